What follows belongs to an exercise in optimizing a design on an open flow for small area, a short achievable clock period and few clock cycles per item; a production flow would make more cautious choices.
Where RTL was checked, it was by simulation tests only, not by an equivalence proof against the original.
The runs stand in the order in which they began. Some may have run side by side, so a run need not build on the results above it, and the first need not be the original design.
Not every run is shown, and edits may drop behaviour that the tests do not exercise.
No functional check of the RTL was part of runs 3, 6, 8, 9, 14 to 16, 18, 20, 21 and 25.
Power and IR drop assume default switching activity.

--- design/flow/run.sh ---
#!/bin/bash
# synth_recipe.tcl (not shown) runs the flow's synth.tcl, then flattens the netlist and writes it again
# the make line also repeats each setting of config.mk as NAME=value (left out here)
make -C /OpenROAD-flow-scripts/flow DESIGN_CONFIG=/design/flow/config.mk WORK_HOME=/design/flow/orfs CLKGATE_MAP_FILE= SYNTH_SCRIPT=/design/flow/synth_recipe.tcl finish
--- design/flow/config.mk ---
export PLATFORM = sky130hd
export DESIGN_NAME = servo_slew_limited_pwm_top
export DESIGN_NICKNAME = servo_slew_limited_pwm_top
export VERILOG_FILES = /design/flow/design.v
export SDC_FILE = /design/flow/constraint.sdc
export NUM_CORES = 4
export LEC_CHECK = 0
export CAP_MARGIN = 20
export CORE_MARGIN = 2
export CORE_UTILIZATION = 40
export SLEW_MARGIN = 20
--- design/flow/constraint.sdc ---
create_clock -name core_clock -period 11.0 [get_ports {clk}]
set_input_delay 2.2000 -clock core_clock [delete_from_list [all_inputs] [get_ports {clk}]]
set_output_delay 2.2000 -clock core_clock [all_outputs]
set_load 0.01 [all_outputs]
--- design/flow/design.v ---
`timescale 1ns / 1ps
package sslp_pkg;
  localparam logic OP_SET  = 1'b0;
  localparam logic OP_TICK = 1'b1;
  localparam logic [1:0] CFG_PULSE_GAIN = 2'd0;
  localparam logic [1:0] CFG_PULSE_MID  = 2'd1;
  localparam logic [1:0] CFG_CHAN_USE   = 2'd2;
  localparam logic [11:0] GAIN_RST     = 12'd800;
  localparam logic [11:0] MID_RST      = 12'd2040;
  localparam logic [2:0]  CHAN_USE_RST = 3'd5;
  localparam logic signed [11:0] TARGET_MAX = 12'sd1024;
  localparam logic signed [11:0] TARGET_MIN = -12'sd1024;
  localparam logic signed [13:0] PWM_MIN    = 14'sd200;
  localparam logic signed [13:0] PWM_MAX    = 14'sd3250;
endpackage
`timescale 1ns / 1ps
module servo_slew_limited_pwm_top #(
  parameter int CHANNELS = 5
) (
  input  logic               clk,
  input  logic               rst_n,
  input  logic               in_valid,
  output logic               in_ready,
  input  logic               in_op,
  input  logic [2:0]         in_channel,
  input  logic signed [11:0] in_target_pos,
  input  logic [11:0]        in_step_limit,
  input  logic               in_enable_req,
  input  logic [4:0]         in_pins_low,
  output logic               out_valid,
  input  logic               out_ready,
  output logic [2:0]         out_channel,
  output logic               out_pwm_write,
  output logic [11:0]        out_pwm_value,
  output logic               out_last,
  input  logic               cfg_we,
  input  logic [1:0]         cfg_index,
  input  logic [11:0]        cfg_wdata
);
  logic [11:0] gain_r;
  logic [11:0] mid_r;
  logic [2:0]  n_r;       
  always_ff @(posedge clk) begin
    if (!rst_n) begin
      gain_r <= sslp_pkg::GAIN_RST;
      mid_r  <= sslp_pkg::MID_RST;
      n_r    <= sslp_pkg::CHAN_USE_RST;
    end else if (cfg_we) begin
      case (cfg_index)
        sslp_pkg::CFG_PULSE_GAIN: gain_r <= cfg_wdata;
        sslp_pkg::CFG_PULSE_MID:  mid_r  <= cfg_wdata;
        sslp_pkg::CFG_CHAN_USE:   n_r    <= (cfg_wdata[2:0] > 3'd5) ? 3'd5 : cfg_wdata[2:0];
        default: ;
      endcase
    end
  end
  logic [2:0] h;   
  always_ff @(posedge clk) begin
    if (!rst_n)       h <= 3'd0;
    else if (h == 3'd4) h <= 3'd0;
    else              h <= h + 3'd1;
  end
  logic               slot_v;
  logic               slot_op;
  logic [2:0]         slot_ch;
  logic signed [11:0] slot_tgt;    
  logic [11:0]        slot_lim;
  logic               slot_en;
  logic [4:0]         slot_pins;
  logic signed [11:0] tgt_sat;
  always_comb begin
    if (in_target_pos > sslp_pkg::TARGET_MAX)      tgt_sat = sslp_pkg::TARGET_MAX;
    else if (in_target_pos < sslp_pkg::TARGET_MIN) tgt_sat = sslp_pkg::TARGET_MIN;
    else                                           tgt_sat = in_target_pos;
  end
  logic       wact;     
  logic [2:0] wj;       
  logic [4:0] wpins;
  logic       ready;    
  logic       tick_start, tick_noop, set_drain, drain;
  logic       wa_e, step, step_last;
  logic [2:0] wj_e;
  logic [4:0] pins_e;
  logic       accept;
  always_comb begin
    tick_start = slot_v && slot_op && !wact && (n_r != 3'd0);
    tick_noop  = slot_v && slot_op && (n_r == 3'd0);
    wa_e       = wact || tick_start;
    wj_e       = tick_start ? 3'd0 : wj;
    pins_e     = tick_start ? slot_pins : wpins;
    step       = wa_e && (h == wj_e) && ready;
    step_last  = step && (wj_e == n_r - 3'd1);
    set_drain  = slot_v && !slot_op &&
                 (slot_ch > 3'd4 || !wact || slot_ch < wj || (slot_ch == wj && step));
    drain      = tick_start || tick_noop || set_drain;
    in_ready   = !slot_v || drain;
    accept     = in_valid && in_ready;
  end
  always_ff @(posedge clk) begin
    if (!rst_n) begin
      slot_v <= 1'b0;
      wact   <= 1'b0;
      wj     <= 3'd0;
    end else begin
      slot_v <= accept || (slot_v && !drain);
      wact   <= wa_e && !step_last;
      wj     <= step ? wj_e + 3'd1 : wj_e;
    end
  end
  always_ff @(posedge clk) begin
    if (accept) begin
      slot_op   <= in_op;
      slot_ch   <= in_channel;
      slot_tgt  <= tgt_sat;
      slot_lim  <= in_step_limit;
      slot_en   <= in_enable_req;
      slot_pins <= in_pins_low;
    end
    if (tick_start) wpins <= slot_pins;
  end
  logic [22:0] lim_x;
  logic [5:0]  set_lq;
  logic [6:0]  set_lr;
  assign lim_x  = ({11'd0, slot_lim} << 10) + ({11'd0, slot_lim} << 8)
                + ({11'd0, slot_lim} << 5) - {11'd0, slot_lim};
  assign set_lq = lim_x[22:17];
  assign set_lr = 7'(slot_lim[6:0] - ({1'b0, set_lq} * 7'd100));
  logic [4:0] swe;
  logic [3:0] pos;
  always_comb begin
    pos = 4'(h) + 4'd6 - 4'(slot_ch);
    if (pos >= 4'd5) pos = pos - 4'd5;
    if (pos >= 4'd5) pos = pos - 4'd5;
    for (int k = 0; k < 5; k++)
      swe[k] = set_drain && (slot_ch < 3'd5) && (pos == 4'(k));
  end
  logic signed [11:0] rt  [5];
  logic [5:0]         rlq [5];
  logic [6:0]         rlr [5];
  logic               rreq[5];
  logic               ren [5];
  logic               rz  [5];    
  logic signed [11:0] rq  [5];
  logic [6:0]         rr  [5];
  logic signed [11:0] q0, t0;
  logic [6:0]         r0, lr0;
  logic [5:0]         lq0;
  logic               pin, en_new, dis, mov;
  logic signed [12:0] d;
  logic signed [13:0] dm, dp;
  logic [7:0]         s;
  logic               e_pos, e_zero, e_neg, rate_nz, up, dn, cy, bw;
  logic signed [11:0] qn;
  logic [6:0]         rn;
  always_comb begin
    t0      = rt[0];
    q0      = rz[0] ? 12'sd0 : rq[0];
    r0      = rz[0] ? 7'd0 : rr[0];
    lq0     = rlq[0];
    lr0     = rlr[0];
    pin     = pins_e[h];
    en_new  = rreq[0] || (ren[0] && !pin);
    dis     = ren[0] && !rreq[0] && pin;
    d       = 13'(t0) - 13'(q0);
    dm      = 14'(d) - 14'($signed({1'b0, lq0}));
    dp      = 14'(d) + 14'($signed({1'b0, lq0}));
    s       = 8'(r0) + 8'(lr0);
    e_pos   = d > 13'sd0;
    e_zero  = (d == 13'sd0) && (r0 == 7'd0);
    e_neg   = !e_pos && !e_zero;
    rate_nz = (lq0 != 6'd0) || (lr0 != 7'd0);
    up      = e_pos && rate_nz && (dm > 14'sd1 || (dm == 14'sd1 && s < 8'd100));
    dn      = e_neg && rate_nz && (dp < 14'sd0 || (dp == 14'sd0 && lr0 < r0));
    cy      = s >= 8'd100;
    bw      = r0 < lr0;
    if (up) begin
      qn = q0 + 12'($signed({1'b0, lq0})) + 12'(cy);
      rn = cy ? 7'(s - 8'd100) : s[6:0];
    end else if (dn) begin
      qn = q0 - 12'($signed({1'b0, lq0})) - 12'(bw);
      rn = bw ? 7'(r0 - lr0 + 7'd100) : 7'(r0 - lr0);
    end else begin
      qn = t0;
      rn = 7'd0;
    end
    mov = en_new && !e_zero;
  end
  always_ff @(posedge clk) begin
    for (int k = 0; k < 5; k++) begin
      if (swe[k]) begin
        rt[k]  <= slot_tgt;
        rlq[k] <= set_lq;
        rlr[k] <= set_lr;
      end else begin
        rt[k]  <= rt[(k + 4) % 5];
        rlq[k] <= rlq[(k + 4) % 5];
        rlr[k] <= rlr[(k + 4) % 5];
      end
      if (k == 1 && step && en_new) begin
        rq[k] <= qn;
        rr[k] <= rn;
      end else begin
        rq[k] <= rq[(k + 4) % 5];
        rr[k] <= rr[(k + 4) % 5];
      end
    end
    for (int k = 0; k < 5; k++) begin
      if (!rst_n) begin
        rreq[k] <= 1'b0;
        ren[k]  <= 1'b0;
        rz[k]   <= 1'b1;
      end else begin
        rreq[k] <= swe[k] ? slot_en : rreq[(k + 4) % 5];
        if (k == 1 && step) begin
          ren[k] <= en_new;
          rz[k]  <= rz[0] && !en_new;
        end else begin
          ren[k] <= ren[(k + 4) % 5];
          rz[k]  <= rz[(k + 4) % 5];
        end
      end
    end
  end
  logic               p1_v, p1_calc, p1_dis, p1_rnz;
  logic signed [11:0] p1_q;
  logic               p2_v, p2_calc, p2_dis;
  logic signed [13:0] p2_raw;
  logic               inc;
  logic signed [11:0] qt;
  logic signed [25:0] acc;
  logic [11:0]        pwm_c;
  always_ff @(posedge clk) begin
    if (!rst_n) begin
      p1_v <= 1'b0;
      p2_v <= 1'b0;
    end else if (ready) begin
      p1_v <= step;
      p2_v <= p1_v;
    end
  end
  always_ff @(posedge clk) begin
    if (ready) begin
      p1_calc <= mov;
      p1_dis  <= dis;
      p1_q    <= qn;
      p1_rnz  <= rn != 7'd0;
      p2_calc <= p1_calc;
      p2_dis  <= p1_dis;
      p2_raw  <= acc[23:10];
    end
  end
  always_comb begin
    inc = p1_q[11] && p1_rnz;
    qt  = p1_q + 12'(inc);
    acc = $signed({2'b0, mid_r, 10'd0}) + 26'($signed(qt) * $signed({1'b0, gain_r}))
        + (p1_q[11] ? 26'sd1023 : 26'sd0);
  end
  always_comb begin
    if (p2_raw < sslp_pkg::PWM_MIN)      pwm_c = 12'd200;
    else if (p2_raw > sslp_pkg::PWM_MAX) pwm_c = 12'd3250;
    else                                 pwm_c = p2_raw[11:0];
  end
  logic        v0, v1, wr0, wr1;
  logic [11:0] val0, val1;
  logic        push, pop;
  logic        nwr;
  logic [11:0] nval;
  logic [2:0]  chn;
  assign ready = !v1;
  assign push  = p2_v && ready;
  assign pop   = v0 && out_ready;
  assign nwr   = p2_calc || p2_dis;
  assign nval  = p2_calc ? pwm_c : 12'd0;
  always_ff @(posedge clk) begin
    if (!rst_n) begin
      v0  <= 1'b0;
      v1  <= 1'b0;
      chn <= 3'd0;
    end else begin
      if (v1) begin
        if (pop) v1 <= 1'b0;
      end else if (push) begin
        if (v0 && !pop) v1 <= 1'b1;
        v0 <= 1'b1;
      end else if (pop) begin
        v0 <= 1'b0;
      end
      if (pop) chn <= (chn == n_r - 3'd1) ? 3'd0 : chn + 3'd1;
    end
  end
  always_ff @(posedge clk) begin
    if (v1) begin
      if (pop) begin
        wr0  <= wr1;
        val0 <= val1;
      end
    end else if (push) begin
      if (v0 && !pop) begin
        wr1  <= nwr;
        val1 <= nval;
      end else begin
        wr0  <= nwr;
        val0 <= nval;
      end
    end
  end
  assign out_valid     = v0;
  assign out_channel   = chn;
  assign out_pwm_write = wr0;
  assign out_pwm_value = val0;
  assign out_last      = (chn == n_r - 3'd1);
endmodule
==> impl_metrics.yaml, run 1 <==
logic_synthesis:
  netlist-cell-type-count: 87
  synth-seq-cells: 373
  syn-num-nets: 2539
  async_flop_share_pct: 0
  yosysTopAreaCell: "dfxtp_1"
  syn-mean-instance-area_um2: 10.3
  synth_top_area_share_pct: 25.4
  synth_edf_count: 91
  synth_top_cells_by_area: "dfxtp_1 25%, fa_1 13%, edfxtp_1 12%"
  synth_flop_cell: "dfxtp_1"
  yosys_warnings: 9
  ys_seq_area_share_pct: 37.7
  netlist_instances: 2152
  synth_area_um2: 22200
route:
  drt-pass1-iter-count: 5
  drt_drc_violations_left: 0
  vias: 15100
  drt-total-wl_mm: 49.0
  wire_per_inst_um: 16.4
  drt.antenna.violating_nets: 0
  drtIter0Drc: 763
  via_per_inst: 5.05
critical_path:
  crit_path_max_fanout: 14
  path_class: "reg -> reg"
  worstSetupStartpointType: "register"
  path_depth: 26
  crit_path_top_delay_cell: "edfxtp_1"
  cp_top_family: "adder cells"
  max_stage_delay_ns: 0.63
  critPathMostFrequentCell: "fa_1"
  crit_buf_inv: 4
  reg2reg_depth: 26
  required_ns: 11.31
  crit_arrival_ns: 8.53
  cp-end-kind: "register"
finish:
  mostFrequentLayoutCells: "282 x dfxtp_1, 254 x inv_1, 200 x nand2_1"
  layout_commonest_cell: "dfxtp_1"
  diodes: 0
  syn_to_final_growth_pct: 12.3
  nNetsFinal: 2599
  drive_above_1_share_pct: 10.4
global_routing:
  grt_pass1_vias: 15900
  grt_use_met2_pct: 30.4
  antenna_found_initial: 0
  grt_use_total_pct: 17.7
  grt_max_degree: 56
  globalRouteMet3Util_pct: 2.30
  grtUsageMet1_pct: 22.8
  grt_pass1_wl_mm: 81.2
  grt_busiest_layer: "met2"
  grt-ovfl-total: 0
sta:
  setup_tns_ns: 0
  slew_violations: 0
  fmax_ghz: 0.122
  fin_skew_ns: 0.0201
  whs_ns: 0.313
  setup_violations: 0
  tightest_slew_ns: 1.05
  period_minus_slack_ns: 8.22
  rsz0062_at_grt: "false"
  hold_viol: 0
  slew_headroom_pct: 30.2
  fin_crit_sh_pct: 74.7
clock_network:
  clk_latency_ns: 0.58
  ctsHoldBuffers: 0
  cts_tree: "done"
  cts_sinks: 373
  cts_buffer_depth: 3
  clkTransAtPathRegs_ns: 0.06
  numCtsBuffers: 39
  post-cts-setup-buffers: 0
  htree_levels: 2
  clockRootBuffer: "clkbuf_16"
  post_cts_resize_count: 0
floorplan:
  fp.dieH_um: 240
  core-area_um2: 55000
  top_level_ports: 72
  dieArea_um2: 57500
  die_w_um: 240
  rows: 86
  start_util_pct: 40.4
worst_hold_path:
  holdCritPathClass: "reg -> reg"
  whs_path_depth: 0
run_status:
  status: "finished clean"
placed_design:
  hpwl_mm: 36.7
  globalplace.congestion: 0.910
  numPortBuffers: 71
run:
  maxCapViolations: 0
==> worst reg2reg max path, cell delays in order, from the launching register on <==
cell and delay, ns:
edfxtp_1 0.63, and2_1 0.20, ha_1 0.21, nand2_1 0.09
nor3_1 0.30, nand3_1 0.15, xnor2_1 0.15, buf_4 0.21
or2_2 0.31, fa_1 0.52, fa_1 0.54, inv_1 0.06
fa_1 0.51, fa_1 0.53, fa_1 0.56, inv_1 0.06
fa_1 0.50, inv_1 0.04, ha_1 0.32, and4_1 0.20
a32o_1 0.30, a41o_1 0.33, a41o_1 0.31, or4_1 0.43
a31o_2 0.27, a21oi_1 0.17, xnor2_1 0.08
==> synth_stat cells, types with 14 or more instances <==
master	count
dfxtp_1	282
inv_1	254
nand2_1	200
ha_1	192
fa_1	142
mux2_2	123
edfxtp_1	91
nor2_1	90
and2_1	74
a21oi_1	70
xnor2_1	68
clkbuf_1	50
o21ai_0	50
nor2b_1	43
nand3_1	40
nor3_1	28
xor2_1	23
nand2b_1	21
o21a_1	19
a31oi_1	18
a21boi_0	16
a21o_1	16
buf_2	16
mux2i_1	14
==> routing by layer <==
metal | wire length, µm | up-vias | part of all wire (%)
met3 | 1790 | 90 | 3.6
met2 | 23400 | 284 | 48
li1 | - | 7360 | -
met1 | 22400 | 7375 | 46
met5 | 0 | - | 0
met4 | 1370 | 0 | 2.8
==> stage by stage <==
stage	worst slack, ns	cell area, µm²	instances	utilization [%]
final	2.78	25000	2990	45.4
after global routing	2.31	25000	2990	45.4
after CTS	2.63	25000	2989	45.4
after detailed placement	2.66	23700	2918	43.2
after global placement	2.81	23700	2918	43.2
after floorplan	3.20	22200	2152	-
==> final cells by class <==
cell class	instances	area, µm²
clock buffer	54	1050
clock inverter	17	169
fill	5159	30000
inverter	257	965
multi-input combinational	1449	12600
sequential	373	8380
tap	748	936
timing repair buffer	92	863
==> worst paths after layout <==
check	startpoint	end	slack, ns
worst max-delay path	p1_q[11]	p2_raw[13]	2.78
worst min-delay path	rq[1][11]	rq[2][11]	0.31
worst max register to register	p1_q[11]	p2_raw[13]	2.78
worst min register to register	rq[1][11]	rq[2][11]	0.31
==> sequential cells by signal, summed over array words and instances, names as in the netlist, 14 cells and up <==
register / cells
rq: 60
rt: 60
rlr: 35
rr: 35
rlq: 30
p2_raw: 14
==> kinds of logic (layout without fill, tap and decap cells) <==
family                     after synthesis  count (layout)  share of synthesized area, %
AOI/OAI and AO/OA                      297             297                          8.91
xor gates and xnor gates                91              91                          3.58
adders and majority gates              334             334                          23.6
buffers and inverters                  330             420                          5.74
DFF                                    373             373                          37.7
muxes                                  145             145                          7.26
and+or+nand+nor                        582             582                          13.2
Testbench counts, summed over its fixed seeds: cycles 11,359, items 9,600.
Power of run 1 is not shown: the default activity estimate is doubtful for this run.
==> inputs of run 2 (changes only) <==
--- a/design/flow/config.mk
+++ b/design/flow/config.mk
@@ -5,7 +5,9 @@
 export SDC_FILE = /design/flow/constraint.sdc
 export NUM_CORES = 4
 export LEC_CHECK = 0
+export ABC_CLOCK_PERIOD_IN_PS = 5000
 export CAP_MARGIN = 20
 export CORE_MARGIN = 2
 export CORE_UTILIZATION = 40
+export SETUP_SLACK_MARGIN = 5
 export SLEW_MARGIN = 20
==> run 2 against run 1 <==
Net effect: global-route usage fell by 0.31 points; highest routed layer unchanged; first-iteration DRC count decreased by 21%; clock skew increased by 0.0076 ns; critical path depth down 1; critical path type unchanged; non-clock buffer count grew 23; count of clock-buffer cells in the layout grew 5; still clean.
==> impl_metrics.yaml, run 2 <==
placed_design:
  globalplace.congestion: 0.863
  place_ws_ns: 3.03
  hpwl_mm: 36.3
  numPortBuffers: 71
global_routing:
  grt_pass1_vias: 15700
  grt_use_total_pct: 17.4
  grt_pass1_wl_mm: 80.2
  antenna_found_initial: 0
  grt_max_degree: 56
  grt-ovfl-total: 0
logic_synthesis:
  yosysTopAreaCell: "dfxtp_1"
  syn-mean-instance-area_um2: 10.3
  synth-seq-cells: 373
  yosys_warnings: 9
  synth_flop_cell: "dfxtp_1"
  synth_top_cells_by_area: "dfxtp_1 25%, fa_1 13%, edfxtp_1 12%"
  synth_edf_count: 91
  synth_common_cells: "282 x dfxtp_1, 254 x inv_1, 200 x nand2_1"
  syn-num-nets: 2539
  netlist-cell-type-count: 87
  yosysMostFrequentCell: "dfxtp_1"
  async_flop_share_pct: 0
  netlist_instances: 2152
  ys_seq_area_share_pct: 37.7
  synth_area_um2: 22200
  synth_top_area_share_pct: 25.4
clock_network:
  clkTransAtPathRegs_ns: 0.07
  clockRootBuffer: "clkbuf_16"
  numCtsBuffers: 40
  cts_tree: "done"
  cts_sinks: 373
  htree_levels: 2
  cts_buffer_depth: 3
  ctsHoldBuffers: 0
  clk_latency_ns: 0.58
critical_path:
  crit-reg2reg-launch: "p1_rnz"
  startpoint: "p1_rnz"
  path_class: "reg -> reg"
  crit_end: "p2_raw[13]"
  crit_arrival_ns: 7.30
  reg2reg_depth: 25
  required_ns: 11.32
  cp-end-kind: "register"
  ff2ff_setup_slack_ns: 4.02
  crit_path_max_fanout: 12
  worstSetupStartpointType: "register"
  rr_endpoint: "p2_raw[13]"
sta:
  tightest_slew_ns: 0.943
  fmax_ghz: 0.143
  fin_skew_ns: 0.0277
  hold_viol: 0
  period_minus_slack_ns: 6.98
  slew_headroom_pct: 37.1
  finalWorstSetupSlack_ns: 4.02
  slew_violations: 0
  rsz0062_at_grt: "true"
  setup_tns_ns: 0
  setup_violations: 0
  fin_crit_sh_pct: 63.4
route:
  drt-total-wl_mm: 48.8
  wire_per_inst_um: 16.2
  drtIter0Drc: 602
  drt-pass1-iter-count: 5
  drt_drc_violations_left: 0
  via_per_inst: 5.04
  drt.antenna.violating_nets: 0
  vias: 15200
floorplan:
  dieArea_um2: 57500
  die_w_um: 240
  core-area_um2: 55000
  rows: 86
  fp.dieH_um: 240
  start_util_pct: 40.4
  top_level_ports: 72
finish:
  layout_commonest_cell: "dfxtp_1"
  top_regs: "rq (60), rt (60)"
  syn_to_final_growth_pct: 16.2
  nNetsFinal: 2623
  n_fill_cell: 5033
  drive_above_1_share_pct: 14.2
  mostFrequentLayoutCells: "281 x dfxtp_1, 251 x inv_1, 190 x nand2_1"
worst_hold_path:
  hold_start: "rq[3][9]"
  holdCritPathClass: "reg -> reg"
run:
  maxCapViolations: 0
run_status:
  status: "finished clean"
-- run 2: cell counts after synthesis --
No cell type changed its count.
-- run 2: how the worst min path moves through the flow --
stage | endpoint | slack [ns] | depth (start not counted)
3_3_place_gp | rr[2][3] | 0.31 | 0
4_1_cts | rq[4][9] | 0.31 | 0
5_1_grt | rq[3][8] | 0.33 | 0
6_report | rq[4][9] | 0.31 | 0
2_1_floorplan | rq[0][0] | 0.31 | 0
3_5_place_dp | rq[0][9] | 0.31 | 0
-- run 2: routing by layer --
layer,part of all wire [%],GRT usage [%],up-vias
met5,0,0,-
met3,3.7,2.52,75
li1,-,-,7407
met1,46,22.7,7498
met2,48,29.7,234
met4,2.6,5.34,0
-- run 2: logic make-up (layout without fill, tap and decap cells) --
logic type | count (synthesis) | in the layout | share of synthesized area, %
xor+xnor | 91 | 91 | 3.58
compound gates | 297 | 297 | 8.91
flops | 373 | 373 | 37.7
fa+ha+maj | 334 | 334 | 23.6
other cells | 0 | 1 | 0
simple gates | 582 | 582 | 13.2
mux | 145 | 145 | 7.26
buf+inv | 330 | 446 | 5.74
-- run 2: what timing repair did --
action,in CTS,in global routing
endpoints found under the setup margin,34,31
pin swaps,12,13
hold endpoints to repair,0,0
gates resized for setup,34,41
setup buffers,19,12
-- run 2: per-stage QoR --
stage                     cell area, µm²  hold slack [ns]  util [%]  instances
final                              25800            0.313      47.0       3017
after global placement             23700            0.310      43.2       2911
after CTS                          25500            0.315      46.5       3004
after global routing               25800            0.326      47.0       3016
after detailed placement           23700            0.312      43.2       2911
after floorplan                    22300            0.310         -       2152
-- run 2: cell type report --
class,instances,area (µm²),share of cell area [%]
diodes,1,2.50,0.00968
clock buffers,59,1220,4.72
clock inverters,15,201,0.779
inverters,257,967,3.74
multi-input cells,1449,13100,50.6
flip-flops and latches,373,8380,32.4
well taps,748,936,3.62
repair buffers,115,1050,4.05
-- run 2: worst max-delay path: stages, from the launching register on --
cell and delay, ns:
edfxtp_1 0.44, and2_4 0.18, ha_4 0.18, ha_1 0.21, nand2_1 0.15, xnor2_4 0.15
and2_1 0.22, fa_1 0.55, inv_2 0.04, fa_1 0.53, inv_1 0.05, fa_1 0.49
fa_1 0.43, fa_1 0.50, inv_1 0.05, fa_1 0.49, inv_2 0.05, ha_4 0.22
and4_1 0.14, a32o_2 0.28, a41o_1 0.22, a41o_1 0.21, or4_4 0.50, a31o_4 0.24
a21oi_2 0.13, xnor2_1 0.09
Power of run 2 is not shown: the default activity estimate is doubtful for this run.
==> inputs of run 3 (changes only) <==
--- a/design/flow/design.v
+++ b/design/flow/design.v
@@ -118,12 +118,12 @@
     end
     if (tick_start) wpins <= slot_pins;
   end
-  logic [22:0] lim_x;
+  logic [15:0] lim_x;
   logic [5:0]  set_lq;
   logic [6:0]  set_lr;
-  assign lim_x  = ({11'd0, slot_lim} << 10) + ({11'd0, slot_lim} << 8)
-                + ({11'd0, slot_lim} << 5) - {11'd0, slot_lim};
-  assign set_lq = lim_x[22:17];
+  assign lim_x  = ({6'd0, slot_lim[11:2]} << 5) + ({6'd0, slot_lim[11:2]} << 3)
+                + {6'd0, slot_lim[11:2]};
+  assign set_lq = lim_x[15:10];
   assign set_lr = 7'(slot_lim[6:0] - ({1'b0, set_lq} * 7'd100));
   logic [4:0] swe;
   logic [3:0] pos;
@@ -162,8 +162,8 @@
     en_new  = rreq[0] || (ren[0] && !pin);
     dis     = ren[0] && !rreq[0] && pin;
     d       = 13'(t0) - 13'(q0);
-    dm      = 14'(d) - 14'($signed({1'b0, lq0}));
-    dp      = 14'(d) + 14'($signed({1'b0, lq0}));
+    dm      = 14'(t0) - 14'(q0) - 14'($signed({1'b0, lq0}));
+    dp      = 14'(t0) - 14'(q0) + 14'($signed({1'b0, lq0}));
     s       = 8'(r0) + 8'(lr0);
     e_pos   = d > 13'sd0;
     e_zero  = (d == 13'sd0) && (r0 == 7'd0);
@@ -223,11 +223,13 @@
   end
   logic               p1_v, p1_calc, p1_dis, p1_rnz;
   logic signed [11:0] p1_q;
-  logic               p2_v, p2_calc, p2_dis;
-  logic signed [13:0] p2_raw;
-  logic               inc;
-  logic signed [11:0] qt;
-  logic signed [25:0] acc;
+  logic               p2_v, p2_calc, p2_dis, p2_s;
+  logic [16:0]        p2_a, p2_b;
+  logic               s1, inc1;
+  logic [10:0]        m1;
+  logic [16:0]        a1, b1;
+  logic [25:0]        acc;
+  logic signed [13:0] raw;
   logic [11:0]        pwm_c;
   always_ff @(posedge clk) begin
     if (!rst_n) begin
@@ -246,19 +248,25 @@
       p1_rnz  <= rn != 7'd0;
       p2_calc <= p1_calc;
       p2_dis  <= p1_dis;
-      p2_raw  <= acc[23:10];
+      p2_s    <= s1;
+      p2_a    <= a1;
+      p2_b    <= b1;
     end
   end
   always_comb begin
-    inc = p1_q[11] && p1_rnz;
-    qt  = p1_q + 12'(inc);
-    acc = $signed({2'b0, mid_r, 10'd0}) + 26'($signed(qt) * $signed({1'b0, gain_r}))
-        + (p1_q[11] ? 26'sd1023 : 26'sd0);
+    s1   = p1_q[11];
+    inc1 = s1 && !p1_rnz;
+    m1   = s1 ? ~p1_q[10:0] : p1_q[10:0];
+    a1   = 17'(m1 * gain_r[5:0]) + (inc1 ? 17'(gain_r[5:0]) : 17'd0);
+    b1   = 17'(m1 * gain_r[11:6]) + (inc1 ? 17'(gain_r[11:6]) : 17'd0);
   end
   always_comb begin
-    if (p2_raw < sslp_pkg::PWM_MIN)      pwm_c = 12'd200;
-    else if (p2_raw > sslp_pkg::PWM_MAX) pwm_c = 12'd3250;
-    else                                 pwm_c = p2_raw[11:0];
+    acc = {4'd0, mid_r, 10'd0} + ({9'd0, p2_a} ^ {26{p2_s}})
+        + (({9'd0, p2_b} ^ {26{p2_s}}) << 6) + (p2_s ? 26'd1088 : 26'd0);
+    raw = acc[23:10];
+    if (raw < sslp_pkg::PWM_MIN)      pwm_c = 12'd200;
+    else if (raw > sslp_pkg::PWM_MAX) pwm_c = 12'd3250;
+    else                              pwm_c = raw[11:0];
   end
   logic        v0, v1, wr0, wr1;
   logic [11:0] val0, val1;
--- a/design/flow/config.mk
+++ b/design/flow/config.mk
@@ -5,9 +5,7 @@
 export SDC_FILE = /design/flow/constraint.sdc
 export NUM_CORES = 4
 export LEC_CHECK = 0
-export ABC_CLOCK_PERIOD_IN_PS = 5000
 export CAP_MARGIN = 20
 export CORE_MARGIN = 2
 export CORE_UTILIZATION = 40
-export SETUP_SLACK_MARGIN = 5
 export SLEW_MARGIN = 20
==> run 3 against run 2 <==
Net effect: global-route usage shrank 0.38 points; core utilization down 1.1 points; die area increased by 0.79%; synthesized area up 0.80%; worst hold slack better by 0.0081 ns; clock skew fell by 0.0018 ns; sequential share of layout area is 2.4 points higher; count of clock-buffer cells in the layout decreased by 3; flip-flop and latch count grew 15.
==> impl_metrics.yaml, run 3 <==
logic_synthesis:
  synth_area_um2: 22400
  netlist-cell-type-count: 84
  netlist_instances: 2171
  synth_top_area_share_pct: 25.2
  syn-mean-instance-area_um2: 10.3
  synth_common_cells: "282 x dfxtp_1, 251 x nand2_1, 198 x ha_1"
  synth_top_cells_by_area: "dfxtp_1 25%, edfxtp_1 14%, ha_1 11%"
  yosysTopAreaCell: "dfxtp_1"
  ys_seq_area_share_pct: 39.4
  yosys_warnings: 9
  syn-num-nets: 2525
  synth_edf_count: 106
  synth-seq-cells: 388
  async_flop_share_pct: 0
  yosysMostFrequentCell: "dfxtp_1"
  synth_flop_cell: "dfxtp_1"
route:
  drtIter0Drc: 925
  wire_per_inst_um: 16.0
  drt-pass1-iter-count: 7
  drt_drc_violations_left: 0
  drt-total-wl_mm: 48.1
  via_per_inst: 5.10
  drt.antenna.violating_nets: 0
  vias: 15400
sta:
  rsz0062_at_grt: "false"
  setup_tns_ns: 0
  setup_violations: 0
  fin_crit_sh_pct: 57.2
  fmax_ghz: 0.159
  slew_headroom_pct: 32.7
  tightest_slew_ns: 1.01
  slew_violations: 0
  hold_viol: 0
  period_minus_slack_ns: 6.29
  fin_skew_ns: 0.0259
clock_network:
  htree_levels: 2
  clockRootBuffer: "clkbuf_16"
  post-cts-setup-buffers: 0
  clkTransAtPathRegs_ns: 0.06
  cts_sinks: 388
  cts_tree: "done"
  ctsHoldBuffers: 0
  post_cts_resize_count: 0
  clk_latency_ns: 0.58
  cts_buffer_depth: 3
  numCtsBuffers: 43
finish:
  drive_above_1_share_pct: 11.0
  nNetsFinal: 2583
  syn_to_final_growth_pct: 13.1
  layout_commonest_cell: "dfxtp_1"
  top_regs: "rq (60), rt (60)"
  mostFrequentLayoutCells: "282 x dfxtp_1, 251 x nand2_1, 198 x ha_1"
  diodes: 0
critical_path:
  crit-reg2reg-launch: "p1_q[11]"
  crit_path_max_fanout: 13
  cp_top_family: "adder cells"
  startpoint: "p1_q[11]"
  required_ns: 11.31
  critPathMostFrequentCell: "inv_1"
  crit_buf_inv: 4
  worstSetupStartpointType: "register"
  max_stage_delay_ns: 0.80
  path_class: "reg -> reg"
  cp-end-kind: "register"
  crit_arrival_ns: 6.60
  crit_path_top_delay_cell: "xor2_1"
  path_cells: "xor2_1 > nand2_1 > fa_1 > inv_1 > ha_1 > inv_1 > fa_1 > fa_1 > inv_1 > ha_1 > inv_1 > o21bai_1 > a21oi_1 > nor2b_1 > o21a_1 > o31a_1 > o41ai_1 > o2111ai_1 > a21oi_1 > xnor2_1"
floorplan:
  dieArea_um2: 57900
  fp.dieH_um: 241
  die_w_um: 241
  core-area_um2: 55200
  top_level_ports: 72
  rows: 86
  start_util_pct: 40.6
run:
  maxCapViolations: 0
placed_design:
  globalplace.congestion: 0.889
  numPortBuffers: 71
  hpwl_mm: 36.1
global_routing:
  antenna_found_initial: 0
  grt-ovfl-total: 0
  grt_max_degree: 56
  grt_pass1_vias: 15400
  grt_use_total_pct: 17.0
  grt_pass1_wl_mm: 78.9
run_status:
  status: "finished clean"
worst_hold_path:
  hold_start: "rr[1][2]"
  holdCritPathClass: "reg -> reg"
## run 3: final cells by class
class | instances | area [µm²]
Fill cell | 5140 | 29800
Multi-Input combinational cell | 1514 | 12600
Sequential cell | 388 | 8830
Clock buffer | 56 | 1250
Tap cell | 748 | 936
Timing Repair Buffer | 87 | 823
Inverter | 195 | 732
Clock inverter | 24 | 201
## run 3: routing by layer
metal | up-vias | global-route usage [%] | routed length, µm
met5 | - | 0 | 0
met3 | 83 | 2.46 | 2080
met1 | 7409 | 21.8 | 21600
met2 | 317 | 29.1 | 22900
met4 | 0 | 6.23 | 1450
li1 | 7550 | - | -
## run 3: path summary, 6_finish.rpt
| kind | end | slack (ns) | cells after the start |
|---|---|---|---|
| setup / recovery | p2_b[16] | 4.71 | 20 |
| hold / removal | rr[2][2] | 0.32 | 0 |
| setup reg to reg | p2_b[16] | 4.71 | 20 |
| hold reg to reg | rr[2][2] | 0.32 | 0 |
## run 3: cell families after synthesis
| kind of cell | Yosys count | share of synthesized area, % |
|---|---|---|
| AOI/OAI and AO/OA | 330 | 10.2 |
| xor gates and xnor gates | 138 | 5.39 |
| adders and majority gates | 301 | 20.3 |
| buffers and inverters | 269 | 4.59 |
| DFF | 388 | 39.4 |
| muxes | 143 | 7.17 |
| and+or+nand+nor | 602 | 13.0 |
## run 3: per-stage QoR
step | utilization, % | instances | hold slack [ns] | area [µm²] | worst slack (ns)
after floorplan | - | 2171 | 0.310 | 22400 | 5.39
after global placement | 43.3 | 2931 | 0.310 | 23900 | 4.88
after detailed placement | 43.3 | 2932 | 0.312 | 23900 | 4.78
after CTS | 45.9 | 3012 | 0.321 | 25400 | 4.74
after global routing | 45.9 | 3012 | 0.328 | 25400 | 4.27
final | 45.9 | 3012 | 0.321 | 25400 | 4.71
## run 3: worst register-to-register path, stage by stage (launching register included)
cell and delay, ns:
edfxtp_1 0.72, xor2_1 0.80, nand2_1 0.19, fa_1 0.57
inv_1 0.04, ha_1 0.26, inv_1 0.05, fa_1 0.50
fa_1 0.54, inv_1 0.04, ha_1 0.33, inv_1 0.07
o21bai_1 0.07, a21oi_1 0.22, nor2b_1 0.07, o21a_1 0.18
o31a_1 0.25, o41ai_1 0.61, o2111ai_1 0.23, a21oi_1 0.21
xnor2_1 0.08
Power of run 3 is not shown: the default activity estimate is doubtful for this run.
==> inputs of run 4 (changes only) <==
--- a/design/flow/design.v
+++ b/design/flow/design.v
@@ -77,34 +77,58 @@
   logic [2:0] wj;       
   logic [4:0] wpins;
   logic       ready;    
-  logic       tick_start, tick_noop, set_drain, drain;
+  logic       v0, v1;   
+  logic       pop;
+  logic       p2_v;
+  logic       tick_start, set_drain, drain;
   logic       wa_e, step, step_last;
   logic [2:0] wj_e;
   logic [4:0] pins_e;
   logic       accept;
+  function automatic logic drain_f(input logic sv, input logic sop, input logic [2:0] sch,
+                                   input logic act, input logic [2:0] j, input logic [2:0] ph,
+                                   input logic rdy, input logic [2:0] n);
+    logic tick_d, set_d;
+    tick_d  = sop && (!act || n == 3'd0);
+    set_d   = !sop && (sch > 3'd4 || !act || sch < j || (sch == j && ph == j && rdy));
+    drain_f = sv && (tick_d || set_d);
+  endfunction
+  logic       in_ready_r;
+  logic       slot_v_n, slot_op_n, wact_n, v1_n;
+  logic [2:0] slot_ch_n, wj_n, h_n, n_n;
   always_comb begin
     tick_start = slot_v && slot_op && !wact && (n_r != 3'd0);
-    tick_noop  = slot_v && slot_op && (n_r == 3'd0);
     wa_e       = wact || tick_start;
     wj_e       = tick_start ? 3'd0 : wj;
     pins_e     = tick_start ? slot_pins : wpins;
     step       = wa_e && (h == wj_e) && ready;
     step_last  = step && (wj_e == n_r - 3'd1);
-    set_drain  = slot_v && !slot_op &&
-                 (slot_ch > 3'd4 || !wact || slot_ch < wj || (slot_ch == wj && step));
-    drain      = tick_start || tick_noop || set_drain;
-    in_ready   = !slot_v || drain;
+    drain      = drain_f(slot_v, slot_op, slot_ch, wact, wj, h, ready, n_r);
+    set_drain  = drain && !slot_op;
+    in_ready   = in_ready_r;
     accept     = in_valid && in_ready;
+    slot_v_n   = accept || (slot_v && !drain);
+    slot_op_n  = accept ? in_op : slot_op;
+    slot_ch_n  = accept ? in_channel : slot_ch;
+    wact_n     = wa_e && !step_last;
+    wj_n       = step ? wj_e + 3'd1 : wj_e;
+    h_n        = (h == 3'd4) ? 3'd0 : h + 3'd1;
+    v1_n       = !pop && (v1 || (p2_v && v0));
+    n_n        = (cfg_we && cfg_index == sslp_pkg::CFG_CHAN_USE)
+                 ? ((cfg_wdata[2:0] > 3'd5) ? 3'd5 : cfg_wdata[2:0]) : n_r;
   end
   always_ff @(posedge clk) begin
     if (!rst_n) begin
-      slot_v <= 1'b0;
-      wact   <= 1'b0;
-      wj     <= 3'd0;
+      slot_v     <= 1'b0;
+      wact       <= 1'b0;
+      wj         <= 3'd0;
+      in_ready_r <= 1'b1;
     end else begin
-      slot_v <= accept || (slot_v && !drain);
-      wact   <= wa_e && !step_last;
-      wj     <= step ? wj_e + 3'd1 : wj_e;
+      slot_v     <= slot_v_n;
+      wact       <= wact_n;
+      wj         <= wj_n;
+      in_ready_r <= !slot_v_n ||
+                    drain_f(slot_v_n, slot_op_n, slot_ch_n, wact_n, wj_n, h_n, !v1_n, n_n);
     end
   end
   always_ff @(posedge clk) begin
@@ -223,7 +247,7 @@
   end
   logic               p1_v, p1_calc, p1_dis, p1_rnz;
   logic signed [11:0] p1_q;
-  logic               p2_v, p2_calc, p2_dis, p2_s;
+  logic               p2_calc, p2_dis, p2_s;
   logic [16:0]        p2_a, p2_b;
   logic               s1, inc1;
   logic [10:0]        m1;
@@ -268,9 +292,9 @@
     else if (raw > sslp_pkg::PWM_MAX) pwm_c = 12'd3250;
     else                              pwm_c = raw[11:0];
   end
-  logic        v0, v1, wr0, wr1;
+  logic        wr0, wr1;
   logic [11:0] val0, val1;
-  logic        push, pop;
+  logic        push;
   logic        nwr;
   logic [11:0] nval;
   logic [2:0]  chn;
--- a/design/flow/config.mk
+++ b/design/flow/config.mk
@@ -5,7 +5,9 @@
 export SDC_FILE = /design/flow/constraint.sdc
 export NUM_CORES = 4
 export LEC_CHECK = 0
+export ABC_CLOCK_PERIOD_IN_PS = 3000
 export CAP_MARGIN = 20
 export CORE_MARGIN = 2
 export CORE_UTILIZATION = 40
+export SETUP_SLACK_MARGIN = 5
 export SLEW_MARGIN = 20
==> run 4 against run 3 <==
Net effect: core utilization down 0.51 points; first-iteration DRC count down 21%; synthesized area up 0.77%; critical path depth down 2; maximum frequency up 15%; register-to-register slack better by 0.83 ns; sequential share of layout area down 0.23 points; final area up 0.43%; die area up 0.76%; setup slack better by 0.83 ns; global-route usage up 0.14 points; count of clock-buffer cells in the layout down 6.
==> impl_metrics.yaml, run 4 <==
finish:
  drive_above_1_share_pct: 11.4
  mostFrequentLayoutCells: "287 x dfxtp_1, 218 x nand2_1, 209 x inv_1"
  syn_to_final_growth_pct: 12.7
  layout_commonest_cell: "dfxtp_1"
  stdcell_area_um2: 25500
  final_util_pct: 45.4
  n_fill_cell: 5256
  nNetsFinal: 2618
  diodes: 0
  top_regs: "rq (60), rt (60)"
critical_path:
  crit_path_max_fanout: 12
  path_class: "reg -> reg"
  required_ns: 11.31
  crit_arrival_ns: 5.77
  cp-end-kind: "register"
  worstSetupStartpointType: "register"
  ff2ff_setup_slack_ns: 5.54
clock_network:
  ctsHoldBuffers: 0
  numCtsBuffers: 39
  cts_buffer_depth: 3
  htree_levels: 2
  cts_sinks: 389
  clk_latency_ns: 0.56
  cts_tree: "done"
  clockRootBuffer: "clkbuf_16"
  clkTransAtPathRegs_ns: 0.06
sta:
  hold_viol: 0
  slew_headroom_pct: 41.8
  fmax_ghz: 0.183
  period_minus_slack_ns: 5.46
  slew_violations: 0
  finalWorstSetupSlack_ns: 5.54
  rsz0062_at_grt: "false"
  fin_crit_sh_pct: 49.7
  setup_violations: 0
  setup_tns_ns: 0
  fin_skew_ns: 0.0250
  tightest_slew_ns: 0.849
route:
  drtIter0Drc: 735
  via_per_inst: 5.08
  drt.antenna.violating_nets: 0
  vias: 15500
  wire_per_inst_um: 16.3
  drt-total-wl_mm: 49.8
  drt-pass1-iter-count: 5
  drt_drc_violations_left: 0
floorplan:
  core-area_um2: 56100
  dieArea_um2: 58400
  rows: 87
  start_util_pct: 40.3
  fp.dieH_um: 242
  top_level_ports: 72
  die_w_um: 242
global_routing:
  grt_pass1_wl_mm: 81.8
  grt-ovfl-total: 0
  grt_max_degree: 52
  grt_use_total_pct: 17.1
  grt_pass1_vias: 15800
  antenna_found_initial: 1
logic_synthesis:
  synth_comb_area_leader: "adder cells"
  yosys_warnings: 9
  synth_edf_count: 102
  netlist_instances: 2201
  yosysTopAreaCell: "dfxtp_1"
  yosysMostFrequentCell: "dfxtp_1"
  synth_common_cells: "287 x dfxtp_1, 218 x nand2_1, 210 x inv_1"
  ys_seq_area_share_pct: 39.0
  syn-mean-instance-area_um2: 10.3
  synth_flop_cell: "dfxtp_1"
  synth_compound_area_share_pct: 10.1
  synth_fa_ha_area_share_pct: 20.3
  netlist-cell-type-count: 87
  synth_area_um2: 22600
  synth_top_cells_by_area: "dfxtp_1 25%, edfxtp_1 14%, ha_1 11%"
  synth_xor_area_share_pct: 5.74
  synth-seq-cells: 389
  async_flop_share_pct: 0
  synthSimpleGateAreaFrac_pct: 13.0
  synth_top_area_share_pct: 25.4
  syn-num-nets: 2558
  muxShareOfSynthArea_pct: 7.01
placed_design:
  globalplace.congestion: 0.847
  hpwl_mm: 37.6
  numPortBuffers: 71
  place_ws_ns: 4.61
  place_area_um2: 24100
run:
  maxCapViolations: 0
worst_hold_path:
  holdCritPathClass: "reg -> reg"
run_status:
  status: "finished clean"
==> run 4: cell count changes after synthesis, sizes merged, moves of 9 or more <==
cell / previous run / this run
a21oi: 83 / 99
a31oi: 13 / 22
and2: 59 / 79
inv: 194 / 210
nor2: 90 / 103
o21ai: 45 / 63
a21boi: 19 / 3
nor2b: 47 / 36
nand2: 251 / 219
==> run 4: kinds of logic after synthesis <==
family                   count (synthesis)
AO/OA/AOI/OAI                          335
XOR/XNOR                               148
adder cells (fa/ha/maj)                304
buffers and inverters                  284
flip-flops                             389
multiplexers                           143
AND/OR/NAND/NOR                        598
==> run 4: timing repair <==
item | in CTS | in global routing
resized for setup | 7 | 3
endpoints found under the setup margin | 7 | 3
setup buffers | 3 | 0
==> run 4: stage by stage <==
step	hold WS, ns	cells
global placement	0.310	2973
finish	0.323	3047
global route	0.329	3047
detailed placement	0.312	2973
floorplan	0.310	2201
CTS	0.325	3047
==> run 4: area by class of cell <==
cell class | instances | area (µm²) | share of cell area, %
clock inverter | 21 | 191 | 0.752
timing repair buffer | 92 | 881 | 3.46
multi-input combinational | 1528 | 12800 | 50.1
clock buffer | 50 | 1090 | 4.28
inverter | 211 | 792 | 3.11
tap | 756 | 946 | 3.71
sequential | 389 | 8810 | 34.6
==> run 4: worst paths after layout <==
kind / depth (start not counted) / end / start
setup / recovery: 18 / p2_a[16] / p1_q[11]
setup reg to reg: 18 / p2_a[16] / p1_q[11]
hold reg to reg: 0 / rq[2][4] / rq[1][4]
hold / removal: 0 / rq[2][4] / rq[1][4]
==> run 4: worst max-delay path, stage by stage (launching register included) <==
cell and delay (ns):
edfxtp_1 0.42, buf_12 0.18, xor2_2 0.50, nand2_1 0.16
fa_1 0.56, inv_1 0.04, ha_1 0.26, inv_1 0.05
fa_1 0.51, fa_1 0.56, inv_1 0.04, ha_1 0.27
nor2b_1 0.15, o41ai_2 0.49, o211ai_1 0.24, a311oi_1 0.35
o21bai_1 0.15, a21oi_1 0.19, xnor2_1 0.07
==> run 4: per-layer routing <==
layer	vias to the layer above	part of all wire (%)	track usage (%)
met1	7575	45	21.8
li1	7611	-	-
met2	227	50	30.6
met5	-	0	0
met3	66	3.4	2.38
met4	0	1.9	4.11
Testbench counts for the RTL of run 4, summed over its fixed seeds: cycles 11,359, items 9,600.
Power of run 4 is not shown: the default activity estimate is doubtful for this run.
==> inputs of run 5 (changes only) <==
--- a/design/flow/config.mk
+++ b/design/flow/config.mk
@@ -5,7 +5,8 @@
 export SDC_FILE = /design/flow/constraint.sdc
 export NUM_CORES = 4
 export LEC_CHECK = 0
-export ABC_CLOCK_PERIOD_IN_PS = 3000
+export ABC_AREA = 1
+export ABC_CLOCK_PERIOD_IN_PS = 5000
 export CAP_MARGIN = 20
 export CORE_MARGIN = 2
 export CORE_UTILIZATION = 40
==> run 5 against run 4 <==
Net effect: global-route usage rose by 1.6 points; synthesized cell count rose by 27%; maximum frequency shrank 1.9%; first-iteration DRC count increased by 41%; core utilization shrank 0.31 points; critical path depth increased by 1; die area rose by 2.4%; wire length is 11% higher.
==> impl_metrics.yaml, run 5 <==
sta:
  setup_tns_ns: 0
  hold_viol: 0
  slew_headroom_pct: 40.8
  setup_violations: 0
  fin_crit_sh_pct: 50.6
  period_minus_slack_ns: 5.57
  slew_violations: 0
  fin_skew_ns: 0.0181
  fmax_ghz: 0.180
  tightest_slew_ns: 0.886
  finalWorstSetupSlack_ns: 5.43
  rsz0062_at_grt: "false"
logic_synthesis:
  ys_seq_area_share_pct: 38.1
  yosysMostFrequentCell: "nand2_1"
  synth_flop_cell: "dfxtp_1"
  synth_top_cells_by_area: "dfxtp_1 25%, edfxtp_1 13%, ha_1 11%"
  synth_edf_count: 102
  yosysTopAreaCell: "dfxtp_1"
  synth-seq-cells: 389
  netlist-cell-type-count: 56
  yosys_warnings: 9
  async_flop_share_pct: 0
  synth_top_area_share_pct: 24.8
  syn-num-nets: 3158
  netlist_instances: 2801
  syn-mean-instance-area_um2: 8.26
  synth_common_cells: "661 x nand2_1, 393 x inv_1, 287 x dfxtp_1"
  synth_area_um2: 23100
floorplan:
  core-area_um2: 57500
  rows: 88
  die_w_um: 245
  dieArea_um2: 59800
  start_util_pct: 40.3
  fp.dieH_um: 245
  top_level_ports: 72
route:
  drt_drc_violations_left: 0
  wire_per_inst_um: 15.1
  via_per_inst: 4.90
  vias: 17900
  drt-pass1-iter-count: 5
  drt-total-wl_mm: 55.1
  drtIter0Drc: 1038
  drt.antenna.violating_nets: 0
critical_path:
  critPathMostFrequentCell: "fa_1"
  crit_arrival_ns: 5.89
  worstSetupStartpointType: "register"
  cp_top_family: "adder cells"
  crit_path_max_fanout: 23
  path_cells: "or2_2 > nand2_1 > inv_1 > nand2_1 > fa_1 > fa_1 > fa_1 > inv_1 > fa_1 > ha_1 > a21oi_1 > nand2_1 > a21oi_1 > inv_1 > a21oi_1 > o21ai_0 > a31oi_1 > o21ai_0 > xor2_1"
  crit_buf_inv: 3
  ff2ff_setup_slack_ns: 5.43
  reg2reg_depth: 19
  max_stage_delay_ns: 0.65
  crit-reg2reg-launch: "p1_q[11]"
  cp-end-kind: "register"
  required_ns: 11.32
  rr_endpoint: "p2_b[14]"
  crit_path_top_delay_cell: "edfxtp_1"
  path_class: "reg -> reg"
placed_design:
  globalplace.congestion: 0.908
  place_ws_ns: 5.30
  numPortBuffers: 71
  hpwl_mm: 42.4
clock_network:
  clockRootBuffer: "clkbuf_16"
  cts_tree: "done"
  numCtsBuffers: 42
  cts_buffer_depth: 3
  htree_levels: 2
  clk_latency_ns: 0.59
  clkTransAtPathRegs_ns: 0.06
  ctsHoldBuffers: 0
  cts_sinks: 389
finish:
  top_regs: "rq (60), rt (60)"
  nNetsFinal: 3212
  diodes: 0
  layout_commonest_cell: "nand2_1"
  syn_to_final_growth_pct: 12.1
  drive_above_1_share_pct: 5.30
  mostFrequentLayoutCells: "661 x nand2_1, 392 x inv_1, 287 x dfxtp_1"
  n_fill_cell: 5742
worst_hold_path:
  holdCritPathClass: "reg -> reg"
  whs_path_depth: 0
  min_to: "rr[0][0]"
  hold_start: "rr[4][0]"
run_status:
  status: "finished clean"
global_routing:
  grt_pass1_wl_mm: 90.5
  grt_max_degree: 57
  antenna_found_initial: 0
  grt_pass1_vias: 17600
  grt_use_total_pct: 18.8
  grt-ovfl-total: 0
run:
  maxCapViolations: 0
run 5: cells by family after synthesis:
| group | synth area share [%] |
|---|---|
| XOR/XNOR | 4.56 |
| AO/OA/AOI/OAI | 8.67 |
| buffers and inverters | 8.26 |
| AND/OR/NAND/NOR | 20.6 |
| multiplexers | 0.0433 |
| adder cells (fa/ha/maj) | 19.8 |
| flip-flops | 38.1 |
run 5: what timing repair did:
action,CTS,global route
gates resized for setup,0,1
setup buffers,0,0
endpoints found under the setup margin,0,5
run 5: routing by layer:
metal | part of all wire (%) | track usage [%] | up-vias
met1 | 47 | 24.8 | 8470
met4 | 2.4 | 5.70 | 0
li1 | - | - | 9065
met2 | 47 | 32.1 | 283
met3 | 3.5 | 2.26 | 74
met5 | 0 | 0 | -
run 5: worst max-delay path by stage:
| stage | from | slack [ns] | end | cells past startpoint |
|---|---|---|---|---|
| 2_1_floorplan | p1_q[11] | 5.70 | p2_b[14] | 20 |
| 3_3_place_gp | p1_q[11] | 5.38 | p2_b[14] | 17 |
| 3_5_place_dp | p1_q[11] | 5.30 | p2_b[14] | 17 |
| 4_1_cts | p1_q[11] | 5.31 | p2_b[14] | 17 |
| 5_1_grt | p1_q[11] | 5.01 | p2_b[14] | 19 |
| 6_report | p1_q[11] | 5.43 | p2_b[14] | 19 |
run 5: per-stage QoR:
stage / utilization, % / std cells / instance area [µm²] / hold WS (ns)
after CTS: 45.1 / 3653 / 25900 / 0.319
after floorplan: - / 2801 / 23100 / 0.310
after detailed placement: 42.7 / 3575 / 24500 / 0.312
final: 45.1 / 3654 / 25900 / 0.321
after global routing: 45.1 / 3654 / 25900 / 0.331
after global placement: 42.7 / 3575 / 24500 / 0.310
run 5: final cells by class:
cell class	count	area [µm²]	share of cell area, %
clock inverters	20	194	0.748
inverters	416	1560	6.02
clock buffers	58	1170	4.52
well taps	765	957	3.69
flip-flops and latches	389	8810	34.0
multi-input cells	1924	12400	48.0
repair buffers	82	793	3.06
run 5: worst register-to-register path: cells and delay by family, from the launching register on:
family | cells | cell delay (ns)
fa+ha+maj | 5 | 2.33
buf+inv | 3 | 0.25
flops | 1 | 0.65
compound gates | 6 | 1.05
simple gates | 4 | 0.87
xor+xnor | 1 | 0.15
Power of run 5 is not shown: the default activity estimate is doubtful for this run.
==> inputs of run 6 (changes only) <==
==> design/flow/design.v (replaced) <==
`timescale 1ns / 1ps
package sslp_pkg;
  localparam logic OP_SET  = 1'b0;
  localparam logic OP_TICK = 1'b1;
  localparam logic [1:0] CFG_PULSE_GAIN = 2'd0;
  localparam logic [1:0] CFG_PULSE_MID  = 2'd1;
  localparam logic [1:0] CFG_CHAN_USE   = 2'd2;
  localparam logic [11:0] GAIN_RST     = 12'd800;
  localparam logic [11:0] MID_RST      = 12'd2040;
  localparam logic [2:0]  CHAN_USE_RST = 3'd5;
  localparam logic signed [11:0] TARGET_MAX = 12'sd1024;
  localparam logic signed [11:0] TARGET_MIN = -12'sd1024;
  localparam logic signed [13:0] PWM_MIN    = 14'sd200;
  localparam logic signed [13:0] PWM_MAX    = 14'sd3250;
endpackage
`timescale 1ns / 1ps
module servo_slew_limited_pwm_top #(
  parameter int CHANNELS = 5
) (
  input  logic               clk,
  input  logic               rst_n,
  input  logic               in_valid,
  output logic               in_ready,
  input  logic               in_op,
  input  logic [2:0]         in_channel,
  input  logic signed [11:0] in_target_pos,
  input  logic [11:0]        in_step_limit,
  input  logic               in_enable_req,
  input  logic [4:0]         in_pins_low,
  output logic               out_valid,
  input  logic               out_ready,
  output logic [2:0]         out_channel,
  output logic               out_pwm_write,
  output logic [11:0]        out_pwm_value,
  output logic               out_last,
  input  logic               cfg_we,
  input  logic [1:0]         cfg_index,
  input  logic [11:0]        cfg_wdata
);
  logic [11:0] gain_r;
  logic [11:0] mid_r;
  logic [2:0]  n_r;       
  logic [2:0]  n_n;
  always_comb begin
    n_n = n_r;
    if (cfg_we && cfg_index == sslp_pkg::CFG_CHAN_USE)
      n_n = (cfg_wdata[2:0] > 3'd5) ? 3'd5 : cfg_wdata[2:0];
  end
  always_ff @(posedge clk) begin
    if (!rst_n) begin
      gain_r <= sslp_pkg::GAIN_RST;
      mid_r  <= sslp_pkg::MID_RST;
      n_r    <= sslp_pkg::CHAN_USE_RST;
    end else begin
      n_r <= n_n;
      if (cfg_we && cfg_index == sslp_pkg::CFG_PULSE_GAIN) gain_r <= cfg_wdata;
      if (cfg_we && cfg_index == sslp_pkg::CFG_PULSE_MID)  mid_r  <= cfg_wdata;
    end
  end
  logic [2:0] h;   
  logic [2:0] h_n;
  assign h_n = (h == 3'd4) ? 3'd0 : h + 3'd1;
  always_ff @(posedge clk) begin
    if (!rst_n) h <= 3'd0;
    else        h <= h_n;
  end
  logic               slot_v;
  logic               slot_op;
  logic [2:0]         slot_ch;
  logic signed [11:0] slot_tgt;    
  logic [5:0]         slot_lq;     
  logic [6:0]         slot_llo;    
  logic               slot_en;
  logic [4:0]         slot_pins;
  logic signed [11:0] tgt_sat;
  logic [15:0]        lim_x;
  always_comb begin
    if (in_target_pos > sslp_pkg::TARGET_MAX)      tgt_sat = sslp_pkg::TARGET_MAX;
    else if (in_target_pos < sslp_pkg::TARGET_MIN) tgt_sat = sslp_pkg::TARGET_MIN;
    else                                           tgt_sat = in_target_pos;
  end
  assign lim_x = ({6'd0, in_step_limit[11:2]} << 5) + ({6'd0, in_step_limit[11:2]} << 3)
               + {6'd0, in_step_limit[11:2]};
  logic       wact;     
  logic [2:0] wj;       
  logic [4:0] wpins;
  logic       rdy;      
  logic       adv;      
  logic       v0, v1, v2;
  logic       v1_n;
  logic       pop;
  logic       tick_start, set_drain, drain;
  logic       wa_e, step, step_last;
  logic [2:0] wj_e;
  logic [4:0] pins_e;
  logic       accept;
  function automatic logic drain_f(input logic sv, input logic sop, input logic [2:0] sch,
                                   input logic act, input logic [2:0] j, input logic [2:0] ph,
                                   input logic rd, input logic [2:0] n);
    logic tick_d, set_d;
    tick_d  = sop && (!act || n == 3'd0);
    set_d   = !sop && (sch > 3'd4 || !act || sch < j || (sch == j && ph == j && rd));
    drain_f = sv && (tick_d || set_d);
  endfunction
  logic       in_ready_r;
  logic       slot_v_n, slot_op_n, wact_n;
  logic [2:0] slot_ch_n, wj_n;
  always_comb begin
    tick_start = slot_v && slot_op && !wact && (n_r != 3'd0);
    wa_e       = wact || tick_start;
    wj_e       = tick_start ? 3'd0 : wj;
    pins_e     = tick_start ? slot_pins : wpins;
    step       = wa_e && (h == wj_e) && rdy;
    step_last  = step && (wj_e == n_r - 3'd1);
    drain      = drain_f(slot_v, slot_op, slot_ch, wact, wj, h, rdy, n_r);
    set_drain  = drain && !slot_op;
    in_ready   = in_ready_r;
    accept     = in_valid && in_ready;
    slot_v_n   = accept || (slot_v && !drain);
    slot_op_n  = accept ? in_op : slot_op;
    slot_ch_n  = accept ? in_channel : slot_ch;
    wact_n     = wa_e && !step_last;
    wj_n       = step ? wj_e + 3'd1 : wj_e;
  end
  always_ff @(posedge clk) begin
    if (!rst_n) begin
      slot_v     <= 1'b0;
      wact       <= 1'b0;
      wj         <= 3'd0;
      in_ready_r <= 1'b1;
    end else begin
      slot_v     <= slot_v_n;
      wact       <= wact_n;
      wj         <= wj_n;
      in_ready_r <= !slot_v_n ||
                    drain_f(slot_v_n, slot_op_n, slot_ch_n, wact_n, wj_n, h_n, !v1_n, n_n);
    end
  end
  always_ff @(posedge clk) begin
    if (accept) begin
      slot_op   <= in_op;
      slot_ch   <= in_channel;
      slot_tgt  <= tgt_sat;
      slot_lq   <= lim_x[15:10];
      slot_llo  <= in_step_limit[6:0];
      slot_en   <= in_enable_req;
      slot_pins <= in_pins_low;
    end
    if (tick_start) wpins <= slot_pins;
  end
  logic [6:0] set_lr;
  assign set_lr = 7'(slot_llo - ({1'b0, slot_lq} * 7'd100));
  logic [3:0] pos;
  logic [4:0] swe;
  always_comb begin
    pos = 4'(h) + 4'd6 - 4'(slot_ch);
    if (pos >= 4'd5) pos = pos - 4'd5;
    if (pos >= 4'd5) pos = pos - 4'd5;
    for (int k = 0; k < 5; k++)
      swe[k] = set_drain && (slot_ch < 3'd5) && (pos == 4'(k));
  end
  logic signed [11:0] rt  [5];
  logic [5:0]         rlq [5];
  logic [6:0]         rlr [5];
  logic               rreq[5];
  logic               ren [5];
  logic               rz  [5];    
  logic signed [11:0] rq  [5];
  logic [6:0]         rr  [5];
  logic signed [11:0] q0, t0;
  logic [6:0]         r0, lr0, rn;
  logic [5:0]         lq0;
  logic               pin, en_new, dis;
  logic signed [12:0] d;
  logic signed [13:0] dm, dp;
  logic [7:0]         s;
  logic               e_pos, e_zero, e_neg, rate_nz, up, dn, cy, bw;
  always_comb begin
    t0      = rt[0];
    q0      = rz[0] ? 12'sd0 : rq[0];
    r0      = rz[0] ? 7'd0 : rr[0];
    lq0     = rlq[0];
    lr0     = rlr[0];
    pin     = pins_e[h];
    en_new  = rreq[0] || (ren[0] && !pin);
    dis     = ren[0] && !rreq[0] && pin;
    d       = 13'(t0) - 13'(q0);
    dm      = 14'(t0) - 14'(q0) - 14'($signed({1'b0, lq0}));
    dp      = 14'(t0) - 14'(q0) + 14'($signed({1'b0, lq0}));
    s       = 8'(r0) + 8'(lr0);
    e_pos   = d > 13'sd0;
    e_zero  = (d == 13'sd0) && (r0 == 7'd0);
    e_neg   = !e_pos && !e_zero;
    rate_nz = (lq0 != 6'd0) || (lr0 != 7'd0);
    up      = e_pos && rate_nz && (dm > 14'sd1 || (dm == 14'sd1 && s < 8'd100));
    dn      = e_neg && rate_nz && (dp < 14'sd0 || (dp == 14'sd0 && lr0 < r0));
    cy      = s >= 8'd100;
    bw      = r0 < lr0;
    if (up)      rn = cy ? 7'(s - 8'd100) : s[6:0];
    else if (dn) rn = bw ? 7'(r0 - lr0 + 7'd100) : 7'(r0 - lr0);
    else         rn = 7'd0;
  end
  logic               s1_v, s1_en, s1_dis, s1_mov, s1_up, s1_dn, s1_cy, s1_bw;
  logic signed [11:0] s1_t;
  logic [5:0]         s1_lq;
  logic [6:0]         s1_rn;
  logic signed [11:0] q1, qn;
  always_ff @(posedge clk) begin
    if (!rst_n) s1_v <= 1'b0;
    else        s1_v <= step;
  end
  always_ff @(posedge clk) begin
    s1_en  <= en_new;
    s1_dis <= dis;
    s1_mov <= en_new && !e_zero;
    s1_up  <= up;
    s1_dn  <= dn;
    s1_cy  <= cy;
    s1_bw  <= bw;
    s1_t   <= t0;
    s1_lq  <= lq0;
    s1_rn  <= rn;
  end
  always_comb begin
    q1 = rz[1] ? 12'sd0 : rq[1];
    if (s1_up)      qn = q1 + 12'($signed({1'b0, s1_lq})) + 12'(s1_cy);
    else if (s1_dn) qn = q1 - 12'($signed({1'b0, s1_lq})) - 12'(s1_bw);
    else            qn = s1_t;
  end
  always_ff @(posedge clk) begin
    for (int k = 0; k < 5; k++) begin
      if (swe[k]) begin
        rt[k]  <= slot_tgt;
        rlq[k] <= slot_lq;
        rlr[k] <= set_lr;
      end else begin
        rt[k]  <= rt[(k + 4) % 5];
        rlq[k] <= rlq[(k + 4) % 5];
        rlr[k] <= rlr[(k + 4) % 5];
      end
      if (k == 2 && s1_v && s1_en) begin
        rq[k] <= qn;
        rr[k] <= s1_rn;
      end else begin
        rq[k] <= rq[(k + 4) % 5];
        rr[k] <= rr[(k + 4) % 5];
      end
    end
    for (int k = 0; k < 5; k++) begin
      if (!rst_n) begin
        rreq[k] <= 1'b0;
        ren[k]  <= 1'b0;
        rz[k]   <= 1'b1;
      end else begin
        rreq[k] <= swe[k] ? slot_en : rreq[(k + 4) % 5];
        if (k == 2 && s1_v) begin
          ren[k] <= s1_en;
          rz[k]  <= rz[1] && !s1_en;
        end else begin
          ren[k] <= ren[(k + 4) % 5];
          rz[k]  <= rz[(k + 4) % 5];
        end
      end
    end
  end
  logic               p1_v, p1_calc, p1_dis, p1_s, p1_inc;
  logic [10:0]        p1_m;
  logic               p2_v, p2_calc, p2_dis, p2_s;
  logic [16:0]        p2_a, p2_b;
  logic               p3_v, p3_calc, p3_dis;
  logic signed [13:0] p3_raw;
  logic [16:0]        a1, b1;
  logic [25:0]        acc;
  logic [11:0]        pwm_c;
  always_ff @(posedge clk) begin
    if (!rst_n) begin
      p1_v <= 1'b0;
      p2_v <= 1'b0;
      p3_v <= 1'b0;
    end else if (adv) begin
      p1_v <= s1_v;
      p2_v <= p1_v;
      p3_v <= p2_v;
    end
  end
  always_comb begin
    a1  = 17'(p1_m * gain_r[5:0]) + (p1_inc ? 17'(gain_r[5:0]) : 17'd0);
    b1  = 17'(p1_m * gain_r[11:6]) + (p1_inc ? 17'(gain_r[11:6]) : 17'd0);
    acc = {4'd0, mid_r, 10'd0} + ({9'd0, p2_a} ^ {26{p2_s}})
        + (({9'd0, p2_b} ^ {26{p2_s}}) << 6) + (p2_s ? 26'd1088 : 26'd0);
    if (p3_raw < sslp_pkg::PWM_MIN)      pwm_c = 12'd200;
    else if (p3_raw > sslp_pkg::PWM_MAX) pwm_c = 12'd3250;
    else                                 pwm_c = p3_raw[11:0];
  end
  always_ff @(posedge clk) begin
    if (adv) begin
      p1_calc <= s1_mov;
      p1_dis  <= s1_dis;
      p1_s    <= qn[11];
      p1_m    <= qn[11] ? ~qn[10:0] : qn[10:0];
      p1_inc  <= qn[11] && (s1_rn == 7'd0);
      p2_calc <= p1_calc;
      p2_dis  <= p1_dis;
      p2_s    <= p1_s;
      p2_a    <= a1;
      p2_b    <= b1;
      p3_calc <= p2_calc;
      p3_dis  <= p2_dis;
      p3_raw  <= acc[23:10];
    end
  end
  logic        wr0, wr1, wr2;
  logic [11:0] val0, val1, val2;
  logic        push;
  logic        nwr;
  logic [11:0] nval;
  logic [2:0]  chn, chn_n;
  logic        last_r;
  logic        t0v, t1v, t2v;    
  assign rdy  = !v1;
  assign adv  = !v2;
  assign push = p3_v && adv;
  assign pop  = v0 && out_ready;
  assign nwr  = p3_calc || p3_dis;
  assign nval = p3_calc ? pwm_c : 12'd0;
  always_comb begin
    t0v   = pop ? v1 : v0;
    t1v   = pop ? v2 : v1;
    t2v   = pop ? 1'b0 : v2;
    v1_n  = t1v || (push && t0v);
    chn_n = pop ? ((chn == n_r - 3'd1) ? 3'd0 : chn + 3'd1) : chn;
  end
  always_ff @(posedge clk) begin
    if (!rst_n) begin
      v0     <= 1'b0;
      v1     <= 1'b0;
      v2     <= 1'b0;
      chn    <= 3'd0;
      last_r <= 1'b0;
    end else begin
      v0     <= t0v || push;
      v1     <= v1_n;
      v2     <= t2v || (push && t1v);
      chn    <= chn_n;
      last_r <= (chn_n == n_n - 3'd1);
    end
  end
  always_ff @(posedge clk) begin
    if (pop) begin
      wr0  <= wr1;
      val0 <= val1;
      wr1  <= wr2;
      val1 <= val2;
    end
    if (push) begin
      if (!t0v) begin
        wr0  <= nwr;
        val0 <= nval;
      end else if (!t1v) begin
        wr1  <= nwr;
        val1 <= nval;
      end else begin
        wr2  <= nwr;
        val2 <= nval;
      end
    end
  end
  assign out_valid     = v0;
  assign out_channel   = chn;
  assign out_pwm_write = wr0;
  assign out_pwm_value = val0;
  assign out_last      = last_r;
endmodule
--- a/design/flow/config.mk
+++ b/design/flow/config.mk
@@ -5,7 +5,6 @@
 export SDC_FILE = /design/flow/constraint.sdc
 export NUM_CORES = 4
 export LEC_CHECK = 0
-export ABC_AREA = 1
 export ABC_CLOCK_PERIOD_IN_PS = 5000
 export CAP_MARGIN = 20
 export CORE_MARGIN = 2
==> run 6 against run 5 <==
Net effect: worst hold slack hardly changed; via count fell by 5.0%; final area grew 8.6%; highest routed layer unchanged; die area grew 8.5%; still clean; global-route usage down 1.5 points; flip-flop and latch count increased by 66; register-to-register slack better by 0.36 ns; first-iteration DRC count fell by 11%; clock skew rose by 0.010 ns; non-clock buffer count increased by 3; final cell count shrank 8.4%.
==> impl_metrics.yaml, run 6 <==
run_status:
  status: "finished clean"
critical_path:
  path_class: "reg -> reg"
  crit-reg2reg-launch: "p1_m[4]"
  cp-end-kind: "register"
  crit_arrival_ns: 5.53
  required_ns: 11.33
  crit_path_max_fanout: 12
  worstSetupStartpointType: "register"
  startpoint: "p1_m[4]"
sta:
  slew_violations: 0
  period_minus_slack_ns: 5.21
  fin_skew_ns: 0.0283
  whs_ns: 0.322
  setup_tns_ns: 0
  tightest_slew_ns: 0.918
  fin_crit_sh_pct: 47.3
  fmax_ghz: 0.192
  slew_headroom_pct: 38.7
  setup_violations: 0
  hold_viol: 0
  rsz0062_at_grt: "false"
clock_network:
  numCtsBuffers: 46
  cts_tree: "done"
  post-cts-setup-buffers: 0
  clockRootBuffer: "clkbuf_16"
  clk_latency_ns: 0.59
  ctsHoldBuffers: 0
  post_cts_resize_count: 0
  htree_levels: 2
  cts_buffer_depth: 3
  clkTransAtPathRegs_ns: 0.06
  cts_sinks: 455
global_routing:
  grt-ovfl-total: 0
  grt_pass1_wl_mm: 90.8
  grt_use_total_pct: 17.2
  grt_max_degree: 63
  grt_pass1_vias: 17600
  antenna_found_initial: 1
logic_synthesis:
  syn-mean-instance-area_um2: 10.4
  yosys_warnings: 9
  yosysMostFrequentCell: "dfxtp_1"
  synth_top_cells_by_area: "dfxtp_1 28%, edfxtp_1 13%, ha_1 10%"
  synth_common_cells: "349 x dfxtp_1, 253 x nand2_1, 212 x inv_1"
  synth_edf_count: 106
  yosysTopAreaCell: "dfxtp_1"
  synth_area_um2: 25100
  syn-num-nets: 2786
  synth_top_area_share_pct: 27.8
  netlist-cell-type-count: 82
  synth-seq-cells: 455
  async_flop_share_pct: 0
  synth_flop_cell: "dfxtp_1"
  ys_seq_area_share_pct: 40.4
  netlist_instances: 2427
route:
  drtIter0Drc: 920
  wire_per_inst_um: 16.3
  drt-total-wl_mm: 54.5
  drt.antenna.violating_nets: 0
  via_per_inst: 5.08
  vias: 17000
  drt-pass1-iter-count: 6
  drt_drc_violations_left: 0
power_and_ir_drop:
  p_leak_nw: 12.3
  pwr_density_cell_nw_per_um2: 270
  peakVddDrop_mv: 0.178
floorplan:
  core-area_um2: 61900
  rows: 91
  dieArea_um2: 64900
  top_level_ports: 72
  die_w_um: 255
  start_util_pct: 40.6
  fp.dieH_um: 255
finish:
  mostFrequentLayoutCells: "349 x dfxtp_1, 252 x nand2_1, 211 x inv_1"
  register_area_um2: 10200
  diodes: 0
  nNetsFinal: 2833
  top_regs: "rq (60), rt (60)"
  final_util_pct: 45.5
  stdcell_area_um2: 28200
  multiInputGateArea_um2: 13800
  layout_commonest_cell: "dfxtp_1"
  n_fill_cell: 5893
  drive_above_1_share_pct: 9.68
  syn_to_final_growth_pct: 12.0
run:
  maxCapViolations: 0
placed_design:
  hpwl_mm: 40.6
  globalplace.congestion: 0.849
  numPortBuffers: 71
  place_area_um2: 26600
worst_hold_path:
  holdCritPathClass: "reg -> reg"
  hold_start: "rr[4][3]"
-- run 6: cell count changes in the layout (fill, tap and decap cells not counted), sizes merged, moves of 79 or more --
cell	change
nand2	-416
inv	-196
mux2	+131
o21ai	-115
nor2	-96
nand3	-79
-- run 6: cell type report --
type | instances | share of cell area (%)
Timing Repair Buffer | 85 | 2.90
Multi-Input combinational cell | 1673 | 49.0
Tap cell | 837 | 3.72
Sequential cell | 455 | 36.1
Inverter | 213 | 2.84
Clock buffer | 59 | 4.48
Clock inverter | 25 | 0.938
-- run 6: per-stage QoR --
stage | instances | total power [W] | setup slack [ns]
after global placement | 3263 | 0.00601 | 5.66
final | 3347 | 0.00761 | 5.79
after floorplan | 2427 | 0.00524 | 6.41
after detailed placement | 3263 | 0.00608 | 5.64
after global routing | 3347 | 0.00825 | 5.44
after CTS | 3347 | 0.00770 | 5.75
-- run 6: logic make-up (layout without fill, tap and decap cells) --
logic type | count (synthesis) | count (layout) | share of synthesized area (%)
flip-flops | 455 | 455 | 40.4
adder cells (fa/ha/maj) | 306 | 306 | 18.3
multiplexers | 181 | 181 | 9.01
buffers and inverters | 299 | 382 | 4.76
AO/OA/AOI/OAI | 374 | 374 | 9.74
XOR/XNOR | 128 | 128 | 4.46
AND/OR/NAND/NOR | 684 | 684 | 13.3
-- run 6: final timing paths --
check | end | slack [ns] | depth (start not counted)
worst max-delay path | p2_a[16] | 5.79 | 15
worst min-delay path | rr[0][3] | 0.32 | 0
worst min register to register | rr[0][3] | 0.32 | 0
worst max register to register | p2_a[16] | 5.79 | 15
-- run 6: power breakdown --
group / internal [W] / switching, W / leakage [nW]
Clock: 0.000895 / 0.000674 / 0.746
Sequential: 0.00223 / 0.000332 / 4.00
Combinational: 0.00163 / 0.00185 / 7.56
Total: 0.00476 / 0.00285 / 12.3
-- run 6: metal layers --
metal / GRT usage, % / part of all wire (%)
met3: 2.37 / 3.6
met1: 21.8 / 44
met2: 30.5 / 49
met4: 5.28 / 2.5
met5: 0 / 0
-- run 6: worst max-delay path, cell delays in order, from the launching register on --
cell and delay, ns:
edfxtp_1 0.58, and2_1 0.26, fa_1 0.50, inv_1 0.05, fa_1 0.46, fa_1 0.54, inv_1 0.06, fa_1 0.47
ha_1 0.31, nand2_1 0.05, o21ai_0 0.52, a211oi_1 0.19, o31ai_1 0.52, nor4_1 0.10, nor3_1 0.24, xnor2_1 0.08
==> inputs of run 7 (changes only) <==
==> design/flow/design.v: back to that of run 4 <==
==> design/flow/flow/run.sh (new file) <==
#!/bin/bash
set -euo pipefail
bash standard.sh SETUP_SLACK_MARGIN=6.5 finish > standard.log 2>&1
==> design/flow/standard.sh (new file) <==
#!/bin/bash
# synth_recipe.tcl (not shown) runs the flow's synth.tcl, then flattens the netlist and writes it again
# the make line also repeats each setting of config.mk as NAME=value (left out here)
make -C /OpenROAD-flow-scripts/flow DESIGN_CONFIG=/design/flow/config.mk WORK_HOME=/design/flow/orfs CLKGATE_MAP_FILE= SYNTH_SCRIPT=/design/flow/synth_recipe.tcl "${@:-finish}"
--- a/design/flow/config.mk
+++ b/design/flow/config.mk
@@ -5,9 +5,7 @@
 export SDC_FILE = /design/flow/constraint.sdc
 export NUM_CORES = 4
 export LEC_CHECK = 0
-export ABC_CLOCK_PERIOD_IN_PS = 5000
 export CAP_MARGIN = 20
 export CORE_MARGIN = 2
 export CORE_UTILIZATION = 40
-export SETUP_SLACK_MARGIN = 5
 export SLEW_MARGIN = 20
removed: design/flow/run.sh
==> run 7 against run 6 <==
Net effect: setup slack improved by 0.18 ns; flip-flop and latch count decreased by 66; register-to-register slack improved by 0.18 ns; global-route usage increased by 0.52 points; clock skew increased by 0.00084 ns; core utilization increased by 4.2 points; largest cell class unchanged; synthesized cell count decreased by 9.3%; count of clock-buffer cells in the layout increased by 1; worst hold slack about the same; final area decreased by 1.2%; critical path type unchanged.
==> impl_metrics.yaml, run 7 <==
logic_synthesis:
  syn-mean-instance-area_um2: 10.3
  netlist-cell-type-count: 87
  yosysMostFrequentCell: "dfxtp_1"
  synth_top_cells_by_area: "dfxtp_1 25%, edfxtp_1 14%, ha_1 11%"
  ys_seq_area_share_pct: 39.0
  syn-num-nets: 2558
  synth_top_area_share_pct: 25.4
  synth_flop_cell: "dfxtp_1"
  synth-seq-cells: 389
  netlist_instances: 2201
  yosysTopAreaCell: "dfxtp_1"
  yosys_warnings: 9
  synth_area_um2: 22600
  synth_common_cells: "287 x dfxtp_1, 218 x nand2_1, 210 x inv_1"
  async_flop_share_pct: 0
  synth_edf_count: 102
finish:
  nNetsFinal: 2724
  drive_above_1_share_pct: 22.3
  mostFrequentLayoutCells: "282 x dfxtp_1, 206 x nand2_1, 197 x inv_1"
  syn_to_final_growth_pct: 23.1
  top_regs: "rq (60), rt (60)"
  fin_cells: 3156
  diodes: 0
  layout_commonest_cell: "dfxtp_1"
critical_path:
  crit-reg2reg-launch: "p1_q[11]"
  max_stage_delay_ns: 0.54
  crit_path_top_delay_cell: "fa_1"
  cp_top_family: "adder cells"
  crit_arrival_ns: 5.34
  crit_path_max_fanout: 5
  worstSetupStartpointType: "register"
  cp-end-kind: "register"
  ff2ff_setup_slack_ns: 5.98
  critPathMostFrequentCell: "fa_1"
  rr_endpoint: "p2_a[16]"
  crit_buf_inv: 3
  path_cells: "buf_12 > xor2_4 > buf_6 > nand2_4 > fa_1 > fa_1 > fa_1 > inv_2 > fa_1 > ha_4 > o41ai_4 > o211ai_1 > a311oi_2 > o21bai_1 > a21oi_1 > xnor2_1"
  reg2reg_depth: 16
  required_ns: 11.32
  path_class: "reg -> reg"
route:
  drt.antenna.violating_nets: 0
  drt-total-wl_mm: 54.7
  drtIter0Drc: 864
  via_per_inst: 5.11
  wire_per_inst_um: 17.3
  drt_drc_violations_left: 0
  vias: 16100
  drt-pass1-iter-count: 5
clock_network:
  numCtsBuffers: 41
  cts_sinks: 389
  clk_latency_ns: 0.57
  clkTransAtPathRegs_ns: 0.07
  clockRootBuffer: "clkbuf_16"
  cts_tree: "done"
  htree_levels: 2
  cts_buffer_depth: 3
sta:
  tightest_slew_ns: 0.912
  setup_tns_ns: 0
  fin_skew_ns: 0.0292
  setup_violations: 0
  fmax_ghz: 0.199
  hold_viol: 0
  fin_crit_sh_pct: 45.7
  slew_headroom_pct: 37.5
  rsz0062_at_grt: "true"
  period_minus_slack_ns: 5.02
  slew_violations: 0
worst_hold_path:
  whs_path_depth: 0
  min_to: "rr[0][3]"
  holdCritPathClass: "reg -> reg"
  hold_start: "rr[4][3]"
floorplan:
  dieArea_um2: 58400
  fp.dieH_um: 242
  top_level_ports: 72
  rows: 87
  die_w_um: 242
  core-area_um2: 56100
  start_util_pct: 40.3
global_routing:
  grt_use_total_pct: 17.8
  grt-ovfl-total: 0
  grt_pass1_vias: 16400
  grt_pass1_wl_mm: 84.9
  grt_max_degree: 51
  antenna_found_initial: 0
run:
  maxCapViolations: 0
placed_design:
  numPortBuffers: 71
  hpwl_mm: 38.0
  dp.cells: 2971
  globalplace.congestion: 0.880
run_status:
  status: "finished clean"
## run 7: changes by cell type after synthesis, moves of 15 or more
cell      previous run  this run
a211oi_1            20         3
clkbuf_1            65        50
dfxtp_1            349       287
mux2_2              57       122
mux2_4              74         0
mux2i_1             49        21
nand2_1            253       218
nor2_1             125       101
o21ai_0             87        60
## run 7: cell families after synthesis
group,Yosys count,share of synthesized area [%]
buf+inv,284,4.90
compound gates,335,10.1
flops,389,39.0
simple gates,598,13.0
fa+ha+maj,304,20.3
xor+xnor,148,5.74
mux,143,7.01
## run 7: worst reg2reg max path, cell delays in order, from the launching register on
cell      delay [ns]
edfxtp_1        0.47
buf_12          0.20
xor2_4          0.26
buf_6           0.15
nand2_4         0.04
fa_1            0.49
fa_1            0.52
fa_1            0.54
inv_2           0.04
fa_1            0.49
ha_4            0.20
o41ai_4         0.45
o211ai_1        0.24
a311oi_2        0.28
o21bai_1        0.12
a21oi_1         0.20
xnor2_1         0.09
## run 7: layer usage
layer	share of wire, %	track usage [%]	vias up
met3	3.5	2.35	84
met1	43	22.4	7931
met5	0	0	-
met2	51	31.7	290
met4	2.5	5.24	0
li1	-	-	7814
## run 7: cell type report
class / count / area (µm²)
Multi-Input combinational cell: 1532 / 14000
Clock inverter: 16 / 179
Fill cell: 5063 / 28200
Clock buffer: 60 / 1190
Sequential cell: 389 / 8820
Inverter: 211 / 796
Tap cell: 756 / 946
Timing Repair Buffer: 192 / 1900
## run 7: worst max path at each step
stage                     to     start  cells past startpoint
floorplan           p2_a[16]  p1_q[11]                     19
global placement    p2_a[16]  p1_q[11]                     17
detailed placement  p2_a[16]  p1_q[11]                     15
CTS                 p2_a[16]  p1_q[11]                     19
global route        p2_b[15]  p1_q[11]                     22
finish              p2_a[16]  p1_q[11]                     16
## run 7: timing repair
item | 4_1_cts | 5_1_grt
gates resized for setup | 93 | 142
cloned | 3 | 7
endpoints found under the setup margin | 178 | 199
hold buffers | 0 | 0
pin swaps | 42 | 77
setup buffers | 57 | 42
## run 7: metrics by stage
step / worst slack, ns / instance area, µm² / hold WS [ns] / utilization [%]
2_1_floorplan: 6.32 / 22900 / 0.310 / -
3_5_place_dp: 5.19 / 24300 / 0.312 / 43.3
6_report: 5.98 / 27800 / 0.322 / 49.6
4_1_cts: 6.00 / 26700 / 0.324 / 47.7
5_1_grt: 5.81 / 27800 / 0.327 / 49.6
3_3_place_gp: 5.31 / 24300 / 0.310 / 43.3
Testbench counts for the RTL of run 7, summed over its fixed seeds: cycles 11,359, items 9,600.
Power of run 7 is not shown: the default activity estimate is doubtful for this run.
==> inputs of run 8 (changes only) <==
--- a/design/flow/design.v
+++ b/design/flow/design.v
@@ -60,19 +60,27 @@
     else if (h == 3'd4) h <= 3'd0;
     else              h <= h + 3'd1;
   end
-  logic               slot_v;
-  logic               slot_op;
-  logic [2:0]         slot_ch;
-  logic signed [11:0] slot_tgt;    
-  logic [11:0]        slot_lim;
-  logic               slot_en;
-  logic [4:0]         slot_pins;
+  logic               q0_v, q0_op, q0_en, q0_pre;    
+  logic [2:0]         q0_ch;
+  logic signed [11:0] q0_tgt;
+  logic [5:0]         q0_lq;
+  logic [6:0]         q0_llo;
+  logic               q1_v, q1_op, q1_en;
+  logic [2:0]         q1_ch;
+  logic signed [11:0] q1_tgt;
+  logic [5:0]         q1_lq;
+  logic [6:0]         q1_llo;
   logic signed [11:0] tgt_sat;
+  logic [15:0]        lim_x;
+  logic [6:0]         in_llo;
   always_comb begin
     if (in_target_pos > sslp_pkg::TARGET_MAX)      tgt_sat = sslp_pkg::TARGET_MAX;
     else if (in_target_pos < sslp_pkg::TARGET_MIN) tgt_sat = sslp_pkg::TARGET_MIN;
     else                                           tgt_sat = in_target_pos;
   end
+  assign lim_x  = ({6'd0, in_step_limit[11:2]} << 5) + ({6'd0, in_step_limit[11:2]} << 3)
+                + {6'd0, in_step_limit[11:2]};
+  assign in_llo = in_op ? {2'b0, in_pins_low} : in_step_limit[6:0];
   logic       wact;     
   logic [2:0] wj;       
   logic [4:0] wpins;
@@ -80,83 +88,125 @@
   logic       v0, v1;   
   logic       pop;
   logic       p2_v;
-  logic       tick_start, set_drain, drain;
+  logic       nz, ts0, ts1, noop0, noop1, tick_start, blk;
+  logic       d0, d1, set_drain, rm0, rm1, keep0, keep1;
   logic       wa_e, step, step_last;
   logic [2:0] wj_e;
   logic [4:0] pins_e;
   logic       accept;
-  function automatic logic drain_f(input logic sv, input logic sop, input logic [2:0] sch,
-                                   input logic act, input logic [2:0] j, input logic [2:0] ph,
-                                   input logic rdy, input logic [2:0] n);
-    logic tick_d, set_d;
-    tick_d  = sop && (!act || n == 3'd0);
-    set_d   = !sop && (sch > 3'd4 || !act || sch < j || (sch == j && ph == j && rdy));
-    drain_f = sv && (tick_d || set_d);
+  function automatic logic set_ok(input logic [2:0] c, input logic pre, input logic act,
+                                  input logic [2:0] j, input logic [2:0] ph, input logic rdy);
+    set_ok = c > 3'd4 || pre || !act || c < j || (c == j && ph == j && rdy);
+  endfunction
+  function automatic logic rm0_f(input logic v, input logic op, input logic [2:0] c,
+                                 input logic pre, input logic act, input logic [2:0] j,
+                                 input logic [2:0] ph, input logic rdy, input logic [2:0] n);
+    rm0_f = v && (op ? (!act || n == 3'd0) : set_ok(c, pre, act, j, ph, rdy));
   endfunction
   logic       in_ready_r;
-  logic       slot_v_n, slot_op_n, wact_n, v1_n;
-  logic [2:0] slot_ch_n, wj_n, h_n, n_n;
+  logic       q0_v_n, q0_op_n, q0_pre_n, q1_v_n, wact_n, v1_n;
+  logic [2:0] q0_ch_n, wj_n, n_n;
   always_comb begin
-    tick_start = slot_v && slot_op && !wact && (n_r != 3'd0);
+    nz         = n_r != 3'd0;
+    ts0        = q0_v && q0_op && !wact && nz;
+    ts1        = q0_v && !q0_op && q1_v && q1_op && !wact && nz;
+    noop0      = q0_v && q0_op && !nz;
+    noop1      = q0_v && !q0_op && q1_v && q1_op && !nz;
+    tick_start = ts0 || ts1;
     wa_e       = wact || tick_start;
     wj_e       = tick_start ? 3'd0 : wj;
-    pins_e     = tick_start ? slot_pins : wpins;
-    step       = wa_e && (h == wj_e) && ready;
+    pins_e     = tick_start ? (ts0 ? q0_llo[4:0] : q1_llo[4:0]) : wpins;
+    blk        = q0_v && !q0_op && (q0_pre || ts1) && (q0_ch == h);
+    step       = wa_e && (h == wj_e) && ready && !blk;
     step_last  = step && (wj_e == n_r - 3'd1);
-    drain      = drain_f(slot_v, slot_op, slot_ch, wact, wj, h, ready, n_r);
-    set_drain  = drain && !slot_op;
+    d0         = q0_v && !q0_op && set_ok(q0_ch, q0_pre, wact, wj, h, ready);
+    d1         = !d0 && q0_v && !q0_op && q1_v && !q1_op && (q1_ch != q0_ch)
+                 && set_ok(q1_ch, 1'b0, wact, wj, h, ready);
+    set_drain  = d0 || d1;
+    rm0        = d0 || ts0 || noop0;
+    rm1        = d1 || ts1 || noop1;
+    keep0      = q0_v && !rm0;
+    keep1      = q1_v && !rm1;
     in_ready   = in_ready_r;
     accept     = in_valid && in_ready;
-    slot_v_n   = accept || (slot_v && !drain);
-    slot_op_n  = accept ? in_op : slot_op;
-    slot_ch_n  = accept ? in_channel : slot_ch;
+    q0_v_n     = keep0 || keep1 || accept;
+    q1_v_n     = (keep0 && keep1) || ((keep0 || keep1) && accept);
+    q0_op_n    = keep0 ? q0_op  : keep1 ? q1_op : in_op;
+    q0_ch_n    = keep0 ? q0_ch  : keep1 ? q1_ch : in_channel;
+    q0_pre_n   = keep0 && (q0_pre || ts1);
     wact_n     = wa_e && !step_last;
     wj_n       = step ? wj_e + 3'd1 : wj_e;
-    h_n        = (h == 3'd4) ? 3'd0 : h + 3'd1;
     v1_n       = !pop && (v1 || (p2_v && v0));
     n_n        = (cfg_we && cfg_index == sslp_pkg::CFG_CHAN_USE)
                  ? ((cfg_wdata[2:0] > 3'd5) ? 3'd5 : cfg_wdata[2:0]) : n_r;
   end
   always_ff @(posedge clk) begin
     if (!rst_n) begin
-      slot_v     <= 1'b0;
+      q0_v       <= 1'b0;
+      q1_v       <= 1'b0;
+      q0_pre     <= 1'b0;
       wact       <= 1'b0;
       wj         <= 3'd0;
       in_ready_r <= 1'b1;
     end else begin
-      slot_v     <= slot_v_n;
+      q0_v       <= q0_v_n;
+      q1_v       <= q1_v_n;
+      q0_pre     <= q0_pre_n;
       wact       <= wact_n;
       wj         <= wj_n;
-      in_ready_r <= !slot_v_n ||
-                    drain_f(slot_v_n, slot_op_n, slot_ch_n, wact_n, wj_n, h_n, !v1_n, n_n);
+      in_ready_r <= !(q0_v_n && q1_v_n) ||
+                    rm0_f(q0_v_n, q0_op_n, q0_ch_n, q0_pre_n, wact_n, wj_n,
+                          (h == 3'd4) ? 3'd0 : h + 3'd1, !v1_n, n_n);
     end
   end
   always_ff @(posedge clk) begin
-    if (accept) begin
-      slot_op   <= in_op;
-      slot_ch   <= in_channel;
-      slot_tgt  <= tgt_sat;
-      slot_lim  <= in_step_limit;
-      slot_en   <= in_enable_req;
-      slot_pins <= in_pins_low;
+    if (!keep0) begin
+      if (keep1) begin
+        q0_op  <= q1_op;
+        q0_ch  <= q1_ch;
+        q0_tgt <= q1_tgt;
+        q0_lq  <= q1_lq;
+        q0_llo <= q1_llo;
+        q0_en  <= q1_en;
+      end else begin
+        q0_op  <= in_op;
+        q0_ch  <= in_channel;
+        q0_tgt <= tgt_sat;
+        q0_lq  <= lim_x[15:10];
+        q0_llo <= in_llo;
+        q0_en  <= in_enable_req;
+      end
+    end
+    if (!(keep0 && keep1)) begin
+      q1_op  <= in_op;
+      q1_ch  <= in_channel;
+      q1_tgt <= tgt_sat;
+      q1_lq  <= lim_x[15:10];
+      q1_llo <= in_llo;
+      q1_en  <= in_enable_req;
     end
-    if (tick_start) wpins <= slot_pins;
+    if (tick_start) wpins <= pins_e;
+  end
+  logic [2:0]         set_ch;
+  logic signed [11:0] set_tgt;
+  logic [5:0]         set_lq;
+  logic [6:0]         set_lr;
+  logic               set_en;
+  always_comb begin
+    set_ch  = d0 ? q0_ch  : q1_ch;
+    set_tgt = d0 ? q0_tgt : q1_tgt;
+    set_lq  = d0 ? q0_lq  : q1_lq;
+    set_lr  = 7'((d0 ? q0_llo : q1_llo) - ({1'b0, set_lq} * 7'd100));
+    set_en  = d0 ? q0_en  : q1_en;
   end
-  logic [15:0] lim_x;
-  logic [5:0]  set_lq;
-  logic [6:0]  set_lr;
-  assign lim_x  = ({6'd0, slot_lim[11:2]} << 5) + ({6'd0, slot_lim[11:2]} << 3)
-                + {6'd0, slot_lim[11:2]};
-  assign set_lq = lim_x[15:10];
-  assign set_lr = 7'(slot_lim[6:0] - ({1'b0, set_lq} * 7'd100));
-  logic [4:0] swe;
   logic [3:0] pos;
+  logic [4:0] swe;
   always_comb begin
-    pos = 4'(h) + 4'd6 - 4'(slot_ch);
+    pos = 4'(h) + 4'd6 - 4'(set_ch);
     if (pos >= 4'd5) pos = pos - 4'd5;
     if (pos >= 4'd5) pos = pos - 4'd5;
     for (int k = 0; k < 5; k++)
-      swe[k] = set_drain && (slot_ch < 3'd5) && (pos == 4'(k));
+      swe[k] = set_drain && (set_ch < 3'd5) && (pos == 4'(k));
   end
   logic signed [11:0] rt  [5];
   logic [5:0]         rlq [5];
@@ -212,7 +262,7 @@
   always_ff @(posedge clk) begin
     for (int k = 0; k < 5; k++) begin
       if (swe[k]) begin
-        rt[k]  <= slot_tgt;
+        rt[k]  <= set_tgt;
         rlq[k] <= set_lq;
         rlr[k] <= set_lr;
       end else begin
@@ -234,7 +284,7 @@
         ren[k]  <= 1'b0;
         rz[k]   <= 1'b1;
       end else begin
-        rreq[k] <= swe[k] ? slot_en : rreq[(k + 4) % 5];
+        rreq[k] <= swe[k] ? set_en : rreq[(k + 4) % 5];
         if (k == 1 && step) begin
           ren[k] <= en_new;
           rz[k]  <= rz[0] && !en_new;
@@ -297,17 +347,20 @@
   logic        push;
   logic        nwr;
   logic [11:0] nval;
-  logic [2:0]  chn;
+  logic [2:0]  chn, chn_n;
+  logic        last_r;
   assign ready = !v1;
   assign push  = p2_v && ready;
   assign pop   = v0 && out_ready;
   assign nwr   = p2_calc || p2_dis;
   assign nval  = p2_calc ? pwm_c : 12'd0;
+  assign chn_n = pop ? ((chn == n_r - 3'd1) ? 3'd0 : chn + 3'd1) : chn;
   always_ff @(posedge clk) begin
     if (!rst_n) begin
       v0  <= 1'b0;
       v1  <= 1'b0;
-      chn <= 3'd0;
+      chn    <= 3'd0;
+      last_r <= 1'b0;
     end else begin
       if (v1) begin
         if (pop) v1 <= 1'b0;
@@ -317,7 +370,8 @@
       end else if (pop) begin
         v0 <= 1'b0;
       end
-      if (pop) chn <= (chn == n_r - 3'd1) ? 3'd0 : chn + 3'd1;
+      chn    <= chn_n;
+      last_r <= (chn_n == n_n - 3'd1);
     end
   end
   always_ff @(posedge clk) begin
@@ -340,5 +394,5 @@
   assign out_channel   = chn;
   assign out_pwm_write = wr0;
   assign out_pwm_value = val0;
-  assign out_last      = (chn == n_r - 3'd1);
+  assign out_last      = last_r;
 endmodule
==> design/flow/run.sh (new file) <==
#!/bin/bash
# synth_recipe.tcl (not shown) runs the flow's synth.tcl, then flattens the netlist and writes it again
# the make line also repeats each setting of config.mk as NAME=value (left out here)
make -C /OpenROAD-flow-scripts/flow DESIGN_CONFIG=/design/flow/config.mk WORK_HOME=/design/flow/orfs CLKGATE_MAP_FILE= SYNTH_SCRIPT=/design/flow/synth_recipe.tcl finish
--- a/design/flow/config.mk
+++ b/design/flow/config.mk
@@ -5,7 +5,9 @@
 export SDC_FILE = /design/flow/constraint.sdc
 export NUM_CORES = 4
 export LEC_CHECK = 0
+export ABC_CLOCK_PERIOD_IN_PS = 5000
 export CAP_MARGIN = 20
 export CORE_MARGIN = 2
 export CORE_UTILIZATION = 40
+export SETUP_SLACK_MARGIN = 5
 export SLEW_MARGIN = 20
removed: design/flow/flow/run.sh
removed: design/flow/standard.sh
==> run 8 against run 7 <==
Net effect: still clean on timing, DRC and antenna; setup slack lost 0.65 ns; global-route usage grew 0.20 points; clock skew shrank 0.017 ns; wire length grew 7.2%; first-iteration DRC count grew 17%; sequential share of layout area grew 2.7 points; worst hold slack gained 0.0026 ns; synthesized cell count grew 15%.
==> impl_metrics.yaml, run 8 <==
sta:
  slew_violations: 0
  setup_tns_ns: 0
  fin_crit_sh_pct: 51.6
  hold_viol: 0
  fmax_ghz: 0.176
  tightest_slew_ns: 1.02
  fin_skew_ns: 0.0126
  slew_headroom_pct: 31.5
  setup_violations: 0
  period_minus_slack_ns: 5.67
  rsz0062_at_grt: "false"
power_and_ir_drop:
  power_w: 0.00814
  power_frac_seq_pct: 26.8
  p_leak_nw: 12.4
  switching_share_pct: 43.2
  pwr-share-comb_pct: 54.9
  p_sw_w: 0.00351
  peakVddDrop_mv: 0.170
  p_int_w: 0.00462
  pwr_density_cell_nw_per_um2: 288
  power_frac_clock_pct: 18.4
floorplan:
  die_w_um: 253
  rows: 91
  top_level_ports: 72
  core-area_um2: 61500
  fp.dieH_um: 253
  dieArea_um2: 64000
  start_util_pct: 40.4
logic_synthesis:
  syn-mean-instance-area_um2: 9.80
  async_flop_share_pct: 0
  yosys_warnings: 9
  synth_area_um2: 24800
  ys_seq_area_share_pct: 39.1
  yosysMostFrequentCell: "nand2_1"
  synth_top_area_share_pct: 23.0
  netlist-cell-type-count: 101
  synth_top_cells_by_area: "dfxtp_1 23%, edfxtp_1 16%, ha_1 10%"
  netlist_instances: 2531
  yosysTopAreaCell: "dfxtp_1"
  syn-num-nets: 2893
  synth-seq-cells: 418
  synth_common_cells: "300 x nand2_1, 285 x dfxtp_1, 217 x inv_1"
  synth_edf_count: 133
  synth_flop_cell: "dfxtp_1"
route:
  drt-pass1-iter-count: 6
  drt.antenna.violating_nets: 0
  vias: 18100
  wire_per_inst_um: 17.2
  via_per_inst: 5.31
  drt-total-wl_mm: 58.6
  drt_drc_violations_left: 0
  drtIter0Drc: 1008
run:
  maxCapViolations: 0
clock_network:
  numCtsBuffers: 44
  htree_levels: 2
  ctsHoldBuffers: 0
  cts_sinks: 418
  cts_tree: "done"
  clockRootBuffer: "clkbuf_16"
  cts_buffer_depth: 3
  clkTransAtPathRegs_ns: 0.07
  clk_latency_ns: 0.58
critical_path:
  ff2ff_setup_slack_ns: 5.33
  required_ns: 11.46
  crit-reg2reg-launch: "wj[1]"
  crit_arrival_ns: 6.13
  crit_path_max_fanout: 24
  cp-end-kind: "register"
  reg2reg_depth: 24
  rr_endpoint: "rlr[0][6]"
  path_class: "reg -> reg"
  worstSetupStartpointType: "register"
run_status:
  status: "finished clean"
finish:
  nNetsFinal: 2943
  layout_commonest_cell: "nand2_1"
  final_util_pct: 45.9
  stdcell_area_um2: 28200
  fin_cells: 3408
  drive_above_1_share_pct: 9.78
  syn_to_final_growth_pct: 13.7
  mostFrequentLayoutCells: "300 x nand2_1, 279 x dfxtp_1, 216 x inv_1"
  top_regs: "rq (60), rt (60)"
placed_design:
  globalplace.congestion: 0.859
  hpwl_mm: 42.5
  place_area_um2: 26200
  numPortBuffers: 71
  dp.cells: 3306
global_routing:
  grt_pass1_wl_mm: 93.0
  grt_use_total_pct: 18.0
  grt_pass1_vias: 18100
  grt_max_degree: 58
  grt-ovfl-total: 0
  antenna_found_initial: 0
worst_hold_path:
  hold_start: "rr[4][5]"
  whs_path_depth: 0
  holdCritPathClass: "reg -> reg"
  min_to: "rr[0][5]"
run 8: changes by cell type after synthesis, sizes merged, moves of 9 or more:
cell    delta
a21oi     +42
a22oi     -12
a31oi      -9
and2      -13
buf        +9
clkbuf    +21
edfxtp    +31
mux2      -48
mux2i     +31
nand2     +81
nor2      +57
o21ai     +58
run 8: cell type report:
type,count,area (µm²)
clock buffer,64,1350
tap,790,988
sequential,418,9710
timing repair buffer,107,1120
fill,5761,33300
multi-input combinational,1791,14100
inverter,219,826
clock inverter,18,143
antenna,1,2.50
run 8: cell families (layout without fill, tap and decap cells):
| kind of cell | count (synthesis) | after routing | share of synthesized area [%] |
|---|---|---|---|
| fa+ha+maj | 309 | 309 | 18.7 |
| other cells | 0 | 1 | 0 |
| compound gates | 462 | 462 | 12.2 |
| flops | 418 | 418 | 39.1 |
| xor+xnor | 142 | 142 | 5.12 |
| mux | 127 | 127 | 5.55 |
| buf+inv | 322 | 408 | 5.06 |
| simple gates | 751 | 751 | 14.3 |
run 8: power groups by stage:
stage	clock [W]	sequential (W)	combinational [W]
after CTS	0.00153	0.00219	0.00439
after floorplan	0	0.00210	0.00338
final	0.00149	0.00218	0.00446
after global routing	0.00159	0.00221	0.00505
after detailed placement	0	0.00221	0.00433
after global placement	0	0.00221	0.00424
run 8: routing by layer:
layer	vias up	routed length [µm]	GRT usage [%]
li1	8791	-	-
met1	8874	26800	23.5
met2	347	28100	31.0
met3	98	2340	2.34
met4	0	1390	5.21
met5	-	0	0
run 8: worst max-delay path by stage:
stage	startpoint	to	slack, ns
after floorplan	h[0]	rt[1][10]	5.05
after global placement	v1	rlr[0][6]	4.65
after detailed placement	v1	rlr[0][5]	4.45
after CTS	wj[1]	rlr[0][6]	5.04
after global routing	wj[1]	rt[4][8]	4.99
final	wj[1]	rlr[0][6]	5.33
run 8: repair_timing:
action	in CTS	in global routing
resized for setup	21	31
gates cloned	0	5
setup buffers	0	14
pin swaps	0	3
endpoints found under the setup margin	135	143
run 8: worst max-delay path: stages (launching register included):
cell      delay (ns)
dfxtp_2         0.36
inv_1           0.10
ha_1            0.30
nor2b_1         0.14
o21ai_0         0.14
a21oi_1         0.14
a21oi_4         0.20
buf_12          0.18
mux2_2          0.35
ha_1            0.27
inv_1           0.04
ha_1            0.20
fa_1            0.40
xnor2_2         0.22
a21boi_4        0.29
mux2i_4         0.32
ha_2            0.24
inv_1           0.05
o21ai_0         0.15
mux2i_1         0.11
a22o_1          0.34
nor2b_4         0.19
and3_4          0.27
buf_12          0.19
mux2_2          0.34
run 8: through the flow:
| stage | setup WS (ns) | hold WS (ns) |
|---|---|---|
| final | 5.33 | 0.325 |
| after global routing | 4.99 | 0.331 |
| after CTS | 5.04 | 0.326 |
| after detailed placement | 4.45 | 0.312 |
| after global placement | 4.65 | 0.310 |
| after floorplan | 5.05 | 0.310 |
==> inputs of run 9 (changes only) <==
==> design/flow/design.v (replaced) <==
`timescale 1ns / 1ps
package sslp_pkg;
  localparam logic OP_SET  = 1'b0;
  localparam logic OP_TICK = 1'b1;
  localparam logic [1:0] CFG_PULSE_GAIN = 2'd0;
  localparam logic [1:0] CFG_PULSE_MID  = 2'd1;
  localparam logic [1:0] CFG_CHAN_USE   = 2'd2;
  localparam logic [11:0] GAIN_RST     = 12'd800;
  localparam logic [11:0] MID_RST      = 12'd2040;
  localparam logic [2:0]  CHAN_USE_RST = 3'd5;
  localparam logic signed [11:0] TARGET_MAX = 12'sd1024;
  localparam logic signed [11:0] TARGET_MIN = -12'sd1024;
  localparam logic signed [13:0] PWM_MIN    = 14'sd200;
  localparam logic signed [13:0] PWM_MAX    = 14'sd3250;
endpackage
`timescale 1ns / 1ps
module servo_slew_limited_pwm_top #(
  parameter int CHANNELS = 5
) (
  input  logic               clk,
  input  logic               rst_n,
  input  logic               in_valid,
  output logic               in_ready,
  input  logic               in_op,
  input  logic [2:0]         in_channel,
  input  logic signed [11:0] in_target_pos,
  input  logic [11:0]        in_step_limit,
  input  logic               in_enable_req,
  input  logic [4:0]         in_pins_low,
  output logic               out_valid,
  input  logic               out_ready,
  output logic [2:0]         out_channel,
  output logic               out_pwm_write,
  output logic [11:0]        out_pwm_value,
  output logic               out_last,
  input  logic               cfg_we,
  input  logic [1:0]         cfg_index,
  input  logic [11:0]        cfg_wdata
);
  logic [11:0] gain_r;
  logic [11:0] mid_r;
  logic [2:0]  n_r;       
  always_ff @(posedge clk) begin
    if (!rst_n) begin
      gain_r <= sslp_pkg::GAIN_RST;
      mid_r  <= sslp_pkg::MID_RST;
      n_r    <= sslp_pkg::CHAN_USE_RST;
    end else if (cfg_we) begin
      case (cfg_index)
        sslp_pkg::CFG_PULSE_GAIN: gain_r <= cfg_wdata;
        sslp_pkg::CFG_PULSE_MID:  mid_r  <= cfg_wdata;
        sslp_pkg::CFG_CHAN_USE:   n_r    <= (cfg_wdata[2:0] > 3'd5) ? 3'd5 : cfg_wdata[2:0];
        default: ;
      endcase
    end
  end
  logic [2:0] h;   
  always_ff @(posedge clk) begin
    if (!rst_n)       h <= 3'd0;
    else if (h == 3'd4) h <= 3'd0;
    else              h <= h + 3'd1;
  end
  logic               slot_v;
  logic               slot_op;
  logic [2:0]         slot_ch;
  logic signed [11:0] slot_tgt;    
  logic [11:0]        slot_lim;
  logic               slot_en;
  logic [4:0]         slot_pins;
  logic signed [11:0] tgt_sat;
  always_comb begin
    if (in_target_pos > sslp_pkg::TARGET_MAX)      tgt_sat = sslp_pkg::TARGET_MAX;
    else if (in_target_pos < sslp_pkg::TARGET_MIN) tgt_sat = sslp_pkg::TARGET_MIN;
    else                                           tgt_sat = in_target_pos;
  end
  logic       wact;     
  logic [2:0] wj;       
  logic [4:0] wpins;
  logic       ready;    
  logic       v0, v1;   
  logic       pop;
  logic       p2_v;
  logic       tick_start, set_drain, drain;
  logic       wa_e, step, step_last;
  logic [2:0] wj_e;
  logic [4:0] pins_e;
  logic       accept;
  function automatic logic drain_f(input logic sv, input logic sop, input logic [2:0] sch,
                                   input logic act, input logic [2:0] j, input logic [2:0] ph,
                                   input logic rdy, input logic [2:0] n);
    logic tick_d, set_d;
    tick_d  = sop && (!act || n == 3'd0);
    set_d   = !sop && (sch > 3'd4 || !act || sch < j || (sch == j && ph == j && rdy));
    drain_f = sv && (tick_d || set_d);
  endfunction
  logic       in_ready_r;
  logic       slot_v_n, slot_op_n, wact_n, v1_n;
  logic [2:0] slot_ch_n, wj_n, h_n, n_n;
  always_comb begin
    tick_start = slot_v && slot_op && !wact && (n_r != 3'd0);
    wa_e       = wact || tick_start;
    wj_e       = tick_start ? 3'd0 : wj;
    pins_e     = tick_start ? slot_pins : wpins;
    step       = wa_e && (h == wj_e) && ready;
    step_last  = step && (wj_e == n_r - 3'd1);
    drain      = drain_f(slot_v, slot_op, slot_ch, wact, wj, h, ready, n_r);
    set_drain  = drain && !slot_op;
    in_ready   = in_ready_r;
    accept     = in_valid && in_ready;
    slot_v_n   = accept || (slot_v && !drain);
    slot_op_n  = accept ? in_op : slot_op;
    slot_ch_n  = accept ? in_channel : slot_ch;
    wact_n     = wa_e && !step_last;
    wj_n       = step ? wj_e + 3'd1 : wj_e;
    h_n        = (h == 3'd4) ? 3'd0 : h + 3'd1;
    v1_n       = !pop && (v1 || (p2_v && v0));
    n_n        = (cfg_we && cfg_index == sslp_pkg::CFG_CHAN_USE)
                 ? ((cfg_wdata[2:0] > 3'd5) ? 3'd5 : cfg_wdata[2:0]) : n_r;
  end
  always_ff @(posedge clk) begin
    if (!rst_n) begin
      slot_v     <= 1'b0;
      wact       <= 1'b0;
      wj         <= 3'd0;
      in_ready_r <= 1'b1;
    end else begin
      slot_v     <= slot_v_n;
      wact       <= wact_n;
      wj         <= wj_n;
      in_ready_r <= !slot_v_n ||
                    drain_f(slot_v_n, slot_op_n, slot_ch_n, wact_n, wj_n, h_n, !v1_n, n_n);
    end
  end
  always_ff @(posedge clk) begin
    if (accept) begin
      slot_op   <= in_op;
      slot_ch   <= in_channel;
      slot_tgt  <= tgt_sat;
      slot_lim  <= in_step_limit;
      slot_en   <= in_enable_req;
      slot_pins <= in_pins_low;
    end
    if (tick_start) wpins <= slot_pins;
  end
  logic [15:0] lim_x;
  logic [5:0]  set_lq;
  logic [6:0]  set_lr;
  assign lim_x  = ({6'd0, slot_lim[11:2]} << 5) + ({6'd0, slot_lim[11:2]} << 3)
                + {6'd0, slot_lim[11:2]};
  assign set_lq = lim_x[15:10];
  assign set_lr = 7'(slot_lim[6:0] - ({1'b0, set_lq} * 7'd100));
  logic [4:0] swe;
  logic [3:0] pos;
  always_comb begin
    pos = 4'(h) + 4'd6 - 4'(slot_ch);
    if (pos >= 4'd5) pos = pos - 4'd5;
    if (pos >= 4'd5) pos = pos - 4'd5;
    for (int k = 0; k < 5; k++)
      swe[k] = set_drain && (slot_ch < 3'd5) && (pos == 4'(k));
  end
  logic signed [11:0] rt  [5];
  logic [5:0]         rlq [5];
  logic [6:0]         rlr [5];
  logic               rreq[5];
  logic               ren [5];
  logic               rz  [5];    
  logic signed [11:0] rq  [5];
  logic [6:0]         rr  [5];
  logic signed [11:0] q0, t0;
  logic [6:0]         r0, lr0;
  logic [5:0]         lq0;
  logic               pin, en_new, dis, mov;
  logic signed [12:0] d;
  logic signed [13:0] dm, dp;
  logic [7:0]         s;
  logic               e_pos, e_zero, e_neg, rate_nz, up, dn, cy, bw;
  logic signed [11:0] qn;
  logic [6:0]         rn;
  always_comb begin
    t0      = rt[0];
    q0      = rz[0] ? 12'sd0 : rq[0];
    r0      = rz[0] ? 7'd0 : rr[0];
    lq0     = rlq[0];
    lr0     = rlr[0];
    pin     = pins_e[h];
    en_new  = rreq[0] || (ren[0] && !pin);
    dis     = ren[0] && !rreq[0] && pin;
    d       = 13'(t0) - 13'(q0);
    dm      = 14'(t0) - 14'(q0) - 14'($signed({1'b0, lq0}));
    dp      = 14'(t0) - 14'(q0) + 14'($signed({1'b0, lq0}));
    s       = 8'(r0) + 8'(lr0);
    e_pos   = d > 13'sd0;
    e_zero  = (d == 13'sd0) && (r0 == 7'd0);
    e_neg   = !e_pos && !e_zero;
    rate_nz = (lq0 != 6'd0) || (lr0 != 7'd0);
    up      = e_pos && rate_nz && (dm > 14'sd1 || (dm == 14'sd1 && s < 8'd100));
    dn      = e_neg && rate_nz && (dp < 14'sd0 || (dp == 14'sd0 && lr0 < r0));
    cy      = s >= 8'd100;
    bw      = r0 < lr0;
    if (up) begin
      qn = q0 + 12'($signed({1'b0, lq0})) + 12'(cy);
      rn = cy ? 7'(s - 8'd100) : s[6:0];
    end else if (dn) begin
      qn = q0 - 12'($signed({1'b0, lq0})) - 12'(bw);
      rn = bw ? 7'(r0 - lr0 + 7'd100) : 7'(r0 - lr0);
    end else begin
      qn = t0;
      rn = 7'd0;
    end
    mov = en_new && !e_zero;
  end
  always_ff @(posedge clk) begin
    for (int k = 0; k < 5; k++) begin
      if (swe[k]) begin
        rt[k]  <= slot_tgt;
        rlq[k] <= set_lq;
        rlr[k] <= set_lr;
      end else begin
        rt[k]  <= rt[(k + 4) % 5];
        rlq[k] <= rlq[(k + 4) % 5];
        rlr[k] <= rlr[(k + 4) % 5];
      end
      if (k == 1 && step && en_new) begin
        rq[k] <= qn;
        rr[k] <= rn;
      end else begin
        rq[k] <= rq[(k + 4) % 5];
        rr[k] <= rr[(k + 4) % 5];
      end
    end
    for (int k = 0; k < 5; k++) begin
      if (!rst_n) begin
        rreq[k] <= 1'b0;
        ren[k]  <= 1'b0;
        rz[k]   <= 1'b1;
      end else begin
        rreq[k] <= swe[k] ? slot_en : rreq[(k + 4) % 5];
        if (k == 1 && step) begin
          ren[k] <= en_new;
          rz[k]  <= rz[0] && !en_new;
        end else begin
          ren[k] <= ren[(k + 4) % 5];
          rz[k]  <= rz[(k + 4) % 5];
        end
      end
    end
  end
  logic               p1_v, p1_calc, p1_dis, p1_rnz;
  logic signed [11:0] p1_q;
  logic               p2_calc, p2_dis, p2_s;
  logic [11:0]        p2_m;
  logic               s1, inc1;
  logic [10:0]        m1;
  logic [22:0]        prod1;
  logic signed [13:0] raw;
  logic [11:0]        pwm_c;
  always_ff @(posedge clk) begin
    if (!rst_n) begin
      p1_v <= 1'b0;
      p2_v <= 1'b0;
    end else if (ready) begin
      p1_v <= step;
      p2_v <= p1_v;
    end
  end
  always_ff @(posedge clk) begin
    if (ready) begin
      p1_calc <= mov;
      p1_dis  <= dis;
      p1_q    <= qn;
      p1_rnz  <= rn != 7'd0;
      p2_calc <= p1_calc;
      p2_dis  <= p1_dis;
      p2_s    <= s1;
      p2_m    <= prod1[21:10];
    end
  end
  always_comb begin
    s1    = p1_q[11];
    inc1  = s1 && !p1_rnz;
    m1    = s1 ? ~p1_q[10:0] : p1_q[10:0];
    prod1 = 23'(m1 * gain_r) + (inc1 ? 23'(gain_r) : 23'd0);
  end
  always_comb begin
    raw = p2_s ? 14'($signed({2'b0, mid_r}) - $signed({2'b0, p2_m}))
               : 14'($signed({2'b0, mid_r}) + $signed({2'b0, p2_m}));
    if (raw < sslp_pkg::PWM_MIN)      pwm_c = 12'd200;
    else if (raw > sslp_pkg::PWM_MAX) pwm_c = 12'd3250;
    else                              pwm_c = raw[11:0];
  end
  logic        wr0, wr1;
  logic [11:0] val0, val1;
  logic        push;
  logic        nwr;
  logic [11:0] nval;
  logic [2:0]  chn;
  assign ready = !v1;
  assign push  = p2_v && ready;
  assign pop   = v0 && out_ready;
  assign nwr   = p2_calc || p2_dis;
  assign nval  = p2_calc ? pwm_c : 12'd0;
  always_ff @(posedge clk) begin
    if (!rst_n) begin
      v0  <= 1'b0;
      v1  <= 1'b0;
      chn <= 3'd0;
    end else begin
      if (v1) begin
        if (pop) v1 <= 1'b0;
      end else if (push) begin
        if (v0 && !pop) v1 <= 1'b1;
        v0 <= 1'b1;
      end else if (pop) begin
        v0 <= 1'b0;
      end
      if (pop) chn <= (chn == n_r - 3'd1) ? 3'd0 : chn + 3'd1;
    end
  end
  always_ff @(posedge clk) begin
    if (v1) begin
      if (pop) begin
        wr0  <= wr1;
        val0 <= val1;
      end
    end else if (push) begin
      if (v0 && !pop) begin
        wr1  <= nwr;
        val1 <= nval;
      end else begin
        wr0  <= nwr;
        val0 <= nval;
      end
    end
  end
  assign out_valid     = v0;
  assign out_channel   = chn;
  assign out_pwm_write = wr0;
  assign out_pwm_value = val0;
  assign out_last      = (chn == n_r - 3'd1);
endmodule
==> run 9 against run 8 <==
Net effect: maximum frequency down 5.3%; first-iteration DRC count shrank 9.4%; final area is 9.8% lower; synthesized cell count down 14%; sequential share of layout area shrank 1.7 points; synthesized area shrank 12%; critical path type unchanged.
==> impl_metrics.yaml, run 9 <==
placed_design:
  hpwl_mm: 36.0
  numPortBuffers: 71
  globalplace.congestion: 0.868
finish:
  diodes: 0
  multiInputGateArea_um2: 12700
  layout_commonest_cell: "dfxtp_1"
  n_fill_cell: 4968
  mostFrequentLayoutCells: "286 x dfxtp_1, 232 x nand2_1, 226 x inv_1"
  top_regs: "rq (60), rt (60)"
  drive_above_1_share_pct: 13.9
  syn_to_final_growth_pct: 16.4
  nNetsFinal: 2608
  register_area_um2: 8330
logic_synthesis:
  synth_common_cells: "287 x dfxtp_1, 239 x inv_1, 236 x nand2_1"
  synth_top_area_share_pct: 26.3
  netlist-cell-type-count: 97
  synth-seq-cells: 373
  yosys_warnings: 9
  yosysTopAreaCell: "dfxtp_1"
  netlist_instances: 2177
  synth_flop_cell: "dfxtp_1"
  syn-num-nets: 2518
  synth_top_cells_by_area: "dfxtp_1 26%, edfxtp_1 12%, fa_1 11%"
  synth_area_um2: 21900
  ys_seq_area_share_pct: 38.1
  yosysMostFrequentCell: "dfxtp_1"
  syn-mean-instance-area_um2: 10.0
  async_flop_share_pct: 0
  synth_edf_count: 86
global_routing:
  grt_max_degree: 56
  grt_use_total_pct: 17.5
  grt_pass1_vias: 15800
  antenna_found_initial: 1
  grt_pass1_wl_mm: 80.0
  grt-ovfl-total: 0
route:
  drt_drc_violations_left: 0
  drt.antenna.violating_nets: 0
  drtIter0Drc: 913
  wire_per_inst_um: 16.5
  drt-pass1-iter-count: 5
  vias: 15500
  drt-total-wl_mm: 49.5
  via_per_inst: 5.17
sta:
  tightest_slew_ns: 1.02
  period_minus_slack_ns: 5.99
  rsz0062_at_grt: "true"
  fin_skew_ns: 0.0181
  fin_crit_sh_pct: 54.4
  slew_headroom_pct: 31.9
  setup_tns_ns: 0
  slew_violations: 0
  hold_viol: 0
  fmax_ghz: 0.167
  setup_violations: 0
clock_network:
  htree_levels: 2
  numCtsBuffers: 40
  cts_buffer_depth: 3
  clk_latency_ns: 0.56
  clkTransAtPathRegs_ns: 0.06
  ctsHoldBuffers: 0
  clockRootBuffer: "clkbuf_16"
  cts_tree: "done"
  cts_sinks: 373
critical_path:
  crit_path_max_fanout: 5
  crit_arrival_ns: 6.29
  worstSetupStartpointType: "register"
  path_cells: "buf_12 > buf_6 > xor2_4 > buf_6 > nand2_1 > fa_1 > fa_1 > inv_1 > ha_4 > fa_1 > fa_1 > ha_4 > a21o_1 > a21oi_4 > o221ai_4 > a41o_1 > o41a_1 > a211o_1 > a21o_1 > a21oi_2 > xnor2_1"
  crit_path_top_delay_cell: "fa_1"
  cp-end-kind: "register"
  path_class: "reg -> reg"
  critPathMostFrequentCell: "fa_1"
  max_stage_delay_ns: 0.56
  required_ns: 11.30
floorplan:
  fp.dieH_um: 238
  top_level_ports: 72
  rows: 85
  core-area_um2: 53900
  dieArea_um2: 56500
  die_w_um: 238
  start_util_pct: 40.5
run:
  maxCapViolations: 0
worst_hold_path:
  holdCritPathClass: "reg -> reg"
run_status:
  status: "finished clean"
## run 9: path summary, 6_finish.rpt
kind / start / endpoint / slack, ns / cells past startpoint
max: p1_q[11] / p2_m[11] / 5.01 / 21
min: rr[2][3] / rr[3][3] / 0.32 / 0
max reg2reg: p1_q[11] / p2_m[11] / 5.01 / 21
min reg2reg: rr[2][3] / rr[3][3] / 0.32 / 0
## run 9: logic make-up after synthesis
kind of cell    Yosys count  synth area share (%)
simple gates            608                  13.9
flops                   373                  38.1
compound gates          353                  11.1
buf+inv                 321                  5.65
fa+ha+maj               288                  20.5
mux                     132                  6.68
xor+xnor                102                  4.09
## run 9: area by class of cell
type	count	share of cell area (%)
clock buffers	56	4.62
well taps	696	3.42
multi-input cells	1485	49.9
clock inverters	18	0.772
inverters	240	3.56
flip-flops and latches	373	32.7
repair buffers	127	5.00
## run 9: worst max-delay path, delay by kind of cell, from the launching register on
kind / cells / cell delay [ns]
DFF: 1 / 0.44
xor gates and xnor gates: 2 / 0.35
buffers and inverters: 4 / 0.50
AOI/OAI and AO/OA: 8 / 1.83
and+or+nand+nor: 1 / 0.06
adders and majority gates: 6 / 2.51
## run 9: routing by layer
layer,track usage [%],part of all wire [%],vias to the layer above
li1,-,-,7577
met1,22.8,46,7503
met2,29.8,48,307
met3,2.45,3.9,85
met4,5.60,2.6,2
met5,0,0.038,-
## run 9: stage by stage
step,setup WS (ns),hold slack [ns],instances,area (µm²),util [%]
after detailed placement,4.10,0.312,2875,23200,43.0
after floorplan,5.02,0.310,2177,21900,-
after global routing,4.82,0.327,2995,25400,47.2
after CTS,4.87,0.320,2965,24900,46.2
after global placement,4.25,0.310,2875,23200,43.0
final,5.01,0.320,2995,25400,47.2
## run 9: repair_timing
item,CTS,global route
setup buffers,16,27
endpoints found under the setup margin,12,7
cloned,0,3
gates resized for setup,19,59
endpoints found under the hold margin,0,0
pin swaps,6,43
Power of run 9 is not shown: the default activity estimate is doubtful for this run.
==> inputs of run 10 (changes only) <==
--- a/design/flow/design.v
+++ b/design/flow/design.v
@@ -60,19 +60,27 @@
     else if (h == 3'd4) h <= 3'd0;
     else              h <= h + 3'd1;
   end
-  logic               slot_v;
-  logic               slot_op;
-  logic [2:0]         slot_ch;
-  logic signed [11:0] slot_tgt;    
-  logic [11:0]        slot_lim;
-  logic               slot_en;
-  logic [4:0]         slot_pins;
+  logic               q0_v, q0_op, q0_en, q0_pre;    
+  logic [2:0]         q0_ch;
+  logic signed [11:0] q0_tgt;
+  logic [5:0]         q0_lq;
+  logic [6:0]         q0_llo;
+  logic               q1_v, q1_op, q1_en;
+  logic [2:0]         q1_ch;
+  logic signed [11:0] q1_tgt;
+  logic [5:0]         q1_lq;
+  logic [6:0]         q1_llo;
   logic signed [11:0] tgt_sat;
+  logic [15:0]        lim_x;
+  logic [6:0]         in_llo;
   always_comb begin
     if (in_target_pos > sslp_pkg::TARGET_MAX)      tgt_sat = sslp_pkg::TARGET_MAX;
     else if (in_target_pos < sslp_pkg::TARGET_MIN) tgt_sat = sslp_pkg::TARGET_MIN;
     else                                           tgt_sat = in_target_pos;
   end
+  assign lim_x  = ({6'd0, in_step_limit[11:2]} << 5) + ({6'd0, in_step_limit[11:2]} << 3)
+                + {6'd0, in_step_limit[11:2]};
+  assign in_llo = in_op ? {2'b0, in_pins_low} : in_step_limit[6:0];
   logic       wact;     
   logic [2:0] wj;       
   logic [4:0] wpins;
@@ -80,83 +88,125 @@
   logic       v0, v1;   
   logic       pop;
   logic       p2_v;
-  logic       tick_start, set_drain, drain;
+  logic       nz, ts0, ts1, noop0, noop1, tick_start, blk;
+  logic       d0, d1, set_drain, rm0, rm1, keep0, keep1;
   logic       wa_e, step, step_last;
   logic [2:0] wj_e;
   logic [4:0] pins_e;
   logic       accept;
-  function automatic logic drain_f(input logic sv, input logic sop, input logic [2:0] sch,
-                                   input logic act, input logic [2:0] j, input logic [2:0] ph,
-                                   input logic rdy, input logic [2:0] n);
-    logic tick_d, set_d;
-    tick_d  = sop && (!act || n == 3'd0);
-    set_d   = !sop && (sch > 3'd4 || !act || sch < j || (sch == j && ph == j && rdy));
-    drain_f = sv && (tick_d || set_d);
+  function automatic logic set_ok(input logic [2:0] c, input logic pre, input logic act,
+                                  input logic [2:0] j, input logic [2:0] ph, input logic rdy);
+    set_ok = c > 3'd4 || pre || !act || c < j || (c == j && ph == j && rdy);
+  endfunction
+  function automatic logic rm0_f(input logic v, input logic op, input logic [2:0] c,
+                                 input logic pre, input logic act, input logic [2:0] j,
+                                 input logic [2:0] ph, input logic rdy, input logic [2:0] n);
+    rm0_f = v && (op ? (!act || n == 3'd0) : set_ok(c, pre, act, j, ph, rdy));
   endfunction
   logic       in_ready_r;
-  logic       slot_v_n, slot_op_n, wact_n, v1_n;
-  logic [2:0] slot_ch_n, wj_n, h_n, n_n;
+  logic       q0_v_n, q0_op_n, q0_pre_n, q1_v_n, wact_n, v1_n;
+  logic [2:0] q0_ch_n, wj_n, n_n;
   always_comb begin
-    tick_start = slot_v && slot_op && !wact && (n_r != 3'd0);
+    nz         = n_r != 3'd0;
+    ts0        = q0_v && q0_op && !wact && nz;
+    ts1        = q0_v && !q0_op && q1_v && q1_op && !wact && nz;
+    noop0      = q0_v && q0_op && !nz;
+    noop1      = q0_v && !q0_op && q1_v && q1_op && !nz;
+    tick_start = ts0 || ts1;
     wa_e       = wact || tick_start;
     wj_e       = tick_start ? 3'd0 : wj;
-    pins_e     = tick_start ? slot_pins : wpins;
-    step       = wa_e && (h == wj_e) && ready;
+    pins_e     = tick_start ? (ts0 ? q0_llo[4:0] : q1_llo[4:0]) : wpins;
+    blk        = q0_v && !q0_op && (q0_pre || ts1) && (q0_ch == h);
+    step       = wa_e && (h == wj_e) && ready && !blk;
     step_last  = step && (wj_e == n_r - 3'd1);
-    drain      = drain_f(slot_v, slot_op, slot_ch, wact, wj, h, ready, n_r);
-    set_drain  = drain && !slot_op;
+    d0         = q0_v && !q0_op && set_ok(q0_ch, q0_pre, wact, wj, h, ready);
+    d1         = !d0 && q0_v && !q0_op && q1_v && !q1_op && (q1_ch != q0_ch)
+                 && set_ok(q1_ch, 1'b0, wact, wj, h, ready);
+    set_drain  = d0 || d1;
+    rm0        = d0 || ts0 || noop0;
+    rm1        = d1 || ts1 || noop1;
+    keep0      = q0_v && !rm0;
+    keep1      = q1_v && !rm1;
     in_ready   = in_ready_r;
     accept     = in_valid && in_ready;
-    slot_v_n   = accept || (slot_v && !drain);
-    slot_op_n  = accept ? in_op : slot_op;
-    slot_ch_n  = accept ? in_channel : slot_ch;
+    q0_v_n     = keep0 || keep1 || accept;
+    q1_v_n     = (keep0 && keep1) || ((keep0 || keep1) && accept);
+    q0_op_n    = keep0 ? q0_op  : keep1 ? q1_op : in_op;
+    q0_ch_n    = keep0 ? q0_ch  : keep1 ? q1_ch : in_channel;
+    q0_pre_n   = keep0 && (q0_pre || ts1);
     wact_n     = wa_e && !step_last;
     wj_n       = step ? wj_e + 3'd1 : wj_e;
-    h_n        = (h == 3'd4) ? 3'd0 : h + 3'd1;
     v1_n       = !pop && (v1 || (p2_v && v0));
     n_n        = (cfg_we && cfg_index == sslp_pkg::CFG_CHAN_USE)
                  ? ((cfg_wdata[2:0] > 3'd5) ? 3'd5 : cfg_wdata[2:0]) : n_r;
   end
   always_ff @(posedge clk) begin
     if (!rst_n) begin
-      slot_v     <= 1'b0;
+      q0_v       <= 1'b0;
+      q1_v       <= 1'b0;
+      q0_pre     <= 1'b0;
       wact       <= 1'b0;
       wj         <= 3'd0;
       in_ready_r <= 1'b1;
     end else begin
-      slot_v     <= slot_v_n;
+      q0_v       <= q0_v_n;
+      q1_v       <= q1_v_n;
+      q0_pre     <= q0_pre_n;
       wact       <= wact_n;
       wj         <= wj_n;
-      in_ready_r <= !slot_v_n ||
-                    drain_f(slot_v_n, slot_op_n, slot_ch_n, wact_n, wj_n, h_n, !v1_n, n_n);
+      in_ready_r <= !(q0_v_n && q1_v_n) ||
+                    rm0_f(q0_v_n, q0_op_n, q0_ch_n, q0_pre_n, wact_n, wj_n,
+                          (h == 3'd4) ? 3'd0 : h + 3'd1, !v1_n, n_n);
     end
   end
   always_ff @(posedge clk) begin
-    if (accept) begin
-      slot_op   <= in_op;
-      slot_ch   <= in_channel;
-      slot_tgt  <= tgt_sat;
-      slot_lim  <= in_step_limit;
-      slot_en   <= in_enable_req;
-      slot_pins <= in_pins_low;
+    if (!keep0) begin
+      if (keep1) begin
+        q0_op  <= q1_op;
+        q0_ch  <= q1_ch;
+        q0_tgt <= q1_tgt;
+        q0_lq  <= q1_lq;
+        q0_llo <= q1_llo;
+        q0_en  <= q1_en;
+      end else begin
+        q0_op  <= in_op;
+        q0_ch  <= in_channel;
+        q0_tgt <= tgt_sat;
+        q0_lq  <= lim_x[15:10];
+        q0_llo <= in_llo;
+        q0_en  <= in_enable_req;
+      end
+    end
+    if (!(keep0 && keep1)) begin
+      q1_op  <= in_op;
+      q1_ch  <= in_channel;
+      q1_tgt <= tgt_sat;
+      q1_lq  <= lim_x[15:10];
+      q1_llo <= in_llo;
+      q1_en  <= in_enable_req;
     end
-    if (tick_start) wpins <= slot_pins;
+    if (tick_start) wpins <= pins_e;
+  end
+  logic [2:0]         set_ch;
+  logic signed [11:0] set_tgt;
+  logic [5:0]         set_lq;
+  logic [6:0]         set_lr;
+  logic               set_en;
+  always_comb begin
+    set_ch  = d0 ? q0_ch  : q1_ch;
+    set_tgt = d0 ? q0_tgt : q1_tgt;
+    set_lq  = d0 ? q0_lq  : q1_lq;
+    set_lr  = 7'((d0 ? q0_llo : q1_llo) - ({1'b0, set_lq} * 7'd100));
+    set_en  = d0 ? q0_en  : q1_en;
   end
-  logic [15:0] lim_x;
-  logic [5:0]  set_lq;
-  logic [6:0]  set_lr;
-  assign lim_x  = ({6'd0, slot_lim[11:2]} << 5) + ({6'd0, slot_lim[11:2]} << 3)
-                + {6'd0, slot_lim[11:2]};
-  assign set_lq = lim_x[15:10];
-  assign set_lr = 7'(slot_lim[6:0] - ({1'b0, set_lq} * 7'd100));
-  logic [4:0] swe;
   logic [3:0] pos;
+  logic [4:0] swe;
   always_comb begin
-    pos = 4'(h) + 4'd6 - 4'(slot_ch);
+    pos = 4'(h) + 4'd6 - 4'(set_ch);
     if (pos >= 4'd5) pos = pos - 4'd5;
     if (pos >= 4'd5) pos = pos - 4'd5;
     for (int k = 0; k < 5; k++)
-      swe[k] = set_drain && (slot_ch < 3'd5) && (pos == 4'(k));
+      swe[k] = set_drain && (set_ch < 3'd5) && (pos == 4'(k));
   end
   logic signed [11:0] rt  [5];
   logic [5:0]         rlq [5];
@@ -212,7 +262,7 @@
   always_ff @(posedge clk) begin
     for (int k = 0; k < 5; k++) begin
       if (swe[k]) begin
-        rt[k]  <= slot_tgt;
+        rt[k]  <= set_tgt;
         rlq[k] <= set_lq;
         rlr[k] <= set_lr;
       end else begin
@@ -234,7 +284,7 @@
         ren[k]  <= 1'b0;
         rz[k]   <= 1'b1;
       end else begin
-        rreq[k] <= swe[k] ? slot_en : rreq[(k + 4) % 5];
+        rreq[k] <= swe[k] ? set_en : rreq[(k + 4) % 5];
         if (k == 1 && step) begin
           ren[k] <= en_new;
           rz[k]  <= rz[0] && !en_new;
@@ -293,17 +343,20 @@
   logic        push;
   logic        nwr;
   logic [11:0] nval;
-  logic [2:0]  chn;
+  logic [2:0]  chn, chn_n;
+  logic        last_r;
   assign ready = !v1;
   assign push  = p2_v && ready;
   assign pop   = v0 && out_ready;
   assign nwr   = p2_calc || p2_dis;
   assign nval  = p2_calc ? pwm_c : 12'd0;
+  assign chn_n = pop ? ((chn == n_r - 3'd1) ? 3'd0 : chn + 3'd1) : chn;
   always_ff @(posedge clk) begin
     if (!rst_n) begin
       v0  <= 1'b0;
       v1  <= 1'b0;
-      chn <= 3'd0;
+      chn    <= 3'd0;
+      last_r <= 1'b0;
     end else begin
       if (v1) begin
         if (pop) v1 <= 1'b0;
@@ -313,7 +366,8 @@
       end else if (pop) begin
         v0 <= 1'b0;
       end
-      if (pop) chn <= (chn == n_r - 3'd1) ? 3'd0 : chn + 3'd1;
+      chn    <= chn_n;
+      last_r <= (chn_n == n_n - 3'd1);
     end
   end
   always_ff @(posedge clk) begin
@@ -336,5 +390,5 @@
   assign out_channel   = chn;
   assign out_pwm_write = wr0;
   assign out_pwm_value = val0;
-  assign out_last      = (chn == n_r - 3'd1);
+  assign out_last      = last_r;
 endmodule
==> run 10 against run 9 <==
Net effect: register-to-register slack improved by 0.24 ns; first-iteration DRC count rose by 21%; synthesized cell count rose by 18%; wire length rose by 20%; synthesized area rose by 10%; die area rose by 10%; final cell count rose by 15%; still clean on timing, DRC and antenna; critical path type unchanged; critical endpoint is now p2_m[10]; clock skew rose by 0.037 ns.
==> impl_metrics.yaml, run 10 <==
clock_network:
  clkTransAtPathRegs_ns: 0.07
  cts_sinks: 402
  numCtsBuffers: 44
  clk_latency_ns: 0.61
  clockRootBuffer: "clkbuf_16"
  cts_buffer_depth: 3
  ctsHoldBuffers: 0
  cts_tree: "done"
  htree_levels: 2
finish:
  n_fill_cell: 5627
  syn_to_final_growth_pct: 15.2
  final_util_pct: 46.3
  nNetsFinal: 2971
  layout_commonest_cell: "nand2_1"
  top_regs: "rq (60), rt (60)"
  drive_above_1_share_pct: 8.95
  diodes: 0
  mostFrequentLayoutCells: "328 x nand2_1, 282 x dfxtp_1, 251 x inv_1"
critical_path:
  required_ns: 11.36
  max_stage_delay_ns: 0.53
  cp_top_family: "adder cells"
  startpoint: "p1_q[11]"
  crit_path_max_fanout: 9
  crit-reg2reg-launch: "p1_q[11]"
  path_cells: "buf_12 > buf_4 > xor2_4 > and2_1 > fa_1 > fa_1 > inv_1 > fa_1 > inv_1 > fa_1 > inv_1 > fa_1 > inv_1 > ha_1 > nand3_1 > nand2_1 > a41oi_4 > a211oi_4 > a211o_1 > a21oi_1 > xnor2_1"
  critPathMostFrequentCell: "fa_1"
  path_class: "reg -> reg"
  crit_buf_inv: 6
  worstSetupStartpointType: "register"
  crit_path_top_delay_cell: "fa_1"
  crit_arrival_ns: 6.12
  cp-end-kind: "register"
route:
  drt-total-wl_mm: 59.2
  via_per_inst: 5.34
  drtIter0Drc: 1101
  drt.antenna.violating_nets: 0
  wire_per_inst_um: 17.2
  vias: 18400
  drt_drc_violations_left: 0
  drt-pass1-iter-count: 5
sta:
  period_minus_slack_ns: 5.75
  rsz0062_at_grt: "false"
  fmax_ghz: 0.174
  tightest_slew_ns: 1.04
  finalWorstSetupSlack_ns: 5.25
  hold_viol: 0
  fin_crit_sh_pct: 52.3
  fin_skew_ns: 0.0554
  slew_headroom_pct: 30.6
  setup_violations: 0
  setup_tns_ns: 0
  slew_violations: 0
logic_synthesis:
  yosysTopAreaCell: "dfxtp_1"
  yosysMostFrequentCell: "nand2_1"
  yosys_warnings: 9
  synth_top_area_share_pct: 23.6
  synth-seq-cells: 402
  netlist_instances: 2563
  syn-mean-instance-area_um2: 9.42
  synth_common_cells: "329 x nand2_1, 285 x dfxtp_1, 251 x inv_1"
  netlist-cell-type-count: 88
  synth_flop_cell: "dfxtp_1"
  syn-num-nets: 2909
  synth_top_cells_by_area: "dfxtp_1 24%, edfxtp_1 15%, fa_1 9.7%"
  ys_seq_area_share_pct: 38.2
  synth_edf_count: 117
  synth_area_um2: 24200
  async_flop_share_pct: 0
power_and_ir_drop:
  switching_share_pct: 43.1
  pwr-share-comb_pct: 54.7
  power_frac_clock_pct: 18.6
  peakVddDrop_mv: 0.216
  power_frac_seq_pct: 26.7
  pwr_density_cell_nw_per_um2: 290
  power_w: 0.00807
  p_int_w: 0.00459
  p_leak_nw: 12.0
  p_sw_w: 0.00348
floorplan:
  dieArea_um2: 62400
  start_util_pct: 40.2
  rows: 90
  fp.dieH_um: 250
  die_w_um: 250
  core-area_um2: 60000
  top_level_ports: 72
global_routing:
  grt_use_total_pct: 18.9
  antenna_found_initial: 0
  grt_pass1_wl_mm: 96.1
  grt_max_degree: 61
  grt-ovfl-total: 0
  grt_pass1_vias: 18300
placed_design:
  globalplace.congestion: 0.894
  hpwl_mm: 42.7
  numPortBuffers: 71
  place_ws_ns: 4.02
worst_hold_path:
  hold_start: "rq[4][8]"
  holdCritPathClass: "reg -> reg"
run_status:
  status: "finished clean"
run:
  maxCapViolations: 0
==> run 10: through the flow <==
stage,instance area [µm²],cells,hold slack (ns)
floorplan,24200,2563,0.310
global placement,25500,3322,0.310
detailed placement,25500,3322,0.312
CTS,27400,3413,0.293
global route,27800,3440,0.303
finish,27800,3440,0.289
==> run 10: area by class of cell <==
class	instances	area, µm²	area share, %
clock buffers	56	1230	4.42
clock inverters	23	269	0.967
flip-flops and latches	402	9220	33.2
multi-input cells	1798	13900	50.1
repair buffers	126	1220	4.40
well taps	782	978	3.52
inverters	253	953	3.43
==> run 10: logic make-up after synthesis <==
family                   count (synthesis)  synth area share, %
XOR/XNOR                                99                 3.59
multiplexers                            81                 3.62
flip-flops                             402                 38.2
buffers and inverters                  364                 5.84
adder cells (fa/ha/maj)                293                 18.8
AO/OA/AOI/OAI                          513                 14.0
AND/OR/NAND/NOR                        811                 15.9
==> run 10: final timing paths <==
kind,to,slack (ns),cells after the start
setup / recovery,p2_m[10],5.25,21
hold / removal,rq[0][8],0.29,0
setup reg to reg,p2_m[10],5.25,21
hold reg to reg,rq[0][8],0.29,0
==> run 10: timing repair <==
item / in CTS / in global routing
hold endpoints to repair: 0 / 0
setup endpoints to repair: 138 / 144
gates resized for setup: 36 / 32
gates cloned: 1 / 3
pin swaps: 5 / 13
setup buffers: 11 / 24
==> run 10: power groups by stage <==
stage               logic, W  registers, W  clock network, W
floorplan            0.00318       0.00206                 0
global placement     0.00394       0.00217                 0
detailed placement   0.00405       0.00218                 0
CTS                  0.00419       0.00215           0.00154
global route         0.00500       0.00219           0.00160
finish               0.00441       0.00215           0.00150
==> run 10: worst reg2reg max path, delay by kind of cell (launching register included) <==
family                   cells  cell delay, ns
flip-flops                   1            0.40
AND/OR/NAND/NOR              3            0.41
XOR/XNOR                     2            0.35
AO/OA/AOI/OAI                4            0.90
adder cells (fa/ha/maj)      6            2.88
buffers and inverters        6            0.61
==> run 10: per-layer routing <==
| metal | vias up | routed length, µm | global-route usage, % |
|---|---|---|---|
| met1 | 9005 | 27000 | 24.8 |
| met5 | - | 0 | 0 |
| met4 | 0 | 1290 | 5.51 |
| met2 | 380 | 28300 | 32.3 |
| li1 | 8894 | - | - |
| met3 | 77 | 2640 | 2.80 |
Testbench counts for the RTL of run 10, summed over its fixed seeds: cycles 9,884, items 9,600.
==> inputs of run 11 (changes only) <==
==> design/flow/design.v: back to that of run 4 <==
==> run 11 against run 10 <==
Net effect: still clean; via count is 16% lower; wire length shrank 16%; final cell count down 11%; clock skew decreased by 0.030 ns; global-route usage shrank 1.8 points; maximum frequency rose by 5.3%; die area decreased by 6.4%; critical path depth down 3; largest cell class unchanged; highest routed layer unchanged.
==> impl_metrics.yaml, run 11 <==
finish:
  diodes: 0
  n_fill_cell: 5256
  nNetsFinal: 2618
  multiInputGateArea_um2: 12800
  drive_above_1_share_pct: 11.4
  top_regs: "rq (60), rt (60)"
  mostFrequentLayoutCells: "287 x dfxtp_1, 218 x nand2_1, 209 x inv_1"
  syn_to_final_growth_pct: 12.7
  register_area_um2: 8810
  layout_commonest_cell: "dfxtp_1"
placed_design:
  place_ws_ns: 4.61
  numPortBuffers: 71
  hpwl_mm: 37.6
  globalplace.congestion: 0.847
global_routing:
  grt-ovfl-total: 0
  grt_max_degree: 52
  antenna_found_initial: 1
  grt_pass1_vias: 15800
  grt_use_total_pct: 17.1
  grt_pass1_wl_mm: 81.8
floorplan:
  fp.dieH_um: 242
  rows: 87
  top_level_ports: 72
  die_w_um: 242
  start_util_pct: 40.3
  core-area_um2: 56100
  dieArea_um2: 58400
route:
  drtIter0Drc: 735
  wire_per_inst_um: 16.3
  drt-pass1-iter-count: 5
  drt_drc_violations_left: 0
  drt-total-wl_mm: 49.8
  drt-met1-wl_mm: 22.3
  drt.antenna.violating_nets: 0
  routed.top_layer: "met4"
  dr_wl_met3_mm: 1.70
  dr_wl_met2_mm: 24.8
  via_per_inst: 5.08
  vias: 15500
clock_network:
  cts_sinks: 389
  ctsHoldBuffers: 0
  clkTransAtPathRegs_ns: 0.06
  numCtsBuffers: 39
  cts_tree: "done"
  htree_levels: 2
  clockRootBuffer: "clkbuf_16"
  clk_latency_ns: 0.56
  cts_buffer_depth: 3
sta:
  tightest_slew_ns: 0.849
  setup_violations: 0
  hold_viol: 0
  finalWorstSetupSlack_ns: 5.54
  rsz0062_at_grt: "false"
  period_minus_slack_ns: 5.46
  whs_ns: 0.323
  fin_skew_ns: 0.0250
  fin_crit_sh_pct: 49.7
  slew_headroom_pct: 41.8
  slew_violations: 0
  fmax_ghz: 0.183
  setup_tns_ns: 0
critical_path:
  reg2reg_depth: 18
  cp-end-kind: "register"
  crit_arrival_ns: 5.77
  worstSetupStartpointType: "register"
  crit-reg2reg-launch: "p1_q[11]"
  rr_endpoint: "p2_a[16]"
  crit_path_max_fanout: 12
  path_class: "reg -> reg"
  ff2ff_setup_slack_ns: 5.54
  crit_end: "p2_a[16]"
  required_ns: 11.31
  startpoint: "p1_q[11]"
run_status:
  status: "finished clean"
logic_synthesis:
  synth_flop_cell: "dfxtp_1"
  yosysMostFrequentCell: "dfxtp_1"
  netlist-cell-type-count: 87
  synth_edf_count: 102
  synth_common_cells: "287 x dfxtp_1, 218 x nand2_1, 210 x inv_1"
  ys_seq_area_share_pct: 39.0
  syn-mean-instance-area_um2: 10.3
  async_flop_share_pct: 0
  netlist_instances: 2201
  synth_top_area_share_pct: 25.4
  synth-seq-cells: 389
  syn-num-nets: 2558
  synth_area_um2: 22600
  yosysTopAreaCell: "dfxtp_1"
  synth_top_cells_by_area: "dfxtp_1 25%, edfxtp_1 14%, ha_1 11%"
  yosys_warnings: 9
run:
  maxCapViolations: 0
worst_hold_path:
  holdCritPathClass: "reg -> reg"
## run 11: cell types whose count changed after synthesis, sizes merged, moves of 18 or more
cell | previous run | this run
nand2 | 329 | 219
mux2 | 41 | 122
nor2 | 154 | 103
a21oi | 145 | 99
inv | 251 | 210
o21ai | 104 | 63
clkbuf | 82 | 50
xor2 | 34 | 64
ha | 176 | 201
xnor2 | 65 | 84
a21boi | 21 | 3
mux2i | 39 | 21
## run 11: cells by family (layout without fill, tap and decap cells)
logic type	after synthesis	in the layout	share of synthesized area, %
simple gates	598	598	13.0
flops	389	389	39.0
compound gates	335	335	10.1
fa+ha+maj	304	304	20.3
buf+inv	284	374	4.90
xor+xnor	148	148	5.74
mux	143	143	7.01
## run 11: metrics by stage
stage | utilization (%) | cell area (µm²) | instances
finish | 45.4 | 25500 | 3047
global route | 45.4 | 25500 | 3047
CTS | 45.4 | 25400 | 3047
detailed placement | 43.0 | 24100 | 2973
global placement | 42.9 | 24100 | 2973
floorplan | - | 22600 | 2201
## run 11: layout make-up
| class | count | share of cell area [%] |
|---|---|---|
| inverter | 211 | 3.11 |
| multi-input combinational | 1528 | 50.1 |
| tap | 756 | 3.71 |
| sequential | 389 | 34.6 |
| clock inverter | 21 | 0.752 |
| timing repair buffer | 92 | 3.46 |
| clock buffer | 50 | 4.28 |
## run 11: worst min-delay path by stage
stage,cells past startpoint,to,slack [ns],from
final,0,rq[2][4],0.32,rq[1][4]
after detailed placement,0,rq[3][2],0.31,rq[2][2]
after floorplan,0,rq[0][0],0.31,rq[4][0]
after global routing,0,rq[3][9],0.33,rq[2][9]
after CTS,0,rq[4][10],0.32,rq[3][10]
after global placement,0,rq[4][11],0.31,rq[3][11]
## run 11: worst max-delay path, stage by stage (launching register included)
cell,delay [ns]
edfxtp_1,0.42
buf_12,0.18
xor2_2,0.50
nand2_1,0.16
fa_1,0.56
inv_1,0.04
ha_1,0.26
inv_1,0.05
fa_1,0.51
fa_1,0.56
inv_1,0.04
ha_1,0.27
nor2b_1,0.15
o41ai_2,0.49
o211ai_1,0.24
a311oi_1,0.35
o21bai_1,0.15
a21oi_1,0.19
xnor2_1,0.07
## run 11: repair_timing
item / 4_1_cts / 5_1_grt
setup endpoints to repair: 7 / 3
setup buffers: 3 / 0
gates resized for setup: 7 / 3
## run 11: metal layers
| layer | vias up | GRT usage, % |
|---|---|---|
| met4 | 0 | 4.11 |
| met5 | - | 0 |
| met2 | 227 | 30.6 |
| met1 | 7575 | 21.8 |
| met3 | 66 | 2.38 |
| li1 | 7611 | - |
Testbench counts for the RTL of run 11, summed over its fixed seeds: cycles 11,359, items 9,600.
Power of run 11 is not shown: the default activity estimate is doubtful for this run.
==> inputs of run 12 (changes only) <==
--- a/design/flow/config.mk
+++ b/design/flow/config.mk
@@ -9,5 +9,6 @@
 export CAP_MARGIN = 20
 export CORE_MARGIN = 2
 export CORE_UTILIZATION = 40
+export CTS_BUF_LIST = sky130_fd_sc_hd__clkbuf_4
 export SETUP_SLACK_MARGIN = 5
 export SLEW_MARGIN = 20
==> run 12 against run 11 <==
Net effect: core utilization about the same; flip-flop and latch count unchanged; final cell count increased by 3.3%; setup slack got worse by 0.0097 ns; register-to-register slack about the same; global-route usage increased by 0.28 points; worst hold slack got worse by 0.040 ns; synthesized cell count unchanged; synthesized area unchanged; die area unchanged.
==> impl_metrics.yaml, run 12 <==
run_status:
  status: "finished clean"
sta:
  rsz0062_at_grt: "false"
  finalWorstSetupSlack_ns: 5.53
  setup_tns_ns: 0
  fmax_ghz: 0.183
  fin_crit_sh_pct: 49.7
  period_minus_slack_ns: 5.47
  tightest_slew_ns: 0.876
  fin_skew_ns: 0.0930
  hold_viol: 0
  slew_violations: 0
  setup_violations: 0
  slew_headroom_pct: 39.9
logic_synthesis:
  async_flop_share_pct: 0
  yosys_warnings: 9
  synth_top_cells_by_area: "dfxtp_1 25%, edfxtp_1 14%, ha_1 11%"
  netlist_instances: 2201
  syn-num-nets: 2558
  syn-mean-instance-area_um2: 10.3
  synth_area_um2: 22600
  synth_top_area_share_pct: 25.4
  netlist-cell-type-count: 87
  synth_common_cells: "287 x dfxtp_1, 218 x nand2_1, 210 x inv_1"
  synth_flop_cell: "dfxtp_1"
  yosysMostFrequentCell: "dfxtp_1"
  yosysTopAreaCell: "dfxtp_1"
  ys_seq_area_share_pct: 39.0
  synth_edf_count: 102
  synth-seq-cells: 389
global_routing:
  grt_pass1_vias: 16400
  grt-ovfl-total: 0
  grt_use_total_pct: 17.4
  grt_pass1_wl_mm: 83.0
  antenna_found_initial: 2
  grt_max_degree: 52
placed_design:
  numPortBuffers: 71
  place_area_um2: 24100
  hpwl_mm: 37.6
  globalplace.congestion: 0.847
  dp.cells: 2973
  place_ws_ns: 4.61
route:
  via_per_inst: 5.03
  drt-total-wl_mm: 50.2
  vias: 15800
  drt_drc_violations_left: 0
  drt.antenna.violating_nets: 0
  drt-pass1-iter-count: 5
  wire_per_inst_um: 16.0
  drtIter0Drc: 710
critical_path:
  max_stage_delay_ns: 0.56
  cp_top_family: "adder cells"
  crit_path_top_delay_cell: "fa_1"
  path_cells: "buf_12 > xor2_2 > nand2_1 > fa_1 > inv_1 > ha_1 > inv_1 > fa_1 > fa_1 > inv_1 > ha_1 > nor2b_1 > o41ai_2 > o211ai_1 > a311oi_1 > o21bai_1 > a21oi_1 > xnor2_1"
  crit_arrival_ns: 5.98
  path_class: "reg -> reg"
  crit_path_max_fanout: 12
  cp-end-kind: "register"
  crit_buf_inv: 4
  required_ns: 11.51
  worstSetupStartpointType: "register"
floorplan:
  start_util_pct: 40.3
  fp.dieH_um: 242
  rows: 87
  core-area_um2: 56100
  dieArea_um2: 58400
  die_w_um: 242
  top_level_ports: 72
finish:
  layout_commonest_cell: "dfxtp_1"
  drive_above_1_share_pct: 14.5
  mostFrequentLayoutCells: "287 x dfxtp_1, 218 x nand2_1, 209 x inv_1"
  fin_cells: 3148
  syn_to_final_growth_pct: 12.8
  top_regs: "rq (60), rt (60)"
  stdcell_area_um2: 25500
  nNetsFinal: 2672
clock_network:
  cts_sinks: 389
  clkTransAtPathRegs_ns: 0.08
  ctsHoldBuffers: 0
  htree_levels: 3
  clockRootBuffer: "clkbuf_4"
  cts_buffer_depth: 3
  cts_tree: "done"
  numCtsBuffers: 93
  clk_latency_ns: 0.80
worst_hold_path:
  holdCritPathClass: "reg -> reg"
run:
  maxCapViolations: 0
## run 12: cell counts after synthesis
Identical to the previous run, type by type.
## run 12: worst paths after layout
kind	start	endpoint	slack (ns)	cells after the start
max reg2reg	p1_q[11]	p2_a[16]	5.53	18
max	p1_q[11]	p2_a[16]	5.53	18
min	rq[1][11]	rq[2][11]	0.28	0
min reg2reg	rq[1][11]	rq[2][11]	0.28	0
## run 12: worst register-to-register path, cell delays in order (launching register included)
cell and delay [ns]:
edfxtp_1 0.43, buf_12 0.18, xor2_2 0.50, nand2_1 0.16
fa_1 0.56, inv_1 0.04, ha_1 0.26, inv_1 0.05
fa_1 0.51, fa_1 0.56, inv_1 0.04, ha_1 0.27
nor2b_1 0.15, o41ai_2 0.51, o211ai_1 0.25, a311oi_1 0.35
o21bai_1 0.15, a21oi_1 0.19, xnor2_1 0.08
## run 12: final cells by class
class	instances	area (µm²)
Antenna cell	2	5.00
Tap cell	756	946
Clock buffer	137	1030
Inverter	211	792
Multi-Input combinational cell	1528	12800
Sequential cell	389	8810
Fill cell	5333	30600
Clock inverter	33	259
Timing Repair Buffer	92	881
## run 12: cell families after synthesis
kind of cell | share of synthesized area, %
AO/OA/AOI/OAI | 10.1
XOR/XNOR | 5.74
adder cells (fa/ha/maj) | 20.3
buffers and inverters | 4.90
flip-flops | 39.0
multiplexers | 7.01
AND/OR/NAND/NOR | 13.0
## run 12: stage by stage
step	hold slack (ns)	util, %
floorplan	0.310	-
CTS	0.263	45.4
global placement	0.310	42.9
detailed placement	0.312	43.0
global route	0.277	45.4
finish	0.283	45.4
## run 12: routing by layer
metal | vias to the layer above | wire length [µm] | global-route usage, %
met4 | 0 | 1040 | 5.46
met3 | 74 | 1880 | 3.12
li1 | 7776 | - | -
met5 | - | 0 | 0
met2 | 293 | 25000 | 30.6
met1 | 7696 | 22300 | 21.6
## run 12: timing repair
item,in CTS,in global routing
pin swaps,0,0
endpoints found under the setup margin,7,8
setup buffers,3,0
resized for setup,7,3
Power of run 12 is not shown: the default activity estimate is doubtful for this run.
==> inputs of run 13 (changes only) <==
==> design/flow/design.v: back to that of run 10 <==
==> design/flow/config.mk (replaced) <==
export PLATFORM = sky130hd
export DESIGN_NAME = servo_slew_limited_pwm_top
export DESIGN_NICKNAME = servo_slew_limited_pwm_top
export VERILOG_FILES = /design/flow/design.v
export SDC_FILE = /design/flow/constraint.sdc
export NUM_CORES = 4
export LEC_CHECK = 0
export CAP_MARGIN = 20
export CORE_MARGIN = 2
export CORE_UTILIZATION = 40
export SETUP_SLACK_MARGIN = 4
export SLEW_MARGIN = 20
==> run 13 against run 12 <==
Net effect: synthesized cell count grew 16%; non-clock buffer count up 5; setup slack got worse by 1.1 ns; critical endpoint is now rlr[4][3]; largest cell class unchanged; highest routed layer unchanged.
==> impl_metrics.yaml, run 13 <==
clock_network:
  cts_sinks: 402
  htree_levels: 2
  ctsHoldBuffers: 0
  clockRootBuffer: "clkbuf_16"
  cts_buffer_depth: 3
  clk_latency_ns: 0.61
  numCtsBuffers: 44
  cts_tree: "done"
  clkTransAtPathRegs_ns: 0.06
sta:
  fin_skew_ns: 0.0545
  setup_tns_ns: 0
  rsz0062_at_grt: "true"
  tightest_slew_ns: 1.05
  period_minus_slack_ns: 6.52
  hold_viol: 0
  whs_ns: 0.289
  setup_violations: 0
  slew_headroom_pct: 30.0
  fmax_ghz: 0.153
  slew_violations: 0
  fin_crit_sh_pct: 59.3
finish:
  mostFrequentLayoutCells: "329 x nand2_1, 285 x dfxtp_1, 251 x inv_1"
  diodes: 0
  drive_above_1_share_pct: 7.04
  syn_to_final_growth_pct: 12.7
  top_regs: "rq (60), rt (60)"
  nNetsFinal: 2942
  layout_commonest_cell: "nand2_1"
  n_fill_cell: 5691
  fin_cells: 3411
placed_design:
  dp.cells: 3322
  globalplace.congestion: 0.894
  numPortBuffers: 71
  hpwl_mm: 42.7
route:
  vias: 18100
  drtIter0Drc: 995
  wire_per_inst_um: 16.9
  via_per_inst: 5.29
  drt.antenna.violating_nets: 0
  drt-total-wl_mm: 57.8
  drt-pass1-iter-count: 5
  drt_drc_violations_left: 0
worst_hold_path:
  whs_path_depth: 0
  hold_start: "rq[4][8]"
  holdCritPathClass: "reg -> reg"
  min_to: "rq[0][8]"
logic_synthesis:
  synth_top_cells_by_area: "dfxtp_1 24%, edfxtp_1 15%, fa_1 9.7%"
  yosysTopAreaCell: "dfxtp_1"
  synth_edf_count: 117
  netlist-cell-type-count: 88
  netlist_instances: 2563
  synth_common_cells: "329 x nand2_1, 285 x dfxtp_1, 251 x inv_1"
  synth_top_area_share_pct: 23.6
  syn-num-nets: 2909
  yosys_warnings: 9
  syn-mean-instance-area_um2: 9.42
  async_flop_share_pct: 0
  ys_seq_area_share_pct: 38.2
  synth_area_um2: 24200
  synth-seq-cells: 402
  synth_flop_cell: "dfxtp_1"
  yosysMostFrequentCell: "nand2_1"
floorplan:
  start_util_pct: 40.2
  rows: 90
  die_w_um: 250
  fp.dieH_um: 250
  dieArea_um2: 62400
  top_level_ports: 72
  core-area_um2: 60000
global_routing:
  grt_pass1_vias: 18200
  antenna_found_initial: 0
  grt_max_degree: 61
  grt_use_total_pct: 18.7
  grt_pass1_wl_mm: 95.0
  grt-ovfl-total: 0
power_and_ir_drop:
  power_w: 0.00778
  pwr_density_cell_nw_per_um2: 286
  peakVddDrop_mv: 0.185
  p_leak_nw: 11.8
critical_path:
  path_class: "reg -> reg"
  path_cells: "inv_1 > ha_1 > nor2b_1 > o21ai_0 > a21oi_1 > a21o_2 > mux2_2 > ha_1 > inv_1 > ha_1 > fa_1 > xnor2_1 > a21boi_1 > mux2i_2 > ha_1 > inv_1 > o21ai_0 > nand2_1 > xnor2_1 > nor4b_4 > buf_4 > mux2_2"
  crit_path_top_delay_cell: "nor4b_4"
  crit_arrival_ns: 7.01
  crit_path_max_fanout: 42
  reg2reg_depth: 22
  required_ns: 11.49
  cp_top_family: "adder cells"
  crit_buf_inv: 4
  crit-reg2reg-launch: "wj[1]"
  rr_endpoint: "rlr[4][3]"
  worstSetupStartpointType: "register"
  ff2ff_setup_slack_ns: 4.48
  critPathMostFrequentCell: "ha_1"
  max_stage_delay_ns: 0.51
  cp-end-kind: "register"
run_status:
  status: "finished clean"
run:
  maxCapViolations: 0
-- run 13: timing repair --
item | 4_1_cts | 5_1_grt
cloned | 0 | 1
setup endpoints to repair | 1 | 99
endpoints found under the hold margin | 0 | 0
resized for setup | 0 | 15
pin swaps | 1 | 1
setup buffers | 0 | 9
-- run 13: worst max path at each step --
stage | start | end | slack (ns) | depth (start not counted)
floorplan | p1_q[11] | p2_m[11] | 5.03 | 19
global placement | wj[1] | rlq[1][1] | 4.32 | 23
detailed placement | v1 | rlq[1][4] | 4.02 | 20
CTS | v1 | rlq[1][4] | 4.01 | 20
global route | wj[1] | rt[1][8] | 3.95 | 22
finish | wj[1] | rlr[4][3] | 4.48 | 22
-- run 13: area by class of cell --
type                    count  area [µm²]  share of cell area, %
well taps                 782         978                   3.59
inverters                 253         950                   3.49
clock inverters            23         269                  0.988
flip-flops and latches    402        9220                   33.9
repair buffers             97         921                   3.38
clock buffers              56        1230                   4.51
multi-input cells        1798       13700                   50.2
-- run 13: layer usage --
layer | part of all wire [%] | global-route usage [%] | vias to the layer above | wire length (µm)
met5 | 0 | 0 | - | 0
met4 | 2.2 | 5.40 | 0 | 1260
met3 | 3.8 | 2.73 | 73 | 2170
met2 | 48 | 32.1 | 319 | 27600
met1 | 46 | 24.4 | 8828 | 26700
li1 | - | - | 8835 | -
-- run 13: logic make-up after synthesis --
kind of cell	count (synthesis)	share of synthesized area, %
AOI/OAI and AO/OA	513	14.0
DFF	402	38.2
muxes	81	3.62
xor gates and xnor gates	99	3.59
adders and majority gates	293	18.8
and+or+nand+nor	811	15.9
buffers and inverters	364	5.84
-- run 13: per-stage QoR --
stage / setup slack [ns] / utilization [%] / area [µm²]
after floorplan: 5.03 / - / 24200
after detailed placement: 4.02 / 42.5 / 25500
after CTS: 4.01 / 45.0 / 27000
final: 4.48 / 45.4 / 27200
after global routing: 3.95 / 45.4 / 27200
after global placement: 4.32 / 42.5 / 25500
-- run 13: power by group --
group          switching [W]  internal (W)  total [W]  leakage [nW]
Clock               0.000647      0.000855    0.00150         0.728
Combinational        0.00247       0.00166    0.00414          7.44
Sequential          0.000206       0.00194    0.00214          3.58
Testbench counts for the RTL of run 13, summed over its fixed seeds: cycles 9,884, items 9,600.
==> inputs of run 14 (changes only) <==
--- a/design/flow/design.v
+++ b/design/flow/design.v
@@ -196,7 +196,7 @@
     set_ch  = d0 ? q0_ch  : q1_ch;
     set_tgt = d0 ? q0_tgt : q1_tgt;
     set_lq  = d0 ? q0_lq  : q1_lq;
-    set_lr  = 7'((d0 ? q0_llo : q1_llo) - ({1'b0, set_lq} * 7'd100));
+    set_lr  = d0 ? 7'(q0_llo - ({1'b0, q0_lq} * 7'd100)) : 7'(q1_llo - ({1'b0, q1_lq} * 7'd100));
     set_en  = d0 ? q0_en  : q1_en;
   end
   logic [3:0] pos;
@@ -298,10 +298,11 @@
   logic               p1_v, p1_calc, p1_dis, p1_rnz;
   logic signed [11:0] p1_q;
   logic               p2_calc, p2_dis, p2_s;
-  logic [11:0]        p2_m;
+  logic [16:0]        p2_a, p2_b;
   logic               s1, inc1;
   logic [10:0]        m1;
-  logic [22:0]        prod1;
+  logic [16:0]        a1, b1;
+  logic [25:0]        acc;
   logic signed [13:0] raw;
   logic [11:0]        pwm_c;
   always_ff @(posedge clk) begin
@@ -322,18 +323,21 @@
       p2_calc <= p1_calc;
       p2_dis  <= p1_dis;
       p2_s    <= s1;
-      p2_m    <= prod1[21:10];
+      p2_a    <= a1;
+      p2_b    <= b1;
     end
   end
   always_comb begin
-    s1    = p1_q[11];
-    inc1  = s1 && !p1_rnz;
-    m1    = s1 ? ~p1_q[10:0] : p1_q[10:0];
-    prod1 = 23'(m1 * gain_r) + (inc1 ? 23'(gain_r) : 23'd0);
+    s1   = p1_q[11];
+    inc1 = s1 && !p1_rnz;
+    m1   = s1 ? ~p1_q[10:0] : p1_q[10:0];
+    a1   = 17'(m1 * gain_r[5:0]) + (inc1 ? 17'(gain_r[5:0]) : 17'd0);
+    b1   = 17'(m1 * gain_r[11:6]) + (inc1 ? 17'(gain_r[11:6]) : 17'd0);
   end
   always_comb begin
-    raw = p2_s ? 14'($signed({2'b0, mid_r}) - $signed({2'b0, p2_m}))
-               : 14'($signed({2'b0, mid_r}) + $signed({2'b0, p2_m}));
+    acc = {4'd0, mid_r, 10'd0} + ({9'd0, p2_a} ^ {26{p2_s}})
+        + (({9'd0, p2_b} ^ {26{p2_s}}) << 6) + (p2_s ? 26'd1088 : 26'd0);
+    raw = acc[23:10];
     if (raw < sslp_pkg::PWM_MIN)      pwm_c = 12'd200;
     else if (raw > sslp_pkg::PWM_MAX) pwm_c = 12'd3250;
     else                              pwm_c = raw[11:0];
--- a/design/flow/config.mk
+++ b/design/flow/config.mk
@@ -5,8 +5,9 @@
 export SDC_FILE = /design/flow/constraint.sdc
 export NUM_CORES = 4
 export LEC_CHECK = 0
+export ABC_CLOCK_PERIOD_IN_PS = 5000
 export CAP_MARGIN = 20
 export CORE_MARGIN = 2
 export CORE_UTILIZATION = 40
-export SETUP_SLACK_MARGIN = 4
+export SETUP_SLACK_MARGIN = 5
 export SLEW_MARGIN = 20
==> run 14 against run 13 <==
Net effect: count of clock-buffer cells in the layout is 14 higher; synthesized cell count decreased by 1.5%; final cell count fell by 0.62%; critical path depth increased by 2; final area increased by 2.6%; wire length shrank 2.7%; first-iteration DRC count is 9.7% lower; flip-flop and latch count rose by 16; synthesized area increased by 1.9%; register-to-register slack better by 0.80 ns; setup slack improved by 0.80 ns; critical path type unchanged; worst hold slack better by 0.028 ns.
==> impl_metrics.yaml, run 14 <==
run_status:
  status: "finished clean"
global_routing:
  grt_max_degree: 54
  antenna_found_initial: 0
  grt_pass1_wl_mm: 91.6
  grt_use_total_pct: 17.8
  grt-ovfl-total: 0
  grt_pass1_vias: 17700
finish:
  syn_to_final_growth_pct: 13.5
  fin_cells: 3390
  layout_commonest_cell: "nand2_1"
  drive_above_1_share_pct: 8.55
  top_regs: "rq (60), rt (60)"
  nNetsFinal: 2940
  diodes: 0
  n_fill_cell: 5760
  mostFrequentLayoutCells: "320 x nand2_1, 280 x dfxtp_1, 219 x inv_1"
logic_synthesis:
  syn-mean-instance-area_um2: 9.75
  synth_comb_area_leader: "adder cells"
  synth_fa_ha_area_share_pct: 19.2
  synth_common_cells: "320 x nand2_1, 285 x dfxtp_1, 219 x inv_1"
  synth_edf_count: 133
  synth_top_cells_by_area: "dfxtp_1 23%, edfxtp_1 16%, ha_1 11%"
  synth_compound_area_share_pct: 11.6
  yosysTopAreaCell: "dfxtp_1"
  synth_top_area_share_pct: 23.2
  synth_xor_area_share_pct: 5.62
  netlist-cell-type-count: 84
  synth-seq-cells: 418
  yosysMostFrequentCell: "nand2_1"
  async_flop_share_pct: 0
  synthSimpleGateAreaFrac_pct: 14.3
  muxShareOfSynthArea_pct: 4.87
  synth_area_um2: 24600
  ys_seq_area_share_pct: 39.4
  synth_flop_cell: "dfxtp_1"
  yosys_warnings: 9
  netlist_instances: 2524
  syn-num-nets: 2892
route:
  drt-total-wl_mm: 56.2
  vias: 17600
  wire_per_inst_um: 16.6
  via_per_inst: 5.20
  drt-met1-wl_mm: 25.3
  dr_wl_met2_mm: 27.0
  drt-pass1-iter-count: 5
  drtIter0Drc: 898
  drt.antenna.violating_nets: 0
  routed.top_layer: "met4"
  dr_wl_met3_mm: 2.32
  drt_drc_violations_left: 0
placed_design:
  dp.cells: 3297
  globalplace.congestion: 0.867
  hpwl_mm: 41.7
  numPortBuffers: 71
sta:
  period_minus_slack_ns: 5.72
  setup_violations: 0
  fin_skew_ns: 0.0399
  hold_viol: 0
  rsz0062_at_grt: "false"
  tightest_slew_ns: 1.03
  setup_tns_ns: 0
  slew_violations: 0
  slew_headroom_pct: 30.2
  fin_crit_sh_pct: 52.0
  fmax_ghz: 0.175
critical_path:
  required_ns: 11.48
  rr_endpoint: "rlr[3][6]"
  crit_path_max_fanout: 47
  crit-reg2reg-launch: "wj[0]"
  cp-end-kind: "register"
  ff2ff_setup_slack_ns: 5.28
  reg2reg_depth: 24
  crit_end: "rlr[3][6]"
  worstSetupStartpointType: "register"
  path_class: "reg -> reg"
  crit_arrival_ns: 6.20
  startpoint: "wj[0]"
floorplan:
  dieArea_um2: 63500
  start_util_pct: 40.6
  fp.dieH_um: 252
  die_w_um: 252
  top_level_ports: 72
  core-area_um2: 60600
  rows: 90
clock_network:
  cts_sinks: 418
  clkTransAtPathRegs_ns: 0.06
  ctsHoldBuffers: 0
  cts_buffer_depth: 3
  numCtsBuffers: 45
  cts_tree: "done"
  clockRootBuffer: "clkbuf_16"
  clk_latency_ns: 0.60
  htree_levels: 2
worst_hold_path:
  holdCritPathClass: "reg -> reg"
  whs_path_depth: 0
  hold_start: "rq[4][9]"
run:
  maxCapViolations: 0
-- run 14: how the worst min path moves through the flow --
stage	slack, ns	end
after floorplan	0.31	rq[0][0]
after global placement	0.31	rr[0][4]
after detailed placement	0.31	rq[0][4]
after CTS	0.31	rq[0][9]
after global routing	0.31	rq[0][9]
final	0.32	rq[0][9]
-- run 14: layout make-up --
cell class / instances / area [µm²] / share of cell area (%)
tap: 782 / 978 / 3.50
timing repair buffer: 101 / 1030 / 3.67
clock inverter: 13 / 191 / 0.685
inverter: 222 / 835 / 2.99
multi-input combinational: 1784 / 13900 / 49.6
clock buffer: 70 / 1340 / 4.80
sequential: 418 / 9710 / 34.7
-- run 14: routing by layer --
| metal | vias to the layer above | GRT usage [%] |
|---|---|---|
| met5 | - | 0 |
| met4 | 0 | 5.97 |
| met3 | 91 | 2.78 |
| met2 | 299 | 30.6 |
| met1 | 8535 | 22.8 |
| li1 | 8687 | - |
-- run 14: cells by family after synthesis --
group	after synthesis
AOI/OAI and AO/OA	447
DFF	418
adders and majority gates	315
buffers and inverters	322
muxes	110
xor gates and xnor gates	158
and+or+nand+nor	754
-- run 14: critical path, stage by stage (launching register included) --
cell and delay (ns):
dfxtp_1 0.37, xor2_1 0.20, nor4_2 0.37, nand4_1 0.22, a21boi_4 0.21, buf_12 0.19
mux2_2 0.35, ha_1 0.27, inv_1 0.04, ha_1 0.20, fa_1 0.40, xnor2_2 0.20
a21boi_4 0.29, xnor2_2 0.19, inv_1 0.14, ha_1 0.22, nand2b_1 0.17, nand2_1 0.09
nand2_1 0.16, mux2i_2 0.29, buf_4 0.16, nor3b_2 0.05, nand2_1 0.11, buf_6 0.31
mux2_2 0.38
-- run 14: repair_timing --
item                       CTS  global route
setup endpoints to repair  140           138
gates cloned                 0             3
setup buffers                2             5
resized for setup           16            28
pin swaps                    0             4
-- run 14: through the flow --
| stage | area, µm² | hold slack [ns] | setup WS, ns | util, % |
|---|---|---|---|---|
| final | 27900 | 0.316 | 5.28 | 46.1 |
| after global placement | 26100 | 0.310 | 4.71 | 43.0 |
| after detailed placement | 26100 | 0.312 | 4.55 | 43.1 |
| after CTS | 27700 | 0.311 | 5.01 | 45.8 |
| after floorplan | 24600 | 0.310 | 5.12 | - |
| after global routing | 27900 | 0.308 | 4.94 | 46.1 |
Power of run 14 is not shown: the default activity estimate is doubtful for this run.
==> inputs of run 15 (changes only) <==
--- a/design/flow/design.v
+++ b/design/flow/design.v
@@ -196,7 +196,7 @@
     set_ch  = d0 ? q0_ch  : q1_ch;
     set_tgt = d0 ? q0_tgt : q1_tgt;
     set_lq  = d0 ? q0_lq  : q1_lq;
-    set_lr  = d0 ? 7'(q0_llo - ({1'b0, q0_lq} * 7'd100)) : 7'(q1_llo - ({1'b0, q1_lq} * 7'd100));
+    set_lr  = d0 ? 7'(q0_llo - ({1'b0, q0_lq} * 7'd100)) : 7'(q1_llo + ({1'b0, q1_lq} * 7'd28));
     set_en  = d0 ? q0_en  : q1_en;
   end
   logic [3:0] pos;
@@ -220,10 +220,10 @@
   logic [6:0]         r0, lr0;
   logic [5:0]         lq0;
   logic               pin, en_new, dis, mov;
-  logic signed [12:0] d;
-  logic signed [13:0] dm, dp;
+  logic signed [11:0] qa, qb;
+  logic [6:0]         ra, rb;
   logic [7:0]         s;
-  logic               e_pos, e_zero, e_neg, rate_nz, up, dn, cy, bw;
+  logic               e_zero, rate_nz, up, dn, cy, bw;
   logic signed [11:0] qn;
   logic [6:0]         rn;
   always_comb begin
@@ -235,29 +235,28 @@
     pin     = pins_e[h];
     en_new  = rreq[0] || (ren[0] && !pin);
     dis     = ren[0] && !rreq[0] && pin;
-    d       = 13'(t0) - 13'(q0);
-    dm      = 14'(t0) - 14'(q0) - 14'($signed({1'b0, lq0}));
-    dp      = 14'(t0) - 14'(q0) + 14'($signed({1'b0, lq0}));
     s       = 8'(r0) + 8'(lr0);
-    e_pos   = d > 13'sd0;
-    e_zero  = (d == 13'sd0) && (r0 == 7'd0);
-    e_neg   = !e_pos && !e_zero;
-    rate_nz = (lq0 != 6'd0) || (lr0 != 7'd0);
-    up      = e_pos && rate_nz && (dm > 14'sd1 || (dm == 14'sd1 && s < 8'd100));
-    dn      = e_neg && rate_nz && (dp < 14'sd0 || (dp == 14'sd0 && lr0 < r0));
     cy      = s >= 8'd100;
     bw      = r0 < lr0;
+    qa      = q0 + 12'($signed({1'b0, lq0})) + 12'(cy);
+    qb      = q0 - 12'($signed({1'b0, lq0})) - 12'(bw);
+    ra      = cy ? 7'(s - 8'd100) : s[6:0];
+    rb      = bw ? 7'(r0 - lr0 + 7'd100) : 7'(r0 - lr0);
+    rate_nz = (lq0 != 6'd0) || (lr0 != 7'd0);
+    e_zero  = (t0 == q0) && (r0 == 7'd0);
+    up      = rate_nz && (t0 > qa);
+    dn      = rate_nz && (t0 < qb || (t0 == qb && rb != 7'd0));
     if (up) begin
-      qn = q0 + 12'($signed({1'b0, lq0})) + 12'(cy);
-      rn = cy ? 7'(s - 8'd100) : s[6:0];
+      qn = qa;
+      rn = ra;
     end else if (dn) begin
-      qn = q0 - 12'($signed({1'b0, lq0})) - 12'(bw);
-      rn = bw ? 7'(r0 - lr0 + 7'd100) : 7'(r0 - lr0);
+      qn = qb;
+      rn = rb;
     end else begin
       qn = t0;
       rn = 7'd0;
     end
-    mov = en_new && !e_zero;
+    mov     = en_new && !e_zero;
   end
   always_ff @(posedge clk) begin
     for (int k = 0; k < 5; k++) begin
==> run 15 against run 14 <==
Net effect: sequential share of layout area decreased by 1.1 points; core utilization grew 1.7 points; global-route usage increased by 0.99 points; wire length rose by 7.1%; first-iteration DRC count increased by 8.1%; critical path depth is 3 higher; flip-flop and latch count stayed put; largest cell class unchanged.
==> impl_metrics.yaml, run 15 <==
sta:
  setup_tns_ns: 0
  slew_violations: 0
  period_minus_slack_ns: 6.05
  fin_crit_sh_pct: 55.0
  tightest_slew_ns: 1.02
  fin_skew_ns: 0.0513
  slew_headroom_pct: 31.9
  setup_violations: 0
  rsz0062_at_grt: "true"
  hold_viol: 0
  fmax_ghz: 0.165
  whs_ns: 0.285
finish:
  drive_above_1_share_pct: 13.7
  diodes: 0
  stdcell_area_um2: 28900
  nNetsFinal: 2941
  syn_to_final_growth_pct: 17.8
  mostFrequentLayoutCells: "276 x dfxtp_1, 275 x nand2_1, 201 x ha_1"
  top_regs: "rq (60), rt (60)"
  layout_commonest_cell: "dfxtp_1"
  final_util_pct: 47.8
  n_fill_cell: 5566
power_and_ir_drop:
  pwr_density_cell_nw_per_um2: 300
  p_leak_nw: 12.6
  p_sw_w: 0.00361
  pwr-share-comb_pct: 54.8
  switching_share_pct: 41.6
  power_frac_clock_pct: 18.8
  p_int_w: 0.00507
  peakVddDrop_mv: 0.192
  power_w: 0.00867
  power_frac_seq_pct: 26.4
clock_network:
  cts_tree: "done"
  numCtsBuffers: 46
  clkTransAtPathRegs_ns: 0.06
  clockRootBuffer: "clkbuf_16"
  htree_levels: 2
  cts_buffer_depth: 3
  cts_sinks: 418
  clk_latency_ns: 0.61
  ctsHoldBuffers: 0
global_routing:
  grt_use_total_pct: 18.8
  antenna_found_initial: 0
  grt_pass1_vias: 18100
  grt-ovfl-total: 0
  grt_pass1_wl_mm: 95.9
  grt_max_degree: 61
critical_path:
  path_class: "reg -> reg"
  cp-end-kind: "register"
  required_ns: 11.45
  worstSetupStartpointType: "register"
  crit_path_max_fanout: 8
  crit_arrival_ns: 6.50
logic_synthesis:
  synth_compound_area_share_pct: 12.3
  synth_edf_count: 133
  syn-num-nets: 2850
  ys_seq_area_share_pct: 39.5
  muxShareOfSynthArea_pct: 4.51
  synth_top_cells_by_area: "dfxtp_1 23%, edfxtp_1 16%, ha_1 11%"
  synth_area_um2: 24500
  synthSimpleGateAreaFrac_pct: 14.1
  yosysTopAreaCell: "dfxtp_1"
  synth_common_cells: "285 x dfxtp_1, 279 x nand2_1, 209 x ha_1"
  netlist-cell-type-count: 92
  netlist_instances: 2486
  synth-seq-cells: 418
  synth_xor_area_share_pct: 5.87
  yosysMostFrequentCell: "dfxtp_1"
  synth_comb_area_leader: "adder cells"
  yosys_warnings: 9
  synth_top_area_share_pct: 23.2
  synth_flop_cell: "dfxtp_1"
  async_flop_share_pct: 0
  synth_fa_ha_area_share_pct: 19.0
  syn-mean-instance-area_um2: 9.87
floorplan:
  fp.dieH_um: 252
  die_w_um: 252
  rows: 90
  top_level_ports: 72
  start_util_pct: 40.6
  core-area_um2: 60500
  dieArea_um2: 63400
route:
  via_per_inst: 5.26
  wire_per_inst_um: 17.7
  drt.antenna.violating_nets: 0
  routed.top_layer: "met4"
  dr_wl_met2_mm: 29.3
  vias: 17900
  drt_drc_violations_left: 0
  drt-pass1-iter-count: 5
  drtIter0Drc: 971
  dr_wl_met3_mm: 2.10
  drt-met1-wl_mm: 27.3
  drt-total-wl_mm: 60.2
worst_hold_path:
  holdCritPathClass: "reg -> reg"
placed_design:
  place_area_um2: 26100
  numPortBuffers: 71
  hpwl_mm: 43.2
  globalplace.congestion: 0.840
run_status:
  status: "finished clean"
run:
  maxCapViolations: 0
run 15: stage by stage:
step / std cells / setup WS (ns)
after floorplan: 2486 / 5.00
after global placement: 3253 / 4.09
after detailed placement: 3254 / 4.01
after CTS: 3362 / 4.98
after global routing: 3397 / 4.73
final: 3397 / 4.95
run 15: worst max-delay path, stage by stage, from the launching register on:
cell,delay (ns)
dfxtp_4,0.41
buf_4,0.23
nor2b_4,0.07
xnor2_1,0.20
a31oi_1,0.34
o21ai_4,0.13
a221oi_4,0.33
inv_4,0.08
fa_2,0.44
fa_2,0.42
nand2b_4,0.16
a21oi_4,0.16
o21bai_1,0.10
a21oi_2,0.16
nor2b_1,0.07
nor3_2,0.27
nand2_1,0.14
a31oi_4,0.24
ha_4,0.24
a21oi_2,0.13
nand2_1,0.08
a211oi_2,0.22
a21oi_4,0.09
a21o_4,0.26
nand2b_4,0.17
a31o_4,0.26
o221a_4,0.27
mux2_4,0.26
run 15: area by class of cell:
class	instances	area (µm²)	share of cell area, %
clock buffers	64	1380	4.78
clock inverters	22	272	0.939
inverters	194	746	2.58
multi-input cells	1770	14400	49.6
flip-flops and latches	418	9720	33.6
well taps	782	978	3.38
repair buffers	146	1460	5.04
repair inverters	1	8.76	0.0303
run 15: layer usage:
metal | track usage [%] | vias to the layer above
li1 | - | 8695
met1 | 24.6 | 8772
met2 | 32.3 | 324
met3 | 2.27 | 87
met4 | 5.99 | 0
met5 | 0 | -
run 15: power by group through the flow:
stage	Sequential [W]	Combinational [W]	Clock (W)
3_5_place_dp	0.00231	0.00437	0
4_1_cts	0.00228	0.00459	0.00167
6_report	0.00229	0.00476	0.00163
3_3_place_gp	0.00230	0.00429	0
5_1_grt	0.00232	0.00534	0.00173
2_1_floorplan	0.00216	0.00343	0
run 15: what timing repair did:
action | CTS | global route
setup endpoints to repair | 167 | 165
gates cloned | 1 | 5
pin swaps | 13 | 52
setup buffers | 21 | 30
resized for setup | 41 | 76
run 15: cell families after synthesis:
family                   count (synthesis)
AND/OR/NAND/NOR                        727
AO/OA/AOI/OAI                          469
flip-flops                             418
adder cells (fa/ha/maj)                312
buffers and inverters                  298
XOR/XNOR                               163
multiplexers                            99
run 15: worst paths after layout:
kind              startpoint        to  slack (ns)  cells after the start
setup / recovery       rz[0]  rq[1][3]        4.95                     27
hold reg to reg     rq[3][9]  rq[4][9]        0.28                      0
setup reg to reg       rz[0]  rq[1][3]        4.95                     27
hold / removal      rq[3][9]  rq[4][9]        0.28                      0
==> inputs of run 16 (changes only) <==
--- a/design/flow/design.v
+++ b/design/flow/design.v
@@ -60,27 +60,19 @@
     else if (h == 3'd4) h <= 3'd0;
     else              h <= h + 3'd1;
   end
-  logic               q0_v, q0_op, q0_en, q0_pre;    
-  logic [2:0]         q0_ch;
-  logic signed [11:0] q0_tgt;
-  logic [5:0]         q0_lq;
-  logic [6:0]         q0_llo;
-  logic               q1_v, q1_op, q1_en;
-  logic [2:0]         q1_ch;
-  logic signed [11:0] q1_tgt;
-  logic [5:0]         q1_lq;
-  logic [6:0]         q1_llo;
+  logic               slot_v;
+  logic               slot_op;
+  logic [2:0]         slot_ch;
+  logic signed [11:0] slot_tgt;    
+  logic [11:0]        slot_lim;
+  logic               slot_en;
+  logic [4:0]         slot_pins;
   logic signed [11:0] tgt_sat;
-  logic [15:0]        lim_x;
-  logic [6:0]         in_llo;
   always_comb begin
     if (in_target_pos > sslp_pkg::TARGET_MAX)      tgt_sat = sslp_pkg::TARGET_MAX;
     else if (in_target_pos < sslp_pkg::TARGET_MIN) tgt_sat = sslp_pkg::TARGET_MIN;
     else                                           tgt_sat = in_target_pos;
   end
-  assign lim_x  = ({6'd0, in_step_limit[11:2]} << 5) + ({6'd0, in_step_limit[11:2]} << 3)
-                + {6'd0, in_step_limit[11:2]};
-  assign in_llo = in_op ? {2'b0, in_pins_low} : in_step_limit[6:0];
   logic       wact;     
   logic [2:0] wj;       
   logic [4:0] wpins;
@@ -88,125 +80,83 @@
   logic       v0, v1;   
   logic       pop;
   logic       p2_v;
-  logic       nz, ts0, ts1, noop0, noop1, tick_start, blk;
-  logic       d0, d1, set_drain, rm0, rm1, keep0, keep1;
+  logic       tick_start, set_drain, drain;
   logic       wa_e, step, step_last;
   logic [2:0] wj_e;
   logic [4:0] pins_e;
   logic       accept;
-  function automatic logic set_ok(input logic [2:0] c, input logic pre, input logic act,
-                                  input logic [2:0] j, input logic [2:0] ph, input logic rdy);
-    set_ok = c > 3'd4 || pre || !act || c < j || (c == j && ph == j && rdy);
-  endfunction
-  function automatic logic rm0_f(input logic v, input logic op, input logic [2:0] c,
-                                 input logic pre, input logic act, input logic [2:0] j,
-                                 input logic [2:0] ph, input logic rdy, input logic [2:0] n);
-    rm0_f = v && (op ? (!act || n == 3'd0) : set_ok(c, pre, act, j, ph, rdy));
+  function automatic logic drain_f(input logic sv, input logic sop, input logic [2:0] sch,
+                                   input logic act, input logic [2:0] j, input logic [2:0] ph,
+                                   input logic rdy, input logic [2:0] n);
+    logic tick_d, set_d;
+    tick_d  = sop && (!act || n == 3'd0);
+    set_d   = !sop && (sch > 3'd4 || !act || sch < j || (sch == j && ph == j && rdy));
+    drain_f = sv && (tick_d || set_d);
   endfunction
   logic       in_ready_r;
-  logic       q0_v_n, q0_op_n, q0_pre_n, q1_v_n, wact_n, v1_n;
-  logic [2:0] q0_ch_n, wj_n, n_n;
+  logic       slot_v_n, slot_op_n, wact_n, v1_n;
+  logic [2:0] slot_ch_n, wj_n, h_n, n_n;
   always_comb begin
-    nz         = n_r != 3'd0;
-    ts0        = q0_v && q0_op && !wact && nz;
-    ts1        = q0_v && !q0_op && q1_v && q1_op && !wact && nz;
-    noop0      = q0_v && q0_op && !nz;
-    noop1      = q0_v && !q0_op && q1_v && q1_op && !nz;
-    tick_start = ts0 || ts1;
+    tick_start = slot_v && slot_op && !wact && (n_r != 3'd0);
     wa_e       = wact || tick_start;
     wj_e       = tick_start ? 3'd0 : wj;
-    pins_e     = tick_start ? (ts0 ? q0_llo[4:0] : q1_llo[4:0]) : wpins;
-    blk        = q0_v && !q0_op && (q0_pre || ts1) && (q0_ch == h);
-    step       = wa_e && (h == wj_e) && ready && !blk;
+    pins_e     = tick_start ? slot_pins : wpins;
+    step       = wa_e && (h == wj_e) && ready;
     step_last  = step && (wj_e == n_r - 3'd1);
-    d0         = q0_v && !q0_op && set_ok(q0_ch, q0_pre, wact, wj, h, ready);
-    d1         = !d0 && q0_v && !q0_op && q1_v && !q1_op && (q1_ch != q0_ch)
-                 && set_ok(q1_ch, 1'b0, wact, wj, h, ready);
-    set_drain  = d0 || d1;
-    rm0        = d0 || ts0 || noop0;
-    rm1        = d1 || ts1 || noop1;
-    keep0      = q0_v && !rm0;
-    keep1      = q1_v && !rm1;
+    drain      = drain_f(slot_v, slot_op, slot_ch, wact, wj, h, ready, n_r);
+    set_drain  = drain && !slot_op;
     in_ready   = in_ready_r;
     accept     = in_valid && in_ready;
-    q0_v_n     = keep0 || keep1 || accept;
-    q1_v_n     = (keep0 && keep1) || ((keep0 || keep1) && accept);
-    q0_op_n    = keep0 ? q0_op  : keep1 ? q1_op : in_op;
-    q0_ch_n    = keep0 ? q0_ch  : keep1 ? q1_ch : in_channel;
-    q0_pre_n   = keep0 && (q0_pre || ts1);
+    slot_v_n   = accept || (slot_v && !drain);
+    slot_op_n  = accept ? in_op : slot_op;
+    slot_ch_n  = accept ? in_channel : slot_ch;
     wact_n     = wa_e && !step_last;
     wj_n       = step ? wj_e + 3'd1 : wj_e;
+    h_n        = (h == 3'd4) ? 3'd0 : h + 3'd1;
     v1_n       = !pop && (v1 || (p2_v && v0));
     n_n        = (cfg_we && cfg_index == sslp_pkg::CFG_CHAN_USE)
                  ? ((cfg_wdata[2:0] > 3'd5) ? 3'd5 : cfg_wdata[2:0]) : n_r;
   end
   always_ff @(posedge clk) begin
     if (!rst_n) begin
-      q0_v       <= 1'b0;
-      q1_v       <= 1'b0;
-      q0_pre     <= 1'b0;
+      slot_v     <= 1'b0;
       wact       <= 1'b0;
       wj         <= 3'd0;
       in_ready_r <= 1'b1;
     end else begin
-      q0_v       <= q0_v_n;
-      q1_v       <= q1_v_n;
-      q0_pre     <= q0_pre_n;
+      slot_v     <= slot_v_n;
       wact       <= wact_n;
       wj         <= wj_n;
-      in_ready_r <= !(q0_v_n && q1_v_n) ||
-                    rm0_f(q0_v_n, q0_op_n, q0_ch_n, q0_pre_n, wact_n, wj_n,
-                          (h == 3'd4) ? 3'd0 : h + 3'd1, !v1_n, n_n);
+      in_ready_r <= !slot_v_n ||
+                    drain_f(slot_v_n, slot_op_n, slot_ch_n, wact_n, wj_n, h_n, !v1_n, n_n);
     end
   end
   always_ff @(posedge clk) begin
-    if (!keep0) begin
-      if (keep1) begin
-        q0_op  <= q1_op;
-        q0_ch  <= q1_ch;
-        q0_tgt <= q1_tgt;
-        q0_lq  <= q1_lq;
-        q0_llo <= q1_llo;
-        q0_en  <= q1_en;
-      end else begin
-        q0_op  <= in_op;
-        q0_ch  <= in_channel;
-        q0_tgt <= tgt_sat;
-        q0_lq  <= lim_x[15:10];
-        q0_llo <= in_llo;
-        q0_en  <= in_enable_req;
-      end
-    end
-    if (!(keep0 && keep1)) begin
-      q1_op  <= in_op;
-      q1_ch  <= in_channel;
-      q1_tgt <= tgt_sat;
-      q1_lq  <= lim_x[15:10];
-      q1_llo <= in_llo;
-      q1_en  <= in_enable_req;
+    if (accept) begin
+      slot_op   <= in_op;
+      slot_ch   <= in_channel;
+      slot_tgt  <= tgt_sat;
+      slot_lim  <= in_step_limit;
+      slot_en   <= in_enable_req;
+      slot_pins <= in_pins_low;
     end
-    if (tick_start) wpins <= pins_e;
+    if (tick_start) wpins <= slot_pins;
   end
-  logic [2:0]         set_ch;
-  logic signed [11:0] set_tgt;
-  logic [5:0]         set_lq;
-  logic [6:0]         set_lr;
-  logic               set_en;
-  always_comb begin
-    set_ch  = d0 ? q0_ch  : q1_ch;
-    set_tgt = d0 ? q0_tgt : q1_tgt;
-    set_lq  = d0 ? q0_lq  : q1_lq;
-    set_lr  = d0 ? 7'(q0_llo - ({1'b0, q0_lq} * 7'd100)) : 7'(q1_llo + ({1'b0, q1_lq} * 7'd28));
-    set_en  = d0 ? q0_en  : q1_en;
-  end
-  logic [3:0] pos;
+  logic [15:0] lim_x;
+  logic [5:0]  set_lq;
+  logic [6:0]  set_lr;
+  assign lim_x  = ({6'd0, slot_lim[11:2]} << 5) + ({6'd0, slot_lim[11:2]} << 3)
+                + {6'd0, slot_lim[11:2]};
+  assign set_lq = lim_x[15:10];
+  assign set_lr = 7'(slot_lim[6:0] - ({1'b0, set_lq} * 7'd100));
   logic [4:0] swe;
+  logic [3:0] pos;
   always_comb begin
-    pos = 4'(h) + 4'd6 - 4'(set_ch);
+    pos = 4'(h) + 4'd6 - 4'(slot_ch);
     if (pos >= 4'd5) pos = pos - 4'd5;
     if (pos >= 4'd5) pos = pos - 4'd5;
     for (int k = 0; k < 5; k++)
-      swe[k] = set_drain && (set_ch < 3'd5) && (pos == 4'(k));
+      swe[k] = set_drain && (slot_ch < 3'd5) && (pos == 4'(k));
   end
   logic signed [11:0] rt  [5];
   logic [5:0]         rlq [5];
@@ -261,7 +211,7 @@
   always_ff @(posedge clk) begin
     for (int k = 0; k < 5; k++) begin
       if (swe[k]) begin
-        rt[k]  <= set_tgt;
+        rt[k]  <= slot_tgt;
         rlq[k] <= set_lq;
         rlr[k] <= set_lr;
       end else begin
@@ -283,7 +233,7 @@
         ren[k]  <= 1'b0;
         rz[k]   <= 1'b1;
       end else begin
-        rreq[k] <= swe[k] ? set_en : rreq[(k + 4) % 5];
+        rreq[k] <= swe[k] ? slot_en : rreq[(k + 4) % 5];
         if (k == 1 && step) begin
           ren[k] <= en_new;
           rz[k]  <= rz[0] && !en_new;
@@ -346,20 +296,17 @@
   logic        push;
   logic        nwr;
   logic [11:0] nval;
-  logic [2:0]  chn, chn_n;
-  logic        last_r;
+  logic [2:0]  chn;
   assign ready = !v1;
   assign push  = p2_v && ready;
   assign pop   = v0 && out_ready;
   assign nwr   = p2_calc || p2_dis;
   assign nval  = p2_calc ? pwm_c : 12'd0;
-  assign chn_n = pop ? ((chn == n_r - 3'd1) ? 3'd0 : chn + 3'd1) : chn;
   always_ff @(posedge clk) begin
     if (!rst_n) begin
       v0  <= 1'b0;
       v1  <= 1'b0;
-      chn    <= 3'd0;
-      last_r <= 1'b0;
+      chn <= 3'd0;
     end else begin
       if (v1) begin
         if (pop) v1 <= 1'b0;
@@ -369,8 +316,7 @@
       end else if (pop) begin
         v0 <= 1'b0;
       end
-      chn    <= chn_n;
-      last_r <= (chn_n == n_n - 3'd1);
+      if (pop) chn <= (chn == n_r - 3'd1) ? 3'd0 : chn + 3'd1;
     end
   end
   always_ff @(posedge clk) begin
@@ -393,5 +339,5 @@
   assign out_channel   = chn;
   assign out_pwm_write = wr0;
   assign out_pwm_value = val0;
-  assign out_last      = last_r;
+  assign out_last      = (chn == n_r - 3'd1);
 endmodule
==> run 16 against run 15 <==
Net effect: core utilization decreased by 0.29 points; clock skew decreased by 0.020 ns; largest cell class unchanged; via count decreased by 9.0%; sequential share of layout area decreased by 0.53 points; flip-flop and latch count decreased by 29; non-clock buffer count increased by 25; wire length decreased by 13%; global-route usage decreased by 0.44 points; still clean on timing, DRC and antenna; register-to-register slack got worse by 0.10 ns.
==> impl_metrics.yaml, run 16 <==
run_status:
  status: "finished clean"
route:
  dr_wl_met2_mm: 25.1
  drt_drc_violations_left: 0
  wire_per_inst_um: 16.7
  dr_wl_met3_mm: 2.26
  drtIter0Drc: 818
  drt-total-wl_mm: 52.6
  routed.top_layer: "met4"
  via_per_inst: 5.15
  drt-met1-wl_mm: 23.6
  vias: 16300
  drt.antenna.violating_nets: 0
  drt-pass1-iter-count: 5
floorplan:
  dieArea_um2: 58300
  rows: 87
  die_w_um: 241
  top_level_ports: 72
  fp.dieH_um: 241
  start_util_pct: 40.2
  core-area_um2: 56100
critical_path:
  max_stage_delay_ns: 0.35
  required_ns: 11.41
  cp-end-kind: "register"
  critPathMostFrequentCell: "buf_4"
  crit_arrival_ns: 6.56
  startpoint: "rz[0]"
  crit_path_max_fanout: 8
  crit-reg2reg-launch: "rz[0]"
  ff2ff_setup_slack_ns: 4.84
  worstSetupStartpointType: "register"
  crit_path_top_delay_cell: "dfxtp_4"
  path_class: "reg -> reg"
sta:
  fin_skew_ns: 0.0309
  hold_viol: 0
  slew_headroom_pct: 29.9
  fmax_ghz: 0.162
  tightest_slew_ns: 1.05
  slew_violations: 0
  period_minus_slack_ns: 6.16
  fin_crit_sh_pct: 56.0
  rsz0062_at_grt: "true"
  setup_tns_ns: 0
  setup_violations: 0
logic_synthesis:
  yosysMostFrequentCell: "dfxtp_1"
  yosysTopAreaCell: "dfxtp_1"
  synth_top_area_share_pct: 25.5
  synth_fa_ha_area_share_pct: 19.7
  synth_flop_cell: "dfxtp_1"
  synth_edf_count: 102
  synth_compound_area_share_pct: 10.4
  netlist_instances: 2234
  synth_comb_area_leader: "adder cells"
  async_flop_share_pct: 0
  muxShareOfSynthArea_pct: 6.97
  synth_area_um2: 22600
  yosys_warnings: 9
  synth_xor_area_share_pct: 5.26
  ys_seq_area_share_pct: 39.0
  synth_top_cells_by_area: "dfxtp_1 25%, edfxtp_1 14%, ha_1 11%"
  syn-num-nets: 2583
  synthSimpleGateAreaFrac_pct: 14.1
  netlist-cell-type-count: 91
  synth-seq-cells: 389
  synth_common_cells: "287 x dfxtp_1, 274 x nand2_1, 198 x ha_1"
  syn-mean-instance-area_um2: 10.1
finish:
  mostFrequentLayoutCells: "284 x dfxtp_1, 272 x nand2_1, 192 x ha_1"
  top_regs: "rq (60), rt (60)"
  diodes: 0
  layout_commonest_cell: "dfxtp_1"
  syn_to_final_growth_pct: 18.1
  drive_above_1_share_pct: 16.1
  nNetsFinal: 2719
placed_design:
  numPortBuffers: 71
  globalplace.congestion: 0.925
  hpwl_mm: 38.0
run:
  maxCapViolations: 0
global_routing:
  grt_use_total_pct: 18.3
  grt-ovfl-total: 0
  grt_pass1_vias: 16500
  grt_pass1_wl_mm: 85.3
  grt_max_degree: 56
  antenna_found_initial: 0
worst_hold_path:
  holdCritPathClass: "reg -> reg"
  hold_start: "rq[2][7]"
clock_network:
  clk_latency_ns: 0.56
  clkTransAtPathRegs_ns: 0.06
  cts_buffer_depth: 3
  clockRootBuffer: "clkbuf_16"
  htree_levels: 2
  cts_tree: "done"
  numCtsBuffers: 40
  cts_sinks: 389
-- run 16: cell count changes in the layout (fill, tap and decap cells not counted), sizes merged, moves of 11 or more --
cell	delta
mux2	+50
nand2b	+21
buf	+28
edfxtp	-31
ha	-11
nor2b	-20
nor2	-59
xnor2	-26
o21ai	-24
a21oi	-84
-- run 16: metal layers --
layer / global-route usage (%) / vias up
met1: 23.5 / 7912
met2: 32.0 / 342
met4: 6.04 / 0
li1: - / 7914
met3: 2.28 / 101
met5: 0 / -
-- run 16: worst max-delay path: cells and delay by family (launching register included) --
kind	cells	cell delay, ns
flip-flops	1	0.35
XOR/XNOR	3	0.55
buffers and inverters	35	4.18
adder cells (fa/ha/maj)	1	0.16
AND/OR/NAND/NOR	2	0.22
AO/OA/AOI/OAI	4	0.58
-- run 16: stage by stage --
step	utilization [%]	cells	setup slack, ns	instance area, µm²	hold slack, ns
final	47.5	3156	4.84	26700	0.315
after global routing	47.5	3156	4.67	26700	0.322
after CTS	46.9	3140	5.01	26300	0.321
after detailed placement	43.1	3003	3.66	24200	0.312
after global placement	43.1	3003	3.93	24200	0.310
after floorplan	-	2234	4.86	22700	0.310
-- run 16: worst paths after layout --
kind,to,depth (start not counted)
hold / removal,rq[3][7],0
hold reg to reg,rq[3][7],0
setup reg to reg,rr[1][2],45
setup / recovery,rr[1][2],45
-- run 16: timing repair --
item,4_1_cts,5_1_grt
endpoints found under the setup margin,32,34
hold buffers,0,0
gates cloned,3,0
setup buffers,62,16
pin swaps,22,20
resized for setup,38,49
-- run 16: area by class of cell --
class | instances | area [µm²]
Clock buffer | 59 | 1260
Clock inverter | 13 | 164
Fill cell | 5245 | 29400
Inverter | 189 | 712
Multi-Input combinational cell | 1579 | 13200
Sequential cell | 389 | 8810
Tap cell | 756 | 946
Timing Repair Buffer | 171 | 1590
-- run 16: kinds of logic (layout without fill, tap and decap cells) --
kind of cell	count (synthesis)	in the layout
buffers and inverters	267	432
and+or+nand+nor	660	660
AOI/OAI and AO/OA	349	350
xor gates and xnor gates	133	133
muxes	140	140
adders and majority gates	296	296
DFF	389	389
Power of run 16 is not shown: the default activity estimate is doubtful for this run.
==> inputs of run 17 (changes only) <==
==> design/flow/design.v: back to that of run 10 <==
--- a/design/flow/config.mk
+++ b/design/flow/config.mk
@@ -5,9 +5,8 @@
 export SDC_FILE = /design/flow/constraint.sdc
 export NUM_CORES = 4
 export LEC_CHECK = 0
-export ABC_CLOCK_PERIOD_IN_PS = 5000
 export CAP_MARGIN = 20
 export CORE_MARGIN = 2
-export CORE_UTILIZATION = 40
+export CORE_UTILIZATION = 55
 export SETUP_SLACK_MARGIN = 5
 export SLEW_MARGIN = 20
==> run 17 against run 16 <==
Net effect: still clean on timing, DRC and antenna; register-to-register slack improved by 0.45 ns; worst hold slack better by 0.0070 ns; critical path depth decreased by 26; first-iteration DRC count up 39%; wire length is 11% higher; global-route usage grew 7.2 points; clock skew grew 0.0063 ns; final area up 2.9%; sequential share of layout area increased by 0.56 points; non-clock buffer count is 61 lower; largest cell class unchanged; highest routed layer unchanged.
==> impl_metrics.yaml, run 17 <==
run_status:
  status: "finished clean"
clock_network:
  ctsHoldBuffers: 0
  clk_latency_ns: 0.60
  clkTransAtPathRegs_ns: 0.07
  htree_levels: 2
  cts_tree: "done"
  cts_sinks: 402
  cts_buffer_depth: 3
  numCtsBuffers: 43
  clockRootBuffer: "clkbuf_16"
critical_path:
  cp-end-kind: "register"
  reg2reg_depth: 19
  crit-reg2reg-launch: "p1_q[11]"
  rr_endpoint: "p2_m[11]"
  crit_arrival_ns: 6.03
  crit_path_max_fanout: 14
  path_class: "reg -> reg"
  worstSetupStartpointType: "register"
  required_ns: 11.33
  ff2ff_setup_slack_ns: 5.30
sta:
  slew_violations: 0
  hold_viol: 0
  fmax_ghz: 0.175
  tightest_slew_ns: 1.00
  setup_tns_ns: 0
  setup_violations: 0
  rsz0062_at_grt: "false"
  fin_crit_sh_pct: 51.8
  fin_skew_ns: 0.0372
  period_minus_slack_ns: 5.70
  slew_headroom_pct: 32.2
logic_synthesis:
  synth-seq-cells: 402
  synth_flop_cell: "dfxtp_1"
  ys_seq_area_share_pct: 38.2
  synth_area_um2: 24200
  syn-num-nets: 2909
  syn-mean-instance-area_um2: 9.42
  netlist_instances: 2563
  synth_edf_count: 117
  yosys_warnings: 9
  async_flop_share_pct: 0
  yosysMostFrequentCell: "nand2_1"
  synth_top_cells_by_area: "dfxtp_1 24%, edfxtp_1 15%, fa_1 9.7%"
  yosysTopAreaCell: "dfxtp_1"
  synth_top_area_share_pct: 23.6
  netlist-cell-type-count: 88
  synth_common_cells: "329 x nand2_1, 285 x dfxtp_1, 251 x inv_1"
worst_hold_path:
  whs_path_depth: 0
  hold_start: "rq[4][10]"
  holdCritPathClass: "reg -> reg"
  min_to: "rq[0][10]"
route:
  drt-pass1-iter-count: 5
  drt_drc_violations_left: 0
  wire_per_inst_um: 18.0
  drtIter0Drc: 1134
  vias: 18100
  drt.antenna.violating_nets: 0
  via_per_inst: 5.60
  drt-total-wl_mm: 58.1
global_routing:
  grt_pass1_wl_mm: 92.4
  globalRouteMet3Util_pct: 3.22
  grt_use_met2_pct: 45.1
  grt_max_degree: 61
  antenna_found_initial: 1
  grtUsageMet1_pct: 33.3
  grt_pass1_vias: 17700
  grt_busiest_layer: "met2"
  grt-ovfl-total: 0
  grt_use_total_pct: 25.6
floorplan:
  top_level_ports: 72
  core-area_um2: 43200
  fp.dieH_um: 214
  start_util_pct: 56.0
  rows: 76
  die_w_um: 214
  dieArea_um2: 45600
finish:
  nNetsFinal: 2955
  drive_above_1_share_pct: 8.32
  mostFrequentLayoutCells: "328 x nand2_1, 284 x dfxtp_1, 251 x inv_1"
  diodes: 0
  fin_cells: 3229
  syn_to_final_growth_pct: 13.5
  layout_commonest_cell: "nand2_1"
  top_regs: "rq (60), rt (60)"
power_and_ir_drop:
  p_leak_nw: 11.9
  pwr_density_cell_nw_per_um2: 293
  peakVddDrop_mv: 0.292
placed_design:
  dp.cells: 3121
  hpwl_mm: 41.8
  globalplace.congestion: 0.903
  numPortBuffers: 71
run:
  maxCapViolations: 0
## run 17: per-layer routing
metal / vias to the layer above / part of all wire (%)
met5: - / 0
met2: 343 / 50
li1: 8856 / -
met1: 8798 / 44
met3: 82 / 4.1
met4: 0 / 2.1
## run 17: worst max-delay path, cell delays in order (launching register included)
cell	delay (ns)
edfxtp_1	0.41
buf_12	0.21
buf_4	0.18
xor2_2	0.22
buf_4	0.18
and2_1	0.15
ha_1	0.22
fa_1	0.45
fa_1	0.57
fa_1	0.47
fa_1	0.49
ha_1	0.34
a21o_1	0.16
a21oi_1	0.20
o221ai_2	0.20
a41oi_4	0.24
a211oi_4	0.12
a21o_1	0.19
o41ai_1	0.31
xnor2_1	0.11
## run 17: worst max path at each step
| stage | slack, ns | start | to |
|---|---|---|---|
| 2_1_floorplan | 5.03 | p1_q[11] | p2_m[11] |
| 3_3_place_gp | 4.38 | wj[1] | rlr[4][6] |
| 3_5_place_dp | 4.14 | wj[1] | rlr[4][6] |
| 4_1_cts | 5.02 | p1_q[11] | p2_m[11] |
| 5_1_grt | 4.93 | wj[1] | rlr[0][3] |
| 6_report | 5.30 | p1_q[11] | p2_m[11] |
## run 17: layout make-up
cell class                      count  area, µm²
Timing Repair Buffer              110       1080
Fill cell                        3692      15800
Sequential cell                   402       9220
Inverter                          253        953
Tap cell                          585        732
Clock buffer                       55       1200
Multi-Input combinational cell   1799      13900
Clock inverter                     25        298
## run 17: per-stage QoR
stage	utilization [%]	area (µm²)	hold WS, ns	worst slack (ns)	total power, W
floorplan	-	24200	0.310	5.03	0.00524
global placement	58.5	25300	0.310	4.38	0.00609
detailed placement	58.5	25300	0.312	4.14	0.00619
CTS	62.5	27000	0.325	5.02	0.00783
global route	63.5	27400	0.329	4.93	0.00872
finish	63.5	27400	0.322	5.30	0.00803
## run 17: kinds of logic (layout without fill, tap and decap cells)
logic type                 Yosys count  after routing  share of synthesized area [%]
AOI/OAI and AO/OA                  513            513                           14.0
xor gates and xnor gates            99            101                           3.59
adders and majority gates          293            293                           18.8
buffers and inverters              364            443                           5.84
DFF                                402            402                           38.2
muxes                               81             81                           3.62
and+or+nand+nor                    811            811                           15.9
## run 17: repair_timing
| item | in CTS | in global routing |
|---|---|---|
| resized for setup | 30 | 31 |
| pin swaps | 1 | 8 |
| cloned | 0 | 3 |
| setup buffers | 4 | 21 |
| setup endpoints to repair | 151 | 145 |
## run 17: where the power goes
part / internal, W / switching [W]
Clock: 0.000867 / 0.000648
Combinational: 0.00178 / 0.00258
Sequential: 0.00194 / 0.000216
Testbench counts for the RTL of run 17, summed over its fixed seeds: cycles 9,884, items 9,600.
==> inputs of run 18 (changes only) <==
--- a/design/flow/design.v
+++ b/design/flow/design.v
@@ -196,7 +196,7 @@
     set_ch  = d0 ? q0_ch  : q1_ch;
     set_tgt = d0 ? q0_tgt : q1_tgt;
     set_lq  = d0 ? q0_lq  : q1_lq;
-    set_lr  = 7'((d0 ? q0_llo : q1_llo) - ({1'b0, set_lq} * 7'd100));
+    set_lr  = d0 ? 7'(q0_llo - ({1'b0, q0_lq} * 7'd100)) : 7'(q1_llo + ({1'b0, q1_lq} * 7'd28));
     set_en  = d0 ? q0_en  : q1_en;
   end
   logic [3:0] pos;
@@ -298,10 +298,11 @@
   logic               p1_v, p1_calc, p1_dis, p1_rnz;
   logic signed [11:0] p1_q;
   logic               p2_calc, p2_dis, p2_s;
-  logic [11:0]        p2_m;
+  logic [16:0]        p2_a, p2_b;
   logic               s1, inc1;
   logic [10:0]        m1;
-  logic [22:0]        prod1;
+  logic [16:0]        a1, b1;
+  logic [25:0]        acc;
   logic signed [13:0] raw;
   logic [11:0]        pwm_c;
   always_ff @(posedge clk) begin
@@ -322,18 +323,21 @@
       p2_calc <= p1_calc;
       p2_dis  <= p1_dis;
       p2_s    <= s1;
-      p2_m    <= prod1[21:10];
+      p2_a    <= a1;
+      p2_b    <= b1;
     end
   end
   always_comb begin
-    s1    = p1_q[11];
-    inc1  = s1 && !p1_rnz;
-    m1    = s1 ? ~p1_q[10:0] : p1_q[10:0];
-    prod1 = 23'(m1 * gain_r) + (inc1 ? 23'(gain_r) : 23'd0);
+    s1   = p1_q[11];
+    inc1 = s1 && !p1_rnz;
+    m1   = s1 ? ~p1_q[10:0] : p1_q[10:0];
+    a1   = 17'(m1 * gain_r[5:0]) + (inc1 ? 17'(gain_r[5:0]) : 17'd0);
+    b1   = 17'(m1 * gain_r[11:6]) + (inc1 ? 17'(gain_r[11:6]) : 17'd0);
   end
   always_comb begin
-    raw = p2_s ? 14'($signed({2'b0, mid_r}) - $signed({2'b0, p2_m}))
-               : 14'($signed({2'b0, mid_r}) + $signed({2'b0, p2_m}));
+    acc = {4'd0, mid_r, 10'd0} + ({9'd0, p2_a} ^ {26{p2_s}})
+        + (({9'd0, p2_b} ^ {26{p2_s}}) << 6) + (p2_s ? 26'd1088 : 26'd0);
+    raw = acc[23:10];
     if (raw < sslp_pkg::PWM_MIN)      pwm_c = 12'd200;
     else if (raw > sslp_pkg::PWM_MAX) pwm_c = 12'd3250;
     else                              pwm_c = raw[11:0];
==> run 18 against run 17 <==
Net effect: still clean; flip-flop and latch count rose by 16; final area up 1.6%; via count decreased by 0.35%; synthesized area increased by 2.4%; clock skew grew 0.0068 ns; wire length decreased by 2.3%; count of clock-buffer cells in the layout up 8; highest routed layer unchanged; register-to-register slack worse by 0.16 ns; core utilization decreased by 0.63 points; maximum frequency decreased by 2.7%.
==> impl_metrics.yaml, run 18 <==
sta:
  hold_viol: 0
  fin_crit_sh_pct: 53.3
  period_minus_slack_ns: 5.86
  slew_headroom_pct: 21.9
  setup_violations: 0
  finalWorstSetupSlack_ns: 5.14
  tightest_slew_ns: 1.17
  fmax_ghz: 0.171
  fin_skew_ns: 0.0440
  setup_tns_ns: 0
  slew_violations: 0
  rsz0062_at_grt: "false"
clock_network:
  htree_levels: 2
  cts_sinks: 418
  clockRootBuffer: "clkbuf_16"
  clk_latency_ns: 0.60
  cts_tree: "done"
  clkTransAtPathRegs_ns: 0.06
  cts_buffer_depth: 3
  numCtsBuffers: 44
finish:
  layout_commonest_cell: "nand2_1"
  syn_to_final_growth_pct: 12.6
  drive_above_1_share_pct: 7.77
  stdcell_area_um2: 27900
  diodes: 0
  top_regs: "rq (60), rt (60)"
  n_fill_cell: 3796
  final_util_pct: 62.9
  mostFrequentLayoutCells: "314 x nand2_1, 283 x dfxtp_1, 216 x inv_1"
  nNetsFinal: 2989
global_routing:
  grt_pass1_wl_mm: 92.3
  antenna_found_initial: 1
  globalRouteMet3Util_pct: 2.62
  grt_max_degree: 58
  grt_use_total_pct: 24.6
  grt_busiest_layer: "met2"
  grt_use_met2_pct: 42.4
  grt_pass1_vias: 18000
  grtUsageMet1_pct: 32.4
  grt-ovfl-total: 0
floorplan:
  dieArea_um2: 46700
  top_level_ports: 72
  start_util_pct: 55.8
  fp.dieH_um: 216
  core-area_um2: 44300
  rows: 77
  die_w_um: 216
critical_path:
  critPathMostFrequentCell: "ha_1"
  path_cells: "inv_1 > ha_1 > nor2b_1 > o21a_1 > o2111ai_4 > and2_4 > mux2_2 > ha_1 > inv_1 > ha_1 > fa_1 > xnor2_2 > a21boi_4 > xnor2_1 > inv_1 > ha_1 > o21ai_0 > mux2i_1 > a21oi_1 > and2_2 > and3_2 > buf_12 > mux2_2"
  required_ns: 11.48
  crit_arrival_ns: 6.34
  max_stage_delay_ns: 0.41
  worstSetupStartpointType: "register"
  cp-end-kind: "register"
  crit_path_max_fanout: 24
  reg2reg_depth: 23
  crit_path_top_delay_cell: "fa_1"
  path_class: "reg -> reg"
logic_synthesis:
  async_flop_share_pct: 0
  synth_edf_count: 133
  syn-mean-instance-area_um2: 9.62
  synth-seq-cells: 418
  yosysMostFrequentCell: "nand2_1"
  synth_area_um2: 24700
  netlist_instances: 2571
  netlist-cell-type-count: 84
  synth_top_area_share_pct: 23.1
  ys_seq_area_share_pct: 39.2
  yosys_warnings: 9
  syn-num-nets: 2943
  yosysTopAreaCell: "dfxtp_1"
  synth_top_cells_by_area: "dfxtp_1 23%, edfxtp_1 16%, ha_1 11%"
  synth_flop_cell: "dfxtp_1"
  synth_common_cells: "315 x nand2_1, 285 x dfxtp_1, 218 x inv_1"
route:
  drtIter0Drc: 1101
  drt.antenna.violating_nets: 0
  drt-total-wl_mm: 56.8
  drt-pass1-iter-count: 5
  vias: 18000
  drt_drc_violations_left: 0
  wire_per_inst_um: 17.5
  via_per_inst: 5.55
placed_design:
  hpwl_mm: 40.9
  globalplace.congestion: 0.861
  place_area_um2: 25900
  numPortBuffers: 71
  place_ws_ns: 4.06
worst_hold_path:
  whs_path_depth: 0
  holdCritPathClass: "reg -> reg"
run:
  maxCapViolations: 0
run_status:
  status: "finished clean"
-- run 18: final cells by class --
class	count	area, µm²	area share (%)
Inverter	219	826	2.96
Timing Repair Buffer	103	1020	3.67
Sequential cell	418	9700	34.8
Multi-Input combinational cell	1831	14000	50.2
Tap cell	592	741	2.66
Clock inverter	18	218	0.781
Clock buffer	63	1360	4.88
-- run 18: worst paths after layout --
path,start,endpoint,slack (ns)
worst max-delay path,wj[1],rlr[0][4],5.14
worst min-delay path,rr[3][0],rr[4][0],0.32
worst max register to register,wj[1],rlr[0][4],5.14
worst min register to register,rr[3][0],rr[4][0],0.32
-- run 18: per-layer routing --
metal	vias up	routed length (µm)
li1	8836	-
met5	-	0
met4	0	1500
met2	312	27600
met1	8790	25800
met3	78	1940
-- run 18: through the flow --
step                      cells  hold slack [ns]
after floorplan            2571            0.310
after CTS                  3237            0.324
after detailed placement   3147            0.312
final                      3244            0.324
after global routing       3244            0.329
after global placement     3147            0.310
-- run 18: cells by family (layout without fill, tap and decap cells) --
group	count (synthesis)	count (layout)	synth area share [%]
and+or+nand+nor	782	786	14.9
AOI/OAI and AO/OA	491	491	12.5
DFF	418	418	39.2
buffers and inverters	326	403	5.05
adders and majority gates	319	319	19.4
xor gates and xnor gates	158	158	5.59
muxes	77	77	3.40
-- run 18: what timing repair did --
item	4_1_cts	5_1_grt
cloned	3	2
hold buffers	0	0
pin swaps	0	2
gates resized for setup	20	24
setup endpoints to repair	134	159
setup buffers	6	5
-- run 18: worst max-delay path, delay by kind of cell (launching register included) --
| kind | cells | cell delay [ns] |
|---|---|---|
| adder cells (fa/ha/maj) | 5 | 1.46 |
| buffers and inverters | 4 | 0.57 |
| AND/OR/NAND/NOR | 4 | 0.92 |
| multiplexers | 3 | 0.82 |
| AO/OA/AOI/OAI | 5 | 1.17 |
| XOR/XNOR | 2 | 0.39 |
| flip-flops | 1 | 0.38 |
Power of run 18 is not shown: the default activity estimate is doubtful for this run.
==> inputs of run 19 (changes only) <==
--- a/design/flow/design.v
+++ b/design/flow/design.v
@@ -196,7 +196,7 @@
     set_ch  = d0 ? q0_ch  : q1_ch;
     set_tgt = d0 ? q0_tgt : q1_tgt;
     set_lq  = d0 ? q0_lq  : q1_lq;
-    set_lr  = d0 ? 7'(q0_llo - ({1'b0, q0_lq} * 7'd100)) : 7'(q1_llo + ({1'b0, q1_lq} * 7'd28));
+    set_lr  = 7'((d0 ? q0_llo : q1_llo) - ({1'b0, set_lq} * 7'd100));
     set_en  = d0 ? q0_en  : q1_en;
   end
   logic [3:0] pos;
@@ -298,11 +298,10 @@
   logic               p1_v, p1_calc, p1_dis, p1_rnz;
   logic signed [11:0] p1_q;
   logic               p2_calc, p2_dis, p2_s;
-  logic [16:0]        p2_a, p2_b;
+  logic [11:0]        p2_m;
   logic               s1, inc1;
   logic [10:0]        m1;
-  logic [16:0]        a1, b1;
-  logic [25:0]        acc;
+  logic [22:0]        prod1;
   logic signed [13:0] raw;
   logic [11:0]        pwm_c;
   always_ff @(posedge clk) begin
@@ -323,21 +322,18 @@
       p2_calc <= p1_calc;
       p2_dis  <= p1_dis;
       p2_s    <= s1;
-      p2_a    <= a1;
-      p2_b    <= b1;
+      p2_m    <= prod1[21:10];
     end
   end
   always_comb begin
-    s1   = p1_q[11];
-    inc1 = s1 && !p1_rnz;
-    m1   = s1 ? ~p1_q[10:0] : p1_q[10:0];
-    a1   = 17'(m1 * gain_r[5:0]) + (inc1 ? 17'(gain_r[5:0]) : 17'd0);
-    b1   = 17'(m1 * gain_r[11:6]) + (inc1 ? 17'(gain_r[11:6]) : 17'd0);
+    s1    = p1_q[11];
+    inc1  = s1 && !p1_rnz;
+    m1    = s1 ? ~p1_q[10:0] : p1_q[10:0];
+    prod1 = 23'(m1 * gain_r) + (inc1 ? 23'(gain_r) : 23'd0);
   end
   always_comb begin
-    acc = {4'd0, mid_r, 10'd0} + ({9'd0, p2_a} ^ {26{p2_s}})
-        + (({9'd0, p2_b} ^ {26{p2_s}}) << 6) + (p2_s ? 26'd1088 : 26'd0);
-    raw = acc[23:10];
+    raw = p2_s ? 14'($signed({2'b0, mid_r}) - $signed({2'b0, p2_m}))
+               : 14'($signed({2'b0, mid_r}) + $signed({2'b0, p2_m}));
     if (raw < sslp_pkg::PWM_MIN)      pwm_c = 12'd200;
     else if (raw > sslp_pkg::PWM_MAX) pwm_c = 12'd3250;
     else                              pwm_c = raw[11:0];
--- a/design/flow/config.mk
+++ b/design/flow/config.mk
@@ -10,3 +10,4 @@
 export CORE_UTILIZATION = 55
 export SETUP_SLACK_MARGIN = 5
 export SLEW_MARGIN = 20
+export TNS_END_PERCENT = 0
==> run 19 against run 18 <==
Net effect: worst hold slack got worse by 0.0017 ns; core utilization about the same; synthesized area decreased by 2.4%; final area decreased by 2.7%; register-to-register slack got worse by 0.12 ns; global-route usage increased by 0.89 points; clock skew decreased by 0.0048 ns.
==> impl_metrics.yaml, run 19 <==
run_status:
  status: "finished clean"
critical_path:
  crit_path_top_delay_cell: "fa_1"
  startpoint: "p1_q[11]"
  crit_arrival_ns: 6.31
  path_cells: "buf_12 > xor2_4 > nand2_1 > fa_1 > inv_1 > fa_1 > fa_1 > fa_1 > fa_1 > ha_1 > a21o_1 > a21oi_1 > o221ai_1 > a41oi_2 > a211oi_2 > a21o_1 > o41ai_1 > xnor2_1"
  crit_buf_inv: 2
  critPathMostFrequentCell: "fa_1"
  crit_path_max_fanout: 13
  required_ns: 11.33
  cp-end-kind: "register"
  crit-reg2reg-launch: "p1_q[11]"
  worstSetupStartpointType: "register"
  cp_top_family: "adder cells"
  path_class: "reg -> reg"
  max_stage_delay_ns: 0.57
logic_synthesis:
  yosysTopAreaCell: "dfxtp_1"
  syn-num-nets: 2909
  synth_top_cells_by_area: "dfxtp_1 24%, edfxtp_1 15%, fa_1 9.7%"
  netlist-cell-type-count: 88
  synth_area_um2: 24200
  synth_edf_count: 117
  synth_top_area_share_pct: 23.6
  synth_flop_cell: "dfxtp_1"
  syn-mean-instance-area_um2: 9.42
  netlist_instances: 2563
  ys_seq_area_share_pct: 38.2
  yosys_warnings: 9
  synth_common_cells: "329 x nand2_1, 285 x dfxtp_1, 251 x inv_1"
  yosysMostFrequentCell: "nand2_1"
  async_flop_share_pct: 0
  synth-seq-cells: 402
power_and_ir_drop:
  p_leak_nw: 11.8
  switching_share_pct: 42.6
  pwr-share-comb_pct: 53.2
  power_frac_seq_pct: 27.4
  p_int_w: 0.00449
  peakVddDrop_mv: 0.260
  pwr_density_cell_nw_per_um2: 288
  p_sw_w: 0.00334
  power_frac_clock_pct: 19.4
route:
  wire_per_inst_um: 17.9
  vias: 17900
  drt-total-wl_mm: 57.3
  drt.antenna.violating_nets: 0
  drt_drc_violations_left: 0
  via_per_inst: 5.59
  drtIter0Drc: 1062
  drt-pass1-iter-count: 5
sta:
  fin_skew_ns: 0.0392
  setup_tns_ns: 0
  fin_crit_sh_pct: 54.4
  period_minus_slack_ns: 5.98
  setup_violations: 0
  hold_viol: 0
  slew_headroom_pct: 28.4
  slew_violations: 0
  rsz0062_at_grt: "true"
  fmax_ghz: 0.167
  tightest_slew_ns: 1.06
finish:
  stdcell_area_um2: 27100
  n_fill_cell: 3722
  nNetsFinal: 2933
  layout_commonest_cell: "nand2_1"
  drive_above_1_share_pct: 7.44
  syn_to_final_growth_pct: 12.3
  mostFrequentLayoutCells: "329 x nand2_1, 284 x dfxtp_1, 251 x inv_1"
  top_regs: "rq (60), rt (60)"
  diodes: 0
  register_area_um2: 9220
  multiInputGateArea_um2: 13800
floorplan:
  fp.dieH_um: 214
  start_util_pct: 56.0
  die_w_um: 214
  top_level_ports: 72
  rows: 76
  dieArea_um2: 45600
  core-area_um2: 43200
global_routing:
  grt_use_total_pct: 25.5
  antenna_found_initial: 1
  grt_pass1_wl_mm: 92.1
  grt_pass1_vias: 17600
  grt-ovfl-total: 0
  grt_max_degree: 61
clock_network:
  cts_sinks: 402
  clkTransAtPathRegs_ns: 0.07
  ctsHoldBuffers: 0
  numCtsBuffers: 43
  clk_latency_ns: 0.60
  cts_tree: "done"
  htree_levels: 2
  clockRootBuffer: "clkbuf_16"
  cts_buffer_depth: 3
placed_design:
  hpwl_mm: 41.8
  place_area_um2: 25300
  globalplace.congestion: 0.903
  numPortBuffers: 71
run:
  maxCapViolations: 0
worst_hold_path:
  hold_start: "rq[4][10]"
  holdCritPathClass: "reg -> reg"
-- run 19: cell types whose count changed in the layout (fill, tap and decap cells not counted), sizes merged, moves of 11 or more --
cell / previous run / this run
inv: 220 / 257
xor2: 71 / 34
ha: 212 / 176
a21oi: 167 / 145
xnor2: 87 / 65
o21ai: 125 / 104
nand3: 36 / 54
edfxtp: 133 / 117
a21boi: 6 / 21
nand2: 315 / 329
o211ai: 7 / 20
buf: 31 / 20
-- run 19: routing by layer --
layer / up-vias / global-route usage [%] / wire (µm)
met5: - / 0 / 0
met4: 0 / 6.73 / 1140
met3: 75 / 3.19 / 2300
met2: 328 / 44.9 / 28400
met1: 8712 / 33.2 / 25500
li1: 8807 / - / -
-- run 19: power by group through the flow --
stage | clock network (W) | logic, W | registers, W
finish | 0.00152 | 0.00416 | 0.00215
global route | 0.00160 | 0.00474 | 0.00218
CTS | 0.00154 | 0.00411 | 0.00215
detailed placement | 0 | 0.00402 | 0.00217
global placement | 0 | 0.00392 | 0.00217
floorplan | 0 | 0.00318 | 0.00206
-- run 19: cell families (layout without fill, tap and decap cells) --
family	after synthesis	after routing	synth area share [%]
simple gates	811	811	15.9
compound gates	513	513	14.0
flops	402	402	38.2
buf+inv	364	423	5.84
fa+ha+maj	293	293	18.8
xor+xnor	99	99	3.59
mux	81	81	3.62
-- run 19: what timing repair did --
item | in CTS | in global routing
endpoints found under the hold margin | 0 | 0
setup buffers | 3 | 3
setup endpoints to repair | 151 | 147
cloned | 0 | 0
resized for setup | 23 | 28
pin swaps | 1 | 2
-- run 19: stage by stage --
step | hold WS (ns) | total power (W) | utilization [%] | cells | worst slack [ns]
detailed placement | 0.312 | 0.00619 | 58.5 | 3121 | 4.14
floorplan | 0.310 | 0.00524 | - | 2563 | 5.03
global route | 0.329 | 0.00852 | 62.8 | 3207 | 4.71
finish | 0.322 | 0.00782 | 62.8 | 3207 | 5.02
CTS | 0.325 | 0.00780 | 62.4 | 3204 | 4.85
global placement | 0.310 | 0.00609 | 58.5 | 3121 | 4.38
-- run 19: path summary, 6_finish.rpt --
check                           cells after the start  slack (ns)         to
worst min-delay path                                0        0.32  rq[0][10]
worst min register to register                      0        0.32  rq[0][10]
worst max-delay path                               18        5.02   p2_m[11]
worst max register to register                     18        5.02   p2_m[11]
-- run 19: final cells by class --
class / instances / area share [%]
inverters: 253 / 3.51
well taps: 585 / 2.70
clock buffers: 55 / 4.44
repair buffers: 90 / 3.35
multi-input cells: 1797 / 50.9
flip-flops and latches: 402 / 34.0
clock inverters: 25 / 1.10
-- run 19: worst register-to-register path: stages, from the launching register on --
cell	delay [ns]
edfxtp_1	0.41
buf_12	0.20
xor2_4	0.34
nand2_1	0.13
fa_1	0.56
inv_1	0.05
fa_1	0.41
fa_1	0.57
fa_1	0.47
fa_1	0.50
ha_1	0.34
a21o_1	0.16
a21oi_1	0.17
o221ai_1	0.25
a41oi_2	0.35
a211oi_2	0.16
a21o_1	0.20
o41ai_1	0.31
xnor2_1	0.13
Testbench counts for the RTL of run 19, summed over its fixed seeds: cycles 9,884, items 9,600.
==> inputs of run 20 (changes only) <==
--- a/design/flow/design.v
+++ b/design/flow/design.v
@@ -80,7 +80,8 @@
   end
   assign lim_x  = ({6'd0, in_step_limit[11:2]} << 5) + ({6'd0, in_step_limit[11:2]} << 3)
                 + {6'd0, in_step_limit[11:2]};
-  assign in_llo = in_op ? {2'b0, in_pins_low} : in_step_limit[6:0];
+  assign in_llo = in_op ? {2'b0, in_pins_low}
+                        : 7'(in_step_limit[6:0] - ({1'b0, lim_x[15:10]} * 7'd100));
   logic       wact;     
   logic [2:0] wj;       
   logic [4:0] wpins;
@@ -196,7 +197,7 @@
     set_ch  = d0 ? q0_ch  : q1_ch;
     set_tgt = d0 ? q0_tgt : q1_tgt;
     set_lq  = d0 ? q0_lq  : q1_lq;
-    set_lr  = 7'((d0 ? q0_llo : q1_llo) - ({1'b0, set_lq} * 7'd100));
+    set_lr  = d0 ? q0_llo : q1_llo;
     set_en  = d0 ? q0_en  : q1_en;
   end
   logic [3:0] pos;
@@ -298,10 +299,11 @@
   logic               p1_v, p1_calc, p1_dis, p1_rnz;
   logic signed [11:0] p1_q;
   logic               p2_calc, p2_dis, p2_s;
-  logic [11:0]        p2_m;
+  logic [16:0]        p2_a, p2_b;
   logic               s1, inc1;
   logic [10:0]        m1;
-  logic [22:0]        prod1;
+  logic [16:0]        a1, b1;
+  logic [25:0]        acc;
   logic signed [13:0] raw;
   logic [11:0]        pwm_c;
   always_ff @(posedge clk) begin
@@ -322,18 +324,21 @@
       p2_calc <= p1_calc;
       p2_dis  <= p1_dis;
       p2_s    <= s1;
-      p2_m    <= prod1[21:10];
+      p2_a    <= a1;
+      p2_b    <= b1;
     end
   end
   always_comb begin
-    s1    = p1_q[11];
-    inc1  = s1 && !p1_rnz;
-    m1    = s1 ? ~p1_q[10:0] : p1_q[10:0];
-    prod1 = 23'(m1 * gain_r) + (inc1 ? 23'(gain_r) : 23'd0);
+    s1   = p1_q[11];
+    inc1 = s1 && !p1_rnz;
+    m1   = s1 ? ~p1_q[10:0] : p1_q[10:0];
+    a1   = 17'(m1 * gain_r[5:0]) + (inc1 ? 17'(gain_r[5:0]) : 17'd0);
+    b1   = 17'(m1 * gain_r[11:6]) + (inc1 ? 17'(gain_r[11:6]) : 17'd0);
   end
   always_comb begin
-    raw = p2_s ? 14'($signed({2'b0, mid_r}) - $signed({2'b0, p2_m}))
-               : 14'($signed({2'b0, mid_r}) + $signed({2'b0, p2_m}));
+    acc = {4'd0, mid_r, 10'd0} + ({9'd0, p2_a} ^ {26{p2_s}})
+        + (({9'd0, p2_b} ^ {26{p2_s}}) << 6) + (p2_s ? 26'd1088 : 26'd0);
+    raw = acc[23:10];
     if (raw < sslp_pkg::PWM_MIN)      pwm_c = 12'd200;
     else if (raw > sslp_pkg::PWM_MAX) pwm_c = 12'd3250;
     else                              pwm_c = raw[11:0];
--- a/design/flow/config.mk
+++ b/design/flow/config.mk
@@ -10,4 +10,3 @@
 export CORE_UTILIZATION = 55
 export SETUP_SLACK_MARGIN = 5
 export SLEW_MARGIN = 20
-export TNS_END_PERCENT = 0
==> run 20 against run 19 <==
Net effect: still clean on timing, DRC and antenna; final area rose by 2.6%; wire length fell by 0.45%; count of clock-buffer cells in the layout rose by 10; flip-flop and latch count rose by 16; synthesized cell count fell by 0.90%; critical path depth rose by 1; sequential share of layout area rose by 0.88 points; critical endpoint is now q0_llo[6]; highest routed layer unchanged.
==> impl_metrics.yaml, run 20 <==
run_status:
  status: "finished clean"
worst_hold_path:
  whs_path_depth: 0
  holdCritPathClass: "reg -> reg"
  min_to: "rq[0][4]"
  hold_start: "rq[4][4]"
critical_path:
  max_stage_delay_ns: 0.56
  path_cells: "clkdlybuf4s50_1 > fa_1 > ha_1 > and3_1 > a21oi_1 > o21ai_2 > nor2_2 > nor2b_1 > nor2_2 > xnor2_2 > inv_1 > ha_1 > a21o_1 > a21oi_1 > xnor2_1 > xnor3_1 > xnor2_1 > nor2_1 > mux2_2"
  reg2reg_depth: 18
  crit_path_max_fanout: 4
  cp-end-kind: "register"
  worstSetupStartpointType: "input port"
  path_depth: 19
  required_ns: 11.35
  crit_buf_inv: 2
  crit_arrival_ns: 6.15
  cp_top_family: "adder cells"
  ff2ff_setup_slack_ns: 5.30
  crit_path_top_delay_cell: "clkdlybuf4s50_1"
  rr_endpoint: "p2_a[16]"
  crit-reg2reg-launch: "p1_q[11]"
  path_class: "in -> reg"
logic_synthesis:
  synth_common_cells: "323 x nand2_1, 285 x dfxtp_1, 209 x inv_1"
  async_flop_share_pct: 0
  yosysTopAreaCell: "dfxtp_1"
  synth_top_cells_by_area: "dfxtp_1 23%, edfxtp_1 16%, ha_1 10%"
  ys_seq_area_share_pct: 39.5
  yosysMostFrequentCell: "nand2_1"
  synth_area_um2: 24600
  synth_top_area_share_pct: 23.2
  syn-num-nets: 2902
  synth_edf_count: 133
  syn-mean-instance-area_um2: 9.67
  synth-seq-cells: 418
  yosys_warnings: 9
  netlist-cell-type-count: 96
  netlist_instances: 2540
  synth_flop_cell: "dfxtp_1"
sta:
  slew_violations: 0
  setup_violations: 0
  fmax_ghz: 0.173
  tightest_slew_ns: 1.07
  slew_headroom_pct: 28.2
  fin_crit_sh_pct: 52.7
  rsz0062_at_grt: "false"
  period_minus_slack_ns: 5.80
  fin_skew_ns: 0.0511
  hold_viol: 0
  finalWorstSetupSlack_ns: 5.20
  setup_tns_ns: 0
floorplan:
  top_level_ports: 72
  fp.dieH_um: 215
  die_w_um: 215
  core-area_um2: 44100
  dieArea_um2: 46400
  start_util_pct: 55.7
  rows: 77
global_routing:
  grt_pass1_vias: 18000
  antenna_found_initial: 1
  grt_pass1_wl_mm: 92.5
  grt_use_total_pct: 24.7
  grt-ovfl-total: 0
  grt_max_degree: 52
route:
  drt.antenna.violating_nets: 0
  drt-total-wl_mm: 57.0
  drt-pass1-iter-count: 5
  drt_drc_violations_left: 0
  vias: 17900
  via_per_inst: 5.56
  drtIter0Drc: 1047
  wire_per_inst_um: 17.7
finish:
  fin_cells: 3221
  drive_above_1_share_pct: 8.98
  final_util_pct: 63.1
  diodes: 0
  mostFrequentLayoutCells: "323 x nand2_1, 283 x dfxtp_1, 207 x inv_1"
  top_regs: "rq (60), rt (60)"
  syn_to_final_growth_pct: 13.2
  nNetsFinal: 2957
  layout_commonest_cell: "nand2_1"
clock_network:
  cts_tree: "done"
  htree_levels: 2
  numCtsBuffers: 45
  cts_sinks: 418
  clockRootBuffer: "clkbuf_16"
  cts_buffer_depth: 3
  ctsHoldBuffers: 0
  clkTransAtPathRegs_ns: 0.06
  clk_latency_ns: 0.60
placed_design:
  dp.cells: 3119
  hpwl_mm: 41.9
  numPortBuffers: 71
  place_ws_ns: 3.78
  globalplace.congestion: 0.861
run:
  maxCapViolations: 0
run 20: changes by cell type after synthesis, moves of 14 or more:
cell      delta
o21ai_0     +34
nor2b_1     -14
ha_1        +30
edfxtp_1    +16
xor2_1      +31
buf_2       -17
nor2_1      +14
inv_1       -42
a21boi_0    -14
clkbuf_1    +16
fa_1        -14
run 20: repair_timing:
action,CTS,global route
pin swaps,4,7
hold endpoints to repair,0,0
resized for setup,31,27
gates cloned,1,2
setup endpoints to repair,144,162
setup buffers,7,11
run 20: layout make-up:
cell class | count | area [µm²]
Clock buffer | 65 | 1330
Clock inverter | 16 | 234
Fill cell | 3832 | 16300
Inverter | 211 | 796
Multi-Input combinational cell | 1805 | 13900
Sequential cell | 418 | 9700
Tap cell | 592 | 741
Timing Repair Buffer | 114 | 1140
run 20: routing by layer:
metal | part of all wire [%] | track usage (%)
met5 | 0 | 0
met4 | 2.8 | 7.66
met1 | 43 | 30.9
met2 | 50 | 44.3
met3 | 3.6 | 3.21
run 20: worst register-to-register path, delay by kind of cell, from the launching register on:
kind            cells  cell delay, ns
xor+xnor            2            0.92
fa+ha+maj           5            2.10
flops               1            0.36
simple gates        3            0.64
buf+inv             3            0.54
compound gates      5            0.91
run 20: cell families after synthesis:
family / share of synthesized area, %
and+or+nand+nor: 14.7
AOI/OAI and AO/OA: 12.4
DFF: 39.5
buffers and inverters: 4.91
adders and majority gates: 18.9
xor gates and xnor gates: 5.22
muxes: 4.38
run 20: worst max-delay path by stage:
| stage | slack (ns) | from | end |
|---|---|---|---|
| after global placement | 4.14 | v1 | rreq[3] |
| after CTS | 5.01 | in_step_limit[2] | q0_llo[6] |
| after floorplan | 5.04 | in_step_limit[2] | q0_llo[6] |
| after detailed placement | 3.78 | v1 | rreq[3] |
| final | 5.20 | in_step_limit[11] | q0_llo[6] |
| after global routing | 4.98 | in_step_limit[4] | q0_llo[6] |
run 20: stage by stage:
| stage | cell area (µm²) | hold slack, ns |
|---|---|---|
| floorplan | 24600 | 0.310 |
| global placement | 25800 | 0.312 |
| detailed placement | 25800 | 0.312 |
| CTS | 27600 | 0.324 |
| global route | 27800 | 0.328 |
| finish | 27800 | 0.324 |
Power of run 20 is not shown: the default activity estimate is doubtful for this run.
==> inputs of run 21 (changes only) <==
--- a/design/flow/design.v
+++ b/design/flow/design.v
@@ -299,11 +299,10 @@
   logic               p1_v, p1_calc, p1_dis, p1_rnz;
   logic signed [11:0] p1_q;
   logic               p2_calc, p2_dis, p2_s;
-  logic [16:0]        p2_a, p2_b;
+  logic [11:0]        p2_m;
   logic               s1, inc1;
   logic [10:0]        m1;
-  logic [16:0]        a1, b1;
-  logic [25:0]        acc;
+  logic [22:0]        prod1;
   logic signed [13:0] raw;
   logic [11:0]        pwm_c;
   always_ff @(posedge clk) begin
@@ -324,21 +323,18 @@
       p2_calc <= p1_calc;
       p2_dis  <= p1_dis;
       p2_s    <= s1;
-      p2_a    <= a1;
-      p2_b    <= b1;
+      p2_m    <= prod1[21:10];
     end
   end
   always_comb begin
-    s1   = p1_q[11];
-    inc1 = s1 && !p1_rnz;
-    m1   = s1 ? ~p1_q[10:0] : p1_q[10:0];
-    a1   = 17'(m1 * gain_r[5:0]) + (inc1 ? 17'(gain_r[5:0]) : 17'd0);
-    b1   = 17'(m1 * gain_r[11:6]) + (inc1 ? 17'(gain_r[11:6]) : 17'd0);
+    s1    = p1_q[11];
+    inc1  = s1 && !p1_rnz;
+    m1    = s1 ? ~p1_q[10:0] : p1_q[10:0];
+    prod1 = 23'(m1 * gain_r) + (inc1 ? 23'(gain_r) : 23'd0);
   end
   always_comb begin
-    acc = {4'd0, mid_r, 10'd0} + ({9'd0, p2_a} ^ {26{p2_s}})
-        + (({9'd0, p2_b} ^ {26{p2_s}}) << 6) + (p2_s ? 26'd1088 : 26'd0);
-    raw = acc[23:10];
+    raw = p2_s ? 14'($signed({2'b0, mid_r}) - $signed({2'b0, p2_m}))
+               : 14'($signed({2'b0, mid_r}) + $signed({2'b0, p2_m}));
     if (raw < sslp_pkg::PWM_MIN)      pwm_c = 12'd200;
     else if (raw > sslp_pkg::PWM_MAX) pwm_c = 12'd3250;
     else                              pwm_c = raw[11:0];
==> run 21 against run 20 <==
Net effect: worst hold slack worse by 0.00082 ns; register-to-register slack worse by 0.11 ns; sequential share of layout area down 1.3 points; via count down 0.35%; non-clock buffer count up 14; synthesized area down 2.7%.
==> impl_metrics.yaml, run 21 <==
critical_path:
  cp-end-kind: "register"
  worstSetupStartpointType: "register"
  path_class: "reg -> reg"
  required_ns: 11.34
  critPathMostFrequentCell: "fa_1"
  max_stage_delay_ns: 0.60
  crit_arrival_ns: 6.16
  crit_path_max_fanout: 8
  crit_path_top_delay_cell: "fa_1"
  path_cells: "buf_12 > buf_6 > xor2_4 > nand2_2 > fa_1 > fa_1 > fa_1 > inv_1 > fa_1 > fa_1 > ha_4 > a21boi_1 > o21ai_2 > a31oi_4 > o41ai_4 > o2111a_2 > o31ai_4 > a21oi_2 > xnor2_1"
sta:
  tightest_slew_ns: 1.01
  slew_headroom_pct: 32.0
  rsz0062_at_grt: "false"
  hold_viol: 0
  setup_violations: 0
  setup_tns_ns: 0
  period_minus_slack_ns: 5.81
  fin_skew_ns: 0.0370
  slew_violations: 0
  fmax_ghz: 0.172
  fin_crit_sh_pct: 52.8
logic_synthesis:
  synth_common_cells: "329 x nand2_1, 285 x dfxtp_1, 252 x inv_1"
  netlist-cell-type-count: 90
  async_flop_share_pct: 0
  netlist_instances: 2518
  synth_flop_cell: "dfxtp_1"
  synth-seq-cells: 402
  synth_top_cells_by_area: "dfxtp_1 24%, edfxtp_1 15%, fa_1 9.8%"
  yosys_warnings: 9
  yosysTopAreaCell: "dfxtp_1"
  syn-num-nets: 2864
  ys_seq_area_share_pct: 38.6
  synth_top_area_share_pct: 23.9
  syn-mean-instance-area_um2: 9.49
  synth_area_um2: 23900
  synth_edf_count: 117
  yosysMostFrequentCell: "nand2_1"
clock_network:
  htree_levels: 2
  clk_latency_ns: 0.60
  cts_sinks: 402
  clockRootBuffer: "clkbuf_16"
  ctsHoldBuffers: 0
  cts_tree: "done"
  cts_buffer_depth: 3
  clkTransAtPathRegs_ns: 0.06
  numCtsBuffers: 43
route:
  drt-pass1-iter-count: 6
  drt-total-wl_mm: 57.1
  dr_wl_met3_mm: 2.07
  routed.top_layer: "met4"
  drt-met1-wl_mm: 25.2
  drtIter0Drc: 1038
  vias: 17800
  drt.antenna.violating_nets: 0
  via_per_inst: 5.56
  drt_drc_violations_left: 0
  wire_per_inst_um: 17.8
  dr_wl_met2_mm: 28.3
floorplan:
  start_util_pct: 55.6
  fp.dieH_um: 212
  core-area_um2: 43000
  rows: 76
  top_level_ports: 72
  dieArea_um2: 45100
  die_w_um: 212
global_routing:
  grt-ovfl-total: 0
  grt_use_total_pct: 25.2
  antenna_found_initial: 3
  grt_max_degree: 53
  grt_pass1_wl_mm: 90.4
  grt_pass1_vias: 17600
finish:
  top_regs: "rq (60), rt (60)"
  nNetsFinal: 2933
  mostFrequentLayoutCells: "324 x nand2_1, 280 x dfxtp_1, 250 x inv_1"
  layout_commonest_cell: "nand2_1"
  syn_to_final_growth_pct: 15.0
  drive_above_1_share_pct: 10.3
worst_hold_path:
  holdCritPathClass: "reg -> reg"
run_status:
  status: "finished clean"
placed_design:
  hpwl_mm: 40.8
  globalplace.congestion: 0.878
  numPortBuffers: 71
run:
  maxCapViolations: 0
-- run 21: cell types whose count changed after synthesis, moves of 16 or more --
cell / change
nor2_1: -29
inv_1: +43
ha_1: -30
edfxtp_1: -16
xor2_1: -26
xnor2_1: -17
-- run 21: metrics by stage --
step           util (%)  cells  hold WS, ns  area, µm²  setup WS, ns
2_1_floorplan         -   2518        0.310      23900          4.96
3_3_place_gp       58.3   3080        0.310      25000          4.12
3_5_place_dp       58.3   3080        0.312      25000          4.01
4_1_cts            62.7   3170        0.326      26900          4.98
5_1_grt            63.9   3207        0.328      27500          4.81
6_report           63.9   3208        0.323      27500          5.19
-- run 21: critical path: cells and delay by family (launching register included) --
kind                     cells  cell delay [ns]
AND/OR/NAND/NOR              1             0.10
XOR/XNOR                     2             0.33
buffers and inverters        3             0.39
AO/OA/AOI/OAI                7             1.39
flip-flops                   1             0.47
adder cells (fa/ha/maj)      6             2.89
-- run 21: routing by layer --
metal  global-route usage (%)  up-vias
met5                        0        -
met1                     32.1     8698
met2                     44.2      326
met3                     3.37       94
met4                     8.68        0
li1                         -     8724
-- run 21: kinds of logic (layout without fill, tap and decap cells) --
| logic type | count (synthesis) | count (layout) | synth area share (%) |
|---|---|---|---|
| other | 0 | 1 | 0 |
| and+or+nand+nor | 773 | 776 | 15.2 |
| DFF | 402 | 402 | 38.6 |
| xor gates and xnor gates | 100 | 101 | 3.72 |
| AOI/OAI and AO/OA | 500 | 500 | 13.8 |
| adders and majority gates | 293 | 293 | 19.0 |
| muxes | 88 | 88 | 3.96 |
| buffers and inverters | 362 | 462 | 5.81 |
-- run 21: worst paths after layout --
kind | cells past startpoint | slack (ns) | to | start
worst min-delay path | 0 | 0.32 | rr[3][5] | rr[2][5]
worst min register to register | 0 | 0.32 | rr[3][5] | rr[2][5]
worst max register to register | 19 | 5.19 | p2_m[11] | p1_q[11]
worst max-delay path | 19 | 5.19 | p2_m[11] | p1_q[11]
-- run 21: what timing repair did --
action / in CTS / in global routing
gates resized for setup: 46 / 54
setup buffers: 8 / 34
setup endpoints to repair: 143 / 146
endpoints found under the hold margin: 0 / 0
cloned: 2 / 3
pin swaps: 4 / 24
-- run 21: cell type report --
class / instances / area, µm²
clock inverter: 30 / 383
clock buffer: 50 / 1180
inverter: 254 / 957
antenna: 1 / 2.50
sequential: 402 / 9230
multi-input combinational: 1758 / 13700
tap: 585 / 732
fill: 3564 / 15500
timing repair buffer: 128 / 1250
Power of run 21 is not shown: the default activity estimate is doubtful for this run.
==> inputs of run 22 (changes only) <==
--- a/design/flow/design.v
+++ b/design/flow/design.v
@@ -80,8 +80,7 @@
   end
   assign lim_x  = ({6'd0, in_step_limit[11:2]} << 5) + ({6'd0, in_step_limit[11:2]} << 3)
                 + {6'd0, in_step_limit[11:2]};
-  assign in_llo = in_op ? {2'b0, in_pins_low}
-                        : 7'(in_step_limit[6:0] - ({1'b0, lim_x[15:10]} * 7'd100));
+  assign in_llo = in_op ? {2'b0, in_pins_low} : in_step_limit[6:0];
   logic       wact;     
   logic [2:0] wj;       
   logic [4:0] wpins;
@@ -197,7 +196,7 @@
     set_ch  = d0 ? q0_ch  : q1_ch;
     set_tgt = d0 ? q0_tgt : q1_tgt;
     set_lq  = d0 ? q0_lq  : q1_lq;
-    set_lr  = d0 ? q0_llo : q1_llo;
+    set_lr  = 7'((d0 ? q0_llo : q1_llo) - ({1'b0, set_lq} * 7'd100));
     set_en  = d0 ? q0_en  : q1_en;
   end
   logic [3:0] pos;
--- a/design/flow/config.mk
+++ b/design/flow/config.mk
@@ -7,6 +7,6 @@
 export LEC_CHECK = 0
 export CAP_MARGIN = 20
 export CORE_MARGIN = 2
-export CORE_UTILIZATION = 55
+export CORE_UTILIZATION = 65
 export SETUP_SLACK_MARGIN = 5
 export SLEW_MARGIN = 20
==> run 22 against run 21 <==
Net effect: register-to-register slack improved by 0.04 ns; still clean; sequential share of layout area increased by 0.36 points; via count increased by 3.3%; non-clock buffer count decreased by 22; clock skew decreased by 0.011 ns; global-route usage increased by 4.6 points; wire length increased by 1.4%; highest routed layer unchanged; synthesized area increased by 1.1%; core utilization increased by 10 points; final area decreased by 1.1%.
==> impl_metrics.yaml, run 22 <==
logic_synthesis:
  synth_common_cells: "329 x nand2_1, 285 x dfxtp_1, 251 x inv_1"
  synth_edf_count: 117
  syn-num-nets: 2909
  synth_top_area_share_pct: 23.6
  netlist_instances: 2563
  yosysMostFrequentCell: "nand2_1"
  netlist-cell-type-count: 88
  yosysTopAreaCell: "dfxtp_1"
  synth_top_cells_by_area: "dfxtp_1 24%, edfxtp_1 15%, fa_1 9.7%"
  syn-mean-instance-area_um2: 9.42
  async_flop_share_pct: 0
  synth_area_um2: 24200
  yosys_warnings: 9
  ys_seq_area_share_pct: 38.2
  synth_flop_cell: "dfxtp_1"
  synth-seq-cells: 402
run_status:
  status: "finished clean"
power_and_ir_drop:
  pwr_density_cell_nw_per_um2: 295
  p_leak_nw: 11.9
  peakVddDrop_mv: 0.247
finish:
  syn_to_final_growth_pct: 12.5
  layout_commonest_cell: "nand2_1"
  drive_above_1_share_pct: 8.23
  top_regs: "rq (60), rt (60)"
  nNetsFinal: 2948
  diodes: 0
  mostFrequentLayoutCells: "329 x nand2_1, 280 x dfxtp_1, 251 x inv_1"
  n_fill_cell: 2658
route:
  wire_per_inst_um: 18.6
  drt-total-wl_mm: 57.9
  drt-pass1-iter-count: 5
  via_per_inst: 5.94
  drt.antenna.violating_nets: 0
  drtIter0Drc: 1119
  vias: 18400
  drt_drc_violations_left: 0
sta:
  fin_crit_sh_pct: 52.5
  rsz0062_at_grt: "false"
  setup_tns_ns: 0
  hold_viol: 0
  whs_ns: 0.323
  slew_violations: 0
  tightest_slew_ns: 1.11
  slew_headroom_pct: 26.1
  fmax_ghz: 0.173
  fin_skew_ns: 0.0257
  period_minus_slack_ns: 5.77
  setup_violations: 0
floorplan:
  start_util_pct: 66.0
  fp.dieH_um: 197
  top_level_ports: 72
  dieArea_um2: 38700
  rows: 70
  core-area_um2: 36600
  die_w_um: 197
global_routing:
  grt_use_total_pct: 29.9
  grt_pass1_wl_mm: 93.1
  antenna_found_initial: 0
  grt-ovfl-total: 0
  grt_pass1_vias: 18400
  grt_max_degree: 61
critical_path:
  worstSetupStartpointType: "register"
  crit_arrival_ns: 6.23
  path_class: "reg -> reg"
  cp-end-kind: "register"
  required_ns: 11.46
  startpoint: "wj[1]"
  crit-reg2reg-launch: "wj[1]"
  crit_path_max_fanout: 48
clock_network:
  clockRootBuffer: "clkbuf_16"
  cts_sinks: 402
  ctsHoldBuffers: 0
  numCtsBuffers: 42
  clk_latency_ns: 0.59
  cts_tree: "done"
  cts_buffer_depth: 3
  htree_levels: 2
  clkTransAtPathRegs_ns: 0.06
placed_design:
  hpwl_mm: 40.8
  numPortBuffers: 71
  globalplace.congestion: 0.879
run:
  maxCapViolations: 0
worst_hold_path:
  hold_start: "rq[1][5]"
  holdCritPathClass: "reg -> reg"
[run 22: cell types whose count changed after synthesis, moves of 6 or more]
cell | previous run | this run
nor3b_1 | 5 | 11
a41oi_1 | 3 | 9
nand4_1 | 9 | 18
nor2b_1 | 39 | 45
clkbuf_1 | 91 | 81
buf_2 | 9 | 22
a22o_1 | 6 | 0
o21a_1 | 12 | 24
a21boi_0 | 6 | 21
nor2_1 | 139 | 154
o21ai_0 | 128 | 101
o211ai_1 | 8 | 20
[run 22: repair_timing]
item	4_1_cts	5_1_grt
pin swaps	0	4
gates resized for setup	26	35
setup buffers	3	18
cloned	0	2
setup endpoints to repair	155	151
[run 22: critical path: stages (launching register included)]
cell and delay (ns):
dfxtp_1 0.42, inv_1 0.11, ha_1 0.29, nor2b_1 0.14
o21ai_0 0.25, a21oi_2 0.14, a21o_4 0.25, buf_4 0.15
mux2_2 0.27, ha_1 0.28, inv_1 0.05, fa_1 0.45
xnor2_2 0.23, a21boi_4 0.28, mux2i_4 0.33, ha_1 0.23
inv_1 0.06, o21ai_0 0.21, mux2i_1 0.10, o2bb2a_1 0.33
nand2_1 0.14, nor3_2 0.28, buf_12 0.27, mux2_2 0.37
[run 22: where the power goes]
part	leakage [nW]	internal [W]	total [W]	switching [W]
Combinational	7.57	0.00179	0.00436	0.00257
Sequential	3.58	0.00194	0.00215	0.000209
Clock	0.723	0.000880	0.00150	0.000625
Total	11.9	0.00460	0.00801	0.00341
[run 22: metal layers]
metal	vias up	part of all wire [%]	GRT usage, %
li1	8835	-	-
met1	8934	42	38.5
met2	519	49	51.5
met3	149	5.2	4.04
met4	0	3.4	11.3
met5	-	0	0
[run 22: kinds of logic (layout without fill, tap and decap cells)]
group,count (synthesis),after routing,share of synthesized area [%]
compound gates,513,513,14.0
xor+xnor,99,99,3.59
fa+ha+maj,293,293,18.8
buf+inv,364,437,5.84
flops,402,402,38.2
mux,81,81,3.62
simple gates,811,811,15.9
[run 22: layout make-up]
cell class | instances | area, µm² | share of cell area, %
clock buffer | 55 | 1200 | 4.43
sequential | 402 | 9230 | 33.9
clock inverter | 23 | 292 | 1.07
tap | 468 | 586 | 2.15
timing repair buffer | 106 | 1080 | 3.96
multi-input combinational | 1797 | 13900 | 50.9
inverter | 253 | 951 | 3.50
[run 22: per-stage QoR]
stage | instances | setup slack (ns) | area (µm²) | util [%] | total power [W]
finish | 3104 | 5.23 | 27200 | 74.3 | 0.00801
global route | 3104 | 4.90 | 27200 | 74.3 | 0.00866
CTS | 3084 | 4.94 | 26800 | 73.3 | 0.00777
detailed placement | 3003 | 4.45 | 25100 | 68.6 | 0.00616
global placement | 3003 | 4.63 | 25100 | 68.6 | 0.00601
floorplan | 2563 | 5.03 | 24200 | - | 0.00524
[run 22: final timing paths]
path,to,slack (ns),cells after the start
max,rlr[0][6],5.23,23
max reg2reg,rlr[0][6],5.23,23
min reg2reg,rq[2][5],0.32,0
min,rq[2][5],0.32,0
Testbench counts for the RTL of run 22, summed over its fixed seeds: cycles 9,884, items 9,600.
==> inputs of run 23 (changes only) <==
--- a/design/flow/config.mk
+++ b/design/flow/config.mk
@@ -7,6 +7,9 @@
 export LEC_CHECK = 0
 export CAP_MARGIN = 20
 export CORE_MARGIN = 2
-export CORE_UTILIZATION = 65
+export CORE_UTILIZATION = 55
+export CTS_BUF_LIST = sky130_fd_sc_hd__clkbuf_8
+export CTS_CLUSTER_DIAMETER = 60
+export CTS_CLUSTER_SIZE = 20
 export SETUP_SLACK_MARGIN = 5
 export SLEW_MARGIN = 20
==> run 23 against run 22 <==
Net effect: setup slack got worse by 0.0056 ns; global-route usage down 4.8 points; die area increased by 18%; combinational power is 0.9% higher; wire length decreased by 1.1%; non-clock buffer count increased by 7; final cell count grew 3.4%; first-iteration DRC count up 5.6%; clock power fell by 37%; final area decreased by 1.5%; maximum frequency is essentially flat.
==> impl_metrics.yaml, run 23 <==
floorplan:
  dieArea_um2: 45600
  top_level_ports: 72
  rows: 76
  core-area_um2: 43200
  fp.dieH_um: 214
  start_util_pct: 56.0
  die_w_um: 214
clock_network:
  clockRootBuffer: "clkbuf_8"
  cts_tree: "done"
  clk_latency_ns: 0.66
  clkTransAtPathRegs_ns: 0.10
  numCtsBuffers: 35
  ctsHoldBuffers: 0
  htree_levels: 2
  cts_buffer_depth: 3
  cts_sinks: 402
logic_synthesis:
  syn-num-nets: 2909
  synth_area_um2: 24200
  yosysTopAreaCell: "dfxtp_1"
  synth_common_cells: "329 x nand2_1, 285 x dfxtp_1, 251 x inv_1"
  synth_flop_cell: "dfxtp_1"
  synth_edf_count: 117
  syn-mean-instance-area_um2: 9.42
  netlist-cell-type-count: 88
  synth_top_cells_by_area: "dfxtp_1 24%, edfxtp_1 15%, fa_1 9.7%"
  yosys_warnings: 9
  synth_top_area_share_pct: 23.6
  ys_seq_area_share_pct: 38.2
  netlist_instances: 2563
  async_flop_share_pct: 0
  synth-seq-cells: 402
  yosysMostFrequentCell: "nand2_1"
global_routing:
  grt_use_total_pct: 25.0
  antenna_found_initial: 1
  grt-ovfl-total: 0
  grt_pass1_vias: 17400
  grt_max_degree: 61
  grt_pass1_wl_mm: 90.6
finish:
  mostFrequentLayoutCells: "327 x nand2_1, 281 x dfxtp_1, 252 x inv_1"
  top_regs: "rq (60), rt (60)"
  stdcell_area_um2: 26800
  syn_to_final_growth_pct: 10.8
  drive_above_1_share_pct: 8.19
  nNetsFinal: 2950
  layout_commonest_cell: "nand2_1"
  n_fill_cell: 3760
  diodes: 0
placed_design:
  numPortBuffers: 71
  globalplace.congestion: 0.903
  hpwl_mm: 41.8
  place_area_um2: 25300
critical_path:
  crit_arrival_ns: 6.17
  cp-end-kind: "register"
  crit_path_max_fanout: 8
  worstSetupStartpointType: "register"
  required_ns: 11.39
  path_class: "reg -> reg"
run:
  maxCapViolations: 0
sta:
  tightest_slew_ns: 1.02
  setup_tns_ns: 0
  setup_violations: 0
  period_minus_slack_ns: 5.78
  slew_headroom_pct: 31.3
  hold_viol: 0
  fmax_ghz: 0.173
  rsz0062_at_grt: "false"
  fin_crit_sh_pct: 52.5
  fin_skew_ns: 0.0583
  slew_violations: 0
power_and_ir_drop:
  peakVddDrop_mv: 0.274
  pwr_density_cell_nw_per_um2: 280
  p_leak_nw: 11.6
worst_hold_path:
  holdCritPathClass: "reg -> reg"
route:
  drtIter0Drc: 1182
  drt-pass1-iter-count: 5
  drt-total-wl_mm: 57.3
  via_per_inst: 5.64
  drt.antenna.violating_nets: 0
  wire_per_inst_um: 17.8
  vias: 18100
  drt_drc_violations_left: 0
run_status:
  status: "finished clean"
-- run 23: final timing paths --
path             from        to  slack (ns)  depth (start not counted)
max          p1_q[11]  p2_m[10]        5.22                         20
min reg2reg  rq[2][5]  rq[3][5]        0.33                          0
max reg2reg  p1_q[11]  p2_m[10]        5.22                         20
min          rq[2][5]  rq[3][5]        0.33                          0
-- run 23: stage by stage --
step	total power, W	utilization (%)	setup WS (ns)	hold slack [ns]	std cells
6_report	0.00749	62.0	5.22	0.329	3211
5_1_grt	0.00819	62.0	4.96	0.318	3211
4_1_cts	0.00725	60.9	5.00	0.317	3187
3_5_place_dp	0.00619	58.5	4.14	0.312	3121
3_3_place_gp	0.00609	58.5	4.38	0.310	3121
2_1_floorplan	0.00524	-	5.03	0.310	2563
-- run 23: kinds of logic (layout without fill, tap and decap cells) --
family	Yosys count	in the layout	synth area share [%]
muxes	81	81	3.62
xor gates and xnor gates	99	101	3.59
DFF	402	402	38.2
buffers and inverters	364	425	5.84
AOI/OAI and AO/OA	513	513	14.0
and+or+nand+nor	811	811	15.9
adders and majority gates	293	293	18.8
-- run 23: layer usage --
| metal | global-route usage (%) | share of wire, % |
|---|---|---|
| met1 | 32.8 | 44 |
| met2 | 43.9 | 49 |
| met3 | 2.64 | 4.3 |
| met4 | 7.26 | 2.1 |
| met5 | 0 | 0 |
-- run 23: power by group --
part	leakage [nW]	internal (W)	switching (W)	total, W
Clock	0.388	0.000372	0.000567	0.000939
Sequential	3.58	0.00193	0.000214	0.00215
Combinational	7.62	0.00181	0.00259	0.00440
Total	11.6	0.00411	0.00338	0.00749
-- run 23: area by class of cell --
class	count	area, µm²	area share (%)
Inverter	253	953	3.56
Timing Repair Buffer	113	1120	4.20
Multi-Input combinational cell	1799	14000	52.2
Tap cell	585	732	2.73
Clock buffer	37	509	1.90
Clock inverter	22	249	0.930
Sequential cell	402	9230	34.5
-- run 23: what timing repair did --
action                                  CTS  global route
pin swaps                                 2            14
resized for setup                        31            48
gates cloned                              0             4
endpoints found under the setup margin  149           147
setup buffers                             7            20
-- run 23: worst max-delay path, cell delays in order, from the launching register on --
cell and delay, ns:
edfxtp_1 0.45, buf_6 0.18, buf_12 0.15, xor2_4 0.21
buf_4 0.18, and2_1 0.17, fa_1 0.41, inv_1 0.10
fa_1 0.41, fa_1 0.48, inv_1 0.05, fa_1 0.50
fa_1 0.49, ha_1 0.34, nand4_1 0.16, o221ai_4 0.28
a41oi_4 0.18, a211oi_4 0.35, a211o_1 0.24, a21oi_2 0.08
xnor2_1 0.12
==> inputs of run 24 (changes only) <==
--- a/design/flow/config.mk
+++ b/design/flow/config.mk
@@ -8,8 +8,7 @@
 export CAP_MARGIN = 20
 export CORE_MARGIN = 2
 export CORE_UTILIZATION = 55
-export CTS_BUF_LIST = sky130_fd_sc_hd__clkbuf_8
-export CTS_CLUSTER_DIAMETER = 60
-export CTS_CLUSTER_SIZE = 20
+export CTS_CLUSTER_DIAMETER = 100
+export CTS_CLUSTER_SIZE = 30
 export SETUP_SLACK_MARGIN = 5
 export SLEW_MARGIN = 20
==> run 24 against run 23 <==
Net effect: total power shrank 2.5%; core utilization fell by 0.70 points; via count fell by 1.7%; global-route usage decreased by 0.31 points; synthesized cell count is the same; still clean; synthesized area stayed put; worst hold slack better by 0.0013 ns; wire length shrank 1.8%; final cell count shrank 1.1%; sequential power about the same; count of clock-buffer cells in the layout decreased by 13; critical path depth unchanged; critical path type unchanged.
==> impl_metrics.yaml, run 24 <==
run_status:
  status: "finished clean"
floorplan:
  fp.dieH_um: 214
  rows: 76
  core-area_um2: 43200
  start_util_pct: 56.0
  die_w_um: 214
  dieArea_um2: 45600
  top_level_ports: 72
sta:
  setup_violations: 0
  hold_viol: 0
  fin_crit_sh_pct: 52.6
  slew_headroom_pct: 32.9
  fin_skew_ns: 0.0387
  rsz0062_at_grt: "false"
  period_minus_slack_ns: 5.78
  slew_violations: 0
  setup_tns_ns: 0
  tightest_slew_ns: 1.01
  fmax_ghz: 0.173
clock_network:
  cts_buffer_depth: 3
  cts_sinks: 402
  clockRootBuffer: "clkbuf_16"
  numCtsBuffers: 18
  htree_levels: 1
  clkTransAtPathRegs_ns: 0.11
  cts_tree: "done"
  clk_latency_ns: 0.58
finish:
  top_regs: "rq (60), rt (60)"
  diodes: 0
  final_util_pct: 61.3
  multiInputGateArea_um2: 13900
  n_fill_cell: 3791
  register_area_um2: 9230
  syn_to_final_growth_pct: 9.55
  nNetsFinal: 2926
  mostFrequentLayoutCells: "328 x nand2_1, 282 x dfxtp_1, 251 x inv_1"
  layout_commonest_cell: "nand2_1"
  drive_above_1_share_pct: 6.72
logic_synthesis:
  netlist_instances: 2563
  synth_edf_count: 117
  yosysTopAreaCell: "dfxtp_1"
  synth_compound_area_share_pct: 14.0
  synth_area_um2: 24200
  synthSimpleGateAreaFrac_pct: 15.9
  syn-num-nets: 2909
  synth_flop_cell: "dfxtp_1"
  muxShareOfSynthArea_pct: 3.62
  synth_common_cells: "329 x nand2_1, 285 x dfxtp_1, 251 x inv_1"
  yosysMostFrequentCell: "nand2_1"
  async_flop_share_pct: 0
  yosys_warnings: 9
  synth_xor_area_share_pct: 3.59
  netlist-cell-type-count: 88
  synth_comb_area_leader: "adder cells"
  synth_fa_ha_area_share_pct: 18.8
  ys_seq_area_share_pct: 38.2
  syn-mean-instance-area_um2: 9.42
  synth_top_cells_by_area: "dfxtp_1 24%, edfxtp_1 15%, fa_1 9.7%"
  synth_top_area_share_pct: 23.6
  synth-seq-cells: 402
global_routing:
  antenna_found_initial: 1
  grt-ovfl-total: 0
  grt_pass1_wl_mm: 90.0
  grt_pass1_vias: 17300
  grt_max_degree: 61
  grt_use_total_pct: 24.7
critical_path:
  required_ns: 11.32
  path_class: "reg -> reg"
  crit_arrival_ns: 6.10
  cp-end-kind: "register"
  crit_path_max_fanout: 8
  worstSetupStartpointType: "register"
route:
  drt.antenna.violating_nets: 0
  drt-pass1-iter-count: 5
  vias: 17800
  wire_per_inst_um: 17.7
  via_per_inst: 5.61
  drt-total-wl_mm: 56.2
  drtIter0Drc: 1239
  drt_drc_violations_left: 0
power_and_ir_drop:
  switching_share_pct: 44.6
  p_leak_nw: 11.4
  power_frac_seq_pct: 29.4
  pwr_density_cell_nw_per_um2: 276
  power_frac_clock_pct: 11.2
  p_sw_w: 0.00326
  pwr-share-comb_pct: 59.4
  peakVddDrop_mv: 0.274
  p_int_w: 0.00404
placed_design:
  numPortBuffers: 71
  hpwl_mm: 41.8
  globalplace.congestion: 0.903
worst_hold_path:
  holdCritPathClass: "reg -> reg"
run:
  maxCapViolations: 0
[run 24: cell counts after synthesis]
Identical to the previous run, type by type.
[run 24: final timing paths]
path                            depth (start not counted)  endpoint  startpoint  slack [ns]
worst min register to register                          0  rq[3][6]    rq[2][6]        0.33
worst max register to register                         20  p2_m[11]    p1_q[11]        5.22
worst max-delay path                                   20  p2_m[11]    p1_q[11]        5.22
worst min-delay path                                    0  rq[3][6]    rq[2][6]        0.33
[run 24: what timing repair did]
| item | CTS | global route |
|---|---|---|
| setup endpoints to repair | 151 | 147 |
| resized for setup | 30 | 39 |
| setup buffers | 6 | 16 |
| endpoints found under the hold margin | 0 | 0 |
| gates cloned | 0 | 2 |
| pin swaps | 2 | 4 |
| hold buffers | 0 | 0 |
[run 24: power groups by stage]
stage / Clock (W) / Sequential [W] / Combinational [W]
after detailed placement: 0 / 0.00217 / 0.00402
after global placement: 0 / 0.00217 / 0.00392
final: 0.000815 / 0.00215 / 0.00434
after floorplan: 0 / 0.00206 / 0.00318
after global routing: 0.000888 / 0.00218 / 0.00492
after CTS: 0.000842 / 0.00215 / 0.00413
[run 24: layout make-up]
| cell class | count | share of cell area, % |
|---|---|---|
| multi-input cells | 1799 | 52.7 |
| clock inverters | 6 | 0.274 |
| repair buffers | 106 | 3.96 |
| inverters | 253 | 3.60 |
| well taps | 585 | 2.77 |
| flip-flops and latches | 402 | 34.9 |
| clock buffers | 24 | 1.87 |
[run 24: routing by layer]
layer / vias up / routed length [µm] / track usage, %
met5: - / 0 / 0
met4: 0 / 1460 / 6.92
met3: 75 / 2350 / 2.48
met2: 341 / 27400 / 43.5
met1: 8623 / 25000 / 32.5
li1: 8760 / - / -
[run 24: stage by stage]
stage,cells,instance area [µm²],hold slack (ns),setup slack [ns],power [W]
finish,3175,26500,0.330,5.22,0.00730
global placement,3121,25300,0.310,4.38,0.00609
global route,3175,26500,0.335,4.97,0.00799
detailed placement,3121,25300,0.312,4.14,0.00619
CTS,3157,26100,0.329,5.01,0.00712
floorplan,2563,24200,0.310,5.03,0.00524
[run 24: cell families after synthesis]
| kind of cell | count (synthesis) |
|---|---|
| buffers and inverters | 364 |
| AO/OA/AOI/OAI | 513 |
| XOR/XNOR | 99 |
| multiplexers | 81 |
| flip-flops | 402 |
| AND/OR/NAND/NOR | 811 |
| adder cells (fa/ha/maj) | 293 |
[run 24: worst max-delay path: stages (launching register included)]
cell and delay, ns:
edfxtp_1 0.45, buf_4 0.21, buf_12 0.16, xor2_4 0.21
buf_4 0.18, and2_1 0.17, fa_1 0.41, inv_1 0.10
fa_1 0.41, fa_1 0.48, inv_1 0.05, fa_1 0.50
fa_1 0.49, ha_1 0.35, a21oi_2 0.21, o221ai_4 0.16
a41oi_4 0.32, a211oi_4 0.12, a21o_1 0.20, o41ai_2 0.26
xnor2_1 0.11
==> inputs of run 25 (changes only) <==
--- a/design/flow/design.v
+++ b/design/flow/design.v
@@ -80,7 +80,8 @@
   end
   assign lim_x  = ({6'd0, in_step_limit[11:2]} << 5) + ({6'd0, in_step_limit[11:2]} << 3)
                 + {6'd0, in_step_limit[11:2]};
-  assign in_llo = in_op ? {2'b0, in_pins_low} : in_step_limit[6:0];
+  assign in_llo = in_op ? {2'b0, in_pins_low}
+                        : 7'(in_step_limit[6:0] - ({1'b0, lim_x[15:10]} * 7'd100));
   logic       wact;     
   logic [2:0] wj;       
   logic [4:0] wpins;
@@ -196,7 +197,7 @@
     set_ch  = d0 ? q0_ch  : q1_ch;
     set_tgt = d0 ? q0_tgt : q1_tgt;
     set_lq  = d0 ? q0_lq  : q1_lq;
-    set_lr  = 7'((d0 ? q0_llo : q1_llo) - ({1'b0, set_lq} * 7'd100));
+    set_lr  = d0 ? q0_llo : q1_llo;
     set_en  = d0 ? q0_en  : q1_en;
   end
   logic [3:0] pos;
==> run 25 against run 24 <==
Net effect: via count is 1.5% lower; register-to-register slack worse by 0.02 ns; final cell count is 0.66% lower; worst hold slack hardly changed; final area hardly changed; synthesized cell count is 1.8% lower; die area is 1.0% lower; flip-flop and latch count stayed put.
==> impl_metrics.yaml, run 25 <==
run_status:
  status: "finished clean"
logic_synthesis:
  netlist_instances: 2518
  yosysMostFrequentCell: "nand2_1"
  ys_seq_area_share_pct: 38.6
  async_flop_share_pct: 0
  netlist-cell-type-count: 90
  synth_area_um2: 23900
  synth_top_area_share_pct: 23.9
  synth_flop_cell: "dfxtp_1"
  yosys_warnings: 9
  synth_common_cells: "329 x nand2_1, 285 x dfxtp_1, 252 x inv_1"
  synth_top_cells_by_area: "dfxtp_1 24%, edfxtp_1 15%, fa_1 9.8%"
  syn-mean-instance-area_um2: 9.49
  synth_edf_count: 117
  syn-num-nets: 2864
  synth-seq-cells: 402
  yosysTopAreaCell: "dfxtp_1"
sta:
  hold_viol: 0
  setup_tns_ns: 0
  fmax_ghz: 0.172
  fin_crit_sh_pct: 52.8
  fin_skew_ns: 0.0221
  period_minus_slack_ns: 5.80
  tightest_slew_ns: 1.03
  whs_ns: 0.330
  slew_headroom_pct: 30.9
  slew_violations: 0
  rsz0062_at_grt: "false"
  finalWorstSetupSlack_ns: 5.20
  setup_violations: 0
critical_path:
  cp_top_family: "adder cells"
  ff2ff_setup_slack_ns: 5.20
  required_ns: 11.32
  crit_path_max_fanout: 8
  critPathMostFrequentCell: "fa_1"
  cp-end-kind: "register"
  startpoint: "p1_q[11]"
  crit_arrival_ns: 6.12
  crit-reg2reg-launch: "p1_q[11]"
  rr_endpoint: "p2_m[11]"
  crit_end: "p2_m[11]"
  path_class: "reg -> reg"
  crit_buf_inv: 3
  path_depth: 19
  worstSetupStartpointType: "register"
  path_cells: "buf_12 > buf_4 > xor2_4 > nand2_2 > fa_1 > fa_1 > fa_1 > inv_1 > fa_1 > fa_1 > ha_4 > a21boi_2 > o21ai_2 > a31oi_2 > o41ai_4 > o2111a_2 > o31ai_4 > a21oi_2 > xnor2_1"
  reg2reg_depth: 19
  crit_path_top_delay_cell: "fa_1"
  max_stage_delay_ns: 0.57
floorplan:
  core-area_um2: 43000
  dieArea_um2: 45100
  rows: 76
  start_util_pct: 55.6
  top_level_ports: 72
  die_w_um: 212
  fp.dieH_um: 212
route:
  drt_drc_violations_left: 0
  drt-pass1-iter-count: 6
  drtIter0Drc: 906
  wire_per_inst_um: 17.6
  drt-total-wl_mm: 55.5
  vias: 17500
  drt.antenna.violating_nets: 0
  via_per_inst: 5.56
global_routing:
  grt_pass1_vias: 17400
  grt-ovfl-total: 0
  grt_use_met2_pct: 44.1
  grt_pass1_wl_mm: 89.1
  grtUsageMet1_pct: 31.9
  grt_busiest_layer: "met2"
  globalRouteMet3Util_pct: 2.51
  grt_max_degree: 53
  antenna_found_initial: 3
  grt_use_total_pct: 24.7
finish:
  n_fill_cell: 3684
  drive_above_1_share_pct: 8.53
  multiInputGateArea_um2: 13800
  layout_commonest_cell: "nand2_1"
  syn_to_final_growth_pct: 10.7
  nNetsFinal: 2904
  top_regs: "rq (60), rt (60)"
  mostFrequentLayoutCells: "322 x nand2_1, 279 x dfxtp_1, 249 x inv_1"
  register_area_um2: 9230
placed_design:
  numPortBuffers: 71
  place_ws_ns: 4.01
  hpwl_mm: 40.8
  globalplace.congestion: 0.878
clock_network:
  cts_buffer_depth: 3
  clockRootBuffer: "clkbuf_16"
  clkTransAtPathRegs_ns: 0.11
  numCtsBuffers: 18
  htree_levels: 1
  cts_tree: "done"
  clk_latency_ns: 0.55
  cts_sinks: 402
worst_hold_path:
  holdCritPathClass: "reg -> reg"
run:
  maxCapViolations: 0
run 25: changes by cell type after synthesis, sizes merged, moves of 11 or more:
cell / change
o21ai: +25
nor2: -15
a21boi: -14
buf: -12
o21a: -12
o211ai: -11
run 25: how the worst min path moves through the flow:
stage               slack [ns]       end     start  cells after the start
floorplan                 0.31  rq[0][0]  rq[4][0]                      0
global placement          0.31  rr[3][5]  rr[2][5]                      0
detailed placement        0.31  rr[0][2]  rr[4][2]                      0
CTS                       0.33  rq[0][5]  rq[4][5]                      0
global route              0.34  rq[0][5]  rq[4][5]                      0
finish                    0.33  rq[0][5]  rq[4][5]                      0
run 25: timing repair:
action | in CTS | in global routing
hold buffers | 0 | 0
pin swaps | 6 | 28
gates resized for setup | 47 | 54
setup buffers | 8 | 31
endpoints found under the setup margin | 144 | 145
cloned | 3 | 1
run 25: cells by family after synthesis:
family | share of synthesized area (%)
AOI/OAI and AO/OA | 13.8
and+or+nand+nor | 15.2
xor gates and xnor gates | 3.72
muxes | 3.96
DFF | 38.6
adders and majority gates | 19.0
buffers and inverters | 5.81
run 25: final cells by class:
cell class                 count  area share (%)
inverter                     254            3.62
multi-input combinational   1757            52.0
sequential                   402            34.9
antenna                        1         0.00946
timing repair buffer         125            4.60
clock buffer                  26            1.90
tap                          585            2.77
clock inverter                 4           0.199
run 25: stage by stage:
step / instances / instance area, µm² / util (%)
after floorplan: 2518 / 23900 / -
after global placement: 3080 / 25000 / 58.3
after detailed placement: 3080 / 25000 / 58.3
after CTS: 3121 / 25900 / 60.3
after global routing: 3153 / 26400 / 61.5
final: 3154 / 26500 / 61.5
run 25: worst reg2reg max path, stage by stage (launching register included):
cell      delay (ns)
edfxtp_1        0.48
buf_12          0.20
buf_4           0.17
xor2_4          0.28
nand2_2         0.10
fa_1            0.57
fa_1            0.44
fa_1            0.54
inv_1           0.05
fa_1            0.55
fa_1            0.46
ha_4            0.30
a21boi_2        0.16
o21ai_2         0.07
a31oi_2         0.25
o41ai_4         0.14
o2111a_2        0.30
o31ai_4         0.30
a21oi_2         0.09
xnor2_1         0.13
run 25: metal layers:
layer | part of all wire [%] | up-vias
met5 | 0 | -
met4 | 2.5 | 0
met3 | 3.3 | 85
met2 | 50 | 308
met1 | 44 | 8521
li1 | - | 8624
Power of run 25 is not shown: the default activity estimate is doubtful for this run.
==> inputs of run 26 (changes only) <==
==> design/flow/design.v: back to that of run 4 <==
==> run 26 against run 25 <==
Net effect: synthesized cell count down 13%; wire length down 12%; die area down 5.4%; highest routed layer unchanged; clock skew up 0.015 ns; global-route usage down 1.4 points; via count down 14%; maximum frequency up 3.4%; flip-flop and latch count down 13; non-clock buffer count down 36.
==> impl_metrics.yaml, run 26 <==
run:
  maxCapViolations: 0
worst_hold_path:
  min_to: "rq[0][8]"
  holdCritPathClass: "reg -> reg"
  hold_start: "rq[4][8]"
  whs_path_depth: 0
route:
  wire_per_inst_um: 17.5
  dr_wl_met3_mm: 1.20
  dr_wl_met2_mm: 25.0
  via_per_inst: 5.42
  drt_drc_violations_left: 0
  drt-total-wl_mm: 48.7
  drt-pass1-iter-count: 7
  vias: 15100
  drtIter0Drc: 711
  drt-met1-wl_mm: 21.3
  drt.antenna.violating_nets: 0
  routed.top_layer: "met4"
logic_synthesis:
  netlist-cell-type-count: 87
  synth_edf_count: 102
  ys_seq_area_share_pct: 39.0
  synth_area_um2: 22600
  synth_common_cells: "287 x dfxtp_1, 218 x nand2_1, 210 x inv_1"
  yosysTopAreaCell: "dfxtp_1"
  syn-num-nets: 2558
  async_flop_share_pct: 0
  synth_top_area_share_pct: 25.4
  yosysMostFrequentCell: "dfxtp_1"
  syn-mean-instance-area_um2: 10.3
  synth_flop_cell: "dfxtp_1"
  synth-seq-cells: 389
  synth_top_cells_by_area: "dfxtp_1 25%, edfxtp_1 14%, ha_1 11%"
  yosys_warnings: 9
  netlist_instances: 2201
sta:
  tightest_slew_ns: 0.941
  slew_headroom_pct: 37.2
  rsz0062_at_grt: "false"
  setup_violations: 0
  period_minus_slack_ns: 5.61
  setup_tns_ns: 0
  finalWorstSetupSlack_ns: 5.39
  slew_violations: 0
  hold_viol: 0
  fin_skew_ns: 0.0373
  fmax_ghz: 0.178
  fin_crit_sh_pct: 51.0
clock_network:
  clockRootBuffer: "clkbuf_16"
  cts_buffer_depth: 3
  htree_levels: 1
  numCtsBuffers: 18
  cts_tree: "done"
  cts_sinks: 389
  clkTransAtPathRegs_ns: 0.11
  clk_latency_ns: 0.56
global_routing:
  grt_use_total_pct: 23.3
  grt_max_degree: 52
  antenna_found_initial: 0
  grt_pass1_vias: 15400
  grt_pass1_wl_mm: 78.9
  grt-ovfl-total: 0
critical_path:
  required_ns: 11.29
  path_class: "reg -> reg"
  rr_endpoint: "p2_b[16]"
  crit_path_max_fanout: 12
  ff2ff_setup_slack_ns: 5.39
  crit-reg2reg-launch: "p1_q[11]"
  reg2reg_depth: 20
  critPathMostFrequentCell: "inv_1"
  crit_arrival_ns: 5.91
  cp-end-kind: "register"
  crit_path_top_delay_cell: "o41ai_1"
  max_stage_delay_ns: 0.63
  path_cells: "buf_12 > xor2_2 > nand2_1 > fa_1 > inv_1 > ha_1 > inv_1 > fa_1 > fa_1 > inv_1 > ha_1 > inv_1 > o21bai_1 > a21o_1 > a21oi_1 > o21ai_0 > o41ai_1 > o2111ai_1 > a21oi_1 > xnor2_1"
  worstSetupStartpointType: "register"
placed_design:
  globalplace.congestion: 0.851
  hpwl_mm: 37.2
  place_ws_ns: 4.60
  numPortBuffers: 71
  place_area_um2: 23800
floorplan:
  core-area_um2: 40600
  start_util_pct: 55.6
  die_w_um: 207
  fp.dieH_um: 207
  top_level_ports: 72
  dieArea_um2: 42700
  rows: 74
finish:
  drive_above_1_share_pct: 9.65
  nNetsFinal: 2594
  layout_commonest_cell: "dfxtp_1"
  stdcell_area_um2: 24500
  mostFrequentLayoutCells: "287 x dfxtp_1, 218 x nand2_1, 209 x inv_1"
  diodes: 0
  top_regs: "rq (60), rt (60)"
  syn_to_final_growth_pct: 8.30
run_status:
  status: "finished clean"
## run 26: cell types whose count changed after synthesis, moves of 25 or more
cell	before	now
a21oi_1	147	98
clkbuf_1	91	50
ha_1	176	201
inv_1	252	210
mux2_2	43	122
nand2_1	329	218
nor2_1	139	101
o21ai_0	128	60
xor2_1	39	64
## run 26: logic make-up after synthesis
family                     Yosys count  share of synthesized area (%)
and+or+nand+nor                    598                           13.0
DFF                                389                           39.0
AOI/OAI and AO/OA                  335                           10.1
adders and majority gates          304                           20.3
buffers and inverters              284                           4.90
xor gates and xnor gates           148                           5.74
muxes                              143                           7.01
## run 26: worst max-delay path by stage
stage,startpoint,endpoint,slack [ns]
after floorplan,p1_q[11],p2_b[16],5.57
after global placement,p1_q[11],p2_a[16],4.79
after detailed placement,p1_q[11],p2_a[16],4.60
after CTS,p1_q[11],p2_b[16],5.01
after global routing,p1_q[11],p2_b[16],5.09
final,p1_q[11],p2_b[16],5.39
## run 26: worst max-delay path: cells and delay by family, from the launching register on
kind                       cells  cell delay (ns)
DFF                            1             0.43
buffers and inverters          5             0.38
xor gates and xnor gates       2             0.56
AOI/OAI and AO/OA              7             1.64
adders and majority gates      5             2.19
and+or+nand+nor                1             0.16
## run 26: per-layer routing
| metal | vias up | track usage (%) |
|---|---|---|
| li1 | 7527 | - |
| met1 | 7310 | 28.9 |
| met2 | 184 | 43.3 |
| met3 | 55 | 2.26 |
| met4 | 0 | 5.61 |
| met5 | - | 0 |
## run 26: cell type report
type                    count  area (µm²)
clock buffers              25         498
clock inverters             6        85.1
fillers                  3521       16200
inverters                 211         793
multi-input cells        1528       12800
flip-flops and latches    389        8810
well taps                 532         666
repair buffers             89         858
## run 26: metrics by stage
| stage | hold WS, ns | util, % | std cells |
|---|---|---|---|
| 6_report | 0.330 | 60.2 | 2780 |
| 5_1_grt | 0.340 | 60.2 | 2780 |
| 4_1_cts | 0.330 | 60.1 | 2777 |
| 3_5_place_dp | 0.312 | 58.5 | 2746 |
| 3_3_place_gp | 0.310 | 58.5 | 2746 |
| 2_1_floorplan | 0.310 | - | 2201 |
## run 26: repair_timing
item / in CTS / in global routing
setup buffers: 0 / 3
hold buffers: 0 / 0
endpoints found under the setup margin: 7 / 6
gates resized for setup: 7 / 1
Testbench counts for the RTL of run 26, summed over its fixed seeds: cycles 11,359, items 9,600.
Power of run 26 is not shown: the default activity estimate is doubtful for this run.
==> inputs of run 27 (changes only) <==
==> design/flow/design.v: back to that of run 10 <==
==> design/flow/flow/run.sh (new file) <==
#!/bin/bash
set -euo pipefail
bash standard.sh SETUP_SLACK_MARGIN=6 finish > standard.log 2>&1
==> design/flow/standard.sh (new file) <==
#!/bin/bash
# synth_recipe.tcl (not shown) runs the flow's synth.tcl, then flattens the netlist and writes it again
# the make line also repeats each setting of config.mk as NAME=value (left out here)
make -C /OpenROAD-flow-scripts/flow DESIGN_CONFIG=/design/flow/config.mk WORK_HOME=/design/flow/orfs CLKGATE_MAP_FILE= SYNTH_SCRIPT=/design/flow/synth_recipe.tcl "${@:-finish}"
--- a/design/flow/config.mk
+++ b/design/flow/config.mk
@@ -10,5 +10,4 @@
 export CORE_UTILIZATION = 55
 export CTS_CLUSTER_DIAMETER = 100
 export CTS_CLUSTER_SIZE = 30
-export SETUP_SLACK_MARGIN = 5
 export SLEW_MARGIN = 20
removed: design/flow/run.sh
==> run 27 against run 26 <==
Net effect: critical path type unchanged; count of clock-buffer cells in the layout fell by 2; synthesized cell count rose by 16%; clock skew fell by 0.012 ns; via count rose by 25%; critical path depth rose by 1; synthesized area rose by 6.9%; largest cell class unchanged; still clean on timing, DRC and antenna.
==> impl_metrics.yaml, run 27 <==
sta:
  finalWorstSetupSlack_ns: 5.45
  slew_violations: 0
  setup_tns_ns: 0
  setup_violations: 0
  fin_crit_sh_pct: 50.5
  tightest_slew_ns: 1.09
  hold_viol: 0
  slew_headroom_pct: 27.3
  rsz0062_at_grt: "true"
  fmax_ghz: 0.180
  fin_skew_ns: 0.0253
  period_minus_slack_ns: 5.55
run_status:
  status: "finished clean"
route:
  drt_drc_violations_left: 0
  drt-total-wl_mm: 64.6
  drt-pass1-iter-count: 5
  vias: 18800
  wire_per_inst_um: 19.7
  drt.antenna.violating_nets: 0
  via_per_inst: 5.75
  drtIter0Drc: 1337
logic_synthesis:
  synth_top_cells_by_area: "dfxtp_1 24%, edfxtp_1 15%, fa_1 9.7%"
  synth_flop_cell: "dfxtp_1"
  synth-seq-cells: 402
  synth_edf_count: 117
  async_flop_share_pct: 0
  yosys_warnings: 9
  syn-mean-instance-area_um2: 9.42
  synth_top_area_share_pct: 23.6
  synth_area_um2: 24200
  netlist_instances: 2563
  synth_common_cells: "329 x nand2_1, 285 x dfxtp_1, 251 x inv_1"
  yosysMostFrequentCell: "nand2_1"
  yosysTopAreaCell: "dfxtp_1"
  ys_seq_area_share_pct: 38.2
  netlist-cell-type-count: 88
  syn-num-nets: 2909
clock_network:
  cts_tree: "done"
  clockRootBuffer: "clkbuf_16"
  cts_buffer_depth: 3
  numCtsBuffers: 19
  clkTransAtPathRegs_ns: 0.11
  ctsHoldBuffers: 0
  clk_latency_ns: 0.58
  cts_sinks: 402
  htree_levels: 1
critical_path:
  worstSetupStartpointType: "register"
  crit_arrival_ns: 5.89
  cp-end-kind: "register"
  path_class: "reg -> reg"
  crit_path_max_fanout: 5
  required_ns: 11.33
floorplan:
  rows: 76
  core-area_um2: 43200
  start_util_pct: 56.0
  die_w_um: 214
  top_level_ports: 72
  fp.dieH_um: 214
  dieArea_um2: 45600
power_and_ir_drop:
  power_w: 0.00828
  pwr_density_cell_nw_per_um2: 282
  p_leak_nw: 12.5
  peakVddDrop_mv: 0.291
run:
  maxCapViolations: 0
global_routing:
  globalRouteMet3Util_pct: 2.59
  grt_use_total_pct: 26.4
  grt_max_degree: 61
  grtUsageMet1_pct: 35.9
  grt_busiest_layer: "met2"
  grt-ovfl-total: 0
  grt_pass1_vias: 17800
  grt_use_met2_pct: 45.4
  grt_pass1_wl_mm: 95.0
  antenna_found_initial: 1
placed_design:
  hpwl_mm: 41.5
  place_area_um2: 25500
  place_ws_ns: 4.74
  globalplace.congestion: 0.892
  numPortBuffers: 71
finish:
  mostFrequentLayoutCells: "277 x nand2_1, 275 x dfxtp_1, 240 x inv_1"
  layout_commonest_cell: "nand2_1"
  top_regs: "rq (60), rt (60)"
  syn_to_final_growth_pct: 21.4
  final_util_pct: 67.9
  drive_above_1_share_pct: 19.6
  nNetsFinal: 3024
  stdcell_area_um2: 29300
  diodes: 0
worst_hold_path:
  holdCritPathClass: "reg -> reg"
[run 27: cell types whose count changed after synthesis, moves of 19 or more]
cell      change
a21boi_0     +19
a21oi_1      +44
clkbuf_1     +31
ha_1         -25
inv_1        +41
mux2_2       -81
nand2_1     +111
nor2_1       +53
o21ai_0      +41
xnor2_1      -19
xor2_1       -30
[run 27: timing repair]
item,4_1_cts,5_1_grt
setup buffers,60,28
setup endpoints to repair,177,171
pin swaps,32,72
gates cloned,8,24
resized for setup,135,345
[run 27: kinds of logic (layout without fill, tap and decap cells)]
kind of cell / count (synthesis) / after routing / synth area share [%]
AND/OR/NAND/NOR: 811 / 812 / 15.9
AO/OA/AOI/OAI: 513 / 513 / 14.0
flip-flops: 402 / 402 / 38.2
buffers and inverters: 364 / 489 / 5.84
adder cells (fa/ha/maj): 293 / 293 / 18.8
XOR/XNOR: 99 / 99 / 3.59
multiplexers: 81 / 81 / 3.62
[run 27: where the power goes]
part	internal (W)	switching, W	leakage (nW)
Combinational	0.00230	0.00288	8.58
Clock	0.000372	0.000511	0.317
Sequential	0.00194	0.000278	3.58
Total	0.00460	0.00367	12.5
[run 27: final cells by class]
class,instances,area (µm²)
Clock buffer,23,543
Clock inverter,9,101
Fill cell,3394,13800
Inverter,253,955
Multi-Input combinational cell,1798,15300
Sequential cell,402,9250
Tap cell,585,732
Timing Repair Buffer,204,2500
[run 27: path summary, 6_finish.rpt]
path             from       end  slack, ns  cells after the start
min          rq[3][7]  rq[4][7]       0.33                      0
max reg2reg  p1_q[11]  p2_m[10]       5.45                     21
min reg2reg  rq[3][7]  rq[4][7]       0.33                      0
max          p1_q[11]  p2_m[10]       5.45                     21
[run 27: metal layers]
| metal | share of wire, % | wire (µm) |
|---|---|---|
| met4 | 2.3 | 1460 |
| met2 | 49 | 31500 |
| met1 | 44 | 28300 |
| met3 | 5.2 | 3350 |
| met5 | 0 | 0 |
[run 27: critical path, cell delays in order, from the launching register on]
cell	delay [ns]
edfxtp_1	0.48
buf_6	0.17
xor2_4	0.17
buf_6	0.15
buf_4	0.15
and2_4	0.16
fa_2	0.56
inv_1	0.05
fa_1	0.47
inv_1	0.05
fa_2	0.53
inv_2	0.04
fa_2	0.51
inv_2	0.04
fa_2	0.54
ha_4	0.22
a41oi_4	0.24
a211oi_2	0.10
buf_4	0.16
a211o_1	0.32
a21oi_2	0.14
xnor2_1	0.07
[run 27: metrics by stage]
step	hold slack, ns	std cells
after CTS	0.335	3222
after global placement	0.310	3122
after detailed placement	0.312	3122
after floorplan	0.310	2563
after global routing	0.340	3274
final	0.334	3274
Testbench counts for the RTL of run 27, summed over its fixed seeds: cycles 9,884, items 9,600.
==> inputs of run 28 (changes only) <==
==> design/flow/flow/run.sh (replaced) <==
#!/bin/bash
set -euo pipefail
bash standard.sh SETUP_SLACK_MARGIN=6.5 finish > standard.log 2>&1
==> run 28 against run 27 <==
Net effect: still clean on timing, DRC and antenna; final cell count increased by 2.5%; non-clock buffer count rose by 81; final area grew 5.8%; first-iteration DRC count up 2.8%; critical path depth is 1 higher; sequential power about the same; core utilization is 4.0 points higher; sequential share of layout area decreased by 1.7 points; critical endpoint is now p2_m[11]; largest power group unchanged.
==> impl_metrics.yaml, run 28 <==
run_status:
  status: "finished clean"
logic_synthesis:
  async_flop_share_pct: 0
  yosys_warnings: 9
  synth_top_area_share_pct: 23.6
  syn-num-nets: 2909
  synth_flop_cell: "dfxtp_1"
  synth-seq-cells: 402
  synth_top_cells_by_area: "dfxtp_1 24%, edfxtp_1 15%, fa_1 9.7%"
  yosysTopAreaCell: "dfxtp_1"
  netlist-cell-type-count: 88
  synth_edf_count: 117
  synth_area_um2: 24200
  yosysMostFrequentCell: "nand2_1"
  synth_common_cells: "329 x nand2_1, 285 x dfxtp_1, 251 x inv_1"
  netlist_instances: 2563
  ys_seq_area_share_pct: 38.2
  syn-mean-instance-area_um2: 9.42
global_routing:
  grt_pass1_wl_mm: 105
  antenna_found_initial: 0
  grt-ovfl-total: 0
  grt_max_degree: 61
  grt_use_total_pct: 29.3
  grt_pass1_vias: 19300
clock_network:
  cts_sinks: 402
  clk_latency_ns: 0.57
  cts_buffer_depth: 3
  htree_levels: 1
  clockRootBuffer: "clkbuf_16"
  clkTransAtPathRegs_ns: 0.10
  numCtsBuffers: 18
  cts_tree: "done"
  ctsHoldBuffers: 0
worst_hold_path:
  holdCritPathClass: "reg -> reg"
  min_to: "rr[0][3]"
  hold_start: "rr[4][3]"
  whs_path_depth: 0
sta:
  fin_skew_ns: 0.0373
  whs_ns: 0.328
  slew_violations: 0
  rsz0062_at_grt: "true"
  hold_viol: 0
  setup_tns_ns: 0
  tightest_slew_ns: 1.21
  period_minus_slack_ns: 5.50
  setup_violations: 0
  fin_crit_sh_pct: 50.0
  slew_headroom_pct: 17.1
  fmax_ghz: 0.182
placed_design:
  globalplace.congestion: 0.887
  numPortBuffers: 71
  hpwl_mm: 42.1
floorplan:
  core-area_um2: 43200
  top_level_ports: 72
  die_w_um: 214
  rows: 76
  fp.dieH_um: 214
  dieArea_um2: 45600
  start_util_pct: 56.0
critical_path:
  ff2ff_setup_slack_ns: 5.50
  rr_endpoint: "p2_m[11]"
  crit_path_max_fanout: 5
  path_class: "reg -> reg"
  crit-reg2reg-launch: "p1_q[11]"
  required_ns: 11.31
  cp-end-kind: "register"
  crit_arrival_ns: 5.82
  worstSetupStartpointType: "register"
  reg2reg_depth: 22
route:
  drt-met1-wl_mm: 29.5
  routed.top_layer: "met4"
  dr_wl_met3_mm: 3.07
  drt-total-wl_mm: 68.3
  drt_drc_violations_left: 0
  via_per_inst: 5.79
  drt.antenna.violating_nets: 0
  vias: 19400
  dr_wl_met2_mm: 33.5
  drtIter0Drc: 1375
  drt-pass1-iter-count: 6
  wire_per_inst_um: 20.3
power_and_ir_drop:
  p_leak_nw: 13.1
  pwr_density_cell_nw_per_um2: 291
  power_w: 0.00902
  power_frac_seq_pct: 24.6
  p_sw_w: 0.00402
  switching_share_pct: 44.5
  pwr-share-comb_pct: 65.9
  peakVddDrop_mv: 0.290
  power_frac_clock_pct: 9.5
  p_int_w: 0.00500
finish:
  register_area_um2: 9250
  diodes: 0
  n_fill_cell: 3226
  mostFrequentLayoutCells: "274 x dfxtp_1, 266 x nand2_1, 231 x inv_1"
  final_util_pct: 71.9
  top_regs: "rq (60), rt (60)"
  multiInputGateArea_um2: 16100
  syn_to_final_growth_pct: 28.5
  nNetsFinal: 3107
  drive_above_1_share_pct: 26.3
  layout_commonest_cell: "dfxtp_1"
run:
  maxCapViolations: 0
-- run 28: area by class of cell --
cell class / instances / area share, %
Inverter: 253 / 3.15
Timing Repair Buffer: 285 / 11.0
Timing Repair inverter: 1 / 0.0282
Sequential cell: 402 / 29.8
Clock buffer: 24 / 1.59
Tap cell: 585 / 2.36
Multi-Input combinational cell: 1800 / 51.7
Clock inverter: 6 / 0.302
-- run 28: repair_timing --
action	in CTS	in global routing
pin swaps	82	75
endpoints found under the setup margin	182	180
setup buffers	111	56
cloned	32	3
gates resized for setup	372	219
-- run 28: metal layers --
layer	GRT usage, %	vias up
met3	2.97	134
met5	0	-
li1	-	9159
met2	50.9	500
met1	38.8	9631
met4	9.12	0
-- run 28: power groups by stage --
stage	clock [W]	sequential, W	combinational, W
floorplan	0	0.00207	0.00354
global route	0.000916	0.00224	0.00648
global placement	0	0.00217	0.00431
finish	0.000854	0.00222	0.00594
CTS	0.000856	0.00219	0.00537
detailed placement	0	0.00218	0.00443
-- run 28: how the worst max path moves through the flow --
stage / startpoint / end / slack [ns]
after floorplan: p1_q[11] / p2_m[10] / 5.83
after global placement: p1_q[11] / p2_m[10] / 4.73
after detailed placement: p1_q[11] / p2_m[11] / 4.56
after CTS: p1_q[11] / p2_m[11] / 5.55
after global routing: p1_q[11] / p2_m[11] / 5.30
final: p1_q[11] / p2_m[11] / 5.50
-- run 28: critical path, cell delays in order, from the launching register on --
cell	delay, ns
edfxtp_1	0.49
buf_6	0.18
buf_12	0.12
xor2_4	0.16
buf_6	0.14
and2_4	0.15
fa_2	0.55
inv_1	0.05
fa_1	0.50
inv_2	0.05
fa_2	0.53
inv_2	0.04
fa_2	0.52
inv_2	0.04
fa_2	0.55
ha_4	0.16
nand3_2	0.08
nand2_2	0.08
a41oi_4	0.04
a211oi_4	0.36
a21o_1	0.24
o41ai_4	0.08
xnor2_1	0.13
-- run 28: kinds of logic after synthesis --
group,count (synthesis),share of synthesized area (%)
AO/OA/AOI/OAI,513,14.0
flip-flops,402,38.2
XOR/XNOR,99,3.59
adder cells (fa/ha/maj),293,18.8
buffers and inverters,364,5.84
multiplexers,81,3.62
AND/OR/NAND/NOR,811,15.9
-- run 28: metrics by stage --
stage,cells,setup WS [ns],instance area (µm²)
6_report,3356,5.50,31000
5_1_grt,3356,5.30,31000
4_1_cts,3297,5.55,29600
3_5_place_dp,3124,4.56,25900
3_3_place_gp,3124,4.73,25900
2_1_floorplan,2563,5.83,25000

-- afterwards: timing with drivers on the ports --
How much do the figures lean on ideal ports? The routed layouts below were timed once more, with nothing changed but the port constraints.
Step 1, drivers: a clkbuf_16 drives clk and a buf_2 each remaining input, both assumed.
Step 2 moves the port delays by t, midway between the first and last clock arrival at a register: inputs arrive t later, outputs are due t later. That takes back most of the time a late clock gives input paths.
Three values: no drivers, after step 1, after step 2; two values: the first two.
| run | t (ns) | slack for setup (ns) | latest minus earliest clock arrival (ns) |
|---|---|---|---|
| run 1 | 0.627 | 2.782 / 2.782 / 2.782 | 0.024 / 0.024 |
| run 2 | 0.626 | 4.024 / 4.024 / 4.024 | 0.028 / 0.028 |
| run 3 | 0.611 | 4.708 / 4.708 / 4.708 | 0.032 / 0.031 |
| run 4 | 0.603 | 5.537 / 5.537 / 5.537 | 0.025 / 0.025 |
| run 5 | 0.638 | 5.434 / 5.434 / 5.434 | 0.019 / 0.018 |
| run 6 | 0.635 | 5.793 / 5.793 / 5.634 | 0.029 / 0.029 |
| run 7 | 0.617 | 5.977 / 5.977 / 5.977 | 0.029 / 0.029 |
| run 8 | 0.629 | 5.327 / 5.327 / 5.053 | 0.015 / 0.015 |
| run 9 | 0.601 | 5.011 / 5.011 / 5.011 | 0.020 / 0.021 |
| run 10 | 0.641 | 5.247 / 5.247 / 5.247 | 0.055 / 0.055 |
| run 11 | 0.603 | 5.537 / 5.537 / 5.537 | 0.025 / 0.025 |
| run 12 | 0.804 | 5.528 / 5.528 / 5.528 | 0.093 / 0.093 |
| run 13 | 0.640 | 4.476 / 4.476 / 4.476 | 0.055 / 0.054 |
| run 14 | 0.639 | 5.280 / 5.280 / 5.239 | 0.042 / 0.041 |
| run 15 | 0.638 | 4.948 / 4.948 / 4.948 | 0.053 / 0.052 |
| run 16 | 0.603 | 4.845 / 4.845 / 4.845 | 0.031 / 0.031 |
| run 17 | 0.637 | 5.298 / 5.298 / 5.298 | 0.038 / 0.038 |
| run 18 | 0.638 | 5.138 / 5.138 / 5.138 | 0.045 / 0.044 |
| run 19 | 0.638 | 5.020 / 5.020 / 5.020 | 0.039 / 0.040 |
| run 20 | 0.635 | 5.204 / 5.242 / 4.607 | 0.051 / 0.051 |
| run 21 | 0.640 | 5.188 / 5.188 / 4.654 | 0.040 / 0.040 |
| run 22 | 0.630 | 5.227 / 5.227 / 5.227 | 0.026 / 0.026 |
| run 23 | 0.684 | 5.222 / 5.222 / 5.222 | 0.058 / 0.059 |
| run 24 | 0.615 | 5.219 / 5.219 / 5.219 | 0.041 / 0.041 |
| run 25 | 0.597 | 5.196 / 5.196 / 4.697 | 0.023 / 0.023 |
| run 26 | 0.594 | 5.386 / 5.386 / 5.386 | 0.046 / 0.046 |
| run 27 | 0.617 | 5.448 / 5.448 / 5.448 | 0.027 / 0.027 |
| run 28 | 0.612 | 5.497 / 5.497 / 5.497 | 0.039 / 0.040 |
After both steps every run listed still meets setup and hold. For run 20, which loses most, drivers alone change the setup slack by +0.038 ns; drivers and shift together by -0.597 ns.
